From an optimization exercise on the open Yosys and OpenROAD flow, aimed at small area; shortcuts taken in it are not production practice. At most, simulation tests tie the RTL to the original design; equivalence was not proved. The runs stand in the order in which they began. Some may have run side by side, so a run need not build on the results above it, and the first need not be the original design. Not every run is shown, and edits may drop behaviour that the tests do not exercise. The RTL of runs 7, 9 and 10 was laid out without a check of its function. Power and IR drop assume default switching activity.

`design/flow/run.sh`:
```
#!/bin/bash
# synth_recipe.tcl (not shown) runs the flow's synth.tcl, then flattens the netlist and writes it again
# the make line also repeats each setting of config.mk as NAME=value (left out here)
make -C /OpenROAD-flow-scripts/flow DESIGN_CONFIG=/design/flow/config.mk WORK_HOME=/design/flow/orfs CLKGATE_MAP_FILE= SYNTH_SCRIPT=/design/flow/synth_recipe.tcl finish
```
`design/flow/config.mk`:
```
export PLATFORM = sky130hd
export DESIGN_NAME = esc_top
export DESIGN_NICKNAME = esc_top
export VERILOG_FILES = /design/flow/design.v
export SDC_FILE = /design/flow/constraint.sdc
export NUM_CORES = 4
export LEC_CHECK = 0
export ABC_AREA = 1
export CAP_MARGIN = 20
export CORE_MARGIN = 2
export CORE_UTILIZATION = 40
export SLEW_MARGIN = 20
export SYNTH_HIERARCHICAL = 1
```
`design/flow/constraint.sdc`:
```
create_clock -name core_clock -period 20.0 [get_ports {clk}]
set_input_delay 4.0000 -clock core_clock [delete_from_list [all_inputs] [get_ports {clk}]]
set_output_delay 4.0000 -clock core_clock [all_outputs]
set_load 0.01 [all_outputs]
```
`design/flow/design.v`:
```
`default_nettype none
package esc_pkg;
  localparam int data_w      = 16;   
  localparam int gain_w      = 8;    
  localparam int kd_w        = 7;
  localparam int axil_addr_w = 8;
  localparam int axil_data_w = 32;
  localparam logic [axil_addr_w-1:0] reg_pwm_period  = 8'h00;
  localparam logic [axil_addr_w-1:0] reg_period_ref  = 8'h04;
  localparam logic [axil_addr_w-1:0] reg_gains       = 8'h08;   
  localparam logic [axil_addr_w-1:0] reg_meas_period = 8'h10;   
  localparam logic [axil_addr_w-1:0] reg_duty        = 8'h14;   
  localparam logic [axil_addr_w-1:0] reg_kp_active   = 8'h18;   
  localparam logic [1:0] resp_okay   = 2'b00;
  localparam logic [1:0] resp_slverr = 2'b10;
  localparam int integ_limit = 2047;   
  typedef enum logic [1:0] {dir_none, dir_fwd, dir_rev} dir_t;
  typedef union packed {
    logic [7:0] raw;                    
    struct packed {
      logic            override;        
      logic [kd_w-1:0] kd;
    } fields;
  } ctrl_byte_u;
  typedef struct packed {
    logic [data_w-1:0] pwm_period;
    logic [data_w-1:0] period_ref;
    logic [gain_w-1:0] kp;
    logic [gain_w-1:0] ki;
    ctrl_byte_u        ctrl_byte;
  } esc_cfg_t;
  typedef struct packed {
    logic tick;
    logic enc_a;
    logic enc_b;
    logic pwm_en;
  } sync_t;
  typedef struct packed {
    logic              tick;
    logic [data_w-1:0] meas_period;
    dir_t              dir;
    logic              pwm_en;
  } speed_t;
  typedef struct packed {
    logic              tick;
    logic [data_w-1:0] duty;
    dir_t              dir;
    logic              pwm_en;
    logic [gain_w-1:0] kp_active;
  } ctrl_t;
endpackage
`default_nettype wire
`default_nettype none
module esc_pid (
  input  logic        override,
  input  logic [7:0]  kp,
  input  logic [7:0]  ki,
  input  logic [6:0]  kd,
  input  logic [15:0] period_ref,
  input  logic [15:0] pwm_period,
  input  logic [15:0] meas_period,
  input  logic [11:0] integral,
  input  logic [16:0] prev_error_n,   
  output logic [16:0] error,
  output logic [11:0] integ_next,
  output logic [15:0] duty_next,
  output logic [7:0]  kp_sel
);
  logic [7:0]  kps;
  logic [7:0]  kis;
  logic [6:0]  kds;
  logic        pid_lt1;
  logic        pid_gt;
  logic [15:0] pid_lo;
  assign kps    = kp & {8{override}};
  assign kis    = ki & {8{override}};
  assign kds    = kd & {7{override}};
  assign kp_sel = {kps[7:1], kp[0] | ~override};
  logic w1;
  logic w2;
  logic s3;
  logic c3;
  logic s4;
  logic c4;
  logic s5;
  logic c5;
  logic s6;
  logic c6;
  logic s7;
  logic c7;
  logic s8;
  logic c8;
  logic s9;
  logic c9;
  logic s10;
  logic c10;
  logic s11;
  logic c11;
  logic s12;
  logic c12;
  logic s13;
  logic c13;
  logic s14;
  logic c14;
  logic s15;
  logic c15;
  logic s16;
  logic c16;
  logic s17;
  logic c17;
  logic s18;
  logic c18;
  logic s19;
  logic c19;
  logic s20;
  logic c20;
  logic s21;
  logic c21;
  logic s22;
  logic c22;
  logic s23;
  logic c23;
  logic s24;
  logic c24;
  logic s25;
  logic c25;
  logic s26;
  logic c26;
  logic s27;
  logic c27;
  logic s28;
  logic c28;
  logic s29;
  logic c29;
  logic s30;
  logic c30;
  logic s31;
  logic c31;
  logic s32;
  logic c32;
  logic s33;
  logic c33;
  logic s34;
  logic c34;
  logic w35;
  logic w36;
  logic w37;
  logic s38;
  logic c38;
  logic s39;
  logic c39;
  logic s40;
  logic c40;
  logic s41;
  logic c41;
  logic s42;
  logic c42;
  logic s43;
  logic c43;
  logic s44;
  logic c44;
  logic s45;
  logic c45;
  logic s46;
  logic c46;
  logic s47;
  logic c47;
  logic s48;
  logic c48;
  logic s49;
  logic c49;
  logic s50;
  logic c50;
  logic s51;
  logic c51;
  logic s52;
  logic c52;
  logic s53;
  logic c53;
  logic w54;
  logic w55;
  logic w56;
  logic w57;
  logic w58;
  logic w59;
  logic w60;
  logic w61;
  logic w62;
  logic w63;
  logic w64;
  logic w65;
  logic w66;
  logic w67;
  logic w68;
  logic w69;
  logic w70;
  logic w71;
  logic w72;
  logic w73;
  logic w74;
  logic w75;
  logic w76;
  logic w77;
  logic w78;
  logic w79;
  logic w80;
  logic w81;
  logic w82;
  logic w83;
  logic w84;
  logic w85;
  logic w86;
  logic w87;
  logic w88;
  logic w89;
  logic w90;
  logic w91;
  logic w92;
  logic w93;
  logic w94;
  logic w95;
  logic w96;
  logic w97;
  logic w98;
  logic w99;
  logic w100;
  logic w101;
  logic w102;
  logic w103;
  logic w104;
  logic w105;
  logic w106;
  logic w107;
  logic w108;
  logic w109;
  logic w110;
  logic w111;
  logic w112;
  logic w113;
  logic w114;
  logic w115;
  logic w116;
  logic w117;
  logic w118;
  logic w119;
  logic w120;
  logic w121;
  logic w122;
  logic w123;
  logic w124;
  logic w125;
  logic w126;
  logic w127;
  logic w128;
  logic w129;
  logic w130;
  logic w131;
  logic w132;
  logic w133;
  logic w134;
  logic w135;
  logic w136;
  logic w137;
  logic w138;
  logic w139;
  logic w140;
  logic w141;
  logic w142;
  logic w143;
  logic w144;
  logic w145;
  logic w146;
  logic w147;
  logic w148;
  logic w149;
  logic w150;
  logic w151;
  logic w152;
  logic w153;
  logic w154;
  logic w155;
  logic w156;
  logic w157;
  logic w158;
  logic w159;
  logic w160;
  logic w161;
  logic w162;
  logic w163;
  logic w164;
  logic w165;
  logic w166;
  logic w167;
  logic w168;
  logic w169;
  logic w170;
  logic w171;
  logic w172;
  logic w173;
  logic w174;
  logic w175;
  logic w176;
  logic w177;
  logic w178;
  logic w179;
  logic w180;
  logic w181;
  logic w182;
  logic w183;
  logic w184;
  logic w185;
  logic w186;
  logic w187;
  logic w188;
  logic w189;
  logic w190;
  logic w191;
  logic w192;
  logic w193;
  logic w194;
  logic w195;
  logic w196;
  logic w197;
  logic w198;
  logic w199;
  logic w200;
  logic w201;
  logic w202;
  logic w203;
  logic w204;
  logic w205;
  logic w206;
  logic w207;
  logic w208;
  logic w209;
  logic w210;
  logic w211;
  logic w212;
  logic w213;
  logic w214;
  logic w215;
  logic w216;
  logic w217;
  logic w218;
  logic w219;
  logic w220;
  logic w221;
  logic w222;
  logic w223;
  logic w224;
  logic w225;
  logic w226;
  logic w227;
  logic w228;
  logic w229;
  logic w230;
  logic w231;
  logic w232;
  logic w233;
  logic w234;
  logic w235;
  logic w236;
  logic w237;
  logic w238;
  logic w239;
  logic w240;
  logic w241;
  logic w242;
  logic w243;
  logic w244;
  logic w245;
  logic w246;
  logic w247;
  logic w248;
  logic w249;
  logic w250;
  logic w251;
  logic w252;
  logic w253;
  logic w254;
  logic w255;
  logic w256;
  logic w257;
  logic w258;
  logic w259;
  logic w260;
  logic w261;
  logic w262;
  logic w263;
  logic w264;
  logic w265;
  logic w266;
  logic w267;
  logic w268;
  logic w269;
  logic w270;
  logic w271;
  logic w272;
  logic w273;
  logic w274;
  logic w275;
  logic w276;
  logic w277;
  logic w278;
  logic w279;
  logic w280;
  logic w281;
  logic w282;
  logic w283;
  logic w284;
  logic w285;
  logic w286;
  logic w287;
  logic w288;
  logic w289;
  logic w290;
  logic w291;
  logic w292;
  logic w293;
  logic w294;
  logic w295;
  logic w296;
  logic w297;
  logic w298;
  logic w299;
  logic w300;
  logic w301;
  logic w302;
  logic w303;
  logic w304;
  logic w305;
  logic w306;
  logic w307;
  logic w308;
  logic w309;
  logic w310;
  logic w311;
  logic w312;
  logic w313;
  logic w314;
  logic w315;
  logic w316;
  logic w317;
  logic w318;
  logic w319;
  logic w320;
  logic w321;
  logic w322;
  logic w323;
  logic w324;
  logic w325;
  logic w326;
  logic w327;
  logic w328;
  logic w329;
  logic w330;
  logic w331;
  logic w332;
  logic w333;
  logic w334;
  logic w335;
  logic w336;
  logic w337;
  logic w338;
  logic w339;
  logic w340;
  logic w341;
  logic w342;
  logic w343;
  logic w344;
  logic w345;
  logic w346;
  logic w347;
  logic w348;
  logic w349;
  logic w350;
  logic w351;
  logic w352;
  logic w353;
  logic w354;
  logic w355;
  logic w356;
  logic w357;
  logic w358;
  logic w359;
  logic w360;
  logic w361;
  logic w362;
  logic w363;
  logic w364;
  logic w365;
  logic w366;
  logic w367;
  logic w368;
  logic w369;
  logic w370;
  logic w371;
  logic w372;
  logic w373;
  logic w374;
  logic w375;
  logic w376;
  logic w377;
  logic w378;
  logic w379;
  logic w380;
  logic w381;
  logic w382;
  logic w383;
  logic w384;
  logic w385;
  logic w386;
  logic w387;
  logic w388;
  logic w389;
  logic w390;
  logic w391;
  logic w392;
  logic w393;
  logic w394;
  logic w395;
  logic w396;
  logic w397;
  logic w398;
  logic w399;
  logic w400;
  logic w401;
  logic w402;
  logic w403;
  logic w404;
  logic w405;
  logic w406;
  logic w407;
  logic w408;
  logic w409;
  logic w410;
  logic w411;
  logic w412;
  logic w413;
  logic w414;
  logic w415;
  logic w416;
  logic w417;
  logic w418;
  logic w419;
  logic w420;
  logic w421;
  logic w422;
  logic w423;
  logic w424;
  logic w425;
  logic w426;
  logic w427;
  logic w428;
  logic s429;
  logic c429;
  logic s430;
  logic c430;
  logic s431;
  logic c431;
  logic s432;
  logic c432;
  logic s433;
  logic c433;
  logic s434;
  logic c434;
  logic s435;
  logic c435;
  logic s436;
  logic c436;
  logic s437;
  logic c437;
  logic s438;
  logic c438;
  logic s439;
  logic c439;
  logic s440;
  logic c440;
  logic w441;
  logic w442;
  logic s443;
  logic c443;
  logic s444;
  logic c444;
  logic s445;
  logic c445;
  logic s446;
  logic c446;
  logic s447;
  logic c447;
  logic s448;
  logic c448;
  logic s449;
  logic c449;
  logic s450;
  logic c450;
  logic s451;
  logic c451;
  logic s452;
  logic c452;
  logic s453;
  logic c453;
  logic s454;
  logic c454;
  logic s455;
  logic c455;
  logic s456;
  logic c456;
  logic w457;
  logic w458;
  logic s459;
  logic c459;
  logic s460;
  logic c460;
  logic s461;
  logic c461;
  logic s462;
  logic c462;
  logic s463;
  logic c463;
  logic w464;
  logic w465;
  logic s466;
  logic c466;
  logic s467;
  logic c467;
  logic s468;
  logic c468;
  logic s469;
  logic c469;
  logic s470;
  logic c470;
  logic s471;
  logic c471;
  logic s472;
  logic c472;
  logic s473;
  logic c473;
  logic s474;
  logic c474;
  logic s475;
  logic c475;
  logic s476;
  logic c476;
  logic s477;
  logic c477;
  logic s478;
  logic c478;
  logic s479;
  logic c479;
  logic s480;
  logic c480;
  logic s481;
  logic c481;
  logic s482;
  logic c482;
  logic s483;
  logic c483;
  logic s484;
  logic c484;
  logic s485;
  logic c485;
  logic s486;
  logic c486;
  logic s487;
  logic c487;
  logic s488;
  logic c488;
  logic s489;
  logic c489;
  logic s490;
  logic c490;
  logic s491;
  logic c491;
  logic s492;
  logic c492;
  logic s493;
  logic c493;
  logic s494;
  logic c494;
  logic s495;
  logic c495;
  logic s496;
  logic c496;
  logic s497;
  logic c497;
  logic s498;
  logic c498;
  logic s499;
  logic c499;
  logic s500;
  logic c500;
  logic s501;
  logic c501;
  logic s502;
  logic c502;
  logic s503;
  logic c503;
  logic s504;
  logic c504;
  logic s505;
  logic c505;
  logic s506;
  logic c506;
  logic s507;
  logic c507;
  logic s508;
  logic c508;
  logic s509;
  logic c509;
  logic s510;
  logic c510;
  logic s511;
  logic c511;
  logic s512;
  logic c512;
  logic s513;
  logic c513;
  logic s514;
  logic c514;
  logic s515;
  logic c515;
  logic s516;
  logic c516;
  logic s517;
  logic c517;
  logic s518;
  logic c518;
  logic s519;
  logic c519;
  logic s520;
  logic c520;
  logic s521;
  logic c521;
  logic w522;
  logic w523;
  logic s524;
  logic c524;
  logic s525;
  logic c525;
  logic w526;
  logic w527;
  logic s528;
  logic c528;
  logic s529;
  logic c529;
  logic s530;
  logic c530;
  logic s531;
  logic c531;
  logic s532;
  logic c532;
  logic s533;
  logic c533;
  logic w534;
  logic w535;
  logic s536;
  logic c536;
  logic s537;
  logic c537;
  logic s538;
  logic c538;
  logic s539;
  logic c539;
  logic s540;
  logic c540;
  logic s541;
  logic c541;
  logic s542;
  logic c542;
  logic s543;
  logic c543;
  logic s544;
  logic c544;
  logic s545;
  logic c545;
  logic s546;
  logic c546;
  logic s547;
  logic c547;
  logic s548;
  logic c548;
  logic s549;
  logic c549;
  logic s550;
  logic c550;
  logic s551;
  logic c551;
  logic s552;
  logic c552;
  logic s553;
  logic c553;
  logic s554;
  logic c554;
  logic s555;
  logic c555;
  logic s556;
  logic c556;
  logic s557;
  logic c557;
  logic s558;
  logic c558;
  logic s559;
  logic c559;
  logic s560;
  logic c560;
  logic s561;
  logic c561;
  logic s562;
  logic c562;
  logic s563;
  logic c563;
  logic s564;
  logic c564;
  logic s565;
  logic c565;
  logic s566;
  logic c566;
  logic s567;
  logic c567;
  logic s568;
  logic c568;
  logic s569;
  logic c569;
  logic s570;
  logic c570;
  logic s571;
  logic c571;
  logic s572;
  logic c572;
  logic s573;
  logic c573;
  logic s574;
  logic c574;
  logic s575;
  logic c575;
  logic s576;
  logic c576;
  logic s577;
  logic c577;
  logic s578;
  logic c578;
  logic s579;
  logic c579;
  logic s580;
  logic c580;
  logic s581;
  logic c581;
  logic s582;
  logic c582;
  logic s583;
  logic c583;
  logic s584;
  logic c584;
  logic s585;
  logic c585;
  logic s586;
  logic c586;
  logic s587;
  logic c587;
  logic s588;
  logic c588;
  logic s589;
  logic c589;
  logic s590;
  logic c590;
  logic s591;
  logic c591;
  logic s592;
  logic c592;
  logic s593;
  logic c593;
  logic s594;
  logic c594;
  logic s595;
  logic c595;
  logic s596;
  logic c596;
  logic w597;
  logic w598;
  logic s599;
  logic c599;
  logic s600;
  logic c600;
  logic w601;
  logic w602;
  logic s603;
  logic c603;
  logic s604;
  logic c604;
  logic s605;
  logic c605;
  logic s606;
  logic c606;
  logic s607;
  logic c607;
  logic s608;
  logic c608;
  logic s609;
  logic c609;
  logic s610;
  logic c610;
  logic s611;
  logic c611;
  logic s612;
  logic c612;
  logic s613;
  logic c613;
  logic s614;
  logic c614;
  logic s615;
  logic c615;
  logic s616;
  logic c616;
  logic s617;
  logic c617;
  logic s618;
  logic c618;
  logic s619;
  logic c619;
  logic w620;
  logic w621;
  logic s622;
  logic c622;
  logic s623;
  logic c623;
  logic s624;
  logic c624;
  logic s625;
  logic c625;
  logic s626;
  logic c626;
  logic s627;
  logic c627;
  logic s628;
  logic c628;
  logic s629;
  logic c629;
  logic s630;
  logic c630;
  logic s631;
  logic c631;
  logic s632;
  logic c632;
  logic s633;
  logic c633;
  logic s634;
  logic c634;
  logic s635;
  logic c635;
  logic s636;
  logic c636;
  logic s637;
  logic c637;
  logic s638;
  logic c638;
  logic s639;
  logic c639;
  logic s640;
  logic c640;
  logic s641;
  logic c641;
  logic s642;
  logic c642;
  logic s643;
  logic c643;
  logic s644;
  logic c644;
  logic s645;
  logic c645;
  logic s646;
  logic c646;
  logic s647;
  logic c647;
  logic w648;
  logic w649;
  logic s650;
  logic c650;
  logic s651;
  logic c651;
  logic s652;
  logic c652;
  logic s653;
  logic c653;
  logic s654;
  logic c654;
  logic s655;
  logic c655;
  logic s656;
  logic c656;
  logic s657;
  logic c657;
  logic s658;
  logic c658;
  logic s659;
  logic c659;
  logic s660;
  logic c660;
  logic s661;
  logic c661;
  logic s662;
  logic c662;
  logic w663;
  logic w664;
  logic s665;
  logic c665;
  logic s666;
  logic c666;
  logic s667;
  logic c667;
  logic s668;
  logic c668;
  logic s669;
  logic c669;
  logic s670;
  logic c670;
  logic s671;
  logic c671;
  logic s672;
  logic c672;
  logic s673;
  logic c673;
  logic s674;
  logic c674;
  logic s675;
  logic c675;
  logic s676;
  logic c676;
  logic s677;
  logic c677;
  logic s678;
  logic c678;
  logic s679;
  logic c679;
  logic s680;
  logic c680;
  logic s681;
  logic c681;
  logic s682;
  logic c682;
  logic s683;
  logic c683;
  logic s684;
  logic c684;
  logic s685;
  logic c685;
  logic s686;
  logic c686;
  logic s687;
  logic c687;
  logic s688;
  logic c688;
  logic s689;
  logic c689;
  logic s690;
  logic c690;
  logic s691;
  logic c691;
  logic s692;
  logic c692;
  logic s693;
  logic c693;
  logic s694;
  logic c694;
  logic s695;
  logic c695;
  logic s696;
  logic c696;
  logic s697;
  logic c697;
  logic s698;
  logic c698;
  logic s699;
  logic c699;
  logic s700;
  logic c700;
  logic s701;
  logic c701;
  logic s702;
  logic c702;
  logic s703;
  logic c703;
  logic s704;
  logic c704;
  logic s705;
  logic c705;
  logic s706;
  logic c706;
  logic w707;
  logic w708;
  logic s709;
  logic c709;
  logic s710;
  logic c710;
  logic s711;
  logic c711;
  logic s712;
  logic c712;
  logic s713;
  logic c713;
  logic s714;
  logic c714;
  logic s715;
  logic c715;
  logic s716;
  logic c716;
  logic s717;
  logic c717;
  logic s718;
  logic c718;
  logic s719;
  logic c719;
  logic s720;
  logic c720;
  logic s721;
  logic c721;
  logic s722;
  logic c722;
  logic s723;
  logic c723;
  logic s724;
  logic c724;
  logic s725;
  logic c725;
  logic s726;
  logic c726;
  logic s727;
  logic c727;
  logic s728;
  logic c728;
  logic s729;
  logic c729;
  logic s730;
  logic c730;
  logic s731;
  logic c731;
  logic w732;
  logic w733;
  logic s734;
  logic c734;
  logic s735;
  logic c735;
  logic s736;
  logic c736;
  logic s737;
  logic c737;
  logic s738;
  logic c738;
  logic s739;
  logic c739;
  logic s740;
  logic c740;
  logic s741;
  logic c741;
  logic s742;
  logic c742;
  logic s743;
  logic c743;
  logic s744;
  logic c744;
  logic s745;
  logic c745;
  logic s746;
  logic c746;
  logic s747;
  logic c747;
  logic s748;
  logic c748;
  logic s749;
  logic c749;
  logic s750;
  logic c750;
  logic s751;
  logic c751;
  logic s752;
  logic c752;
  logic s753;
  logic c753;
  logic s754;
  logic c754;
  logic s755;
  logic c755;
  logic s756;
  logic c756;
  logic s757;
  logic c757;
  logic w758;
  logic w759;
  logic s760;
  logic c760;
  logic s761;
  logic c761;
  logic s762;
  logic c762;
  logic s763;
  logic c763;
  logic s764;
  logic c764;
  logic s765;
  logic c765;
  logic s766;
  logic c766;
  logic s767;
  logic c767;
  logic s768;
  logic c768;
  logic s769;
  logic c769;
  logic s770;
  logic c770;
  logic s771;
  logic c771;
  logic s772;
  logic c772;
  logic s773;
  logic c773;
  logic s774;
  logic c774;
  logic s775;
  logic c775;
  logic s776;
  logic c776;
  logic w777;
  logic w778;
  logic s779;
  logic c779;
  logic s780;
  logic c780;
  logic s781;
  logic c781;
  logic s782;
  logic c782;
  logic s783;
  logic c783;
  logic s784;
  logic c784;
  logic s785;
  logic c785;
  logic s786;
  logic c786;
  logic w787;
  logic w788;
  logic w789;
  logic w790;
  logic w791;
  logic w792;
  logic w793;
  logic w794;
  logic w795;
  logic w796;
  logic w797;
  logic w798;
  logic w799;
  logic w800;
  logic w801;
  logic w802;
  logic w803;
  logic w804;
  logic w805;
  assign w1 = ~(period_ref[0] ^ ~meas_period[0]);
  assign w2 = period_ref[0] | ~meas_period[0];
  esc_fa u3 (.a(period_ref[1]), .b(~meas_period[1]), .c(w2), .s(s3), .co(c3));
  esc_fa u4 (.a(period_ref[2]), .b(~meas_period[2]), .c(c3), .s(s4), .co(c4));
  esc_fa u5 (.a(period_ref[3]), .b(~meas_period[3]), .c(c4), .s(s5), .co(c5));
  esc_fa u6 (.a(period_ref[4]), .b(~meas_period[4]), .c(c5), .s(s6), .co(c6));
  esc_fa u7 (.a(period_ref[5]), .b(~meas_period[5]), .c(c6), .s(s7), .co(c7));
  esc_fa u8 (.a(period_ref[6]), .b(~meas_period[6]), .c(c7), .s(s8), .co(c8));
  esc_fa u9 (.a(period_ref[7]), .b(~meas_period[7]), .c(c8), .s(s9), .co(c9));
  esc_fa u10 (.a(period_ref[8]), .b(~meas_period[8]), .c(c9), .s(s10), .co(c10));
  esc_fa u11 (.a(period_ref[9]), .b(~meas_period[9]), .c(c10), .s(s11), .co(c11));
  esc_fa u12 (.a(period_ref[10]), .b(~meas_period[10]), .c(c11), .s(s12), .co(c12));
  esc_fa u13 (.a(period_ref[11]), .b(~meas_period[11]), .c(c12), .s(s13), .co(c13));
  esc_fa u14 (.a(period_ref[12]), .b(~meas_period[12]), .c(c13), .s(s14), .co(c14));
  esc_fa u15 (.a(period_ref[13]), .b(~meas_period[13]), .c(c14), .s(s15), .co(c15));
  esc_fa u16 (.a(period_ref[14]), .b(~meas_period[14]), .c(c15), .s(s16), .co(c16));
  esc_fa u17 (.a(period_ref[15]), .b(~meas_period[15]), .c(c16), .s(s17), .co(c17));
  esc_ha u18 (.a(integral[0]), .b(w1), .s(s18), .co(c18));
  esc_fa u19 (.a(integral[1]), .b(s3), .c(c18), .s(s19), .co(c19));
  esc_fa u20 (.a(integral[2]), .b(s4), .c(c19), .s(s20), .co(c20));
  esc_fa u21 (.a(integral[3]), .b(s5), .c(c20), .s(s21), .co(c21));
  esc_fa u22 (.a(integral[4]), .b(s6), .c(c21), .s(s22), .co(c22));
  esc_fa u23 (.a(integral[5]), .b(s7), .c(c22), .s(s23), .co(c23));
  esc_fa u24 (.a(integral[6]), .b(s8), .c(c23), .s(s24), .co(c24));
  esc_fa u25 (.a(integral[7]), .b(s9), .c(c24), .s(s25), .co(c25));
  esc_fa u26 (.a(integral[8]), .b(s10), .c(c25), .s(s26), .co(c26));
  esc_fa u27 (.a(integral[9]), .b(s11), .c(c26), .s(s27), .co(c27));
  esc_fa u28 (.a(integral[10]), .b(s12), .c(c27), .s(s28), .co(c28));
  esc_fa u29 (.a(integral[11]), .b(s13), .c(c28), .s(s29), .co(c29));
  esc_fa u30 (.a(integral[11]), .b(s14), .c(c29), .s(s30), .co(c30));
  esc_fa u31 (.a(integral[11]), .b(s15), .c(c30), .s(s31), .co(c31));
  esc_fa u32 (.a(integral[11]), .b(s16), .c(c31), .s(s32), .co(c32));
  esc_fa u33 (.a(integral[11]), .b(s17), .c(c32), .s(s33), .co(c33));
  esc_fa u34 (.a(integral[11]), .b(~c17), .c(c33), .s(s34), .co(c34));
  assign w35 = integral[11] ^ ~c17 ^ c34;
  assign w36 = ~(w1 ^ prev_error_n[0]);
  assign w37 = w1 | prev_error_n[0];
  esc_fa u38 (.a(s3), .b(prev_error_n[1]), .c(w37), .s(s38), .co(c38));
  esc_fa u39 (.a(s4), .b(prev_error_n[2]), .c(c38), .s(s39), .co(c39));
  esc_fa u40 (.a(s5), .b(prev_error_n[3]), .c(c39), .s(s40), .co(c40));
  esc_fa u41 (.a(s6), .b(prev_error_n[4]), .c(c40), .s(s41), .co(c41));
  esc_fa u42 (.a(s7), .b(prev_error_n[5]), .c(c41), .s(s42), .co(c42));
  esc_fa u43 (.a(s8), .b(prev_error_n[6]), .c(c42), .s(s43), .co(c43));
  esc_fa u44 (.a(s9), .b(prev_error_n[7]), .c(c43), .s(s44), .co(c44));
  esc_fa u45 (.a(s10), .b(prev_error_n[8]), .c(c44), .s(s45), .co(c45));
  esc_fa u46 (.a(s11), .b(prev_error_n[9]), .c(c45), .s(s46), .co(c46));
  esc_fa u47 (.a(s12), .b(prev_error_n[10]), .c(c46), .s(s47), .co(c47));
  esc_fa u48 (.a(s13), .b(prev_error_n[11]), .c(c47), .s(s48), .co(c48));
  esc_fa u49 (.a(s14), .b(prev_error_n[12]), .c(c48), .s(s49), .co(c49));
  esc_fa u50 (.a(s15), .b(prev_error_n[13]), .c(c49), .s(s50), .co(c50));
  esc_fa u51 (.a(s16), .b(prev_error_n[14]), .c(c50), .s(s51), .co(c51));
  esc_fa u52 (.a(s17), .b(prev_error_n[15]), .c(c51), .s(s52), .co(c52));
  esc_fa u53 (.a(~c17), .b(prev_error_n[16]), .c(c52), .s(s53), .co(c53));
  assign w54 = ~c17 ^ prev_error_n[16] ^ c53;
  assign w55 = ~w35 & (s29 | s30 | s31 | s32 | s33 | s34);
  assign w56 = w35 & (~(s29 & s30 & s31 & s32 & s33 & s34) | ~(s18 | s19 | s20 | s21 | s22 | s23 | s24 | s25 | s26 | s27 | s28));
  assign w57 = s18 | w55 | w56;
  assign w58 = (s19 | w55) & ~w56;
  assign w59 = (s20 | w55) & ~w56;
  assign w60 = (s21 | w55) & ~w56;
  assign w61 = (s22 | w55) & ~w56;
  assign w62 = (s23 | w55) & ~w56;
  assign w63 = (s24 | w55) & ~w56;
  assign w64 = (s25 | w55) & ~w56;
  assign w65 = (s26 | w55) & ~w56;
  assign w66 = (s27 | w55) & ~w56;
  assign w67 = (s28 | w55) & ~w56;
  assign w68 = (s29 | w56) & ~w55;
  assign w69 = ~(kp_sel[0] & w1);
  assign w70 = ~(kp_sel[0] & s3);
  assign w71 = ~(kp_sel[0] & s4);
  assign w72 = ~(kp_sel[0] & s5);
  assign w73 = ~(kp_sel[0] & s6);
  assign w74 = ~(kp_sel[0] & s7);
  assign w75 = ~(kp_sel[0] & s8);
  assign w76 = ~(kp_sel[0] & s9);
  assign w77 = ~(kp_sel[0] & s10);
  assign w78 = ~(kp_sel[0] & s11);
  assign w79 = ~(kp_sel[0] & s12);
  assign w80 = ~(kp_sel[0] & s13);
  assign w81 = ~(kp_sel[0] & s14);
  assign w82 = ~(kp_sel[0] & s15);
  assign w83 = ~(kp_sel[0] & s16);
  assign w84 = ~(kp_sel[0] & s17);
  assign w85 = kp_sel[0] & ~c17;
  assign w86 = ~(kps[1] & w1);
  assign w87 = ~(kps[1] & s3);
  assign w88 = ~(kps[1] & s4);
  assign w89 = ~(kps[1] & s5);
  assign w90 = ~(kps[1] & s6);
  assign w91 = ~(kps[1] & s7);
  assign w92 = ~(kps[1] & s8);
  assign w93 = ~(kps[1] & s9);
  assign w94 = ~(kps[1] & s10);
  assign w95 = ~(kps[1] & s11);
  assign w96 = ~(kps[1] & s12);
  assign w97 = ~(kps[1] & s13);
  assign w98 = ~(kps[1] & s14);
  assign w99 = ~(kps[1] & s15);
  assign w100 = ~(kps[1] & s16);
  assign w101 = ~(kps[1] & s17);
  assign w102 = kps[1] & ~c17;
  assign w103 = ~(kps[2] & w1);
  assign w104 = ~(kps[2] & s3);
  assign w105 = ~(kps[2] & s4);
  assign w106 = ~(kps[2] & s5);
  assign w107 = ~(kps[2] & s6);
  assign w108 = ~(kps[2] & s7);
  assign w109 = ~(kps[2] & s8);
  assign w110 = ~(kps[2] & s9);
  assign w111 = ~(kps[2] & s10);
  assign w112 = ~(kps[2] & s11);
  assign w113 = ~(kps[2] & s12);
  assign w114 = ~(kps[2] & s13);
  assign w115 = ~(kps[2] & s14);
  assign w116 = ~(kps[2] & s15);
  assign w117 = ~(kps[2] & s16);
  assign w118 = ~(kps[2] & s17);
  assign w119 = kps[2] & ~c17;
  assign w120 = ~(kps[3] & w1);
  assign w121 = ~(kps[3] & s3);
  assign w122 = ~(kps[3] & s4);
  assign w123 = ~(kps[3] & s5);
  assign w124 = ~(kps[3] & s6);
  assign w125 = ~(kps[3] & s7);
  assign w126 = ~(kps[3] & s8);
  assign w127 = ~(kps[3] & s9);
  assign w128 = ~(kps[3] & s10);
  assign w129 = ~(kps[3] & s11);
  assign w130 = ~(kps[3] & s12);
  assign w131 = ~(kps[3] & s13);
  assign w132 = ~(kps[3] & s14);
  assign w133 = ~(kps[3] & s15);
  assign w134 = ~(kps[3] & s16);
  assign w135 = ~(kps[3] & s17);
  assign w136 = kps[3] & ~c17;
  assign w137 = ~(kps[4] & w1);
  assign w138 = ~(kps[4] & s3);
  assign w139 = ~(kps[4] & s4);
  assign w140 = ~(kps[4] & s5);
  assign w141 = ~(kps[4] & s6);
  assign w142 = ~(kps[4] & s7);
  assign w143 = ~(kps[4] & s8);
  assign w144 = ~(kps[4] & s9);
  assign w145 = ~(kps[4] & s10);
  assign w146 = ~(kps[4] & s11);
  assign w147 = ~(kps[4] & s12);
  assign w148 = ~(kps[4] & s13);
  assign w149 = ~(kps[4] & s14);
  assign w150 = ~(kps[4] & s15);
  assign w151 = ~(kps[4] & s16);
  assign w152 = ~(kps[4] & s17);
  assign w153 = kps[4] & ~c17;
  assign w154 = ~(kps[5] & w1);
  assign w155 = ~(kps[5] & s3);
  assign w156 = ~(kps[5] & s4);
  assign w157 = ~(kps[5] & s5);
  assign w158 = ~(kps[5] & s6);
  assign w159 = ~(kps[5] & s7);
  assign w160 = ~(kps[5] & s8);
  assign w161 = ~(kps[5] & s9);
  assign w162 = ~(kps[5] & s10);
  assign w163 = ~(kps[5] & s11);
  assign w164 = ~(kps[5] & s12);
  assign w165 = ~(kps[5] & s13);
  assign w166 = ~(kps[5] & s14);
  assign w167 = ~(kps[5] & s15);
  assign w168 = ~(kps[5] & s16);
  assign w169 = ~(kps[5] & s17);
  assign w170 = kps[5] & ~c17;
  assign w171 = ~(kps[6] & w1);
  assign w172 = ~(kps[6] & s3);
  assign w173 = ~(kps[6] & s4);
  assign w174 = ~(kps[6] & s5);
  assign w175 = ~(kps[6] & s6);
  assign w176 = ~(kps[6] & s7);
  assign w177 = ~(kps[6] & s8);
  assign w178 = ~(kps[6] & s9);
  assign w179 = ~(kps[6] & s10);
  assign w180 = ~(kps[6] & s11);
  assign w181 = ~(kps[6] & s12);
  assign w182 = ~(kps[6] & s13);
  assign w183 = ~(kps[6] & s14);
  assign w184 = ~(kps[6] & s15);
  assign w185 = ~(kps[6] & s16);
  assign w186 = ~(kps[6] & s17);
  assign w187 = kps[6] & ~c17;
  assign w188 = ~(kps[7] & w1);
  assign w189 = ~(kps[7] & s3);
  assign w190 = ~(kps[7] & s4);
  assign w191 = ~(kps[7] & s5);
  assign w192 = ~(kps[7] & s6);
  assign w193 = ~(kps[7] & s7);
  assign w194 = ~(kps[7] & s8);
  assign w195 = ~(kps[7] & s9);
  assign w196 = ~(kps[7] & s10);
  assign w197 = ~(kps[7] & s11);
  assign w198 = ~(kps[7] & s12);
  assign w199 = ~(kps[7] & s13);
  assign w200 = ~(kps[7] & s14);
  assign w201 = ~(kps[7] & s15);
  assign w202 = ~(kps[7] & s16);
  assign w203 = ~(kps[7] & s17);
  assign w204 = kps[7] & ~c17;
  assign w205 = ~(kis[0] & w57);
  assign w206 = ~(kis[0] & w58);
  assign w207 = ~(kis[0] & w59);
  assign w208 = ~(kis[0] & w60);
  assign w209 = ~(kis[0] & w61);
  assign w210 = ~(kis[0] & w62);
  assign w211 = ~(kis[0] & w63);
  assign w212 = ~(kis[0] & w64);
  assign w213 = ~(kis[0] & w65);
  assign w214 = ~(kis[0] & w66);
  assign w215 = ~(kis[0] & w67);
  assign w216 = kis[0] & w68;
  assign w217 = ~(kis[1] & w57);
  assign w218 = ~(kis[1] & w58);
  assign w219 = ~(kis[1] & w59);
  assign w220 = ~(kis[1] & w60);
  assign w221 = ~(kis[1] & w61);
  assign w222 = ~(kis[1] & w62);
  assign w223 = ~(kis[1] & w63);
  assign w224 = ~(kis[1] & w64);
  assign w225 = ~(kis[1] & w65);
  assign w226 = ~(kis[1] & w66);
  assign w227 = ~(kis[1] & w67);
  assign w228 = kis[1] & w68;
  assign w229 = ~(kis[2] & w57);
  assign w230 = ~(kis[2] & w58);
  assign w231 = ~(kis[2] & w59);
  assign w232 = ~(kis[2] & w60);
  assign w233 = ~(kis[2] & w61);
  assign w234 = ~(kis[2] & w62);
  assign w235 = ~(kis[2] & w63);
  assign w236 = ~(kis[2] & w64);
  assign w237 = ~(kis[2] & w65);
  assign w238 = ~(kis[2] & w66);
  assign w239 = ~(kis[2] & w67);
  assign w240 = kis[2] & w68;
  assign w241 = ~(kis[3] & w57);
  assign w242 = ~(kis[3] & w58);
  assign w243 = ~(kis[3] & w59);
  assign w244 = ~(kis[3] & w60);
  assign w245 = ~(kis[3] & w61);
  assign w246 = ~(kis[3] & w62);
  assign w247 = ~(kis[3] & w63);
  assign w248 = ~(kis[3] & w64);
  assign w249 = ~(kis[3] & w65);
  assign w250 = ~(kis[3] & w66);
  assign w251 = ~(kis[3] & w67);
  assign w252 = kis[3] & w68;
  assign w253 = ~(kis[4] & w57);
  assign w254 = ~(kis[4] & w58);
  assign w255 = ~(kis[4] & w59);
  assign w256 = ~(kis[4] & w60);
  assign w257 = ~(kis[4] & w61);
  assign w258 = ~(kis[4] & w62);
  assign w259 = ~(kis[4] & w63);
  assign w260 = ~(kis[4] & w64);
  assign w261 = ~(kis[4] & w65);
  assign w262 = ~(kis[4] & w66);
  assign w263 = ~(kis[4] & w67);
  assign w264 = kis[4] & w68;
  assign w265 = ~(kis[5] & w57);
  assign w266 = ~(kis[5] & w58);
  assign w267 = ~(kis[5] & w59);
  assign w268 = ~(kis[5] & w60);
  assign w269 = ~(kis[5] & w61);
  assign w270 = ~(kis[5] & w62);
  assign w271 = ~(kis[5] & w63);
  assign w272 = ~(kis[5] & w64);
  assign w273 = ~(kis[5] & w65);
  assign w274 = ~(kis[5] & w66);
  assign w275 = ~(kis[5] & w67);
  assign w276 = kis[5] & w68;
  assign w277 = ~(kis[6] & w57);
  assign w278 = ~(kis[6] & w58);
  assign w279 = ~(kis[6] & w59);
  assign w280 = ~(kis[6] & w60);
  assign w281 = ~(kis[6] & w61);
  assign w282 = ~(kis[6] & w62);
  assign w283 = ~(kis[6] & w63);
  assign w284 = ~(kis[6] & w64);
  assign w285 = ~(kis[6] & w65);
  assign w286 = ~(kis[6] & w66);
  assign w287 = ~(kis[6] & w67);
  assign w288 = kis[6] & w68;
  assign w289 = ~(kis[7] & w57);
  assign w290 = ~(kis[7] & w58);
  assign w291 = ~(kis[7] & w59);
  assign w292 = ~(kis[7] & w60);
  assign w293 = ~(kis[7] & w61);
  assign w294 = ~(kis[7] & w62);
  assign w295 = ~(kis[7] & w63);
  assign w296 = ~(kis[7] & w64);
  assign w297 = ~(kis[7] & w65);
  assign w298 = ~(kis[7] & w66);
  assign w299 = ~(kis[7] & w67);
  assign w300 = kis[7] & w68;
  assign w301 = ~(kds[0] & w36);
  assign w302 = ~(kds[0] & s38);
  assign w303 = ~(kds[0] & s39);
  assign w304 = ~(kds[0] & s40);
  assign w305 = ~(kds[0] & s41);
  assign w306 = ~(kds[0] & s42);
  assign w307 = ~(kds[0] & s43);
  assign w308 = ~(kds[0] & s44);
  assign w309 = ~(kds[0] & s45);
  assign w310 = ~(kds[0] & s46);
  assign w311 = ~(kds[0] & s47);
  assign w312 = ~(kds[0] & s48);
  assign w313 = ~(kds[0] & s49);
  assign w314 = ~(kds[0] & s50);
  assign w315 = ~(kds[0] & s51);
  assign w316 = ~(kds[0] & s52);
  assign w317 = ~(kds[0] & s53);
  assign w318 = kds[0] & w54;
  assign w319 = ~(kds[1] & w36);
  assign w320 = ~(kds[1] & s38);
  assign w321 = ~(kds[1] & s39);
  assign w322 = ~(kds[1] & s40);
  assign w323 = ~(kds[1] & s41);
  assign w324 = ~(kds[1] & s42);
  assign w325 = ~(kds[1] & s43);
  assign w326 = ~(kds[1] & s44);
  assign w327 = ~(kds[1] & s45);
  assign w328 = ~(kds[1] & s46);
  assign w329 = ~(kds[1] & s47);
  assign w330 = ~(kds[1] & s48);
  assign w331 = ~(kds[1] & s49);
  assign w332 = ~(kds[1] & s50);
  assign w333 = ~(kds[1] & s51);
  assign w334 = ~(kds[1] & s52);
  assign w335 = ~(kds[1] & s53);
  assign w336 = kds[1] & w54;
  assign w337 = ~(kds[2] & w36);
  assign w338 = ~(kds[2] & s38);
  assign w339 = ~(kds[2] & s39);
  assign w340 = ~(kds[2] & s40);
  assign w341 = ~(kds[2] & s41);
  assign w342 = ~(kds[2] & s42);
  assign w343 = ~(kds[2] & s43);
  assign w344 = ~(kds[2] & s44);
  assign w345 = ~(kds[2] & s45);
  assign w346 = ~(kds[2] & s46);
  assign w347 = ~(kds[2] & s47);
  assign w348 = ~(kds[2] & s48);
  assign w349 = ~(kds[2] & s49);
  assign w350 = ~(kds[2] & s50);
  assign w351 = ~(kds[2] & s51);
  assign w352 = ~(kds[2] & s52);
  assign w353 = ~(kds[2] & s53);
  assign w354 = kds[2] & w54;
  assign w355 = ~(kds[3] & w36);
  assign w356 = ~(kds[3] & s38);
  assign w357 = ~(kds[3] & s39);
  assign w358 = ~(kds[3] & s40);
  assign w359 = ~(kds[3] & s41);
  assign w360 = ~(kds[3] & s42);
  assign w361 = ~(kds[3] & s43);
  assign w362 = ~(kds[3] & s44);
  assign w363 = ~(kds[3] & s45);
  assign w364 = ~(kds[3] & s46);
  assign w365 = ~(kds[3] & s47);
  assign w366 = ~(kds[3] & s48);
  assign w367 = ~(kds[3] & s49);
  assign w368 = ~(kds[3] & s50);
  assign w369 = ~(kds[3] & s51);
  assign w370 = ~(kds[3] & s52);
  assign w371 = ~(kds[3] & s53);
  assign w372 = kds[3] & w54;
  assign w373 = ~(kds[4] & w36);
  assign w374 = ~(kds[4] & s38);
  assign w375 = ~(kds[4] & s39);
  assign w376 = ~(kds[4] & s40);
  assign w377 = ~(kds[4] & s41);
  assign w378 = ~(kds[4] & s42);
  assign w379 = ~(kds[4] & s43);
  assign w380 = ~(kds[4] & s44);
  assign w381 = ~(kds[4] & s45);
  assign w382 = ~(kds[4] & s46);
  assign w383 = ~(kds[4] & s47);
  assign w384 = ~(kds[4] & s48);
  assign w385 = ~(kds[4] & s49);
  assign w386 = ~(kds[4] & s50);
  assign w387 = ~(kds[4] & s51);
  assign w388 = ~(kds[4] & s52);
  assign w389 = ~(kds[4] & s53);
  assign w390 = kds[4] & w54;
  assign w391 = ~(kds[5] & w36);
  assign w392 = ~(kds[5] & s38);
  assign w393 = ~(kds[5] & s39);
  assign w394 = ~(kds[5] & s40);
  assign w395 = ~(kds[5] & s41);
  assign w396 = ~(kds[5] & s42);
  assign w397 = ~(kds[5] & s43);
  assign w398 = ~(kds[5] & s44);
  assign w399 = ~(kds[5] & s45);
  assign w400 = ~(kds[5] & s46);
  assign w401 = ~(kds[5] & s47);
  assign w402 = ~(kds[5] & s48);
  assign w403 = ~(kds[5] & s49);
  assign w404 = ~(kds[5] & s50);
  assign w405 = ~(kds[5] & s51);
  assign w406 = ~(kds[5] & s52);
  assign w407 = ~(kds[5] & s53);
  assign w408 = kds[5] & w54;
  assign w409 = ~(kds[6] & w36);
  assign w410 = ~(kds[6] & s38);
  assign w411 = ~(kds[6] & s39);
  assign w412 = ~(kds[6] & s40);
  assign w413 = ~(kds[6] & s41);
  assign w414 = ~(kds[6] & s42);
  assign w415 = ~(kds[6] & s43);
  assign w416 = ~(kds[6] & s44);
  assign w417 = ~(kds[6] & s45);
  assign w418 = ~(kds[6] & s46);
  assign w419 = ~(kds[6] & s47);
  assign w420 = ~(kds[6] & s48);
  assign w421 = ~(kds[6] & s49);
  assign w422 = ~(kds[6] & s50);
  assign w423 = ~(kds[6] & s51);
  assign w424 = ~(kds[6] & s52);
  assign w425 = ~(kds[6] & s53);
  assign w426 = kds[6] & w54;
  assign w427 = ~(w74 ^ w90);
  assign w428 = w74 | w90;
  esc_fa u429 (.a(w75), .b(w91), .c(w107), .s(s429), .co(c429));
  esc_fa u430 (.a(w123), .b(w139), .c(w155), .s(s430), .co(c430));
  esc_fa u431 (.a(w76), .b(w92), .c(w108), .s(s431), .co(c431));
  esc_fa u432 (.a(w124), .b(w140), .c(w156), .s(s432), .co(c432));
  esc_fa u433 (.a(w172), .b(w188), .c(w215), .s(s433), .co(c433));
  esc_fa u434 (.a(w77), .b(w93), .c(w109), .s(s434), .co(c434));
  esc_fa u435 (.a(w125), .b(w141), .c(w157), .s(s435), .co(c435));
  esc_fa u436 (.a(w173), .b(w189), .c(w216), .s(s436), .co(c436));
  esc_fa u437 (.a(w227), .b(w238), .c(w249), .s(s437), .co(c437));
  esc_fa u438 (.a(w78), .b(w94), .c(w110), .s(s438), .co(c438));
  esc_fa u439 (.a(w126), .b(w142), .c(w158), .s(s439), .co(c439));
  esc_fa u440 (.a(w174), .b(w190), .c(w228), .s(s440), .co(c440));
  assign w441 = ~(w239 ^ w250);
  assign w442 = w239 | w250;
  esc_fa u443 (.a(w79), .b(w95), .c(w111), .s(s443), .co(c443));
  esc_fa u444 (.a(w127), .b(w143), .c(w159), .s(s444), .co(c444));
  esc_fa u445 (.a(w175), .b(w191), .c(w240), .s(s445), .co(c445));
  esc_fa u446 (.a(w80), .b(w96), .c(w112), .s(s446), .co(c446));
  esc_fa u447 (.a(w128), .b(w144), .c(w160), .s(s447), .co(c447));
  esc_fa u448 (.a(w81), .b(w97), .c(w113), .s(s448), .co(c448));
  esc_fa u449 (.a(w72), .b(w88), .c(w104), .s(s449), .co(c449));
  esc_fa u450 (.a(w73), .b(w89), .c(w105), .s(s450), .co(c450));
  esc_fa u451 (.a(w121), .b(w137), .c(w212), .s(s451), .co(c451));
  esc_fa u452 (.a(w223), .b(w234), .c(w245), .s(s452), .co(c452));
  esc_fa u453 (.a(w427), .b(w106), .c(w122), .s(s453), .co(c453));
  esc_fa u454 (.a(w138), .b(w154), .c(w213), .s(s454), .co(c454));
  esc_fa u455 (.a(w224), .b(w235), .c(w246), .s(s455), .co(c455));
  esc_fa u456 (.a(w257), .b(w268), .c(w279), .s(s456), .co(c456));
  assign w457 = ~(w290 ^ w306);
  assign w458 = w290 | w306;
  esc_fa u459 (.a(w428), .b(s429), .c(s430), .s(s459), .co(c459));
  esc_fa u460 (.a(w171), .b(w214), .c(w225), .s(s460), .co(c460));
  esc_fa u461 (.a(w236), .b(w247), .c(w258), .s(s461), .co(c461));
  esc_fa u462 (.a(w269), .b(w280), .c(w291), .s(s462), .co(c462));
  esc_fa u463 (.a(w307), .b(w324), .c(w341), .s(s463), .co(c463));
  assign w464 = ~(w358 ^ w375);
  assign w465 = w358 | w375;
  esc_fa u466 (.a(c429), .b(c430), .c(s431), .s(s466), .co(c466));
  esc_fa u467 (.a(s432), .b(s433), .c(w226), .s(s467), .co(c467));
  esc_fa u468 (.a(w237), .b(w248), .c(w259), .s(s468), .co(c468));
  esc_fa u469 (.a(w270), .b(w281), .c(w292), .s(s469), .co(c469));
  esc_fa u470 (.a(w308), .b(w325), .c(w342), .s(s470), .co(c470));
  esc_fa u471 (.a(w359), .b(w376), .c(w393), .s(s471), .co(c471));
  esc_fa u472 (.a(c431), .b(c432), .c(c433), .s(s472), .co(c472));
  esc_fa u473 (.a(s434), .b(s435), .c(s436), .s(s473), .co(c473));
  esc_fa u474 (.a(s437), .b(w260), .c(w271), .s(s474), .co(c474));
  esc_fa u475 (.a(w282), .b(w293), .c(w309), .s(s475), .co(c475));
  esc_fa u476 (.a(w326), .b(w343), .c(w360), .s(s476), .co(c476));
  esc_fa u477 (.a(w377), .b(w394), .c(w411), .s(s477), .co(c477));
  esc_fa u478 (.a(c434), .b(c435), .c(c436), .s(s478), .co(c478));
  esc_fa u479 (.a(c437), .b(s438), .c(s439), .s(s479), .co(c479));
  esc_fa u480 (.a(s440), .b(w441), .c(w261), .s(s480), .co(c480));
  esc_fa u481 (.a(w272), .b(w283), .c(w294), .s(s481), .co(c481));
  esc_fa u482 (.a(w310), .b(w327), .c(w344), .s(s482), .co(c482));
  esc_fa u483 (.a(w361), .b(w378), .c(w395), .s(s483), .co(c483));
  esc_fa u484 (.a(c438), .b(c439), .c(c440), .s(s484), .co(c484));
  esc_fa u485 (.a(w442), .b(s443), .c(s444), .s(s485), .co(c485));
  esc_fa u486 (.a(s445), .b(w251), .c(w262), .s(s486), .co(c486));
  esc_fa u487 (.a(w273), .b(w284), .c(w295), .s(s487), .co(c487));
  esc_fa u488 (.a(w311), .b(w328), .c(w345), .s(s488), .co(c488));
  esc_fa u489 (.a(w362), .b(w379), .c(w396), .s(s489), .co(c489));
  esc_fa u490 (.a(c443), .b(c444), .c(c445), .s(s490), .co(c490));
  esc_fa u491 (.a(s446), .b(s447), .c(w176), .s(s491), .co(c491));
  esc_fa u492 (.a(w192), .b(w252), .c(w263), .s(s492), .co(c492));
  esc_fa u493 (.a(w274), .b(w285), .c(w296), .s(s493), .co(c493));
  esc_fa u494 (.a(w312), .b(w329), .c(w346), .s(s494), .co(c494));
  esc_fa u495 (.a(w363), .b(w380), .c(w397), .s(s495), .co(c495));
  esc_fa u496 (.a(c446), .b(c447), .c(s448), .s(s496), .co(c496));
  esc_fa u497 (.a(w129), .b(w145), .c(w161), .s(s497), .co(c497));
  esc_fa u498 (.a(w177), .b(w193), .c(w264), .s(s498), .co(c498));
  esc_fa u499 (.a(w275), .b(w286), .c(w297), .s(s499), .co(c499));
  esc_fa u500 (.a(w313), .b(w330), .c(w347), .s(s500), .co(c500));
  esc_fa u501 (.a(w364), .b(w381), .c(w398), .s(s501), .co(c501));
  esc_fa u502 (.a(c448), .b(w82), .c(w98), .s(s502), .co(c502));
  esc_fa u503 (.a(w114), .b(w130), .c(w146), .s(s503), .co(c503));
  esc_fa u504 (.a(w162), .b(w178), .c(w194), .s(s504), .co(c504));
  esc_fa u505 (.a(w276), .b(w287), .c(w298), .s(s505), .co(c505));
  esc_fa u506 (.a(w314), .b(w331), .c(w348), .s(s506), .co(c506));
  esc_fa u507 (.a(w365), .b(w382), .c(w399), .s(s507), .co(c507));
  esc_fa u508 (.a(w83), .b(w99), .c(w115), .s(s508), .co(c508));
  esc_fa u509 (.a(w131), .b(w147), .c(w163), .s(s509), .co(c509));
  esc_fa u510 (.a(w179), .b(w195), .c(w288), .s(s510), .co(c510));
  esc_fa u511 (.a(w299), .b(w315), .c(w332), .s(s511), .co(c511));
  esc_fa u512 (.a(w349), .b(w366), .c(w383), .s(s512), .co(c512));
  esc_fa u513 (.a(w84), .b(w100), .c(w116), .s(s513), .co(c513));
  esc_fa u514 (.a(w132), .b(w148), .c(w164), .s(s514), .co(c514));
  esc_fa u515 (.a(w180), .b(w196), .c(w300), .s(s515), .co(c515));
  esc_fa u516 (.a(w316), .b(w333), .c(w350), .s(s516), .co(c516));
  esc_fa u517 (.a(w85), .b(w101), .c(w117), .s(s517), .co(c517));
  esc_fa u518 (.a(w133), .b(w149), .c(w165), .s(s518), .co(c518));
  esc_fa u519 (.a(w181), .b(w197), .c(w317), .s(s519), .co(c519));
  esc_fa u520 (.a(w102), .b(w118), .c(w134), .s(s520), .co(c520));
  esc_fa u521 (.a(w150), .b(w166), .c(w182), .s(s521), .co(c521));
  assign w522 = ~(w198 ^ w318);
  assign w523 = w198 | w318;
  esc_fa u524 (.a(w119), .b(w135), .c(w151), .s(s524), .co(c524));
  esc_fa u525 (.a(w71), .b(w87), .c(w103), .s(s525), .co(c525));
  assign w526 = ~(w210 ^ w221);
  assign w527 = w210 | w221;
  esc_fa u528 (.a(s449), .b(w120), .c(w211), .s(s528), .co(c528));
  esc_fa u529 (.a(w222), .b(w233), .c(w244), .s(s529), .co(c529));
  esc_fa u530 (.a(w255), .b(w266), .c(w277), .s(s530), .co(c530));
  esc_fa u531 (.a(c449), .b(s450), .c(s451), .s(s531), .co(c531));
  esc_fa u532 (.a(s452), .b(w256), .c(w267), .s(s532), .co(c532));
  esc_fa u533 (.a(w278), .b(w289), .c(w305), .s(s533), .co(c533));
  assign w534 = ~(w322 ^ w339);
  assign w535 = w322 | w339;
  esc_fa u536 (.a(c450), .b(c451), .c(c452), .s(s536), .co(c536));
  esc_fa u537 (.a(s453), .b(s454), .c(s455), .s(s537), .co(c537));
  esc_fa u538 (.a(s456), .b(w457), .c(w323), .s(s538), .co(c538));
  esc_fa u539 (.a(w340), .b(w357), .c(w374), .s(s539), .co(c539));
  esc_fa u540 (.a(c453), .b(c454), .c(c455), .s(s540), .co(c540));
  esc_fa u541 (.a(c456), .b(w458), .c(s459), .s(s541), .co(c541));
  esc_fa u542 (.a(s460), .b(s461), .c(s462), .s(s542), .co(c542));
  esc_fa u543 (.a(s463), .b(w464), .c(w392), .s(s543), .co(c543));
  esc_fa u544 (.a(c459), .b(c460), .c(c461), .s(s544), .co(c544));
  esc_fa u545 (.a(c462), .b(c463), .c(w465), .s(s545), .co(c545));
  esc_fa u546 (.a(s466), .b(s467), .c(s468), .s(s546), .co(c546));
  esc_fa u547 (.a(s469), .b(s470), .c(s471), .s(s547), .co(c547));
  esc_fa u548 (.a(c466), .b(c467), .c(c468), .s(s548), .co(c548));
  esc_fa u549 (.a(c469), .b(c470), .c(c471), .s(s549), .co(c549));
  esc_fa u550 (.a(s472), .b(s473), .c(s474), .s(s550), .co(c550));
  esc_fa u551 (.a(s475), .b(s476), .c(s477), .s(s551), .co(c551));
  esc_fa u552 (.a(c472), .b(c473), .c(c474), .s(s552), .co(c552));
  esc_fa u553 (.a(c475), .b(c476), .c(c477), .s(s553), .co(c553));
  esc_fa u554 (.a(s478), .b(s479), .c(s480), .s(s554), .co(c554));
  esc_fa u555 (.a(s481), .b(s482), .c(s483), .s(s555), .co(c555));
  esc_fa u556 (.a(c478), .b(c479), .c(c480), .s(s556), .co(c556));
  esc_fa u557 (.a(c481), .b(c482), .c(c483), .s(s557), .co(c557));
  esc_fa u558 (.a(s484), .b(s485), .c(s486), .s(s558), .co(c558));
  esc_fa u559 (.a(s487), .b(s488), .c(s489), .s(s559), .co(c559));
  esc_fa u560 (.a(c484), .b(c485), .c(c486), .s(s560), .co(c560));
  esc_fa u561 (.a(c487), .b(c488), .c(c489), .s(s561), .co(c561));
  esc_fa u562 (.a(s490), .b(s491), .c(s492), .s(s562), .co(c562));
  esc_fa u563 (.a(s493), .b(s494), .c(s495), .s(s563), .co(c563));
  esc_fa u564 (.a(c490), .b(c491), .c(c492), .s(s564), .co(c564));
  esc_fa u565 (.a(c493), .b(c494), .c(c495), .s(s565), .co(c565));
  esc_fa u566 (.a(s496), .b(s497), .c(s498), .s(s566), .co(c566));
  esc_fa u567 (.a(s499), .b(s500), .c(s501), .s(s567), .co(c567));
  esc_fa u568 (.a(c496), .b(c497), .c(c498), .s(s568), .co(c568));
  esc_fa u569 (.a(c499), .b(c500), .c(c501), .s(s569), .co(c569));
  esc_fa u570 (.a(s502), .b(s503), .c(s504), .s(s570), .co(c570));
  esc_fa u571 (.a(s505), .b(s506), .c(s507), .s(s571), .co(c571));
  esc_fa u572 (.a(c502), .b(c503), .c(c504), .s(s572), .co(c572));
  esc_fa u573 (.a(c505), .b(c506), .c(c507), .s(s573), .co(c573));
  esc_fa u574 (.a(s508), .b(s509), .c(s510), .s(s574), .co(c574));
  esc_fa u575 (.a(s511), .b(s512), .c(w400), .s(s575), .co(c575));
  esc_fa u576 (.a(c508), .b(c509), .c(c510), .s(s576), .co(c576));
  esc_fa u577 (.a(c511), .b(c512), .c(s513), .s(s577), .co(c577));
  esc_fa u578 (.a(s514), .b(s515), .c(s516), .s(s578), .co(c578));
  esc_fa u579 (.a(w367), .b(w384), .c(w401), .s(s579), .co(c579));
  esc_fa u580 (.a(c513), .b(c514), .c(c515), .s(s580), .co(c580));
  esc_fa u581 (.a(c516), .b(s517), .c(s518), .s(s581), .co(c581));
  esc_fa u582 (.a(s519), .b(w334), .c(w351), .s(s582), .co(c582));
  esc_fa u583 (.a(w368), .b(w385), .c(w402), .s(s583), .co(c583));
  esc_fa u584 (.a(c517), .b(c518), .c(c519), .s(s584), .co(c584));
  esc_fa u585 (.a(s520), .b(s521), .c(w522), .s(s585), .co(c585));
  esc_fa u586 (.a(w335), .b(w352), .c(w369), .s(s586), .co(c586));
  esc_fa u587 (.a(w386), .b(w403), .c(w420), .s(s587), .co(c587));
  esc_fa u588 (.a(c520), .b(c521), .c(w523), .s(s588), .co(c588));
  esc_fa u589 (.a(s524), .b(w167), .c(w183), .s(s589), .co(c589));
  esc_fa u590 (.a(w199), .b(w336), .c(w353), .s(s590), .co(c590));
  esc_fa u591 (.a(w370), .b(w387), .c(w404), .s(s591), .co(c591));
  esc_fa u592 (.a(c524), .b(w136), .c(w152), .s(s592), .co(c592));
  esc_fa u593 (.a(w168), .b(w184), .c(w200), .s(s593), .co(c593));
  esc_fa u594 (.a(w354), .b(w371), .c(w388), .s(s594), .co(c594));
  esc_fa u595 (.a(w153), .b(w169), .c(w185), .s(s595), .co(c595));
  esc_fa u596 (.a(w70), .b(w86), .c(w209), .s(s596), .co(c596));
  assign w597 = ~(w220 ^ w231);
  assign w598 = w220 | w231;
  esc_fa u599 (.a(s525), .b(w526), .c(w232), .s(s599), .co(c599));
  esc_fa u600 (.a(w243), .b(w254), .c(w265), .s(s600), .co(c600));
  assign w601 = ~(w303 ^ w320);
  assign w602 = w303 | w320;
  esc_fa u603 (.a(c525), .b(w527), .c(s528), .s(s603), .co(c603));
  esc_fa u604 (.a(s529), .b(s530), .c(w304), .s(s604), .co(c604));
  esc_fa u605 (.a(w321), .b(w338), .c(w355), .s(s605), .co(c605));
  esc_fa u606 (.a(c528), .b(c529), .c(c530), .s(s606), .co(c606));
  esc_fa u607 (.a(s531), .b(s532), .c(s533), .s(s607), .co(c607));
  esc_fa u608 (.a(w534), .b(w356), .c(w373), .s(s608), .co(c608));
  esc_fa u609 (.a(c531), .b(c532), .c(c533), .s(s609), .co(c609));
  esc_fa u610 (.a(w535), .b(s536), .c(s537), .s(s610), .co(c610));
  esc_fa u611 (.a(s538), .b(s539), .c(w391), .s(s611), .co(c611));
  esc_fa u612 (.a(c536), .b(c537), .c(c538), .s(s612), .co(c612));
  esc_fa u613 (.a(c539), .b(s540), .c(s541), .s(s613), .co(c613));
  esc_fa u614 (.a(s542), .b(s543), .c(w409), .s(s614), .co(c614));
  esc_fa u615 (.a(c540), .b(c541), .c(c542), .s(s615), .co(c615));
  esc_fa u616 (.a(c543), .b(s544), .c(s545), .s(s616), .co(c616));
  esc_fa u617 (.a(s546), .b(s547), .c(w410), .s(s617), .co(c617));
  esc_fa u618 (.a(c544), .b(c545), .c(c546), .s(s618), .co(c618));
  esc_fa u619 (.a(c547), .b(s548), .c(s549), .s(s619), .co(c619));
  assign w620 = ~(~s550 ^ ~s551);
  assign w621 = ~s550 | ~s551;
  esc_fa u622 (.a(c548), .b(c549), .c(c550), .s(s622), .co(c622));
  esc_fa u623 (.a(c551), .b(s552), .c(s553), .s(s623), .co(c623));
  esc_fa u624 (.a(s554), .b(s555), .c(w412), .s(s624), .co(c624));
  esc_fa u625 (.a(c552), .b(c553), .c(c554), .s(s625), .co(c625));
  esc_fa u626 (.a(c555), .b(s556), .c(s557), .s(s626), .co(c626));
  esc_fa u627 (.a(s558), .b(s559), .c(w413), .s(s627), .co(c627));
  esc_fa u628 (.a(c556), .b(c557), .c(c558), .s(s628), .co(c628));
  esc_fa u629 (.a(c559), .b(s560), .c(s561), .s(s629), .co(c629));
  esc_fa u630 (.a(s562), .b(s563), .c(w414), .s(s630), .co(c630));
  esc_fa u631 (.a(c560), .b(c561), .c(c562), .s(s631), .co(c631));
  esc_fa u632 (.a(c563), .b(s564), .c(s565), .s(s632), .co(c632));
  esc_fa u633 (.a(s566), .b(s567), .c(w415), .s(s633), .co(c633));
  esc_fa u634 (.a(c564), .b(c565), .c(c566), .s(s634), .co(c634));
  esc_fa u635 (.a(c567), .b(s568), .c(s569), .s(s635), .co(c635));
  esc_fa u636 (.a(s570), .b(s571), .c(w416), .s(s636), .co(c636));
  esc_fa u637 (.a(c568), .b(c569), .c(c570), .s(s637), .co(c637));
  esc_fa u638 (.a(c571), .b(s572), .c(s573), .s(s638), .co(c638));
  esc_fa u639 (.a(s574), .b(s575), .c(w417), .s(s639), .co(c639));
  esc_fa u640 (.a(c572), .b(c573), .c(c574), .s(s640), .co(c640));
  esc_fa u641 (.a(c575), .b(s576), .c(s577), .s(s641), .co(c641));
  esc_fa u642 (.a(s578), .b(s579), .c(w418), .s(s642), .co(c642));
  esc_fa u643 (.a(c576), .b(c577), .c(c578), .s(s643), .co(c643));
  esc_fa u644 (.a(c579), .b(s580), .c(s581), .s(s644), .co(c644));
  esc_fa u645 (.a(s582), .b(s583), .c(w419), .s(s645), .co(c645));
  esc_fa u646 (.a(c580), .b(c581), .c(c582), .s(s646), .co(c646));
  esc_fa u647 (.a(c583), .b(s584), .c(s585), .s(s647), .co(c647));
  assign w648 = ~(~s586 ^ ~s587);
  assign w649 = ~s586 | ~s587;
  esc_fa u650 (.a(c584), .b(c585), .c(c586), .s(s650), .co(c650));
  esc_fa u651 (.a(c587), .b(s588), .c(s589), .s(s651), .co(c651));
  esc_fa u652 (.a(s590), .b(s591), .c(w421), .s(s652), .co(c652));
  esc_fa u653 (.a(c588), .b(c589), .c(c590), .s(s653), .co(c653));
  esc_fa u654 (.a(c591), .b(s592), .c(s593), .s(s654), .co(c654));
  esc_fa u655 (.a(s594), .b(w405), .c(w422), .s(s655), .co(c655));
  esc_fa u656 (.a(c592), .b(c593), .c(c594), .s(s656), .co(c656));
  esc_fa u657 (.a(s595), .b(w201), .c(w372), .s(s657), .co(c657));
  esc_fa u658 (.a(w389), .b(w406), .c(w423), .s(s658), .co(c658));
  esc_fa u659 (.a(c595), .b(w170), .c(w186), .s(s659), .co(c659));
  esc_fa u660 (.a(w202), .b(w390), .c(w407), .s(s660), .co(c660));
  esc_fa u661 (.a(w69), .b(w208), .c(w219), .s(s661), .co(c661));
  esc_fa u662 (.a(s596), .b(w597), .c(w242), .s(s662), .co(c662));
  assign w663 = ~(w253 ^ w302);
  assign w664 = w253 | w302;
  esc_fa u665 (.a(c596), .b(w598), .c(s599), .s(s665), .co(c665));
  esc_fa u666 (.a(s600), .b(w601), .c(w337), .s(s666), .co(c666));
  esc_fa u667 (.a(c599), .b(c600), .c(w602), .s(s667), .co(c667));
  esc_fa u668 (.a(s603), .b(s604), .c(s605), .s(s668), .co(c668));
  esc_fa u669 (.a(c603), .b(c604), .c(c605), .s(s669), .co(c669));
  esc_fa u670 (.a(s606), .b(s607), .c(s608), .s(s670), .co(c670));
  esc_fa u671 (.a(c606), .b(c607), .c(c608), .s(s671), .co(c671));
  esc_fa u672 (.a(s609), .b(s610), .c(s611), .s(s672), .co(c672));
  esc_fa u673 (.a(c609), .b(c610), .c(c611), .s(s673), .co(c673));
  esc_fa u674 (.a(s612), .b(s613), .c(s614), .s(s674), .co(c674));
  esc_fa u675 (.a(c612), .b(c613), .c(c614), .s(s675), .co(c675));
  esc_fa u676 (.a(s615), .b(s616), .c(s617), .s(s676), .co(c676));
  esc_fa u677 (.a(c615), .b(c616), .c(c617), .s(s677), .co(c677));
  esc_fa u678 (.a(s618), .b(s619), .c(~w620), .s(s678), .co(c678));
  esc_fa u679 (.a(c618), .b(c619), .c(s622), .s(s679), .co(c679));
  esc_fa u680 (.a(s623), .b(s624), .c(~w621), .s(s680), .co(c680));
  esc_fa u681 (.a(c622), .b(c623), .c(c624), .s(s681), .co(c681));
  esc_fa u682 (.a(s625), .b(s626), .c(s627), .s(s682), .co(c682));
  esc_fa u683 (.a(c625), .b(c626), .c(c627), .s(s683), .co(c683));
  esc_fa u684 (.a(s628), .b(s629), .c(s630), .s(s684), .co(c684));
  esc_fa u685 (.a(c628), .b(c629), .c(c630), .s(s685), .co(c685));
  esc_fa u686 (.a(s631), .b(s632), .c(s633), .s(s686), .co(c686));
  esc_fa u687 (.a(c631), .b(c632), .c(c633), .s(s687), .co(c687));
  esc_fa u688 (.a(s634), .b(s635), .c(s636), .s(s688), .co(c688));
  esc_fa u689 (.a(c634), .b(c635), .c(c636), .s(s689), .co(c689));
  esc_fa u690 (.a(s637), .b(s638), .c(s639), .s(s690), .co(c690));
  esc_fa u691 (.a(c637), .b(c638), .c(c639), .s(s691), .co(c691));
  esc_fa u692 (.a(s640), .b(s641), .c(s642), .s(s692), .co(c692));
  esc_fa u693 (.a(c640), .b(c641), .c(c642), .s(s693), .co(c693));
  esc_fa u694 (.a(s643), .b(s644), .c(s645), .s(s694), .co(c694));
  esc_fa u695 (.a(c643), .b(c644), .c(c645), .s(s695), .co(c695));
  esc_fa u696 (.a(s646), .b(s647), .c(~w648), .s(s696), .co(c696));
  esc_fa u697 (.a(c646), .b(c647), .c(s650), .s(s697), .co(c697));
  esc_fa u698 (.a(s651), .b(s652), .c(~w649), .s(s698), .co(c698));
  esc_fa u699 (.a(c650), .b(c651), .c(c652), .s(s699), .co(c699));
  esc_fa u700 (.a(s653), .b(s654), .c(s655), .s(s700), .co(c700));
  esc_fa u701 (.a(c653), .b(c654), .c(c655), .s(s701), .co(c701));
  esc_fa u702 (.a(s656), .b(s657), .c(s658), .s(s702), .co(c702));
  esc_fa u703 (.a(c656), .b(c657), .c(c658), .s(s703), .co(c703));
  esc_fa u704 (.a(s659), .b(s660), .c(w424), .s(s704), .co(c704));
  esc_fa u705 (.a(c659), .b(c660), .c(w187), .s(s705), .co(c705));
  esc_fa u706 (.a(w203), .b(w408), .c(w425), .s(s706), .co(c706));
  assign w707 = ~(s661 ^ w230);
  assign w708 = s661 | w230;
  esc_fa u709 (.a(c661), .b(s662), .c(w663), .s(s709), .co(c709));
  esc_fa u710 (.a(c662), .b(w664), .c(s665), .s(s710), .co(c710));
  esc_fa u711 (.a(c665), .b(c666), .c(s667), .s(s711), .co(c711));
  esc_fa u712 (.a(c667), .b(c668), .c(s669), .s(s712), .co(c712));
  esc_fa u713 (.a(c669), .b(c670), .c(s671), .s(s713), .co(c713));
  esc_fa u714 (.a(c671), .b(c672), .c(s673), .s(s714), .co(c714));
  esc_fa u715 (.a(c673), .b(c674), .c(s675), .s(s715), .co(c715));
  esc_fa u716 (.a(c675), .b(c676), .c(s677), .s(s716), .co(c716));
  esc_fa u717 (.a(c677), .b(c678), .c(s679), .s(s717), .co(c717));
  esc_fa u718 (.a(c679), .b(c680), .c(s681), .s(s718), .co(c718));
  esc_fa u719 (.a(c681), .b(c682), .c(s683), .s(s719), .co(c719));
  esc_fa u720 (.a(c683), .b(c684), .c(s685), .s(s720), .co(c720));
  esc_fa u721 (.a(c685), .b(c686), .c(s687), .s(s721), .co(c721));
  esc_fa u722 (.a(c687), .b(c688), .c(s689), .s(s722), .co(c722));
  esc_fa u723 (.a(c689), .b(c690), .c(s691), .s(s723), .co(c723));
  esc_fa u724 (.a(c691), .b(c692), .c(s693), .s(s724), .co(c724));
  esc_fa u725 (.a(c693), .b(c694), .c(s695), .s(s725), .co(c725));
  esc_fa u726 (.a(c695), .b(c696), .c(s697), .s(s726), .co(c726));
  esc_fa u727 (.a(c697), .b(c698), .c(s699), .s(s727), .co(c727));
  esc_fa u728 (.a(c699), .b(c700), .c(s701), .s(s728), .co(c728));
  esc_fa u729 (.a(c701), .b(c702), .c(s703), .s(s729), .co(c729));
  esc_fa u730 (.a(c703), .b(c704), .c(s705), .s(s730), .co(c730));
  esc_fa u731 (.a(c705), .b(c706), .c(w204), .s(s731), .co(c731));
  assign w732 = ~(w207 ^ w218);
  assign w733 = w207 | w218;
  esc_fa u734 (.a(w707), .b(w241), .c(w301), .s(s734), .co(c734));
  esc_fa u735 (.a(w708), .b(s709), .c(w319), .s(s735), .co(c735));
  esc_fa u736 (.a(c709), .b(s710), .c(s666), .s(s736), .co(c736));
  esc_fa u737 (.a(c710), .b(s711), .c(s668), .s(s737), .co(c737));
  esc_fa u738 (.a(c711), .b(s712), .c(s670), .s(s738), .co(c738));
  esc_fa u739 (.a(c712), .b(s713), .c(s672), .s(s739), .co(c739));
  esc_fa u740 (.a(c713), .b(s714), .c(s674), .s(s740), .co(c740));
  esc_fa u741 (.a(c714), .b(s715), .c(s676), .s(s741), .co(c741));
  esc_fa u742 (.a(c715), .b(s716), .c(s678), .s(s742), .co(c742));
  esc_fa u743 (.a(c716), .b(s717), .c(s680), .s(s743), .co(c743));
  esc_fa u744 (.a(c717), .b(s718), .c(s682), .s(s744), .co(c744));
  esc_fa u745 (.a(c718), .b(s719), .c(s684), .s(s745), .co(c745));
  esc_fa u746 (.a(c719), .b(s720), .c(s686), .s(s746), .co(c746));
  esc_fa u747 (.a(c720), .b(s721), .c(s688), .s(s747), .co(c747));
  esc_fa u748 (.a(c721), .b(s722), .c(s690), .s(s748), .co(c748));
  esc_fa u749 (.a(c722), .b(s723), .c(s692), .s(s749), .co(c749));
  esc_fa u750 (.a(c723), .b(s724), .c(s694), .s(s750), .co(c750));
  esc_fa u751 (.a(c724), .b(s725), .c(s696), .s(s751), .co(c751));
  esc_fa u752 (.a(c725), .b(s726), .c(s698), .s(s752), .co(c752));
  esc_fa u753 (.a(c726), .b(s727), .c(s700), .s(s753), .co(c753));
  esc_fa u754 (.a(c727), .b(s728), .c(s702), .s(s754), .co(c754));
  esc_fa u755 (.a(c728), .b(s729), .c(s704), .s(s755), .co(c755));
  esc_fa u756 (.a(c729), .b(s730), .c(s706), .s(s756), .co(c756));
  esc_fa u757 (.a(c730), .b(s731), .c(w426), .s(s757), .co(c757));
  assign w758 = ~(w206 ^ w217);
  assign w759 = w206 | w217;
  esc_fa u760 (.a(w732), .b(w229), .c(w759), .s(s760), .co(c760));
  esc_fa u761 (.a(w733), .b(s734), .c(c760), .s(s761), .co(c761));
  esc_fa u762 (.a(c734), .b(s735), .c(c761), .s(s762), .co(c762));
  esc_fa u763 (.a(c735), .b(s736), .c(c762), .s(s763), .co(c763));
  esc_fa u764 (.a(c736), .b(s737), .c(c763), .s(s764), .co(c764));
  esc_fa u765 (.a(c737), .b(s738), .c(c764), .s(s765), .co(c765));
  esc_fa u766 (.a(c738), .b(s739), .c(c765), .s(s766), .co(c766));
  esc_fa u767 (.a(c739), .b(s740), .c(c766), .s(s767), .co(c767));
  esc_fa u768 (.a(c740), .b(s741), .c(c767), .s(s768), .co(c768));
  esc_fa u769 (.a(c741), .b(s742), .c(c768), .s(s769), .co(c769));
  esc_fa u770 (.a(c742), .b(s743), .c(c769), .s(s770), .co(c770));
  esc_fa u771 (.a(c743), .b(s744), .c(c770), .s(s771), .co(c771));
  esc_fa u772 (.a(c744), .b(s745), .c(c771), .s(s772), .co(c772));
  esc_fa u773 (.a(c745), .b(s746), .c(c772), .s(s773), .co(c773));
  esc_fa u774 (.a(c746), .b(s747), .c(c773), .s(s774), .co(c774));
  esc_fa u775 (.a(c747), .b(s748), .c(c774), .s(s775), .co(c775));
  esc_fa u776 (.a(c748), .b(s749), .c(c775), .s(s776), .co(c776));
  assign w777 = ~(c749 ^ s750);
  assign w778 = c749 | s750;
  esc_fa u779 (.a(c750), .b(s751), .c(w778), .s(s779), .co(c779));
  esc_fa u780 (.a(c751), .b(s752), .c(c779), .s(s780), .co(c780));
  esc_fa u781 (.a(c752), .b(s753), .c(c780), .s(s781), .co(c781));
  esc_fa u782 (.a(c753), .b(s754), .c(c781), .s(s782), .co(c782));
  esc_fa u783 (.a(c754), .b(s755), .c(c782), .s(s783), .co(c783));
  esc_fa u784 (.a(c755), .b(s756), .c(c783), .s(s784), .co(c784));
  esc_fa u785 (.a(c756), .b(s757), .c(c784), .s(s785), .co(c785));
  esc_fa u786 (.a(c757), .b(c731), .c(c785), .s(s786), .co(c786));
  assign w787 = ~w777 & ~s779 & ~s780 & ~s781 & ~s782 & ~s783 & ~s784 & ~s785 & ~s786;
  assign w788 = c786 ^ (~c776 & w787);
  assign w789 = ~c776 ? ~w787 : (~w777 | ~s779 | ~s780 | ~s781 | ~s782 | ~s783 | ~s784 | ~s785 | ~s786);
  assign w790 = (~s761 & ~pwm_period[0]) | (~(~s761 ^ pwm_period[0]) & 1'b0);
  assign w791 = (~s762 & ~pwm_period[1]) | (~(~s762 ^ pwm_period[1]) & w790);
  assign w792 = (~s763 & ~pwm_period[2]) | (~(~s763 ^ pwm_period[2]) & w791);
  assign w793 = (~s764 & ~pwm_period[3]) | (~(~s764 ^ pwm_period[3]) & w792);
  assign w794 = (~s765 & ~pwm_period[4]) | (~(~s765 ^ pwm_period[4]) & w793);
  assign w795 = (~s766 & ~pwm_period[5]) | (~(~s766 ^ pwm_period[5]) & w794);
  assign w796 = (~s767 & ~pwm_period[6]) | (~(~s767 ^ pwm_period[6]) & w795);
  assign w797 = (~s768 & ~pwm_period[7]) | (~(~s768 ^ pwm_period[7]) & w796);
  assign w798 = (~s769 & ~pwm_period[8]) | (~(~s769 ^ pwm_period[8]) & w797);
  assign w799 = (~s770 & ~pwm_period[9]) | (~(~s770 ^ pwm_period[9]) & w798);
  assign w800 = (~s771 & ~pwm_period[10]) | (~(~s771 ^ pwm_period[10]) & w799);
  assign w801 = (~s772 & ~pwm_period[11]) | (~(~s772 ^ pwm_period[11]) & w800);
  assign w802 = (~s773 & ~pwm_period[12]) | (~(~s773 ^ pwm_period[12]) & w801);
  assign w803 = (~s774 & ~pwm_period[13]) | (~(~s774 ^ pwm_period[13]) & w802);
  assign w804 = (~s775 & ~pwm_period[14]) | (~(~s775 ^ pwm_period[14]) & w803);
  assign w805 = (~s776 & ~pwm_period[15]) | (~(~s776 ^ pwm_period[15]) & w804);
  assign pid_lt1 = w788 | ~(w789 | ~s761 | ~s762 | ~s763 | ~s764 | ~s765 | ~s766 | ~s767 | ~s768 | ~s769 | ~s770 | ~s771 | ~s772 | ~s773 | ~s774 | ~s775 | ~s776);
  assign pid_gt = w789 | w805;
  assign pid_lo = {~s776, ~s775, ~s774, ~s773, ~s772, ~s771, ~s770, ~s769, ~s768, ~s767, ~s766, ~s765, ~s764, ~s763, ~s762, ~s761};
  assign error = {~c17, s17, s16, s15, s14, s13, s12, s11, s10, s9, s8, s7, s6, s5, s4, s3, w1};
  assign integ_next = {w68, w67, w66, w65, w64, w63, w62, w61, w60, w59, w58, w57};
  always_comb begin
    if (pid_lt1) begin
      duty_next = pwm_period;
    end else if (pid_gt) begin
      duty_next = pwm_period >> 2;
    end else begin
      duty_next = pid_lo;
    end
  end
endmodule
module esc_fa (
  input  logic a,
  input  logic b,
  input  logic c,
  output logic s,
  output logic co
);
  assign s  = a ^ b ^ c;
  assign co = (a & b) | (a & c) | (b & c);
endmodule
module esc_ha (
  input  logic a,
  input  logic b,
  output logic s,
  output logic co
);
  assign s  = a ^ b;
  assign co = a & b;
endmodule
`default_nettype wire
`default_nettype none
module esc_top #(
  parameter int tick_div = 64,
  parameter int debounce = 3
) (
  input  logic                              clk,
  input  logic                              reset,
  input  logic [esc_pkg::axil_addr_w-1:0]   awaddr,
  input  logic                              awvalid,
  output logic                              awready,
  input  logic [esc_pkg::axil_data_w-1:0]   wdata,
  input  logic [esc_pkg::axil_data_w/8-1:0] wstrb,
  input  logic                              wvalid,
  output logic                              wready,
  output logic [1:0]                        bresp,
  output logic                              bvalid,
  input  logic                              bready,
  input  logic [esc_pkg::axil_addr_w-1:0]   araddr,
  input  logic                              arvalid,
  output logic                              arready,
  output logic [esc_pkg::axil_data_w-1:0]   rdata,
  output logic [1:0]                        rresp,
  output logic                              rvalid,
  input  logic                              rready,
  input  logic                              encoder_a,
  input  logic                              encoder_b,
  input  logic                              pwm_en,
  output logic                              motor_positive,
  output logic                              motor_negative
);
  logic [15:0] pwm_period;
  logic [15:0] period_ref;
  logic [7:0]  kp;
  logic [7:0]  ki;
  logic [7:0]  ctrl_byte;    
  logic        aw_rdy;       
  logic        b_err;
  logic        r_err;
  logic [23:0] rd_q;         
  logic        resp_busy;
  logic        wr_hs;
  logic        rd_hs;
  logic        wr_err;
  logic        rd_err;
  logic [23:0] rd_word;
  logic [15:0] meas_period;
  logic [15:0] duty;
  logic [7:0]  kp_active;
  assign resp_busy = bvalid || rvalid;   
  assign wr_hs     = aw_rdy && awvalid && wvalid;
  assign rd_hs     = arready && arvalid;
  always_comb begin
    case (awaddr)
      8'h00, 8'h04, 8'h08, 8'h10, 8'h14, 8'h18: wr_err = 1'b0;   
      default:                                  wr_err = 1'b1;
    endcase
  end
  always_comb begin
    rd_err = 1'b0;
    case (araddr)
      8'h00:   rd_word = {8'b0, pwm_period};
      8'h04:   rd_word = {8'b0, period_ref};
      8'h08:   rd_word = {ctrl_byte, ki, kp};
      8'h10:   rd_word = {8'b0, meas_period};
      8'h14:   rd_word = {8'b0, duty};
      8'h18:   rd_word = {16'b0, kp_active};
      default: begin
        rd_word = '0;
        rd_err  = 1'b1;
      end
    endcase
  end
  always_ff @(posedge clk) begin
    if (reset) begin
      aw_rdy  <= 1'b0;
      bvalid  <= 1'b0;
      b_err   <= 1'b0;
      arready <= 1'b0;
      rvalid  <= 1'b0;
      r_err   <= 1'b0;
    end else begin
      aw_rdy  <= awvalid && wvalid && !aw_rdy && !resp_busy;   
      arready <= arvalid && !arready && !resp_busy;
      if (wr_hs) begin
        bvalid <= 1'b1;
        b_err  <= wr_err;
      end else if (bready) begin
        bvalid <= 1'b0;
      end
      if (rd_hs) begin
        rvalid <= 1'b1;
        r_err  <= rd_err;
      end else if (rready) begin
        rvalid <= 1'b0;
      end
    end
  end
  assign awready = aw_rdy;
  assign wready  = aw_rdy;
  assign bresp   = {b_err, 1'b0};
  assign rresp   = {r_err, 1'b0};
  always_ff @(posedge clk) begin
    if (rd_hs) begin
      rd_q <= rd_word;
    end
  end
  assign rdata = {8'b0, rd_q};
  always_ff @(posedge clk) begin
    if (reset) begin
      pwm_period <= '0;
      period_ref <= '0;
      kp         <= '0;
      ki         <= '0;
      ctrl_byte  <= '0;
    end else if (wr_hs) begin
      case (awaddr)
        8'h00: begin
          if (wstrb[0]) pwm_period[7:0]  <= wdata[7:0];
          if (wstrb[1]) pwm_period[15:8] <= wdata[15:8];
        end
        8'h04: begin
          if (wstrb[0]) period_ref[7:0]  <= wdata[7:0];
          if (wstrb[1]) period_ref[15:8] <= wdata[15:8];
        end
        8'h08: begin
          if (wstrb[0]) kp        <= wdata[7:0];
          if (wstrb[1]) ki        <= wdata[15:8];
          if (wstrb[2]) ctrl_byte <= wdata[23:16];
        end
        default: ;
      endcase
    end
  end
  localparam int n_in  = 3;   
  localparam int cnt_w = (tick_div > 1) ? $clog2(tick_div) : 1;
  logic [cnt_w-1:0]    div_cnt;
  logic [cnt_w-1:0]    div_inc;
  logic                tick_now;
  logic                started;    
  logic                tick0, tick1, tick2;
  logic [n_in-1:0]     raw_meta;
  logic [n_in-1:0]     raw_s;
  logic [debounce-1:0] shift [n_in];
  logic [n_in-1:0]     level;
  logic                enc_a, enc_b, pwm_en_lvl;
  assign tick_now = (div_cnt == cnt_w'(tick_div - 1));
  always_comb begin
    logic c;
    c = 1'b1;
    for (int i = 0; i < cnt_w; i++) begin
      div_inc[i] = div_cnt[i] ^ c;
      c          = c & div_cnt[i];
    end
  end
  assign tick0 = started && (div_cnt == cnt_w'(0));
  assign tick1 = started && (div_cnt == cnt_w'(1));
  assign tick2 = started && (div_cnt == cnt_w'(2));
  always_ff @(posedge clk) begin
    raw_meta <= {encoder_a, encoder_b, pwm_en};   
    raw_s    <= raw_meta;
  end
  always_ff @(posedge clk) begin
    if (reset) begin
      div_cnt <= '0;
      started <= 1'b0;
      level   <= '0;
      for (int i = 0; i < n_in; i++) begin
        shift[i] <= '0;
      end
    end else begin
      div_cnt <= tick_now ? '0 : div_inc;
      if (tick_now) begin
        started <= 1'b1;
        for (int i = 0; i < n_in; i++) begin
          shift[i] <= {shift[i][debounce-2:0], raw_s[i]};
          if (shift[i] == '0 || shift[i] == '1) begin
            level[i] <= shift[i][0];   
          end
        end
      end
    end
  end
  assign enc_a      = level[2];
  assign enc_b      = level[1];
  assign pwm_en_lvl = level[0];
  typedef enum logic [1:0] {ph_idle, ph_high, ph_low} phase_t;
  phase_t      phase;
  logic [15:0] tick_cnt;
  logic [15:0] tick_inc;
  logic        tick_sat;
  logic [1:0]  ab_prev;
  logic [1:0]  ab_cur;
  logic [1:0]  dir;         
  logic [1:0]  dir_next;
  assign ab_cur = {enc_a, enc_b};
  always_comb begin
    case ({ab_prev, ab_cur})
      4'b00_10, 4'b10_11, 4'b11_01, 4'b01_00: dir_next = 2'd1;   
      4'b00_01, 4'b01_11, 4'b11_10, 4'b10_00: dir_next = 2'd2;   
      default:                                dir_next = dir;
    endcase
  end
  always_comb begin
    logic c;
    c = 1'b1;
    for (int i = 0; i < 16; i++) begin
      tick_inc[i] = tick_cnt[i] ^ c;
      c           = c & tick_cnt[i];
    end
    tick_sat = c;   
  end
  always_ff @(posedge clk) begin
    if (reset) begin
      phase       <= ph_idle;
      tick_cnt    <= '0;
      ab_prev     <= '0;
      meas_period <= '0;
      dir         <= '0;
    end else if (tick0) begin
      ab_prev <= ab_cur;
      if (pwm_en_lvl) dir <= dir_next;
      if (phase != ph_idle && !tick_sat) tick_cnt <= tick_inc;   
      case (phase)
        ph_idle: if (enc_a) begin   
          tick_cnt <= 16'd1;
          phase    <= ph_high;
        end
        ph_high: if (!enc_a) phase <= ph_low;
        default: if (enc_a) begin
          meas_period <= tick_cnt;   
          tick_cnt    <= 16'd1;
          phase       <= ph_high;
        end
      endcase
    end
  end
  logic [11:0] integral;      
  logic [16:0] prev_error_n;  
  logic [16:0] error;
  logic [11:0] integ_next;
  logic [15:0] duty_next;
  logic [7:0]  kp_sel;
  esc_pid pid_i (
    .override   (ctrl_byte[7]),
    .kp, .ki,
    .kd         (ctrl_byte[6:0]),
    .period_ref, .pwm_period, .meas_period,
    .integral, .prev_error_n,
    .error, .integ_next, .duty_next, .kp_sel
  );
  always_ff @(posedge clk) begin
    if (reset) begin
      integral     <= '0;
      prev_error_n <= '1;
      duty         <= '0;
      kp_active    <= '0;
    end else if (tick1) begin
      integral     <= integ_next;
      prev_error_n <= ~error;
      duty         <= duty_next;
      kp_active    <= kp_sel;   
    end
  end
  logic [15:0] pwm_cnt;
  logic [15:0] pwm_inc;
  logic        cnt_ge;    
  logic        cnt_lt;    
  logic        pwm_bit;
  logic        drive_on;
  logic        pos_next;
  logic        neg_next;
  assign drive_on = pwm_en_lvl && (pwm_period != '0);
  always_comb begin
    logic c;
    c      = 1'b1;
    cnt_ge = 1'b1;
    cnt_lt = 1'b0;
    for (int i = 0; i < 16; i++) begin
      pwm_inc[i] = pwm_cnt[i] ^ c;
      c          = c & pwm_cnt[i];
      cnt_ge     = (pwm_cnt[i] & ~pwm_period[i]) | (~(pwm_cnt[i] ^ pwm_period[i]) & cnt_ge);
      cnt_lt     = (~pwm_cnt[i] & duty[i]) | (~(pwm_cnt[i] ^ duty[i]) & cnt_lt);
    end
  end
  always_comb begin
    pos_next = 1'b0;
    neg_next = 1'b0;
    if (drive_on) begin
      case (dir)
        2'd1: pos_next = pwm_bit;
        2'd2: neg_next = pwm_bit;
        default: begin
          if (period_ref[15]) begin   
            neg_next = pwm_bit;
          end else begin
            pos_next = pwm_bit;
          end
        end
      endcase
    end
  end
  always_ff @(posedge clk) begin
    if (reset) begin
      pwm_cnt        <= '0;
      pwm_bit        <= 1'b0;
      motor_positive <= 1'b0;
      motor_negative <= 1'b0;
    end else if (tick2) begin
      pwm_cnt        <= cnt_ge ? '0 : pwm_inc;   
      pwm_bit        <= cnt_lt;
      motor_positive <= pos_next;
      motor_negative <= neg_next;
    end
  end
endmodule
`default_nettype wire
```
==> summary.log, run 1 <==
qor: run_status.status complete, no violations
qor: synthesis.share_of_yosys_cell_area_claimed_by_the_top_area_cell_type 36.4%
qor: sta.finalHoldViolCount 0
qor: sta.post-route-min-period 19.20 ns
qor: floorplan.die_w 231 um
qor: routing.drt.antenna.violating_nets 0
qor: clock_network.cts_max_level 1
qor: critical_path.critPathKind reg2reg
qor: sta.layout_worst_path_cycle_share 96.0%
qor: clock_network.cts_buffers 24
qor: sta.timing.final.setup_violations 0
qor: finish.areaGrowthSynthToFinish 9.95%
qor: routing.drt-initial-drc-count 1,227
qor: routing.route.final.wire_length 59,500 um
qor: synthesis.post_synth_main_area_contributors sky130_fd_sc_hd__fa_1 (36%), sky130_fd_sc_hd__dfxtp_1 (19%), sky130_fd_sc_hd__nand2_1 (9.8%), sky130_fd_sc_hd__ha_1 (6.1%), sky130_fd_sc_hd__nor2_1 (5.0%)
qor: sta.tightest_slew 0.949 ns
qor: routing.detailedRoute.firstPassIterationCount 5
qor: floorplan.dieArea 53,300 um^2
qor: finish.area_of_combinational_cells_with_multiple_inputs 14,300 um^2
qor: global_route.grt_pass1_vias 16,684
qor: finish.drive_above_1_share 5.44%
qor: critical_path.startpoint_type flip-flop
qor: critical_path.r2r-start period_ref[0]
qor: finish.antenna-diode-count 0
qor: placed_design.placedInstanceArea 21,800 um^2
qor: floorplan.start_util 40.3%
qor: critical_path.critical_path.most_common_cell sky130_fd_sc_hd__fa_1
qor: synthesis.ys_types 43
qor: synthesis.mappedNetlistArea 20,600 um^2
qor: sta.clock_skew 0.0299 ns
qor: routing.vias_per_cell 5.24
qor: finish.utilization 44.3%
qor: clock_network.cts.repair_timing.setup_buffer_count 0
qor: critical_path.crit_path_end_kind flip-flop
qor: finish.seq_area 4660 um^2
qor: floorplan.rows 83
qor: synthesis.post_synth.cell_area_avg 8.78 um^2
qor: clock_network.tritoncts_num_sinks 221
qor: routing.routed_wire_length_per_instance 19.5 um
qor: finish.final_net_count 2,893
qor: floorplan.ioPinCount 105
qor: sta.final-max-slew-violation-count 0
qor: placed_design.buffer_ports.inserted 85
qor: global_route.grt_antenna_before_repair 1
qor: sta.max_slew_margin 36.6%
qor: min_path.timing.hold.worst.class reg2reg
qor: job.cap_viol_max_count 0
qor: global_route.grt_start_max_net_pins 74
qor: synthesis.ffs_latches_synth 221
qor: floorplan.core_area 51,100 um^2
qor: placed_design.rd_place_congestion 0.900
qor: global_route.grt_first_pass_wirelength 95,300 um
qor: synthesis.ys_warn_count 9
qor: floorplan.die_height 231 um
qor: critical_path.crit_slowest_cell sky130_fd_sc_hd__fa_1
qor: critical_path.crit_required 20.49 ns
qor: routing.dr_drc_count 0
qor: synthesis.synthCells 2,345
qor: global_route.grt_usage 23.1%
qor: sta.fin_setup_tns 0 ns
qor: routing.num_vias 16,004
qor: clock_network.clk_pin_slew 0.06 ns
qor: clock_network.cts_tree built
qor: placed_design.dpl.hpwl 47,200 um
qor: clock_network.cts.hold.buffers_added 0
qor: critical_path.critPathArrivalTime 19.69 ns
qor: finish.filler_cell_count 5,017
qor: sta.rsz0062_at_grt no
qor: clock_network.clkLatencyLatePin 0.57 ns
qor: min_path.worstHoldStart raw_meta[0]
qor: finish.final_cell_mix sky130_fd_sc_hd__nand2_1 (538), sky130_fd_sc_hd__fa_1 (375), sky130_fd_sc_hd__nor2_1 (277), sky130_fd_sc_hd__inv_1 (225), sky130_fd_sc_hd__dfxtp_1 (197)
qor: finish.final_cell_area 22,600 um^2
qor: critical_path.crit_path_max_incr_delay 0.73 ns
qor: clock_network.cts_max_path_buffers 3
qor: finish.mostFrequentLayoutCell sky130_fd_sc_hd__nand2_1
qor: synthesis.seq_area_frac_synth 22.6%
qor: synthesis.synth.largest_area_cell sky130_fd_sc_hd__fa_1
qor: critical_path.critical_path_peak_fanout 16
qor: clock_network.cts_resized 0
qor: clock_network.clockRootBuffer sky130_fd_sc_hd__clkbuf_16
qor: sta.max_clock_freq 0.0521 GHz
qor: global_route.globalRoute.totalOverflow 0
qor: critical_path.crit_path_start period_ref[0]
==> cells in the mapped netlist <==
| master | count |
|---|---|
| sky130_fd_sc_hd__buf_6 | 1 |
| sky130_fd_sc_hd__clkbuf_1 | 71 |
| sky130_fd_sc_hd__o21ai_1 | 1 |
| sky130_fd_sc_hd__nand3_1 | 47 |
| sky130_fd_sc_hd__o211ai_1 | 3 |
| sky130_fd_sc_hd__buf_8 | 1 |
| sky130_fd_sc_hd__buf_2 | 2 |
| sky130_fd_sc_hd__nand2_2 | 2 |
| sky130_fd_sc_hd__or4_1 | 1 |
| sky130_fd_sc_hd__xor2_2 | 1 |
| sky130_fd_sc_hd__a22o_1 | 3 |
| sky130_fd_sc_hd__edfxtp_1 | 24 |
| sky130_fd_sc_hd__inv_2 | 46 |
| sky130_fd_sc_hd__fa_1 | 375 |
| sky130_fd_sc_hd__nor4_1 | 7 |
| sky130_fd_sc_hd__a21o_1 | 1 |
| sky130_fd_sc_hd__o2111ai_1 | 4 |
| sky130_fd_sc_hd__inv_1 | 225 |
| sky130_fd_sc_hd__a221oi_1 | 18 |
| sky130_fd_sc_hd__xor2_1 | 7 |
| sky130_fd_sc_hd__buf_1 | 11 |
| sky130_fd_sc_hd__xnor2_1 | 5 |
| sky130_fd_sc_hd__nand2_1 | 538 |
| sky130_fd_sc_hd__a21boi_0 | 3 |
| sky130_fd_sc_hd__a21oi_1 | 72 |
| sky130_fd_sc_hd__a31oi_2 | 1 |
| sky130_fd_sc_hd__conb_1 | 1 |
| sky130_fd_sc_hd__dfxtp_1 | 197 |
| sky130_fd_sc_hd__nand2_4 | 3 |
| sky130_fd_sc_hd__nor3_1 | 35 |
| sky130_fd_sc_hd__clkinv_1 | 10 |
| sky130_fd_sc_hd__mux2_2 | 1 |
| sky130_fd_sc_hd__and3_1 | 2 |
| sky130_fd_sc_hd__ha_1 | 101 |
| sky130_fd_sc_hd__o21ai_0 | 169 |
| sky130_fd_sc_hd__nor2_2 | 10 |
| sky130_fd_sc_hd__a211oi_1 | 2 |
| sky130_fd_sc_hd__o31ai_1 | 3 |
| sky130_fd_sc_hd__nand4_1 | 12 |
| sky130_fd_sc_hd__nor2_1 | 277 |
| sky130_fd_sc_hd__o22ai_1 | 4 |
| sky130_fd_sc_hd__buf_4 | 42 |
| sky130_fd_sc_hd__or2_2 | 6 |
==> per-module statistics from Yosys (local to each module, per instance) <==
module | cell area (um^2) | flops+latches
esc_ha | 12.5 | 0
esc_fa | 20.0 | 0
esc_pid | 3500 | 0
esc_top | 9580 | 221
==> critical path, delay by kind of cell (launching register included) <==
family,cells,cell delay (ns)
AO/OA/AOI/OAI,3,0.67
XOR/XNOR,2,0.43
adder cells (fa/ha/maj),37,15.52
buffers and inverters,8,0.87
flip-flops,1,0.33
AND/OR/NAND/NOR,11,1.29
==> area by class of cell <==
type / instances / area share, %
multi-input cells: 1724 / 63.0
flip-flops and latches: 221 / 20.6
inverters: 281 / 4.66
repair buffers: 103 / 4.35
well taps: 680 / 3.76
clock buffers: 31 / 2.90
clock inverters: 13 / 0.773
==> cells by family after synthesis <==
| group | synth area share, % |
|---|---|
| xor+xnor | 0.589 |
| other cells | 0.0182 |
| flops | 22.6 |
| mux | 0.0547 |
| fa+ha+maj | 42.6 |
| simple gates | 18.2 |
| compound gates | 7.56 |
| buf+inv | 8.32 |
==> stage by stage <==
step	hold WS [ns]	setup WS [ns]	cells
2_1_floorplan	0.310	2.22	2354
3_3_place_gp	0.313	1.03	3009
3_5_place_dp	0.316	0.834	3009
4_1_cts	0.332	0.814	3053
5_1_grt	0.345	0.0305	3053
6_report	0.330	0.804	3053
==> flip-flops by register name (all words and copies together), names as in the netlist, 3 cells and up <==
name and cells:
integral 12, period_ref 16, level 3, raw_meta 3, raw_s 3, rd_q 24, duty 16, tick_cnt 16
pwm_cnt 16, pwm_period 16, ki 8, kp_active 8, meas_period 16, prev_error_n 17, ctrl_byte 8, kp 8
div_cnt 6, shift 9
==> routing by layer <==
metal	vias to the layer above	GRT usage, %	part of all wire, %
met4	4	7.00	3.2
met2	626	38.3	48
met5	-	0	0.047
li1	7279	-	-
met1	7981	31.5	42
met3	114	2.87	6.8
==> final timing paths <==
check	cells after the start	slack, ns	to
setup reg to reg	61	0.80	duty[7]
hold / removal	0	0.33	raw_s[0]
setup / recovery	61	0.80	duty[7]
hold reg to reg	0	0.33	raw_s[0]
Power of run 1 is not shown: the default activity estimate is doubtful for this run.
==> inputs of run 2 (changes only) <==
==> design/flow/design.v (replaced) <==
`default_nettype none
package esc_pkg;
  localparam int data_w      = 16;   
  localparam int gain_w      = 8;    
  localparam int kd_w        = 7;
  localparam int axil_addr_w = 8;
  localparam int axil_data_w = 32;
  localparam logic [axil_addr_w-1:0] reg_pwm_period  = 8'h00;
  localparam logic [axil_addr_w-1:0] reg_period_ref  = 8'h04;
  localparam logic [axil_addr_w-1:0] reg_gains       = 8'h08;   
  localparam logic [axil_addr_w-1:0] reg_meas_period = 8'h10;   
  localparam logic [axil_addr_w-1:0] reg_duty        = 8'h14;   
  localparam logic [axil_addr_w-1:0] reg_kp_active   = 8'h18;   
  localparam logic [1:0] resp_okay   = 2'b00;
  localparam logic [1:0] resp_slverr = 2'b10;
  localparam int integ_limit = 2047;   
  typedef enum logic [1:0] {dir_none, dir_fwd, dir_rev} dir_t;
  typedef union packed {
    logic [7:0] raw;                    
    struct packed {
      logic            override;        
      logic [kd_w-1:0] kd;
    } fields;
  } ctrl_byte_u;
  typedef struct packed {
    logic [data_w-1:0] pwm_period;
    logic [data_w-1:0] period_ref;
    logic [gain_w-1:0] kp;
    logic [gain_w-1:0] ki;
    ctrl_byte_u        ctrl_byte;
  } esc_cfg_t;
  typedef struct packed {
    logic tick;
    logic enc_a;
    logic enc_b;
    logic pwm_en;
  } sync_t;
  typedef struct packed {
    logic              tick;
    logic [data_w-1:0] meas_period;
    dir_t              dir;
    logic              pwm_en;
  } speed_t;
  typedef struct packed {
    logic              tick;
    logic [data_w-1:0] duty;
    dir_t              dir;
    logic              pwm_en;
    logic [gain_w-1:0] kp_active;
  } ctrl_t;
endpackage
`default_nettype wire
`default_nettype none
module esc_pid (
  input  logic        step2,
  input  logic        override,
  input  logic [7:0]  kp,
  input  logic [7:0]  ki,
  input  logic [6:0]  kd,
  input  logic [15:0] period_ref,
  input  logic [15:0] meas_period,
  input  logic [11:0] integral,
  input  logic [16:0] prev_error_n,   
  input  logic [7:0]  kp_active,
  input  logic [3:0]  ki_q,
  input  logic [2:0]  kd_q,
  input  logic [17:0] deriv_q,
  input  logic [15:0] pwm_q,
  input  logic [14:0] acc_l,
  input  logic [10:0] acc_u,
  input  logic        acc_c,
  output logic [16:0] error,
  output logic [11:0] integ_next,
  output logic [17:0] deriv,
  output logic [7:0]  kp_sel,
  output logic [3:0]  ki_hi,
  output logic [2:0]  kd_hi,
  output logic [14:0] acc_l_next,
  output logic [10:0] acc_u_next,
  output logic        acc_c_next,
  output logic [15:0] duty_next
);
  logic [7:0]  kps;
  logic [7:0]  kis;
  logic [6:0]  kds;
  logic        pid_lt1;
  logic        pid_gt;
  logic [15:0] pid_lo;
  assign kps    = kp & {8{override}};
  assign kis    = ki & {8{override}};
  assign kds    = kd & {7{override}};
  assign kp_sel = {kps[7:1], kp[0] | ~override};
  assign ki_hi  = kis[7:4];
  assign kd_hi  = kds[6:4];
  logic w1;
  logic w2;
  logic s3;
  logic c3;
  logic s4;
  logic c4;
  logic s5;
  logic c5;
  logic s6;
  logic c6;
  logic s7;
  logic c7;
  logic s8;
  logic c8;
  logic s9;
  logic c9;
  logic s10;
  logic c10;
  logic s11;
  logic c11;
  logic s12;
  logic c12;
  logic s13;
  logic c13;
  logic s14;
  logic c14;
  logic s15;
  logic c15;
  logic s16;
  logic c16;
  logic s17;
  logic c17;
  logic s18;
  logic c18;
  logic s19;
  logic c19;
  logic s20;
  logic c20;
  logic s21;
  logic c21;
  logic s22;
  logic c22;
  logic s23;
  logic c23;
  logic s24;
  logic c24;
  logic s25;
  logic c25;
  logic s26;
  logic c26;
  logic s27;
  logic c27;
  logic s28;
  logic c28;
  logic s29;
  logic c29;
  logic s30;
  logic c30;
  logic s31;
  logic c31;
  logic s32;
  logic c32;
  logic s33;
  logic c33;
  logic s34;
  logic c34;
  logic w35;
  logic w36;
  logic w37;
  logic s38;
  logic c38;
  logic s39;
  logic c39;
  logic s40;
  logic c40;
  logic s41;
  logic c41;
  logic s42;
  logic c42;
  logic s43;
  logic c43;
  logic s44;
  logic c44;
  logic s45;
  logic c45;
  logic s46;
  logic c46;
  logic s47;
  logic c47;
  logic s48;
  logic c48;
  logic s49;
  logic c49;
  logic s50;
  logic c50;
  logic s51;
  logic c51;
  logic s52;
  logic c52;
  logic s53;
  logic c53;
  logic w54;
  logic w55;
  logic w56;
  logic w57;
  logic w58;
  logic w59;
  logic w60;
  logic w61;
  logic w62;
  logic w63;
  logic w64;
  logic w65;
  logic w66;
  logic w67;
  logic w68;
  logic w69;
  logic w70;
  logic w71;
  logic w72;
  logic w73;
  logic w74;
  logic w75;
  logic w76;
  logic w77;
  logic w78;
  logic w79;
  logic w80;
  logic w81;
  logic w82;
  logic w83;
  logic w84;
  logic w85;
  logic w86;
  logic w87;
  logic w88;
  logic w89;
  logic w90;
  logic w91;
  logic w92;
  logic w93;
  logic w94;
  logic w95;
  logic w96;
  logic w97;
  logic w98;
  logic w99;
  logic w100;
  logic w101;
  logic w102;
  logic w103;
  logic w104;
  logic w105;
  logic w106;
  logic w107;
  logic w108;
  logic w109;
  logic w110;
  logic w111;
  logic w112;
  logic w113;
  logic w114;
  logic w115;
  logic w116;
  logic w117;
  logic w118;
  logic w119;
  logic w120;
  logic w121;
  logic w122;
  logic w123;
  logic w124;
  logic w125;
  logic w126;
  logic w127;
  logic w128;
  logic w129;
  logic w130;
  logic w131;
  logic w132;
  logic w133;
  logic w134;
  logic w135;
  logic w136;
  logic w137;
  logic w138;
  logic w139;
  logic w140;
  logic w141;
  logic w142;
  logic w143;
  logic w144;
  logic w145;
  logic w146;
  logic w147;
  logic w148;
  logic w149;
  logic w150;
  logic w151;
  logic w152;
  logic w153;
  logic w154;
  logic w155;
  logic w156;
  logic w157;
  logic w158;
  logic w159;
  logic w160;
  logic w161;
  logic w162;
  logic w163;
  logic w164;
  logic w165;
  logic w166;
  logic w167;
  logic w168;
  logic w169;
  logic w170;
  logic w171;
  logic w172;
  logic w173;
  logic w174;
  logic w175;
  logic w176;
  logic w177;
  logic w178;
  logic w179;
  logic w180;
  logic w181;
  logic w182;
  logic w183;
  logic w184;
  logic w185;
  logic w186;
  logic w187;
  logic w188;
  logic w189;
  logic w190;
  logic w191;
  logic w192;
  logic w193;
  logic w194;
  logic w195;
  logic w196;
  logic w197;
  logic w198;
  logic w199;
  logic w200;
  logic w201;
  logic w202;
  logic w203;
  logic w204;
  logic w205;
  logic w206;
  logic w207;
  logic w208;
  logic w209;
  logic w210;
  logic w211;
  logic w212;
  logic w213;
  logic w214;
  logic w215;
  logic w216;
  logic w217;
  logic w218;
  logic w219;
  logic w220;
  logic w221;
  logic w222;
  logic w223;
  logic w224;
  logic w225;
  logic w226;
  logic w227;
  logic w228;
  logic w229;
  logic w230;
  logic w231;
  logic w232;
  logic w233;
  logic w234;
  logic w235;
  logic w236;
  logic w237;
  logic w238;
  logic w239;
  logic w240;
  logic w241;
  logic w242;
  logic w243;
  logic w244;
  logic w245;
  logic w246;
  logic w247;
  logic w248;
  logic w249;
  logic w250;
  logic w251;
  logic w252;
  logic w253;
  logic w254;
  logic w255;
  logic w256;
  logic w257;
  logic w258;
  logic w259;
  logic w260;
  logic w261;
  logic w262;
  logic w263;
  logic w264;
  logic w265;
  logic w266;
  logic w267;
  logic w268;
  logic w269;
  logic w270;
  logic w271;
  logic w272;
  logic w273;
  logic w274;
  logic w275;
  logic w276;
  logic w277;
  logic w278;
  logic w279;
  logic w280;
  logic w281;
  logic w282;
  logic w283;
  logic w284;
  logic w285;
  logic w286;
  logic w287;
  logic w288;
  logic w289;
  logic w290;
  logic w291;
  logic w292;
  logic w293;
  logic w294;
  logic w295;
  logic w296;
  logic w297;
  logic w298;
  logic w299;
  logic w300;
  logic w301;
  logic w302;
  logic w303;
  logic w304;
  logic w305;
  logic w306;
  logic w307;
  logic w308;
  logic w309;
  logic w310;
  logic w311;
  logic w312;
  logic w313;
  logic w314;
  logic w315;
  logic w316;
  logic w317;
  logic w318;
  logic w319;
  logic w320;
  logic w321;
  logic w322;
  logic w323;
  logic w324;
  logic w325;
  logic w326;
  logic w327;
  logic w328;
  logic w329;
  logic w330;
  logic w331;
  logic w332;
  logic w333;
  logic w334;
  logic w335;
  logic w336;
  logic w337;
  logic w338;
  logic s339;
  logic c339;
  logic s340;
  logic c340;
  logic s341;
  logic c341;
  logic s342;
  logic c342;
  logic w343;
  logic w344;
  logic s345;
  logic c345;
  logic s346;
  logic c346;
  logic s347;
  logic c347;
  logic w348;
  logic w349;
  logic s350;
  logic c350;
  logic s351;
  logic c351;
  logic s352;
  logic c352;
  logic s353;
  logic c353;
  logic s354;
  logic c354;
  logic s355;
  logic c355;
  logic s356;
  logic c356;
  logic s357;
  logic c357;
  logic s358;
  logic c358;
  logic s359;
  logic c359;
  logic s360;
  logic c360;
  logic s361;
  logic c361;
  logic s362;
  logic c362;
  logic s363;
  logic c363;
  logic s364;
  logic c364;
  logic s365;
  logic c365;
  logic s366;
  logic c366;
  logic s367;
  logic c367;
  logic s368;
  logic c368;
  logic s369;
  logic c369;
  logic s370;
  logic c370;
  logic s371;
  logic c371;
  logic s372;
  logic c372;
  logic s373;
  logic c373;
  logic s374;
  logic c374;
  logic s375;
  logic c375;
  logic w376;
  logic w377;
  logic s378;
  logic c378;
  logic w379;
  logic w380;
  logic s381;
  logic c381;
  logic w382;
  logic w383;
  logic s384;
  logic c384;
  logic w385;
  logic w386;
  logic s387;
  logic c387;
  logic w388;
  logic w389;
  logic w390;
  logic w391;
  logic s392;
  logic c392;
  logic s393;
  logic c393;
  logic s394;
  logic c394;
  logic s395;
  logic c395;
  logic w396;
  logic w397;
  logic s398;
  logic c398;
  logic s399;
  logic c399;
  logic s400;
  logic c400;
  logic s401;
  logic c401;
  logic s402;
  logic c402;
  logic s403;
  logic c403;
  logic s404;
  logic c404;
  logic s405;
  logic c405;
  logic s406;
  logic c406;
  logic s407;
  logic c407;
  logic s408;
  logic c408;
  logic s409;
  logic c409;
  logic s410;
  logic c410;
  logic s411;
  logic c411;
  logic s412;
  logic c412;
  logic s413;
  logic c413;
  logic s414;
  logic c414;
  logic w415;
  logic w416;
  logic s417;
  logic c417;
  logic s418;
  logic c418;
  logic s419;
  logic c419;
  logic s420;
  logic c420;
  logic s421;
  logic c421;
  logic s422;
  logic c422;
  logic s423;
  logic c423;
  logic s424;
  logic c424;
  logic s425;
  logic c425;
  logic s426;
  logic c426;
  logic s427;
  logic c427;
  logic w428;
  logic w429;
  logic s430;
  logic c430;
  logic s431;
  logic c431;
  logic w432;
  logic w433;
  logic s434;
  logic c434;
  logic s435;
  logic c435;
  logic w436;
  logic w437;
  logic s438;
  logic c438;
  logic s439;
  logic c439;
  logic w440;
  logic w441;
  logic s442;
  logic c442;
  logic s443;
  logic c443;
  logic s444;
  logic c444;
  logic s445;
  logic c445;
  logic s446;
  logic c446;
  logic w447;
  logic w448;
  logic s449;
  logic c449;
  logic s450;
  logic c450;
  logic w451;
  logic w452;
  logic s453;
  logic c453;
  logic s454;
  logic c454;
  logic w455;
  logic w456;
  logic s457;
  logic c457;
  logic s458;
  logic c458;
  logic s459;
  logic c459;
  logic s460;
  logic c460;
  logic s461;
  logic c461;
  logic s462;
  logic c462;
  logic s463;
  logic c463;
  logic s464;
  logic c464;
  logic s465;
  logic c465;
  logic s466;
  logic c466;
  logic s467;
  logic c467;
  logic s468;
  logic c468;
  logic s469;
  logic c469;
  logic s470;
  logic c470;
  logic s471;
  logic c471;
  logic s472;
  logic c472;
  logic s473;
  logic c473;
  logic s474;
  logic c474;
  logic s475;
  logic c475;
  logic s476;
  logic c476;
  logic s477;
  logic c477;
  logic s478;
  logic c478;
  logic s479;
  logic c479;
  logic s480;
  logic c480;
  logic s481;
  logic c481;
  logic s482;
  logic c482;
  logic s483;
  logic c483;
  logic s484;
  logic c484;
  logic s485;
  logic c485;
  logic s486;
  logic c486;
  logic s487;
  logic c487;
  logic s488;
  logic c488;
  logic s489;
  logic c489;
  logic s490;
  logic c490;
  logic s491;
  logic c491;
  logic w492;
  logic w493;
  logic w494;
  logic w495;
  logic s496;
  logic c496;
  logic s497;
  logic c497;
  logic s498;
  logic c498;
  logic s499;
  logic c499;
  logic s500;
  logic c500;
  logic s501;
  logic c501;
  logic s502;
  logic c502;
  logic s503;
  logic c503;
  logic s504;
  logic c504;
  logic s505;
  logic c505;
  logic s506;
  logic c506;
  logic s507;
  logic c507;
  logic s508;
  logic c508;
  logic s509;
  logic c509;
  logic s510;
  logic c510;
  logic s511;
  logic c511;
  logic s512;
  logic c512;
  logic s513;
  logic c513;
  logic s514;
  logic c514;
  logic s515;
  logic c515;
  logic s516;
  logic c516;
  logic w517;
  logic w518;
  logic s519;
  logic c519;
  logic s520;
  logic c520;
  logic s521;
  logic c521;
  logic s522;
  logic c522;
  logic s523;
  logic c523;
  logic s524;
  logic c524;
  logic s525;
  logic c525;
  logic s526;
  logic c526;
  logic s527;
  logic c527;
  logic s528;
  logic c528;
  logic s529;
  logic c529;
  logic s530;
  logic c530;
  logic s531;
  logic c531;
  logic s532;
  logic c532;
  logic s533;
  logic c533;
  logic s534;
  logic c534;
  logic s535;
  logic c535;
  logic s536;
  logic c536;
  logic s537;
  logic c537;
  logic s538;
  logic c538;
  logic s539;
  logic c539;
  logic s540;
  logic c540;
  logic w541;
  logic w542;
  logic s543;
  logic c543;
  logic s544;
  logic c544;
  logic s545;
  logic c545;
  logic s546;
  logic c546;
  logic s547;
  logic c547;
  logic s548;
  logic c548;
  logic s549;
  logic c549;
  logic s550;
  logic c550;
  logic s551;
  logic c551;
  logic s552;
  logic c552;
  logic s553;
  logic c553;
  logic s554;
  logic c554;
  logic s555;
  logic c555;
  logic s556;
  logic c556;
  logic w557;
  logic w558;
  logic s559;
  logic c559;
  logic s560;
  logic c560;
  logic s561;
  logic c561;
  logic s562;
  logic c562;
  logic s563;
  logic c563;
  logic s564;
  logic c564;
  logic s565;
  logic c565;
  logic s566;
  logic c566;
  logic s567;
  logic c567;
  logic w568;
  logic w569;
  logic w570;
  logic w571;
  logic w572;
  logic w573;
  logic w574;
  logic w575;
  logic w576;
  logic w577;
  logic w578;
  logic w579;
  logic w580;
  logic w581;
  logic w582;
  logic w583;
  logic w584;
  logic w585;
  logic w586;
  assign w1 = ~(period_ref[0] ^ ~meas_period[0]);
  assign w2 = period_ref[0] | ~meas_period[0];
  esc_fa u3 (.a(period_ref[1]), .b(~meas_period[1]), .c(w2), .s(s3), .co(c3));
  esc_fa u4 (.a(period_ref[2]), .b(~meas_period[2]), .c(c3), .s(s4), .co(c4));
  esc_fa u5 (.a(period_ref[3]), .b(~meas_period[3]), .c(c4), .s(s5), .co(c5));
  esc_fa u6 (.a(period_ref[4]), .b(~meas_period[4]), .c(c5), .s(s6), .co(c6));
  esc_fa u7 (.a(period_ref[5]), .b(~meas_period[5]), .c(c6), .s(s7), .co(c7));
  esc_fa u8 (.a(period_ref[6]), .b(~meas_period[6]), .c(c7), .s(s8), .co(c8));
  esc_fa u9 (.a(period_ref[7]), .b(~meas_period[7]), .c(c8), .s(s9), .co(c9));
  esc_fa u10 (.a(period_ref[8]), .b(~meas_period[8]), .c(c9), .s(s10), .co(c10));
  esc_fa u11 (.a(period_ref[9]), .b(~meas_period[9]), .c(c10), .s(s11), .co(c11));
  esc_fa u12 (.a(period_ref[10]), .b(~meas_period[10]), .c(c11), .s(s12), .co(c12));
  esc_fa u13 (.a(period_ref[11]), .b(~meas_period[11]), .c(c12), .s(s13), .co(c13));
  esc_fa u14 (.a(period_ref[12]), .b(~meas_period[12]), .c(c13), .s(s14), .co(c14));
  esc_fa u15 (.a(period_ref[13]), .b(~meas_period[13]), .c(c14), .s(s15), .co(c15));
  esc_fa u16 (.a(period_ref[14]), .b(~meas_period[14]), .c(c15), .s(s16), .co(c16));
  esc_fa u17 (.a(period_ref[15]), .b(~meas_period[15]), .c(c16), .s(s17), .co(c17));
  esc_ha u18 (.a(integral[0]), .b(w1), .s(s18), .co(c18));
  esc_fa u19 (.a(integral[1]), .b(s3), .c(c18), .s(s19), .co(c19));
  esc_fa u20 (.a(integral[2]), .b(s4), .c(c19), .s(s20), .co(c20));
  esc_fa u21 (.a(integral[3]), .b(s5), .c(c20), .s(s21), .co(c21));
  esc_fa u22 (.a(integral[4]), .b(s6), .c(c21), .s(s22), .co(c22));
  esc_fa u23 (.a(integral[5]), .b(s7), .c(c22), .s(s23), .co(c23));
  esc_fa u24 (.a(integral[6]), .b(s8), .c(c23), .s(s24), .co(c24));
  esc_fa u25 (.a(integral[7]), .b(s9), .c(c24), .s(s25), .co(c25));
  esc_fa u26 (.a(integral[8]), .b(s10), .c(c25), .s(s26), .co(c26));
  esc_fa u27 (.a(integral[9]), .b(s11), .c(c26), .s(s27), .co(c27));
  esc_fa u28 (.a(integral[10]), .b(s12), .c(c27), .s(s28), .co(c28));
  esc_fa u29 (.a(integral[11]), .b(s13), .c(c28), .s(s29), .co(c29));
  esc_fa u30 (.a(integral[11]), .b(s14), .c(c29), .s(s30), .co(c30));
  esc_fa u31 (.a(integral[11]), .b(s15), .c(c30), .s(s31), .co(c31));
  esc_fa u32 (.a(integral[11]), .b(s16), .c(c31), .s(s32), .co(c32));
  esc_fa u33 (.a(integral[11]), .b(s17), .c(c32), .s(s33), .co(c33));
  esc_fa u34 (.a(integral[11]), .b(~c17), .c(c33), .s(s34), .co(c34));
  assign w35 = integral[11] ^ ~c17 ^ c34;
  assign w36 = ~(w1 ^ prev_error_n[0]);
  assign w37 = w1 | prev_error_n[0];
  esc_fa u38 (.a(s3), .b(prev_error_n[1]), .c(w37), .s(s38), .co(c38));
  esc_fa u39 (.a(s4), .b(prev_error_n[2]), .c(c38), .s(s39), .co(c39));
  esc_fa u40 (.a(s5), .b(prev_error_n[3]), .c(c39), .s(s40), .co(c40));
  esc_fa u41 (.a(s6), .b(prev_error_n[4]), .c(c40), .s(s41), .co(c41));
  esc_fa u42 (.a(s7), .b(prev_error_n[5]), .c(c41), .s(s42), .co(c42));
  esc_fa u43 (.a(s8), .b(prev_error_n[6]), .c(c42), .s(s43), .co(c43));
  esc_fa u44 (.a(s9), .b(prev_error_n[7]), .c(c43), .s(s44), .co(c44));
  esc_fa u45 (.a(s10), .b(prev_error_n[8]), .c(c44), .s(s45), .co(c45));
  esc_fa u46 (.a(s11), .b(prev_error_n[9]), .c(c45), .s(s46), .co(c46));
  esc_fa u47 (.a(s12), .b(prev_error_n[10]), .c(c46), .s(s47), .co(c47));
  esc_fa u48 (.a(s13), .b(prev_error_n[11]), .c(c47), .s(s48), .co(c48));
  esc_fa u49 (.a(s14), .b(prev_error_n[12]), .c(c48), .s(s49), .co(c49));
  esc_fa u50 (.a(s15), .b(prev_error_n[13]), .c(c49), .s(s50), .co(c50));
  esc_fa u51 (.a(s16), .b(prev_error_n[14]), .c(c50), .s(s51), .co(c51));
  esc_fa u52 (.a(s17), .b(prev_error_n[15]), .c(c51), .s(s52), .co(c52));
  esc_fa u53 (.a(~c17), .b(prev_error_n[16]), .c(c52), .s(s53), .co(c53));
  assign w54 = ~c17 ^ prev_error_n[16] ^ c53;
  assign w55 = ~w35 & (s29 | s30 | s31 | s32 | s33 | s34);
  assign w56 = w35 & (~(s29 & s30 & s31 & s32 & s33 & s34) | ~(s18 | s19 | s20 | s21 | s22 | s23 | s24 | s25 | s26 | s27 | s28));
  assign w57 = s18 | w55 | w56;
  assign w58 = (s19 | w55) & ~w56;
  assign w59 = (s20 | w55) & ~w56;
  assign w60 = (s21 | w55) & ~w56;
  assign w61 = (s22 | w55) & ~w56;
  assign w62 = (s23 | w55) & ~w56;
  assign w63 = (s24 | w55) & ~w56;
  assign w64 = (s25 | w55) & ~w56;
  assign w65 = (s26 | w55) & ~w56;
  assign w66 = (s27 | w55) & ~w56;
  assign w67 = (s28 | w55) & ~w56;
  assign w68 = (s29 | w56) & ~w55;
  assign w69 = step2 ? ~prev_error_n[0] : w1;
  assign w70 = step2 ? ~prev_error_n[1] : s3;
  assign w71 = step2 ? ~prev_error_n[2] : s4;
  assign w72 = step2 ? ~prev_error_n[3] : s5;
  assign w73 = step2 ? ~prev_error_n[4] : s6;
  assign w74 = step2 ? ~prev_error_n[5] : s7;
  assign w75 = step2 ? ~prev_error_n[6] : s8;
  assign w76 = step2 ? ~prev_error_n[7] : s9;
  assign w77 = step2 ? ~prev_error_n[8] : s10;
  assign w78 = step2 ? ~prev_error_n[9] : s11;
  assign w79 = step2 ? ~prev_error_n[10] : s12;
  assign w80 = step2 ? ~prev_error_n[11] : s13;
  assign w81 = step2 ? ~prev_error_n[12] : s14;
  assign w82 = step2 ? ~prev_error_n[13] : s15;
  assign w83 = step2 ? ~prev_error_n[14] : s16;
  assign w84 = step2 ? ~prev_error_n[15] : s17;
  assign w85 = step2 ? ~prev_error_n[16] : ~c17;
  assign w86 = step2 ? integral[0] : w57;
  assign w87 = step2 ? integral[1] : w58;
  assign w88 = step2 ? integral[2] : w59;
  assign w89 = step2 ? integral[3] : w60;
  assign w90 = step2 ? integral[4] : w61;
  assign w91 = step2 ? integral[5] : w62;
  assign w92 = step2 ? integral[6] : w63;
  assign w93 = step2 ? integral[7] : w64;
  assign w94 = step2 ? integral[8] : w65;
  assign w95 = step2 ? integral[9] : w66;
  assign w96 = step2 ? integral[10] : w67;
  assign w97 = step2 ? integral[11] : w68;
  assign w98 = step2 ? deriv_q[0] : w36;
  assign w99 = step2 ? deriv_q[1] : s38;
  assign w100 = step2 ? deriv_q[2] : s39;
  assign w101 = step2 ? deriv_q[3] : s40;
  assign w102 = step2 ? deriv_q[4] : s41;
  assign w103 = step2 ? deriv_q[5] : s42;
  assign w104 = step2 ? deriv_q[6] : s43;
  assign w105 = step2 ? deriv_q[7] : s44;
  assign w106 = step2 ? deriv_q[8] : s45;
  assign w107 = step2 ? deriv_q[9] : s46;
  assign w108 = step2 ? deriv_q[10] : s47;
  assign w109 = step2 ? deriv_q[11] : s48;
  assign w110 = step2 ? deriv_q[12] : s49;
  assign w111 = step2 ? deriv_q[13] : s50;
  assign w112 = step2 ? deriv_q[14] : s51;
  assign w113 = step2 ? deriv_q[15] : s52;
  assign w114 = step2 ? deriv_q[16] : s53;
  assign w115 = step2 ? deriv_q[17] : w54;
  assign w116 = step2 ? kp_active[4] : kp_sel[0];
  assign w117 = step2 ? kp_active[5] : kp_sel[1];
  assign w118 = step2 ? kp_active[6] : kp_sel[2];
  assign w119 = step2 ? kp_active[7] : kp_sel[3];
  assign w120 = step2 ? ki_q[0] : kis[0];
  assign w121 = step2 ? ki_q[1] : kis[1];
  assign w122 = step2 ? ki_q[2] : kis[2];
  assign w123 = step2 ? ki_q[3] : kis[3];
  assign w124 = step2 ? kd_q[0] : kds[0];
  assign w125 = step2 ? kd_q[1] : kds[1];
  assign w126 = step2 ? kd_q[2] : kds[2];
  assign w127 = kds[3] & ~step2;
  assign deriv = {w54, s53, s52, s51, s50, s49, s48, s47, s46, s45, s44, s43, s42, s41, s40, s39, s38, w36};
  assign w128 = ~(w116 & w69);
  assign w129 = ~(w116 & w70);
  assign w130 = ~(w116 & w71);
  assign w131 = ~(w116 & w72);
  assign w132 = ~(w116 & w73);
  assign w133 = ~(w116 & w74);
  assign w134 = ~(w116 & w75);
  assign w135 = ~(w116 & w76);
  assign w136 = ~(w116 & w77);
  assign w137 = ~(w116 & w78);
  assign w138 = ~(w116 & w79);
  assign w139 = ~(w116 & w80);
  assign w140 = ~(w116 & w81);
  assign w141 = ~(w116 & w82);
  assign w142 = ~(w116 & w83);
  assign w143 = ~(w116 & w84);
  assign w144 = w116 & w85;
  assign w145 = ~(w117 & w69);
  assign w146 = ~(w117 & w70);
  assign w147 = ~(w117 & w71);
  assign w148 = ~(w117 & w72);
  assign w149 = ~(w117 & w73);
  assign w150 = ~(w117 & w74);
  assign w151 = ~(w117 & w75);
  assign w152 = ~(w117 & w76);
  assign w153 = ~(w117 & w77);
  assign w154 = ~(w117 & w78);
  assign w155 = ~(w117 & w79);
  assign w156 = ~(w117 & w80);
  assign w157 = ~(w117 & w81);
  assign w158 = ~(w117 & w82);
  assign w159 = ~(w117 & w83);
  assign w160 = ~(w117 & w84);
  assign w161 = w117 & w85;
  assign w162 = ~(w118 & w69);
  assign w163 = ~(w118 & w70);
  assign w164 = ~(w118 & w71);
  assign w165 = ~(w118 & w72);
  assign w166 = ~(w118 & w73);
  assign w167 = ~(w118 & w74);
  assign w168 = ~(w118 & w75);
  assign w169 = ~(w118 & w76);
  assign w170 = ~(w118 & w77);
  assign w171 = ~(w118 & w78);
  assign w172 = ~(w118 & w79);
  assign w173 = ~(w118 & w80);
  assign w174 = ~(w118 & w81);
  assign w175 = ~(w118 & w82);
  assign w176 = ~(w118 & w83);
  assign w177 = ~(w118 & w84);
  assign w178 = w118 & w85;
  assign w179 = ~(w119 & w69);
  assign w180 = ~(w119 & w70);
  assign w181 = ~(w119 & w71);
  assign w182 = ~(w119 & w72);
  assign w183 = ~(w119 & w73);
  assign w184 = ~(w119 & w74);
  assign w185 = ~(w119 & w75);
  assign w186 = ~(w119 & w76);
  assign w187 = ~(w119 & w77);
  assign w188 = ~(w119 & w78);
  assign w189 = ~(w119 & w79);
  assign w190 = ~(w119 & w80);
  assign w191 = ~(w119 & w81);
  assign w192 = ~(w119 & w82);
  assign w193 = ~(w119 & w83);
  assign w194 = ~(w119 & w84);
  assign w195 = w119 & w85;
  assign w196 = ~(w120 & w86);
  assign w197 = ~(w120 & w87);
  assign w198 = ~(w120 & w88);
  assign w199 = ~(w120 & w89);
  assign w200 = ~(w120 & w90);
  assign w201 = ~(w120 & w91);
  assign w202 = ~(w120 & w92);
  assign w203 = ~(w120 & w93);
  assign w204 = ~(w120 & w94);
  assign w205 = ~(w120 & w95);
  assign w206 = ~(w120 & w96);
  assign w207 = w120 & w97;
  assign w208 = ~(w121 & w86);
  assign w209 = ~(w121 & w87);
  assign w210 = ~(w121 & w88);
  assign w211 = ~(w121 & w89);
  assign w212 = ~(w121 & w90);
  assign w213 = ~(w121 & w91);
  assign w214 = ~(w121 & w92);
  assign w215 = ~(w121 & w93);
  assign w216 = ~(w121 & w94);
  assign w217 = ~(w121 & w95);
  assign w218 = ~(w121 & w96);
  assign w219 = w121 & w97;
  assign w220 = ~(w122 & w86);
  assign w221 = ~(w122 & w87);
  assign w222 = ~(w122 & w88);
  assign w223 = ~(w122 & w89);
  assign w224 = ~(w122 & w90);
  assign w225 = ~(w122 & w91);
  assign w226 = ~(w122 & w92);
  assign w227 = ~(w122 & w93);
  assign w228 = ~(w122 & w94);
  assign w229 = ~(w122 & w95);
  assign w230 = ~(w122 & w96);
  assign w231 = w122 & w97;
  assign w232 = ~(w123 & w86);
  assign w233 = ~(w123 & w87);
  assign w234 = ~(w123 & w88);
  assign w235 = ~(w123 & w89);
  assign w236 = ~(w123 & w90);
  assign w237 = ~(w123 & w91);
  assign w238 = ~(w123 & w92);
  assign w239 = ~(w123 & w93);
  assign w240 = ~(w123 & w94);
  assign w241 = ~(w123 & w95);
  assign w242 = ~(w123 & w96);
  assign w243 = w123 & w97;
  assign w244 = ~(w124 & w98);
  assign w245 = ~(w124 & w99);
  assign w246 = ~(w124 & w100);
  assign w247 = ~(w124 & w101);
  assign w248 = ~(w124 & w102);
  assign w249 = ~(w124 & w103);
  assign w250 = ~(w124 & w104);
  assign w251 = ~(w124 & w105);
  assign w252 = ~(w124 & w106);
  assign w253 = ~(w124 & w107);
  assign w254 = ~(w124 & w108);
  assign w255 = ~(w124 & w109);
  assign w256 = ~(w124 & w110);
  assign w257 = ~(w124 & w111);
  assign w258 = ~(w124 & w112);
  assign w259 = ~(w124 & w113);
  assign w260 = ~(w124 & w114);
  assign w261 = w124 & w115;
  assign w262 = ~(w125 & w98);
  assign w263 = ~(w125 & w99);
  assign w264 = ~(w125 & w100);
  assign w265 = ~(w125 & w101);
  assign w266 = ~(w125 & w102);
  assign w267 = ~(w125 & w103);
  assign w268 = ~(w125 & w104);
  assign w269 = ~(w125 & w105);
  assign w270 = ~(w125 & w106);
  assign w271 = ~(w125 & w107);
  assign w272 = ~(w125 & w108);
  assign w273 = ~(w125 & w109);
  assign w274 = ~(w125 & w110);
  assign w275 = ~(w125 & w111);
  assign w276 = ~(w125 & w112);
  assign w277 = ~(w125 & w113);
  assign w278 = ~(w125 & w114);
  assign w279 = w125 & w115;
  assign w280 = ~(w126 & w98);
  assign w281 = ~(w126 & w99);
  assign w282 = ~(w126 & w100);
  assign w283 = ~(w126 & w101);
  assign w284 = ~(w126 & w102);
  assign w285 = ~(w126 & w103);
  assign w286 = ~(w126 & w104);
  assign w287 = ~(w126 & w105);
  assign w288 = ~(w126 & w106);
  assign w289 = ~(w126 & w107);
  assign w290 = ~(w126 & w108);
  assign w291 = ~(w126 & w109);
  assign w292 = ~(w126 & w110);
  assign w293 = ~(w126 & w111);
  assign w294 = ~(w126 & w112);
  assign w295 = ~(w126 & w113);
  assign w296 = ~(w126 & w114);
  assign w297 = w126 & w115;
  assign w298 = ~(w127 & w98);
  assign w299 = ~(w127 & w99);
  assign w300 = ~(w127 & w100);
  assign w301 = ~(w127 & w101);
  assign w302 = ~(w127 & w102);
  assign w303 = ~(w127 & w103);
  assign w304 = ~(w127 & w104);
  assign w305 = ~(w127 & w105);
  assign w306 = ~(w127 & w106);
  assign w307 = ~(w127 & w107);
  assign w308 = ~(w127 & w108);
  assign w309 = ~(w127 & w109);
  assign w310 = ~(w127 & w110);
  assign w311 = ~(w127 & w111);
  assign w312 = ~(w127 & w112);
  assign w313 = ~(w127 & w113);
  assign w314 = ~(w127 & w114);
  assign w315 = w127 & w115;
  assign w316 = ~(step2 & acc_l[4]);
  assign w317 = ~(step2 & acc_l[5]);
  assign w318 = ~(step2 & acc_l[6]);
  assign w319 = ~(step2 & acc_l[7]);
  assign w320 = ~(step2 & acc_l[8]);
  assign w321 = ~(step2 & acc_l[9]);
  assign w322 = ~(step2 & acc_l[10]);
  assign w323 = ~(step2 & acc_l[11]);
  assign w324 = ~(step2 & acc_l[12]);
  assign w325 = ~(step2 & acc_l[13]);
  assign w326 = ~(step2 & acc_l[14]);
  assign w327 = ~(step2 & acc_u[0]);
  assign w328 = ~(step2 & acc_u[1]);
  assign w329 = ~(step2 & acc_u[2]);
  assign w330 = ~(step2 & acc_u[3]);
  assign w331 = ~(step2 & acc_u[4]);
  assign w332 = ~(step2 & acc_u[5]);
  assign w333 = ~(step2 & acc_u[6]);
  assign w334 = ~(step2 & acc_u[7]);
  assign w335 = ~(step2 & acc_u[8]);
  assign w336 = ~(step2 & acc_u[9]);
  assign w337 = step2 & acc_u[10];
  assign w338 = ~(step2 & acc_c);
  esc_fa u339 (.a(w136), .b(w152), .c(w168), .s(s339), .co(c339));
  esc_fa u340 (.a(w130), .b(w146), .c(w162), .s(s340), .co(c340));
  esc_fa u341 (.a(w131), .b(w147), .c(w163), .s(s341), .co(c341));
  esc_fa u342 (.a(w179), .b(w202), .c(w213), .s(s342), .co(c342));
  assign w343 = ~(w224 ^ w235);
  assign w344 = w224 | w235;
  esc_fa u345 (.a(w132), .b(w148), .c(w164), .s(s345), .co(c345));
  esc_fa u346 (.a(w180), .b(w203), .c(w214), .s(s346), .co(c346));
  esc_fa u347 (.a(w225), .b(w236), .c(w248), .s(s347), .co(c347));
  assign w348 = ~(w265 ^ w282);
  assign w349 = w265 | w282;
  esc_fa u350 (.a(w133), .b(w149), .c(w165), .s(s350), .co(c350));
  esc_fa u351 (.a(w181), .b(w204), .c(w215), .s(s351), .co(c351));
  esc_fa u352 (.a(w226), .b(w237), .c(w249), .s(s352), .co(c352));
  esc_fa u353 (.a(w266), .b(w283), .c(w300), .s(s353), .co(c353));
  esc_fa u354 (.a(w134), .b(w150), .c(w166), .s(s354), .co(c354));
  esc_fa u355 (.a(w182), .b(w205), .c(w216), .s(s355), .co(c355));
  esc_fa u356 (.a(w227), .b(w238), .c(w250), .s(s356), .co(c356));
  esc_fa u357 (.a(w267), .b(w284), .c(w301), .s(s357), .co(c357));
  esc_fa u358 (.a(w135), .b(w151), .c(w167), .s(s358), .co(c358));
  esc_fa u359 (.a(w183), .b(w206), .c(w217), .s(s359), .co(c359));
  esc_fa u360 (.a(w228), .b(w239), .c(w251), .s(s360), .co(c360));
  esc_fa u361 (.a(w268), .b(w285), .c(w302), .s(s361), .co(c361));
  esc_fa u362 (.a(s339), .b(w184), .c(w207), .s(s362), .co(c362));
  esc_fa u363 (.a(w218), .b(w229), .c(w240), .s(s363), .co(c363));
  esc_fa u364 (.a(w252), .b(w269), .c(w286), .s(s364), .co(c364));
  esc_fa u365 (.a(w303), .b(w327), .c(w338), .s(s365), .co(c365));
  esc_fa u366 (.a(c339), .b(w137), .c(w153), .s(s366), .co(c366));
  esc_fa u367 (.a(w169), .b(w185), .c(w219), .s(s367), .co(c367));
  esc_fa u368 (.a(w230), .b(w241), .c(w253), .s(s368), .co(c368));
  esc_fa u369 (.a(w270), .b(w287), .c(w304), .s(s369), .co(c369));
  esc_fa u370 (.a(w138), .b(w154), .c(w170), .s(s370), .co(c370));
  esc_fa u371 (.a(w186), .b(w231), .c(w242), .s(s371), .co(c371));
  esc_fa u372 (.a(w254), .b(w271), .c(w288), .s(s372), .co(c372));
  esc_fa u373 (.a(w139), .b(w155), .c(w171), .s(s373), .co(c373));
  esc_fa u374 (.a(w187), .b(w243), .c(w255), .s(s374), .co(c374));
  esc_fa u375 (.a(w140), .b(w156), .c(w172), .s(s375), .co(c375));
  assign w376 = ~(w188 ^ w256);
  assign w377 = w188 | w256;
  esc_fa u378 (.a(w141), .b(w157), .c(w173), .s(s378), .co(c378));
  assign w379 = ~(w189 ^ w257);
  assign w380 = w189 | w257;
  esc_fa u381 (.a(w142), .b(w158), .c(w174), .s(s381), .co(c381));
  assign w382 = ~(w190 ^ w258);
  assign w383 = w190 | w258;
  esc_fa u384 (.a(w143), .b(w159), .c(w175), .s(s384), .co(c384));
  assign w385 = ~(w191 ^ w259);
  assign w386 = w191 | w259;
  esc_fa u387 (.a(w144), .b(w160), .c(w176), .s(s387), .co(c387));
  assign w388 = ~(w161 ^ w177);
  assign w389 = w161 | w177;
  assign w390 = ~(w128 ^ w199);
  assign w391 = w128 | w199;
  esc_fa u392 (.a(w129), .b(w145), .c(w200), .s(s392), .co(c392));
  esc_fa u393 (.a(w211), .b(w222), .c(w233), .s(s393), .co(c393));
  esc_fa u394 (.a(s340), .b(w201), .c(w212), .s(s394), .co(c394));
  esc_fa u395 (.a(w223), .b(w234), .c(w246), .s(s395), .co(c395));
  assign w396 = ~(w263 ^ w280);
  assign w397 = w263 | w280;
  esc_fa u398 (.a(c340), .b(s341), .c(s342), .s(s398), .co(c398));
  esc_fa u399 (.a(w343), .b(w247), .c(w264), .s(s399), .co(c399));
  esc_fa u400 (.a(w281), .b(w298), .c(w322), .s(s400), .co(c400));
  esc_fa u401 (.a(c341), .b(c342), .c(w344), .s(s401), .co(c401));
  esc_fa u402 (.a(s345), .b(s346), .c(s347), .s(s402), .co(c402));
  esc_fa u403 (.a(w348), .b(w299), .c(w323), .s(s403), .co(c403));
  esc_fa u404 (.a(c345), .b(c346), .c(c347), .s(s404), .co(c404));
  esc_fa u405 (.a(w349), .b(s350), .c(s351), .s(s405), .co(c405));
  esc_fa u406 (.a(s352), .b(s353), .c(w324), .s(s406), .co(c406));
  esc_fa u407 (.a(c350), .b(c351), .c(c352), .s(s407), .co(c407));
  esc_fa u408 (.a(c353), .b(s354), .c(s355), .s(s408), .co(c408));
  esc_fa u409 (.a(s356), .b(s357), .c(w325), .s(s409), .co(c409));
  esc_fa u410 (.a(c354), .b(c355), .c(c356), .s(s410), .co(c410));
  esc_fa u411 (.a(c357), .b(s358), .c(s359), .s(s411), .co(c411));
  esc_fa u412 (.a(s360), .b(s361), .c(w326), .s(s412), .co(c412));
  esc_fa u413 (.a(c358), .b(c359), .c(c360), .s(s413), .co(c413));
  esc_fa u414 (.a(c361), .b(s362), .c(s363), .s(s414), .co(c414));
  assign w415 = ~(~s364 ^ ~s365);
  assign w416 = ~s364 | ~s365;
  esc_fa u417 (.a(c362), .b(c363), .c(c364), .s(s417), .co(c417));
  esc_fa u418 (.a(c365), .b(s366), .c(s367), .s(s418), .co(c418));
  esc_fa u419 (.a(s368), .b(s369), .c(w328), .s(s419), .co(c419));
  esc_fa u420 (.a(c366), .b(c367), .c(c368), .s(s420), .co(c420));
  esc_fa u421 (.a(c369), .b(s370), .c(s371), .s(s421), .co(c421));
  esc_fa u422 (.a(s372), .b(w305), .c(w329), .s(s422), .co(c422));
  esc_fa u423 (.a(c370), .b(c371), .c(c372), .s(s423), .co(c423));
  esc_fa u424 (.a(s373), .b(s374), .c(w272), .s(s424), .co(c424));
  esc_fa u425 (.a(w289), .b(w306), .c(w330), .s(s425), .co(c425));
  esc_fa u426 (.a(c373), .b(c374), .c(s375), .s(s426), .co(c426));
  esc_fa u427 (.a(w376), .b(w273), .c(w290), .s(s427), .co(c427));
  assign w428 = ~(~w307 ^ ~w331);
  assign w429 = ~w307 | ~w331;
  esc_fa u430 (.a(c375), .b(w377), .c(s378), .s(s430), .co(c430));
  esc_fa u431 (.a(w379), .b(w274), .c(w291), .s(s431), .co(c431));
  assign w432 = ~(~w308 ^ ~w332);
  assign w433 = ~w308 | ~w332;
  esc_fa u434 (.a(c378), .b(w380), .c(s381), .s(s434), .co(c434));
  esc_fa u435 (.a(w382), .b(w275), .c(w292), .s(s435), .co(c435));
  assign w436 = ~(~w309 ^ ~w333);
  assign w437 = ~w309 | ~w333;
  esc_fa u438 (.a(c381), .b(w383), .c(s384), .s(s438), .co(c438));
  esc_fa u439 (.a(w385), .b(w276), .c(w293), .s(s439), .co(c439));
  assign w440 = ~(~w310 ^ ~w334);
  assign w441 = ~w310 | ~w334;
  esc_fa u442 (.a(c384), .b(w386), .c(s387), .s(s442), .co(c442));
  esc_fa u443 (.a(w192), .b(w260), .c(w277), .s(s443), .co(c443));
  esc_fa u444 (.a(w294), .b(w311), .c(w335), .s(s444), .co(c444));
  esc_fa u445 (.a(c387), .b(w388), .c(w193), .s(s445), .co(c445));
  esc_fa u446 (.a(w261), .b(w278), .c(w295), .s(s446), .co(c446));
  assign w447 = ~(~w312 ^ ~w336);
  assign w448 = ~w312 | ~w336;
  esc_fa u449 (.a(w389), .b(w178), .c(w194), .s(s449), .co(c449));
  esc_fa u450 (.a(w279), .b(w296), .c(w313), .s(s450), .co(c450));
  assign w451 = ~(w195 ^ w297);
  assign w452 = w195 | w297;
  esc_fa u453 (.a(w390), .b(w210), .c(w221), .s(s453), .co(c453));
  esc_fa u454 (.a(w391), .b(s392), .c(s393), .s(s454), .co(c454));
  assign w455 = ~(w245 ^ w262);
  assign w456 = w245 | w262;
  esc_fa u457 (.a(c392), .b(c393), .c(s394), .s(s457), .co(c457));
  esc_fa u458 (.a(s395), .b(w396), .c(w321), .s(s458), .co(c458));
  esc_fa u459 (.a(c394), .b(c395), .c(w397), .s(s459), .co(c459));
  esc_fa u460 (.a(s398), .b(s399), .c(s400), .s(s460), .co(c460));
  esc_fa u461 (.a(c398), .b(c399), .c(c400), .s(s461), .co(c461));
  esc_fa u462 (.a(s401), .b(s402), .c(s403), .s(s462), .co(c462));
  esc_fa u463 (.a(c401), .b(c402), .c(c403), .s(s463), .co(c463));
  esc_fa u464 (.a(s404), .b(s405), .c(s406), .s(s464), .co(c464));
  esc_fa u465 (.a(c404), .b(c405), .c(c406), .s(s465), .co(c465));
  esc_fa u466 (.a(s407), .b(s408), .c(s409), .s(s466), .co(c466));
  esc_fa u467 (.a(c407), .b(c408), .c(c409), .s(s467), .co(c467));
  esc_fa u468 (.a(s410), .b(s411), .c(s412), .s(s468), .co(c468));
  esc_fa u469 (.a(c410), .b(c411), .c(c412), .s(s469), .co(c469));
  esc_fa u470 (.a(s413), .b(s414), .c(~w415), .s(s470), .co(c470));
  esc_fa u471 (.a(c413), .b(c414), .c(s417), .s(s471), .co(c471));
  esc_fa u472 (.a(s418), .b(s419), .c(~w416), .s(s472), .co(c472));
  esc_fa u473 (.a(c417), .b(c418), .c(c419), .s(s473), .co(c473));
  esc_fa u474 (.a(s420), .b(s421), .c(s422), .s(s474), .co(c474));
  esc_fa u475 (.a(c420), .b(c421), .c(c422), .s(s475), .co(c475));
  esc_fa u476 (.a(s423), .b(s424), .c(s425), .s(s476), .co(c476));
  esc_fa u477 (.a(c423), .b(c424), .c(c425), .s(s477), .co(c477));
  esc_fa u478 (.a(s426), .b(s427), .c(~w428), .s(s478), .co(c478));
  esc_fa u479 (.a(c426), .b(c427), .c(s430), .s(s479), .co(c479));
  esc_fa u480 (.a(~s431), .b(w429), .c(w432), .s(s480), .co(c480));
  esc_fa u481 (.a(c430), .b(c431), .c(s434), .s(s481), .co(c481));
  esc_fa u482 (.a(~s435), .b(w433), .c(w436), .s(s482), .co(c482));
  esc_fa u483 (.a(c434), .b(c435), .c(s438), .s(s483), .co(c483));
  esc_fa u484 (.a(~s439), .b(w437), .c(w440), .s(s484), .co(c484));
  esc_fa u485 (.a(c438), .b(c439), .c(s442), .s(s485), .co(c485));
  esc_fa u486 (.a(s443), .b(s444), .c(~w441), .s(s486), .co(c486));
  esc_fa u487 (.a(c442), .b(c443), .c(c444), .s(s487), .co(c487));
  esc_fa u488 (.a(s445), .b(s446), .c(~w447), .s(s488), .co(c488));
  esc_fa u489 (.a(c445), .b(c446), .c(s449), .s(s489), .co(c489));
  esc_fa u490 (.a(~s450), .b(w448), .c(w337), .s(s490), .co(c490));
  esc_fa u491 (.a(c449), .b(c450), .c(w337), .s(s491), .co(c491));
  assign w492 = ~(~w451 ^ ~w314);
  assign w493 = ~w451 | ~w314;
  assign w494 = ~(w198 ^ w209);
  assign w495 = w198 | w209;
  esc_fa u496 (.a(s453), .b(w232), .c(w244), .s(s496), .co(c496));
  esc_fa u497 (.a(c453), .b(s454), .c(w455), .s(s497), .co(c497));
  esc_fa u498 (.a(c454), .b(w456), .c(s457), .s(s498), .co(c498));
  esc_fa u499 (.a(c457), .b(c458), .c(s459), .s(s499), .co(c499));
  esc_fa u500 (.a(c459), .b(c460), .c(s461), .s(s500), .co(c500));
  esc_fa u501 (.a(c461), .b(c462), .c(s463), .s(s501), .co(c501));
  esc_fa u502 (.a(c463), .b(c464), .c(s465), .s(s502), .co(c502));
  esc_fa u503 (.a(c465), .b(c466), .c(s467), .s(s503), .co(c503));
  esc_fa u504 (.a(c467), .b(c468), .c(s469), .s(s504), .co(c504));
  esc_fa u505 (.a(c469), .b(c470), .c(s471), .s(s505), .co(c505));
  esc_fa u506 (.a(c471), .b(c472), .c(s473), .s(s506), .co(c506));
  esc_fa u507 (.a(c473), .b(c474), .c(s475), .s(s507), .co(c507));
  esc_fa u508 (.a(c475), .b(c476), .c(s477), .s(s508), .co(c508));
  esc_fa u509 (.a(c477), .b(c478), .c(s479), .s(s509), .co(c509));
  esc_fa u510 (.a(c479), .b(s481), .c(~c480), .s(s510), .co(c510));
  esc_fa u511 (.a(c481), .b(s483), .c(~c482), .s(s511), .co(c511));
  esc_fa u512 (.a(c483), .b(s485), .c(s486), .s(s512), .co(c512));
  esc_fa u513 (.a(c485), .b(c486), .c(s487), .s(s513), .co(c513));
  esc_fa u514 (.a(c487), .b(c488), .c(s489), .s(s514), .co(c514));
  esc_fa u515 (.a(c489), .b(s491), .c(~c490), .s(s515), .co(c515));
  esc_fa u516 (.a(c491), .b(w452), .c(w315), .s(s516), .co(c516));
  assign w517 = ~(w197 ^ w208);
  assign w518 = w197 | w208;
  esc_fa u519 (.a(w494), .b(w220), .c(w318), .s(s519), .co(c519));
  esc_fa u520 (.a(w495), .b(s496), .c(w319), .s(s520), .co(c520));
  esc_fa u521 (.a(c496), .b(s497), .c(w320), .s(s521), .co(c521));
  esc_fa u522 (.a(c497), .b(s498), .c(s458), .s(s522), .co(c522));
  esc_fa u523 (.a(c498), .b(s499), .c(s460), .s(s523), .co(c523));
  esc_fa u524 (.a(c499), .b(s500), .c(s462), .s(s524), .co(c524));
  esc_fa u525 (.a(c500), .b(s501), .c(s464), .s(s525), .co(c525));
  esc_fa u526 (.a(c501), .b(s502), .c(s466), .s(s526), .co(c526));
  esc_fa u527 (.a(c502), .b(s503), .c(s468), .s(s527), .co(c527));
  esc_fa u528 (.a(c503), .b(s504), .c(s470), .s(s528), .co(c528));
  esc_fa u529 (.a(c504), .b(s505), .c(s472), .s(s529), .co(c529));
  esc_fa u530 (.a(c505), .b(s506), .c(s474), .s(s530), .co(c530));
  esc_fa u531 (.a(c506), .b(s507), .c(s476), .s(s531), .co(c531));
  esc_fa u532 (.a(c507), .b(s508), .c(s478), .s(s532), .co(c532));
  esc_fa u533 (.a(c508), .b(s509), .c(~s480), .s(s533), .co(c533));
  esc_fa u534 (.a(c509), .b(s510), .c(~s482), .s(s534), .co(c534));
  esc_fa u535 (.a(c510), .b(s511), .c(~s484), .s(s535), .co(c535));
  esc_fa u536 (.a(c511), .b(s512), .c(~c484), .s(s536), .co(c536));
  esc_fa u537 (.a(c512), .b(s513), .c(s488), .s(s537), .co(c537));
  esc_fa u538 (.a(c513), .b(s514), .c(~s490), .s(s538), .co(c538));
  esc_fa u539 (.a(c514), .b(s515), .c(~w492), .s(s539), .co(c539));
  esc_fa u540 (.a(c515), .b(s516), .c(~w493), .s(s540), .co(c540));
  assign w541 = ~(w196 ^ w316);
  assign w542 = w196 | w316;
  esc_fa u543 (.a(w517), .b(w317), .c(w542), .s(s543), .co(c543));
  esc_fa u544 (.a(w518), .b(s519), .c(c543), .s(s544), .co(c544));
  esc_fa u545 (.a(c519), .b(s520), .c(c544), .s(s545), .co(c545));
  esc_fa u546 (.a(c520), .b(s521), .c(c545), .s(s546), .co(c546));
  esc_fa u547 (.a(c521), .b(s522), .c(c546), .s(s547), .co(c547));
  esc_fa u548 (.a(c522), .b(s523), .c(c547), .s(s548), .co(c548));
  esc_fa u549 (.a(c523), .b(s524), .c(c548), .s(s549), .co(c549));
  esc_fa u550 (.a(c524), .b(s525), .c(c549), .s(s550), .co(c550));
  esc_fa u551 (.a(c525), .b(s526), .c(c550), .s(s551), .co(c551));
  esc_fa u552 (.a(c526), .b(s527), .c(c551), .s(s552), .co(c552));
  esc_fa u553 (.a(c527), .b(s528), .c(c552), .s(s553), .co(c553));
  esc_fa u554 (.a(c528), .b(s529), .c(c553), .s(s554), .co(c554));
  esc_fa u555 (.a(c529), .b(s530), .c(c554), .s(s555), .co(c555));
  esc_fa u556 (.a(c530), .b(s531), .c(c555), .s(s556), .co(c556));
  assign w557 = ~(c531 ^ s532);
  assign w558 = c531 | s532;
  esc_fa u559 (.a(c532), .b(s533), .c(w558), .s(s559), .co(c559));
  esc_fa u560 (.a(c533), .b(s534), .c(c559), .s(s560), .co(c560));
  esc_fa u561 (.a(c534), .b(s535), .c(c560), .s(s561), .co(c561));
  esc_fa u562 (.a(c535), .b(s536), .c(c561), .s(s562), .co(c562));
  esc_fa u563 (.a(c536), .b(s537), .c(c562), .s(s563), .co(c563));
  esc_fa u564 (.a(c537), .b(s538), .c(c563), .s(s564), .co(c564));
  esc_fa u565 (.a(c538), .b(s539), .c(c564), .s(s565), .co(c565));
  esc_fa u566 (.a(c539), .b(s540), .c(c565), .s(s566), .co(c566));
  esc_fa u567 (.a(c540), .b(c516), .c(c566), .s(s567), .co(c567));
  assign acc_l_next = {~s556, ~s555, ~s554, ~s553, ~s552, ~s551, ~s550, ~s549, ~s548, ~s547, ~s546, ~s545, ~s544, ~s543, ~w541};
  assign acc_u_next = {c567, ~s567, ~s566, ~s565, ~s564, ~s563, ~s562, ~s561, ~s560, ~s559, ~w557};
  assign acc_c_next = ~c556;
  assign w568 = ~w557 & ~s559 & ~s560 & ~s561 & ~s562 & ~s563 & ~s564 & ~s565 & ~s566 & ~s567;
  assign w569 = c567 ^ (~c556 & w568);
  assign w570 = ~c556 ? ~w568 : (~w557 | ~s559 | ~s560 | ~s561 | ~s562 | ~s563 | ~s564 | ~s565 | ~s566 | ~s567);
  assign w571 = (acc_l[3] & ~pwm_q[0]) | (~(acc_l[3] ^ pwm_q[0]) & 1'b0);
  assign w572 = (~w541 & ~pwm_q[1]) | (~(~w541 ^ pwm_q[1]) & w571);
  assign w573 = (~s543 & ~pwm_q[2]) | (~(~s543 ^ pwm_q[2]) & w572);
  assign w574 = (~s544 & ~pwm_q[3]) | (~(~s544 ^ pwm_q[3]) & w573);
  assign w575 = (~s545 & ~pwm_q[4]) | (~(~s545 ^ pwm_q[4]) & w574);
  assign w576 = (~s546 & ~pwm_q[5]) | (~(~s546 ^ pwm_q[5]) & w575);
  assign w577 = (~s547 & ~pwm_q[6]) | (~(~s547 ^ pwm_q[6]) & w576);
  assign w578 = (~s548 & ~pwm_q[7]) | (~(~s548 ^ pwm_q[7]) & w577);
  assign w579 = (~s549 & ~pwm_q[8]) | (~(~s549 ^ pwm_q[8]) & w578);
  assign w580 = (~s550 & ~pwm_q[9]) | (~(~s550 ^ pwm_q[9]) & w579);
  assign w581 = (~s551 & ~pwm_q[10]) | (~(~s551 ^ pwm_q[10]) & w580);
  assign w582 = (~s552 & ~pwm_q[11]) | (~(~s552 ^ pwm_q[11]) & w581);
  assign w583 = (~s553 & ~pwm_q[12]) | (~(~s553 ^ pwm_q[12]) & w582);
  assign w584 = (~s554 & ~pwm_q[13]) | (~(~s554 ^ pwm_q[13]) & w583);
  assign w585 = (~s555 & ~pwm_q[14]) | (~(~s555 ^ pwm_q[14]) & w584);
  assign w586 = (~s556 & ~pwm_q[15]) | (~(~s556 ^ pwm_q[15]) & w585);
  assign pid_lt1 = w569 | ~(w570 | acc_l[3] | ~w541 | ~s543 | ~s544 | ~s545 | ~s546 | ~s547 | ~s548 | ~s549 | ~s550 | ~s551 | ~s552 | ~s553 | ~s554 | ~s555 | ~s556);
  assign pid_gt = w570 | w586;
  assign pid_lo = {~s556, ~s555, ~s554, ~s553, ~s552, ~s551, ~s550, ~s549, ~s548, ~s547, ~s546, ~s545, ~s544, ~s543, ~w541, acc_l[3]};
  assign error = {~c17, s17, s16, s15, s14, s13, s12, s11, s10, s9, s8, s7, s6, s5, s4, s3, w1};
  assign integ_next = {w68, w67, w66, w65, w64, w63, w62, w61, w60, w59, w58, w57};
  always_comb begin
    if (pid_lt1) begin
      duty_next = pwm_q;
    end else if (pid_gt) begin
      duty_next = pwm_q >> 2;
    end else begin
      duty_next = pid_lo;
    end
  end
endmodule
module esc_fa (
  input  logic a,
  input  logic b,
  input  logic c,
  output logic s,
  output logic co
);
  assign s  = a ^ b ^ c;
  assign co = (a & b) | (a & c) | (b & c);
endmodule
module esc_ha (
  input  logic a,
  input  logic b,
  output logic s,
  output logic co
);
  assign s  = a ^ b;
  assign co = a & b;
endmodule
`default_nettype wire
`default_nettype none
module esc_top #(
  parameter int tick_div = 64,
  parameter int debounce = 3
) (
  input  logic                              clk,
  input  logic                              reset,
  input  logic [esc_pkg::axil_addr_w-1:0]   awaddr,
  input  logic                              awvalid,
  output logic                              awready,
  input  logic [esc_pkg::axil_data_w-1:0]   wdata,
  input  logic [esc_pkg::axil_data_w/8-1:0] wstrb,
  input  logic                              wvalid,
  output logic                              wready,
  output logic [1:0]                        bresp,
  output logic                              bvalid,
  input  logic                              bready,
  input  logic [esc_pkg::axil_addr_w-1:0]   araddr,
  input  logic                              arvalid,
  output logic                              arready,
  output logic [esc_pkg::axil_data_w-1:0]   rdata,
  output logic [1:0]                        rresp,
  output logic                              rvalid,
  input  logic                              rready,
  input  logic                              encoder_a,
  input  logic                              encoder_b,
  input  logic                              pwm_en,
  output logic                              motor_positive,
  output logic                              motor_negative
);
  logic [15:0] pwm_period;
  logic [15:0] period_ref;
  logic [7:0]  kp;
  logic [7:0]  ki;
  logic [7:0]  ctrl_byte;    
  logic        aw_rdy;       
  logic        b_err;
  logic        r_err;
  logic [23:0] rd_q;         
  logic        resp_busy;
  logic        wr_hs;
  logic        rd_hs;
  logic        wr_err;
  logic        rd_err;
  logic [23:0] rd_word;
  logic [15:0] meas_period;
  logic [15:0] duty;
  logic [15:0] duty_now;
  logic [7:0]  kp_active;
  assign resp_busy = bvalid || rvalid;   
  assign wr_hs     = aw_rdy && awvalid && wvalid;
  assign rd_hs     = arready && arvalid;
  always_comb begin
    case (awaddr)
      8'h00, 8'h04, 8'h08, 8'h10, 8'h14, 8'h18: wr_err = 1'b0;   
      default:                                  wr_err = 1'b1;
    endcase
  end
  always_comb begin
    rd_err = 1'b0;
    case (araddr)
      8'h00:   rd_word = {8'b0, pwm_period};
      8'h04:   rd_word = {8'b0, period_ref};
      8'h08:   rd_word = {ctrl_byte, ki, kp};
      8'h10:   rd_word = {8'b0, meas_period};
      8'h14:   rd_word = {8'b0, duty_now};
      8'h18:   rd_word = {16'b0, kp_active};
      default: begin
        rd_word = '0;
        rd_err  = 1'b1;
      end
    endcase
  end
  always_ff @(posedge clk) begin
    if (reset) begin
      aw_rdy  <= 1'b0;
      bvalid  <= 1'b0;
      b_err   <= 1'b0;
      arready <= 1'b0;
      rvalid  <= 1'b0;
      r_err   <= 1'b0;
    end else begin
      aw_rdy  <= awvalid && wvalid && !aw_rdy && !resp_busy;   
      arready <= arvalid && !arready && !resp_busy;
      if (wr_hs) begin
        bvalid <= 1'b1;
        b_err  <= wr_err;
      end else if (bready) begin
        bvalid <= 1'b0;
      end
      if (rd_hs) begin
        rvalid <= 1'b1;
        r_err  <= rd_err;
      end else if (rready) begin
        rvalid <= 1'b0;
      end
    end
  end
  assign awready = aw_rdy;
  assign wready  = aw_rdy;
  assign bresp   = {b_err, 1'b0};
  assign rresp   = {r_err, 1'b0};
  always_ff @(posedge clk) begin
    if (rd_hs) begin
      rd_q <= rd_word;
    end
  end
  assign rdata = {8'b0, rd_q};
  always_ff @(posedge clk) begin
    if (reset) begin
      pwm_period <= '0;
      period_ref <= '0;
      kp         <= '0;
      ki         <= '0;
      ctrl_byte  <= '0;
    end else if (wr_hs) begin
      case (awaddr)
        8'h00: begin
          if (wstrb[0]) pwm_period[7:0]  <= wdata[7:0];
          if (wstrb[1]) pwm_period[15:8] <= wdata[15:8];
        end
        8'h04: begin
          if (wstrb[0]) period_ref[7:0]  <= wdata[7:0];
          if (wstrb[1]) period_ref[15:8] <= wdata[15:8];
        end
        8'h08: begin
          if (wstrb[0]) kp        <= wdata[7:0];
          if (wstrb[1]) ki        <= wdata[15:8];
          if (wstrb[2]) ctrl_byte <= wdata[23:16];
        end
        default: ;
      endcase
    end
  end
  localparam int n_in  = 3;   
  localparam int cnt_w = (tick_div > 1) ? $clog2(tick_div) : 1;
  logic [cnt_w-1:0]    div_cnt;
  logic [cnt_w-1:0]    div_inc;
  logic                tick_now;
  logic                started;    
  logic                tick0, tick1, tick2;
  logic [n_in-1:0]     raw_meta;
  logic [n_in-1:0]     raw_s;
  logic [debounce-1:0] shift [n_in];
  logic [n_in-1:0]     level;
  logic                enc_a, enc_b, pwm_en_lvl;
  assign tick_now = (div_cnt == cnt_w'(tick_div - 1));
  always_comb begin
    logic c;
    c = 1'b1;
    for (int i = 0; i < cnt_w; i++) begin
      div_inc[i] = div_cnt[i] ^ c;
      c          = c & div_cnt[i];
    end
  end
  assign tick0 = started && (div_cnt == cnt_w'(0));
  assign tick1 = started && (div_cnt == cnt_w'(1));
  assign tick2 = started && (div_cnt == cnt_w'(2));
  always_ff @(posedge clk) begin
    raw_meta <= {encoder_a, encoder_b, pwm_en};   
    raw_s    <= raw_meta;
  end
  always_ff @(posedge clk) begin
    if (reset) begin
      div_cnt <= '0;
      started <= 1'b0;
      level   <= '0;
      for (int i = 0; i < n_in; i++) begin
        shift[i] <= '0;
      end
    end else begin
      div_cnt <= tick_now ? '0 : div_inc;
      if (tick_now) begin
        started <= 1'b1;
        for (int i = 0; i < n_in; i++) begin
          shift[i] <= {shift[i][debounce-2:0], raw_s[i]};
          if (shift[i] == '0 || shift[i] == '1) begin
            level[i] <= shift[i][0];   
          end
        end
      end
    end
  end
  assign enc_a      = level[2];
  assign enc_b      = level[1];
  assign pwm_en_lvl = level[0];
  typedef enum logic [1:0] {ph_idle, ph_high, ph_low} phase_t;
  phase_t      phase;
  logic [15:0] tick_cnt;
  logic [15:0] tick_inc;
  logic        tick_sat;
  logic [1:0]  ab_prev;
  logic [1:0]  ab_cur;
  logic [1:0]  dir;         
  logic [1:0]  dir_next;
  assign ab_cur = {enc_a, enc_b};
  always_comb begin
    case ({ab_prev, ab_cur})
      4'b00_10, 4'b10_11, 4'b11_01, 4'b01_00: dir_next = 2'd1;   
      4'b00_01, 4'b01_11, 4'b11_10, 4'b10_00: dir_next = 2'd2;   
      default:                                dir_next = dir;
    endcase
  end
  always_comb begin
    logic c;
    c = 1'b1;
    for (int i = 0; i < 16; i++) begin
      tick_inc[i] = tick_cnt[i] ^ c;
      c           = c & tick_cnt[i];
    end
    tick_sat = c;   
  end
  always_ff @(posedge clk) begin
    if (reset) begin
      phase       <= ph_idle;
      tick_cnt    <= '0;
      ab_prev     <= '0;
      meas_period <= '0;
      dir         <= '0;
    end else if (tick0) begin
      ab_prev <= ab_cur;
      if (pwm_en_lvl) dir <= dir_next;
      if (phase != ph_idle && !tick_sat) tick_cnt <= tick_inc;   
      case (phase)
        ph_idle: if (enc_a) begin   
          tick_cnt <= 16'd1;
          phase    <= ph_high;
        end
        ph_high: if (!enc_a) phase <= ph_low;
        default: if (enc_a) begin
          meas_period <= tick_cnt;   
          tick_cnt    <= 16'd1;
          phase       <= ph_high;
        end
      endcase
    end
  end
  logic [11:0] integral;      
  logic [16:0] prev_error_n;  
  logic [16:0] error;
  logic [11:0] integ_next;
  logic [17:0] deriv;
  logic [7:0]  kp_sel;
  logic [3:0]  ki_hi;
  logic [2:0]  kd_hi;
  logic [14:0] acc_l_next;
  logic [10:0] acc_u_next;
  logic        acc_c_next;
  logic [15:0] duty_next;
  logic [17:0] deriv_q;
  logic [3:0]  ki_q;
  logic [2:0]  kd_q;
  logic [15:0] pwm_q;
  logic [14:0] acc_l;
  logic [10:0] acc_u;
  logic        acc_c;
  esc_pid pid_i (
    .step2      (tick2),
    .override   (ctrl_byte[7]),
    .kp, .ki,
    .kd         (ctrl_byte[6:0]),
    .period_ref, .meas_period,
    .integral, .prev_error_n, .kp_active,
    .ki_q, .kd_q, .deriv_q, .pwm_q, .acc_l, .acc_u, .acc_c,
    .error, .integ_next, .deriv, .kp_sel, .ki_hi, .kd_hi,
    .acc_l_next, .acc_u_next, .acc_c_next, .duty_next
  );
  always_ff @(posedge clk) begin
    deriv_q <= deriv;
    ki_q    <= ki_hi;
    kd_q    <= kd_hi;
    pwm_q   <= pwm_period;
    acc_l   <= acc_l_next;
    acc_u   <= acc_u_next;
    acc_c   <= acc_c_next;
  end
  always_ff @(posedge clk) begin
    if (reset) begin
      integral     <= '0;
      prev_error_n <= '1;
      kp_active    <= '0;
    end else if (tick1) begin
      integral     <= integ_next;
      prev_error_n <= ~error;
      kp_active    <= kp_sel;   
    end
  end
  always_ff @(posedge clk) begin
    if (reset) begin
      duty <= '0;
    end else if (tick2) begin
      duty <= duty_next;
    end
  end
  assign duty_now = tick2 ? duty_next : duty;
  logic [15:0] pwm_cnt;
  logic [15:0] pwm_inc;
  logic        cnt_ge;    
  logic        cnt_lt;    
  logic        pwm_bit;
  logic        drive_on;
  logic        pos_next;
  logic        neg_next;
  assign drive_on = pwm_en_lvl && (pwm_period != '0);
  always_comb begin
    logic c;
    c      = 1'b1;
    cnt_ge = 1'b1;
    cnt_lt = 1'b0;
    for (int i = 0; i < 16; i++) begin
      pwm_inc[i] = pwm_cnt[i] ^ c;
      c          = c & pwm_cnt[i];
      cnt_ge     = (pwm_cnt[i] & ~pwm_period[i]) | (~(pwm_cnt[i] ^ pwm_period[i]) & cnt_ge);
      cnt_lt     = (~pwm_cnt[i] & duty_next[i]) | (~(pwm_cnt[i] ^ duty_next[i]) & cnt_lt);
    end
  end
  always_comb begin
    pos_next = 1'b0;
    neg_next = 1'b0;
    if (drive_on) begin
      case (dir)
        2'd1: pos_next = pwm_bit;
        2'd2: neg_next = pwm_bit;
        default: begin
          if (period_ref[15]) begin   
            neg_next = pwm_bit;
          end else begin
            pos_next = pwm_bit;
          end
        end
      endcase
    end
  end
  always_ff @(posedge clk) begin
    if (reset) begin
      pwm_cnt        <= '0;
      pwm_bit        <= 1'b0;
      motor_positive <= 1'b0;
      motor_negative <= 1'b0;
    end else if (tick2) begin
      pwm_cnt        <= cnt_ge ? '0 : pwm_inc;   
      pwm_bit        <= cnt_lt;
      motor_positive <= pos_next;
      motor_negative <= neg_next;
    end
  end
endmodule
`default_nettype wire
==> summary.log, run 2 <==
qor: synthesis.ys_warn_count 9 [unchanged]
qor: synthesis.mappedNetlistArea 19,500 um^2 [-5.5%]
qor: synthesis.post_synth.cell_area_avg 8.52 um^2 [-3.0%]
qor: global_route.grt_first_pass_wirelength 81,300 um [-15%]
qor: sta.post-route-min-period 19.15 ns [-0.0512 ns]
qor: finish.antenna-diode-count 0 [unchanged]
qor: run_status.status complete, no violations
qor: finish.final_net_count 2,705 [-6.5%]
qor: routing.vias_per_cell 5.00 [-4.7%]
qor: sta.max_slew_margin 30.0% [-6.6 points]
qor: routing.routedLengthMet1 22,200 um [-12%]
qor: floorplan.core_area 47,900 um^2 [-6.2%]
qor: clock_network.cts_max_level 2 [+1]
qor: critical_path.critPathArrivalTime 19.56 ns [-0.13 ns]
qor: sta.final-max-slew-violation-count 0 [unchanged]
qor: min_path.timing.hold.worst.class reg2reg
qor: critical_path.crit_slowest_cell sky130_fd_sc_hd__fa_1
qor: routing.routed_wire_length_per_instance 17.2 um [-12%]
qor: critical_path.critPathKind reg2reg
qor: clock_network.cts_buffers 34 [+42%]
qor: finish.mostFrequentLayoutCell sky130_fd_sc_hd__nand2_1
qor: routing.wl_met2 24,400 um [-14%]
qor: floorplan.rows 80 [-3.6%]
qor: sta.layout_worst_path_cycle_share 95.7% [-0.26 points]
qor: placed_design.buffer_ports.inserted 85 [unchanged]
qor: pwr.power-per-cell-area 57.7 nW/um^2
qor: floorplan.die_w 225 um [-2.7%]
qor: finish.largest_register_ff_count 24 [unchanged]
qor: critical_path.crit_path_max_incr_delay 0.58 ns [-0.15 ns]
qor: global_route.globalRoute.totalOverflow 0 [unchanged]
qor: global_route.grt_antenna_before_repair 0 [-1]
qor: sta.clock_skew 0.0193 ns [-0.0106 ns]
qor: routing.route.final.wire_length 50,800 um [-15%]
qor: synthesis.synthCells 2,286 [-2.5%]
qor: clock_network.clkLatencyLatePin 0.54 ns [-0.03 ns]
qor: sta.fin_setup_tns 0 ns [unchanged]
qor: clock_network.cts_tree built
qor: clock_network.clk_pin_slew 0.06 ns [about the same]
qor: routing.drt.antenna.violating_nets 0 [unchanged]
qor: sta.finalHoldViolCount 0 [unchanged]
qor: clock_network.tritoncts_num_sinks 286 [+29%]
qor: global_route.grt_usage 20.6% [-2.4 points]
qor: floorplan.ioPinCount 105 [unchanged]
qor: placed_design.rd_place_congestion 0.881 [-2.2%]
qor: critical_path.crit_required 20.42 ns [-0.07 ns]
qor: floorplan.dieArea 50,500 um^2 [-5.4%]
qor: critical_path.critical_path_peak_fanout 16 [unchanged]
qor: routing.wl_met3 2440 um [-40%]
qor: floorplan.die_height 225 um [-2.7%]
qor: critical_path.path_delay_family adder cells
qor: sta.tightest_slew 1.04 ns [+0.0903 ns]
qor: finish.final_cell_mix sky130_fd_sc_hd__nand2_1 (438), sky130_fd_sc_hd__inv_1 (342), sky130_fd_sc_hd__dfxtp_1 (262), sky130_fd_sc_hd__nor2_1 (227), sky130_fd_sc_hd__fa_1 (227)
qor: critical_path.startpoint_type flip-flop
qor: finish.largest-register rd_q
qor: clock_network.cts_max_path_buffers 3 [unchanged]
qor: clock_network.cts.hold.buffers_added 0 [unchanged]
qor: clock_network.clockRootBuffer sky130_fd_sc_hd__clkbuf_16
qor: sta.max_clock_freq 0.0522 GHz [+0.27%]
qor: finish.areaGrowthSynthToFinish 11.8%
qor: pwr.power.static_leakage 8.37 nW
qor: sta.timing.final.setup_violations 0 [unchanged]
qor: routing.drt-initial-drc-count 883 [-28%]
qor: routing.detailedRoute.firstPassIterationCount 5 [unchanged]
qor: pwr.worst_vdd_drop 0.0000676 V
qor: job.cap_viol_max_count 0 [unchanged]
qor: routing.route.top_layer_used met4
qor: global_route.grt_start_max_net_pins 89 [+20%]
qor: finish.drive_above_1_share 5.88% [+0.45 points]
qor: global_route.grt_pass1_vias 14,998 [-10%]
qor: routing.num_vias 14,706 [-8.1%]
qor: critical_path.crit_path_end_kind flip-flop
qor: finish.utilization 45.4% [+1.1 points]
qor: routing.dr_drc_count 0 [unchanged]
qor: critical_path.critical_path.most_common_cell sky130_fd_sc_hd__fa_1
qor: floorplan.start_util 40.6% [+0.30 points]
qor: finish.biggest_regs rd_q: 24 flops, deriv_q: 18 flops, prev_error_n: 17 flops
qor: critical_path.critical_path_buf_inv_count 10 [+2]
qor: placed_design.dpl.hpwl 39,700 um [-16%]
[run 2: timing repair]
action                                  4_1_cts  5_1_grt
endpoints found under the setup margin        0        1
setup buffers                                 0        8
gates resized for setup                       0       14
[run 2: stage by stage]
step	hold WS (ns)	total power, mW	instances	cell area (um^2)	worst slack, ns
after floorplan	0.310	0.610	2295	19500	2.22
after global placement	0.312	0.628	2874	20500	0.632
after detailed placement	0.312	0.629	2874	20500	0.587
after CTS	0.327	1.27	2936	21700	0.415
after global routing	0.334	1.30	2944	21800	-0.0409
final	0.326	1.26	2944	21800	0.855
[run 2: routing by layer]
| metal | up-vias | global-route usage (%) |
|---|---|---|
| li1 | 7135 | - |
| met1 | 7146 | 27.0 |
| met2 | 342 | 35.5 |
| met3 | 83 | 2.44 |
| met4 | 0 | 6.69 |
| met5 | - | 0 |
[run 2: cell type report]
cell class | count | area, um^2
Fill cell | 4691 | 26200
Multi-Input combinational cell | 1519 | 11500
Sequential cell | 286 | 5970
Inverter | 351 | 1320
Timing Repair Buffer | 111 | 1050
Clock buffer | 48 | 993
Tap cell | 615 | 769
Clock inverter | 14 | 179
[run 2: worst paths after layout]
check / start / to / slack [ns] / depth (start not counted)
max: period_ref[0] / pwm_bit / 0.85 / 87
min: raw_meta[0] / raw_s[0] / 0.33 / 0
max reg2reg: period_ref[0] / pwm_bit / 0.85 / 87
min reg2reg: raw_meta[0] / raw_s[0] / 0.33 / 0
[run 2: report_power, final]
group	internal, mW	leakage [nW]	switching (mW)	total [mW]
combinational	0.0156	5.44	0.0203	0.0358
sequential	0.579	2.35	0.00117	0.581
clock	0.379	0.577	0.262	0.641
total	0.974	8.37	0.283	1.26
==> inputs of run 3 (changes only) <==
--- a/design/flow/config.mk
+++ b/design/flow/config.mk
@@ -11,2 +11,3 @@
 export CORE_UTILIZATION = 40
+export CTS_BUF_LIST = sky130_fd_sc_hd__clkbuf_4
 export SLEW_MARGIN = 20
==> summary.log, run 3 <==
qor: critical_path.crit_cells 87 [unchanged]
qor: global_route.grt_usage 20.8% [+0.23 points]
qor: critical_path.crit_path_end_kind flip-flop
qor: finish.final_net_count 2,749 [+1.6%]
qor: clock_network.cts.hold.buffers_added 0 [unchanged]
qor: finish.largest_register_ff_count 24 [unchanged]
qor: synthesis.synthCells 2,286 [unchanged]
qor: critical_path.critical_path_peak_fanout 15 [-1]
qor: finish.drive_above_1_share 8.36% [+2.5 points]
qor: clock_network.clockRootBuffer sky130_fd_sc_hd__clkbuf_4
qor: sta.max_clock_freq 0.0522 GHz [about the same]
qor: routing.drt.antenna.violating_nets 0 [unchanged]
qor: global_route.grt_pass1_vias 15,362 [+2.4%]
qor: placed_design.dpl.hpwl 39,700 um [unchanged]
qor: critical_path.timing.reg2reg.setup_slack 0.84 ns [about the same]
qor: critical_path.crit_required 20.64 ns [+0.22 ns]
qor: critical_path.crit_path_max_incr_delay 0.58 ns [about the same]
qor: sta.max_slew_margin 29.8% [-0.16 points]
qor: routing.detailedRoute.firstPassIterationCount 5 [unchanged]
qor: critical_path.r2r-start period_ref[0]
qor: critical_path.startpoint_type flip-flop
qor: placed_design.post_place_setup_slack 0.587 ns [unchanged]
qor: clock_network.cts_max_path_buffers 3 [unchanged]
qor: clock_network.cts_max_level 3 [+1]
qor: critical_path.reg2reg_end pwm_bit
qor: global_route.grt_antenna_before_repair 2 [+2]
qor: sta.final.setup.worst_slack 0.840 ns [-0.0148 ns]
qor: floorplan.dieArea 50,500 um^2 [unchanged]
qor: sta.clock_skew 0.0487 ns [+0.0294 ns]
qor: floorplan.ioPinCount 105 [unchanged]
qor: routing.vias_per_cell 4.96 [-0.65%]
qor: sta.tightest_slew 1.05 ns [+0.0104 ns]
qor: floorplan.die_height 225 um [unchanged]
qor: pwr.power.static_leakage 8.40 nW [+0.38%]
qor: critical_path.critPathArrivalTime 19.80 ns [+0.24 ns]
qor: critical_path.worstRegToRegCells 87 [unchanged]
qor: routing.drt-initial-drc-count 812 [-8.0%]
qor: finish.biggest_regs rd_q: 24 flops, deriv_q: 18 flops, prev_error_n: 17 flops
qor: critical_path.crit_slowest_cell sky130_fd_sc_hd__fa_1
qor: global_route.grt_first_pass_wirelength 81,500 um [+0.31%]
qor: floorplan.rows 80 [unchanged]
qor: routing.routed_wire_length_per_instance 16.9 um [-1.8%]
qor: placed_design.placedInstanceArea 20,500 um^2 [unchanged]
qor: sta.post-route-min-period 19.16 ns [+0.0148 ns]
qor: placed_design.rd_place_congestion 0.881 [unchanged]
qor: clock_network.clk_pin_slew 0.07 ns [about the same]
qor: pwr.worst_vdd_drop 0.0000456 V [-33%]
qor: sta.timing.final.setup_violations 0 [unchanged]
qor: critical_path.critPathKind reg2reg
qor: critical_path.crit_path_start period_ref[0]
qor: sta.final-max-slew-violation-count 0 [unchanged]
qor: min_path.timing.hold.worst.class reg2reg
qor: finish.final_cell_area 21,600 um^2 [-0.78%]
qor: critical_path.path_delay_family adder cells
qor: placed_design.dpl.cell_count 2,874 [unchanged]
qor: critical_path.critical_path.most_common_cell sky130_fd_sc_hd__fa_1
qor: floorplan.start_util 40.6% [unchanged]
qor: floorplan.core_area 47,900 um^2 [unchanged]
qor: run_status.status complete, no violations
qor: finish.areaGrowthSynthToFinish 10.9%
qor: synthesis.ys_warn_count 9 [unchanged]
qor: job.cap_viol_max_count 0 [unchanged]
qor: finish.mostFrequentLayoutCell sky130_fd_sc_hd__nand2_1
qor: clock_network.cts_buffers 79 [+130%]
qor: finish.final_cell_mix sky130_fd_sc_hd__nand2_1 (438), sky130_fd_sc_hd__inv_1 (343), sky130_fd_sc_hd__dfxtp_1 (262), sky130_fd_sc_hd__fa_1 (228), sky130_fd_sc_hd__nor2_1 (227)
qor: sta.hold_ws 0.325 ns [-0.000685 ns]
qor: sta.finalHoldViolCount 0 [unchanged]
qor: finish.utilization 45.1% [-0.35 points]
qor: clock_network.tritoncts_num_sinks 286 [unchanged]
qor: synthesis.post_synth.cell_area_avg 8.52 um^2 [unchanged]
qor: critical_path.crit_end pwm_bit
qor: pwr.power-per-cell-area 53.8 nW/um^2 [-6.8%]
qor: synthesis.mappedNetlistArea 19,500 um^2 [unchanged]
qor: clock_network.clkLatencyLatePin 0.78 ns [+0.24 ns]
qor: global_route.grt_start_max_net_pins 89 [unchanged]
qor: routing.dr_drc_count 0 [unchanged]
qor: critical_path.critical_path_buf_inv_count 11 [+1]
qor: placed_design.buffer_ports.inserted 85 [unchanged]
qor: floorplan.die_w 225 um [unchanged]
qor: clock_network.cts_tree built
qor: global_route.globalRoute.totalOverflow 0 [unchanged]
qor: sta.layout_worst_path_cycle_share 95.8% [about the same]
qor: routing.route.final.wire_length 51,100 um [+0.69%]
qor: finish.largest-register rd_q
qor: finish.final-instance-count-excl-fill 3,020 [+2.6%]
qor: routing.num_vias 14,988 [+1.9%]
-- run 3: how the worst min path moves through the flow --
stage,startpoint,endpoint,cells past startpoint
2_1_floorplan,raw_meta[0],raw_s[0],0
5_1_grt,raw_meta[0],raw_s[0],0
4_1_cts,raw_meta[1],raw_s[1],0
3_5_place_dp,raw_meta[1],raw_s[1],0
3_3_place_gp,raw_meta[1],raw_s[1],0
6_report,raw_meta[0],raw_s[0],0
-- run 3: final cells by class --
type                            count  area [um^2]
Timing Repair Buffer              110         1040
Inverter                          351         1320
Sequential cell                   286         5970
Clock buffer                      107          803
Clock inverter                     30          213
Antenna cell                        2         5.00
Multi-Input combinational cell   1519        11500
Tap cell                          615          769
Fill cell                        4746        26300
-- run 3: power breakdown --
group / internal [mW] / leakage [nW] / switching (mW)
clock: 0.289 / 0.610 / 0.257
combinational: 0.0156 / 5.44 / 0.0203
sequential: 0.579 / 2.35 / 0.00115
total: 0.884 / 8.40 / 0.278
-- run 3: stage by stage --
| step | power [mW] | setup TNS, ns |
|---|---|---|
| CTS | 1.18 | 0 |
| global placement | 0.628 | 0 |
| detailed placement | 0.629 | 0 |
| floorplan | 0.610 | 0 |
| global route | 1.21 | -0.0247 |
| finish | 1.16 | 0 |
-- run 3: routing by layer --
layer	GRT usage [%]	vias to the layer above	share of wire [%]
met3	2.97	81	4.7
li1	-	7266	-
met4	9.55	0	3.4
met5	0	-	0
met1	26.6	7263	44
met2	35.1	378	48
-- run 3: timing repair --
item	CTS	global route
setup buffers	0	7
endpoints found under the setup margin	0	1
resized for setup	0	11
==> inputs of run 4 (changes only) <==
==> design/flow/design.v (replaced) <==
`default_nettype none
package esc_pkg;
  localparam int data_w      = 16;   
  localparam int gain_w      = 8;    
  localparam int kd_w        = 7;
  localparam int axil_addr_w = 8;
  localparam int axil_data_w = 32;
  localparam logic [axil_addr_w-1:0] reg_pwm_period  = 8'h00;
  localparam logic [axil_addr_w-1:0] reg_period_ref  = 8'h04;
  localparam logic [axil_addr_w-1:0] reg_gains       = 8'h08;   
  localparam logic [axil_addr_w-1:0] reg_meas_period = 8'h10;   
  localparam logic [axil_addr_w-1:0] reg_duty        = 8'h14;   
  localparam logic [axil_addr_w-1:0] reg_kp_active   = 8'h18;   
  localparam logic [1:0] resp_okay   = 2'b00;
  localparam logic [1:0] resp_slverr = 2'b10;
  localparam int integ_limit = 2047;   
  typedef enum logic [1:0] {dir_none, dir_fwd, dir_rev} dir_t;
  typedef union packed {
    logic [7:0] raw;                    
    struct packed {
      logic            override;        
      logic [kd_w-1:0] kd;
    } fields;
  } ctrl_byte_u;
  typedef struct packed {
    logic [data_w-1:0] pwm_period;
    logic [data_w-1:0] period_ref;
    logic [gain_w-1:0] kp;
    logic [gain_w-1:0] ki;
    ctrl_byte_u        ctrl_byte;
  } esc_cfg_t;
  typedef struct packed {
    logic tick;
    logic enc_a;
    logic enc_b;
    logic pwm_en;
  } sync_t;
  typedef struct packed {
    logic              tick;
    logic [data_w-1:0] meas_period;
    dir_t              dir;
    logic              pwm_en;
  } speed_t;
  typedef struct packed {
    logic              tick;
    logic [data_w-1:0] duty;
    dir_t              dir;
    logic              pwm_en;
    logic [gain_w-1:0] kp_active;
  } ctrl_t;
endpackage
`default_nettype wire
`default_nettype none
module esc_pid (
  input  logic        step2,
  input  logic        override,
  input  logic [7:0]  kp,
  input  logic [7:0]  ki,
  input  logic [6:0]  kd,
  input  logic [15:0] period_ref,
  input  logic [15:0] meas_period,
  input  logic [11:0] integral,
  input  logic [16:0] prev_error_n,   
  input  logic [7:0]  kp_active,
  input  logic [3:0]  ki_q,
  input  logic [2:0]  kd_q,
  input  logic [16:0] error_q,
  input  logic [15:0] pwm_q,
  input  logic [14:0] acc_l,
  input  logic [10:0] acc_u,
  input  logic        acc_c,
  output logic [16:0] error,
  output logic [11:0] integ_next,
  output logic [7:0]  kp_sel,
  output logic [3:0]  ki_hi,
  output logic [2:0]  kd_hi,
  output logic [14:0] acc_l_next,
  output logic [10:0] acc_u_next,
  output logic        acc_c_next,
  output logic [15:0] duty_next
);
  logic [7:0]  kps;
  logic [7:0]  kis;
  logic [6:0]  kds;
  logic        pid_lt1;
  logic        pid_gt;
  logic [15:0] pid_lo;
  assign kps    = kp & {8{override}};
  assign kis    = ki & {8{override}};
  assign kds    = kd & {7{override}};
  assign kp_sel = {kps[7:1], kp[0] | ~override};
  assign ki_hi  = kis[7:4];
  assign kd_hi  = kds[6:4];
  logic w1;
  logic w2;
  logic s3;
  logic c3;
  logic s4;
  logic c4;
  logic s5;
  logic c5;
  logic s6;
  logic c6;
  logic s7;
  logic c7;
  logic s8;
  logic c8;
  logic s9;
  logic c9;
  logic s10;
  logic c10;
  logic s11;
  logic c11;
  logic s12;
  logic c12;
  logic s13;
  logic c13;
  logic s14;
  logic c14;
  logic s15;
  logic c15;
  logic s16;
  logic c16;
  logic s17;
  logic c17;
  logic s18;
  logic c18;
  logic s19;
  logic c19;
  logic s20;
  logic c20;
  logic s21;
  logic c21;
  logic s22;
  logic c22;
  logic s23;
  logic c23;
  logic s24;
  logic c24;
  logic s25;
  logic c25;
  logic s26;
  logic c26;
  logic s27;
  logic c27;
  logic s28;
  logic c28;
  logic s29;
  logic c29;
  logic s30;
  logic c30;
  logic s31;
  logic c31;
  logic s32;
  logic c32;
  logic s33;
  logic c33;
  logic s34;
  logic c34;
  logic w35;
  logic w36;
  logic w37;
  logic w38;
  logic w39;
  logic w40;
  logic w41;
  logic w42;
  logic w43;
  logic w44;
  logic w45;
  logic w46;
  logic w47;
  logic w48;
  logic w49;
  logic w50;
  logic w51;
  logic w52;
  logic w53;
  logic w54;
  logic w55;
  logic w56;
  logic w57;
  logic w58;
  logic w59;
  logic w60;
  logic w61;
  logic w62;
  logic w63;
  logic w64;
  logic w65;
  logic w66;
  logic w67;
  logic w68;
  logic w69;
  logic w70;
  logic w71;
  logic w72;
  logic w73;
  logic w74;
  logic w75;
  logic w76;
  logic w77;
  logic w78;
  logic w79;
  logic w80;
  logic s81;
  logic c81;
  logic s82;
  logic c82;
  logic s83;
  logic c83;
  logic s84;
  logic c84;
  logic s85;
  logic c85;
  logic s86;
  logic c86;
  logic s87;
  logic c87;
  logic s88;
  logic c88;
  logic s89;
  logic c89;
  logic s90;
  logic c90;
  logic s91;
  logic c91;
  logic s92;
  logic c92;
  logic s93;
  logic c93;
  logic s94;
  logic c94;
  logic s95;
  logic c95;
  logic s96;
  logic c96;
  logic w97;
  logic w98;
  logic w99;
  logic w100;
  logic w101;
  logic w102;
  logic w103;
  logic w104;
  logic w105;
  logic w106;
  logic w107;
  logic w108;
  logic w109;
  logic w110;
  logic w111;
  logic w112;
  logic w113;
  logic w114;
  logic w115;
  logic w116;
  logic w117;
  logic w118;
  logic w119;
  logic w120;
  logic w121;
  logic w122;
  logic w123;
  logic w124;
  logic w125;
  logic w126;
  logic w127;
  logic w128;
  logic w129;
  logic w130;
  logic w131;
  logic w132;
  logic w133;
  logic w134;
  logic w135;
  logic w136;
  logic w137;
  logic w138;
  logic w139;
  logic w140;
  logic w141;
  logic w142;
  logic w143;
  logic w144;
  logic w145;
  logic w146;
  logic w147;
  logic w148;
  logic w149;
  logic w150;
  logic w151;
  logic w152;
  logic w153;
  logic w154;
  logic w155;
  logic w156;
  logic w157;
  logic w158;
  logic w159;
  logic w160;
  logic w161;
  logic w162;
  logic w163;
  logic w164;
  logic w165;
  logic w166;
  logic w167;
  logic w168;
  logic w169;
  logic w170;
  logic w171;
  logic w172;
  logic w173;
  logic w174;
  logic w175;
  logic w176;
  logic w177;
  logic w178;
  logic w179;
  logic w180;
  logic w181;
  logic w182;
  logic w183;
  logic w184;
  logic w185;
  logic w186;
  logic w187;
  logic w188;
  logic w189;
  logic w190;
  logic w191;
  logic w192;
  logic w193;
  logic w194;
  logic w195;
  logic w196;
  logic w197;
  logic w198;
  logic w199;
  logic w200;
  logic w201;
  logic w202;
  logic w203;
  logic w204;
  logic w205;
  logic w206;
  logic w207;
  logic w208;
  logic w209;
  logic w210;
  logic w211;
  logic w212;
  logic w213;
  logic w214;
  logic w215;
  logic w216;
  logic w217;
  logic w218;
  logic w219;
  logic w220;
  logic w221;
  logic w222;
  logic w223;
  logic w224;
  logic w225;
  logic w226;
  logic w227;
  logic w228;
  logic w229;
  logic w230;
  logic w231;
  logic w232;
  logic w233;
  logic w234;
  logic w235;
  logic w236;
  logic w237;
  logic w238;
  logic w239;
  logic w240;
  logic w241;
  logic w242;
  logic w243;
  logic w244;
  logic w245;
  logic w246;
  logic w247;
  logic w248;
  logic w249;
  logic w250;
  logic w251;
  logic w252;
  logic w253;
  logic w254;
  logic w255;
  logic w256;
  logic w257;
  logic w258;
  logic w259;
  logic w260;
  logic w261;
  logic w262;
  logic w263;
  logic w264;
  logic w265;
  logic w266;
  logic w267;
  logic w268;
  logic w269;
  logic w270;
  logic w271;
  logic w272;
  logic w273;
  logic w274;
  logic w275;
  logic w276;
  logic w277;
  logic w278;
  logic w279;
  logic w280;
  logic w281;
  logic w282;
  logic w283;
  logic w284;
  logic w285;
  logic w286;
  logic w287;
  logic w288;
  logic w289;
  logic w290;
  logic w291;
  logic w292;
  logic w293;
  logic w294;
  logic w295;
  logic w296;
  logic w297;
  logic w298;
  logic w299;
  logic w300;
  logic w301;
  logic w302;
  logic w303;
  logic w304;
  logic w305;
  logic w306;
  logic w307;
  logic w308;
  logic w309;
  logic w310;
  logic w311;
  logic w312;
  logic w313;
  logic w314;
  logic w315;
  logic w316;
  logic w317;
  logic w318;
  logic w319;
  logic w320;
  logic s321;
  logic c321;
  logic s322;
  logic c322;
  logic s323;
  logic c323;
  logic s324;
  logic c324;
  logic w325;
  logic w326;
  logic s327;
  logic c327;
  logic s328;
  logic c328;
  logic s329;
  logic c329;
  logic w330;
  logic w331;
  logic s332;
  logic c332;
  logic s333;
  logic c333;
  logic s334;
  logic c334;
  logic s335;
  logic c335;
  logic s336;
  logic c336;
  logic s337;
  logic c337;
  logic s338;
  logic c338;
  logic s339;
  logic c339;
  logic s340;
  logic c340;
  logic s341;
  logic c341;
  logic s342;
  logic c342;
  logic s343;
  logic c343;
  logic s344;
  logic c344;
  logic s345;
  logic c345;
  logic s346;
  logic c346;
  logic s347;
  logic c347;
  logic s348;
  logic c348;
  logic s349;
  logic c349;
  logic s350;
  logic c350;
  logic s351;
  logic c351;
  logic s352;
  logic c352;
  logic s353;
  logic c353;
  logic s354;
  logic c354;
  logic s355;
  logic c355;
  logic s356;
  logic c356;
  logic s357;
  logic c357;
  logic w358;
  logic w359;
  logic s360;
  logic c360;
  logic w361;
  logic w362;
  logic s363;
  logic c363;
  logic w364;
  logic w365;
  logic s366;
  logic c366;
  logic w367;
  logic w368;
  logic s369;
  logic c369;
  logic w370;
  logic w371;
  logic w372;
  logic w373;
  logic s374;
  logic c374;
  logic s375;
  logic c375;
  logic s376;
  logic c376;
  logic s377;
  logic c377;
  logic w378;
  logic w379;
  logic s380;
  logic c380;
  logic s381;
  logic c381;
  logic s382;
  logic c382;
  logic s383;
  logic c383;
  logic s384;
  logic c384;
  logic s385;
  logic c385;
  logic s386;
  logic c386;
  logic s387;
  logic c387;
  logic s388;
  logic c388;
  logic s389;
  logic c389;
  logic s390;
  logic c390;
  logic s391;
  logic c391;
  logic s392;
  logic c392;
  logic s393;
  logic c393;
  logic s394;
  logic c394;
  logic s395;
  logic c395;
  logic s396;
  logic c396;
  logic w397;
  logic w398;
  logic s399;
  logic c399;
  logic s400;
  logic c400;
  logic s401;
  logic c401;
  logic s402;
  logic c402;
  logic s403;
  logic c403;
  logic s404;
  logic c404;
  logic s405;
  logic c405;
  logic s406;
  logic c406;
  logic s407;
  logic c407;
  logic s408;
  logic c408;
  logic s409;
  logic c409;
  logic w410;
  logic w411;
  logic s412;
  logic c412;
  logic s413;
  logic c413;
  logic w414;
  logic w415;
  logic s416;
  logic c416;
  logic s417;
  logic c417;
  logic w418;
  logic w419;
  logic s420;
  logic c420;
  logic s421;
  logic c421;
  logic w422;
  logic w423;
  logic s424;
  logic c424;
  logic s425;
  logic c425;
  logic s426;
  logic c426;
  logic s427;
  logic c427;
  logic s428;
  logic c428;
  logic w429;
  logic w430;
  logic s431;
  logic c431;
  logic s432;
  logic c432;
  logic w433;
  logic w434;
  logic s435;
  logic c435;
  logic s436;
  logic c436;
  logic w437;
  logic w438;
  logic s439;
  logic c439;
  logic s440;
  logic c440;
  logic s441;
  logic c441;
  logic s442;
  logic c442;
  logic s443;
  logic c443;
  logic s444;
  logic c444;
  logic s445;
  logic c445;
  logic s446;
  logic c446;
  logic s447;
  logic c447;
  logic s448;
  logic c448;
  logic s449;
  logic c449;
  logic s450;
  logic c450;
  logic s451;
  logic c451;
  logic s452;
  logic c452;
  logic s453;
  logic c453;
  logic s454;
  logic c454;
  logic s455;
  logic c455;
  logic s456;
  logic c456;
  logic s457;
  logic c457;
  logic s458;
  logic c458;
  logic s459;
  logic c459;
  logic s460;
  logic c460;
  logic s461;
  logic c461;
  logic s462;
  logic c462;
  logic s463;
  logic c463;
  logic s464;
  logic c464;
  logic s465;
  logic c465;
  logic s466;
  logic c466;
  logic s467;
  logic c467;
  logic s468;
  logic c468;
  logic s469;
  logic c469;
  logic s470;
  logic c470;
  logic s471;
  logic c471;
  logic s472;
  logic c472;
  logic s473;
  logic c473;
  logic w474;
  logic w475;
  logic w476;
  logic w477;
  logic s478;
  logic c478;
  logic s479;
  logic c479;
  logic s480;
  logic c480;
  logic s481;
  logic c481;
  logic s482;
  logic c482;
  logic s483;
  logic c483;
  logic s484;
  logic c484;
  logic s485;
  logic c485;
  logic s486;
  logic c486;
  logic s487;
  logic c487;
  logic s488;
  logic c488;
  logic s489;
  logic c489;
  logic s490;
  logic c490;
  logic s491;
  logic c491;
  logic s492;
  logic c492;
  logic s493;
  logic c493;
  logic s494;
  logic c494;
  logic s495;
  logic c495;
  logic s496;
  logic c496;
  logic s497;
  logic c497;
  logic s498;
  logic c498;
  logic w499;
  logic w500;
  logic s501;
  logic c501;
  logic s502;
  logic c502;
  logic s503;
  logic c503;
  logic s504;
  logic c504;
  logic s505;
  logic c505;
  logic s506;
  logic c506;
  logic s507;
  logic c507;
  logic s508;
  logic c508;
  logic s509;
  logic c509;
  logic s510;
  logic c510;
  logic s511;
  logic c511;
  logic s512;
  logic c512;
  logic s513;
  logic c513;
  logic s514;
  logic c514;
  logic s515;
  logic c515;
  logic s516;
  logic c516;
  logic s517;
  logic c517;
  logic s518;
  logic c518;
  logic s519;
  logic c519;
  logic s520;
  logic c520;
  logic s521;
  logic c521;
  logic s522;
  logic c522;
  logic w523;
  logic w524;
  logic s525;
  logic c525;
  logic s526;
  logic c526;
  logic s527;
  logic c527;
  logic s528;
  logic c528;
  logic s529;
  logic c529;
  logic s530;
  logic c530;
  logic s531;
  logic c531;
  logic s532;
  logic c532;
  logic s533;
  logic c533;
  logic s534;
  logic c534;
  logic s535;
  logic c535;
  logic s536;
  logic c536;
  logic s537;
  logic c537;
  logic s538;
  logic c538;
  logic w539;
  logic w540;
  logic s541;
  logic c541;
  logic s542;
  logic c542;
  logic s543;
  logic c543;
  logic s544;
  logic c544;
  logic s545;
  logic c545;
  logic s546;
  logic c546;
  logic s547;
  logic c547;
  logic s548;
  logic c548;
  logic s549;
  logic c549;
  logic w550;
  logic w551;
  logic w552;
  logic w553;
  logic w554;
  logic w555;
  logic w556;
  logic w557;
  logic w558;
  logic w559;
  logic w560;
  logic w561;
  logic w562;
  logic w563;
  logic w564;
  logic w565;
  logic w566;
  logic w567;
  logic w568;
  assign w1 = ~(period_ref[0] ^ ~meas_period[0]);
  assign w2 = period_ref[0] | ~meas_period[0];
  esc_fa u3 (.a(period_ref[1]), .b(~meas_period[1]), .c(w2), .s(s3), .co(c3));
  esc_fa u4 (.a(period_ref[2]), .b(~meas_period[2]), .c(c3), .s(s4), .co(c4));
  esc_fa u5 (.a(period_ref[3]), .b(~meas_period[3]), .c(c4), .s(s5), .co(c5));
  esc_fa u6 (.a(period_ref[4]), .b(~meas_period[4]), .c(c5), .s(s6), .co(c6));
  esc_fa u7 (.a(period_ref[5]), .b(~meas_period[5]), .c(c6), .s(s7), .co(c7));
  esc_fa u8 (.a(period_ref[6]), .b(~meas_period[6]), .c(c7), .s(s8), .co(c8));
  esc_fa u9 (.a(period_ref[7]), .b(~meas_period[7]), .c(c8), .s(s9), .co(c9));
  esc_fa u10 (.a(period_ref[8]), .b(~meas_period[8]), .c(c9), .s(s10), .co(c10));
  esc_fa u11 (.a(period_ref[9]), .b(~meas_period[9]), .c(c10), .s(s11), .co(c11));
  esc_fa u12 (.a(period_ref[10]), .b(~meas_period[10]), .c(c11), .s(s12), .co(c12));
  esc_fa u13 (.a(period_ref[11]), .b(~meas_period[11]), .c(c12), .s(s13), .co(c13));
  esc_fa u14 (.a(period_ref[12]), .b(~meas_period[12]), .c(c13), .s(s14), .co(c14));
  esc_fa u15 (.a(period_ref[13]), .b(~meas_period[13]), .c(c14), .s(s15), .co(c15));
  esc_fa u16 (.a(period_ref[14]), .b(~meas_period[14]), .c(c15), .s(s16), .co(c16));
  esc_fa u17 (.a(period_ref[15]), .b(~meas_period[15]), .c(c16), .s(s17), .co(c17));
  esc_ha u18 (.a(integral[0]), .b(w1), .s(s18), .co(c18));
  esc_fa u19 (.a(integral[1]), .b(s3), .c(c18), .s(s19), .co(c19));
  esc_fa u20 (.a(integral[2]), .b(s4), .c(c19), .s(s20), .co(c20));
  esc_fa u21 (.a(integral[3]), .b(s5), .c(c20), .s(s21), .co(c21));
  esc_fa u22 (.a(integral[4]), .b(s6), .c(c21), .s(s22), .co(c22));
  esc_fa u23 (.a(integral[5]), .b(s7), .c(c22), .s(s23), .co(c23));
  esc_fa u24 (.a(integral[6]), .b(s8), .c(c23), .s(s24), .co(c24));
  esc_fa u25 (.a(integral[7]), .b(s9), .c(c24), .s(s25), .co(c25));
  esc_fa u26 (.a(integral[8]), .b(s10), .c(c25), .s(s26), .co(c26));
  esc_fa u27 (.a(integral[9]), .b(s11), .c(c26), .s(s27), .co(c27));
  esc_fa u28 (.a(integral[10]), .b(s12), .c(c27), .s(s28), .co(c28));
  esc_fa u29 (.a(integral[11]), .b(s13), .c(c28), .s(s29), .co(c29));
  esc_fa u30 (.a(integral[11]), .b(s14), .c(c29), .s(s30), .co(c30));
  esc_fa u31 (.a(integral[11]), .b(s15), .c(c30), .s(s31), .co(c31));
  esc_fa u32 (.a(integral[11]), .b(s16), .c(c31), .s(s32), .co(c32));
  esc_fa u33 (.a(integral[11]), .b(s17), .c(c32), .s(s33), .co(c33));
  esc_fa u34 (.a(integral[11]), .b(~c17), .c(c33), .s(s34), .co(c34));
  assign w35 = integral[11] ^ ~c17 ^ c34;
  assign w36 = ~w35 & (s29 | s30 | s31 | s32 | s33 | s34);
  assign w37 = w35 & (~(s29 & s30 & s31 & s32 & s33 & s34) | ~(s18 | s19 | s20 | s21 | s22 | s23 | s24 | s25 | s26 | s27 | s28));
  assign w38 = s18 | w36 | w37;
  assign w39 = (s19 | w36) & ~w37;
  assign w40 = (s20 | w36) & ~w37;
  assign w41 = (s21 | w36) & ~w37;
  assign w42 = (s22 | w36) & ~w37;
  assign w43 = (s23 | w36) & ~w37;
  assign w44 = (s24 | w36) & ~w37;
  assign w45 = (s25 | w36) & ~w37;
  assign w46 = (s26 | w36) & ~w37;
  assign w47 = (s27 | w36) & ~w37;
  assign w48 = (s28 | w36) & ~w37;
  assign w49 = (s29 | w37) & ~w36;
  assign w50 = step2 ? error_q[0] : w1;
  assign w51 = step2 ? error_q[1] : s3;
  assign w52 = step2 ? error_q[2] : s4;
  assign w53 = step2 ? error_q[3] : s5;
  assign w54 = step2 ? error_q[4] : s6;
  assign w55 = step2 ? error_q[5] : s7;
  assign w56 = step2 ? error_q[6] : s8;
  assign w57 = step2 ? error_q[7] : s9;
  assign w58 = step2 ? error_q[8] : s10;
  assign w59 = step2 ? error_q[9] : s11;
  assign w60 = step2 ? error_q[10] : s12;
  assign w61 = step2 ? error_q[11] : s13;
  assign w62 = step2 ? error_q[12] : s14;
  assign w63 = step2 ? error_q[13] : s15;
  assign w64 = step2 ? error_q[14] : s16;
  assign w65 = step2 ? error_q[15] : s17;
  assign w66 = step2 ? error_q[16] : ~c17;
  assign w67 = step2 ? integral[0] : w38;
  assign w68 = step2 ? integral[1] : w39;
  assign w69 = step2 ? integral[2] : w40;
  assign w70 = step2 ? integral[3] : w41;
  assign w71 = step2 ? integral[4] : w42;
  assign w72 = step2 ? integral[5] : w43;
  assign w73 = step2 ? integral[6] : w44;
  assign w74 = step2 ? integral[7] : w45;
  assign w75 = step2 ? integral[8] : w46;
  assign w76 = step2 ? integral[9] : w47;
  assign w77 = step2 ? integral[10] : w48;
  assign w78 = step2 ? integral[11] : w49;
  assign w79 = ~(w50 ^ prev_error_n[0]);
  assign w80 = w50 | prev_error_n[0];
  esc_fa u81 (.a(w51), .b(prev_error_n[1]), .c(w80), .s(s81), .co(c81));
  esc_fa u82 (.a(w52), .b(prev_error_n[2]), .c(c81), .s(s82), .co(c82));
  esc_fa u83 (.a(w53), .b(prev_error_n[3]), .c(c82), .s(s83), .co(c83));
  esc_fa u84 (.a(w54), .b(prev_error_n[4]), .c(c83), .s(s84), .co(c84));
  esc_fa u85 (.a(w55), .b(prev_error_n[5]), .c(c84), .s(s85), .co(c85));
  esc_fa u86 (.a(w56), .b(prev_error_n[6]), .c(c85), .s(s86), .co(c86));
  esc_fa u87 (.a(w57), .b(prev_error_n[7]), .c(c86), .s(s87), .co(c87));
  esc_fa u88 (.a(w58), .b(prev_error_n[8]), .c(c87), .s(s88), .co(c88));
  esc_fa u89 (.a(w59), .b(prev_error_n[9]), .c(c88), .s(s89), .co(c89));
  esc_fa u90 (.a(w60), .b(prev_error_n[10]), .c(c89), .s(s90), .co(c90));
  esc_fa u91 (.a(w61), .b(prev_error_n[11]), .c(c90), .s(s91), .co(c91));
  esc_fa u92 (.a(w62), .b(prev_error_n[12]), .c(c91), .s(s92), .co(c92));
  esc_fa u93 (.a(w63), .b(prev_error_n[13]), .c(c92), .s(s93), .co(c93));
  esc_fa u94 (.a(w64), .b(prev_error_n[14]), .c(c93), .s(s94), .co(c94));
  esc_fa u95 (.a(w65), .b(prev_error_n[15]), .c(c94), .s(s95), .co(c95));
  esc_fa u96 (.a(w66), .b(prev_error_n[16]), .c(c95), .s(s96), .co(c96));
  assign w97 = w66 ^ prev_error_n[16] ^ c96;
  assign w98 = step2 ? kp_active[4] : kp_sel[0];
  assign w99 = step2 ? kp_active[5] : kp_sel[1];
  assign w100 = step2 ? kp_active[6] : kp_sel[2];
  assign w101 = step2 ? kp_active[7] : kp_sel[3];
  assign w102 = step2 ? ki_q[0] : kis[0];
  assign w103 = step2 ? ki_q[1] : kis[1];
  assign w104 = step2 ? ki_q[2] : kis[2];
  assign w105 = step2 ? ki_q[3] : kis[3];
  assign w106 = step2 ? kd_q[0] : kds[0];
  assign w107 = step2 ? kd_q[1] : kds[1];
  assign w108 = step2 ? kd_q[2] : kds[2];
  assign w109 = kds[3] & ~step2;
  assign w110 = ~(w98 & w50);
  assign w111 = ~(w98 & w51);
  assign w112 = ~(w98 & w52);
  assign w113 = ~(w98 & w53);
  assign w114 = ~(w98 & w54);
  assign w115 = ~(w98 & w55);
  assign w116 = ~(w98 & w56);
  assign w117 = ~(w98 & w57);
  assign w118 = ~(w98 & w58);
  assign w119 = ~(w98 & w59);
  assign w120 = ~(w98 & w60);
  assign w121 = ~(w98 & w61);
  assign w122 = ~(w98 & w62);
  assign w123 = ~(w98 & w63);
  assign w124 = ~(w98 & w64);
  assign w125 = ~(w98 & w65);
  assign w126 = w98 & w66;
  assign w127 = ~(w99 & w50);
  assign w128 = ~(w99 & w51);
  assign w129 = ~(w99 & w52);
  assign w130 = ~(w99 & w53);
  assign w131 = ~(w99 & w54);
  assign w132 = ~(w99 & w55);
  assign w133 = ~(w99 & w56);
  assign w134 = ~(w99 & w57);
  assign w135 = ~(w99 & w58);
  assign w136 = ~(w99 & w59);
  assign w137 = ~(w99 & w60);
  assign w138 = ~(w99 & w61);
  assign w139 = ~(w99 & w62);
  assign w140 = ~(w99 & w63);
  assign w141 = ~(w99 & w64);
  assign w142 = ~(w99 & w65);
  assign w143 = w99 & w66;
  assign w144 = ~(w100 & w50);
  assign w145 = ~(w100 & w51);
  assign w146 = ~(w100 & w52);
  assign w147 = ~(w100 & w53);
  assign w148 = ~(w100 & w54);
  assign w149 = ~(w100 & w55);
  assign w150 = ~(w100 & w56);
  assign w151 = ~(w100 & w57);
  assign w152 = ~(w100 & w58);
  assign w153 = ~(w100 & w59);
  assign w154 = ~(w100 & w60);
  assign w155 = ~(w100 & w61);
  assign w156 = ~(w100 & w62);
  assign w157 = ~(w100 & w63);
  assign w158 = ~(w100 & w64);
  assign w159 = ~(w100 & w65);
  assign w160 = w100 & w66;
  assign w161 = ~(w101 & w50);
  assign w162 = ~(w101 & w51);
  assign w163 = ~(w101 & w52);
  assign w164 = ~(w101 & w53);
  assign w165 = ~(w101 & w54);
  assign w166 = ~(w101 & w55);
  assign w167 = ~(w101 & w56);
  assign w168 = ~(w101 & w57);
  assign w169 = ~(w101 & w58);
  assign w170 = ~(w101 & w59);
  assign w171 = ~(w101 & w60);
  assign w172 = ~(w101 & w61);
  assign w173 = ~(w101 & w62);
  assign w174 = ~(w101 & w63);
  assign w175 = ~(w101 & w64);
  assign w176 = ~(w101 & w65);
  assign w177 = w101 & w66;
  assign w178 = ~(w102 & w67);
  assign w179 = ~(w102 & w68);
  assign w180 = ~(w102 & w69);
  assign w181 = ~(w102 & w70);
  assign w182 = ~(w102 & w71);
  assign w183 = ~(w102 & w72);
  assign w184 = ~(w102 & w73);
  assign w185 = ~(w102 & w74);
  assign w186 = ~(w102 & w75);
  assign w187 = ~(w102 & w76);
  assign w188 = ~(w102 & w77);
  assign w189 = w102 & w78;
  assign w190 = ~(w103 & w67);
  assign w191 = ~(w103 & w68);
  assign w192 = ~(w103 & w69);
  assign w193 = ~(w103 & w70);
  assign w194 = ~(w103 & w71);
  assign w195 = ~(w103 & w72);
  assign w196 = ~(w103 & w73);
  assign w197 = ~(w103 & w74);
  assign w198 = ~(w103 & w75);
  assign w199 = ~(w103 & w76);
  assign w200 = ~(w103 & w77);
  assign w201 = w103 & w78;
  assign w202 = ~(w104 & w67);
  assign w203 = ~(w104 & w68);
  assign w204 = ~(w104 & w69);
  assign w205 = ~(w104 & w70);
  assign w206 = ~(w104 & w71);
  assign w207 = ~(w104 & w72);
  assign w208 = ~(w104 & w73);
  assign w209 = ~(w104 & w74);
  assign w210 = ~(w104 & w75);
  assign w211 = ~(w104 & w76);
  assign w212 = ~(w104 & w77);
  assign w213 = w104 & w78;
  assign w214 = ~(w105 & w67);
  assign w215 = ~(w105 & w68);
  assign w216 = ~(w105 & w69);
  assign w217 = ~(w105 & w70);
  assign w218 = ~(w105 & w71);
  assign w219 = ~(w105 & w72);
  assign w220 = ~(w105 & w73);
  assign w221 = ~(w105 & w74);
  assign w222 = ~(w105 & w75);
  assign w223 = ~(w105 & w76);
  assign w224 = ~(w105 & w77);
  assign w225 = w105 & w78;
  assign w226 = ~(w106 & w79);
  assign w227 = ~(w106 & s81);
  assign w228 = ~(w106 & s82);
  assign w229 = ~(w106 & s83);
  assign w230 = ~(w106 & s84);
  assign w231 = ~(w106 & s85);
  assign w232 = ~(w106 & s86);
  assign w233 = ~(w106 & s87);
  assign w234 = ~(w106 & s88);
  assign w235 = ~(w106 & s89);
  assign w236 = ~(w106 & s90);
  assign w237 = ~(w106 & s91);
  assign w238 = ~(w106 & s92);
  assign w239 = ~(w106 & s93);
  assign w240 = ~(w106 & s94);
  assign w241 = ~(w106 & s95);
  assign w242 = ~(w106 & s96);
  assign w243 = w106 & w97;
  assign w244 = ~(w107 & w79);
  assign w245 = ~(w107 & s81);
  assign w246 = ~(w107 & s82);
  assign w247 = ~(w107 & s83);
  assign w248 = ~(w107 & s84);
  assign w249 = ~(w107 & s85);
  assign w250 = ~(w107 & s86);
  assign w251 = ~(w107 & s87);
  assign w252 = ~(w107 & s88);
  assign w253 = ~(w107 & s89);
  assign w254 = ~(w107 & s90);
  assign w255 = ~(w107 & s91);
  assign w256 = ~(w107 & s92);
  assign w257 = ~(w107 & s93);
  assign w258 = ~(w107 & s94);
  assign w259 = ~(w107 & s95);
  assign w260 = ~(w107 & s96);
  assign w261 = w107 & w97;
  assign w262 = ~(w108 & w79);
  assign w263 = ~(w108 & s81);
  assign w264 = ~(w108 & s82);
  assign w265 = ~(w108 & s83);
  assign w266 = ~(w108 & s84);
  assign w267 = ~(w108 & s85);
  assign w268 = ~(w108 & s86);
  assign w269 = ~(w108 & s87);
  assign w270 = ~(w108 & s88);
  assign w271 = ~(w108 & s89);
  assign w272 = ~(w108 & s90);
  assign w273 = ~(w108 & s91);
  assign w274 = ~(w108 & s92);
  assign w275 = ~(w108 & s93);
  assign w276 = ~(w108 & s94);
  assign w277 = ~(w108 & s95);
  assign w278 = ~(w108 & s96);
  assign w279 = w108 & w97;
  assign w280 = ~(w109 & w79);
  assign w281 = ~(w109 & s81);
  assign w282 = ~(w109 & s82);
  assign w283 = ~(w109 & s83);
  assign w284 = ~(w109 & s84);
  assign w285 = ~(w109 & s85);
  assign w286 = ~(w109 & s86);
  assign w287 = ~(w109 & s87);
  assign w288 = ~(w109 & s88);
  assign w289 = ~(w109 & s89);
  assign w290 = ~(w109 & s90);
  assign w291 = ~(w109 & s91);
  assign w292 = ~(w109 & s92);
  assign w293 = ~(w109 & s93);
  assign w294 = ~(w109 & s94);
  assign w295 = ~(w109 & s95);
  assign w296 = ~(w109 & s96);
  assign w297 = w109 & w97;
  assign w298 = ~(step2 & acc_l[4]);
  assign w299 = ~(step2 & acc_l[5]);
  assign w300 = ~(step2 & acc_l[6]);
  assign w301 = ~(step2 & acc_l[7]);
  assign w302 = ~(step2 & acc_l[8]);
  assign w303 = ~(step2 & acc_l[9]);
  assign w304 = ~(step2 & acc_l[10]);
  assign w305 = ~(step2 & acc_l[11]);
  assign w306 = ~(step2 & acc_l[12]);
  assign w307 = ~(step2 & acc_l[13]);
  assign w308 = ~(step2 & acc_l[14]);
  assign w309 = ~(step2 & acc_u[0]);
  assign w310 = ~(step2 & acc_u[1]);
  assign w311 = ~(step2 & acc_u[2]);
  assign w312 = ~(step2 & acc_u[3]);
  assign w313 = ~(step2 & acc_u[4]);
  assign w314 = ~(step2 & acc_u[5]);
  assign w315 = ~(step2 & acc_u[6]);
  assign w316 = ~(step2 & acc_u[7]);
  assign w317 = ~(step2 & acc_u[8]);
  assign w318 = ~(step2 & acc_u[9]);
  assign w319 = step2 & acc_u[10];
  assign w320 = ~(step2 & acc_c);
  esc_fa u321 (.a(w118), .b(w134), .c(w150), .s(s321), .co(c321));
  esc_fa u322 (.a(w112), .b(w128), .c(w144), .s(s322), .co(c322));
  esc_fa u323 (.a(w113), .b(w129), .c(w145), .s(s323), .co(c323));
  esc_fa u324 (.a(w161), .b(w184), .c(w195), .s(s324), .co(c324));
  assign w325 = ~(w206 ^ w217);
  assign w326 = w206 | w217;
  esc_fa u327 (.a(w114), .b(w130), .c(w146), .s(s327), .co(c327));
  esc_fa u328 (.a(w162), .b(w185), .c(w196), .s(s328), .co(c328));
  esc_fa u329 (.a(w207), .b(w218), .c(w230), .s(s329), .co(c329));
  assign w330 = ~(w247 ^ w264);
  assign w331 = w247 | w264;
  esc_fa u332 (.a(w115), .b(w131), .c(w147), .s(s332), .co(c332));
  esc_fa u333 (.a(w163), .b(w186), .c(w197), .s(s333), .co(c333));
  esc_fa u334 (.a(w208), .b(w219), .c(w231), .s(s334), .co(c334));
  esc_fa u335 (.a(w248), .b(w265), .c(w282), .s(s335), .co(c335));
  esc_fa u336 (.a(w116), .b(w132), .c(w148), .s(s336), .co(c336));
  esc_fa u337 (.a(w164), .b(w187), .c(w198), .s(s337), .co(c337));
  esc_fa u338 (.a(w209), .b(w220), .c(w232), .s(s338), .co(c338));
  esc_fa u339 (.a(w249), .b(w266), .c(w283), .s(s339), .co(c339));
  esc_fa u340 (.a(w117), .b(w133), .c(w149), .s(s340), .co(c340));
  esc_fa u341 (.a(w165), .b(w188), .c(w199), .s(s341), .co(c341));
  esc_fa u342 (.a(w210), .b(w221), .c(w233), .s(s342), .co(c342));
  esc_fa u343 (.a(w250), .b(w267), .c(w284), .s(s343), .co(c343));
  esc_fa u344 (.a(s321), .b(w166), .c(w189), .s(s344), .co(c344));
  esc_fa u345 (.a(w200), .b(w211), .c(w222), .s(s345), .co(c345));
  esc_fa u346 (.a(w234), .b(w251), .c(w268), .s(s346), .co(c346));
  esc_fa u347 (.a(w285), .b(w309), .c(w320), .s(s347), .co(c347));
  esc_fa u348 (.a(c321), .b(w119), .c(w135), .s(s348), .co(c348));
  esc_fa u349 (.a(w151), .b(w167), .c(w201), .s(s349), .co(c349));
  esc_fa u350 (.a(w212), .b(w223), .c(w235), .s(s350), .co(c350));
  esc_fa u351 (.a(w252), .b(w269), .c(w286), .s(s351), .co(c351));
  esc_fa u352 (.a(w120), .b(w136), .c(w152), .s(s352), .co(c352));
  esc_fa u353 (.a(w168), .b(w213), .c(w224), .s(s353), .co(c353));
  esc_fa u354 (.a(w236), .b(w253), .c(w270), .s(s354), .co(c354));
  esc_fa u355 (.a(w121), .b(w137), .c(w153), .s(s355), .co(c355));
  esc_fa u356 (.a(w169), .b(w225), .c(w237), .s(s356), .co(c356));
  esc_fa u357 (.a(w122), .b(w138), .c(w154), .s(s357), .co(c357));
  assign w358 = ~(w170 ^ w238);
  assign w359 = w170 | w238;
  esc_fa u360 (.a(w123), .b(w139), .c(w155), .s(s360), .co(c360));
  assign w361 = ~(w171 ^ w239);
  assign w362 = w171 | w239;
  esc_fa u363 (.a(w124), .b(w140), .c(w156), .s(s363), .co(c363));
  assign w364 = ~(w172 ^ w240);
  assign w365 = w172 | w240;
  esc_fa u366 (.a(w125), .b(w141), .c(w157), .s(s366), .co(c366));
  assign w367 = ~(w173 ^ w241);
  assign w368 = w173 | w241;
  esc_fa u369 (.a(w126), .b(w142), .c(w158), .s(s369), .co(c369));
  assign w370 = ~(w143 ^ w159);
  assign w371 = w143 | w159;
  assign w372 = ~(w110 ^ w181);
  assign w373 = w110 | w181;
  esc_fa u374 (.a(w111), .b(w127), .c(w182), .s(s374), .co(c374));
  esc_fa u375 (.a(w193), .b(w204), .c(w215), .s(s375), .co(c375));
  esc_fa u376 (.a(s322), .b(w183), .c(w194), .s(s376), .co(c376));
  esc_fa u377 (.a(w205), .b(w216), .c(w228), .s(s377), .co(c377));
  assign w378 = ~(w245 ^ w262);
  assign w379 = w245 | w262;
  esc_fa u380 (.a(c322), .b(s323), .c(s324), .s(s380), .co(c380));
  esc_fa u381 (.a(w325), .b(w229), .c(w246), .s(s381), .co(c381));
  esc_fa u382 (.a(w263), .b(w280), .c(w304), .s(s382), .co(c382));
  esc_fa u383 (.a(c323), .b(c324), .c(w326), .s(s383), .co(c383));
  esc_fa u384 (.a(s327), .b(s328), .c(s329), .s(s384), .co(c384));
  esc_fa u385 (.a(w330), .b(w281), .c(w305), .s(s385), .co(c385));
  esc_fa u386 (.a(c327), .b(c328), .c(c329), .s(s386), .co(c386));
  esc_fa u387 (.a(w331), .b(s332), .c(s333), .s(s387), .co(c387));
  esc_fa u388 (.a(s334), .b(s335), .c(w306), .s(s388), .co(c388));
  esc_fa u389 (.a(c332), .b(c333), .c(c334), .s(s389), .co(c389));
  esc_fa u390 (.a(c335), .b(s336), .c(s337), .s(s390), .co(c390));
  esc_fa u391 (.a(s338), .b(s339), .c(w307), .s(s391), .co(c391));
  esc_fa u392 (.a(c336), .b(c337), .c(c338), .s(s392), .co(c392));
  esc_fa u393 (.a(c339), .b(s340), .c(s341), .s(s393), .co(c393));
  esc_fa u394 (.a(s342), .b(s343), .c(w308), .s(s394), .co(c394));
  esc_fa u395 (.a(c340), .b(c341), .c(c342), .s(s395), .co(c395));
  esc_fa u396 (.a(c343), .b(s344), .c(s345), .s(s396), .co(c396));
  assign w397 = ~(~s346 ^ ~s347);
  assign w398 = ~s346 | ~s347;
  esc_fa u399 (.a(c344), .b(c345), .c(c346), .s(s399), .co(c399));
  esc_fa u400 (.a(c347), .b(s348), .c(s349), .s(s400), .co(c400));
  esc_fa u401 (.a(s350), .b(s351), .c(w310), .s(s401), .co(c401));
  esc_fa u402 (.a(c348), .b(c349), .c(c350), .s(s402), .co(c402));
  esc_fa u403 (.a(c351), .b(s352), .c(s353), .s(s403), .co(c403));
  esc_fa u404 (.a(s354), .b(w287), .c(w311), .s(s404), .co(c404));
  esc_fa u405 (.a(c352), .b(c353), .c(c354), .s(s405), .co(c405));
  esc_fa u406 (.a(s355), .b(s356), .c(w254), .s(s406), .co(c406));
  esc_fa u407 (.a(w271), .b(w288), .c(w312), .s(s407), .co(c407));
  esc_fa u408 (.a(c355), .b(c356), .c(s357), .s(s408), .co(c408));
  esc_fa u409 (.a(w358), .b(w255), .c(w272), .s(s409), .co(c409));
  assign w410 = ~(~w289 ^ ~w313);
  assign w411 = ~w289 | ~w313;
  esc_fa u412 (.a(c357), .b(w359), .c(s360), .s(s412), .co(c412));
  esc_fa u413 (.a(w361), .b(w256), .c(w273), .s(s413), .co(c413));
  assign w414 = ~(~w290 ^ ~w314);
  assign w415 = ~w290 | ~w314;
  esc_fa u416 (.a(c360), .b(w362), .c(s363), .s(s416), .co(c416));
  esc_fa u417 (.a(w364), .b(w257), .c(w274), .s(s417), .co(c417));
  assign w418 = ~(~w291 ^ ~w315);
  assign w419 = ~w291 | ~w315;
  esc_fa u420 (.a(c363), .b(w365), .c(s366), .s(s420), .co(c420));
  esc_fa u421 (.a(w367), .b(w258), .c(w275), .s(s421), .co(c421));
  assign w422 = ~(~w292 ^ ~w316);
  assign w423 = ~w292 | ~w316;
  esc_fa u424 (.a(c366), .b(w368), .c(s369), .s(s424), .co(c424));
  esc_fa u425 (.a(w174), .b(w242), .c(w259), .s(s425), .co(c425));
  esc_fa u426 (.a(w276), .b(w293), .c(w317), .s(s426), .co(c426));
  esc_fa u427 (.a(c369), .b(w370), .c(w175), .s(s427), .co(c427));
  esc_fa u428 (.a(w243), .b(w260), .c(w277), .s(s428), .co(c428));
  assign w429 = ~(~w294 ^ ~w318);
  assign w430 = ~w294 | ~w318;
  esc_fa u431 (.a(w371), .b(w160), .c(w176), .s(s431), .co(c431));
  esc_fa u432 (.a(w261), .b(w278), .c(w295), .s(s432), .co(c432));
  assign w433 = ~(w177 ^ w279);
  assign w434 = w177 | w279;
  esc_fa u435 (.a(w372), .b(w192), .c(w203), .s(s435), .co(c435));
  esc_fa u436 (.a(w373), .b(s374), .c(s375), .s(s436), .co(c436));
  assign w437 = ~(w227 ^ w244);
  assign w438 = w227 | w244;
  esc_fa u439 (.a(c374), .b(c375), .c(s376), .s(s439), .co(c439));
  esc_fa u440 (.a(s377), .b(w378), .c(w303), .s(s440), .co(c440));
  esc_fa u441 (.a(c376), .b(c377), .c(w379), .s(s441), .co(c441));
  esc_fa u442 (.a(s380), .b(s381), .c(s382), .s(s442), .co(c442));
  esc_fa u443 (.a(c380), .b(c381), .c(c382), .s(s443), .co(c443));
  esc_fa u444 (.a(s383), .b(s384), .c(s385), .s(s444), .co(c444));
  esc_fa u445 (.a(c383), .b(c384), .c(c385), .s(s445), .co(c445));
  esc_fa u446 (.a(s386), .b(s387), .c(s388), .s(s446), .co(c446));
  esc_fa u447 (.a(c386), .b(c387), .c(c388), .s(s447), .co(c447));
  esc_fa u448 (.a(s389), .b(s390), .c(s391), .s(s448), .co(c448));
  esc_fa u449 (.a(c389), .b(c390), .c(c391), .s(s449), .co(c449));
  esc_fa u450 (.a(s392), .b(s393), .c(s394), .s(s450), .co(c450));
  esc_fa u451 (.a(c392), .b(c393), .c(c394), .s(s451), .co(c451));
  esc_fa u452 (.a(s395), .b(s396), .c(~w397), .s(s452), .co(c452));
  esc_fa u453 (.a(c395), .b(c396), .c(s399), .s(s453), .co(c453));
  esc_fa u454 (.a(s400), .b(s401), .c(~w398), .s(s454), .co(c454));
  esc_fa u455 (.a(c399), .b(c400), .c(c401), .s(s455), .co(c455));
  esc_fa u456 (.a(s402), .b(s403), .c(s404), .s(s456), .co(c456));
  esc_fa u457 (.a(c402), .b(c403), .c(c404), .s(s457), .co(c457));
  esc_fa u458 (.a(s405), .b(s406), .c(s407), .s(s458), .co(c458));
  esc_fa u459 (.a(c405), .b(c406), .c(c407), .s(s459), .co(c459));
  esc_fa u460 (.a(s408), .b(s409), .c(~w410), .s(s460), .co(c460));
  esc_fa u461 (.a(c408), .b(c409), .c(s412), .s(s461), .co(c461));
  esc_fa u462 (.a(~s413), .b(w411), .c(w414), .s(s462), .co(c462));
  esc_fa u463 (.a(c412), .b(c413), .c(s416), .s(s463), .co(c463));
  esc_fa u464 (.a(~s417), .b(w415), .c(w418), .s(s464), .co(c464));
  esc_fa u465 (.a(c416), .b(c417), .c(s420), .s(s465), .co(c465));
  esc_fa u466 (.a(~s421), .b(w419), .c(w422), .s(s466), .co(c466));
  esc_fa u467 (.a(c420), .b(c421), .c(s424), .s(s467), .co(c467));
  esc_fa u468 (.a(s425), .b(s426), .c(~w423), .s(s468), .co(c468));
  esc_fa u469 (.a(c424), .b(c425), .c(c426), .s(s469), .co(c469));
  esc_fa u470 (.a(s427), .b(s428), .c(~w429), .s(s470), .co(c470));
  esc_fa u471 (.a(c427), .b(c428), .c(s431), .s(s471), .co(c471));
  esc_fa u472 (.a(~s432), .b(w430), .c(w319), .s(s472), .co(c472));
  esc_fa u473 (.a(c431), .b(c432), .c(w319), .s(s473), .co(c473));
  assign w474 = ~(~w433 ^ ~w296);
  assign w475 = ~w433 | ~w296;
  assign w476 = ~(w180 ^ w191);
  assign w477 = w180 | w191;
  esc_fa u478 (.a(s435), .b(w214), .c(w226), .s(s478), .co(c478));
  esc_fa u479 (.a(c435), .b(s436), .c(w437), .s(s479), .co(c479));
  esc_fa u480 (.a(c436), .b(w438), .c(s439), .s(s480), .co(c480));
  esc_fa u481 (.a(c439), .b(c440), .c(s441), .s(s481), .co(c481));
  esc_fa u482 (.a(c441), .b(c442), .c(s443), .s(s482), .co(c482));
  esc_fa u483 (.a(c443), .b(c444), .c(s445), .s(s483), .co(c483));
  esc_fa u484 (.a(c445), .b(c446), .c(s447), .s(s484), .co(c484));
  esc_fa u485 (.a(c447), .b(c448), .c(s449), .s(s485), .co(c485));
  esc_fa u486 (.a(c449), .b(c450), .c(s451), .s(s486), .co(c486));
  esc_fa u487 (.a(c451), .b(c452), .c(s453), .s(s487), .co(c487));
  esc_fa u488 (.a(c453), .b(c454), .c(s455), .s(s488), .co(c488));
  esc_fa u489 (.a(c455), .b(c456), .c(s457), .s(s489), .co(c489));
  esc_fa u490 (.a(c457), .b(c458), .c(s459), .s(s490), .co(c490));
  esc_fa u491 (.a(c459), .b(c460), .c(s461), .s(s491), .co(c491));
  esc_fa u492 (.a(c461), .b(s463), .c(~c462), .s(s492), .co(c492));
  esc_fa u493 (.a(c463), .b(s465), .c(~c464), .s(s493), .co(c493));
  esc_fa u494 (.a(c465), .b(s467), .c(s468), .s(s494), .co(c494));
  esc_fa u495 (.a(c467), .b(c468), .c(s469), .s(s495), .co(c495));
  esc_fa u496 (.a(c469), .b(c470), .c(s471), .s(s496), .co(c496));
  esc_fa u497 (.a(c471), .b(s473), .c(~c472), .s(s497), .co(c497));
  esc_fa u498 (.a(c473), .b(w434), .c(w297), .s(s498), .co(c498));
  assign w499 = ~(w179 ^ w190);
  assign w500 = w179 | w190;
  esc_fa u501 (.a(w476), .b(w202), .c(w300), .s(s501), .co(c501));
  esc_fa u502 (.a(w477), .b(s478), .c(w301), .s(s502), .co(c502));
  esc_fa u503 (.a(c478), .b(s479), .c(w302), .s(s503), .co(c503));
  esc_fa u504 (.a(c479), .b(s480), .c(s440), .s(s504), .co(c504));
  esc_fa u505 (.a(c480), .b(s481), .c(s442), .s(s505), .co(c505));
  esc_fa u506 (.a(c481), .b(s482), .c(s444), .s(s506), .co(c506));
  esc_fa u507 (.a(c482), .b(s483), .c(s446), .s(s507), .co(c507));
  esc_fa u508 (.a(c483), .b(s484), .c(s448), .s(s508), .co(c508));
  esc_fa u509 (.a(c484), .b(s485), .c(s450), .s(s509), .co(c509));
  esc_fa u510 (.a(c485), .b(s486), .c(s452), .s(s510), .co(c510));
  esc_fa u511 (.a(c486), .b(s487), .c(s454), .s(s511), .co(c511));
  esc_fa u512 (.a(c487), .b(s488), .c(s456), .s(s512), .co(c512));
  esc_fa u513 (.a(c488), .b(s489), .c(s458), .s(s513), .co(c513));
  esc_fa u514 (.a(c489), .b(s490), .c(s460), .s(s514), .co(c514));
  esc_fa u515 (.a(c490), .b(s491), .c(~s462), .s(s515), .co(c515));
  esc_fa u516 (.a(c491), .b(s492), .c(~s464), .s(s516), .co(c516));
  esc_fa u517 (.a(c492), .b(s493), .c(~s466), .s(s517), .co(c517));
  esc_fa u518 (.a(c493), .b(s494), .c(~c466), .s(s518), .co(c518));
  esc_fa u519 (.a(c494), .b(s495), .c(s470), .s(s519), .co(c519));
  esc_fa u520 (.a(c495), .b(s496), .c(~s472), .s(s520), .co(c520));
  esc_fa u521 (.a(c496), .b(s497), .c(~w474), .s(s521), .co(c521));
  esc_fa u522 (.a(c497), .b(s498), .c(~w475), .s(s522), .co(c522));
  assign w523 = ~(w178 ^ w298);
  assign w524 = w178 | w298;
  esc_fa u525 (.a(w499), .b(w299), .c(w524), .s(s525), .co(c525));
  esc_fa u526 (.a(w500), .b(s501), .c(c525), .s(s526), .co(c526));
  esc_fa u527 (.a(c501), .b(s502), .c(c526), .s(s527), .co(c527));
  esc_fa u528 (.a(c502), .b(s503), .c(c527), .s(s528), .co(c528));
  esc_fa u529 (.a(c503), .b(s504), .c(c528), .s(s529), .co(c529));
  esc_fa u530 (.a(c504), .b(s505), .c(c529), .s(s530), .co(c530));
  esc_fa u531 (.a(c505), .b(s506), .c(c530), .s(s531), .co(c531));
  esc_fa u532 (.a(c506), .b(s507), .c(c531), .s(s532), .co(c532));
  esc_fa u533 (.a(c507), .b(s508), .c(c532), .s(s533), .co(c533));
  esc_fa u534 (.a(c508), .b(s509), .c(c533), .s(s534), .co(c534));
  esc_fa u535 (.a(c509), .b(s510), .c(c534), .s(s535), .co(c535));
  esc_fa u536 (.a(c510), .b(s511), .c(c535), .s(s536), .co(c536));
  esc_fa u537 (.a(c511), .b(s512), .c(c536), .s(s537), .co(c537));
  esc_fa u538 (.a(c512), .b(s513), .c(c537), .s(s538), .co(c538));
  assign w539 = ~(c513 ^ s514);
  assign w540 = c513 | s514;
  esc_fa u541 (.a(c514), .b(s515), .c(w540), .s(s541), .co(c541));
  esc_fa u542 (.a(c515), .b(s516), .c(c541), .s(s542), .co(c542));
  esc_fa u543 (.a(c516), .b(s517), .c(c542), .s(s543), .co(c543));
  esc_fa u544 (.a(c517), .b(s518), .c(c543), .s(s544), .co(c544));
  esc_fa u545 (.a(c518), .b(s519), .c(c544), .s(s545), .co(c545));
  esc_fa u546 (.a(c519), .b(s520), .c(c545), .s(s546), .co(c546));
  esc_fa u547 (.a(c520), .b(s521), .c(c546), .s(s547), .co(c547));
  esc_fa u548 (.a(c521), .b(s522), .c(c547), .s(s548), .co(c548));
  esc_fa u549 (.a(c522), .b(c498), .c(c548), .s(s549), .co(c549));
  assign acc_l_next = {~s538, ~s537, ~s536, ~s535, ~s534, ~s533, ~s532, ~s531, ~s530, ~s529, ~s528, ~s527, ~s526, ~s525, ~w523};
  assign acc_u_next = {c549, ~s549, ~s548, ~s547, ~s546, ~s545, ~s544, ~s543, ~s542, ~s541, ~w539};
  assign acc_c_next = ~c538;
  assign w550 = ~w539 & ~s541 & ~s542 & ~s543 & ~s544 & ~s545 & ~s546 & ~s547 & ~s548 & ~s549;
  assign w551 = c549 ^ (~c538 & w550);
  assign w552 = ~c538 ? ~w550 : (~w539 | ~s541 | ~s542 | ~s543 | ~s544 | ~s545 | ~s546 | ~s547 | ~s548 | ~s549);
  assign w553 = (acc_l[3] & ~pwm_q[0]) | (~(acc_l[3] ^ pwm_q[0]) & 1'b0);
  assign w554 = (~w523 & ~pwm_q[1]) | (~(~w523 ^ pwm_q[1]) & w553);
  assign w555 = (~s525 & ~pwm_q[2]) | (~(~s525 ^ pwm_q[2]) & w554);
  assign w556 = (~s526 & ~pwm_q[3]) | (~(~s526 ^ pwm_q[3]) & w555);
  assign w557 = (~s527 & ~pwm_q[4]) | (~(~s527 ^ pwm_q[4]) & w556);
  assign w558 = (~s528 & ~pwm_q[5]) | (~(~s528 ^ pwm_q[5]) & w557);
  assign w559 = (~s529 & ~pwm_q[6]) | (~(~s529 ^ pwm_q[6]) & w558);
  assign w560 = (~s530 & ~pwm_q[7]) | (~(~s530 ^ pwm_q[7]) & w559);
  assign w561 = (~s531 & ~pwm_q[8]) | (~(~s531 ^ pwm_q[8]) & w560);
  assign w562 = (~s532 & ~pwm_q[9]) | (~(~s532 ^ pwm_q[9]) & w561);
  assign w563 = (~s533 & ~pwm_q[10]) | (~(~s533 ^ pwm_q[10]) & w562);
  assign w564 = (~s534 & ~pwm_q[11]) | (~(~s534 ^ pwm_q[11]) & w563);
  assign w565 = (~s535 & ~pwm_q[12]) | (~(~s535 ^ pwm_q[12]) & w564);
  assign w566 = (~s536 & ~pwm_q[13]) | (~(~s536 ^ pwm_q[13]) & w565);
  assign w567 = (~s537 & ~pwm_q[14]) | (~(~s537 ^ pwm_q[14]) & w566);
  assign w568 = (~s538 & ~pwm_q[15]) | (~(~s538 ^ pwm_q[15]) & w567);
  assign pid_lt1 = w551 | ~(w552 | acc_l[3] | ~w523 | ~s525 | ~s526 | ~s527 | ~s528 | ~s529 | ~s530 | ~s531 | ~s532 | ~s533 | ~s534 | ~s535 | ~s536 | ~s537 | ~s538);
  assign pid_gt = w552 | w568;
  assign pid_lo = {~s538, ~s537, ~s536, ~s535, ~s534, ~s533, ~s532, ~s531, ~s530, ~s529, ~s528, ~s527, ~s526, ~s525, ~w523, acc_l[3]};
  assign error = {~c17, s17, s16, s15, s14, s13, s12, s11, s10, s9, s8, s7, s6, s5, s4, s3, w1};
  assign integ_next = {w49, w48, w47, w46, w45, w44, w43, w42, w41, w40, w39, w38};
  always_comb begin
    if (pid_lt1) begin
      duty_next = pwm_q;
    end else if (pid_gt) begin
      duty_next = pwm_q >> 2;
    end else begin
      duty_next = pid_lo;
    end
  end
endmodule
module esc_fa (
  input  logic a,
  input  logic b,
  input  logic c,
  output logic s,
  output logic co
);
  assign s  = a ^ b ^ c;
  assign co = (a & b) | (a & c) | (b & c);
endmodule
module esc_ha (
  input  logic a,
  input  logic b,
  output logic s,
  output logic co
);
  assign s  = a ^ b;
  assign co = a & b;
endmodule
`default_nettype wire
`default_nettype none
module esc_top #(
  parameter int tick_div = 64,
  parameter int debounce = 3
) (
  input  logic                              clk,
  input  logic                              reset,
  input  logic [esc_pkg::axil_addr_w-1:0]   awaddr,
  input  logic                              awvalid,
  output logic                              awready,
  input  logic [esc_pkg::axil_data_w-1:0]   wdata,
  input  logic [esc_pkg::axil_data_w/8-1:0] wstrb,
  input  logic                              wvalid,
  output logic                              wready,
  output logic [1:0]                        bresp,
  output logic                              bvalid,
  input  logic                              bready,
  input  logic [esc_pkg::axil_addr_w-1:0]   araddr,
  input  logic                              arvalid,
  output logic                              arready,
  output logic [esc_pkg::axil_data_w-1:0]   rdata,
  output logic [1:0]                        rresp,
  output logic                              rvalid,
  input  logic                              rready,
  input  logic                              encoder_a,
  input  logic                              encoder_b,
  input  logic                              pwm_en,
  output logic                              motor_positive,
  output logic                              motor_negative
);
  logic [15:0] pwm_period;
  logic [15:0] period_ref;
  logic [7:0]  kp;
  logic [7:0]  ki;
  logic [7:0]  ctrl_byte;    
  logic        aw_rdy;       
  logic        b_err;
  logic        r_err;
  logic [23:0] rd_q;         
  logic        resp_busy;
  logic        wr_hs;
  logic        rd_hs;
  logic        wr_err;
  logic        rd_err;
  logic [23:0] rd_word;
  logic [15:0] meas_period;
  logic [15:0] duty;
  logic [15:0] duty_now;
  logic [7:0]  kp_active;
  assign resp_busy = bvalid || rvalid;   
  assign wr_hs     = aw_rdy && awvalid && wvalid;
  assign rd_hs     = arready && arvalid;
  always_comb begin
    case (awaddr)
      8'h00, 8'h04, 8'h08, 8'h10, 8'h14, 8'h18: wr_err = 1'b0;   
      default:                                  wr_err = 1'b1;
    endcase
  end
  always_comb begin
    rd_err = 1'b0;
    case (araddr)
      8'h00:   rd_word = {8'b0, pwm_period};
      8'h04:   rd_word = {8'b0, period_ref};
      8'h08:   rd_word = {ctrl_byte, ki, kp};
      8'h10:   rd_word = {8'b0, meas_period};
      8'h14:   rd_word = {8'b0, duty_now};
      8'h18:   rd_word = {16'b0, kp_active};
      default: begin
        rd_word = '0;
        rd_err  = 1'b1;
      end
    endcase
  end
  always_ff @(posedge clk) begin
    if (reset) begin
      aw_rdy  <= 1'b0;
      bvalid  <= 1'b0;
      b_err   <= 1'b0;
      arready <= 1'b0;
      rvalid  <= 1'b0;
      r_err   <= 1'b0;
    end else begin
      aw_rdy  <= awvalid && wvalid && !aw_rdy && !resp_busy;   
      arready <= arvalid && !arready && !resp_busy;
      if (wr_hs) begin
        bvalid <= 1'b1;
        b_err  <= wr_err;
      end else if (bready) begin
        bvalid <= 1'b0;
      end
      if (rd_hs) begin
        rvalid <= 1'b1;
        r_err  <= rd_err;
      end else if (rready) begin
        rvalid <= 1'b0;
      end
    end
  end
  assign awready = aw_rdy;
  assign wready  = aw_rdy;
  assign bresp   = {b_err, 1'b0};
  assign rresp   = {r_err, 1'b0};
  always_ff @(posedge clk) begin
    if (rd_hs) begin
      rd_q <= rd_word;
    end
  end
  assign rdata = {8'b0, rd_q};
  always_ff @(posedge clk) begin
    if (reset) begin
      pwm_period <= '0;
      period_ref <= '0;
      kp         <= '0;
      ki         <= '0;
      ctrl_byte  <= '0;
    end else if (wr_hs) begin
      case (awaddr)
        8'h00: begin
          if (wstrb[0]) pwm_period[7:0]  <= wdata[7:0];
          if (wstrb[1]) pwm_period[15:8] <= wdata[15:8];
        end
        8'h04: begin
          if (wstrb[0]) period_ref[7:0]  <= wdata[7:0];
          if (wstrb[1]) period_ref[15:8] <= wdata[15:8];
        end
        8'h08: begin
          if (wstrb[0]) kp        <= wdata[7:0];
          if (wstrb[1]) ki        <= wdata[15:8];
          if (wstrb[2]) ctrl_byte <= wdata[23:16];
        end
        default: ;
      endcase
    end
  end
  localparam int n_in  = 3;   
  localparam int cnt_w = (tick_div > 1) ? $clog2(tick_div) : 1;
  logic [cnt_w-1:0]    div_cnt;
  logic [cnt_w-1:0]    div_inc;
  logic                tick_now;
  logic                started;    
  logic                tick0, tick1, tick2, tick3;
  logic [n_in-1:0]     raw_meta;
  logic [n_in-1:0]     raw_s;
  logic [debounce-1:0] shift [n_in];
  logic [n_in-1:0]     level;
  logic                enc_a, enc_b, pwm_en_lvl;
  assign tick_now = (div_cnt == cnt_w'(tick_div - 1));
  always_comb begin
    logic c;
    c = 1'b1;
    for (int i = 0; i < cnt_w; i++) begin
      div_inc[i] = div_cnt[i] ^ c;
      c          = c & div_cnt[i];
    end
  end
  assign tick0 = started && (div_cnt == cnt_w'(0));
  assign tick1 = started && (div_cnt == cnt_w'(1));
  assign tick2 = started && (div_cnt == cnt_w'(2));
  assign tick3 = started && (div_cnt == cnt_w'(3));
  always_ff @(posedge clk) begin
    raw_meta <= {encoder_a, encoder_b, pwm_en};   
    raw_s    <= raw_meta;
  end
  always_ff @(posedge clk) begin
    if (reset) begin
      div_cnt <= '0;
      started <= 1'b0;
      level   <= '0;
      for (int i = 0; i < n_in; i++) begin
        shift[i] <= '0;
      end
    end else begin
      div_cnt <= tick_now ? '0 : div_inc;
      if (tick_now) begin
        started <= 1'b1;
        for (int i = 0; i < n_in; i++) begin
          shift[i] <= {shift[i][debounce-2:0], raw_s[i]};
          if (shift[i] == '0 || shift[i] == '1) begin
            level[i] <= shift[i][0];   
          end
        end
      end
    end
  end
  assign enc_a      = level[2];
  assign enc_b      = level[1];
  assign pwm_en_lvl = level[0];
  typedef enum logic [1:0] {ph_idle, ph_high, ph_low} phase_t;
  phase_t      phase;
  logic [15:0] tick_cnt;
  logic [15:0] tick_inc;
  logic        tick_sat;
  logic [1:0]  ab_prev;
  logic [1:0]  ab_cur;
  logic [1:0]  dir;         
  logic [1:0]  dir_next;
  assign ab_cur = {enc_a, enc_b};
  always_comb begin
    case ({ab_prev, ab_cur})
      4'b00_10, 4'b10_11, 4'b11_01, 4'b01_00: dir_next = 2'd1;   
      4'b00_01, 4'b01_11, 4'b11_10, 4'b10_00: dir_next = 2'd2;   
      default:                                dir_next = dir;
    endcase
  end
  always_comb begin
    logic c;
    c = 1'b1;
    for (int i = 0; i < 16; i++) begin
      tick_inc[i] = tick_cnt[i] ^ c;
      c           = c & tick_cnt[i];
    end
    tick_sat = c;   
  end
  always_ff @(posedge clk) begin
    if (reset) begin
      phase       <= ph_idle;
      ab_prev     <= '0;
      meas_period <= '0;
      dir         <= '0;
    end else if (tick0) begin
      ab_prev <= ab_cur;
      if (pwm_en_lvl) dir <= dir_next;
      case (phase)
        ph_idle: if (enc_a) phase <= ph_high;   
        ph_high: if (!enc_a) phase <= ph_low;
        default: if (enc_a) begin
          meas_period <= tick_cnt;   
          phase       <= ph_high;
        end
      endcase
    end
  end
  always_ff @(posedge clk) begin
    if (tick0) begin
      if (enc_a && (phase == ph_idle || phase == ph_low)) begin
        tick_cnt <= 16'd1;
      end else if (phase != ph_idle && !tick_sat) begin
        tick_cnt <= tick_inc;   
      end
    end
  end
  logic [11:0] integral;      
  logic [16:0] prev_error_n;  
  logic [16:0] error;
  logic [11:0] integ_next;
  logic [7:0]  kp_sel;
  logic [3:0]  ki_hi;
  logic [2:0]  kd_hi;
  logic [14:0] acc_l_next;
  logic [10:0] acc_u_next;
  logic        acc_c_next;
  logic [15:0] duty_next;
  logic [16:0] error_q;
  logic [3:0]  ki_q;
  logic [2:0]  kd_q;
  logic [15:0] pwm_q;
  logic [14:0] acc_l;
  logic [10:0] acc_u;
  logic        acc_c;
  esc_pid pid_i (
    .step2      (tick2),
    .override   (ctrl_byte[7]),
    .kp, .ki,
    .kd         (ctrl_byte[6:0]),
    .period_ref, .meas_period,
    .integral, .prev_error_n, .kp_active,
    .ki_q, .kd_q, .error_q, .pwm_q, .acc_l, .acc_u, .acc_c,
    .error, .integ_next, .kp_sel, .ki_hi, .kd_hi,
    .acc_l_next, .acc_u_next, .acc_c_next, .duty_next
  );
  always_ff @(posedge clk) begin
    error_q <= error;
    ki_q    <= ki_hi;
    kd_q    <= kd_hi;
    pwm_q   <= pwm_period;
    acc_l   <= acc_l_next;
    acc_u   <= acc_u_next;
    acc_c   <= acc_c_next;
  end
  always_ff @(posedge clk) begin
    if (reset) begin
      integral  <= '0;
      kp_active <= '0;
    end else if (tick1) begin
      integral  <= integ_next;
      kp_active <= kp_sel;   
    end
  end
  always_ff @(posedge clk) begin
    if (reset) begin
      prev_error_n <= '1;
      duty         <= '0;
    end else if (tick2) begin
      prev_error_n <= ~error_q;
      duty         <= duty_next;
    end
  end
  assign duty_now = tick2 ? duty_next : duty;
  logic [15:0] pwm_cnt;
  logic [15:0] pwm_inc;
  logic        cnt_ge;    
  logic        cnt_lt;    
  logic        pwm_bit;
  logic        drive_on;
  logic        pos_next;
  logic        neg_next;
  assign drive_on = pwm_en_lvl && (pwm_period != '0);
  always_comb begin
    logic c;
    c      = 1'b1;
    cnt_ge = 1'b1;
    cnt_lt = 1'b0;
    for (int i = 0; i < 16; i++) begin
      pwm_inc[i] = pwm_cnt[i] ^ c;
      c          = c & pwm_cnt[i];
      cnt_ge     = (pwm_cnt[i] & ~pwm_q[i]) | (~(pwm_cnt[i] ^ pwm_q[i]) & cnt_ge);
      cnt_lt     = (~pwm_cnt[i] & duty[i]) | (~(pwm_cnt[i] ^ duty[i]) & cnt_lt);
    end
  end
  always_comb begin
    pos_next = 1'b0;
    neg_next = 1'b0;
    if (drive_on) begin
      case (dir)
        2'd1: pos_next = pwm_bit;
        2'd2: neg_next = pwm_bit;
        default: begin
          if (period_ref[15]) begin   
            neg_next = pwm_bit;
          end else begin
            pos_next = pwm_bit;
          end
        end
      endcase
    end
  end
  always_ff @(posedge clk) begin
    if (reset) begin
      motor_positive <= 1'b0;
      motor_negative <= 1'b0;
    end else if (tick2) begin
      motor_positive <= pos_next;
      motor_negative <= neg_next;
    end
  end
  always_ff @(posedge clk) begin
    if (reset) begin
      pwm_cnt <= '0;
      pwm_bit <= 1'b0;
    end else if (tick3) begin
      pwm_cnt <= cnt_ge ? '0 : pwm_inc;   
      pwm_bit <= cnt_lt;
    end
  end
endmodule
`default_nettype wire
--- a/design/flow/config.mk
+++ b/design/flow/config.mk
@@ -11,3 +11,5 @@
 export CORE_UTILIZATION = 40
-export CTS_BUF_LIST = sky130_fd_sc_hd__clkbuf_4
+export CTS_BUF_LIST = sky130_fd_sc_hd__clkbuf_16
+export CTS_CLUSTER_DIAMETER = 100
+export CTS_CLUSTER_SIZE = 30
 export SLEW_MARGIN = 20
==> summary.log, run 4 <==
qor: run_status.status complete, no violations
qor: clock_network.cts.hold.buffers_added 0 [unchanged]
qor: clock_network.cts_tree built
qor: clock_network.tritoncts_num_sinks 285 [-0.35%]
qor: pwr.switching_pwr 0.244 mW [-12%]
qor: pwr.pwr-share-clk 39.4% [-7.6 points]
qor: min_path.timing.hold.worst_endpoint raw_s[2]
qor: clock_network.cts.repair_timing.setup_buffer_count 0 [unchanged]
qor: pwr.power-per-cell-area 48.3 nW/um^2 [-10%]
qor: floorplan.core_area 47,600 um^2 [-0.63%]
qor: finish.final_net_count 2,646 [-3.7%]
qor: floorplan.dieArea 49,900 um^2 [-1.1%]
qor: critical_path.critPathKind reg2reg
qor: critical_path.crit_path_start period_ref[0]
qor: critical_path.crit_required 20.22 ns [-0.42 ns]
qor: synthesis.mappedNetlistArea 19,300 um^2 [-1.1%]
qor: synthesis.synthCells 2,223 [-2.8%]
qor: critical_path.path_delay_family adder cells
qor: placed_design.rd_place_congestion 0.900 [+2.1%]
qor: critical_path.crit_path_end_kind flip-flop
qor: routing.drt-initial-drc-count 944 [+16%]
qor: min_path.timing.hold.worst.class reg2reg
qor: finish.largest_register_ff_count 24 [unchanged]
qor: finish.areaGrowthSynthToFinish 9.30%
qor: placed_design.dpl.cell_count 2,841 [-1.1%]
qor: clock_network.cts_max_level 1 [-2]
qor: global_route.grt_start_max_net_pins 103 [+16%]
qor: clock_network.cts_resized 0 [unchanged]
qor: sta.max_slew_margin 37.1% [+7.3 points]
qor: finish.biggest_regs rd_q: 24 flops, error_q: 17 flops, prev_error_n: 17 flops
qor: finish.antenna-diode-count 0 [-2]
qor: pwr.swShare 24.0% [about the same]
qor: pwr.power_report.internal_total 0.773 mW [-12%]
qor: global_route.grt_antenna_before_repair 0 [-2]
qor: finish.final-instance-count-excl-fill 2,869 [-5.0%]
qor: critical_path.startpoint_type flip-flop
qor: pwr.power.static_leakage 7.95 nW [-5.4%]
qor: critical_path.critical_path_peak_fanout 14 [-1]
qor: routing.drt.antenna.violating_nets 0 [unchanged]
qor: critical_path.critical_path.most_common_cell sky130_fd_sc_hd__fa_1
qor: pwr.share_of_power_burned_in_registers 57.3% [+7.4 points]
qor: routing.dr_drc_count 0 [unchanged]
qor: critical_path.crit_slowest_cell sky130_fd_sc_hd__nor2_1
qor: critical_path.critical_path_buf_inv_count 8 [-3]
qor: critical_path.reg2reg_end rd_q[9]
qor: critical_path.r2r-start period_ref[0]
qor: sta.tightest_slew 0.943 ns [-0.107 ns]
qor: sta.finalHoldViolCount 0 [unchanged]
qor: global_route.grt_pass1_vias 14,419 [-6.1%]
qor: critical_path.timing.reg2reg.setup_slack 1.15 ns [+0.31 ns]
qor: placed_design.placedInstanceArea 20,500 um^2 [-0.19%]
qor: routing.num_vias 14,244 [-5.0%]
qor: finish.utilization 44.2% [-0.90 points]
qor: job.cap_viol_max_count 0 [unchanged]
qor: sta.layout_worst_path_cycle_share 94.3% [-1.5 points]
qor: finish.drive_above_1_share 4.08% [-4.3 points]
qor: sta.clock_skew 0.0316 ns [-0.0171 ns]
qor: floorplan.die_w 223 um [-0.56%]
qor: routing.vias_per_cell 4.96 [about the same]
qor: synthesis.post_synth.cell_area_avg 8.66 um^2 [+1.7%]
qor: floorplan.start_util 40.4% [-0.21 points]
qor: clock_network.clk_pin_slew 0.12 ns [+0.05 ns]
qor: floorplan.rows 80 [unchanged]
qor: sta.fin_setup_tns 0 ns [unchanged]
qor: sta.timing.final.setup_violations 0 [unchanged]
qor: critical_path.critPathArrivalTime 19.07 ns [-0.73 ns]
qor: routing.routed_wire_length_per_instance 17.1 um [+0.91%]
qor: clock_network.cts_max_path_buffers 3 [unchanged]
qor: sta.final-max-slew-violation-count 0 [unchanged]
qor: synthesis.ys_warn_count 9 [unchanged]
qor: min_path.hold_path_depth 0 [unchanged]
qor: critical_path.crit_path_max_incr_delay 0.69 ns [+0.11 ns]
qor: clock_network.clkLatencyLatePin 0.53 ns [-0.25 ns]
qor: sta.post-route-min-period 18.85 ns [-0.305 ns]
qor: placed_design.dpl.hpwl 39,500 um [-0.36%]
qor: finish.mostFrequentLayoutCell sky130_fd_sc_hd__nand2_1
qor: clock_network.cts_buffers 16 [-80%]
qor: floorplan.die_height 223 um [-0.56%]
qor: routing.detailedRoute.firstPassIterationCount 5 [unchanged]
qor: pwr.worst_vdd_drop 0.0000562 V [+23%]
qor: routing.route.final.wire_length 49,000 um [-4.1%]
qor: pwr.combPwrFrac 3.3% [+0.2 points]
qor: clock_network.clockRootBuffer sky130_fd_sc_hd__clkbuf_16
qor: min_path.worstHoldStart raw_meta[2]
qor: global_route.grt_usage 19.9% [-0.90 points]
qor: global_route.globalRoute.totalOverflow 0 [unchanged]
qor: critical_path.worstRegToRegCells 57 [-34%]
qor: finish.largest-register rd_q
qor: sta.rsz0062_at_grt no
qor: floorplan.ioPinCount 105 [unchanged]
qor: finish.filler_cell_count 4,725 [-0.44%]
qor: placed_design.buffer_ports.inserted 85 [unchanged]
qor: finish.final_cell_area 21,000 um^2 [-2.6%]
qor: global_route.grt_first_pass_wirelength 78,600 um [-3.5%]
qor: finish.final_cell_mix sky130_fd_sc_hd__nand2_1 (430), sky130_fd_sc_hd__inv_1 (358), sky130_fd_sc_hd__nor2_1 (253), sky130_fd_sc_hd__dfxtp_1 (245), sky130_fd_sc_hd__fa_1 (232)
qor: sta.max_clock_freq 0.0530 GHz [+1.6%]
run 4: area by class of cell:
class,count,area [um^2],area share [%]
Sequential cell,285,6110,29.0
Timing Repair Buffer,105,996,4.73
Clock buffer,18,450,2.14
Tap cell,615,769,3.66
Inverter,363,1360,6.48
Clock inverter,10,133,0.630
Multi-Input combinational cell,1473,11200,53.3
run 4: worst max path at each step:
| stage | endpoint | slack (ns) | depth (start not counted) |
|---|---|---|---|
| global route | rd_q[10] | 0.32 | 57 |
| finish | rd_q[9] | 1.15 | 57 |
| global placement | rd_q[9] | 1.54 | 57 |
| detailed placement | rd_q[9] | 1.27 | 57 |
| CTS | rd_q[9] | 1.22 | 57 |
| floorplan | rd_q[10] | 3.20 | 57 |
run 4: stage by stage:
stage               setup WS (ns)  hold WS (ns)  power, mW
CTS                          1.22         0.346       1.03
floorplan                    3.20         0.310      0.611
global placement             1.54         0.313      0.629
finish                       1.15         0.341       1.02
global route                0.315         0.348       1.05
detailed placement           1.27         0.319      0.630
run 4: routing by layer:
layer	vias up	global-route usage, %	wire, um
met5	-	0	0
met4	0	3.66	832
met3	49	1.88	2200
met2	365	33.6	23100
met1	6925	28.3	22900
li1	6905	-	-
run 4: power groups by stage:
| stage | clock, mW | sequential, mW | combinational, mW |
|---|---|---|---|
| global placement | 0 | 0.596 | 0.0334 |
| global route | 0.427 | 0.583 | 0.0369 |
| finish | 0.400 | 0.583 | 0.0337 |
| floorplan | 0 | 0.596 | 0.0153 |
| CTS | 0.409 | 0.583 | 0.0338 |
| detailed placement | 0 | 0.596 | 0.0337 |
==> inputs of run 5 (changes only) <==
--- a/design/flow/config.mk
+++ b/design/flow/config.mk
@@ -11,5 +11,5 @@
 export CORE_UTILIZATION = 40
-export CTS_BUF_LIST = sky130_fd_sc_hd__clkbuf_16
-export CTS_CLUSTER_DIAMETER = 100
-export CTS_CLUSTER_SIZE = 30
+export CTS_BUF_LIST = sky130_fd_sc_hd__clkbuf_8
+export CTS_CLUSTER_DIAMETER = 60
+export CTS_CLUSTER_SIZE = 15
 export SLEW_MARGIN = 20
==> summary.log, run 5 <==
qor: run_status.status complete, no violations
qor: sta.final.setup.worst_slack 1.21 ns [+0.0684 ns]
qor: sta.rsz0062_at_grt no
qor: critical_path.startpoint_type flip-flop
qor: synthesis.synthCells 2,223 [unchanged]
qor: critical_path.crit_path_max_incr_delay 0.68 ns [about the same]
qor: placed_design.post_place_setup_slack 1.27 ns [unchanged]
qor: clock_network.cts_resized 0 [unchanged]
qor: floorplan.die_w 223 um [unchanged]
qor: job.cap_viol_max_count 0 [unchanged]
qor: floorplan.ioPinCount 105 [unchanged]
qor: sta.timing.final.setup_violations 0 [unchanged]
qor: finish.areaGrowthSynthToFinish 9.10%
qor: finish.antenna-diode-count 0 [unchanged]
qor: critical_path.critPathArrivalTime 19.11 ns [+0.04 ns]
qor: min_path.timing.hold.worst_endpoint raw_s[2]
qor: routing.vias_per_cell 4.94 [-0.57%]
qor: clock_network.clk_pin_slew 0.10 ns [-0.02 ns]
qor: sta.tightest_slew 0.952 ns [+0.00823 ns]
qor: critical_path.crit_slowest_cell sky130_fd_sc_hd__nor2_1
qor: floorplan.start_util 40.4% [unchanged]
qor: routing.drt.antenna.violating_nets 0 [unchanged]
qor: clock_network.cts_max_path_buffers 3 [unchanged]
qor: critical_path.critical_path.most_common_cell sky130_fd_sc_hd__fa_1
qor: global_route.grt_antenna_before_repair 0 [unchanged]
qor: sta.final-max-slew-violation-count 0 [unchanged]
qor: global_route.globalRoute.totalOverflow 0 [unchanged]
qor: critical_path.timing.reg2reg.setup_slack 1.21 ns [+0.07 ns]
qor: clock_network.tritoncts_num_sinks 285 [unchanged]
qor: min_path.worstHoldStart raw_meta[2]
qor: finish.largest-register rd_q
qor: global_route.fraction_of_met1_tracks_used_by_global_routing 28.2% [-0.089 points]
qor: sta.post-route-min-period 18.79 ns [-0.0684 ns]
qor: global_route.grt_usage 20.1% [+0.15 points]
qor: synthesis.mappedNetlistArea 19,300 um^2 [unchanged]
qor: critical_path.crit_path_end_kind flip-flop
qor: critical_path.critPathKind reg2reg
qor: global_route.grt_met2_use 33.4% [-0.11 points]
qor: floorplan.rows 80 [unchanged]
qor: routing.dr_drc_count 0 [unchanged]
qor: floorplan.dieArea 49,900 um^2 [unchanged]
qor: min_path.hold_path_depth 0 [unchanged]
qor: pwr.power-per-cell-area 47.2 nW/um^2 [-2.4%]
qor: synthesis.ys_warn_count 9 [unchanged]
qor: min_path.timing.hold.worst.class reg2reg
qor: finish.final_net_count 2,658 [+0.45%]
qor: sta.fin_setup_tns 0 ns [unchanged]
qor: global_route.grt_first_pass_wirelength 79,100 um [+0.57%]
qor: floorplan.die_height 223 um [unchanged]
qor: sta.max_clock_freq 0.0532 GHz [+0.36%]
qor: sta.max_slew_margin 36.6% [-0.55 points]
qor: global_route.grt_pass1_vias 14,601 [+1.3%]
qor: sta.clock_skew 0.0321 ns [+0.000498 ns]
qor: pwr.power.static_leakage 7.95 nW [about the same]
qor: critical_path.crit_required 20.32 ns [+0.10 ns]
qor: global_route.global_route.usage.met3 2.48% [+0.59 points]
qor: sta.finalHoldViolCount 0 [unchanged]
qor: routing.detailedRoute.firstPassIterationCount 5 [unchanged]
qor: pwr.worst_vdd_drop 0.0000424 V [-25%]
qor: clock_network.cts_buffers 28 [+12]
qor: clock_network.cts_tree built
qor: global_route.top_usage_layer met2
qor: placed_design.buffer_ports.inserted 85 [unchanged]
qor: critical_path.worstRegToRegCells 57 [unchanged]
qor: placed_design.dpl.hpwl 39,500 um [unchanged]
qor: critical_path.critical_path_peak_fanout 14 [unchanged]
qor: routing.routed_wire_length_per_instance 17.0 um [-0.30%]
qor: routing.drt-initial-drc-count 868 [-8.1%]
qor: sta.layout_worst_path_cycle_share 93.9% [-0.34 points]
qor: finish.biggest_regs rd_q: 24 flops, error_q: 17 flops, prev_error_n: 17 flops
qor: global_route.grt_start_max_net_pins 103 [unchanged]
qor: finish.drive_above_1_share 4.80% [+0.71 points]
qor: clock_network.cts.hold.buffers_added 0 [unchanged]
qor: finish.largest_register_ff_count 24 [unchanged]
qor: routing.route.final.wire_length 49,200 um [+0.36%]
qor: clock_network.clockRootBuffer sky130_fd_sc_hd__clkbuf_8
qor: critical_path.reg2reg_end rd_q[9]
qor: finish.mostFrequentLayoutCell sky130_fd_sc_hd__nand2_1
qor: routing.num_vias 14,256 [+0.084%]
qor: placed_design.rd_place_congestion 0.900 [unchanged]
qor: clock_network.clkLatencyLatePin 0.64 ns [+0.11 ns]
qor: clock_network.cts.repair_timing.setup_buffer_count 0 [unchanged]
qor: floorplan.core_area 47,600 um^2 [unchanged]
qor: finish.final_cell_mix sky130_fd_sc_hd__nand2_1 (430), sky130_fd_sc_hd__inv_1 (360), sky130_fd_sc_hd__nor2_1 (253), sky130_fd_sc_hd__dfxtp_1 (245), sky130_fd_sc_hd__fa_1 (232)
qor: critical_path.r2r-start period_ref[0]
qor: synthesis.post_synth.cell_area_avg 8.66 um^2 [unchanged]
qor: clock_network.cts_max_level 1 [unchanged]
run 5: worst max-delay path by stage:
stage / start / slack [ns] / cells past startpoint / to
global placement: period_ref[0] / 1.54 / 57 / rd_q[9]
detailed placement: period_ref[0] / 1.27 / 57 / rd_q[9]
global route: period_ref[0] / 0.34 / 57 / rd_q[10]
floorplan: period_ref[0] / 3.20 / 57 / rd_q[10]
finish: period_ref[0] / 1.21 / 57 / rd_q[9]
CTS: period_ref[0] / 1.24 / 57 / rd_q[11]
run 5: final cells by class:
| class | instances | area [um^2] |
|---|---|---|
| Clock buffer | 30 | 413 |
| Clock inverter | 17 | 131 |
| Fill cell | 4756 | 26600 |
| Inverter | 363 | 1360 |
| Multi-Input combinational cell | 1473 | 11200 |
| Sequential cell | 285 | 6110 |
| Tap cell | 615 | 769 |
| Timing Repair Buffer | 105 | 996 |
run 5: per-layer routing:
layer	vias up	part of all wire [%]
met3	50	4.9
li1	6936	-
met2	344	47
met1	6926	46
met5	-	0
met4	0	1.6
run 5: report_power, final:
group | switching (mW) | internal (mW)
sequential | 0.00153 | 0.581
clock | 0.228 | 0.146
combinational | 0.0186 | 0.0151
total | 0.248 | 0.743
run 5: per-stage QoR:
stage	utilization (%)	power, mW	area, um^2	hold WS (ns)	instances
finish	44.1	0.990	21000	0.337	2888
global placement	42.9	0.629	20500	0.313	2841
CTS	44.1	1.00	21000	0.344	2888
floorplan	-	0.611	19300	0.310	2232
detailed placement	42.9	0.630	20500	0.319	2841
global route	44.1	1.03	21000	0.347	2888
run 5: critical path, delay by kind of cell, from the launching register on:
family / cells / cell delay [ns]
simple gates: 7 / 1.39
xor+xnor: 3 / 0.57
flops: 1 / 0.37
fa+ha+maj: 34 / 13.89
compound gates: 4 / 0.68
mux: 1 / 0.37
buf+inv: 8 / 1.17
==> inputs of run 6 (changes only) <==
==> design/flow/flow/run.sh (new file) <==
#!/bin/bash
# Layout flow: the standard flow (standard.sh, unchanged synthesis),
# with two settings passed to ORFS's make:
#  - the input and output port buffers are sky130_fd_sc_hd__buf_1 (the
#    standard flow's buffer_ports picks a larger delay buffer);
#  - clock tree synthesis without dummy loads, with its own buffer list and
#    sink clustering (the standard flow's CTS_ARGS replaces ORFS's default arguments).
# Each tool's full output is in the ORFS logs under orfs/logs/, and make's
# output in flow_make.log in this folder.
set -euo pipefail
cd "$(dirname "$0")/.."
bash standard.sh \
  "BUFFER_PORTS_ARGS=-buffer_cell sky130_fd_sc_hd__buf_1" \
  "CTS_ARGS=-sink_clustering_enable -repair_clock_nets -dont_use_dummy_load -buf_list sky130_fd_sc_hd__clkbuf_8 -sink_clustering_size 15 -sink_clustering_max_diameter 60" \
  finish > flow_make.log 2>&1
==> design/flow/standard.sh (new file) <==
#!/bin/bash
# synth_recipe.tcl (not shown) runs the flow's synth.tcl, then flattens the netlist and writes it again
# the make line also repeats each setting of config.mk as NAME=value (left out here)
make -C /OpenROAD-flow-scripts/flow DESIGN_CONFIG=/design/flow/config.mk WORK_HOME=/design/flow/orfs CLKGATE_MAP_FILE= SYNTH_SCRIPT=/design/flow/synth_recipe.tcl "${@:-finish}"
--- a/design/flow/config.mk
+++ b/design/flow/config.mk
@@ -11,5 +11,2 @@
 export CORE_UTILIZATION = 40
-export CTS_BUF_LIST = sky130_fd_sc_hd__clkbuf_8
-export CTS_CLUSTER_DIAMETER = 60
-export CTS_CLUSTER_SIZE = 15
 export SLEW_MARGIN = 20
removed: design/flow/run.sh
==> summary.log, run 6 <==
qor: sta.timing.final.setup_violations 0 [unchanged]
qor: routing.route.final.wire_length 49,000 um [-0.25%]
qor: routing.vias_per_cell 4.96 [+0.41%]
qor: clock_network.clockRootBuffer sky130_fd_sc_hd__clkbuf_8
qor: sta.final-max-slew-violation-count 0 [unchanged]
qor: floorplan.dieArea 49,900 um^2 [unchanged]
qor: finish.final_cell_mix sky130_fd_sc_hd__nand2_1 (430), sky130_fd_sc_hd__inv_1 (355), sky130_fd_sc_hd__nor2_1 (254), sky130_fd_sc_hd__dfxtp_1 (245), sky130_fd_sc_hd__fa_1 (232)
qor: floorplan.start_util 40.4% [unchanged]
qor: placed_design.placedInstanceArea 20,000 um^2 [-2.5%]
qor: placed_design.rd_place_congestion 0.881 [-2.1%]
qor: critical_path.critPathKind reg2reg
qor: sta.tightest_slew 1.05 ns [+0.101 ns]
qor: clock_network.cts_resized 0 [unchanged]
qor: placed_design.buffer_ports.inserted 85 [unchanged]
qor: routing.num_vias 14,225 [-0.22%]
qor: global_route.globalRoute.totalOverflow 0 [unchanged]
qor: finish.final_cell_area 20,300 um^2 [-3.3%]
qor: critical_path.startpoint_type flip-flop
qor: floorplan.ioPinCount 105 [unchanged]
qor: critical_path.critical_path_buf_inv_count 9 [+1]
qor: global_route.grt_pass1_vias 14,473 [-0.88%]
qor: routing.drt.antenna.violating_nets 0 [unchanged]
qor: finish.filler_cell_count 4,772 [+0.34%]
qor: finish.mostFrequentLayoutCell sky130_fd_sc_hd__nand2_1
qor: run_status.status complete, no violations
qor: job.cap_viol_max_count 0 [unchanged]
qor: pwr.worst_vdd_drop 0.0000536 V [+26%]
qor: sta.final.setup.worst_slack 1.69 ns [+0.473 ns]
qor: sta.max_slew_margin 29.1% [-7.5 points]
qor: sta.layout_worst_path_cycle_share 91.6% [-2.4 points]
qor: min_path.timing.hold.worst.class reg2reg
qor: sta.max_clock_freq 0.0546 GHz [+2.6%]
qor: routing.routed_wire_length_per_instance 17.1 um [+0.37%]
qor: placed_design.dpl.hpwl 39,500 um [about the same]
qor: floorplan.die_height 223 um [unchanged]
qor: placed_design.post_place_setup_slack 1.70 ns [+0.434 ns]
qor: sta.hold_ws 0.340 ns [+0.00252 ns]
qor: critical_path.crit_required 20.29 ns [-0.03 ns]
qor: clock_network.cts.hold.buffers_added 0 [unchanged]
qor: pwr.power-per-cell-area 45.0 nW/um^2 [-4.5%]
qor: sta.fin_setup_tns 0 ns [unchanged]
qor: critical_path.crit_path_end_kind flip-flop
qor: global_route.grt_antenna_before_repair 1 [+1]
qor: critical_path.crit_path_max_incr_delay 0.58 ns [-0.10 ns]
qor: clock_network.cts.repair_timing.setup_buffer_count 0 [unchanged]
qor: sta.finalHoldViolCount 0 [unchanged]
qor: sta.post-route-min-period 18.31 ns [-0.473 ns]
qor: floorplan.rows 80 [unchanged]
qor: finish.largest-register rd_q
qor: sta.clock_skew 0.0988 ns [+0.0667 ns]
qor: clock_network.tritoncts_num_sinks 285 [unchanged]
qor: global_route.grt_first_pass_wirelength 79,200 um [+0.14%]
qor: critical_path.critical_path.most_common_cell sky130_fd_sc_hd__fa_1
qor: routing.detailedRoute.firstPassIterationCount 7 [+2]
qor: synthesis.ys_warn_count 9 [unchanged]
qor: clock_network.cts_max_level 1 [unchanged]
qor: synthesis.mappedNetlistArea 19,300 um^2 [unchanged]
qor: global_route.grt_usage 20.1% [about the same]
qor: critical_path.path_delay_family adder cells
qor: finish.largest_register_ff_count 24 [unchanged]
qor: finish.drive_above_1_share 4.21% [-0.58 points]
qor: sta.rsz0062_at_grt no
qor: synthesis.post_synth.cell_area_avg 8.66 um^2 [unchanged]
qor: clock_network.cts_tree built
qor: floorplan.die_w 223 um [unchanged]
qor: synthesis.synthCells 2,223 [unchanged]
qor: critical_path.critical_path_peak_fanout 19 [+5]
qor: clock_network.cts_max_path_buffers 3 [unchanged]
qor: finish.areaGrowthSynthToFinish 5.52%
qor: routing.dr_drc_count 0 [unchanged]
qor: clock_network.clkLatencyLatePin 0.63 ns [about the same]
qor: clock_network.cts_buffers 26 [-7.1%]
qor: pwr.power.static_leakage 7.63 nW [-4.1%]
qor: routing.drt-initial-drc-count 966 [+11%]
qor: finish.biggest_regs rd_q: 24 flops, error_q: 17 flops, prev_error_n: 17 flops
qor: finish.final_net_count 2,658 [unchanged]
qor: floorplan.core_area 47,600 um^2 [unchanged]
qor: critical_path.crit_slowest_cell sky130_fd_sc_hd__fa_1
qor: critical_path.critPathArrivalTime 18.60 ns [-0.51 ns]
qor: global_route.grt_start_max_net_pins 103 [unchanged]
qor: clock_network.clk_pin_slew 0.10 ns [about the same]
==> run 6: metrics by stage <==
stage	std cells	util [%]	power, mW
floorplan	2232	-	0.611
global placement	2843	41.9	0.621
detailed placement	2843	41.9	0.621
CTS	2869	42.6	0.925
global route	2870	42.6	0.949
finish	2870	42.6	0.915
==> run 6: layout make-up <==
class / instances / area (um^2) / area share [%]
repair buffers: 107 / 485 / 2.39
multi-input cells: 1473 / 11200 / 55.3
flip-flops and latches: 285 / 6110 / 30.1
inverters: 363 / 1360 / 6.71
clock buffers: 26 / 358 / 1.76
well taps: 615 / 769 / 3.79
diodes: 1 / 2.50 / 0.0123
==> run 6: final timing paths <==
path / from / end / slack, ns / cells past startpoint
worst max-delay path: period_ref[0] / rd_q[9] / 1.69 / 58
worst min-delay path: raw_meta[1] / raw_s[1] / 0.34 / 0
worst max register to register: period_ref[0] / rd_q[9] / 1.69 / 58
worst min register to register: raw_meta[1] / raw_s[1] / 0.34 / 0
==> run 6: per-layer routing <==
| layer | GRT usage [%] | share of wire, % | up-vias |
|---|---|---|---|
| li1 | - | - | 6929 |
| met1 | 28.3 | 46 | 6894 |
| met2 | 33.5 | 47 | 335 |
| met3 | 2.08 | 5.0 | 67 |
| met4 | 4.54 | 2.1 | 0 |
| met5 | 0 | 0 | - |
==> run 6: report_power, final <==
part           internal [mW]  leakage [nW]  total (mW)  switching [mW]
logic                0.00684          5.09      0.0255          0.0186
clock network          0.116         0.187       0.307           0.191
registers              0.581          2.35       0.583         0.00147
total                  0.704          7.63       0.915           0.211
==> inputs of run 7 (changes only) <==
--- a/design/flow/design.v
+++ b/design/flow/design.v
@@ -53,30 +53,281 @@
 `default_nettype none
-module esc_pid (
-  input  logic        step2,
-  input  logic        override,
-  input  logic [7:0]  kp,
-  input  logic [7:0]  ki,
-  input  logic [6:0]  kd,
-  input  logic [15:0] period_ref,
-  input  logic [15:0] meas_period,
-  input  logic [11:0] integral,
-  input  logic [16:0] prev_error_n,   
-  input  logic [7:0]  kp_active,
-  input  logic [3:0]  ki_q,
-  input  logic [2:0]  kd_q,
-  input  logic [16:0] error_q,
-  input  logic [15:0] pwm_q,
-  input  logic [14:0] acc_l,
-  input  logic [10:0] acc_u,
-  input  logic        acc_c,
-  output logic [16:0] error,
-  output logic [11:0] integ_next,
-  output logic [7:0]  kp_sel,
-  output logic [3:0]  ki_hi,
-  output logic [2:0]  kd_hi,
-  output logic [14:0] acc_l_next,
-  output logic [10:0] acc_u_next,
-  output logic        acc_c_next,
-  output logic [15:0] duty_next
+module esc_fa (
+  input  logic a,
+  input  logic b,
+  input  logic c,
+  output logic s,
+  output logic co
+);
+  assign s  = a ^ b ^ c;
+  assign co = (a & b) | (a & c) | (b & c);
+endmodule
+module esc_ha (
+  input  logic a,
+  input  logic b,
+  output logic s,
+  output logic co
+);
+  assign s  = a ^ b;
+  assign co = a & b;
+endmodule
+`default_nettype wire
+`default_nettype none
+module esc_top #(
+  parameter int tick_div = 64,
+  parameter int debounce = 3
+) (
+  input  logic                              clk,
+  input  logic                              reset,
+  input  logic [esc_pkg::axil_addr_w-1:0]   awaddr,
+  input  logic                              awvalid,
+  output logic                              awready,
+  input  logic [esc_pkg::axil_data_w-1:0]   wdata,
+  input  logic [esc_pkg::axil_data_w/8-1:0] wstrb,
+  input  logic                              wvalid,
+  output logic                              wready,
+  output logic [1:0]                        bresp,
+  output logic                              bvalid,
+  input  logic                              bready,
+  input  logic [esc_pkg::axil_addr_w-1:0]   araddr,
+  input  logic                              arvalid,
+  output logic                              arready,
+  output logic [esc_pkg::axil_data_w-1:0]   rdata,
+  output logic [1:0]                        rresp,
+  output logic                              rvalid,
+  input  logic                              rready,
+  input  logic                              encoder_a,
+  input  logic                              encoder_b,
+  input  logic                              pwm_en,
+  output logic                              motor_positive,
+  output logic                              motor_negative
 );
+  logic [15:0] pwm_period;
+  logic [15:0] period_ref;
+  logic [7:0]  kp;
+  logic [7:0]  ki;
+  logic [7:0]  ctrl_byte;    
+  logic        aw_rdy;       
+  logic        b_err;
+  logic        r_err;
+  logic [23:0] rd_q;         
+  logic        resp_busy;
+  logic        wr_hs;
+  logic        rd_hs;
+  logic        wr_err;
+  logic        rd_err;
+  logic [23:0] rd_word;
+  logic [15:0] meas_period;
+  logic [15:0] duty;
+  logic [15:0] duty_now;
+  logic [7:0]  kp_active;
+  assign resp_busy = bvalid || rvalid;   
+  assign wr_hs     = aw_rdy && awvalid && wvalid;
+  assign rd_hs     = arready && arvalid;
+  always_comb begin
+    case (awaddr)
+      8'h00, 8'h04, 8'h08, 8'h10, 8'h14, 8'h18: wr_err = 1'b0;   
+      default:                                  wr_err = 1'b1;
+    endcase
+  end
+  always_comb begin
+    rd_err = 1'b0;
+    case (araddr)
+      8'h00:   rd_word = {8'b0, pwm_period};
+      8'h04:   rd_word = {8'b0, period_ref};
+      8'h08:   rd_word = {ctrl_byte, ki, kp};
+      8'h10:   rd_word = {8'b0, meas_period};
+      8'h14:   rd_word = {8'b0, duty_now};
+      8'h18:   rd_word = {16'b0, kp_active};
+      default: begin
+        rd_word = '0;
+        rd_err  = 1'b1;
+      end
+    endcase
+  end
+  always_ff @(posedge clk) begin
+    if (reset) begin
+      aw_rdy  <= 1'b0;
+      bvalid  <= 1'b0;
+      b_err   <= 1'b0;
+      arready <= 1'b0;
+      rvalid  <= 1'b0;
+      r_err   <= 1'b0;
+    end else begin
+      aw_rdy  <= awvalid && wvalid && !aw_rdy && !resp_busy;   
+      arready <= arvalid && !arready && !resp_busy;
+      if (wr_hs) begin
+        bvalid <= 1'b1;
+        b_err  <= wr_err;
+      end else if (bready) begin
+        bvalid <= 1'b0;
+      end
+      if (rd_hs) begin
+        rvalid <= 1'b1;
+        r_err  <= rd_err;
+      end else if (rready) begin
+        rvalid <= 1'b0;
+      end
+    end
+  end
+  assign awready = aw_rdy;
+  assign wready  = aw_rdy;
+  assign bresp   = {b_err, 1'b0};
+  assign rresp   = {r_err, 1'b0};
+  always_ff @(posedge clk) begin
+    if (rd_hs) begin
+      rd_q <= rd_word;
+    end
+  end
+  assign rdata = {8'b0, rd_q};
+  always_ff @(posedge clk) begin
+    if (reset) begin
+      pwm_period <= '0;
+      period_ref <= '0;
+      kp         <= '0;
+      ki         <= '0;
+      ctrl_byte  <= '0;
+    end else if (wr_hs) begin
+      case (awaddr)
+        8'h00: begin
+          if (wstrb[0]) pwm_period[7:0]  <= wdata[7:0];
+          if (wstrb[1]) pwm_period[15:8] <= wdata[15:8];
+        end
+        8'h04: begin
+          if (wstrb[0]) period_ref[7:0]  <= wdata[7:0];
+          if (wstrb[1]) period_ref[15:8] <= wdata[15:8];
+        end
+        8'h08: begin
+          if (wstrb[0]) kp        <= wdata[7:0];
+          if (wstrb[1]) ki        <= wdata[15:8];
+          if (wstrb[2]) ctrl_byte <= wdata[23:16];
+        end
+        default: ;
+      endcase
+    end
+  end
+  localparam int n_in  = 3;   
+  localparam int cnt_w = (tick_div > 1) ? $clog2(tick_div) : 1;
+  logic [cnt_w-1:0]    div_cnt;
+  logic [cnt_w-1:0]    div_inc;
+  logic                tick_now;
+  logic                started;    
+  logic                tick0, tick1, tick2, tick3;
+  logic [n_in-1:0]     raw_meta;
+  logic [n_in-1:0]     raw_s;
+  logic [debounce-1:0] shift [n_in];
+  logic [n_in-1:0]     level;
+  logic                enc_a, enc_b, pwm_en_lvl;
+  assign tick_now = (div_cnt == cnt_w'(tick_div - 1));
+  always_comb begin
+    logic c;
+    c = 1'b1;
+    for (int i = 0; i < cnt_w; i++) begin
+      div_inc[i] = div_cnt[i] ^ c;
+      c          = c & div_cnt[i];
+    end
+  end
+  assign tick0 = started && (div_cnt == cnt_w'(0));
+  assign tick1 = started && (div_cnt == cnt_w'(1));
+  assign tick2 = started && (div_cnt == cnt_w'(2));
+  assign tick3 = started && (div_cnt == cnt_w'(3));
+  always_ff @(posedge clk) begin
+    raw_meta <= {encoder_a, encoder_b, pwm_en};   
+    raw_s    <= raw_meta;
+  end
+  always_ff @(posedge clk) begin
+    if (reset) begin
+      div_cnt <= '0;
+      started <= 1'b0;
+      level   <= '0;
+      for (int i = 0; i < n_in; i++) begin
+        shift[i] <= '0;
+      end
+    end else begin
+      div_cnt <= tick_now ? '0 : div_inc;
+      if (tick_now) begin
+        started <= 1'b1;
+        for (int i = 0; i < n_in; i++) begin
+          shift[i] <= {shift[i][debounce-2:0], raw_s[i]};
+          if (shift[i] == '0 || shift[i] == '1) begin
+            level[i] <= shift[i][0];   
+          end
+        end
+      end
+    end
+  end
+  assign enc_a      = level[2];
+  assign enc_b      = level[1];
+  assign pwm_en_lvl = level[0];
+  typedef enum logic [1:0] {ph_idle, ph_high, ph_low} phase_t;
+  phase_t      phase;
+  logic [15:0] tick_cnt;
+  logic [15:0] tick_inc;
+  logic        tick_sat;
+  logic [1:0]  ab_prev;
+  logic [1:0]  ab_cur;
+  logic [1:0]  dir;         
+  logic [1:0]  dir_next;
+  assign ab_cur = {enc_a, enc_b};
+  always_comb begin
+    case ({ab_prev, ab_cur})
+      4'b00_10, 4'b10_11, 4'b11_01, 4'b01_00: dir_next = 2'd1;   
+      4'b00_01, 4'b01_11, 4'b11_10, 4'b10_00: dir_next = 2'd2;   
+      default:                                dir_next = dir;
+    endcase
+  end
+  always_comb begin
+    logic c;
+    c = 1'b1;
+    for (int i = 0; i < 16; i++) begin
+      tick_inc[i] = tick_cnt[i] ^ c;
+      c           = c & tick_cnt[i];
+    end
+    tick_sat = c;   
+  end
+  always_ff @(posedge clk) begin
+    if (reset) begin
+      phase       <= ph_idle;
+      ab_prev     <= '0;
+      meas_period <= '0;
+      dir         <= '0;
+    end else if (tick0) begin
+      ab_prev <= ab_cur;
+      if (pwm_en_lvl) dir <= dir_next;
+      case (phase)
+        ph_idle: if (enc_a) phase <= ph_high;   
+        ph_high: if (!enc_a) phase <= ph_low;
+        default: if (enc_a) begin
+          meas_period <= tick_cnt;   
+          phase       <= ph_high;
+        end
+      endcase
+    end
+  end
+  always_ff @(posedge clk) begin
+    if (tick0) begin
+      if (enc_a && (phase == ph_idle || phase == ph_low)) begin
+        tick_cnt <= 16'd1;
+      end else if (phase != ph_idle && !tick_sat) begin
+        tick_cnt <= tick_inc;   
+      end
+    end
+  end
+  logic [11:0] integral;      
+  logic [16:0] prev_error_n;  
+  logic [16:0] error;
+  logic [11:0] integ_next;
+  logic [7:0]  kp_sel;
+  logic [3:0]  ki_hi;
+  logic [2:0]  kd_hi;
+  logic [14:0] acc_l_next;
+  logic [10:0] acc_u_next;
+  logic        acc_c_next;
+  logic [15:0] duty_next;
+  logic [16:0] error_q;
+  logic [3:0]  ki_q;
+  logic [2:0]  kd_q;
+  logic [15:0] pwm_q;
+  logic [14:0] acc_l;
+  logic [10:0] acc_u;
+  logic        acc_c;
   logic [7:0]  kps;
@@ -84,2 +335,3 @@
   logic [6:0]  kds;
+  logic        step2;
   logic        pid_lt1;
@@ -87,8 +339,9 @@
   logic [15:0] pid_lo;
-  assign kps    = kp & {8{override}};
-  assign kis    = ki & {8{override}};
-  assign kds    = kd & {7{override}};
-  assign kp_sel = {kps[7:1], kp[0] | ~override};
+  assign kps    = kp & {8{ctrl_byte[7]}};
+  assign kis    = ki & {8{ctrl_byte[7]}};
+  assign kds    = ctrl_byte[6:0] & {7{ctrl_byte[7]}};
+  assign kp_sel = {kps[7:1], kp[0] | ~ctrl_byte[7]};
   assign ki_hi  = kis[7:4];
   assign kd_hi  = kds[6:4];
+  assign step2  = tick2;
   logic w1;
@@ -1479,293 +1732,2 @@
   end
-endmodule
-module esc_fa (
-  input  logic a,
-  input  logic b,
-  input  logic c,
-  output logic s,
-  output logic co
-);
-  assign s  = a ^ b ^ c;
-  assign co = (a & b) | (a & c) | (b & c);
-endmodule
-module esc_ha (
-  input  logic a,
-  input  logic b,
-  output logic s,
-  output logic co
-);
-  assign s  = a ^ b;
-  assign co = a & b;
-endmodule
-`default_nettype wire
-`default_nettype none
-module esc_top #(
-  parameter int tick_div = 64,
-  parameter int debounce = 3
-) (
-  input  logic                              clk,
-  input  logic                              reset,
-  input  logic [esc_pkg::axil_addr_w-1:0]   awaddr,
-  input  logic                              awvalid,
-  output logic                              awready,
-  input  logic [esc_pkg::axil_data_w-1:0]   wdata,
-  input  logic [esc_pkg::axil_data_w/8-1:0] wstrb,
-  input  logic                              wvalid,
-  output logic                              wready,
-  output logic [1:0]                        bresp,
-  output logic                              bvalid,
-  input  logic                              bready,
-  input  logic [esc_pkg::axil_addr_w-1:0]   araddr,
-  input  logic                              arvalid,
-  output logic                              arready,
-  output logic [esc_pkg::axil_data_w-1:0]   rdata,
-  output logic [1:0]                        rresp,
-  output logic                              rvalid,
-  input  logic                              rready,
-  input  logic                              encoder_a,
-  input  logic                              encoder_b,
-  input  logic                              pwm_en,
-  output logic                              motor_positive,
-  output logic                              motor_negative
-);
-  logic [15:0] pwm_period;
-  logic [15:0] period_ref;
-  logic [7:0]  kp;
-  logic [7:0]  ki;
-  logic [7:0]  ctrl_byte;    
-  logic        aw_rdy;       
-  logic        b_err;
-  logic        r_err;
-  logic [23:0] rd_q;         
-  logic        resp_busy;
-  logic        wr_hs;
-  logic        rd_hs;
-  logic        wr_err;
-  logic        rd_err;
-  logic [23:0] rd_word;
-  logic [15:0] meas_period;
-  logic [15:0] duty;
-  logic [15:0] duty_now;
-  logic [7:0]  kp_active;
-  assign resp_busy = bvalid || rvalid;   
-  assign wr_hs     = aw_rdy && awvalid && wvalid;
-  assign rd_hs     = arready && arvalid;
-  always_comb begin
-    case (awaddr)
-      8'h00, 8'h04, 8'h08, 8'h10, 8'h14, 8'h18: wr_err = 1'b0;   
-      default:                                  wr_err = 1'b1;
-    endcase
-  end
-  always_comb begin
-    rd_err = 1'b0;
-    case (araddr)
-      8'h00:   rd_word = {8'b0, pwm_period};
-      8'h04:   rd_word = {8'b0, period_ref};
-      8'h08:   rd_word = {ctrl_byte, ki, kp};
-      8'h10:   rd_word = {8'b0, meas_period};
-      8'h14:   rd_word = {8'b0, duty_now};
-      8'h18:   rd_word = {16'b0, kp_active};
-      default: begin
-        rd_word = '0;
-        rd_err  = 1'b1;
-      end
-    endcase
-  end
-  always_ff @(posedge clk) begin
-    if (reset) begin
-      aw_rdy  <= 1'b0;
-      bvalid  <= 1'b0;
-      b_err   <= 1'b0;
-      arready <= 1'b0;
-      rvalid  <= 1'b0;
-      r_err   <= 1'b0;
-    end else begin
-      aw_rdy  <= awvalid && wvalid && !aw_rdy && !resp_busy;   
-      arready <= arvalid && !arready && !resp_busy;
-      if (wr_hs) begin
-        bvalid <= 1'b1;
-        b_err  <= wr_err;
-      end else if (bready) begin
-        bvalid <= 1'b0;
-      end
-      if (rd_hs) begin
-        rvalid <= 1'b1;
-        r_err  <= rd_err;
-      end else if (rready) begin
-        rvalid <= 1'b0;
-      end
-    end
-  end
-  assign awready = aw_rdy;
-  assign wready  = aw_rdy;
-  assign bresp   = {b_err, 1'b0};
-  assign rresp   = {r_err, 1'b0};
-  always_ff @(posedge clk) begin
-    if (rd_hs) begin
-      rd_q <= rd_word;
-    end
-  end
-  assign rdata = {8'b0, rd_q};
-  always_ff @(posedge clk) begin
-    if (reset) begin
-      pwm_period <= '0;
-      period_ref <= '0;
-      kp         <= '0;
-      ki         <= '0;
-      ctrl_byte  <= '0;
-    end else if (wr_hs) begin
-      case (awaddr)
-        8'h00: begin
-          if (wstrb[0]) pwm_period[7:0]  <= wdata[7:0];
-          if (wstrb[1]) pwm_period[15:8] <= wdata[15:8];
-        end
-        8'h04: begin
-          if (wstrb[0]) period_ref[7:0]  <= wdata[7:0];
-          if (wstrb[1]) period_ref[15:8] <= wdata[15:8];
-        end
-        8'h08: begin
-          if (wstrb[0]) kp        <= wdata[7:0];
-          if (wstrb[1]) ki        <= wdata[15:8];
-          if (wstrb[2]) ctrl_byte <= wdata[23:16];
-        end
-        default: ;
-      endcase
-    end
-  end
-  localparam int n_in  = 3;   
-  localparam int cnt_w = (tick_div > 1) ? $clog2(tick_div) : 1;
-  logic [cnt_w-1:0]    div_cnt;
-  logic [cnt_w-1:0]    div_inc;
-  logic                tick_now;
-  logic                started;    
-  logic                tick0, tick1, tick2, tick3;
-  logic [n_in-1:0]     raw_meta;
-  logic [n_in-1:0]     raw_s;
-  logic [debounce-1:0] shift [n_in];
-  logic [n_in-1:0]     level;
-  logic                enc_a, enc_b, pwm_en_lvl;
-  assign tick_now = (div_cnt == cnt_w'(tick_div - 1));
-  always_comb begin
-    logic c;
-    c = 1'b1;
-    for (int i = 0; i < cnt_w; i++) begin
-      div_inc[i] = div_cnt[i] ^ c;
-      c          = c & div_cnt[i];
-    end
-  end
-  assign tick0 = started && (div_cnt == cnt_w'(0));
-  assign tick1 = started && (div_cnt == cnt_w'(1));
-  assign tick2 = started && (div_cnt == cnt_w'(2));
-  assign tick3 = started && (div_cnt == cnt_w'(3));
-  always_ff @(posedge clk) begin
-    raw_meta <= {encoder_a, encoder_b, pwm_en};   
-    raw_s    <= raw_meta;
-  end
-  always_ff @(posedge clk) begin
-    if (reset) begin
-      div_cnt <= '0;
-      started <= 1'b0;
-      level   <= '0;
-      for (int i = 0; i < n_in; i++) begin
-        shift[i] <= '0;
-      end
-    end else begin
-      div_cnt <= tick_now ? '0 : div_inc;
-      if (tick_now) begin
-        started <= 1'b1;
-        for (int i = 0; i < n_in; i++) begin
-          shift[i] <= {shift[i][debounce-2:0], raw_s[i]};
-          if (shift[i] == '0 || shift[i] == '1) begin
-            level[i] <= shift[i][0];   
-          end
-        end
-      end
-    end
-  end
-  assign enc_a      = level[2];
-  assign enc_b      = level[1];
-  assign pwm_en_lvl = level[0];
-  typedef enum logic [1:0] {ph_idle, ph_high, ph_low} phase_t;
-  phase_t      phase;
-  logic [15:0] tick_cnt;
-  logic [15:0] tick_inc;
-  logic        tick_sat;
-  logic [1:0]  ab_prev;
-  logic [1:0]  ab_cur;
-  logic [1:0]  dir;         
-  logic [1:0]  dir_next;
-  assign ab_cur = {enc_a, enc_b};
-  always_comb begin
-    case ({ab_prev, ab_cur})
-      4'b00_10, 4'b10_11, 4'b11_01, 4'b01_00: dir_next = 2'd1;   
-      4'b00_01, 4'b01_11, 4'b11_10, 4'b10_00: dir_next = 2'd2;   
-      default:                                dir_next = dir;
-    endcase
-  end
-  always_comb begin
-    logic c;
-    c = 1'b1;
-    for (int i = 0; i < 16; i++) begin
-      tick_inc[i] = tick_cnt[i] ^ c;
-      c           = c & tick_cnt[i];
-    end
-    tick_sat = c;   
-  end
-  always_ff @(posedge clk) begin
-    if (reset) begin
-      phase       <= ph_idle;
-      ab_prev     <= '0;
-      meas_period <= '0;
-      dir         <= '0;
-    end else if (tick0) begin
-      ab_prev <= ab_cur;
-      if (pwm_en_lvl) dir <= dir_next;
-      case (phase)
-        ph_idle: if (enc_a) phase <= ph_high;   
-        ph_high: if (!enc_a) phase <= ph_low;
-        default: if (enc_a) begin
-          meas_period <= tick_cnt;   
-          phase       <= ph_high;
-        end
-      endcase
-    end
-  end
-  always_ff @(posedge clk) begin
-    if (tick0) begin
-      if (enc_a && (phase == ph_idle || phase == ph_low)) begin
-        tick_cnt <= 16'd1;
-      end else if (phase != ph_idle && !tick_sat) begin
-        tick_cnt <= tick_inc;   
-      end
-    end
-  end
-  logic [11:0] integral;      
-  logic [16:0] prev_error_n;  
-  logic [16:0] error;
-  logic [11:0] integ_next;
-  logic [7:0]  kp_sel;
-  logic [3:0]  ki_hi;
-  logic [2:0]  kd_hi;
-  logic [14:0] acc_l_next;
-  logic [10:0] acc_u_next;
-  logic        acc_c_next;
-  logic [15:0] duty_next;
-  logic [16:0] error_q;
-  logic [3:0]  ki_q;
-  logic [2:0]  kd_q;
-  logic [15:0] pwm_q;
-  logic [14:0] acc_l;
-  logic [10:0] acc_u;
-  logic        acc_c;
-  esc_pid pid_i (
-    .step2      (tick2),
-    .override   (ctrl_byte[7]),
-    .kp, .ki,
-    .kd         (ctrl_byte[6:0]),
-    .period_ref, .meas_period,
-    .integral, .prev_error_n, .kp_active,
-    .ki_q, .kd_q, .error_q, .pwm_q, .acc_l, .acc_u, .acc_c,
-    .error, .integ_next, .kp_sel, .ki_hi, .kd_hi,
-    .acc_l_next, .acc_u_next, .acc_c_next, .duty_next
-  );
   always_ff @(posedge clk) begin
==> summary.log, run 7 <==
qor: sta.tightest_slew 1.10 ns [+0.0485 ns]
qor: floorplan.dieArea 48,800 um^2 [-2.2%]
qor: critical_path.crit_path_max_incr_delay 0.89 ns [+0.31 ns]
qor: synthesis.synth.largest_area_cell sky130_fd_sc_hd__dfxtp_1
qor: sta.max_clock_freq 0.0524 GHz [-4.1%]
qor: placed_design.placedInstanceArea 19,700 um^2 [-1.1%]
qor: routing.routed_wire_length_per_instance 17.0 um [-0.60%]
qor: synthesis.ffs_latches_synth 285
qor: critical_path.critical_path_peak_fanout 17 [-2]
qor: finish.biggest_regs rd_q: 24 flops, error_q: 17 flops, prev_error_n: 17 flops
qor: global_route.grt_antenna_before_repair 0 [-1]
qor: critical_path.startpoint_type flip-flop
qor: placed_design.dpl.hpwl 37,600 um [-4.9%]
qor: critical_path.critical_path.most_common_cell sky130_fd_sc_hd__fa_1
qor: sta.final.setup.worst_slack 0.904 ns [-0.783 ns]
qor: critical_path.worstRegToRegCells 57 [-1.7%]
qor: clock_network.cts_max_path_buffers 3 [unchanged]
qor: sta.layout_worst_path_cycle_share 95.5% [+3.9 points]
qor: sta.final-max-slew-violation-count 0 [unchanged]
qor: sta.rsz0062_at_grt no
qor: pwr.power.static_leakage 7.25 nW [-5.0%]
qor: sta.post-route-min-period 19.10 ns [+0.783 ns]
qor: synthesis.most_used_standard_cells_in_the_synthesized_netlist sky130_fd_sc_hd__nand2_1 (416), sky130_fd_sc_hd__inv_1 (327), sky130_fd_sc_hd__dfxtp_1 (245)
qor: finish.largest_register_ff_count 24 [unchanged]
qor: sta.finalHoldViolCount 0 [unchanged]
qor: floorplan.rows 79 [-1.3%]
qor: routing.vias_per_cell 5.04 [+1.6%]
qor: finish.final_cell_area 20,100 um^2 [-0.83%]
qor: routing.dr_drc_count 0 [unchanged]
qor: global_route.grt_first_pass_wirelength 77,300 um [-2.5%]
qor: synthesis.synthCells 2,151 [-3.2%]
qor: clock_network.cts_tree built
qor: finish.largest-register rd_q
qor: synthesis.synth-main-ff-cell sky130_fd_sc_hd__dfxtp_1
qor: synthesis.share_of_yosys_cell_area_claimed_by_the_top_area_cell_type 26.1%
qor: synthesis.synthMostInstantiatedCell sky130_fd_sc_hd__nand2_1
qor: clock_network.clockRootBuffer sky130_fd_sc_hd__clkbuf_8
qor: clock_network.cts_resized 0 [unchanged]
qor: clock_network.clkLatencyLatePin 0.65 ns [+0.02 ns]
qor: synthesis.seq_area_frac_synth 32.4%
qor: critical_path.timing.reg2reg.setup_slack 0.90 ns [-0.78 ns]
qor: pwr.power-per-cell-area 46.2 nW/um^2 [+2.7%]
qor: min_path.hold_path_depth 0 [unchanged]
qor: sta.fin_setup_tns 0 ns [unchanged]
qor: global_route.grt_usage 19.7% [-0.35 points]
qor: sta.max_slew_margin 26.3% [-2.8 points]
qor: routing.num_vias 14,190 [-0.25%]
qor: synthesis.ys_types 48
qor: synthesis.async_flop_share 0%
qor: min_path.worstHoldStart raw_meta[1]
qor: critical_path.crit_required 20.35 ns [+0.06 ns]
qor: finish.drive_above_1_share 4.16% [-0.052 points]
qor: finish.areaGrowthSynthToFinish 7.06%
qor: min_path.timing.hold.worst_endpoint raw_s[1]
qor: clock_network.tritoncts_num_sinks 285 [unchanged]
qor: routing.route.final.wire_length 47,800 um [-2.4%]
qor: floorplan.start_util 40.5% [+0.099 points]
qor: pwr.worst_vdd_drop 0.0000459 V [-15%]
qor: global_route.grt_start_max_net_pins 83 [-19%]
qor: floorplan.die_w 221 um [-1.1%]
qor: run_status.status complete, no violations
qor: sta.clock_skew 0.0955 ns [-0.00330 ns]
qor: routing.drt.antenna.violating_nets 0 [unchanged]
qor: floorplan.core_area 46,500 um^2 [-2.5%]
qor: synthesis.number_of_synthesized_flops_with_an_enable_pin 40
qor: floorplan.ioPinCount 105 [unchanged]
qor: placed_design.post_place_setup_slack 1.11 ns [-0.591 ns]
qor: critical_path.crit_path_end_kind flip-flop
qor: finish.final_net_count 2,614 [-1.7%]
qor: floorplan.die_height 221 um [-1.1%]
qor: global_route.globalRoute.totalOverflow 0 [unchanged]
qor: synthesis.mappedNetlistArea 18,800 um^2 [-2.3%]
qor: clock_network.cts_buffers 29 [+12%]
qor: min_path.timing.hold.worst.class reg2reg
qor: finish.final_cell_mix sky130_fd_sc_hd__nand2_1 (416), sky130_fd_sc_hd__inv_1 (325), sky130_fd_sc_hd__dfxtp_1 (245), sky130_fd_sc_hd__fa_1 (232), sky130_fd_sc_hd__a21oi_1 (159)
qor: critical_path.critPathArrivalTime 19.44 ns [+0.84 ns]
qor: critical_path.crit_slowest_cell sky130_fd_sc_hd__nor2_1
qor: sta.timing.final.setup_violations 0 [unchanged]
qor: clock_network.cts.hold.buffers_added 0 [unchanged]
qor: placed_design.buffer_ports.inserted 85 [unchanged]
qor: finish.mostFrequentLayoutCell sky130_fd_sc_hd__nand2_1
qor: clock_network.cts.repair_timing.setup_buffer_count 0 [unchanged]
qor: global_route.grt_pass1_vias 14,430 [-0.30%]
qor: job.cap_viol_max_count 0 [unchanged]
qor: routing.drt-initial-drc-count 915 [-5.3%]
qor: synthesis.post_synth_main_area_contributors sky130_fd_sc_hd__dfxtp_1 (26%), sky130_fd_sc_hd__fa_1 (25%), sky130_fd_sc_hd__nand2_1 (8.3%), sky130_fd_sc_hd__ha_1 (7.2%), sky130_fd_sc_hd__inv_1 (6.5%)
qor: synthesis.ys_warn_count 8 [-1]
qor: synthesis.post_synth.cell_area_avg 8.75 um^2 [+1.0%]
qor: critical_path.reg2reg_end rd_q[14]
qor: routing.detailedRoute.firstPassIterationCount 5 [-2]
qor: clock_network.clk_pin_slew 0.09 ns [about the same]
qor: critical_path.critPathKind reg2reg
qor: clock_network.cts_max_level 1 [unchanged]
qor: critical_path.r2r-start period_ref[0]
qor: finish.antenna-diode-count 0 [-1]
qor: placed_design.rd_place_congestion 0.908 [+3.0%]
[run 7: cell count changes in the layout (fill, tap and decap cells not counted), moves of 10 or more]
cell	previous run	this run
sky130_fd_sc_hd__nor2_1	254	154
sky130_fd_sc_hd__a21oi_1	79	159
sky130_fd_sc_hd__inv_1	355	325
sky130_fd_sc_hd__nand3_1	43	69
sky130_fd_sc_hd__o22ai_1	5	22
sky130_fd_sc_hd__mux2i_1	16	0
sky130_fd_sc_hd__nand2_1	430	416
sky130_fd_sc_hd__a221oi_1	16	3
sky130_fd_sc_hd__nor2_2	10	0
[run 7: cells by family after synthesis]
family,share of synthesized area (%)
adder cells (fa/ha/maj),31.9
buffers and inverters,8.82
AO/OA/AOI/OAI,10.6
other,0.0199
flip-flops,32.4
AND/OR/NAND/NOR,15.8
XOR/XNOR,0.465
[run 7: worst max-delay path by stage]
| stage | start | to | slack [ns] | depth (start not counted) |
|---|---|---|---|---|
| after global routing | period_ref[0] | rd_q[14] | 0.14 | 58 |
| after floorplan | period_ref[0] | rd_q[14] | 3.27 | 59 |
| after global placement | period_ref[0] | rd_q[14] | 1.24 | 57 |
| after detailed placement | period_ref[0] | rd_q[14] | 1.11 | 57 |
| final | period_ref[0] | rd_q[14] | 0.90 | 57 |
| after CTS | period_ref[0] | rd_q[14] | 1.03 | 57 |
[run 7: area by class of cell]
cell class | instances | area (um^2)
Clock buffer | 29 | 399
Fill cell | 4652 | 26300
Inverter | 334 | 1250
Multi-Input combinational cell | 1451 | 11100
Sequential cell | 285 | 6110
Tap cell | 607 | 759
Timing Repair Buffer | 111 | 515
[run 7: layer usage]
layer	routed length [um]	vias to the layer above	track usage, %	share of wire [%]
met5	0	-	0	0
met4	1310	0	5.67	2.7
met3	2560	69	2.64	5.4
met2	22900	346	33.7	48
met1	21000	6881	26.3	44
li1	-	6894	-	-
[run 7: power by group]
part / switching (mW) / total (mW) / internal [mW]
Combinational: 0.0188 / 0.0257 / 0.00690
Sequential: 0.00119 / 0.582 / 0.581
Clock: 0.195 / 0.323 / 0.128
[run 7: worst max-delay path, delay by kind of cell, from the launching register on]
family          cells  cell delay (ns)
buf+inv             7             1.26
fa+ha+maj          34            13.92
simple gates        8             1.67
compound gates      5             1.00
flops               1             0.31
xor+xnor            3             0.62
[run 7: modules after synthesis, one instance, submodules excluded]
module,copies in the design,cell area (um^2)
esc_fa,232,20.0
esc_top,1,14200
esc_ha,1,12.5
[run 7: stage by stage]
step / hold WS, ns / utilization, % / power (mW) / cells
after floorplan: 0.310 / - / 0.611 / 2160
after global placement: 0.311 / 42.5 / 0.620 / 2787
after detailed placement: 0.312 / 42.5 / 0.621 / 2787
after CTS: 0.327 / 43.3 / 0.943 / 2816
after global routing: 0.337 / 43.4 / 0.968 / 2817
final: 0.325 / 43.4 / 0.931 / 2817
==> inputs of run 8 (changes only) <==
--- a/design/flow/design.v
+++ b/design/flow/design.v
@@ -264,3 +264,3 @@
   logic [15:0] tick_inc;
-  logic        tick_sat;
+  logic        tick_sat;    
   logic [1:0]  ab_prev;
@@ -279,3 +279,3 @@
     logic c;
-    c = 1'b1;
+    c = tick0 && (phase != ph_idle);
     for (int i = 0; i < 16; i++) begin
@@ -284,3 +284,3 @@
     end
-    tick_sat = c;   
+    tick_sat = c;
   end
@@ -306,8 +306,6 @@
   always_ff @(posedge clk) begin
-    if (tick0) begin
-      if (enc_a && (phase == ph_idle || phase == ph_low)) begin
-        tick_cnt <= 16'd1;
-      end else if (phase != ph_idle && !tick_sat) begin
-        tick_cnt <= tick_inc;   
-      end
+    if (tick0 && enc_a && (phase == ph_idle || phase == ph_low)) begin
+      tick_cnt <= 16'd1;
+    end else begin
+      tick_cnt <= tick_inc | {16{tick_sat}};   
     end
@@ -1771,3 +1769,3 @@
     logic c;
-    c      = 1'b1;
+    c      = tick3;   
     cnt_ge = 1'b1;
@@ -1811,5 +1809,5 @@
       pwm_bit <= 1'b0;
-    end else if (tick3) begin
-      pwm_cnt <= cnt_ge ? '0 : pwm_inc;   
-      pwm_bit <= cnt_lt;
+    end else begin
+      pwm_cnt <= (tick3 && cnt_ge) ? '0 : pwm_inc;   
+      if (tick3) pwm_bit <= cnt_lt;
     end
==> summary.log, run 8 <==
qor: run_status.status complete, no violations
qor: pwr.power-per-cell-area 46.3 nW/um^2 [about the same]
qor: placed_design.buffer_ports.inserted 85 [unchanged]
qor: clock_network.cts_tree built
qor: synthesis.ffs_latches_synth 285 [unchanged]
qor: routing.dr_drc_count 0 [unchanged]
qor: job.cap_viol_max_count 0 [unchanged]
qor: finish.areaGrowthSynthToFinish 6.85%
qor: floorplan.die_height 219 um [-0.73%]
qor: sta.max_slew_margin 27.5% [+1.2 points]
qor: clock_network.clk_pin_slew 0.09 ns [about the same]
qor: min_path.timing.hold.worst.class reg2reg
qor: finish.seq_area 5950 um^2 [-2.6%]
qor: finish.drive_above_1_share 3.14% [-1.0 points]
qor: clock_network.cts_max_path_buffers 3 [unchanged]
qor: sta.final.setup.worst_slack 1.47 ns [+0.566 ns]
qor: sta.fin_setup_tns 0 ns [unchanged]
qor: critical_path.crit_path_end_kind flip-flop
qor: synthesis.synthCells 2,138 [-0.60%]
qor: routing.detailedRoute.firstPassIterationCount 6 [+1]
qor: clock_network.cts.repair_timing.setup_buffer_count 0 [unchanged]
qor: pwr.power.static_leakage 7.34 nW [+1.3%]
qor: critical_path.crit_slowest_cell sky130_fd_sc_hd__fa_1
qor: finish.antenna-diode-count 0 [unchanged]
qor: floorplan.rows 78 [-1.3%]
qor: critical_path.startpoint_type flip-flop
qor: finish.biggest_regs rd_q: 24 flops, error_q: 17 flops, prev_error_n: 17 flops
qor: finish.final_net_count 2,599 [-0.57%]
qor: finish.largest_register_ff_count 24 [unchanged]
qor: synthesis.synthMostInstantiatedCell sky130_fd_sc_hd__nand2_1
qor: critical_path.critPathArrivalTime 18.89 ns [-0.55 ns]
qor: synthesis.share_of_yosys_cell_area_claimed_by_the_top_area_cell_type 28.2% [+2.1 points]
qor: pwr.worst_vdd_drop 0.0000520 V [+13%]
qor: finish.utilization 43.5% [+0.094 points]
qor: sta.max_clock_freq 0.0540 GHz [+3.1%]
qor: synthesis.post_synth_main_area_contributors sky130_fd_sc_hd__dfxtp_1 (28%), sky130_fd_sc_hd__fa_1 (25%), sky130_fd_sc_hd__nand2_1 (8.6%), sky130_fd_sc_hd__ha_1 (7.4%), sky130_fd_sc_hd__inv_1 (6.8%)
qor: synthesis.ys_types 48 [unchanged]
qor: placed_design.dpl.hpwl 37,100 um [-1.4%]
qor: clock_network.clkLatencyLatePin 0.62 ns [-0.03 ns]
qor: placed_design.dpl.cell_count 2,767 [-0.72%]
qor: global_route.grt_usage 20.1% [+0.36 points]
qor: finish.area_of_combinational_cells_with_multiple_inputs 11,000 um^2 [-1.1%]
qor: synthesis.synth.largest_area_cell sky130_fd_sc_hd__dfxtp_1
qor: sta.clock_skew 0.0531 ns [-0.0424 ns]
qor: clock_network.tritoncts_num_sinks 285 [unchanged]
qor: finish.mostFrequentLayoutCell sky130_fd_sc_hd__nand2_1
qor: floorplan.ioPinCount 105 [unchanged]
qor: floorplan.die_w 219 um [-0.73%]
qor: global_route.globalRoute.totalOverflow 0 [unchanged]
qor: clock_network.cts_resized 0 [unchanged]
qor: finish.final_cell_mix sky130_fd_sc_hd__nand2_1 (426), sky130_fd_sc_hd__inv_1 (334), sky130_fd_sc_hd__dfxtp_1 (261), sky130_fd_sc_hd__fa_1 (232), sky130_fd_sc_hd__nor2_1 (168)
qor: clock_network.cts.hold.buffers_added 0 [unchanged]
qor: floorplan.start_util 40.7% [+0.17 points]
qor: floorplan.dieArea 48,100 um^2 [-1.5%]
qor: sta.finalHoldViolCount 0 [unchanged]
qor: finish.filler_cell_count 4,491 [-3.5%]
qor: routing.route.final.wire_length 47,200 um [-1.3%]
qor: synthesis.async_flop_share 0% [unchanged]
qor: placed_design.post_place_setup_slack 1.62 ns [+0.508 ns]
qor: routing.drt.antenna.violating_nets 0 [unchanged]
qor: synthesis.number_of_synthesized_flops_with_an_enable_pin 24 [-40%]
qor: critical_path.critical_path_buf_inv_count 8 [+1]
qor: global_route.grt_first_pass_wirelength 76,200 um [-1.4%]
qor: critical_path.critPathKind reg2reg
qor: synthesis.seq_area_frac_synth 32.1% [-0.37 points]
qor: critical_path.critical_path.most_common_cell sky130_fd_sc_hd__fa_1
qor: critical_path.path_delay_family adder cells
qor: sta.layout_worst_path_cycle_share 92.7% [-2.8 points]
qor: synthesis.mappedNetlistArea 18,500 um^2 [-1.5%]
qor: clock_network.cts_max_level 1 [unchanged]
qor: sta.tightest_slew 1.06 ns [-0.0414 ns]
qor: sta.post-route-min-period 18.53 ns [-0.566 ns]
qor: global_route.grt_start_max_net_pins 95 [+14%]
qor: clock_network.cts_buffers 27 [-6.9%]
qor: routing.vias_per_cell 5.01 [-0.59%]
qor: global_route.grt_pass1_vias 14,040 [-2.7%]
qor: routing.routed_wire_length_per_instance 16.9 um [-0.51%]
qor: clock_network.clockRootBuffer sky130_fd_sc_hd__clkbuf_8
qor: synthesis.synth-main-ff-cell sky130_fd_sc_hd__dfxtp_1
qor: finish.largest-register rd_q
qor: global_route.grt_antenna_before_repair 0 [unchanged]
qor: finish.final-instance-count-excl-fill 2,794 [-0.82%]
qor: floorplan.core_area 45,600 um^2 [-1.9%]
qor: critical_path.crit_required 20.36 ns [about the same]
qor: routing.drt-initial-drc-count 1,076 [+18%]
qor: sta.final-max-slew-violation-count 0 [unchanged]
qor: placed_design.rd_place_congestion 0.875 [-3.6%]
qor: synthesis.post_synth.cell_area_avg 8.67 um^2 [-0.89%]
qor: sta.rsz0062_at_grt no
qor: critical_path.crit_path_max_incr_delay 0.57 ns [-0.32 ns]
qor: synthesis.most_used_standard_cells_in_the_synthesized_netlist sky130_fd_sc_hd__nand2_1 (426), sky130_fd_sc_hd__inv_1 (336), sky130_fd_sc_hd__dfxtp_1 (261)
qor: synthesis.ys_warn_count 8 [unchanged]
qor: critical_path.critical_path_peak_fanout 17 [unchanged]
qor: sta.timing.final.setup_violations 0 [unchanged]
qor: routing.num_vias 13,991 [-1.4%]
[run 8: per-layer routing]
metal,global-route usage (%),share of wire [%],vias to the layer above
met4,4.86,2.2,0
li1,-,-,6808
met1,28.2,46,6724
met5,0,0,-
met2,33.2,47,402
met3,2.33,5.3,57
[run 8: report_power, final]
| group | internal, mW | switching [mW] | total [mW] |
|---|---|---|---|
| sequential | 0.577 | 0.00141 | 0.578 |
| combinational | 0.00704 | 0.0181 | 0.0252 |
| clock | 0.120 | 0.193 | 0.313 |
[run 8: area by class of cell]
type / instances / share of cell area (%)
multi-input combinational: 1436 / 55.5
sequential: 285 / 30.0
inverter: 342 / 6.48
tap: 600 / 3.79
timing repair buffer: 104 / 2.34
clock buffer: 27 / 1.88
[run 8: cells by family (layout without fill, tap and decap cells)]
group	count (synthesis)	count (layout)	synth area share, %
xor gates and xnor gates	10	10	0.473
AOI/OAI and AO/OA	361	361	10.5
other	1	10	0.0202
buffers and inverters	426	473	8.96
DFF	285	285	32.1
adders and majority gates	341	341	32.4
and+or+nand+nor	714	714	15.6
[run 8: modules after synthesis (local to each module, per instance)]
module   flops+latches  cells inside  times used
esc_fa               0             1         232
esc_ha               0             1           1
esc_top            285          1905           1
[run 8: final timing paths]
kind	cells past startpoint	startpoint	end	slack (ns)
worst max-delay path	59	period_ref[0]	rd_q[10]	1.47
worst min-delay path	0	raw_meta[1]	raw_s[1]	0.33
worst min register to register	0	raw_meta[1]	raw_s[1]	0.33
worst max register to register	59	period_ref[0]	rd_q[10]	1.47
[run 8: through the flow]
stage	cell area [um^2]	power, mW	hold slack (ns)
detailed placement	19400	0.617	0.313
global route	19800	0.948	0.341
CTS	19800	0.926	0.335
global placement	19400	0.616	0.310
finish	19800	0.916	0.334
floorplan	18600	0.607	0.310
==> inputs of run 9 (changes only) <==
--- a/design/flow/design.v
+++ b/design/flow/design.v
@@ -1700,18 +1700,18 @@
   assign w552 = ~c538 ? ~w550 : (~w539 | ~s541 | ~s542 | ~s543 | ~s544 | ~s545 | ~s546 | ~s547 | ~s548 | ~s549);
-  assign w553 = (acc_l[3] & ~pwm_q[0]) | (~(acc_l[3] ^ pwm_q[0]) & 1'b0);
-  assign w554 = (~w523 & ~pwm_q[1]) | (~(~w523 ^ pwm_q[1]) & w553);
-  assign w555 = (~s525 & ~pwm_q[2]) | (~(~s525 ^ pwm_q[2]) & w554);
-  assign w556 = (~s526 & ~pwm_q[3]) | (~(~s526 ^ pwm_q[3]) & w555);
-  assign w557 = (~s527 & ~pwm_q[4]) | (~(~s527 ^ pwm_q[4]) & w556);
-  assign w558 = (~s528 & ~pwm_q[5]) | (~(~s528 ^ pwm_q[5]) & w557);
-  assign w559 = (~s529 & ~pwm_q[6]) | (~(~s529 ^ pwm_q[6]) & w558);
-  assign w560 = (~s530 & ~pwm_q[7]) | (~(~s530 ^ pwm_q[7]) & w559);
-  assign w561 = (~s531 & ~pwm_q[8]) | (~(~s531 ^ pwm_q[8]) & w560);
-  assign w562 = (~s532 & ~pwm_q[9]) | (~(~s532 ^ pwm_q[9]) & w561);
-  assign w563 = (~s533 & ~pwm_q[10]) | (~(~s533 ^ pwm_q[10]) & w562);
-  assign w564 = (~s534 & ~pwm_q[11]) | (~(~s534 ^ pwm_q[11]) & w563);
-  assign w565 = (~s535 & ~pwm_q[12]) | (~(~s535 ^ pwm_q[12]) & w564);
-  assign w566 = (~s536 & ~pwm_q[13]) | (~(~s536 ^ pwm_q[13]) & w565);
-  assign w567 = (~s537 & ~pwm_q[14]) | (~(~s537 ^ pwm_q[14]) & w566);
-  assign w568 = (~s538 & ~pwm_q[15]) | (~(~s538 ^ pwm_q[15]) & w567);
+  assign w553 = (acc_l[3] & ~pwm_q[0]) | (acc_l[3] & 1'b0) | (~pwm_q[0] & 1'b0);
+  assign w554 = (~w523 & ~pwm_q[1]) | (~w523 & w553) | (~pwm_q[1] & w553);
+  assign w555 = (~s525 & ~pwm_q[2]) | (~s525 & w554) | (~pwm_q[2] & w554);
+  assign w556 = (~s526 & ~pwm_q[3]) | (~s526 & w555) | (~pwm_q[3] & w555);
+  assign w557 = (~s527 & ~pwm_q[4]) | (~s527 & w556) | (~pwm_q[4] & w556);
+  assign w558 = (~s528 & ~pwm_q[5]) | (~s528 & w557) | (~pwm_q[5] & w557);
+  assign w559 = (~s529 & ~pwm_q[6]) | (~s529 & w558) | (~pwm_q[6] & w558);
+  assign w560 = (~s530 & ~pwm_q[7]) | (~s530 & w559) | (~pwm_q[7] & w559);
+  assign w561 = (~s531 & ~pwm_q[8]) | (~s531 & w560) | (~pwm_q[8] & w560);
+  assign w562 = (~s532 & ~pwm_q[9]) | (~s532 & w561) | (~pwm_q[9] & w561);
+  assign w563 = (~s533 & ~pwm_q[10]) | (~s533 & w562) | (~pwm_q[10] & w562);
+  assign w564 = (~s534 & ~pwm_q[11]) | (~s534 & w563) | (~pwm_q[11] & w563);
+  assign w565 = (~s535 & ~pwm_q[12]) | (~s535 & w564) | (~pwm_q[12] & w564);
+  assign w566 = (~s536 & ~pwm_q[13]) | (~s536 & w565) | (~pwm_q[13] & w565);
+  assign w567 = (~s537 & ~pwm_q[14]) | (~s537 & w566) | (~pwm_q[14] & w566);
+  assign w568 = (~s538 & ~pwm_q[15]) | (~s538 & w567) | (~pwm_q[15] & w567);
   assign pid_lt1 = w551 | ~(w552 | acc_l[3] | ~w523 | ~s525 | ~s526 | ~s527 | ~s528 | ~s529 | ~s530 | ~s531 | ~s532 | ~s533 | ~s534 | ~s535 | ~s536 | ~s537 | ~s538);
@@ -1775,4 +1775,4 @@
       c          = c & pwm_cnt[i];
-      cnt_ge     = (pwm_cnt[i] & ~pwm_q[i]) | (~(pwm_cnt[i] ^ pwm_q[i]) & cnt_ge);
-      cnt_lt     = (~pwm_cnt[i] & duty[i]) | (~(pwm_cnt[i] ^ duty[i]) & cnt_lt);
+      cnt_ge     = (pwm_cnt[i] & ~pwm_q[i]) | (pwm_cnt[i] & cnt_ge) | (~pwm_q[i] & cnt_ge);
+      cnt_lt     = (~pwm_cnt[i] & duty[i]) | (~pwm_cnt[i] & cnt_lt) | (duty[i] & cnt_lt);
     end
==> summary.log, run 9 <==
qor: synthesis.ys_types 52 [+8.3%]
qor: synthesis.seq_area_frac_synth 32.6% [+0.57 points]
qor: min_path.timing.hold.worst.class reg2reg
qor: clock_network.cts_tree built
qor: pwr.report.power.total 0.924 mW [+0.83%]
qor: finish.areaGrowthSynthToFinish 6.97%
qor: synthesis.most_used_standard_cells_in_the_synthesized_netlist sky130_fd_sc_hd__nand2_1 (404), sky130_fd_sc_hd__inv_1 (332), sky130_fd_sc_hd__dfxtp_1 (261)
qor: pwr.power.static_leakage 7.04 nW [-4.1%]
qor: synthesis.share_of_yosys_cell_area_claimed_by_the_top_area_cell_type 28.7% [+0.50 points]
qor: sta.rsz0062_at_grt no
qor: routing.vias_per_cell 5.05 [+0.83%]
qor: pwr.worst_vdd_drop 0.0000492 V [-5.2%]
qor: critical_path.crit_path_start period_ref[0]
qor: sta.final.setup.worst_slack 1.64 ns [+0.172 ns]
qor: pwr.power-per-cell-area 47.4 nW/um^2 [+2.5%]
qor: placed_design.rd_place_congestion 0.889 [+1.6%]
qor: finish.antenna-diode-count 0 [unchanged]
qor: critical_path.crit_path_end_kind flip-flop
qor: global_route.grt_pass1_vias 14,000 [-0.28%]
qor: sta.max_clock_freq 0.0545 GHz [+0.94%]
qor: critical_path.critPathKind reg2reg
qor: critical_path.critical_path_peak_fanout 17 [unchanged]
qor: global_route.grt_antenna_before_repair 0 [unchanged]
qor: sta.tightest_slew 0.998 ns [-0.0616 ns]
qor: finish.final_net_count 2,522 [-3.0%]
qor: critical_path.critPathArrivalTime 18.73 ns [-0.16 ns]
qor: clock_network.clkLatencyLatePin 0.64 ns [+0.02 ns]
qor: sta.fin_setup_tns 0 ns [unchanged]
qor: sta.max_slew_margin 33.4% [+5.9 points]
qor: sta.finalHoldViolCount 0 [unchanged]
qor: synthesis.number_of_synthesized_flops_with_an_enable_pin 24 [unchanged]
qor: placed_design.buffer_ports.inserted 85 [unchanged]
qor: synthesis.async_flop_share 0% [unchanged]
qor: run_status.status complete, no violations
qor: sta.clock_skew 0.0820 ns [+0.0289 ns]
qor: clock_network.cts_resized 0 [unchanged]
qor: global_route.grt_first_pass_wirelength 75,600 um [-0.82%]
qor: routing.drt.antenna.violating_nets 0 [unchanged]
qor: sta.post-route-min-period 18.36 ns [-0.172 ns]
qor: clock_network.clk_pin_slew 0.09 ns [about the same]
qor: synthesis.synth-main-ff-cell sky130_fd_sc_hd__dfxtp_1
qor: synthesis.synthCells 2,105 [-1.5%]
qor: critical_path.crit_required 20.37 ns [about the same]
qor: floorplan.die_w 217 um [-0.86%]
qor: clock_network.cts.hold.buffers_added 0 [unchanged]
qor: routing.route.final.wire_length 47,000 um [-0.46%]
qor: pwr.switching_pwr 0.216 mW [+1.7%]
qor: finish.drive_above_1_share 4.12% [+0.97 points]
qor: finish.filler_cell_count 4,533 [+0.94%]
qor: sta.layout_worst_path_cycle_share 91.8% [-0.86 points]
qor: floorplan.ioPinCount 105 [unchanged]
qor: finish.biggest_regs rd_q: 24 flops, error_q: 17 flops, prev_error_n: 17 flops
qor: pwr.share_of_power_burned_in_registers 62.6% [-0.5 points]
qor: pwr.pwr-share-clk 34.6% [+0.5 points]
qor: pwr.combPwrFrac 2.8% [about the same]
qor: pwr.power_report.internal_total 0.708 mW [+0.55%]
qor: synthesis.ys_warn_count 8 [unchanged]
qor: sta.hold_ws 0.333 ns [-0.00122 ns]
qor: placed_design.dpl.hpwl 36,900 um [-0.49%]
qor: synthesis.ffs_latches_synth 285 [unchanged]
qor: critical_path.r2r-start period_ref[0]
qor: clock_network.cts.repair_timing.setup_buffer_count 0 [unchanged]
qor: finish.mostFrequentLayoutCell sky130_fd_sc_hd__nand2_1
qor: floorplan.start_util 40.3% [-0.36 points]
qor: clock_network.cts_max_path_buffers 3 [unchanged]
qor: clock_network.tritoncts_num_sinks 285 [unchanged]
qor: sta.timing.final.setup_violations 0 [unchanged]
qor: finish.largest-register rd_q
qor: routing.drt-initial-drc-count 1,111 [+3.3%]
qor: routing.routed_wire_length_per_instance 17.0 um [+0.69%]
qor: floorplan.rows 78 [unchanged]
qor: critical_path.crit_slowest_cell sky130_fd_sc_hd__fa_1
qor: critical_path.startpoint_type flip-flop
qor: job.cap_viol_max_count 0 [unchanged]
qor: synthesis.synth.largest_area_cell sky130_fd_sc_hd__dfxtp_1
qor: global_route.grt_usage 20.3% [+0.21 points]
qor: floorplan.die_height 217 um [-0.86%]
qor: floorplan.core_area 45,200 um^2 [-0.86%]
qor: routing.num_vias 13,946 [-0.32%]
qor: min_path.worstHoldStart raw_meta[0]
qor: synthesis.mappedNetlistArea 18,200 um^2 [-1.7%]
qor: critical_path.crit_path_max_incr_delay 0.58 ns [about the same]
qor: global_route.grt_start_max_net_pins 77 [-19%]
qor: clock_network.cts_buffers 28 [+3.7%]
qor: clock_network.cts_max_level 1 [unchanged]
qor: clock_network.clockRootBuffer sky130_fd_sc_hd__clkbuf_8
qor: finish.largest_register_ff_count 24 [unchanged]
qor: floorplan.dieArea 47,300 um^2 [-1.7%]
qor: finish.final_cell_mix sky130_fd_sc_hd__nand2_1 (404), sky130_fd_sc_hd__inv_1 (331), sky130_fd_sc_hd__dfxtp_1 (261), sky130_fd_sc_hd__fa_1 (232), sky130_fd_sc_hd__o21ai_0 (157)
qor: synthesis.post_synth_main_area_contributors sky130_fd_sc_hd__dfxtp_1 (29%), sky130_fd_sc_hd__fa_1 (25%), sky130_fd_sc_hd__nand2_1 (8.3%), sky130_fd_sc_hd__inv_1 (6.8%), sky130_fd_sc_hd__ha_1 (4.4%)
qor: placed_design.post_place_setup_slack 1.57 ns [-0.0434 ns]
qor: synthesis.synthMostInstantiatedCell sky130_fd_sc_hd__nand2_1
qor: pwr.swShare 23.4% [+0.21 points]
qor: critical_path.critical_path.most_common_cell sky130_fd_sc_hd__fa_1
qor: routing.dr_drc_count 0 [unchanged]
qor: global_route.globalRoute.totalOverflow 0 [unchanged]
qor: routing.detailedRoute.firstPassIterationCount 7 [+1]
qor: synthesis.post_synth.cell_area_avg 8.65 um^2 [-0.20%]
qor: finish.utilization 43.1% [-0.34 points]
qor: sta.final-max-slew-violation-count 0 [unchanged]
## run 9: power by group through the flow
stage	Combinational (mW)	Sequential (mW)	Clock (mW)
floorplan	0.0152	0.592	0
global placement	0.0250	0.592	0
detailed placement	0.0254	0.592	0
CTS	0.0254	0.579	0.330
global route	0.0286	0.579	0.349
finish	0.0256	0.578	0.320
## run 9: stage by stage
stage / cells / area [um^2]
after floorplan: 2114 / 18200
after CTS: 2762 / 19500
final: 2762 / 19500
after global placement: 2734 / 19100
after detailed placement: 2734 / 19100
after global routing: 2762 / 19500
## run 9: cells by family (layout without fill, tap and decap cells)
family                     Yosys count  count (layout)  synth area share [%]
AOI/OAI and AO/OA                  403             403                  12.5
xor gates and xnor gates            10              10                 0.481
adders and majority gates          296             296                  29.9
buffers and inverters              432             480                  9.36
DFF                                285             285                  32.6
other                                1              10                0.0206
and+or+nand+nor                    678             678                  15.1
## run 9: path summary, 6_finish.rpt
check,end,slack [ns],depth (start not counted)
max reg2reg,rd_q[7],1.64,58
min reg2reg,raw_s[0],0.33,0
max,rd_q[7],1.64,58
min,raw_s[0],0.33,0
## run 9: area by class of cell
class                           instances  area (um^2)  area share [%]
Clock buffer                           28          385            1.98
Multi-Input combinational cell       1397        10600            54.5
Sequential cell                       285         5950            30.5
Tap cell                              600          751            3.85
Timing Repair Buffer                  105          470            2.41
Inverter                              347         1300            6.69
## run 9: modules after synthesis (local to each module, per instance)
module   copies in the design  cells inside  flops+latches
esc_fa                    232             1              0
esc_ha                      1             1              0
esc_top                     1          1872            285
## run 9: worst max-delay path: cells and delay by family, from the launching register on
family          cells  cell delay (ns)
simple gates        8             1.07
compound gates      5             1.07
xor+xnor            3             0.80
fa+ha+maj          34            13.80
flops               1             0.30
buf+inv             8             1.07
## run 9: per-layer routing
layer / GRT usage [%] / up-vias / part of all wire [%]
met4: 5.34 / 0 / 2.4
li1: - / 6727 / -
met3: 2.28 / 68 / 5.3
met1: 27.3 / 6811 / 44
met5: 0 / - / 0
met2: 34.8 / 340 / 48
==> inputs of run 10 (changes only) <==
--- a/design/flow/flow/run.sh
+++ b/design/flow/flow/run.sh
@@ -13,3 +13,3 @@
   "BUFFER_PORTS_ARGS=-buffer_cell sky130_fd_sc_hd__buf_1" \
-  "CTS_ARGS=-sink_clustering_enable -repair_clock_nets -dont_use_dummy_load -buf_list sky130_fd_sc_hd__clkbuf_8 -sink_clustering_size 15 -sink_clustering_max_diameter 60" \
+  "CTS_ARGS=-sink_clustering_enable -repair_clock_nets -dont_use_dummy_load -buf_list sky130_fd_sc_hd__clkbuf_4 -sink_clustering_size 10 -sink_clustering_max_diameter 50" \
   finish > flow_make.log 2>&1
==> summary.log, run 10 <==
qor: clock_network.cts_max_path_buffers 3 [unchanged]
qor: synthesis.ys_types 52 [unchanged]
qor: clock_network.clockRootBuffer sky130_fd_sc_hd__clkbuf_4
qor: routing.routed_wire_length_per_instance 17.0 um [about the same]
qor: finish.final_net_count 2,535 [+0.52%]
qor: routing.num_vias 14,007 [+0.44%]
qor: synthesis.most_used_standard_cells_in_the_synthesized_netlist sky130_fd_sc_hd__nand2_1 (404), sky130_fd_sc_hd__inv_1 (332), sky130_fd_sc_hd__dfxtp_1 (261)
qor: floorplan.start_util 40.3% [unchanged]
qor: job.cap_viol_max_count 0 [unchanged]
qor: sta.post-route-min-period 18.43 ns [+0.0702 ns]
qor: global_route.grt_pass1_vias 14,088 [+0.63%]
qor: sta.fin_setup_tns 0 ns [unchanged]
qor: floorplan.rows 78 [unchanged]
qor: sta.tightest_slew 1.01 ns [+0.0126 ns]
qor: finish.seq_area 5950 um^2 [unchanged]
qor: synthesis.synth-main-ff-cell sky130_fd_sc_hd__dfxtp_1
qor: synthesis.mappedNetlistArea 18,200 um^2 [unchanged]
qor: finish.largest-register rd_q
qor: synthesis.post_synth.cell_area_avg 8.65 um^2 [unchanged]
qor: global_route.grt_antenna_before_repair 1 [+1]
qor: finish.drive_above_1_share 4.69% [+0.57 points]
qor: min_path.timing.hold.worst.class reg2reg
qor: sta.layout_worst_path_cycle_share 92.1% [+0.35 points]
qor: finish.filler_cell_count 4,545 [+0.26%]
qor: critical_path.critPathKind reg2reg
qor: global_route.grt_first_pass_wirelength 75,900 um [+0.52%]
qor: floorplan.ioPinCount 105 [unchanged]
qor: finish.biggest_regs rd_q: 24 flops, error_q: 17 flops, prev_error_n: 17 flops
qor: synthesis.async_flop_share 0% [unchanged]
qor: placed_design.rd_place_congestion 0.889 [unchanged]
qor: sta.rsz0062_at_grt no
qor: clock_network.cts.hold.buffers_added 0 [unchanged]
qor: routing.drt.antenna.violating_nets 0 [unchanged]
qor: floorplan.dieArea 47,300 um^2 [unchanged]
qor: clock_network.tritoncts_num_sinks 285 [unchanged]
qor: critical_path.crit_required 20.50 ns [+0.13 ns]
qor: critical_path.crit_path_start period_ref[0]
qor: global_route.grt_start_max_net_pins 77 [unchanged]
qor: critical_path.crit_path_max_incr_delay 0.58 ns [about the same]
qor: synthesis.ffs_latches_synth 285 [unchanged]
qor: finish.largest_register_ff_count 24 [unchanged]
qor: routing.vias_per_cell 5.04 [-0.14%]
qor: routing.drt-initial-drc-count 1,041 [-6.3%]
qor: critical_path.crit_path_end_kind flip-flop
qor: clock_network.cts_resized 0 [unchanged]
qor: sta.finalHoldViolCount 0 [unchanged]
qor: sta.max_slew_margin 32.5% [-0.84 points]
qor: finish.utilization 43.0% [-0.15 points]
qor: synthesis.ys_warn_count 8 [unchanged]
qor: critical_path.crit_slowest_cell sky130_fd_sc_hd__fa_1
qor: clock_network.clk_pin_slew 0.11 ns [+0.02 ns]
qor: floorplan.die_height 217 um [unchanged]
qor: sta.timing.final.setup_violations 0 [unchanged]
qor: synthesis.share_of_yosys_cell_area_claimed_by_the_top_area_cell_type 28.7% [unchanged]
qor: sta.clock_skew 0.149 ns [+0.0673 ns]
qor: clock_network.clkLatencyLatePin 0.79 ns [+0.15 ns]
qor: pwr.worst_vdd_drop 0.0000417 V [-15%]
qor: critical_path.startpoint_type flip-flop
qor: pwr.power.static_leakage 7.03 nW [-0.18%]
qor: pwr.power-per-cell-area 46.3 nW/um^2 [-2.4%]
qor: run_status.status complete, no violations
qor: finish.area_of_combinational_cells_with_multiple_inputs 10,600 um^2 [unchanged]
qor: critical_path.critical_path_peak_fanout 17 [unchanged]
qor: clock_network.cts_tree built
qor: critical_path.critPathArrivalTime 18.93 ns [+0.20 ns]
qor: synthesis.synthCells 2,105 [unchanged]
qor: clock_network.cts_max_level 2 [+1]
qor: synthesis.post_synth_main_area_contributors sky130_fd_sc_hd__dfxtp_1 (29%), sky130_fd_sc_hd__fa_1 (25%), sky130_fd_sc_hd__nand2_1 (8.3%), sky130_fd_sc_hd__inv_1 (6.8%), sky130_fd_sc_hd__ha_1 (4.4%)
qor: critical_path.critical_path.most_common_cell sky130_fd_sc_hd__fa_1
qor: routing.route.final.wire_length 47,300 um [+0.57%]
qor: placed_design.buffer_ports.inserted 85 [unchanged]
qor: floorplan.core_area 45,200 um^2 [unchanged]
qor: sta.max_clock_freq 0.0543 GHz [-0.38%]
qor: critical_path.r2r-start period_ref[0]
qor: routing.detailedRoute.firstPassIterationCount 5 [-2]
qor: clock_network.cts_buffers 41 [+46%]
qor: critical_path.reg2reg_end rd_q[7]
qor: critical_path.worstRegToRegCells 58 [unchanged]
qor: clock_network.cts.repair_timing.setup_buffer_count 0 [unchanged]
qor: floorplan.die_w 217 um [unchanged]
qor: global_route.grt_usage 20.6% [+0.28 points]
qor: finish.areaGrowthSynthToFinish 6.58%
qor: global_route.globalRoute.totalOverflow 0 [unchanged]
qor: critical_path.crit_end rd_q[7]
qor: pwr.report.power.total 0.898 mW [-2.8%]
qor: finish.mostFrequentLayoutCell sky130_fd_sc_hd__nand2_1
qor: synthesis.number_of_synthesized_flops_with_an_enable_pin 24 [unchanged]
qor: critical_path.timing.reg2reg.setup_slack 1.57 ns [-0.07 ns]
qor: synthesis.seq_area_frac_synth 32.6% [unchanged]
qor: synthesis.synthMostInstantiatedCell sky130_fd_sc_hd__nand2_1
qor: routing.dr_drc_count 0 [unchanged]
qor: sta.final-max-slew-violation-count 0 [unchanged]
qor: finish.final_cell_mix sky130_fd_sc_hd__nand2_1 (404), sky130_fd_sc_hd__inv_1 (331), sky130_fd_sc_hd__dfxtp_1 (261), sky130_fd_sc_hd__fa_1 (232), sky130_fd_sc_hd__o21ai_0 (157)
qor: placed_design.dpl.hpwl 36,900 um [unchanged]
qor: synthesis.synth.largest_area_cell sky130_fd_sc_hd__dfxtp_1
-- run 10: cell counts after synthesis --
No cell type changed its count.
-- run 10: worst min path at each step --
| stage | from | to | slack [ns] | cells past startpoint |
|---|---|---|---|---|
| after floorplan | raw_meta[0] | raw_s[0] | 0.31 | 0 |
| after global placement | raw_meta[1] | raw_s[1] | 0.31 | 0 |
| after detailed placement | raw_meta[0] | raw_s[0] | 0.31 | 0 |
| after CTS | raw_meta[0] | raw_s[0] | 0.34 | 0 |
| after global routing | raw_meta[0] | raw_s[0] | 0.34 | 0 |
| final | pwm_period[8] | pwm_q[8] | 0.33 | 0 |
-- run 10: cells by family after synthesis --
logic type	share of synthesized area [%]
XOR/XNOR	0.481
AND/OR/NAND/NOR	15.1
buffers and inverters	9.36
flip-flops	32.6
other	0.0206
AO/OA/AOI/OAI	12.5
adder cells (fa/ha/maj)	29.9
-- run 10: per-module statistics from Yosys (local to each module, per instance) --
module   flops+latches  cell area, um^2
esc_top            285            13600
esc_fa               0             20.0
esc_ha               0             12.5
-- run 10: worst max-delay path, delay by kind of cell (launching register included) --
family	cells	cell delay [ns]
AND/OR/NAND/NOR	8	1.08
buffers and inverters	8	1.06
XOR/XNOR	3	0.82
flip-flops	1	0.31
adder cells (fa/ha/maj)	34	13.80
AO/OA/AOI/OAI	5	1.08
-- run 10: layout make-up --
cell class / count / area share [%]
diodes: 3 / 0.0387
clock buffers: 41 / 1.59
inverters: 347 / 6.72
multi-input cells: 1397 / 54.7
flip-flops and latches: 285 / 30.6
well taps: 600 / 3.87
repair buffers: 105 / 2.42
-- run 10: metal layers --
layer / vias up / share of wire (%) / wire [um] / track usage, %
met5: - / 0 / 0 / 0
met2: 322 / 48 / 22600 / 34.8
met4: 0 / 2.4 / 1160 / 5.71
met3: 70 / 5.0 / 2380 / 3.48
met1: 6834 / 45 / 21100 / 27.2
li1: 6781 / - / - / -
-- run 10: stage by stage --
stage          std cells  hold WS [ns]  area (um^2)  setup slack [ns]
2_1_floorplan       2114         0.310        18200              3.52
3_3_place_gp        2734         0.312        19100              1.87
3_5_place_dp        2734         0.313        19100              1.57
4_1_cts             2775         0.338        19400              1.53
5_1_grt             2776         0.341        19400             0.805
6_report            2778         0.330        19400              1.57
-- run 10: power breakdown --
part / switching [mW] / internal [mW]
Clock: 0.200 / 0.0939
Sequential: 0.00139 / 0.577
Combinational: 0.0186 / 0.00694
Total: 0.220 / 0.678
==> inputs of run 11 (changes only) <==
==> design/flow/design.v (replaced) <==
`default_nettype none
package esc_pkg;
  localparam int data_w      = 16;   
  localparam int gain_w      = 8;    
  localparam int kd_w        = 7;
  localparam int axil_addr_w = 8;
  localparam int axil_data_w = 32;
  localparam logic [axil_addr_w-1:0] reg_pwm_period  = 8'h00;
  localparam logic [axil_addr_w-1:0] reg_period_ref  = 8'h04;
  localparam logic [axil_addr_w-1:0] reg_gains       = 8'h08;   
  localparam logic [axil_addr_w-1:0] reg_meas_period = 8'h10;   
  localparam logic [axil_addr_w-1:0] reg_duty        = 8'h14;   
  localparam logic [axil_addr_w-1:0] reg_kp_active   = 8'h18;   
  localparam logic [1:0] resp_okay   = 2'b00;
  localparam logic [1:0] resp_slverr = 2'b10;
  localparam int integ_limit = 2047;   
  typedef enum logic [1:0] {dir_none, dir_fwd, dir_rev} dir_t;
  typedef union packed {
    logic [7:0] raw;                    
    struct packed {
      logic            override;        
      logic [kd_w-1:0] kd;
    } fields;
  } ctrl_byte_u;
  typedef struct packed {
    logic [data_w-1:0] pwm_period;
    logic [data_w-1:0] period_ref;
    logic [gain_w-1:0] kp;
    logic [gain_w-1:0] ki;
    ctrl_byte_u        ctrl_byte;
  } esc_cfg_t;
  typedef struct packed {
    logic tick;
    logic enc_a;
    logic enc_b;
    logic pwm_en;
  } sync_t;
  typedef struct packed {
    logic              tick;
    logic [data_w-1:0] meas_period;
    dir_t              dir;
    logic              pwm_en;
  } speed_t;
  typedef struct packed {
    logic              tick;
    logic [data_w-1:0] duty;
    dir_t              dir;
    logic              pwm_en;
    logic [gain_w-1:0] kp_active;
  } ctrl_t;
endpackage
`default_nettype wire
`default_nettype none
module esc_fa (
  input  logic a,
  input  logic b,
  input  logic c,
  output logic s,
  output logic co
);
  assign s  = a ^ b ^ c;
  assign co = (a & b) | (a & c) | (b & c);
endmodule
module esc_ha (
  input  logic a,
  input  logic b,
  output logic s,
  output logic co
);
  assign s  = a ^ b;
  assign co = a & b;
endmodule
`default_nettype wire
`default_nettype none
module esc_top #(
  parameter int tick_div = 64,
  parameter int debounce = 3
) (
  input  logic                              clk,
  input  logic                              reset,
  input  logic [esc_pkg::axil_addr_w-1:0]   awaddr,
  input  logic                              awvalid,
  output logic                              awready,
  input  logic [esc_pkg::axil_data_w-1:0]   wdata,
  input  logic [esc_pkg::axil_data_w/8-1:0] wstrb,
  input  logic                              wvalid,
  output logic                              wready,
  output logic [1:0]                        bresp,
  output logic                              bvalid,
  input  logic                              bready,
  input  logic [esc_pkg::axil_addr_w-1:0]   araddr,
  input  logic                              arvalid,
  output logic                              arready,
  output logic [esc_pkg::axil_data_w-1:0]   rdata,
  output logic [1:0]                        rresp,
  output logic                              rvalid,
  input  logic                              rready,
  input  logic                              encoder_a,
  input  logic                              encoder_b,
  input  logic                              pwm_en,
  output logic                              motor_positive,
  output logic                              motor_negative
);
  logic [15:0] pwm_period;
  logic [15:0] period_ref;
  logic [7:0]  kp;
  logic [7:0]  ki;
  logic [7:0]  ctrl_byte;    
  logic        aw_rdy;       
  logic        b_err;
  logic        r_err;
  logic [23:0] rd_q;         
  logic        resp_busy;
  logic        wr_hs;
  logic        rd_hs;
  logic        wr_err;
  logic        rd_err;
  logic [23:0] rd_word;
  logic [15:0] meas_period;
  logic [15:0] duty;
  logic [15:0] duty_now;
  logic [7:0]  kp_active;
  assign resp_busy = bvalid || rvalid;   
  assign wr_hs     = aw_rdy && awvalid && wvalid;
  assign rd_hs     = arready && arvalid;
  always_comb begin
    case (awaddr)
      8'h00, 8'h04, 8'h08, 8'h10, 8'h14, 8'h18: wr_err = 1'b0;   
      default:                                  wr_err = 1'b1;
    endcase
  end
  always_comb begin
    rd_err = 1'b0;
    case (araddr)
      8'h00:   rd_word = {8'b0, pwm_period};
      8'h04:   rd_word = {8'b0, period_ref};
      8'h08:   rd_word = {ctrl_byte, ki, kp};
      8'h10:   rd_word = {8'b0, meas_period};
      8'h14:   rd_word = {8'b0, duty_now};
      8'h18:   rd_word = {16'b0, kp_active};
      default: begin
        rd_word = '0;
        rd_err  = 1'b1;
      end
    endcase
  end
  always_ff @(posedge clk) begin
    if (reset) begin
      aw_rdy  <= 1'b0;
      bvalid  <= 1'b0;
      b_err   <= 1'b0;
      arready <= 1'b0;
      rvalid  <= 1'b0;
      r_err   <= 1'b0;
    end else begin
      aw_rdy  <= awvalid && wvalid && !aw_rdy && !resp_busy;   
      arready <= arvalid && !arready && !resp_busy;
      if (wr_hs) begin
        bvalid <= 1'b1;
        b_err  <= wr_err;
      end else if (bready) begin
        bvalid <= 1'b0;
      end
      if (rd_hs) begin
        rvalid <= 1'b1;
        r_err  <= rd_err;
      end else if (rready) begin
        rvalid <= 1'b0;
      end
    end
  end
  assign awready = aw_rdy;
  assign wready  = aw_rdy;
  assign bresp   = {b_err, 1'b0};
  assign rresp   = {r_err, 1'b0};
  always_ff @(posedge clk) begin
    if (rd_hs) begin
      rd_q <= rd_word;
    end
  end
  assign rdata = {8'b0, rd_q};
  always_ff @(posedge clk) begin
    if (reset) begin
      pwm_period <= '0;
      period_ref <= '0;
      kp         <= '0;
      ki         <= '0;
      ctrl_byte  <= '0;
    end else if (wr_hs) begin
      case (awaddr)
        8'h00: begin
          if (wstrb[0]) pwm_period[7:0]  <= wdata[7:0];
          if (wstrb[1]) pwm_period[15:8] <= wdata[15:8];
        end
        8'h04: begin
          if (wstrb[0]) period_ref[7:0]  <= wdata[7:0];
          if (wstrb[1]) period_ref[15:8] <= wdata[15:8];
        end
        8'h08: begin
          if (wstrb[0]) kp        <= wdata[7:0];
          if (wstrb[1]) ki        <= wdata[15:8];
          if (wstrb[2]) ctrl_byte <= wdata[23:16];
        end
        default: ;
      endcase
    end
  end
  localparam int n_in  = 3;   
  localparam int cnt_w = (tick_div > 1) ? $clog2(tick_div) : 1;
  logic [cnt_w-1:0]    div_cnt;
  logic [cnt_w-1:0]    div_inc;
  logic                tick_now;
  logic                started;    
  logic                tick0, tick1, tick2, tick3;
  logic [n_in-1:0]     raw_meta;
  logic [n_in-1:0]     raw_s;
  logic [debounce-1:0] shift [n_in];
  logic [n_in-1:0]     level;
  logic                enc_a, enc_b, pwm_en_lvl;
  assign tick_now = (div_cnt == cnt_w'(tick_div - 1));
  always_comb begin
    logic c;
    c = 1'b1;
    for (int i = 0; i < cnt_w; i++) begin
      div_inc[i] = div_cnt[i] ^ c;
      c          = c & div_cnt[i];
    end
  end
  assign tick0 = started && (div_cnt == cnt_w'(0));
  assign tick1 = started && (div_cnt == cnt_w'(1));
  assign tick2 = started && (div_cnt == cnt_w'(2));
  assign tick3 = started && (div_cnt == cnt_w'(3));
  always_ff @(posedge clk) begin
    raw_meta <= {encoder_a, encoder_b, pwm_en};   
    raw_s    <= raw_meta;
  end
  always_ff @(posedge clk) begin
    if (reset) begin
      div_cnt <= '0;
      started <= 1'b0;
      level   <= '0;
      for (int i = 0; i < n_in; i++) begin
        shift[i] <= '0;
      end
    end else begin
      div_cnt <= tick_now ? '0 : div_inc;
      if (tick_now) begin
        started <= 1'b1;
        for (int i = 0; i < n_in; i++) begin
          shift[i] <= {shift[i][debounce-2:0], raw_s[i]};
          if (shift[i] == '0 || shift[i] == '1) begin
            level[i] <= shift[i][0];   
          end
        end
      end
    end
  end
  assign enc_a      = level[2];
  assign enc_b      = level[1];
  assign pwm_en_lvl = level[0];
  typedef enum logic [1:0] {ph_idle, ph_high, ph_low} phase_t;
  phase_t      phase;
  logic [15:0] tick_cnt;
  logic [15:0] tick_inc;
  logic        tick_sat;    
  logic [1:0]  ab_prev;
  logic [1:0]  ab_cur;
  logic [1:0]  dir;         
  logic [1:0]  dir_next;
  assign ab_cur = {enc_a, enc_b};
  always_comb begin
    case ({ab_prev, ab_cur})
      4'b00_10, 4'b10_11, 4'b11_01, 4'b01_00: dir_next = 2'd1;   
      4'b00_01, 4'b01_11, 4'b11_10, 4'b10_00: dir_next = 2'd2;   
      default:                                dir_next = dir;
    endcase
  end
  always_comb begin
    logic c;
    c = tick0 && (phase != ph_idle);
    for (int i = 0; i < 16; i++) begin
      tick_inc[i] = tick_cnt[i] ^ c;
      c           = c & tick_cnt[i];
    end
    tick_sat = c;
  end
  always_ff @(posedge clk) begin
    if (reset) begin
      phase       <= ph_idle;
      ab_prev     <= '0;
      meas_period <= '0;
      dir         <= '0;
    end else if (tick0) begin
      ab_prev <= ab_cur;
      if (pwm_en_lvl) dir <= dir_next;
      case (phase)
        ph_idle: if (enc_a) phase <= ph_high;   
        ph_high: if (!enc_a) phase <= ph_low;
        default: if (enc_a) begin
          meas_period <= tick_cnt;   
          phase       <= ph_high;
        end
      endcase
    end
  end
  always_ff @(posedge clk) begin
    if (tick0 && enc_a && (phase == ph_idle || phase == ph_low)) begin
      tick_cnt <= 16'd1;
    end else begin
      tick_cnt <= tick_inc | {16{tick_sat}};   
    end
  end
  logic [11:0] integral;      
  logic [16:0] prev_error_n;  
  logic [16:0] error;
  logic [11:0] integ_next;
  logic [7:0]  kp_sel;
  logic [3:0]  ki_hi;
  logic [2:0]  kd_hi;
  logic [14:0] acc_l_next;
  logic [10:0] acc_u_next;
  logic        acc_c_next;
  logic [15:0] duty_next;
  logic [16:0] error_q;
  logic [3:0]  ki_q;
  logic [2:0]  kd_q;
  logic [15:0] pwm_q;
  logic [14:0] acc_l;
  logic [10:0] acc_u;
  logic        acc_c;
  logic [7:0]  kps;
  logic [7:0]  kis;
  logic [6:0]  kds;
  logic        step2;
  logic        pid_lt1;
  logic        pid_gt;
  logic [15:0] pid_lo;
  assign kps    = kp & {8{ctrl_byte[7]}};
  assign kis    = ki & {8{ctrl_byte[7]}};
  assign kds    = ctrl_byte[6:0] & {7{ctrl_byte[7]}};
  assign kp_sel = {kps[7:1], kp[0] | ~ctrl_byte[7]};
  assign ki_hi  = kis[7:4];
  assign kd_hi  = kds[6:4];
  assign step2  = tick2;
  logic w1;
  logic w2;
  logic s3;
  logic c3;
  logic s4;
  logic c4;
  logic s5;
  logic c5;
  logic s6;
  logic c6;
  logic s7;
  logic c7;
  logic s8;
  logic c8;
  logic s9;
  logic c9;
  logic s10;
  logic c10;
  logic s11;
  logic c11;
  logic s12;
  logic c12;
  logic s13;
  logic c13;
  logic s14;
  logic c14;
  logic s15;
  logic c15;
  logic s16;
  logic c16;
  logic s17;
  logic c17;
  logic w18;
  logic w19;
  logic w20;
  logic w21;
  logic w22;
  logic w23;
  logic w24;
  logic w25;
  logic w26;
  logic w27;
  logic w28;
  logic w29;
  logic w30;
  logic w31;
  logic w32;
  logic w33;
  logic w34;
  logic s35;
  logic c35;
  logic s36;
  logic c36;
  logic s37;
  logic c37;
  logic s38;
  logic c38;
  logic s39;
  logic c39;
  logic s40;
  logic c40;
  logic s41;
  logic c41;
  logic s42;
  logic c42;
  logic s43;
  logic c43;
  logic s44;
  logic c44;
  logic s45;
  logic c45;
  logic s46;
  logic c46;
  logic s47;
  logic c47;
  logic s48;
  logic c48;
  logic s49;
  logic c49;
  logic s50;
  logic c50;
  logic s51;
  logic c51;
  logic w52;
  logic w53;
  logic w54;
  logic w55;
  logic w56;
  logic w57;
  logic w58;
  logic w59;
  logic w60;
  logic w61;
  logic w62;
  logic w63;
  logic w64;
  logic w65;
  logic w66;
  logic w67;
  logic w68;
  logic s69;
  logic c69;
  logic s70;
  logic c70;
  logic s71;
  logic c71;
  logic s72;
  logic c72;
  logic s73;
  logic c73;
  logic s74;
  logic c74;
  logic s75;
  logic c75;
  logic s76;
  logic c76;
  logic s77;
  logic c77;
  logic s78;
  logic c78;
  logic s79;
  logic c79;
  logic s80;
  logic c80;
  logic s81;
  logic c81;
  logic s82;
  logic c82;
  logic s83;
  logic c83;
  logic s84;
  logic c84;
  logic w85;
  logic w86;
  logic w87;
  logic w88;
  logic w89;
  logic w90;
  logic w91;
  logic w92;
  logic w93;
  logic w94;
  logic w95;
  logic w96;
  logic w97;
  logic w98;
  logic w99;
  logic w100;
  logic w101;
  logic w102;
  logic w103;
  logic w104;
  logic w105;
  logic w106;
  logic w107;
  logic w108;
  logic w109;
  logic w110;
  logic w111;
  logic w112;
  logic w113;
  logic w114;
  logic w115;
  logic w116;
  logic w117;
  logic w118;
  logic w119;
  logic w120;
  logic w121;
  logic w122;
  logic w123;
  logic w124;
  logic w125;
  logic w126;
  logic w127;
  logic w128;
  logic w129;
  logic w130;
  logic w131;
  logic w132;
  logic w133;
  logic w134;
  logic w135;
  logic w136;
  logic w137;
  logic w138;
  logic w139;
  logic w140;
  logic w141;
  logic w142;
  logic w143;
  logic w144;
  logic w145;
  logic w146;
  logic w147;
  logic w148;
  logic w149;
  logic w150;
  logic w151;
  logic w152;
  logic w153;
  logic w154;
  logic w155;
  logic w156;
  logic w157;
  logic w158;
  logic w159;
  logic w160;
  logic w161;
  logic w162;
  logic w163;
  logic w164;
  logic w165;
  logic w166;
  logic w167;
  logic w168;
  logic w169;
  logic w170;
  logic w171;
  logic w172;
  logic w173;
  logic w174;
  logic w175;
  logic w176;
  logic w177;
  logic w178;
  logic w179;
  logic w180;
  logic w181;
  logic w182;
  logic w183;
  logic w184;
  logic w185;
  logic w186;
  logic w187;
  logic w188;
  logic w189;
  logic w190;
  logic w191;
  logic w192;
  logic w193;
  logic w194;
  logic w195;
  logic w196;
  logic w197;
  logic w198;
  logic w199;
  logic w200;
  logic w201;
  logic w202;
  logic w203;
  logic w204;
  logic w205;
  logic w206;
  logic w207;
  logic w208;
  logic w209;
  logic w210;
  logic w211;
  logic w212;
  logic w213;
  logic w214;
  logic w215;
  logic w216;
  logic w217;
  logic w218;
  logic w219;
  logic w220;
  logic w221;
  logic w222;
  logic w223;
  logic w224;
  logic w225;
  logic w226;
  logic w227;
  logic w228;
  logic w229;
  logic w230;
  logic w231;
  logic w232;
  logic w233;
  logic w234;
  logic w235;
  logic w236;
  logic w237;
  logic w238;
  logic w239;
  logic w240;
  logic w241;
  logic w242;
  logic w243;
  logic w244;
  logic w245;
  logic w246;
  logic w247;
  logic w248;
  logic w249;
  logic w250;
  logic w251;
  logic w252;
  logic w253;
  logic w254;
  logic w255;
  logic w256;
  logic w257;
  logic w258;
  logic w259;
  logic w260;
  logic w261;
  logic w262;
  logic w263;
  logic w264;
  logic w265;
  logic w266;
  logic w267;
  logic w268;
  logic w269;
  logic w270;
  logic w271;
  logic w272;
  logic w273;
  logic w274;
  logic w275;
  logic w276;
  logic w277;
  logic w278;
  logic w279;
  logic w280;
  logic w281;
  logic w282;
  logic w283;
  logic w284;
  logic w285;
  logic w286;
  logic w287;
  logic w288;
  logic w289;
  logic w290;
  logic w291;
  logic w292;
  logic w293;
  logic w294;
  logic w295;
  logic w296;
  logic w297;
  logic w298;
  logic w299;
  logic w300;
  logic w301;
  logic w302;
  logic w303;
  logic w304;
  logic w305;
  logic w306;
  logic w307;
  logic w308;
  logic s309;
  logic c309;
  logic s310;
  logic c310;
  logic s311;
  logic c311;
  logic s312;
  logic c312;
  logic w313;
  logic w314;
  logic s315;
  logic c315;
  logic s316;
  logic c316;
  logic s317;
  logic c317;
  logic w318;
  logic w319;
  logic s320;
  logic c320;
  logic s321;
  logic c321;
  logic s322;
  logic c322;
  logic s323;
  logic c323;
  logic s324;
  logic c324;
  logic s325;
  logic c325;
  logic s326;
  logic c326;
  logic s327;
  logic c327;
  logic s328;
  logic c328;
  logic s329;
  logic c329;
  logic s330;
  logic c330;
  logic s331;
  logic c331;
  logic s332;
  logic c332;
  logic s333;
  logic c333;
  logic s334;
  logic c334;
  logic s335;
  logic c335;
  logic s336;
  logic c336;
  logic s337;
  logic c337;
  logic s338;
  logic c338;
  logic s339;
  logic c339;
  logic s340;
  logic c340;
  logic s341;
  logic c341;
  logic s342;
  logic c342;
  logic s343;
  logic c343;
  logic s344;
  logic c344;
  logic s345;
  logic c345;
  logic w346;
  logic w347;
  logic s348;
  logic c348;
  logic w349;
  logic w350;
  logic s351;
  logic c351;
  logic w352;
  logic w353;
  logic s354;
  logic c354;
  logic w355;
  logic w356;
  logic s357;
  logic c357;
  logic w358;
  logic w359;
  logic w360;
  logic w361;
  logic s362;
  logic c362;
  logic s363;
  logic c363;
  logic s364;
  logic c364;
  logic s365;
  logic c365;
  logic w366;
  logic w367;
  logic s368;
  logic c368;
  logic s369;
  logic c369;
  logic s370;
  logic c370;
  logic s371;
  logic c371;
  logic s372;
  logic c372;
  logic s373;
  logic c373;
  logic s374;
  logic c374;
  logic s375;
  logic c375;
  logic s376;
  logic c376;
  logic s377;
  logic c377;
  logic s378;
  logic c378;
  logic s379;
  logic c379;
  logic s380;
  logic c380;
  logic s381;
  logic c381;
  logic s382;
  logic c382;
  logic s383;
  logic c383;
  logic s384;
  logic c384;
  logic w385;
  logic w386;
  logic s387;
  logic c387;
  logic s388;
  logic c388;
  logic s389;
  logic c389;
  logic s390;
  logic c390;
  logic s391;
  logic c391;
  logic s392;
  logic c392;
  logic s393;
  logic c393;
  logic s394;
  logic c394;
  logic s395;
  logic c395;
  logic s396;
  logic c396;
  logic s397;
  logic c397;
  logic w398;
  logic w399;
  logic s400;
  logic c400;
  logic s401;
  logic c401;
  logic w402;
  logic w403;
  logic s404;
  logic c404;
  logic s405;
  logic c405;
  logic w406;
  logic w407;
  logic s408;
  logic c408;
  logic s409;
  logic c409;
  logic w410;
  logic w411;
  logic s412;
  logic c412;
  logic s413;
  logic c413;
  logic s414;
  logic c414;
  logic s415;
  logic c415;
  logic s416;
  logic c416;
  logic w417;
  logic w418;
  logic s419;
  logic c419;
  logic s420;
  logic c420;
  logic w421;
  logic w422;
  logic s423;
  logic c423;
  logic s424;
  logic c424;
  logic w425;
  logic w426;
  logic s427;
  logic c427;
  logic s428;
  logic c428;
  logic s429;
  logic c429;
  logic s430;
  logic c430;
  logic s431;
  logic c431;
  logic s432;
  logic c432;
  logic s433;
  logic c433;
  logic s434;
  logic c434;
  logic s435;
  logic c435;
  logic s436;
  logic c436;
  logic s437;
  logic c437;
  logic s438;
  logic c438;
  logic s439;
  logic c439;
  logic s440;
  logic c440;
  logic s441;
  logic c441;
  logic s442;
  logic c442;
  logic s443;
  logic c443;
  logic s444;
  logic c444;
  logic s445;
  logic c445;
  logic s446;
  logic c446;
  logic s447;
  logic c447;
  logic s448;
  logic c448;
  logic s449;
  logic c449;
  logic s450;
  logic c450;
  logic s451;
  logic c451;
  logic s452;
  logic c452;
  logic s453;
  logic c453;
  logic s454;
  logic c454;
  logic s455;
  logic c455;
  logic s456;
  logic c456;
  logic s457;
  logic c457;
  logic s458;
  logic c458;
  logic s459;
  logic c459;
  logic s460;
  logic c460;
  logic s461;
  logic c461;
  logic w462;
  logic w463;
  logic w464;
  logic w465;
  logic s466;
  logic c466;
  logic s467;
  logic c467;
  logic s468;
  logic c468;
  logic s469;
  logic c469;
  logic s470;
  logic c470;
  logic s471;
  logic c471;
  logic s472;
  logic c472;
  logic s473;
  logic c473;
  logic s474;
  logic c474;
  logic s475;
  logic c475;
  logic s476;
  logic c476;
  logic s477;
  logic c477;
  logic s478;
  logic c478;
  logic s479;
  logic c479;
  logic s480;
  logic c480;
  logic s481;
  logic c481;
  logic s482;
  logic c482;
  logic s483;
  logic c483;
  logic s484;
  logic c484;
  logic s485;
  logic c485;
  logic s486;
  logic c486;
  logic w487;
  logic w488;
  logic s489;
  logic c489;
  logic s490;
  logic c490;
  logic s491;
  logic c491;
  logic s492;
  logic c492;
  logic s493;
  logic c493;
  logic s494;
  logic c494;
  logic s495;
  logic c495;
  logic s496;
  logic c496;
  logic s497;
  logic c497;
  logic s498;
  logic c498;
  logic s499;
  logic c499;
  logic s500;
  logic c500;
  logic s501;
  logic c501;
  logic s502;
  logic c502;
  logic s503;
  logic c503;
  logic s504;
  logic c504;
  logic s505;
  logic c505;
  logic s506;
  logic c506;
  logic s507;
  logic c507;
  logic s508;
  logic c508;
  logic s509;
  logic c509;
  logic s510;
  logic c510;
  logic w511;
  logic w512;
  logic s513;
  logic c513;
  logic s514;
  logic c514;
  logic s515;
  logic c515;
  logic s516;
  logic c516;
  logic s517;
  logic c517;
  logic s518;
  logic c518;
  logic s519;
  logic c519;
  logic s520;
  logic c520;
  logic s521;
  logic c521;
  logic s522;
  logic c522;
  logic s523;
  logic c523;
  logic s524;
  logic c524;
  logic s525;
  logic c525;
  logic s526;
  logic c526;
  logic w527;
  logic w528;
  logic s529;
  logic c529;
  logic s530;
  logic c530;
  logic s531;
  logic c531;
  logic s532;
  logic c532;
  logic s533;
  logic c533;
  logic s534;
  logic c534;
  logic s535;
  logic c535;
  logic s536;
  logic c536;
  logic s537;
  logic c537;
  logic w538;
  logic w539;
  logic w540;
  logic w541;
  logic w542;
  logic w543;
  logic w544;
  logic w545;
  logic w546;
  logic w547;
  logic w548;
  logic w549;
  logic w550;
  logic w551;
  logic w552;
  logic w553;
  logic w554;
  logic w555;
  logic w556;
  assign w1 = ~(period_ref[0] ^ ~meas_period[0]);
  assign w2 = period_ref[0] | ~meas_period[0];
  esc_fa u3 (.a(period_ref[1]), .b(~meas_period[1]), .c(w2), .s(s3), .co(c3));
  esc_fa u4 (.a(period_ref[2]), .b(~meas_period[2]), .c(c3), .s(s4), .co(c4));
  esc_fa u5 (.a(period_ref[3]), .b(~meas_period[3]), .c(c4), .s(s5), .co(c5));
  esc_fa u6 (.a(period_ref[4]), .b(~meas_period[4]), .c(c5), .s(s6), .co(c6));
  esc_fa u7 (.a(period_ref[5]), .b(~meas_period[5]), .c(c6), .s(s7), .co(c7));
  esc_fa u8 (.a(period_ref[6]), .b(~meas_period[6]), .c(c7), .s(s8), .co(c8));
  esc_fa u9 (.a(period_ref[7]), .b(~meas_period[7]), .c(c8), .s(s9), .co(c9));
  esc_fa u10 (.a(period_ref[8]), .b(~meas_period[8]), .c(c9), .s(s10), .co(c10));
  esc_fa u11 (.a(period_ref[9]), .b(~meas_period[9]), .c(c10), .s(s11), .co(c11));
  esc_fa u12 (.a(period_ref[10]), .b(~meas_period[10]), .c(c11), .s(s12), .co(c12));
  esc_fa u13 (.a(period_ref[11]), .b(~meas_period[11]), .c(c12), .s(s13), .co(c13));
  esc_fa u14 (.a(period_ref[12]), .b(~meas_period[12]), .c(c13), .s(s14), .co(c14));
  esc_fa u15 (.a(period_ref[13]), .b(~meas_period[13]), .c(c14), .s(s15), .co(c15));
  esc_fa u16 (.a(period_ref[14]), .b(~meas_period[14]), .c(c15), .s(s16), .co(c16));
  esc_fa u17 (.a(period_ref[15]), .b(~meas_period[15]), .c(c16), .s(s17), .co(c17));
  assign w18 = step2 ? error_q[0] : w1;
  assign w19 = step2 ? error_q[1] : s3;
  assign w20 = step2 ? error_q[2] : s4;
  assign w21 = step2 ? error_q[3] : s5;
  assign w22 = step2 ? error_q[4] : s6;
  assign w23 = step2 ? error_q[5] : s7;
  assign w24 = step2 ? error_q[6] : s8;
  assign w25 = step2 ? error_q[7] : s9;
  assign w26 = step2 ? error_q[8] : s10;
  assign w27 = step2 ? error_q[9] : s11;
  assign w28 = step2 ? error_q[10] : s12;
  assign w29 = step2 ? error_q[11] : s13;
  assign w30 = step2 ? error_q[12] : s14;
  assign w31 = step2 ? error_q[13] : s15;
  assign w32 = step2 ? error_q[14] : s16;
  assign w33 = step2 ? error_q[15] : s17;
  assign w34 = step2 ? error_q[16] : ~c17;
  esc_ha u35 (.a(integral[0]), .b(w18), .s(s35), .co(c35));
  esc_fa u36 (.a(integral[1]), .b(w19), .c(c35), .s(s36), .co(c36));
  esc_fa u37 (.a(integral[2]), .b(w20), .c(c36), .s(s37), .co(c37));
  esc_fa u38 (.a(integral[3]), .b(w21), .c(c37), .s(s38), .co(c38));
  esc_fa u39 (.a(integral[4]), .b(w22), .c(c38), .s(s39), .co(c39));
  esc_fa u40 (.a(integral[5]), .b(w23), .c(c39), .s(s40), .co(c40));
  esc_fa u41 (.a(integral[6]), .b(w24), .c(c40), .s(s41), .co(c41));
  esc_fa u42 (.a(integral[7]), .b(w25), .c(c41), .s(s42), .co(c42));
  esc_fa u43 (.a(integral[8]), .b(w26), .c(c42), .s(s43), .co(c43));
  esc_fa u44 (.a(integral[9]), .b(w27), .c(c43), .s(s44), .co(c44));
  esc_fa u45 (.a(integral[10]), .b(w28), .c(c44), .s(s45), .co(c45));
  esc_fa u46 (.a(integral[11]), .b(w29), .c(c45), .s(s46), .co(c46));
  esc_fa u47 (.a(integral[11]), .b(w30), .c(c46), .s(s47), .co(c47));
  esc_fa u48 (.a(integral[11]), .b(w31), .c(c47), .s(s48), .co(c48));
  esc_fa u49 (.a(integral[11]), .b(w32), .c(c48), .s(s49), .co(c49));
  esc_fa u50 (.a(integral[11]), .b(w33), .c(c49), .s(s50), .co(c50));
  esc_fa u51 (.a(integral[11]), .b(w34), .c(c50), .s(s51), .co(c51));
  assign w52 = integral[11] ^ w34 ^ c51;
  assign w53 = ~w52 & (s46 | s47 | s48 | s49 | s50 | s51);
  assign w54 = w52 & (~(s46 & s47 & s48 & s49 & s50 & s51) | ~(s35 | s36 | s37 | s38 | s39 | s40 | s41 | s42 | s43 | s44 | s45));
  assign w55 = s35 | w53 | w54;
  assign w56 = (s36 | w53) & ~w54;
  assign w57 = (s37 | w53) & ~w54;
  assign w58 = (s38 | w53) & ~w54;
  assign w59 = (s39 | w53) & ~w54;
  assign w60 = (s40 | w53) & ~w54;
  assign w61 = (s41 | w53) & ~w54;
  assign w62 = (s42 | w53) & ~w54;
  assign w63 = (s43 | w53) & ~w54;
  assign w64 = (s44 | w53) & ~w54;
  assign w65 = (s45 | w53) & ~w54;
  assign w66 = (s46 | w54) & ~w53;
  assign w67 = ~(w18 ^ prev_error_n[0]);
  assign w68 = w18 | prev_error_n[0];
  esc_fa u69 (.a(w19), .b(prev_error_n[1]), .c(w68), .s(s69), .co(c69));
  esc_fa u70 (.a(w20), .b(prev_error_n[2]), .c(c69), .s(s70), .co(c70));
  esc_fa u71 (.a(w21), .b(prev_error_n[3]), .c(c70), .s(s71), .co(c71));
  esc_fa u72 (.a(w22), .b(prev_error_n[4]), .c(c71), .s(s72), .co(c72));
  esc_fa u73 (.a(w23), .b(prev_error_n[5]), .c(c72), .s(s73), .co(c73));
  esc_fa u74 (.a(w24), .b(prev_error_n[6]), .c(c73), .s(s74), .co(c74));
  esc_fa u75 (.a(w25), .b(prev_error_n[7]), .c(c74), .s(s75), .co(c75));
  esc_fa u76 (.a(w26), .b(prev_error_n[8]), .c(c75), .s(s76), .co(c76));
  esc_fa u77 (.a(w27), .b(prev_error_n[9]), .c(c76), .s(s77), .co(c77));
  esc_fa u78 (.a(w28), .b(prev_error_n[10]), .c(c77), .s(s78), .co(c78));
  esc_fa u79 (.a(w29), .b(prev_error_n[11]), .c(c78), .s(s79), .co(c79));
  esc_fa u80 (.a(w30), .b(prev_error_n[12]), .c(c79), .s(s80), .co(c80));
  esc_fa u81 (.a(w31), .b(prev_error_n[13]), .c(c80), .s(s81), .co(c81));
  esc_fa u82 (.a(w32), .b(prev_error_n[14]), .c(c81), .s(s82), .co(c82));
  esc_fa u83 (.a(w33), .b(prev_error_n[15]), .c(c82), .s(s83), .co(c83));
  esc_fa u84 (.a(w34), .b(prev_error_n[16]), .c(c83), .s(s84), .co(c84));
  assign w85 = w34 ^ prev_error_n[16] ^ c84;
  assign w86 = step2 ? kp_active[4] : kp_sel[0];
  assign w87 = step2 ? kp_active[5] : kp_sel[1];
  assign w88 = step2 ? kp_active[6] : kp_sel[2];
  assign w89 = step2 ? kp_active[7] : kp_sel[3];
  assign w90 = step2 ? ki_q[0] : kis[0];
  assign w91 = step2 ? ki_q[1] : kis[1];
  assign w92 = step2 ? ki_q[2] : kis[2];
  assign w93 = step2 ? ki_q[3] : kis[3];
  assign w94 = step2 ? kd_q[0] : kds[0];
  assign w95 = step2 ? kd_q[1] : kds[1];
  assign w96 = step2 ? kd_q[2] : kds[2];
  assign w97 = kds[3] & ~step2;
  assign w98 = ~(w86 & w18);
  assign w99 = ~(w86 & w19);
  assign w100 = ~(w86 & w20);
  assign w101 = ~(w86 & w21);
  assign w102 = ~(w86 & w22);
  assign w103 = ~(w86 & w23);
  assign w104 = ~(w86 & w24);
  assign w105 = ~(w86 & w25);
  assign w106 = ~(w86 & w26);
  assign w107 = ~(w86 & w27);
  assign w108 = ~(w86 & w28);
  assign w109 = ~(w86 & w29);
  assign w110 = ~(w86 & w30);
  assign w111 = ~(w86 & w31);
  assign w112 = ~(w86 & w32);
  assign w113 = ~(w86 & w33);
  assign w114 = w86 & w34;
  assign w115 = ~(w87 & w18);
  assign w116 = ~(w87 & w19);
  assign w117 = ~(w87 & w20);
  assign w118 = ~(w87 & w21);
  assign w119 = ~(w87 & w22);
  assign w120 = ~(w87 & w23);
  assign w121 = ~(w87 & w24);
  assign w122 = ~(w87 & w25);
  assign w123 = ~(w87 & w26);
  assign w124 = ~(w87 & w27);
  assign w125 = ~(w87 & w28);
  assign w126 = ~(w87 & w29);
  assign w127 = ~(w87 & w30);
  assign w128 = ~(w87 & w31);
  assign w129 = ~(w87 & w32);
  assign w130 = ~(w87 & w33);
  assign w131 = w87 & w34;
  assign w132 = ~(w88 & w18);
  assign w133 = ~(w88 & w19);
  assign w134 = ~(w88 & w20);
  assign w135 = ~(w88 & w21);
  assign w136 = ~(w88 & w22);
  assign w137 = ~(w88 & w23);
  assign w138 = ~(w88 & w24);
  assign w139 = ~(w88 & w25);
  assign w140 = ~(w88 & w26);
  assign w141 = ~(w88 & w27);
  assign w142 = ~(w88 & w28);
  assign w143 = ~(w88 & w29);
  assign w144 = ~(w88 & w30);
  assign w145 = ~(w88 & w31);
  assign w146 = ~(w88 & w32);
  assign w147 = ~(w88 & w33);
  assign w148 = w88 & w34;
  assign w149 = ~(w89 & w18);
  assign w150 = ~(w89 & w19);
  assign w151 = ~(w89 & w20);
  assign w152 = ~(w89 & w21);
  assign w153 = ~(w89 & w22);
  assign w154 = ~(w89 & w23);
  assign w155 = ~(w89 & w24);
  assign w156 = ~(w89 & w25);
  assign w157 = ~(w89 & w26);
  assign w158 = ~(w89 & w27);
  assign w159 = ~(w89 & w28);
  assign w160 = ~(w89 & w29);
  assign w161 = ~(w89 & w30);
  assign w162 = ~(w89 & w31);
  assign w163 = ~(w89 & w32);
  assign w164 = ~(w89 & w33);
  assign w165 = w89 & w34;
  assign w166 = ~(w90 & w55);
  assign w167 = ~(w90 & w56);
  assign w168 = ~(w90 & w57);
  assign w169 = ~(w90 & w58);
  assign w170 = ~(w90 & w59);
  assign w171 = ~(w90 & w60);
  assign w172 = ~(w90 & w61);
  assign w173 = ~(w90 & w62);
  assign w174 = ~(w90 & w63);
  assign w175 = ~(w90 & w64);
  assign w176 = ~(w90 & w65);
  assign w177 = w90 & w66;
  assign w178 = ~(w91 & w55);
  assign w179 = ~(w91 & w56);
  assign w180 = ~(w91 & w57);
  assign w181 = ~(w91 & w58);
  assign w182 = ~(w91 & w59);
  assign w183 = ~(w91 & w60);
  assign w184 = ~(w91 & w61);
  assign w185 = ~(w91 & w62);
  assign w186 = ~(w91 & w63);
  assign w187 = ~(w91 & w64);
  assign w188 = ~(w91 & w65);
  assign w189 = w91 & w66;
  assign w190 = ~(w92 & w55);
  assign w191 = ~(w92 & w56);
  assign w192 = ~(w92 & w57);
  assign w193 = ~(w92 & w58);
  assign w194 = ~(w92 & w59);
  assign w195 = ~(w92 & w60);
  assign w196 = ~(w92 & w61);
  assign w197 = ~(w92 & w62);
  assign w198 = ~(w92 & w63);
  assign w199 = ~(w92 & w64);
  assign w200 = ~(w92 & w65);
  assign w201 = w92 & w66;
  assign w202 = ~(w93 & w55);
  assign w203 = ~(w93 & w56);
  assign w204 = ~(w93 & w57);
  assign w205 = ~(w93 & w58);
  assign w206 = ~(w93 & w59);
  assign w207 = ~(w93 & w60);
  assign w208 = ~(w93 & w61);
  assign w209 = ~(w93 & w62);
  assign w210 = ~(w93 & w63);
  assign w211 = ~(w93 & w64);
  assign w212 = ~(w93 & w65);
  assign w213 = w93 & w66;
  assign w214 = ~(w94 & w67);
  assign w215 = ~(w94 & s69);
  assign w216 = ~(w94 & s70);
  assign w217 = ~(w94 & s71);
  assign w218 = ~(w94 & s72);
  assign w219 = ~(w94 & s73);
  assign w220 = ~(w94 & s74);
  assign w221 = ~(w94 & s75);
  assign w222 = ~(w94 & s76);
  assign w223 = ~(w94 & s77);
  assign w224 = ~(w94 & s78);
  assign w225 = ~(w94 & s79);
  assign w226 = ~(w94 & s80);
  assign w227 = ~(w94 & s81);
  assign w228 = ~(w94 & s82);
  assign w229 = ~(w94 & s83);
  assign w230 = ~(w94 & s84);
  assign w231 = w94 & w85;
  assign w232 = ~(w95 & w67);
  assign w233 = ~(w95 & s69);
  assign w234 = ~(w95 & s70);
  assign w235 = ~(w95 & s71);
  assign w236 = ~(w95 & s72);
  assign w237 = ~(w95 & s73);
  assign w238 = ~(w95 & s74);
  assign w239 = ~(w95 & s75);
  assign w240 = ~(w95 & s76);
  assign w241 = ~(w95 & s77);
  assign w242 = ~(w95 & s78);
  assign w243 = ~(w95 & s79);
  assign w244 = ~(w95 & s80);
  assign w245 = ~(w95 & s81);
  assign w246 = ~(w95 & s82);
  assign w247 = ~(w95 & s83);
  assign w248 = ~(w95 & s84);
  assign w249 = w95 & w85;
  assign w250 = ~(w96 & w67);
  assign w251 = ~(w96 & s69);
  assign w252 = ~(w96 & s70);
  assign w253 = ~(w96 & s71);
  assign w254 = ~(w96 & s72);
  assign w255 = ~(w96 & s73);
  assign w256 = ~(w96 & s74);
  assign w257 = ~(w96 & s75);
  assign w258 = ~(w96 & s76);
  assign w259 = ~(w96 & s77);
  assign w260 = ~(w96 & s78);
  assign w261 = ~(w96 & s79);
  assign w262 = ~(w96 & s80);
  assign w263 = ~(w96 & s81);
  assign w264 = ~(w96 & s82);
  assign w265 = ~(w96 & s83);
  assign w266 = ~(w96 & s84);
  assign w267 = w96 & w85;
  assign w268 = ~(w97 & w67);
  assign w269 = ~(w97 & s69);
  assign w270 = ~(w97 & s70);
  assign w271 = ~(w97 & s71);
  assign w272 = ~(w97 & s72);
  assign w273 = ~(w97 & s73);
  assign w274 = ~(w97 & s74);
  assign w275 = ~(w97 & s75);
  assign w276 = ~(w97 & s76);
  assign w277 = ~(w97 & s77);
  assign w278 = ~(w97 & s78);
  assign w279 = ~(w97 & s79);
  assign w280 = ~(w97 & s80);
  assign w281 = ~(w97 & s81);
  assign w282 = ~(w97 & s82);
  assign w283 = ~(w97 & s83);
  assign w284 = ~(w97 & s84);
  assign w285 = w97 & w85;
  assign w286 = ~(step2 & acc_l[4]);
  assign w287 = ~(step2 & acc_l[5]);
  assign w288 = ~(step2 & acc_l[6]);
  assign w289 = ~(step2 & acc_l[7]);
  assign w290 = ~(step2 & acc_l[8]);
  assign w291 = ~(step2 & acc_l[9]);
  assign w292 = ~(step2 & acc_l[10]);
  assign w293 = ~(step2 & acc_l[11]);
  assign w294 = ~(step2 & acc_l[12]);
  assign w295 = ~(step2 & acc_l[13]);
  assign w296 = ~(step2 & acc_l[14]);
  assign w297 = ~(step2 & acc_u[0]);
  assign w298 = ~(step2 & acc_u[1]);
  assign w299 = ~(step2 & acc_u[2]);
  assign w300 = ~(step2 & acc_u[3]);
  assign w301 = ~(step2 & acc_u[4]);
  assign w302 = ~(step2 & acc_u[5]);
  assign w303 = ~(step2 & acc_u[6]);
  assign w304 = ~(step2 & acc_u[7]);
  assign w305 = ~(step2 & acc_u[8]);
  assign w306 = ~(step2 & acc_u[9]);
  assign w307 = step2 & acc_u[10];
  assign w308 = ~(step2 & acc_c);
  esc_fa u309 (.a(w106), .b(w122), .c(w138), .s(s309), .co(c309));
  esc_fa u310 (.a(w100), .b(w116), .c(w132), .s(s310), .co(c310));
  esc_fa u311 (.a(w101), .b(w117), .c(w133), .s(s311), .co(c311));
  esc_fa u312 (.a(w149), .b(w172), .c(w183), .s(s312), .co(c312));
  assign w313 = ~(w194 ^ w205);
  assign w314 = w194 | w205;
  esc_fa u315 (.a(w102), .b(w118), .c(w134), .s(s315), .co(c315));
  esc_fa u316 (.a(w150), .b(w173), .c(w184), .s(s316), .co(c316));
  esc_fa u317 (.a(w195), .b(w206), .c(w218), .s(s317), .co(c317));
  assign w318 = ~(w235 ^ w252);
  assign w319 = w235 | w252;
  esc_fa u320 (.a(w103), .b(w119), .c(w135), .s(s320), .co(c320));
  esc_fa u321 (.a(w151), .b(w174), .c(w185), .s(s321), .co(c321));
  esc_fa u322 (.a(w196), .b(w207), .c(w219), .s(s322), .co(c322));
  esc_fa u323 (.a(w236), .b(w253), .c(w270), .s(s323), .co(c323));
  esc_fa u324 (.a(w104), .b(w120), .c(w136), .s(s324), .co(c324));
  esc_fa u325 (.a(w152), .b(w175), .c(w186), .s(s325), .co(c325));
  esc_fa u326 (.a(w197), .b(w208), .c(w220), .s(s326), .co(c326));
  esc_fa u327 (.a(w237), .b(w254), .c(w271), .s(s327), .co(c327));
  esc_fa u328 (.a(w105), .b(w121), .c(w137), .s(s328), .co(c328));
  esc_fa u329 (.a(w153), .b(w176), .c(w187), .s(s329), .co(c329));
  esc_fa u330 (.a(w198), .b(w209), .c(w221), .s(s330), .co(c330));
  esc_fa u331 (.a(w238), .b(w255), .c(w272), .s(s331), .co(c331));
  esc_fa u332 (.a(s309), .b(w154), .c(w177), .s(s332), .co(c332));
  esc_fa u333 (.a(w188), .b(w199), .c(w210), .s(s333), .co(c333));
  esc_fa u334 (.a(w222), .b(w239), .c(w256), .s(s334), .co(c334));
  esc_fa u335 (.a(w273), .b(w297), .c(w308), .s(s335), .co(c335));
  esc_fa u336 (.a(c309), .b(w107), .c(w123), .s(s336), .co(c336));
  esc_fa u337 (.a(w139), .b(w155), .c(w189), .s(s337), .co(c337));
  esc_fa u338 (.a(w200), .b(w211), .c(w223), .s(s338), .co(c338));
  esc_fa u339 (.a(w240), .b(w257), .c(w274), .s(s339), .co(c339));
  esc_fa u340 (.a(w108), .b(w124), .c(w140), .s(s340), .co(c340));
  esc_fa u341 (.a(w156), .b(w201), .c(w212), .s(s341), .co(c341));
  esc_fa u342 (.a(w224), .b(w241), .c(w258), .s(s342), .co(c342));
  esc_fa u343 (.a(w109), .b(w125), .c(w141), .s(s343), .co(c343));
  esc_fa u344 (.a(w157), .b(w213), .c(w225), .s(s344), .co(c344));
  esc_fa u345 (.a(w110), .b(w126), .c(w142), .s(s345), .co(c345));
  assign w346 = ~(w158 ^ w226);
  assign w347 = w158 | w226;
  esc_fa u348 (.a(w111), .b(w127), .c(w143), .s(s348), .co(c348));
  assign w349 = ~(w159 ^ w227);
  assign w350 = w159 | w227;
  esc_fa u351 (.a(w112), .b(w128), .c(w144), .s(s351), .co(c351));
  assign w352 = ~(w160 ^ w228);
  assign w353 = w160 | w228;
  esc_fa u354 (.a(w113), .b(w129), .c(w145), .s(s354), .co(c354));
  assign w355 = ~(w161 ^ w229);
  assign w356 = w161 | w229;
  esc_fa u357 (.a(w114), .b(w130), .c(w146), .s(s357), .co(c357));
  assign w358 = ~(w131 ^ w147);
  assign w359 = w131 | w147;
  assign w360 = ~(w98 ^ w169);
  assign w361 = w98 | w169;
  esc_fa u362 (.a(w99), .b(w115), .c(w170), .s(s362), .co(c362));
  esc_fa u363 (.a(w181), .b(w192), .c(w203), .s(s363), .co(c363));
  esc_fa u364 (.a(s310), .b(w171), .c(w182), .s(s364), .co(c364));
  esc_fa u365 (.a(w193), .b(w204), .c(w216), .s(s365), .co(c365));
  assign w366 = ~(w233 ^ w250);
  assign w367 = w233 | w250;
  esc_fa u368 (.a(c310), .b(s311), .c(s312), .s(s368), .co(c368));
  esc_fa u369 (.a(w313), .b(w217), .c(w234), .s(s369), .co(c369));
  esc_fa u370 (.a(w251), .b(w268), .c(w292), .s(s370), .co(c370));
  esc_fa u371 (.a(c311), .b(c312), .c(w314), .s(s371), .co(c371));
  esc_fa u372 (.a(s315), .b(s316), .c(s317), .s(s372), .co(c372));
  esc_fa u373 (.a(w318), .b(w269), .c(w293), .s(s373), .co(c373));
  esc_fa u374 (.a(c315), .b(c316), .c(c317), .s(s374), .co(c374));
  esc_fa u375 (.a(w319), .b(s320), .c(s321), .s(s375), .co(c375));
  esc_fa u376 (.a(s322), .b(s323), .c(w294), .s(s376), .co(c376));
  esc_fa u377 (.a(c320), .b(c321), .c(c322), .s(s377), .co(c377));
  esc_fa u378 (.a(c323), .b(s324), .c(s325), .s(s378), .co(c378));
  esc_fa u379 (.a(s326), .b(s327), .c(w295), .s(s379), .co(c379));
  esc_fa u380 (.a(c324), .b(c325), .c(c326), .s(s380), .co(c380));
  esc_fa u381 (.a(c327), .b(s328), .c(s329), .s(s381), .co(c381));
  esc_fa u382 (.a(s330), .b(s331), .c(w296), .s(s382), .co(c382));
  esc_fa u383 (.a(c328), .b(c329), .c(c330), .s(s383), .co(c383));
  esc_fa u384 (.a(c331), .b(s332), .c(s333), .s(s384), .co(c384));
  assign w385 = ~(~s334 ^ ~s335);
  assign w386 = ~s334 | ~s335;
  esc_fa u387 (.a(c332), .b(c333), .c(c334), .s(s387), .co(c387));
  esc_fa u388 (.a(c335), .b(s336), .c(s337), .s(s388), .co(c388));
  esc_fa u389 (.a(s338), .b(s339), .c(w298), .s(s389), .co(c389));
  esc_fa u390 (.a(c336), .b(c337), .c(c338), .s(s390), .co(c390));
  esc_fa u391 (.a(c339), .b(s340), .c(s341), .s(s391), .co(c391));
  esc_fa u392 (.a(s342), .b(w275), .c(w299), .s(s392), .co(c392));
  esc_fa u393 (.a(c340), .b(c341), .c(c342), .s(s393), .co(c393));
  esc_fa u394 (.a(s343), .b(s344), .c(w242), .s(s394), .co(c394));
  esc_fa u395 (.a(w259), .b(w276), .c(w300), .s(s395), .co(c395));
  esc_fa u396 (.a(c343), .b(c344), .c(s345), .s(s396), .co(c396));
  esc_fa u397 (.a(w346), .b(w243), .c(w260), .s(s397), .co(c397));
  assign w398 = ~(~w277 ^ ~w301);
  assign w399 = ~w277 | ~w301;
  esc_fa u400 (.a(c345), .b(w347), .c(s348), .s(s400), .co(c400));
  esc_fa u401 (.a(w349), .b(w244), .c(w261), .s(s401), .co(c401));
  assign w402 = ~(~w278 ^ ~w302);
  assign w403 = ~w278 | ~w302;
  esc_fa u404 (.a(c348), .b(w350), .c(s351), .s(s404), .co(c404));
  esc_fa u405 (.a(w352), .b(w245), .c(w262), .s(s405), .co(c405));
  assign w406 = ~(~w279 ^ ~w303);
  assign w407 = ~w279 | ~w303;
  esc_fa u408 (.a(c351), .b(w353), .c(s354), .s(s408), .co(c408));
  esc_fa u409 (.a(w355), .b(w246), .c(w263), .s(s409), .co(c409));
  assign w410 = ~(~w280 ^ ~w304);
  assign w411 = ~w280 | ~w304;
  esc_fa u412 (.a(c354), .b(w356), .c(s357), .s(s412), .co(c412));
  esc_fa u413 (.a(w162), .b(w230), .c(w247), .s(s413), .co(c413));
  esc_fa u414 (.a(w264), .b(w281), .c(w305), .s(s414), .co(c414));
  esc_fa u415 (.a(c357), .b(w358), .c(w163), .s(s415), .co(c415));
  esc_fa u416 (.a(w231), .b(w248), .c(w265), .s(s416), .co(c416));
  assign w417 = ~(~w282 ^ ~w306);
  assign w418 = ~w282 | ~w306;
  esc_fa u419 (.a(w359), .b(w148), .c(w164), .s(s419), .co(c419));
  esc_fa u420 (.a(w249), .b(w266), .c(w283), .s(s420), .co(c420));
  assign w421 = ~(w165 ^ w267);
  assign w422 = w165 | w267;
  esc_fa u423 (.a(w360), .b(w180), .c(w191), .s(s423), .co(c423));
  esc_fa u424 (.a(w361), .b(s362), .c(s363), .s(s424), .co(c424));
  assign w425 = ~(w215 ^ w232);
  assign w426 = w215 | w232;
  esc_fa u427 (.a(c362), .b(c363), .c(s364), .s(s427), .co(c427));
  esc_fa u428 (.a(s365), .b(w366), .c(w291), .s(s428), .co(c428));
  esc_fa u429 (.a(c364), .b(c365), .c(w367), .s(s429), .co(c429));
  esc_fa u430 (.a(s368), .b(s369), .c(s370), .s(s430), .co(c430));
  esc_fa u431 (.a(c368), .b(c369), .c(c370), .s(s431), .co(c431));
  esc_fa u432 (.a(s371), .b(s372), .c(s373), .s(s432), .co(c432));
  esc_fa u433 (.a(c371), .b(c372), .c(c373), .s(s433), .co(c433));
  esc_fa u434 (.a(s374), .b(s375), .c(s376), .s(s434), .co(c434));
  esc_fa u435 (.a(c374), .b(c375), .c(c376), .s(s435), .co(c435));
  esc_fa u436 (.a(s377), .b(s378), .c(s379), .s(s436), .co(c436));
  esc_fa u437 (.a(c377), .b(c378), .c(c379), .s(s437), .co(c437));
  esc_fa u438 (.a(s380), .b(s381), .c(s382), .s(s438), .co(c438));
  esc_fa u439 (.a(c380), .b(c381), .c(c382), .s(s439), .co(c439));
  esc_fa u440 (.a(s383), .b(s384), .c(~w385), .s(s440), .co(c440));
  esc_fa u441 (.a(c383), .b(c384), .c(s387), .s(s441), .co(c441));
  esc_fa u442 (.a(s388), .b(s389), .c(~w386), .s(s442), .co(c442));
  esc_fa u443 (.a(c387), .b(c388), .c(c389), .s(s443), .co(c443));
  esc_fa u444 (.a(s390), .b(s391), .c(s392), .s(s444), .co(c444));
  esc_fa u445 (.a(c390), .b(c391), .c(c392), .s(s445), .co(c445));
  esc_fa u446 (.a(s393), .b(s394), .c(s395), .s(s446), .co(c446));
  esc_fa u447 (.a(c393), .b(c394), .c(c395), .s(s447), .co(c447));
  esc_fa u448 (.a(s396), .b(s397), .c(~w398), .s(s448), .co(c448));
  esc_fa u449 (.a(c396), .b(c397), .c(s400), .s(s449), .co(c449));
  esc_fa u450 (.a(~s401), .b(w399), .c(w402), .s(s450), .co(c450));
  esc_fa u451 (.a(c400), .b(c401), .c(s404), .s(s451), .co(c451));
  esc_fa u452 (.a(~s405), .b(w403), .c(w406), .s(s452), .co(c452));
  esc_fa u453 (.a(c404), .b(c405), .c(s408), .s(s453), .co(c453));
  esc_fa u454 (.a(~s409), .b(w407), .c(w410), .s(s454), .co(c454));
  esc_fa u455 (.a(c408), .b(c409), .c(s412), .s(s455), .co(c455));
  esc_fa u456 (.a(s413), .b(s414), .c(~w411), .s(s456), .co(c456));
  esc_fa u457 (.a(c412), .b(c413), .c(c414), .s(s457), .co(c457));
  esc_fa u458 (.a(s415), .b(s416), .c(~w417), .s(s458), .co(c458));
  esc_fa u459 (.a(c415), .b(c416), .c(s419), .s(s459), .co(c459));
  esc_fa u460 (.a(~s420), .b(w418), .c(w307), .s(s460), .co(c460));
  esc_fa u461 (.a(c419), .b(c420), .c(w307), .s(s461), .co(c461));
  assign w462 = ~(~w421 ^ ~w284);
  assign w463 = ~w421 | ~w284;
  assign w464 = ~(w168 ^ w179);
  assign w465 = w168 | w179;
  esc_fa u466 (.a(s423), .b(w202), .c(w214), .s(s466), .co(c466));
  esc_fa u467 (.a(c423), .b(s424), .c(w425), .s(s467), .co(c467));
  esc_fa u468 (.a(c424), .b(w426), .c(s427), .s(s468), .co(c468));
  esc_fa u469 (.a(c427), .b(c428), .c(s429), .s(s469), .co(c469));
  esc_fa u470 (.a(c429), .b(c430), .c(s431), .s(s470), .co(c470));
  esc_fa u471 (.a(c431), .b(c432), .c(s433), .s(s471), .co(c471));
  esc_fa u472 (.a(c433), .b(c434), .c(s435), .s(s472), .co(c472));
  esc_fa u473 (.a(c435), .b(c436), .c(s437), .s(s473), .co(c473));
  esc_fa u474 (.a(c437), .b(c438), .c(s439), .s(s474), .co(c474));
  esc_fa u475 (.a(c439), .b(c440), .c(s441), .s(s475), .co(c475));
  esc_fa u476 (.a(c441), .b(c442), .c(s443), .s(s476), .co(c476));
  esc_fa u477 (.a(c443), .b(c444), .c(s445), .s(s477), .co(c477));
  esc_fa u478 (.a(c445), .b(c446), .c(s447), .s(s478), .co(c478));
  esc_fa u479 (.a(c447), .b(c448), .c(s449), .s(s479), .co(c479));
  esc_fa u480 (.a(c449), .b(s451), .c(~c450), .s(s480), .co(c480));
  esc_fa u481 (.a(c451), .b(s453), .c(~c452), .s(s481), .co(c481));
  esc_fa u482 (.a(c453), .b(s455), .c(s456), .s(s482), .co(c482));
  esc_fa u483 (.a(c455), .b(c456), .c(s457), .s(s483), .co(c483));
  esc_fa u484 (.a(c457), .b(c458), .c(s459), .s(s484), .co(c484));
  esc_fa u485 (.a(c459), .b(s461), .c(~c460), .s(s485), .co(c485));
  esc_fa u486 (.a(c461), .b(w422), .c(w285), .s(s486), .co(c486));
  assign w487 = ~(w167 ^ w178);
  assign w488 = w167 | w178;
  esc_fa u489 (.a(w464), .b(w190), .c(w288), .s(s489), .co(c489));
  esc_fa u490 (.a(w465), .b(s466), .c(w289), .s(s490), .co(c490));
  esc_fa u491 (.a(c466), .b(s467), .c(w290), .s(s491), .co(c491));
  esc_fa u492 (.a(c467), .b(s468), .c(s428), .s(s492), .co(c492));
  esc_fa u493 (.a(c468), .b(s469), .c(s430), .s(s493), .co(c493));
  esc_fa u494 (.a(c469), .b(s470), .c(s432), .s(s494), .co(c494));
  esc_fa u495 (.a(c470), .b(s471), .c(s434), .s(s495), .co(c495));
  esc_fa u496 (.a(c471), .b(s472), .c(s436), .s(s496), .co(c496));
  esc_fa u497 (.a(c472), .b(s473), .c(s438), .s(s497), .co(c497));
  esc_fa u498 (.a(c473), .b(s474), .c(s440), .s(s498), .co(c498));
  esc_fa u499 (.a(c474), .b(s475), .c(s442), .s(s499), .co(c499));
  esc_fa u500 (.a(c475), .b(s476), .c(s444), .s(s500), .co(c500));
  esc_fa u501 (.a(c476), .b(s477), .c(s446), .s(s501), .co(c501));
  esc_fa u502 (.a(c477), .b(s478), .c(s448), .s(s502), .co(c502));
  esc_fa u503 (.a(c478), .b(s479), .c(~s450), .s(s503), .co(c503));
  esc_fa u504 (.a(c479), .b(s480), .c(~s452), .s(s504), .co(c504));
  esc_fa u505 (.a(c480), .b(s481), .c(~s454), .s(s505), .co(c505));
  esc_fa u506 (.a(c481), .b(s482), .c(~c454), .s(s506), .co(c506));
  esc_fa u507 (.a(c482), .b(s483), .c(s458), .s(s507), .co(c507));
  esc_fa u508 (.a(c483), .b(s484), .c(~s460), .s(s508), .co(c508));
  esc_fa u509 (.a(c484), .b(s485), .c(~w462), .s(s509), .co(c509));
  esc_fa u510 (.a(c485), .b(s486), .c(~w463), .s(s510), .co(c510));
  assign w511 = ~(w166 ^ w286);
  assign w512 = w166 | w286;
  esc_fa u513 (.a(w487), .b(w287), .c(w512), .s(s513), .co(c513));
  esc_fa u514 (.a(w488), .b(s489), .c(c513), .s(s514), .co(c514));
  esc_fa u515 (.a(c489), .b(s490), .c(c514), .s(s515), .co(c515));
  esc_fa u516 (.a(c490), .b(s491), .c(c515), .s(s516), .co(c516));
  esc_fa u517 (.a(c491), .b(s492), .c(c516), .s(s517), .co(c517));
  esc_fa u518 (.a(c492), .b(s493), .c(c517), .s(s518), .co(c518));
  esc_fa u519 (.a(c493), .b(s494), .c(c518), .s(s519), .co(c519));
  esc_fa u520 (.a(c494), .b(s495), .c(c519), .s(s520), .co(c520));
  esc_fa u521 (.a(c495), .b(s496), .c(c520), .s(s521), .co(c521));
  esc_fa u522 (.a(c496), .b(s497), .c(c521), .s(s522), .co(c522));
  esc_fa u523 (.a(c497), .b(s498), .c(c522), .s(s523), .co(c523));
  esc_fa u524 (.a(c498), .b(s499), .c(c523), .s(s524), .co(c524));
  esc_fa u525 (.a(c499), .b(s500), .c(c524), .s(s525), .co(c525));
  esc_fa u526 (.a(c500), .b(s501), .c(c525), .s(s526), .co(c526));
  assign w527 = ~(c501 ^ s502);
  assign w528 = c501 | s502;
  esc_fa u529 (.a(c502), .b(s503), .c(w528), .s(s529), .co(c529));
  esc_fa u530 (.a(c503), .b(s504), .c(c529), .s(s530), .co(c530));
  esc_fa u531 (.a(c504), .b(s505), .c(c530), .s(s531), .co(c531));
  esc_fa u532 (.a(c505), .b(s506), .c(c531), .s(s532), .co(c532));
  esc_fa u533 (.a(c506), .b(s507), .c(c532), .s(s533), .co(c533));
  esc_fa u534 (.a(c507), .b(s508), .c(c533), .s(s534), .co(c534));
  esc_fa u535 (.a(c508), .b(s509), .c(c534), .s(s535), .co(c535));
  esc_fa u536 (.a(c509), .b(s510), .c(c535), .s(s536), .co(c536));
  esc_fa u537 (.a(c510), .b(c486), .c(c536), .s(s537), .co(c537));
  assign acc_l_next = {~s526, ~s525, ~s524, ~s523, ~s522, ~s521, ~s520, ~s519, ~s518, ~s517, ~s516, ~s515, ~s514, ~s513, ~w511};
  assign acc_u_next = {c537, ~s537, ~s536, ~s535, ~s534, ~s533, ~s532, ~s531, ~s530, ~s529, ~w527};
  assign acc_c_next = ~c526;
  assign w538 = ~w527 & ~s529 & ~s530 & ~s531 & ~s532 & ~s533 & ~s534 & ~s535 & ~s536 & ~s537;
  assign w539 = c537 ^ (~c526 & w538);
  assign w540 = ~c526 ? ~w538 : (~w527 | ~s529 | ~s530 | ~s531 | ~s532 | ~s533 | ~s534 | ~s535 | ~s536 | ~s537);
  assign w541 = (acc_l[3] & ~pwm_q[0]) | (acc_l[3] & 1'b0) | (~pwm_q[0] & 1'b0);
  assign w542 = (~w511 & ~pwm_q[1]) | (~w511 & w541) | (~pwm_q[1] & w541);
  assign w543 = (~s513 & ~pwm_q[2]) | (~s513 & w542) | (~pwm_q[2] & w542);
  assign w544 = (~s514 & ~pwm_q[3]) | (~s514 & w543) | (~pwm_q[3] & w543);
  assign w545 = (~s515 & ~pwm_q[4]) | (~s515 & w544) | (~pwm_q[4] & w544);
  assign w546 = (~s516 & ~pwm_q[5]) | (~s516 & w545) | (~pwm_q[5] & w545);
  assign w547 = (~s517 & ~pwm_q[6]) | (~s517 & w546) | (~pwm_q[6] & w546);
  assign w548 = (~s518 & ~pwm_q[7]) | (~s518 & w547) | (~pwm_q[7] & w547);
  assign w549 = (~s519 & ~pwm_q[8]) | (~s519 & w548) | (~pwm_q[8] & w548);
  assign w550 = (~s520 & ~pwm_q[9]) | (~s520 & w549) | (~pwm_q[9] & w549);
  assign w551 = (~s521 & ~pwm_q[10]) | (~s521 & w550) | (~pwm_q[10] & w550);
  assign w552 = (~s522 & ~pwm_q[11]) | (~s522 & w551) | (~pwm_q[11] & w551);
  assign w553 = (~s523 & ~pwm_q[12]) | (~s523 & w552) | (~pwm_q[12] & w552);
  assign w554 = (~s524 & ~pwm_q[13]) | (~s524 & w553) | (~pwm_q[13] & w553);
  assign w555 = (~s525 & ~pwm_q[14]) | (~s525 & w554) | (~pwm_q[14] & w554);
  assign w556 = (~s526 & ~pwm_q[15]) | (~s526 & w555) | (~pwm_q[15] & w555);
  assign pid_lt1 = w539 | ~(w540 | acc_l[3] | ~w511 | ~s513 | ~s514 | ~s515 | ~s516 | ~s517 | ~s518 | ~s519 | ~s520 | ~s521 | ~s522 | ~s523 | ~s524 | ~s525 | ~s526);
  assign pid_gt = w540 | w556;
  assign pid_lo = {~s526, ~s525, ~s524, ~s523, ~s522, ~s521, ~s520, ~s519, ~s518, ~s517, ~s516, ~s515, ~s514, ~s513, ~w511, acc_l[3]};
  assign error = {~c17, s17, s16, s15, s14, s13, s12, s11, s10, s9, s8, s7, s6, s5, s4, s3, w1};
  assign integ_next = {w66, w65, w64, w63, w62, w61, w60, w59, w58, w57, w56, w55};
  always_comb begin
    if (pid_lt1) begin
      duty_next = pwm_q;
    end else if (pid_gt) begin
      duty_next = pwm_q >> 2;
    end else begin
      duty_next = pid_lo;
    end
  end
  always_ff @(posedge clk) begin
    error_q <= error;
    ki_q    <= ki_hi;
    kd_q    <= kd_hi;
    pwm_q   <= pwm_period;
    acc_l   <= acc_l_next;
    acc_u   <= acc_u_next;
    acc_c   <= acc_c_next;
  end
  always_ff @(posedge clk) begin
    if (reset) begin
      kp_active <= '0;
    end else if (tick1) begin
      kp_active <= kp_sel;   
    end
  end
  always_ff @(posedge clk) begin
    if (reset) begin
      integral     <= '0;
      prev_error_n <= '1;
      duty         <= '0;
    end else if (tick2) begin
      integral     <= integ_next;
      prev_error_n <= ~error_q;
      duty         <= duty_next;
    end
  end
  assign duty_now = tick2 ? duty_next : duty;
  logic [15:0] pwm_cnt;
  logic [15:0] pwm_inc;
  logic        cnt_ge;    
  logic        cnt_lt;    
  logic        pwm_bit;
  logic        drive_on;
  logic        pos_next;
  logic        neg_next;
  assign drive_on = pwm_en_lvl && (pwm_period != '0);
  always_comb begin
    logic c;
    c      = tick3;   
    cnt_ge = 1'b1;
    cnt_lt = 1'b0;
    for (int i = 0; i < 16; i++) begin
      pwm_inc[i] = pwm_cnt[i] ^ c;
      c          = c & pwm_cnt[i];
      cnt_ge     = (pwm_cnt[i] & ~pwm_q[i]) | (pwm_cnt[i] & cnt_ge) | (~pwm_q[i] & cnt_ge);
      cnt_lt     = (~pwm_cnt[i] & duty[i]) | (~pwm_cnt[i] & cnt_lt) | (duty[i] & cnt_lt);
    end
  end
  always_comb begin
    pos_next = 1'b0;
    neg_next = 1'b0;
    if (drive_on) begin
      case (dir)
        2'd1: pos_next = pwm_bit;
        2'd2: neg_next = pwm_bit;
        default: begin
          if (period_ref[15]) begin   
            neg_next = pwm_bit;
          end else begin
            pos_next = pwm_bit;
          end
        end
      endcase
    end
  end
  always_ff @(posedge clk) begin
    if (reset) begin
      motor_positive <= 1'b0;
      motor_negative <= 1'b0;
    end else if (tick2) begin
      motor_positive <= pos_next;
      motor_negative <= neg_next;
    end
  end
  always_ff @(posedge clk) begin
    if (reset) begin
      pwm_cnt <= '0;
      pwm_bit <= 1'b0;
    end else begin
      pwm_cnt <= (tick3 && cnt_ge) ? '0 : pwm_inc;   
      if (tick3) pwm_bit <= cnt_lt;
    end
  end
endmodule
`default_nettype wire
--- a/design/flow/flow/run.sh
+++ b/design/flow/flow/run.sh
@@ -13,3 +13,3 @@
   "BUFFER_PORTS_ARGS=-buffer_cell sky130_fd_sc_hd__buf_1" \
-  "CTS_ARGS=-sink_clustering_enable -repair_clock_nets -dont_use_dummy_load -buf_list sky130_fd_sc_hd__clkbuf_4 -sink_clustering_size 10 -sink_clustering_max_diameter 50" \
+  "CTS_ARGS=-sink_clustering_enable -repair_clock_nets -dont_use_dummy_load -buf_list sky130_fd_sc_hd__clkbuf_8 -sink_clustering_size 15 -sink_clustering_max_diameter 60" \
   finish > flow_make.log 2>&1
==> summary.log, run 11 <==
qor: critical_path.worstRegToRegCells 56 [-3.4%]
qor: sta.fin_setup_tns 0 ns [unchanged]
qor: sta.layout_worst_path_cycle_share 93.7% [+1.6 points]
qor: floorplan.die_w 216 um [-0.45%]
qor: routing.route.final.wire_length 47,300 um [about the same]
qor: synthesis.ys_types 51 [-1.9%]
qor: routing.num_vias 13,839 [-1.2%]
qor: critical_path.critical_path_peak_fanout 17 [unchanged]
qor: critical_path.critical_path_buf_inv_count 7 [-1]
qor: critical_path.r2r-start period_ref[0]
qor: floorplan.core_area 44,400 um^2 [-1.7%]
qor: finish.final_cell_mix sky130_fd_sc_hd__nand2_1 (416), sky130_fd_sc_hd__inv_1 (313), sky130_fd_sc_hd__dfxtp_1 (261), sky130_fd_sc_hd__fa_1 (232), sky130_fd_sc_hd__nor2_1 (180)
qor: synthesis.most_used_standard_cells_in_the_synthesized_netlist sky130_fd_sc_hd__nand2_1 (416), sky130_fd_sc_hd__inv_1 (314), sky130_fd_sc_hd__dfxtp_1 (261)
qor: critical_path.critPathArrivalTime 19.21 ns [+0.28 ns]
qor: synthesis.ffs_latches_synth 285 [unchanged]
qor: critical_path.path_delay_family adder cells
qor: sta.timing.final.setup_violations 0 [unchanged]
qor: global_route.grt_antenna_before_repair 1 [unchanged]
qor: pwr.share_of_power_burned_in_registers 63.5% [-0.9 points]
qor: finish.largest_register_ff_count 24 [unchanged]
qor: placed_design.buffer_ports.inserted 85 [unchanged]
qor: synthesis.synth.largest_area_cell sky130_fd_sc_hd__dfxtp_1
qor: pwr.power-per-cell-area 47.2 nW/um^2 [+2.0%]
qor: finish.filler_cell_count 4,441 [-2.3%]
qor: clock_network.clkLatencyLatePin 0.62 ns [-0.17 ns]
qor: synthesis.mappedNetlistArea 18,000 um^2 [-0.92%]
qor: clock_network.tritoncts_num_sinks 285 [unchanged]
qor: pwr.power.static_leakage 7.10 nW [+1.1%]
qor: placed_design.dpl.hpwl 37,100 um [+0.46%]
qor: critical_path.crit_slowest_cell sky130_fd_sc_hd__fa_1
qor: routing.routed_wire_length_per_instance 17.3 um [+1.9%]
qor: critical_path.crit_path_end_kind flip-flop
qor: clock_network.cts_resized 0 [unchanged]
qor: clock_network.cts.repair_timing.setup_buffer_count 0 [unchanged]
qor: synthesis.share_of_yosys_cell_area_claimed_by_the_top_area_cell_type 29.0% [+0.27 points]
qor: pwr.combPwrFrac 2.8% [about the same]
qor: clock_network.cts_max_level 1 [-1]
qor: critical_path.critical_path.most_common_cell sky130_fd_sc_hd__fa_1
qor: floorplan.die_height 216 um [-0.45%]
qor: finish.largest-register rd_q
qor: sta.final-max-slew-violation-count 0 [unchanged]
qor: sta.tightest_slew 1.03 ns [+0.0196 ns]
qor: min_path.timing.hold.worst.class reg2reg
qor: pwr.pwr-share-clk 33.8% [+1.0 points]
qor: sta.finalHoldViolCount 0 [unchanged]
qor: global_route.grt_usage 20.4% [-0.23 points]
qor: routing.vias_per_cell 5.07 [+0.61%]
qor: clock_network.cts_buffers 26 [-37%]
qor: sta.post-route-min-period 18.75 ns [+0.319 ns]
qor: pwr.power_report.internal_total 0.699 mW [+3.2%]
qor: placed_design.rd_place_congestion 0.882 [-0.79%]
qor: clock_network.clockRootBuffer sky130_fd_sc_hd__clkbuf_8
qor: global_route.grt_start_max_net_pins 103 [+34%]
qor: synthesis.number_of_synthesized_flops_with_an_enable_pin 24 [unchanged]
qor: routing.dr_drc_count 0 [unchanged]
qor: synthesis.async_flop_share 0% [unchanged]
qor: finish.biggest_regs rd_q: 24 flops, error_q: 17 flops, prev_error_n: 17 flops
qor: routing.drt.antenna.violating_nets 0 [unchanged]
qor: sta.final.setup.worst_slack 1.25 ns [-0.319 ns]
qor: floorplan.rows 77 [-1.3%]
qor: global_route.globalRoute.totalOverflow 0 [unchanged]
qor: clock_network.cts.hold.buffers_added 0 [unchanged]
qor: floorplan.dieArea 46,800 um^2 [-0.90%]
qor: placed_design.post_place_setup_slack 1.44 ns [-0.130 ns]
qor: critical_path.timing.reg2reg.setup_slack 1.25 ns [-0.32 ns]
qor: routing.detailedRoute.firstPassIterationCount 7 [+2]
qor: pwr.swShare 23.2% [-1.3 points]
qor: critical_path.reg2reg_end rd_q[15]
qor: critical_path.startpoint_type flip-flop
qor: global_route.grt_pass1_vias 13,778 [-2.2%]
qor: synthesis.post_synth_main_area_contributors sky130_fd_sc_hd__dfxtp_1 (29%), sky130_fd_sc_hd__fa_1 (26%), sky130_fd_sc_hd__nand2_1 (8.7%), sky130_fd_sc_hd__inv_1 (6.5%), sky130_fd_sc_hd__ha_1 (4.4%)
qor: sta.max_clock_freq 0.0533 GHz [-1.7%]
qor: synthesis.post_synth.cell_area_avg 8.70 um^2 [+0.51%]
qor: finish.final_net_count 2,495 [-1.6%]
qor: critical_path.critPathKind reg2reg
qor: pwr.switching_pwr 0.212 mW [-4.0%]
qor: finish.mostFrequentLayoutCell sky130_fd_sc_hd__nand2_1
qor: critical_path.crit_path_start period_ref[0]
qor: sta.clock_skew 0.0507 ns [-0.0986 ns]
qor: critical_path.crit_required 20.46 ns [-0.04 ns]
qor: synthesis.synth-main-ff-cell sky130_fd_sc_hd__dfxtp_1
qor: floorplan.start_util 40.6% [+0.32 points]
qor: finish.drive_above_1_share 4.22% [-0.47 points]
qor: run_status.status complete, no violations
qor: critical_path.crit_path_max_incr_delay 0.59 ns [about the same]
qor: sta.max_slew_margin 30.4% [-2.1 points]
qor: sta.rsz0062_at_grt no
qor: finish.areaGrowthSynthToFinish 6.96%
qor: clock_network.cts_tree built
qor: floorplan.ioPinCount 105 [unchanged]
qor: clock_network.clk_pin_slew 0.09 ns [-0.02 ns]
qor: synthesis.synthCells 2,075 [-1.4%]
qor: pwr.worst_vdd_drop 0.0000526 V [+26%]
qor: critical_path.crit_cells 56 [-3.4%]
qor: global_route.grt_first_pass_wirelength 74,700 um [-1.7%]
qor: synthesis.seq_area_frac_synth 32.9% [+0.30 points]
qor: clock_network.cts_max_path_buffers 3 [unchanged]
qor: synthesis.ys_warn_count 8 [unchanged]
qor: critical_path.crit_end rd_q[15]
qor: routing.drt-initial-drc-count 989 [-5.0%]
qor: job.cap_viol_max_count 0 [unchanged]
qor: synthesis.synthMostInstantiatedCell sky130_fd_sc_hd__nand2_1
[run 11: how the worst min path moves through the flow]
stage | endpoint | start | depth (start not counted)
6_report | raw_s[2] | raw_meta[2] | 0
5_1_grt | raw_s[2] | raw_meta[2] | 0
4_1_cts | raw_s[2] | raw_meta[2] | 0
3_5_place_dp | raw_s[2] | raw_meta[2] | 0
3_3_place_gp | raw_s[2] | raw_meta[2] | 0
2_1_floorplan | raw_s[0] | raw_meta[0] | 0
[run 11: per-module statistics from Yosys (local to each module, per instance)]
module | flops+latches | cells inside | times used
esc_fa | 0 | 1 | 232
esc_top | 285 | 1842 | 1
esc_ha | 0 | 1 | 1
[run 11: area by class of cell]
type	count	area [um^2]	area share (%)
antenna	1	2.50	0.0130
clock buffer	26	358	1.85
sequential	285	5950	30.8
multi-input combinational	1384	10500	54.6
tap	592	741	3.84
timing repair buffer	104	463	2.40
inverter	336	1260	6.53
[run 11: worst reg2reg max path, delay by kind of cell (launching register included)]
kind | cells | cell delay (ns)
compound gates | 4 | 0.96
flops | 1 | 0.31
simple gates | 9 | 1.65
buf+inv | 7 | 1.01
fa+ha+maj | 34 | 14.02
xor+xnor | 2 | 0.67
[run 11: per-stage QoR]
step	std cells	total power, mW	cell area [um^2]	hold WS [ns]	utilization, %
after CTS	2727	0.923	19300	0.296	43.4
after detailed placement	2701	0.617	18900	0.316	42.6
after global placement	2701	0.616	18900	0.312	42.6
final	2728	0.911	19300	0.298	43.5
after floorplan	2084	0.607	18100	0.310	-
after global routing	2728	0.947	19300	0.307	43.5
[run 11: logic make-up (layout without fill, tap and decap cells)]
family,count (synthesis),count (layout),share of synthesized area [%]
other,1,11,0.0208
adder cells (fa/ha/maj),296,296,30.2
buffers and inverters,415,466,9.04
flip-flops,285,285,32.9
AO/OA/AOI/OAI,367,367,11.7
AND/OR/NAND/NOR,702,702,15.6
XOR/XNOR,9,9,0.437
[run 11: layer usage]
metal / vias up / track usage [%] / part of all wire [%]
met5: - / 0 / 0
li1: 6618 / - / -
met3: 83 / 3.10 / 5.9
met4: 0 / 7.31 / 3.3
met1: 6736 / 27.4 / 44
met2: 402 / 33.4 / 47
[run 11: power by group through the flow]
stage	Sequential, mW	Clock, mW	Combinational, mW
4_1_cts	0.578	0.319	0.0251
6_report	0.578	0.308	0.0251
2_1_floorplan	0.592	0	0.0148
5_1_grt	0.579	0.340	0.0280
3_5_place_dp	0.592	0	0.0250
3_3_place_gp	0.592	0	0.0244
==> inputs of run 12 (changes only) <==
--- a/design/flow/config.mk
+++ b/design/flow/config.mk
@@ -7,3 +7,3 @@
 export LEC_CHECK = 0
-export ABC_AREA = 1
+export ABC_AREA = 0
 export CAP_MARGIN = 20
==> summary.log, run 12 <==
qor: pwr.power-per-cell-area 46.8 nW/um^2 [-0.92%]
qor: finish.drive_above_1_share 4.35% [+0.14 points]
qor: min_path.timing.hold.worst.class reg2reg
qor: clock_network.cts_resized 0 [unchanged]
qor: clock_network.cts.repair_timing.setup_buffer_count 0 [unchanged]
qor: floorplan.dieArea 47,300 um^2 [+1.0%]
qor: placed_design.rd_place_congestion 0.888 [+0.63%]
qor: pwr.worst_vdd_drop 0.0000615 V [+17%]
qor: routing.route.final.wire_length 46,800 um [-0.99%]
qor: sta.final-max-slew-violation-count 0 [unchanged]
qor: synthesis.ys_types 72 [+41%]
qor: sta.max_slew_margin 24.7% [-5.8 points]
qor: routing.num_vias 13,364 [-3.4%]
qor: pwr.combPwrFrac 2.7% [about the same]
qor: synthesis.number_of_synthesized_flops_with_an_enable_pin 24 [unchanged]
qor: synthesis.share_of_yosys_cell_area_claimed_by_the_top_area_cell_type 28.7% [-0.30 points]
qor: pwr.power_report.internal_total 0.704 mW [+0.68%]
qor: sta.max_clock_freq 0.0533 GHz [-0.14%]
qor: routing.detailedRoute.firstPassIterationCount 5 [-2]
qor: pwr.pwr-share-clk 33.7% [about the same]
qor: finish.final_net_count 2,267 [-9.1%]
qor: critical_path.crit_slowest_cell sky130_fd_sc_hd__fa_1
qor: critical_path.path_delay_family adder cells
qor: sta.finalHoldViolCount 0 [unchanged]
qor: sta.fin_setup_tns 0 ns [unchanged]
qor: floorplan.die_w 217 um [+0.50%]
qor: global_route.grt_start_max_net_pins 65 [-37%]
qor: job.cap_viol_max_count 0 [unchanged]
qor: pwr.report.power.total 0.910 mW [-0.12%]
qor: clock_network.cts_max_path_buffers 3 [unchanged]
qor: critical_path.critical_path_peak_fanout 17 [unchanged]
qor: critical_path.critPathArrivalTime 19.17 ns [-0.04 ns]
qor: clock_network.cts_buffers 27 [+3.8%]
qor: routing.drt-initial-drc-count 839 [-15%]
qor: finish.final_cell_mix sky130_fd_sc_hd__nand2_1 (329), sky130_fd_sc_hd__dfxtp_1 (261), sky130_fd_sc_hd__fa_1 (232), sky130_fd_sc_hd__inv_1 (129), sky130_fd_sc_hd__nor2_1 (123)
qor: critical_path.startpoint_type flip-flop
qor: placed_design.dpl.hpwl 36,400 um [-1.7%]
qor: critical_path.r2r-start meas_period[0]
qor: sta.post-route-min-period 18.77 ns [+0.0265 ns]
qor: placed_design.post_place_setup_slack 1.33 ns [-0.119 ns]
qor: synthesis.synthMostInstantiatedCell sky130_fd_sc_hd__nand2_1
qor: floorplan.start_util 40.4% [-0.28 points]
qor: sta.timing.final.setup_violations 0 [unchanged]
qor: sta.clock_skew 0.131 ns [+0.0806 ns]
qor: global_route.grt_pass1_vias 13,728 [-0.36%]
qor: pwr.switching_pwr 0.206 mW [-2.7%]
qor: clock_network.tritoncts_num_sinks 285 [unchanged]
qor: finish.areaGrowthSynthToFinish 6.73%
qor: floorplan.die_height 217 um [+0.50%]
qor: synthesis.most_used_standard_cells_in_the_synthesized_netlist sky130_fd_sc_hd__nand2_1 (329), sky130_fd_sc_hd__dfxtp_1 (261), sky130_fd_sc_hd__fa_1 (232)
qor: critical_path.critPathKind reg2reg
qor: routing.vias_per_cell 5.33 [+5.0%]
qor: critical_path.critical_path_buf_inv_count 3 [-4]
qor: synthesis.synth.largest_area_cell sky130_fd_sc_hd__dfxtp_1
qor: floorplan.core_area 45,200 um^2 [+1.7%]
qor: pwr.share_of_power_burned_in_registers 63.6% [about the same]
qor: synthesis.mappedNetlistArea 18,200 um^2 [+1.0%]
qor: synthesis.seq_area_frac_synth 32.6% [-0.34 points]
qor: finish.mostFrequentLayoutCell sky130_fd_sc_hd__nand2_1
qor: critical_path.crit_path_end_kind flip-flop
qor: critical_path.crit_path_max_incr_delay 0.72 ns [+0.13 ns]
qor: routing.routed_wire_length_per_instance 18.7 um [+7.7%]
qor: routing.drt.antenna.violating_nets 0 [unchanged]
qor: pwr.power.static_leakage 6.87 nW [-3.3%]
qor: sta.tightest_slew 1.13 ns [+0.0953 ns]
qor: critical_path.worstRegToRegCells 52 [-7.1%]
qor: synthesis.ys_warn_count 8 [unchanged]
qor: clock_network.clk_pin_slew 0.10 ns [about the same]
qor: finish.filler_cell_count 4,399 [-0.95%]
qor: sta.rsz0062_at_grt no
qor: global_route.grt_antenna_before_repair 5 [+4]
qor: floorplan.ioPinCount 105 [unchanged]
qor: synthesis.synth-main-ff-cell sky130_fd_sc_hd__dfxtp_1
qor: min_path.worstHoldStart raw_meta[0]
qor: finish.biggest_regs rd_q: 24 flops, error_q: 17 flops, prev_error_n: 17 flops
qor: critical_path.reg2reg_end rd_q[8]
qor: floorplan.rows 78 [+1.3%]
qor: sta.final.setup.worst_slack 1.23 ns [-0.0265 ns]
qor: critical_path.crit_end rd_q[8]
qor: critical_path.crit_required 20.39 ns [-0.07 ns]
qor: clock_network.cts_max_level 1 [unchanged]
qor: run_status.status complete, no violations
qor: synthesis.async_flop_share 0% [unchanged]
qor: synthesis.ffs_latches_synth 285 [unchanged]
qor: finish.largest_register_ff_count 24 [unchanged]
qor: finish.largest-register rd_q
qor: clock_network.clkLatencyLatePin 0.65 ns [+0.03 ns]
qor: routing.dr_drc_count 0 [unchanged]
qor: pwr.swShare 22.6% [-0.61 points]
qor: synthesis.post_synth.cell_area_avg 9.79 um^2 [+13%]
qor: clock_network.cts.hold.buffers_added 0 [unchanged]
qor: critical_path.crit_path_start meas_period[0]
qor: global_route.globalRoute.totalOverflow 0 [unchanged]
qor: critical_path.timing.reg2reg.setup_slack 1.23 ns [-0.03 ns]
qor: global_route.grt_first_pass_wirelength 75,000 um [+0.41%]
qor: min_path.hold_path_depth 0 [unchanged]
qor: synthesis.post_synth_main_area_contributors sky130_fd_sc_hd__dfxtp_1 (29%), sky130_fd_sc_hd__fa_1 (25%), sky130_fd_sc_hd__nand2_1 (6.8%), sky130_fd_sc_hd__ha_1 (4.4%), sky130_fd_sc_hd__edfxtp_1 (4.0%)
qor: critical_path.critical_path.most_common_cell sky130_fd_sc_hd__fa_1
qor: synthesis.synthCells 1,863 [-10%]
qor: sta.layout_worst_path_cycle_share 93.9% [+0.13 points]
qor: critical_path.crit_cells 52 [-7.1%]
qor: global_route.grt_usage 20.2% [-0.14 points]
qor: clock_network.cts_tree built
qor: clock_network.clockRootBuffer sky130_fd_sc_hd__clkbuf_8
qor: placed_design.buffer_ports.inserted 85 [unchanged]
[run 12: how the worst min path moves through the flow]
stage                     endpoint
after floorplan           raw_s[0]
after global placement    raw_s[1]
after detailed placement  raw_s[0]
after CTS                 raw_s[0]
after global routing      raw_s[0]
final                     raw_s[0]
[run 12: cells by family (layout without fill, tap and decap cells)]
kind of cell             Yosys count  after routing  synth area share (%)
other                              1             12                0.0206
XOR/XNOR                           9              9                 0.474
adder cells (fa/ha/maj)          310            310                  30.6
AND/OR/NAND/NOR                  676            676                  16.7
multiplexers                      85             85                  4.79
AO/OA/AOI/OAI                    271            271                  9.77
flip-flops                       285            285                  32.6
buffers and inverters            226            261                  5.00
[run 12: power groups by stage]
stage	sequential [mW]	clock (mW)	combinational [mW]
6_report	0.579	0.307	0.0242
3_3_place_gp	0.592	0	0.0239
4_1_cts	0.579	0.317	0.0244
5_1_grt	0.579	0.338	0.0269
3_5_place_dp	0.592	0	0.0243
2_1_floorplan	0.592	0	0.0147
[run 12: routing by layer]
layer | GRT usage (%) | share of wire (%) | vias up
li1 | - | - | 6243
met1 | 26.7 | 43 | 6656
met2 | 34.6 | 49 | 389
met3 | 3.11 | 6.2 | 68
met4 | 5.41 | 2.5 | 8
met5 | 0 | 0.13 | -
[run 12: stage by stage]
stage	instance area (um^2)	util, %	hold slack (ns)	instances
final	19500	43.1	0.336	2509
after global routing	19500	43.1	0.343	2508
after CTS	19400	43.0	0.336	2507
after global placement	19100	42.2	0.316	2480
after detailed placement	19100	42.2	0.315	2480
after floorplan	18300	-	0.310	1872
[run 12: layout make-up]
cell class / instances / area [um^2] / share of cell area [%]
well taps: 600 / 751 / 3.86
repair buffers: 103 / 458 / 2.35
flip-flops and latches: 285 / 5950 / 30.6
diodes: 2 / 5.00 / 0.0257
inverters: 131 / 492 / 2.53
multi-input cells: 1361 / 11400 / 58.8
clock buffers: 27 / 372 / 1.91
[run 12: per-module statistics from Yosys, one instance, submodules excluded]
module	cells	area [um^2]	copies in the design
esc_top	1630	13600	1
esc_fa	1	20.0	232
esc_ha	1	12.5	1
==> inputs of run 13 (changes only) <==
--- a/design/flow/flow/run.sh
+++ b/design/flow/flow/run.sh
@@ -13,3 +13,3 @@
   "BUFFER_PORTS_ARGS=-buffer_cell sky130_fd_sc_hd__buf_1" \
-  "CTS_ARGS=-sink_clustering_enable -repair_clock_nets -dont_use_dummy_load -buf_list sky130_fd_sc_hd__clkbuf_8 -sink_clustering_size 15 -sink_clustering_max_diameter 60" \
+  "CTS_ARGS=-sink_clustering_enable -repair_clock_nets -dont_use_dummy_load -buf_list sky130_fd_sc_hd__clkbuf_4 -sink_clustering_size 10 -sink_clustering_max_diameter 50" \
   finish > flow_make.log 2>&1
--- a/design/flow/config.mk
+++ b/design/flow/config.mk
@@ -7,3 +7,3 @@
 export LEC_CHECK = 0
-export ABC_AREA = 0
+export ABC_AREA = 1
 export CAP_MARGIN = 20
==> summary.log, run 13 <==
qor: pwr.combPwrFrac 2.8% [about the same]
qor: floorplan.die_w 216 um [-0.50%]
qor: sta.timing.final.setup_violations 0 [unchanged]
qor: clock_network.cts_buffers 40 [+48%]
qor: critical_path.crit_path_end_kind flip-flop
qor: sta.hold_ws 0.336 ns [+0.000300 ns]
qor: finish.areaGrowthSynthToFinish 6.64% [about the same]
qor: pwr.worst_vdd_drop 0.0000552 V [-10%]
qor: synthesis.most_used_standard_cells_in_the_synthesized_netlist sky130_fd_sc_hd__nand2_1 (416), sky130_fd_sc_hd__inv_1 (314), sky130_fd_sc_hd__dfxtp_1 (261)
qor: critical_path.critPathKind reg2reg
qor: routing.drt.antenna.violating_nets 0 [unchanged]
qor: routing.detailedRoute.firstPassIterationCount 6 [+1]
qor: synthesis.synth.largest_area_cell sky130_fd_sc_hd__dfxtp_1
qor: sta.max_slew_margin 32.2% [+7.5 points]
qor: finish.drive_above_1_share 4.84% [+0.49 points]
qor: routing.routed_wire_length_per_instance 17.3 um [-7.0%]
qor: clock_network.cts.repair_timing.setup_buffer_count 0 [unchanged]
qor: synthesis.number_of_synthesized_flops_with_an_enable_pin 24 [unchanged]
qor: min_path.timing.hold.worst.class reg2reg
qor: clock_network.cts_tree built
qor: sta.final.setup.worst_slack 1.27 ns [+0.0419 ns]
qor: finish.largest_register_ff_count 24 [unchanged]
qor: synthesis.synthMostInstantiatedCell sky130_fd_sc_hd__nand2_1
qor: global_route.grt_pass1_vias 13,894 [+1.2%]
qor: global_route.grt_usage 20.7% [+0.47 points]
qor: synthesis.mappedNetlistArea 18,000 um^2 [-1.0%]
qor: critical_path.critical_path.most_common_cell sky130_fd_sc_hd__fa_1
qor: job.cap_viol_max_count 0 [unchanged]
qor: sta.rsz0062_at_grt no
qor: pwr.share_of_power_burned_in_registers 64.8% [+1.2 points]
qor: critical_path.crit_path_max_incr_delay 0.59 ns [-0.13 ns]
qor: global_route.grt_first_pass_wirelength 75,400 um [+0.59%]
qor: clock_network.clkLatencyLatePin 0.77 ns [+0.12 ns]
qor: sta.final-max-slew-violation-count 0 [unchanged]
qor: synthesis.post_synth.cell_area_avg 8.70 um^2 [-11%]
qor: clock_network.tritoncts_num_sinks 285 [unchanged]
qor: finish.mostFrequentLayoutCell sky130_fd_sc_hd__nand2_1
qor: routing.num_vias 13,844 [+3.6%]
qor: sta.max_clock_freq 0.0534 GHz [+0.22%]
qor: sta.post-route-min-period 18.73 ns [-0.0419 ns]
qor: floorplan.ioPinCount 105 [unchanged]
qor: clock_network.clk_pin_slew 0.10 ns [about the same]
qor: floorplan.core_area 44,400 um^2 [-1.7%]
qor: finish.area_of_combinational_cells_with_multiple_inputs 10,500 um^2 [-7.9%]
qor: finish.filler_cell_count 4,457 [+1.3%]
qor: global_route.grt_antenna_before_repair 1 [-4]
qor: finish.largest-register rd_q
qor: synthesis.async_flop_share 0% [unchanged]
qor: floorplan.rows 77 [-1.3%]
qor: routing.dr_drc_count 0 [unchanged]
qor: critical_path.startpoint_type flip-flop
qor: pwr.swShare 24.3% [+1.7 points]
qor: synthesis.ys_types 51 [-29%]
qor: floorplan.start_util 40.6% [+0.28 points]
qor: placed_design.buffer_ports.inserted 85 [unchanged]
qor: synthesis.synthCells 2,075 [+11%]
qor: global_route.grt_start_max_net_pins 103 [+58%]
qor: pwr.switching_pwr 0.217 mW [+5.2%]
qor: run_status.status complete, no violations
qor: sta.clock_skew 0.0863 ns [-0.0450 ns]
qor: clock_network.cts_max_level 2 [+1]
qor: synthesis.share_of_yosys_cell_area_claimed_by_the_top_area_cell_type 29.0% [+0.30 points]
qor: finish.biggest_regs rd_q: 24 flops, error_q: 17 flops, prev_error_n: 17 flops
qor: critical_path.crit_required 20.62 ns [+0.23 ns]
qor: routing.vias_per_cell 5.05 [-5.2%]
qor: pwr.report.power.total 0.892 mW [-2.0%]
qor: synthesis.post_synth_main_area_contributors sky130_fd_sc_hd__dfxtp_1 (29%), sky130_fd_sc_hd__fa_1 (26%), sky130_fd_sc_hd__nand2_1 (8.7%), sky130_fd_sc_hd__inv_1 (6.5%), sky130_fd_sc_hd__ha_1 (4.4%)
qor: global_route.globalRoute.totalOverflow 0 [unchanged]
qor: pwr.pwr-share-clk 32.3% [-1.4 points]
qor: floorplan.dieArea 46,800 um^2 [-1.0%]
qor: placed_design.rd_place_congestion 0.882 [-0.63%]
qor: critical_path.critical_path_peak_fanout 17 [unchanged]
qor: routing.route.final.wire_length 47,600 um [+1.6%]
qor: synthesis.synth-main-ff-cell sky130_fd_sc_hd__dfxtp_1
qor: clock_network.cts_resized 0 [unchanged]
qor: finish.seq_area 5950 um^2 [unchanged]
qor: sta.tightest_slew 1.00 ns [-0.122 ns]
qor: critical_path.crit_slowest_cell sky130_fd_sc_hd__fa_1
qor: pwr.power_report.internal_total 0.676 mW [-4.0%]
qor: placed_design.post_place_setup_slack 1.44 ns [+0.119 ns]
qor: pwr.power.static_leakage 7.10 nW [+3.4%]
qor: synthesis.seq_area_frac_synth 32.9% [+0.34 points]
qor: sta.layout_worst_path_cycle_share 93.7% [-0.21 points]
qor: sta.finalHoldViolCount 0 [unchanged]
qor: clock_network.clockRootBuffer sky130_fd_sc_hd__clkbuf_4
qor: pwr.power-per-cell-area 46.4 nW/um^2 [-0.86%]
qor: finish.utilization 43.3% [+0.26 points]
qor: sta.fin_setup_tns 0 ns [unchanged]
qor: finish.final_net_count 2,509 [+11%]
qor: routing.drt-initial-drc-count 921 [+9.8%]
qor: finish.final_cell_mix sky130_fd_sc_hd__nand2_1 (416), sky130_fd_sc_hd__inv_1 (313), sky130_fd_sc_hd__dfxtp_1 (261), sky130_fd_sc_hd__fa_1 (232), sky130_fd_sc_hd__nor2_1 (180)
qor: clock_network.cts.hold.buffers_added 0 [unchanged]
qor: floorplan.die_height 216 um [-0.50%]
qor: synthesis.ffs_latches_synth 285 [unchanged]
qor: critical_path.critPathArrivalTime 19.35 ns [+0.18 ns]
qor: synthesis.ys_warn_count 8 [unchanged]
qor: clock_network.cts_max_path_buffers 3 [unchanged]
qor: placed_design.dpl.hpwl 37,100 um [+1.7%]
run 13: cells by family after synthesis:
| kind of cell | share of synthesized area, % |
|---|---|
| AO/OA/AOI/OAI | 11.7 |
| XOR/XNOR | 0.437 |
| adder cells (fa/ha/maj) | 30.2 |
| buffers and inverters | 9.04 |
| flip-flops | 32.9 |
| other | 0.0208 |
| AND/OR/NAND/NOR | 15.6 |
run 13: per-module statistics from Yosys (local to each module, per instance):
module   flip-flops and latches  times used
esc_fa                        0         232
esc_top                     285           1
esc_ha                        0           1
run 13: worst max-delay path, delay by kind of cell, from the launching register on:
family	cells	cell delay (ns)
adder cells (fa/ha/maj)	34	13.96
flip-flops	1	0.31
XOR/XNOR	2	0.68
AO/OA/AOI/OAI	4	0.96
AND/OR/NAND/NOR	9	1.61
buffers and inverters	7	1.01
run 13: path summary, 6_finish.rpt:
| check | cells past startpoint | end | slack, ns | startpoint |
|---|---|---|---|---|
| worst max-delay path | 56 | rd_q[14] | 1.27 | period_ref[0] |
| worst min-delay path | 0 | raw_s[2] | 0.34 | raw_meta[2] |
| worst max register to register | 56 | rd_q[14] | 1.27 | period_ref[0] |
| worst min register to register | 0 | raw_s[2] | 0.34 | raw_meta[2] |
run 13: metal layers:
layer  vias up  global-route usage, %  share of wire [%]
li1       6667                      -                  -
met4         0                   7.69                3.1
met2       398                   33.9                 47
met1      6695                   27.6                 44
met5         -                      0                  0
met3        84                   3.45                6.1
run 13: power groups by stage:
| stage | logic (mW) | registers, mW | clock network [mW] |
|---|---|---|---|
| after floorplan | 0.0148 | 0.592 | 0 |
| after global placement | 0.0244 | 0.592 | 0 |
| after detailed placement | 0.0250 | 0.592 | 0 |
| after CTS | 0.0251 | 0.579 | 0.302 |
| after global routing | 0.0280 | 0.579 | 0.326 |
| final | 0.0251 | 0.578 | 0.289 |
run 13: area by class of cell:
class	count	area share, %
Clock buffer	40	1.56
Multi-Input combinational cell	1384	54.7
Timing Repair Buffer	104	2.41
Tap cell	592	3.85
Sequential cell	285	30.9
Antenna cell	1	0.0130
Inverter	336	6.55
run 13: through the flow:
stage | cell area, um^2 | std cells
6_report | 19200 | 2742
5_1_grt | 19200 | 2742
4_1_cts | 19200 | 2741
3_5_place_dp | 18900 | 2701
3_3_place_gp | 18900 | 2701
2_1_floorplan | 18100 | 2084
==> inputs of run 14 (changes only) <==
--- a/design/flow/config.mk
+++ b/design/flow/config.mk
@@ -10,3 +10,4 @@
 export CORE_MARGIN = 2
-export CORE_UTILIZATION = 40
+export CORE_UTILIZATION = 65
+export PLACE_DENSITY = 0.75
 export SLEW_MARGIN = 20
==> summary.log, run 14 <==
qor: clock_network.clockRootBuffer sky130_fd_sc_hd__clkbuf_4
qor: synthesis.async_flop_share 0% [unchanged]
qor: placed_design.rd_place_congestion 0.939 [+6.5%]
qor: clock_network.cts_tree built
qor: critical_path.critPathKind reg2reg
qor: global_route.grt_first_pass_wirelength 73,300 um [-2.8%]
qor: floorplan.ioPinCount 105 [unchanged]
qor: pwr.worst_vdd_drop 0.0000546 V [-1.2%]
qor: clock_network.clkLatencyLatePin 0.69 ns [-0.08 ns]
qor: global_route.grt_usage 32.5% [+12 points]
qor: synthesis.post_synth_main_area_contributors sky130_fd_sc_hd__dfxtp_1 (29%), sky130_fd_sc_hd__fa_1 (26%), sky130_fd_sc_hd__nand2_1 (8.7%), sky130_fd_sc_hd__inv_1 (6.5%), sky130_fd_sc_hd__ha_1 (4.4%)
qor: synthesis.mappedNetlistArea 18,000 um^2 [unchanged]
qor: synthesis.synth-main-ff-cell sky130_fd_sc_hd__dfxtp_1
qor: synthesis.post_synth.cell_area_avg 8.70 um^2 [unchanged]
qor: routing.num_vias 14,235 [+2.8%]
qor: synthesis.synth.largest_area_cell sky130_fd_sc_hd__dfxtp_1
qor: sta.tightest_slew 1.19 ns [+0.185 ns]
qor: floorplan.start_util 66.6% [+26 points]
qor: clock_network.cts_max_level 2 [unchanged]
qor: synthesis.synthMostInstantiatedCell sky130_fd_sc_hd__nand2_1
qor: routing.drt-initial-drc-count 1,197 [+30%]
qor: critical_path.critPathArrivalTime 18.85 ns [-0.50 ns]
qor: global_route.grt_pass1_vias 14,210 [+2.3%]
qor: routing.vias_per_cell 5.65 [+12%]
qor: sta.layout_worst_path_cycle_share 92.4% [-1.2 points]
qor: synthesis.most_used_standard_cells_in_the_synthesized_netlist sky130_fd_sc_hd__nand2_1 (416), sky130_fd_sc_hd__inv_1 (314), sky130_fd_sc_hd__dfxtp_1 (261)
qor: sta.final-max-slew-violation-count 0 [unchanged]
qor: clock_network.cts.hold.buffers_added 0 [unchanged]
qor: sta.hold_ws 0.338 ns [+0.00209 ns]
qor: global_route.grt_start_max_net_pins 86 [-17%]
qor: floorplan.die_height 171 um [-21%]
qor: routing.routedLengthMet1 18,900 um [-9.1%]
qor: sta.timing.final.setup_violations 0 [unchanged]
qor: clock_network.cts_max_path_buffers 3 [unchanged]
qor: global_route.globalRoute.totalOverflow 0 [unchanged]
qor: job.cap_viol_max_count 0 [unchanged]
qor: synthesis.ys_types 51 [unchanged]
qor: finish.final_cell_mix sky130_fd_sc_hd__nand2_1 (416), sky130_fd_sc_hd__inv_1 (313), sky130_fd_sc_hd__dfxtp_1 (261), sky130_fd_sc_hd__fa_1 (232), sky130_fd_sc_hd__nor2_1 (180)
qor: clock_network.cts_resized 0 [unchanged]
qor: finish.biggest_regs rd_q: 24 flops, error_q: 17 flops, prev_error_n: 17 flops
qor: finish.areaGrowthSynthToFinish 4.83%
qor: sta.max_clock_freq 0.0541 GHz [+1.3%]
qor: routing.routed_wire_length_per_instance 18.1 um [+4.2%]
qor: synthesis.ffs_latches_synth 285 [unchanged]
qor: floorplan.dieArea 29,100 um^2 [-38%]
qor: sta.post-route-min-period 18.48 ns [-0.249 ns]
qor: routing.drt.antenna.violating_nets 0 [unchanged]
qor: critical_path.crit_path_max_incr_delay 0.60 ns [about the same]
qor: clock_network.cts_buffers 37 [-7.5%]
qor: sta.clock_skew 0.108 ns [+0.0220 ns]
qor: global_route.grt_antenna_before_repair 3 [+2]
qor: critical_path.startpoint_type flip-flop
qor: routing.wl_met2 21,500 um [-3.7%]
qor: placed_design.dpl.hpwl 35,900 um [-3.2%]
qor: finish.mostFrequentLayoutCell sky130_fd_sc_hd__nand2_1
qor: clock_network.clk_pin_slew 0.10 ns [about the same]
qor: synthesis.ys_warn_count 8 [unchanged]
qor: sta.fin_setup_tns 0 ns [unchanged]
qor: synthesis.share_of_yosys_cell_area_claimed_by_the_top_area_cell_type 29.0% [unchanged]
qor: clock_network.cts.repair_timing.setup_buffer_count 0 [unchanged]
qor: clock_network.tritoncts_num_sinks 285 [unchanged]
qor: finish.largest_register_ff_count 24 [unchanged]
qor: sta.finalHoldViolCount 0 [unchanged]
qor: floorplan.die_w 171 um [-21%]
qor: routing.route.final.wire_length 45,500 um [-4.3%]
qor: finish.final_net_count 2,503 [-0.24%]
qor: routing.detailedRoute.firstPassIterationCount 5 [-1]
qor: critical_path.crit_path_end_kind flip-flop
qor: sta.max_slew_margin 20.1% [-12 points]
qor: critical_path.critical_path.most_common_cell sky130_fd_sc_hd__fa_1
qor: floorplan.core_area 27,100 um^2 [-39%]
qor: critical_path.crit_slowest_cell sky130_fd_sc_hd__fa_1
qor: synthesis.number_of_synthesized_flops_with_an_enable_pin 24 [unchanged]
qor: routing.dr_drc_count 0 [unchanged]
qor: finish.largest-register rd_q
qor: synthesis.synthCells 2,075 [unchanged]
qor: run_status.status complete, no violations
qor: min_path.timing.hold.worst.class reg2reg
qor: sta.rsz0062_at_grt no
qor: floorplan.rows 60 [-22%]
qor: placed_design.buffer_ports.inserted 85 [unchanged]
qor: routing.route.top_layer_used met4
qor: critical_path.critical_path_peak_fanout 39 [+22]
qor: critical_path.crit_required 20.37 ns [-0.25 ns]
qor: pwr.power.static_leakage 7.07 nW [-0.47%]
qor: finish.drive_above_1_share 4.53% [-0.31 points]
qor: synthesis.seq_area_frac_synth 32.9% [unchanged]
qor: pwr.power-per-cell-area 46.2 nW/um^2 [-0.43%]
qor: routing.wl_met3 3450 um [+18%]
run 14: cell types whose count changed in the layout (fill, tap and decap cells not counted), sizes merged:
cell / previous run / this run
buf: 103 / 100
clkbuf: 41 / 38
diode: 1 / 3
run 14: final timing paths:
| kind | end | start | slack [ns] | cells past startpoint |
|---|---|---|---|---|
| setup / recovery | rd_q[9] | div_cnt[5] | 1.52 | 56 |
| setup reg to reg | rd_q[9] | div_cnt[5] | 1.52 | 56 |
| hold reg to reg | raw_s[0] | raw_meta[0] | 0.34 | 0 |
| hold / removal | raw_s[0] | raw_meta[0] | 0.34 | 0 |
run 14: critical path, delay by kind of cell, from the launching register on:
family / cells / cell delay (ns)
buffers and inverters: 4 / 0.61
and+or+nand+nor: 14 / 2.63
xor gates and xnor gates: 2 / 0.61
adders and majority gates: 33 / 13.36
AOI/OAI and AO/OA: 3 / 0.58
DFF: 1 / 0.35
run 14: cell type report:
cell class / instances / area [um^2]
clock buffers: 37 / 278
fillers: 2268 / 8180
multi-input cells: 1384 / 10500
inverters: 336 / 1260
flip-flops and latches: 285 / 5950
diodes: 3 / 7.51
repair buffers: 101 / 440
well taps: 372 / 465
run 14: modules after synthesis, one instance, submodules excluded:
module,flip-flops and latches,cells
esc_top,285,1842
esc_fa,0,1
esc_ha,0,1
run 14: metal layers:
| metal | GRT usage (%) | up-vias |
|---|---|---|
| met5 | 0 | - |
| met4 | 12.1 | 0 |
| met3 | 5.09 | 105 |
| met2 | 52.8 | 548 |
| met1 | 44.4 | 6911 |
| li1 | - | 6671 |
run 14: power by group:
part           switching [mW]  internal (mW)  total, mW
Clock                   0.185         0.0854      0.271
Combinational          0.0174        0.00686     0.0243
Sequential            0.00144          0.577      0.578
run 14: cell families (layout without fill, tap and decap cells):
logic type,Yosys count,count (layout),synth area share [%]
AND/OR/NAND/NOR,702,702,15.6
XOR/XNOR,9,9,0.437
adder cells (fa/ha/maj),296,296,30.2
AO/OA/AOI/OAI,367,367,11.7
other,1,13,0.0208
flip-flops,285,285,32.9
buffers and inverters,415,474,9.04
run 14: metrics by stage:
stage | cell area [um^2] | setup WS [ns] | power (mW) | instances | utilization (%)
after floorplan | 18100 | 3.32 | 0.607 | 2084 | -
after global placement | 18600 | 1.92 | 0.615 | 2478 | 68.8
after detailed placement | 18600 | 1.77 | 0.615 | 2478 | 68.8
after CTS | 18900 | 1.59 | 0.878 | 2515 | 69.8
after global routing | 18900 | 0.715 | 0.901 | 2516 | 69.8
final | 18900 | 1.52 | 0.873 | 2518 | 69.8
==> inputs of run 15 (changes only) <==
--- a/design/flow/config.mk
+++ b/design/flow/config.mk
@@ -10,4 +10,4 @@
 export CORE_MARGIN = 2
-export CORE_UTILIZATION = 65
-export PLACE_DENSITY = 0.75
+export CORE_UTILIZATION = 75
+export PLACE_DENSITY = 0.85
 export SLEW_MARGIN = 20
==> summary.log, run 15 <==
qor: run_status.status complete, no violations
qor: routing.dr_drc_count 0 [unchanged]
qor: clock_network.cts_buffers 37 [unchanged]
qor: critical_path.crit_slowest_cell sky130_fd_sc_hd__fa_1
qor: sta.tightest_slew 1.02 ns [-0.165 ns]
qor: routing.routed_wire_length_per_instance 18.2 um [+0.58%]
qor: finish.final_cell_area 18,800 um^2 [-0.39%]
qor: global_route.grt_first_pass_wirelength 73,800 um [+0.67%]
qor: sta.max_slew_margin 31.1% [+11 points]
qor: finish.mostFrequentLayoutCell sky130_fd_sc_hd__nand2_1
qor: sta.final.setup.worst_slack 1.69 ns [+0.169 ns]
qor: sta.timing.final.setup_violations 0 [unchanged]
qor: clock_network.tritoncts_num_sinks 285 [unchanged]
qor: routing.drt-initial-drc-count 1,378 [+15%]
qor: placed_design.post_place_setup_slack 1.80 ns [+0.0331 ns]
qor: floorplan.dieArea 25,300 um^2 [-13%]
qor: synthesis.mappedNetlistArea 18,000 um^2 [unchanged]
qor: synthesis.synth-main-ff-cell sky130_fd_sc_hd__dfxtp_1
qor: clock_network.cts_max_path_buffers 3 [unchanged]
qor: finish.final-instance-count-excl-fill 2,464 [-2.1%]
qor: clock_network.cts.repair_timing.setup_buffer_count 0 [unchanged]
qor: floorplan.core_area 23,500 um^2 [-13%]
qor: sta.final-max-slew-violation-count 0 [unchanged]
qor: critical_path.critPathArrivalTime 18.73 ns [-0.12 ns]
qor: clock_network.cts_resized 0 [unchanged]
qor: job.cap_viol_max_count 0 [unchanged]
qor: critical_path.critPathKind reg2reg
qor: sta.hold_ws 0.336 ns [-0.00264 ns]
qor: pwr.power.static_leakage 7.07 nW [about the same]
qor: sta.finalHoldViolCount 0 [unchanged]
qor: synthesis.synthCells 2,075 [unchanged]
qor: clock_network.cts.hold.buffers_added 0 [unchanged]
qor: global_route.grt_start_max_net_pins 85 [-1.2%]
qor: synthesis.post_synth_main_area_contributors sky130_fd_sc_hd__dfxtp_1 (29%), sky130_fd_sc_hd__fa_1 (26%), sky130_fd_sc_hd__nand2_1 (8.7%), sky130_fd_sc_hd__inv_1 (6.5%), sky130_fd_sc_hd__ha_1 (4.4%)
qor: clock_network.clockRootBuffer sky130_fd_sc_hd__clkbuf_4
qor: finish.largest-register rd_q
qor: floorplan.start_util 76.7% [+10 points]
qor: placed_design.placedInstanceArea 18,600 um^2 [-0.38%]
qor: placed_design.dpl.cell_count 2,425 [-2.1%]
qor: synthesis.synthMostInstantiatedCell sky130_fd_sc_hd__nand2_1
qor: floorplan.rows 56 [-6.7%]
qor: pwr.power-per-cell-area 46.4 nW/um^2 [+0.41%]
qor: synthesis.ys_types 51 [unchanged]
qor: finish.drive_above_1_share 4.48% [-0.047 points]
qor: clock_network.clkLatencyLatePin 0.68 ns [about the same]
qor: floorplan.die_w 159 um [-6.7%]
qor: finish.areaGrowthSynthToFinish 4.42%
qor: placed_design.buffer_ports.inserted 85 [unchanged]
qor: pwr.worst_vdd_drop 0.0000564 V [+3.3%]
qor: finish.biggest_regs rd_q: 24 flops, error_q: 17 flops, prev_error_n: 17 flops
qor: routing.num_vias 14,419 [+1.3%]
qor: min_path.timing.hold.worst.class reg2reg
qor: finish.final_cell_mix sky130_fd_sc_hd__nand2_1 (416), sky130_fd_sc_hd__inv_1 (313), sky130_fd_sc_hd__dfxtp_1 (261), sky130_fd_sc_hd__fa_1 (232), sky130_fd_sc_hd__nor2_1 (180)
qor: synthesis.post_synth.cell_area_avg 8.70 um^2 [unchanged]
qor: sta.fin_setup_tns 0 ns [unchanged]
qor: placed_design.rd_place_congestion 0.970 [+3.3%]
qor: global_route.grt_antenna_before_repair 1 [-2]
qor: clock_network.clk_pin_slew 0.10 ns [about the same]
qor: critical_path.crit_path_end_kind flip-flop
qor: sta.post-route-min-period 18.31 ns [-0.169 ns]
qor: synthesis.ffs_latches_synth 285 [unchanged]
qor: critical_path.critical_path.most_common_cell sky130_fd_sc_hd__fa_1
qor: clock_network.cts_max_level 2 [unchanged]
qor: critical_path.critical_path_peak_fanout 17 [-56%]
qor: floorplan.die_height 159 um [-6.7%]
qor: clock_network.cts_tree built
qor: synthesis.share_of_yosys_cell_area_claimed_by_the_top_area_cell_type 29.0% [unchanged]
qor: global_route.globalRoute.totalOverflow 0 [unchanged]
qor: routing.vias_per_cell 5.85 [+3.5%]
qor: sta.rsz0062_at_grt no
qor: critical_path.crit_path_max_incr_delay 0.58 ns [-0.02 ns]
qor: synthesis.most_used_standard_cells_in_the_synthesized_netlist sky130_fd_sc_hd__nand2_1 (416), sky130_fd_sc_hd__inv_1 (314), sky130_fd_sc_hd__dfxtp_1 (261)
qor: sta.layout_worst_path_cycle_share 91.6% [-0.85 points]
qor: routing.detailedRoute.firstPassIterationCount 7 [+2]
qor: critical_path.crit_required 20.42 ns [+0.05 ns]
qor: critical_path.startpoint_type flip-flop
qor: global_route.grt_pass1_vias 14,396 [+1.3%]
qor: finish.largest_register_ff_count 24 [unchanged]
qor: sta.max_clock_freq 0.0546 GHz [+0.92%]
qor: routing.drt.antenna.violating_nets 0 [unchanged]
qor: synthesis.ys_warn_count 8 [unchanged]
qor: placed_design.dpl.hpwl 35,300 um [-1.7%]
qor: synthesis.number_of_synthesized_flops_with_an_enable_pin 24 [unchanged]
qor: synthesis.seq_area_frac_synth 32.9% [unchanged]
qor: synthesis.synth.largest_area_cell sky130_fd_sc_hd__dfxtp_1
qor: global_route.grt_usage 36.7% [+4.3 points]
qor: floorplan.ioPinCount 105 [unchanged]
qor: routing.route.final.wire_length 44,800 um [-1.6%]
qor: synthesis.async_flop_share 0% [unchanged]
qor: finish.final_net_count 2,503 [unchanged]
qor: sta.clock_skew 0.0922 ns [-0.0160 ns]
-- run 15: cell count changes in the layout (fill, tap and decap cells not counted), sizes merged --
cell	change
diode	-1
-- run 15: per-layer routing --
metal | GRT usage [%] | routed length [um]
met3 | 6.75 | 4470
met1 | 49.7 | 17300
met5 | 0 | 0
met4 | 14.1 | 1830
met2 | 59.8 | 21200
-- run 15: kinds of logic after synthesis --
kind of cell / share of synthesized area (%)
AND/OR/NAND/NOR: 15.6
other: 0.0208
flip-flops: 32.9
buffers and inverters: 9.04
XOR/XNOR: 0.437
adder cells (fa/ha/maj): 30.2
AO/OA/AOI/OAI: 11.7
-- run 15: area by class of cell --
type                    instances  area, um^2
repair buffers                101         440
fillers                      1646        4700
clock buffers                  37         278
flip-flops and latches        285        5950
well taps                     319         399
diodes                          2        5.00
inverters                     336        1260
multi-input cells            1384       10500
-- run 15: power by group --
group / switching, mW / internal (mW)
Sequential: 0.00143 / 0.577
Clock: 0.185 / 0.0855
Combinational: 0.0179 / 0.00685
-- run 15: stage by stage --
step | util (%) | total power [mW]
floorplan | - | 0.607
global placement | 78.8 | 0.615
detailed placement | 78.8 | 0.616
CTS | 80.0 | 0.876
global route | 80.0 | 0.898
finish | 80.0 | 0.873
-- run 15: per-module statistics from Yosys, one instance, submodules excluded --
module / area [um^2] / flip-flops and latches
esc_fa: 20.0 / 0
esc_top: 13400 / 285
esc_ha: 12.5 / 0
-- run 15: critical path, delay by kind of cell (launching register included) --
kind                     cells  cell delay (ns)
adder cells (fa/ha/maj)     34            13.88
AND/OR/NAND/NOR             13             2.03
buffers and inverters        6             0.79
XOR/XNOR                     2             0.60
AO/OA/AOI/OAI                2             0.43
flip-flops                   1             0.32
-- run 15: final timing paths --
path,slack (ns),cells past startpoint,to,start
worst max-delay path,1.69,57,rd_q[9],period_ref[0]
worst min-delay path,0.34,0,raw_s[0],raw_meta[0]
worst max register to register,1.69,57,rd_q[9],period_ref[0]
worst min register to register,0.34,0,raw_s[0],raw_meta[0]
==> inputs of run 16 (changes only) <==
--- a/design/flow/config.mk
+++ b/design/flow/config.mk
@@ -8,7 +8,7 @@
 export ABC_AREA = 1
-export CAP_MARGIN = 20
+export CAP_MARGIN = 0
 export CORE_MARGIN = 2
-export CORE_UTILIZATION = 75
-export PLACE_DENSITY = 0.85
-export SLEW_MARGIN = 20
+export CORE_UTILIZATION = 65
+export PLACE_DENSITY = 0.75
+export SLEW_MARGIN = 0
 export SYNTH_HIERARCHICAL = 1
==> summary.log, run 16 <==
qor: synthesis.synthMostInstantiatedCell sky130_fd_sc_hd__nand2_1
qor: critical_path.critical_path.most_common_cell sky130_fd_sc_hd__fa_1
qor: synthesis.async_flop_share 0% [unchanged]
qor: critical_path.startpoint_type flip-flop
qor: pwr.power-per-cell-area 46.2 nW/um^2 [-0.40%]
qor: synthesis.post_synth_main_area_contributors sky130_fd_sc_hd__dfxtp_1 (29%), sky130_fd_sc_hd__fa_1 (26%), sky130_fd_sc_hd__nand2_1 (8.7%), sky130_fd_sc_hd__inv_1 (6.5%), sky130_fd_sc_hd__ha_1 (4.4%)
qor: clock_network.cts_max_level 2 [unchanged]
qor: clock_network.cts_max_path_buffers 3 [unchanged]
qor: pwr.power.static_leakage 7.07 nW [about the same]
qor: global_route.grt_start_max_net_pins 86 [+1.2%]
qor: min_path.timing.hold.worst.class reg2reg
qor: pwr.worst_vdd_drop 0.0000546 V [-3.2%]
qor: sta.final-max-slew-violation-count 0 [unchanged]
qor: routing.route.final.wire_length 45,500 um [+1.6%]
qor: global_route.grt_usage 32.5% [-4.3 points]
qor: critical_path.crit_path_end_kind flip-flop
qor: sta.timing.final.setup_violations 0 [unchanged]
qor: global_route.grt_pass1_vias 14,210 [-1.3%]
qor: routing.num_vias 14,235 [-1.3%]
qor: clock_network.cts_buffers 37 [unchanged]
qor: critical_path.reg2reg_end rd_q[9]
qor: floorplan.ioPinCount 105 [unchanged]
qor: clock_network.tritoncts_num_sinks 285 [unchanged]
qor: sta.final.setup.worst_slack 1.52 ns [-0.169 ns]
qor: floorplan.rows 60 [+7.1%]
qor: sta.max_slew_margin 20.1% [-11 points]
qor: synthesis.share_of_yosys_cell_area_claimed_by_the_top_area_cell_type 29.0% [unchanged]
qor: pwr.combPwrFrac 2.8% [about the same]
qor: placed_design.buffer_ports.inserted 85 [unchanged]
qor: sta.tightest_slew 1.19 ns [+0.165 ns]
qor: placed_design.dpl.hpwl 35,900 um [+1.7%]
qor: clock_network.cts.hold.buffers_added 0 [unchanged]
qor: routing.dr_drc_count 0 [unchanged]
qor: critical_path.crit_slowest_cell sky130_fd_sc_hd__fa_1
qor: clock_network.clockRootBuffer sky130_fd_sc_hd__clkbuf_4
qor: finish.largest_register_ff_count 24 [unchanged]
qor: min_path.timing.hold.worst_endpoint raw_s[0]
qor: run_status.status complete, no violations
qor: clock_network.clkLatencyLatePin 0.69 ns [about the same]
qor: sta.clock_skew 0.108 ns [+0.0160 ns]
qor: pwr.share_of_power_burned_in_registers 66.2% [about the same]
qor: synthesis.ffs_latches_synth 285 [unchanged]
qor: global_route.grt_antenna_before_repair 3 [+2]
qor: critical_path.crit_path_start div_cnt[5]
qor: finish.drive_above_1_share 4.53% [+0.047 points]
qor: synthesis.most_used_standard_cells_in_the_synthesized_netlist sky130_fd_sc_hd__nand2_1 (416), sky130_fd_sc_hd__inv_1 (314), sky130_fd_sc_hd__dfxtp_1 (261)
qor: synthesis.ys_warn_count 8 [unchanged]
qor: finish.final_net_count 2,503 [unchanged]
qor: placed_design.post_place_setup_slack 1.77 ns [-0.0331 ns]
qor: pwr.power_report.internal_total 0.669 mW [about the same]
qor: clock_network.cts_tree built
qor: routing.detailedRoute.firstPassIterationCount 5 [-2]
qor: synthesis.synth.largest_area_cell sky130_fd_sc_hd__dfxtp_1
qor: synthesis.synth-main-ff-cell sky130_fd_sc_hd__dfxtp_1
qor: floorplan.die_height 171 um [+7.2%]
qor: synthesis.ys_types 51 [unchanged]
qor: floorplan.die_w 171 um [+7.2%]
qor: pwr.pwr-share-clk 31.0% [about the same]
qor: sta.fin_setup_tns 0 ns [unchanged]
qor: min_path.hold_path_depth 0 [unchanged]
qor: routing.drt-initial-drc-count 1,197 [-13%]
qor: synthesis.synthCells 2,075 [unchanged]
qor: global_route.globalRoute.totalOverflow 0 [unchanged]
qor: sta.post-route-min-period 18.48 ns [+0.169 ns]
qor: finish.final_cell_area 18,900 um^2 [+0.39%]
qor: sta.hold_ws 0.338 ns [+0.00264 ns]
qor: sta.max_clock_freq 0.0541 GHz [-0.92%]
qor: clock_network.clk_pin_slew 0.10 ns [about the same]
qor: sta.finalHoldViolCount 0 [unchanged]
qor: critical_path.crit_required 20.37 ns [-0.05 ns]
qor: pwr.swShare 23.4% [about the same]
qor: critical_path.critPathArrivalTime 18.85 ns [+0.12 ns]
qor: finish.areaGrowthSynthToFinish 4.83%
qor: critical_path.crit_path_max_incr_delay 0.60 ns [+0.02 ns]
qor: finish.final_cell_mix sky130_fd_sc_hd__nand2_1 (416), sky130_fd_sc_hd__inv_1 (313), sky130_fd_sc_hd__dfxtp_1 (261), sky130_fd_sc_hd__fa_1 (232), sky130_fd_sc_hd__nor2_1 (180)
qor: placed_design.placedInstanceArea 18,600 um^2 [+0.38%]
qor: sta.rsz0062_at_grt no
qor: floorplan.dieArea 29,100 um^2 [+15%]
qor: synthesis.post_synth.cell_area_avg 8.70 um^2 [unchanged]
qor: critical_path.critical_path_peak_fanout 39 [+22]
qor: routing.drt.antenna.violating_nets 0 [unchanged]
qor: finish.mostFrequentLayoutCell sky130_fd_sc_hd__nand2_1
qor: finish.largest-register rd_q
qor: routing.vias_per_cell 5.65 [-3.4%]
qor: job.cap_viol_max_count 0 [unchanged]
qor: synthesis.number_of_synthesized_flops_with_an_enable_pin 24 [unchanged]
qor: sta.layout_worst_path_cycle_share 92.4% [+0.85 points]
qor: synthesis.mappedNetlistArea 18,000 um^2 [unchanged]
qor: floorplan.start_util 66.6% [-10 points]
qor: synthesis.seq_area_frac_synth 32.9% [unchanged]
qor: critical_path.worstRegToRegCells 56 [-1.8%]
qor: placed_design.rd_place_congestion 0.939 [-3.2%]
qor: critical_path.r2r-start div_cnt[5]
qor: finish.biggest_regs rd_q: 24 flops, error_q: 17 flops, prev_error_n: 17 flops
qor: routing.routed_wire_length_per_instance 18.1 um [-0.57%]
qor: critical_path.timing.reg2reg.setup_slack 1.52 ns [-0.17 ns]
qor: clock_network.cts_resized 0 [unchanged]
qor: floorplan.core_area 27,100 um^2 [+15%]
qor: global_route.grt_first_pass_wirelength 73,300 um [-0.66%]
qor: clock_network.cts.repair_timing.setup_buffer_count 0 [unchanged]
qor: critical_path.critPathKind reg2reg
qor: pwr.switching_pwr 0.204 mW [about the same]
qor: min_path.worstHoldStart raw_meta[0]
[run 16: power groups by stage]
stage,Combinational (mW),Clock (mW),Sequential [mW]
after floorplan,0.0148,0,0.592
after global placement,0.0231,0,0.592
after detailed placement,0.0238,0,0.592
after CTS,0.0239,0.276,0.578
after global routing,0.0269,0.295,0.579
final,0.0243,0.271,0.578
[run 16: kinds of logic (layout without fill, tap and decap cells)]
logic type | Yosys count | after routing | synth area share (%)
other cells | 1 | 13 | 0.0208
buf+inv | 415 | 474 | 9.04
fa+ha+maj | 296 | 296 | 30.2
xor+xnor | 9 | 9 | 0.437
flops | 285 | 285 | 32.9
compound gates | 367 | 367 | 11.7
simple gates | 702 | 702 | 15.6
[run 16: through the flow]
stage | cells | total power [mW] | utilization [%]
5_1_grt | 2516 | 0.901 | 69.8
3_5_place_dp | 2478 | 0.615 | 68.8
6_report | 2518 | 0.873 | 69.8
2_1_floorplan | 2084 | 0.607 | -
3_3_place_gp | 2478 | 0.615 | 68.8
4_1_cts | 2515 | 0.878 | 69.8
[run 16: modules after synthesis, one instance, submodules excluded]
| module | flip-flops and latches | cells | copies in the design |
|---|---|---|---|
| esc_top | 285 | 1842 | 1 |
| esc_ha | 0 | 1 | 1 |
| esc_fa | 0 | 1 | 232 |
[run 16: worst max-delay path by stage]
stage,endpoint,slack [ns],depth (start not counted)
after global placement,rd_q[9],1.92,56
after floorplan,rd_q[12],3.32,59
after CTS,rd_q[9],1.59,56
after global routing,rd_q[14],0.72,55
after detailed placement,rd_q[9],1.77,56
final,rd_q[9],1.52,56
[run 16: routing by layer]
layer / vias to the layer above / global-route usage (%) / part of all wire, %
met5: - / 0 / 0
met4: 0 / 12.1 / 3.5
met3: 105 / 5.09 / 7.6
met2: 548 / 52.8 / 47
met1: 6911 / 44.4 / 42
li1: 6671 / - / -
[run 16: critical path, delay by kind of cell, from the launching register on]
kind / cells / cell delay (ns)
AO/OA/AOI/OAI: 3 / 0.58
flip-flops: 1 / 0.35
buffers and inverters: 4 / 0.61
adder cells (fa/ha/maj): 33 / 13.36
AND/OR/NAND/NOR: 14 / 2.63
XOR/XNOR: 2 / 0.61
[run 16: final cells by class]
cell class / instances / area [um^2]
clock buffers: 37 / 278
repair buffers: 101 / 440
diodes: 3 / 7.51
fillers: 2268 / 8180
flip-flops and latches: 285 / 5950
well taps: 372 / 465
multi-input cells: 1384 / 10500
inverters: 336 / 1260
==> inputs of run 17 (changes only) <==
--- a/design/flow/flow/run.sh
+++ b/design/flow/flow/run.sh
@@ -6,3 +6,3 @@
 #  - clock tree synthesis without dummy loads, with its own buffer list and
-#    sink clustering (the standard flow's CTS_ARGS replaces ORFS's default arguments).
+#    sink clustering (ORFS's CTS_ARGS, which replaces its default arguments).
 # Each tool's full output is in the ORFS logs under orfs/logs/, and make's
--- a/design/flow/config.mk
+++ b/design/flow/config.mk
@@ -8,3 +8,3 @@
 export ABC_AREA = 1
-export CAP_MARGIN = 0
+export CAP_MARGIN = 20
 export CORE_MARGIN = 2
@@ -12,3 +12,3 @@
 export PLACE_DENSITY = 0.75
-export SLEW_MARGIN = 0
+export SLEW_MARGIN = 20
 export SYNTH_HIERARCHICAL = 1
==> summary.log, run 17 <==
qor: routing.route.final.wire_length 45,500 um [unchanged]
qor: floorplan.die_w 171 um [unchanged]
qor: critical_path.critical_path.most_common_cell sky130_fd_sc_hd__fa_1
qor: clock_network.clk_pin_slew 0.10 ns [about the same]
qor: clock_network.cts_buffers 37 [unchanged]
qor: synthesis.synthMostInstantiatedCell sky130_fd_sc_hd__nand2_1
qor: routing.dr_drc_count 0 [unchanged]
qor: critical_path.crit_required 20.37 ns [about the same]
qor: sta.max_slew_margin 20.1% [unchanged]
qor: floorplan.core_area 27,100 um^2 [unchanged]
qor: clock_network.clockRootBuffer sky130_fd_sc_hd__clkbuf_4
qor: synthesis.synth-main-ff-cell sky130_fd_sc_hd__dfxtp_1
qor: pwr.power.static_leakage 7.07 nW [unchanged]
qor: floorplan.rows 60 [unchanged]
qor: critical_path.timing.reg2reg.setup_slack 1.52 ns [about the same]
qor: routing.num_vias 14,235 [unchanged]
qor: pwr.worst_vdd_drop 0.0000546 V [unchanged]
qor: critical_path.path_delay_family adder cells
qor: finish.areaGrowthSynthToFinish 4.83% [unchanged]
qor: clock_network.cts.repair_timing.setup_buffer_count 0 [unchanged]
qor: synthesis.post_synth_main_area_contributors sky130_fd_sc_hd__dfxtp_1 (29%), sky130_fd_sc_hd__fa_1 (26%), sky130_fd_sc_hd__nand2_1 (8.7%), sky130_fd_sc_hd__inv_1 (6.5%), sky130_fd_sc_hd__ha_1 (4.4%)
qor: global_route.grt_pass1_vias 14,210 [unchanged]
qor: synthesis.ys_types 51 [unchanged]
qor: run_status.status complete, no violations
qor: pwr.power-per-cell-area 46.2 nW/um^2 [unchanged]
qor: routing.drt-initial-drc-count 1,197 [unchanged]
qor: sta.timing.final.setup_violations 0 [unchanged]
qor: critical_path.crit_slowest_cell sky130_fd_sc_hd__fa_1
qor: synthesis.most_used_standard_cells_in_the_synthesized_netlist sky130_fd_sc_hd__nand2_1 (416), sky130_fd_sc_hd__inv_1 (314), sky130_fd_sc_hd__dfxtp_1 (261)
qor: placed_design.dpl.hpwl 35,900 um [unchanged]
qor: sta.clock_skew 0.108 ns [unchanged]
qor: critical_path.critical_path_peak_fanout 39 [unchanged]
qor: critical_path.critPathKind reg2reg
qor: finish.final_cell_mix sky130_fd_sc_hd__nand2_1 (416), sky130_fd_sc_hd__inv_1 (313), sky130_fd_sc_hd__dfxtp_1 (261), sky130_fd_sc_hd__fa_1 (232), sky130_fd_sc_hd__nor2_1 (180)
qor: global_route.grt_start_max_net_pins 86 [unchanged]
qor: global_route.grt_first_pass_wirelength 73,300 um [unchanged]
qor: critical_path.critical_path_buf_inv_count 4 [unchanged]
qor: global_route.grt_antenna_before_repair 3 [unchanged]
qor: sta.post-route-min-period 18.48 ns [unchanged]
qor: floorplan.ioPinCount 105 [unchanged]
qor: finish.largest-register rd_q
qor: sta.layout_worst_path_cycle_share 92.4% [unchanged]
qor: sta.finalHoldViolCount 0 [unchanged]
qor: routing.detailedRoute.firstPassIterationCount 5 [unchanged]
qor: clock_network.cts_tree built
qor: synthesis.ys_warn_count 8 [unchanged]
qor: synthesis.synthCells 2,075 [unchanged]
qor: finish.final-instance-count-excl-fill 2,518 [unchanged]
qor: floorplan.die_height 171 um [unchanged]
qor: finish.filler_cell_count 2,268 [unchanged]
qor: sta.max_clock_freq 0.0541 GHz [unchanged]
qor: finish.largest_register_ff_count 24 [unchanged]
qor: clock_network.cts_max_level 2 [unchanged]
qor: clock_network.cts_resized 0 [unchanged]
qor: sta.tightest_slew 1.19 ns [unchanged]
qor: synthesis.number_of_synthesized_flops_with_an_enable_pin 24 [unchanged]
qor: job.cap_viol_max_count 0 [unchanged]
qor: critical_path.crit_path_end_kind flip-flop
qor: floorplan.start_util 66.6% [unchanged]
qor: sta.rsz0062_at_grt no
qor: clock_network.cts.hold.buffers_added 0 [unchanged]
qor: finish.biggest_regs rd_q: 24 flops, error_q: 17 flops, prev_error_n: 17 flops
qor: synthesis.async_flop_share 0% [unchanged]
qor: clock_network.cts_max_path_buffers 3 [unchanged]
qor: min_path.timing.hold.worst.class reg2reg
qor: placed_design.buffer_ports.inserted 85 [unchanged]
qor: global_route.grt_usage 32.5% [unchanged]
qor: global_route.globalRoute.totalOverflow 0 [unchanged]
qor: floorplan.dieArea 29,100 um^2 [unchanged]
qor: synthesis.mappedNetlistArea 18,000 um^2 [unchanged]
qor: synthesis.seq_area_frac_synth 32.9% [unchanged]
qor: finish.mostFrequentLayoutCell sky130_fd_sc_hd__nand2_1
qor: synthesis.synth.largest_area_cell sky130_fd_sc_hd__dfxtp_1
qor: critical_path.startpoint_type flip-flop
qor: routing.vias_per_cell 5.65 [unchanged]
qor: clock_network.tritoncts_num_sinks 285 [unchanged]
qor: routing.routed_wire_length_per_instance 18.1 um [unchanged]
qor: sta.fin_setup_tns 0 ns [unchanged]
qor: critical_path.crit_path_max_incr_delay 0.60 ns [about the same]
qor: clock_network.clkLatencyLatePin 0.69 ns [about the same]
qor: synthesis.share_of_yosys_cell_area_claimed_by_the_top_area_cell_type 29.0% [unchanged]
qor: synthesis.post_synth.cell_area_avg 8.70 um^2 [unchanged]
qor: finish.final_net_count 2,503 [unchanged]
qor: critical_path.critPathArrivalTime 18.85 ns [about the same]
qor: placed_design.dpl.cell_count 2,478 [unchanged]
qor: routing.drt.antenna.violating_nets 0 [unchanged]
qor: sta.final-max-slew-violation-count 0 [unchanged]
qor: placed_design.rd_place_congestion 0.939 [unchanged]
qor: finish.drive_above_1_share 4.53% [unchanged]
qor: synthesis.ffs_latches_synth 285 [unchanged]
[run 17: cell counts after synthesis]
Identical to the previous run, type by type.
[run 17: metrics by stage]
step / cell area [um^2] / utilization (%) / hold WS [ns] / setup WS, ns / total power, mW
6_report: 18900 / 69.8 / 0.338 / 1.52 / 0.873
5_1_grt: 18900 / 69.8 / 0.343 / 0.715 / 0.901
4_1_cts: 18900 / 69.8 / 0.336 / 1.59 / 0.878
3_5_place_dp: 18600 / 68.8 / 0.315 / 1.77 / 0.615
3_3_place_gp: 18600 / 68.8 / 0.311 / 1.92 / 0.615
2_1_floorplan: 18100 / - / 0.310 / 3.32 / 0.607
[run 17: per-module statistics from Yosys, one instance, submodules excluded]
| module | cells | copies in the design | flops+latches |
|---|---|---|---|
| esc_ha | 1 | 1 | 0 |
| esc_fa | 1 | 232 | 0 |
| esc_top | 1842 | 1 | 285 |
[run 17: per-layer routing]
metal  global-route usage [%]  up-vias  wire (um)
met1                     44.4     6911      18900
met3                     5.09      105       3450
met2                     52.8      548      21500
met4                     12.1        0       1590
met5                        0        -          0
li1                         -     6671          -
[run 17: worst register-to-register path, delay by kind of cell (launching register included)]
family	cells	cell delay, ns
and+or+nand+nor	14	2.66
DFF	1	0.35
AOI/OAI and AO/OA	3	0.60
xor gates and xnor gates	2	0.61
adders and majority gates	33	13.38
buffers and inverters	4	0.63
[run 17: cell families after synthesis]
logic type / Yosys count / synth area share [%]
XOR/XNOR: 9 / 0.437
buffers and inverters: 415 / 9.04
other: 1 / 0.0208
AO/OA/AOI/OAI: 367 / 11.7
adder cells (fa/ha/maj): 296 / 30.2
AND/OR/NAND/NOR: 702 / 15.6
flip-flops: 285 / 32.9
[run 17: final timing paths]
path | from | endpoint | cells after the start
hold reg to reg | raw_meta[0] | raw_s[0] | 0
setup / recovery | div_cnt[5] | rd_q[9] | 56
setup reg to reg | div_cnt[5] | rd_q[9] | 56
hold / removal | raw_meta[0] | raw_s[0] | 0
[run 17: final cells by class]
type | instances | area (um^2) | area share (%)
antenna | 3 | 7.51 | 0.0397
clock buffer | 37 | 278 | 1.47
multi-input combinational | 1384 | 10500 | 55.6
inverter | 336 | 1260 | 6.67
timing repair buffer | 101 | 440 | 2.33
sequential | 285 | 5950 | 31.4
tap | 372 | 465 | 2.46
[run 17: power by group]
part           internal [mW]  leakage (nW)  switching [mW]
combinational        0.00686          4.55          0.0174
clock                 0.0854         0.170           0.185
sequential             0.577          2.35         0.00144

## afterwards: timing with drivers on the ports
The flow's constraints put no driver on any port. The routed layouts listed below were extracted and timed again, unchanged, in two steps. Step 1: set_driving_cell puts a clkbuf_16 on clk and a buf_2 on each other input, an assumption about the parent block. Step 2 also shifts input and output timing later by t, the mid clock arrival at the registers, as if the neighbouring blocks saw the same clock. a / b / c = no drivers / after step 1 / after step 2; a / b = the first two.
| run | shift t [ns] | setup WS [ns] | worst data-port slew with drivers (ns) |
|---|---|---|---|
| run 1 | 0.601 | 0.804 / 0.804 / 0.804 | 0.04 |
| run 2 | 0.585 | 0.855 / 0.855 / 0.855 | 0.05 |
| run 3 | 0.801 | 0.840 / 0.840 / 0.840 | 0.05 |
| run 4 | 0.571 | 1.145 / 1.145 / 1.145 | 0.06 |
| run 5 | 0.676 | 1.214 / 1.214 / 1.214 | 0.06 |
| run 6 | 0.633 | 1.687 / 1.687 / 1.687 | 0.08 |
| run 7 | 0.655 | 0.904 / 0.904 / 0.904 | 0.04 |
| run 8 | 0.639 | 1.470 / 1.470 / 1.470 | 0.05 |
| run 9 | 0.655 | 1.642 / 1.642 / 1.642 | 0.04 |
| run 10 | 0.764 | 1.572 / 1.572 / 1.572 | 0.04 |
| run 11 | 0.641 | 1.253 / 1.253 / 1.253 | 0.09 |
| run 12 | 0.628 | 1.227 / 1.227 / 1.227 | 0.08 |
| run 13 | 0.775 | 1.269 / 1.269 / 1.269 | 0.08 |
| run 14 | 0.680 | 1.517 / 1.517 / 1.517 | 0.07 |
| run 15 | 0.678 | 1.687 / 1.687 / 1.687 | 0.06 |
| run 16 | 0.680 | 1.517 / 1.517 / 1.517 | 0.07 |
| run 17 | 0.680 | 1.517 / 1.517 / 1.517 | 0.07 |
After both steps setup and hold are still met in every run listed.
